What follows belongs to an exercise in optimizing a design on an open flow for small area, a short achievable clock period and few clock cycles per item; a production flow would make more cautious choices. RTL that was checked went through simulation tests only; none was proved equivalent to the original. Order is by start time. A run may have started before the one above it ended, and the first run may already hold edits. Some runs may be left out. An edit can pass the tests and still lose a function that they never use. The RTL of runs 3 to 5 was laid out without a check of its function.

[flow/config.mk]
export PLATFORM = sky130hd
export DESIGN_NAME = eased_overlay_transition_sequencer_core
export DESIGN_NICKNAME = eased_overlay_transition_sequencer_core
export VERILOG_FILES = /design/flow/design.v
export SDC_FILE = /design/flow/constraint.sdc
export NUM_CORES = 4
export LEC_CHECK = 0
export CAP_MARGIN = 20
export CORE_MARGIN = 2
export CORE_UTILIZATION = 40
export PLACE_DENSITY = 0.6
export SLEW_MARGIN = 20
[flow/constraint.sdc]
create_clock -name core_clock -period 8.0 [get_ports {clock}]
set_input_delay 1.6000 -clock core_clock [delete_from_list [all_inputs] [get_ports {clock}]]
set_output_delay 1.6000 -clock core_clock [all_outputs]
set_load 0.01 [all_outputs]
[flow/design.v]
`default_nettype none
package eots_pkg;
   localparam int FRAC_BITS = 16;
   localparam int PW        = FRAC_BITS + 1;
   localparam int UW        = (PW > 17) ? PW : 17;
   localparam int CW        = $clog2(UW + 1);
   localparam int AW        = (PW > 17) ? PW : 17;
   localparam logic [PW-1:0] ONE  = {1'b1, {FRAC_BITS{1'b0}}};
   localparam logic [PW-1:0] HALF = {2'b01, {(FRAC_BITS - 1){1'b0}}};
   localparam logic OP_MUL = 1'b0;
   localparam logic OP_DIV = 1'b1;
   localparam logic [2:0] ACT_TICK     = 3'd0;
   localparam logic [2:0] ACT_CLOSE    = 3'd1;
   localparam logic [2:0] ACT_OPEN     = 3'd2;
   localparam logic [2:0] ACT_COMPLETE = 3'd3;
   localparam logic [2:0] ACT_CANCEL   = 3'd4;
   localparam logic [1:0] PH_IDLE      = 2'd0;
   localparam logic [1:0] PH_OPENING   = 2'd1;
   localparam logic [1:0] PH_CLOSING   = 2'd2;
   localparam logic [1:0] PH_COMPLETED = 2'd3;
   localparam logic [3:0] KIND_FADE     = 4'd0;
   localparam logic [3:0] KIND_SLIDE_L  = 4'd1;
   localparam logic [3:0] KIND_SLIDE_R  = 4'd2;
   localparam logic [3:0] KIND_SLIDE_U  = 4'd3;
   localparam logic [3:0] KIND_SLIDE_D  = 4'd4;
   localparam logic [3:0] KIND_WIPE_L   = 4'd5;
   localparam logic [3:0] KIND_WIPE_R   = 4'd6;
   localparam logic [3:0] KIND_CIRCLE_A = 4'd7;
   localparam logic [3:0] KIND_CIRCLE_B = 4'd8;
   localparam logic [1:0] CSR_SCREEN_W   = 2'd0;
   localparam logic [1:0] CSR_SCREEN_H   = 2'd1;
   localparam logic [1:0] CSR_BASE_ALPHA = 2'd2;
   localparam logic [11:0] SCREEN_W_RST   = 12'd1280;
   localparam logic [11:0] SCREEN_H_RST   = 12'd720;
   localparam logic [16:0] BASE_ALPHA_RST = 17'(ONE);
   localparam int RSP_W       = 88;
   localparam int RSP_VIS_BIT = 86;
   localparam int RSP_DONE_BIT = 87;
   typedef struct packed {
      logic          start;
      logic          op;
      logic [UW-1:0] a;
      logic [UW-1:0] b;
   } unit_req_type;
   typedef struct packed {
      logic            done;
      logic [2*UW-1:0] product;
   } unit_rsp_type;
endpackage
`default_nettype wire
`default_nettype none
module eots_unit (
   input  wire                    clock,
   input  wire                    reset,
   input  wire eots_pkg::unit_req_type req,
   output eots_pkg::unit_rsp_type rsp
);
   localparam int UW = eots_pkg::UW;
   localparam int CW = eots_pkg::CW;
   logic [2*UW-1:0] p_ff, p_in;
   logic [UW-1:0]   a_ff, a_in;
   logic            op_ff, op_in;
   logic [CW-1:0]   cnt_ff, cnt_in;
   logic            busy_ff, busy_in;
   logic            done_ff, done_in;
   logic [UW-1:0]   hi, lo, r2, base, addend, rem_next;
   logic [UW:0]     sum;
   logic [2*UW-1:0] step_p;
   always_comb begin
      hi     = p_ff[2*UW-1:UW];
      lo     = p_ff[UW-1:0];
      r2     = {hi[UW-2:0], 1'b0};
      base   = (op_ff == eots_pkg::OP_MUL) ? hi : r2;
      addend = (op_ff == eots_pkg::OP_MUL) ? (lo[0] ? a_ff : {UW{1'b0}}) : ~a_ff;
      sum    = {1'b0, base} + {1'b0, addend} + {{UW{1'b0}}, (op_ff == eots_pkg::OP_DIV)};
      rem_next = sum[UW] ? sum[UW-1:0] : r2;
      if (op_ff == eots_pkg::OP_MUL) begin
         step_p = {sum, lo[UW-1:1]};
      end else begin
         step_p = {rem_next, lo[UW-2:0], sum[UW]};
      end
   end
   always_comb begin
      p_in    = p_ff;
      a_in    = a_ff;
      op_in   = op_ff;
      cnt_in  = cnt_ff;
      busy_in = busy_ff;
      done_in = 1'b0;
      if (req.start) begin
         a_in    = req.a;
         op_in   = req.op;
         busy_in = 1'b1;
         if (req.op == eots_pkg::OP_MUL) begin
            p_in   = {{UW{1'b0}}, req.b};
            cnt_in = CW'(UW);
         end else begin
            p_in   = {req.b, {UW{1'b0}}};
            cnt_in = CW'(eots_pkg::FRAC_BITS);
         end
      end else if (busy_ff) begin
         p_in   = step_p;
         cnt_in = cnt_ff - CW'(1);
         if (cnt_ff == CW'(1)) begin
            busy_in = 1'b0;
            done_in = 1'b1;
         end
      end
   end
   always_ff @(posedge clock) begin
      p_ff  <= p_in;
      a_ff  <= a_in;
      op_ff <= op_in;
      if (reset) begin
         cnt_ff  <= '0;
         busy_ff <= 1'b0;
         done_ff <= 1'b0;
      end else begin
         cnt_ff  <= cnt_in;
         busy_ff <= busy_in;
         done_ff <= done_in;
      end
   end
   assign rsp.done    = done_ff;
   assign rsp.product = p_ff;
endmodule
`default_nettype wire
`default_nettype none
module eased_overlay_transition_sequencer_core (
   input  wire                       clock,
   input  wire                       reset,
   input  wire                       req_tvalid,
   output logic                      req_tready,
   input  wire  [15:0]               req_tdata,    
   input  wire  [6:0]                req_tuser,    
   output logic                      rsp_tvalid,
   input  wire                       rsp_tready,
   output logic [eots_pkg::RSP_W-1:0] rsp_tdata,
   input  wire                       csr_write_enable,
   input  wire  [1:0]                csr_index,
   input  wire  [16:0]               csr_wdata
);
   localparam int PW = eots_pkg::PW;
   localparam int UW = eots_pkg::UW;
   localparam int AW = eots_pkg::AW;
   localparam int FB = eots_pkg::FRAC_BITS;
   localparam logic [3:0] ST_IDLE      = 4'd0;
   localparam logic [3:0] ST_DIV_GO    = 4'd1;
   localparam logic [3:0] ST_DIV_WAIT  = 4'd2;
   localparam logic [3:0] ST_EASE_GO   = 4'd3;
   localparam logic [3:0] ST_EASE_WAIT = 4'd4;
   localparam logic [3:0] ST_SW_GO     = 4'd5;
   localparam logic [3:0] ST_SW_WAIT   = 4'd6;
   localparam logic [3:0] ST_SH_GO     = 4'd7;
   localparam logic [3:0] ST_SH_WAIT   = 4'd8;
   localparam logic [3:0] ST_FINISH    = 4'd9;
   logic [11:0] scr_w_ff, scr_h_ff;
   logic [16:0] base_alpha_ff;
   logic [1:0]    phase_ff, phase_in;
   logic [15:0]   elapsed_ff, elapsed_in;
   logic [15:0]   length_ff, length_in;
   logic [3:0]    kind_ff, kind_in;
   logic [PW-1:0] prog_ff, prog_in;
   logic [12:0]   rect_x_ff, rect_x_in;
   logic [12:0]   rect_y_ff, rect_y_in;
   logic [11:0]   rect_w_ff, rect_w_in;
   logic [11:0]   rect_h_ff, rect_h_in;
   logic [PW-1:0] alpha_ff, alpha_in;
   logic [3:0]    seq_ff, seq_in;
   logic [PW-1:0] raw_ff, raw_in;
   logic [PW-1:0] eff_ff, eff_in;
   logic [11:0]   sw_ff, sw_in;
   logic [11:0]   sh_ff, sh_in;
   logic                      rsp_valid_ff, rsp_valid_in;
   logic [eots_pkg::RSP_W-1:0] rsp_data_ff, rsp_data_in;
   eots_pkg::unit_req_type unit_req;
   eots_pkg::unit_rsp_type unit_rsp;
   logic [2:0]    req_action;
   logic [3:0]    req_kind;
   logic          req_fire;
   logic          rsp_free;
   logic          phase_active;
   logic [15:0]   elapsed_inc;
   logic [PW:0]   u_wide;
   logic [PW-1:0] ease_u;
   logic          ease_low;
   logic [PW-1:0] p_low, p_high, p_new;
   logic [PW-1:0] base_sat;
   logic          load_rsp;
   logic          done_flag;
   eots_unit u_unit (
      .clock (clock),
      .reset (reset),
      .req   (unit_req),
      .rsp   (unit_rsp)
   );
   function automatic logic [eots_pkg::RSP_W-1:0] pack_rsp(
      input logic [1:0]    phase,
      input logic [PW-1:0] prog,
      input logic [PW-1:0] alpha,
      input logic [12:0]   x,
      input logic [12:0]   y,
      input logic [11:0]   w,
      input logic [11:0]   h,
      input logic          done
   );
      logic vis;
      vis = (phase != eots_pkg::PH_IDLE);
      pack_rsp = {done, vis, h, w, y, x, 17'(alpha), 17'(prog), phase};
   endfunction
   assign req_action   = req_tuser[2:0];
   assign req_kind     = req_tuser[6:3];
   assign rsp_free     = !rsp_valid_ff || rsp_tready;
   assign req_tready   = (seq_ff == ST_IDLE) && rsp_free;
   assign req_fire     = req_tvalid && req_tready;
   assign phase_active = (phase_ff == eots_pkg::PH_OPENING) ||
                         (phase_ff == eots_pkg::PH_CLOSING);
   assign elapsed_inc  = (elapsed_ff == 16'hFFFF) ? elapsed_ff : elapsed_ff + 16'd1;
   assign u_wide   = ((PW+1)'(eots_pkg::ONE) << 1) - ((PW+1)'(raw_ff) << 1);
   assign ease_u   = u_wide[PW-1:0];
   assign ease_low = (raw_ff < eots_pkg::HALF);
   assign p_low    = PW'(unit_rsp.product >> (FB - 1));
   assign p_high   = eots_pkg::ONE - PW'(unit_rsp.product >> (FB + 1));
   assign p_new    = ease_low ? p_low : p_high;
   assign base_sat = (AW'(base_alpha_ff) > AW'(eots_pkg::ONE)) ? eots_pkg::ONE
                                                               : PW'(base_alpha_ff);
   always_comb begin
      phase_in     = phase_ff;
      elapsed_in   = elapsed_ff;
      length_in    = length_ff;
      kind_in      = kind_ff;
      prog_in      = prog_ff;
      rect_x_in    = rect_x_ff;
      rect_y_in    = rect_y_ff;
      rect_w_in    = rect_w_ff;
      rect_h_in    = rect_h_ff;
      alpha_in     = alpha_ff;
      seq_in       = seq_ff;
      raw_in       = raw_ff;
      eff_in       = eff_ff;
      sw_in        = sw_ff;
      sh_in        = sh_ff;
      rsp_valid_in = rsp_valid_ff && !rsp_tready;
      rsp_data_in  = rsp_data_ff;
      load_rsp     = 1'b0;
      done_flag    = 1'b0;
      unit_req.start = 1'b0;
      unit_req.op    = eots_pkg::OP_MUL;
      unit_req.a     = UW'(eff_ff);
      unit_req.b     = UW'(scr_w_ff);
      unique case (seq_ff)
         ST_IDLE: begin
            if (req_fire) begin
               unique case (req_action)
                  eots_pkg::ACT_TICK: begin
                     if (phase_active) begin
                        elapsed_in = elapsed_inc;
                        if (length_ff == 16'd0 || elapsed_inc >= length_ff) begin
                           raw_in = eots_pkg::ONE;
                           seq_in = ST_EASE_GO;
                        end else begin
                           seq_in = ST_DIV_GO;
                        end
                     end else begin
                        load_rsp = 1'b1;
                     end
                  end
                  eots_pkg::ACT_CLOSE, eots_pkg::ACT_OPEN: begin
                     kind_in    = req_kind;
                     length_in  = req_tdata;
                     elapsed_in = 16'd0;
                     prog_in    = '0;
                     phase_in   = (req_action == eots_pkg::ACT_CLOSE) ? eots_pkg::PH_CLOSING
                                                                      : eots_pkg::PH_OPENING;
                     load_rsp   = 1'b1;
                  end
                  eots_pkg::ACT_COMPLETE: begin
                     phase_in  = eots_pkg::PH_COMPLETED;
                     prog_in   = eots_pkg::ONE;
                     done_flag = 1'b1;
                     load_rsp  = 1'b1;
                  end
                  eots_pkg::ACT_CANCEL: begin
                     phase_in   = eots_pkg::PH_IDLE;
                     prog_in    = '0;
                     elapsed_in = 16'd0;
                     load_rsp   = 1'b1;
                  end
                  default: begin
                     load_rsp = 1'b1;
                  end
               endcase
            end
         end
         ST_DIV_GO: begin
            unit_req.start = 1'b1;
            unit_req.op    = eots_pkg::OP_DIV;
            unit_req.a     = UW'(length_ff);
            unit_req.b     = UW'(elapsed_ff);
            seq_in         = ST_DIV_WAIT;
         end
         ST_DIV_WAIT: begin
            if (unit_rsp.done) begin
               raw_in = PW'(unit_rsp.product[FB-1:0]);
               seq_in = ST_EASE_GO;
            end
         end
         ST_EASE_GO: begin
            unit_req.start = 1'b1;
            unit_req.op    = eots_pkg::OP_MUL;
            unit_req.a     = ease_low ? UW'(raw_ff) : UW'(ease_u);
            unit_req.b     = ease_low ? UW'(raw_ff) : UW'(ease_u);
            seq_in         = ST_EASE_WAIT;
         end
         ST_EASE_WAIT: begin
            if (unit_rsp.done) begin
               prog_in = p_new;
               eff_in  = (phase_ff == eots_pkg::PH_OPENING) ? eots_pkg::ONE - p_new : p_new;
               seq_in  = ST_SW_GO;
            end
         end
         ST_SW_GO: begin
            unit_req.start = 1'b1;
            unit_req.a     = UW'(eff_ff);
            unit_req.b     = UW'(scr_w_ff);
            seq_in         = ST_SW_WAIT;
         end
         ST_SW_WAIT: begin
            if (unit_rsp.done) begin
               sw_in  = 12'(unit_rsp.product >> FB);
               seq_in = ST_SH_GO;
            end
         end
         ST_SH_GO: begin
            unit_req.start = 1'b1;
            unit_req.a     = UW'(eff_ff);
            unit_req.b     = UW'(scr_h_ff);
            seq_in         = ST_SH_WAIT;
         end
         ST_SH_WAIT: begin
            if (unit_rsp.done) begin
               sh_in  = 12'(unit_rsp.product >> FB);
               seq_in = ST_FINISH;
            end
         end
         ST_FINISH: begin
            if (rsp_free) begin
               case (kind_ff)
                  eots_pkg::KIND_FADE, eots_pkg::KIND_CIRCLE_A, eots_pkg::KIND_CIRCLE_B: begin
                     alpha_in = eff_ff;
                  end
                  eots_pkg::KIND_SLIDE_L: begin
                     rect_x_in = 13'(sw_ff) - 13'(scr_w_ff);
                     rect_y_in = 13'd0;
                     alpha_in  = base_sat;
                  end
                  eots_pkg::KIND_SLIDE_R: begin
                     rect_x_in = 13'(scr_w_ff) - 13'(sw_ff);
                     rect_y_in = 13'd0;
                     alpha_in  = base_sat;
                  end
                  eots_pkg::KIND_SLIDE_U: begin
                     rect_x_in = 13'd0;
                     rect_y_in = 13'(sh_ff) - 13'(scr_h_ff);
                     alpha_in  = base_sat;
                  end
                  eots_pkg::KIND_SLIDE_D: begin
                     rect_x_in = 13'd0;
                     rect_y_in = 13'(scr_h_ff) - 13'(sh_ff);
                     alpha_in  = base_sat;
                  end
                  eots_pkg::KIND_WIPE_L, eots_pkg::KIND_WIPE_R: begin
                     rect_w_in = sw_ff;
                     rect_h_in = scr_h_ff;
                     rect_x_in = (kind_ff == eots_pkg::KIND_WIPE_R)
                                 ? 13'(scr_w_ff) - 13'(sw_ff) : 13'd0;
                     rect_y_in = 13'd0;
                     alpha_in  = base_sat;
                  end
                  default: begin
                  end
               endcase
               if (raw_ff == eots_pkg::ONE) begin
                  phase_in  = eots_pkg::PH_COMPLETED;
                  done_flag = 1'b1;
               end
               load_rsp = 1'b1;
               seq_in   = ST_IDLE;
            end
         end
         default: begin
            seq_in = ST_IDLE;
         end
      endcase
      if (load_rsp) begin
         rsp_valid_in = 1'b1;
         rsp_data_in  = pack_rsp(phase_in, prog_in, alpha_in, rect_x_in, rect_y_in,
                                 rect_w_in, rect_h_in, done_flag);
      end
   end
   always_ff @(posedge clock) begin
      if (reset) begin
         scr_w_ff      <= eots_pkg::SCREEN_W_RST;
         scr_h_ff      <= eots_pkg::SCREEN_H_RST;
         base_alpha_ff <= eots_pkg::BASE_ALPHA_RST;
      end else if (csr_write_enable) begin
         unique case (csr_index)
            eots_pkg::CSR_SCREEN_W:   scr_w_ff      <= csr_wdata[11:0];
            eots_pkg::CSR_SCREEN_H:   scr_h_ff      <= csr_wdata[11:0];
            eots_pkg::CSR_BASE_ALPHA: base_alpha_ff <= csr_wdata;
            default: begin
            end
         endcase
      end
   end
   always_ff @(posedge clock) begin
      raw_ff      <= raw_in;
      eff_ff      <= eff_in;
      sw_ff       <= sw_in;
      sh_ff       <= sh_in;
      rsp_data_ff <= rsp_data_in;
      if (reset) begin
         phase_ff     <= eots_pkg::PH_IDLE;
         elapsed_ff   <= 16'd0;
         length_ff    <= 16'd0;
         kind_ff      <= eots_pkg::KIND_FADE;
         prog_ff      <= '0;
         rect_x_ff    <= 13'd0;
         rect_y_ff    <= 13'd0;
         rect_w_ff    <= eots_pkg::SCREEN_W_RST;
         rect_h_ff    <= eots_pkg::SCREEN_H_RST;
         alpha_ff     <= eots_pkg::ONE;
         seq_ff       <= ST_IDLE;
         rsp_valid_ff <= 1'b0;
      end else begin
         phase_ff     <= phase_in;
         elapsed_ff   <= elapsed_in;
         length_ff    <= length_in;
         kind_ff      <= kind_in;
         prog_ff      <= prog_in;
         rect_x_ff    <= rect_x_in;
         rect_y_ff    <= rect_y_in;
         rect_w_ff    <= rect_w_in;
         rect_h_ff    <= rect_h_in;
         alpha_ff     <= alpha_in;
         seq_ff       <= seq_in;
         rsp_valid_ff <= rsp_valid_in;
      end
   end
   assign rsp_tvalid = rsp_valid_ff;
   assign rsp_tdata  = rsp_data_ff;
endmodule
`default_nettype wire
[flow/run.sh]
#!/bin/bash
# synth_recipe.tcl (not shown) runs the flow's synth.tcl, then flattens the netlist and writes it again
# the make line also repeats each setting of config.mk as NAME=value (left out here)
make -C /OpenROAD-flow-scripts/flow DESIGN_CONFIG=/design/flow/config.mk WORK_HOME=/design/flow/orfs CLKGATE_MAP_FILE= SYNTH_SCRIPT=/design/flow/synth_recipe.tcl finish
==> flow_metrics.tcl, run 1 <==
set metrics [dict create \
    design.portCount 137 \
    final.min_clock_period_ns 4.882 \
    max_cap_violations 0 \
    timing.hold.worst.class "reg -> reg" \
    antenna-diode-count 0 \
    synth_edf_count 198 \
    cp_most_frequent_cell "sky130_fd_sc_hd__o21ai_0" \
    timing.critical_path.fanout_max 26 \
    unrepaired_setup_endpoints_after_global_routing "no" \
    drtAntennaViolNets 0 \
    detail_route.wl_per_cell_um 20.83 \
    final_hold_viol_count 0 \
    layout-drive-gt1-share_pct 7.419 \
    flow.area_growth_from_synthesis_pct 16.91 \
    asyncSetResetFlopFracSynth_pct 0 \
    drv_slew 0 \
    max_slew.worst_pin.slew_ns 1.114 \
    tritoncts "built" \
    die_width_um 227.1 \
    place_congestion 0.8937 \
    clock_sink_count 373 \
    setup-violations-final 0 \
    synthesis.area_mm2 0.01991 \
    detail_route.iter0.violations 1361 \
    postSynthAreaPerCell_um2 9.564 \
    grt_pass1_wl_mm 90.53 \
    worstPathArrival_ns 5.19 \
    critPathCapture "u_unit.p_ff[23]" \
    worst_slack_ns 3.118 \
    worst_path_largest_cell_delay_ns 0.81 \
    cts_buffer_depth 3 \
    initial_core_util_pct 40.60 \
    detailedRoute.firstPassIterationCount 5 \
    timing.critical_path.required_ns 8.31 \
    fin_crit_sh_pct 61.03 \
    post_dp_cell_area_mm2 0.02188 \
    setup_repair_bufs_after_cts 0 \
    critical_path_buf_inv_count 2 \
    worstReg2RegEnd "u_unit.p_ff[23]" \
    clk-insertion-delay-late_ns 0.57 \
    finalNetCount 2304 \
    outcome "finished clean" \
    final_cell_area_mm2 0.02328 \
    remaining_drc_errors 0 \
    cts_inserted_buffers 41 \
    synth_cells 2082 \
    grt.overflow.total 0 \
    synthTopCellsByArea "sky130_fd_sc_hd__edfxtp_1 30%, sky130_fd_sc_hd__dfxtp_1 18%, sky130_fd_sc_hd__ha_1 5.5%" \
    seq_area_frac_synth_pct 47.45 \
    grt_usage_pct 23.00 \
    numPortBuffers 136 \
    detailedPlace.worstSlack_ns 3.266 \
    placementRows 81 \
    drt-vias-per-instance 5.610 \
    synth_cell_types 76 \
    cts_resizes 0 \
    worstSetupStartpointType "register" \
    timing.reg2reg.setup_slack_ns 3.12 \
    synth_most_common_cell "sky130_fd_sc_hd__nand2_1" \
    cp_top_family "compound AO/OA/AOI/OAI gates" \
    hold_buffers 0 \
    max_clock_freq_mhz 204.8 \
    clock_skew_ns 0.01447 \
    crit_chain "clkinv_1, o21ai_0, ha_1, nor2_1, a21oi_1, o211ai_1, a211oi_1, o221ai_2, buf_4, mux2i_1, o21ai_0, a22o_1" \
    ys.flop_type "sky130_fd_sc_hd__edfxtp_1" \
    synthesis.yosys.warnings 2 \
    criticalPathCategory "reg -> reg" \
    chipHeight_um 227.1 \
    setup_tns_ns 0 \
    grt_max_degree 87 \
    worst_r2r_startpoint "u_unit.op_ff" \
    antenna_found_initial 0 \
    cts_root_buf "sky130_fd_sc_hd__clkbuf_16" \
    coreArea_mm2 0.04905 \
    timing.critical_path.to_type "register" \
    crit_path_top_delay_cell "sky130_fd_sc_hd__edfxtp_1" \
    timing.reg2reg.worst_path_depth 12 \
    totalWireLength_mm 59.59 \
    max-slew-margin-rel_pct 25.43 \
    num_vias 16050 \
    netlist.top_cell.by_area "sky130_fd_sc_hd__edfxtp_1" \
    commonest_cells_post_synth "250 x sky130_fd_sc_hd__nand2_1, 198 x sky130_fd_sc_hd__edfxtp_1, 175 x sky130_fd_sc_hd__dfxtp_1" \
    cts.clk_slew.worst_paths_ns 0.06 \
    die_footprint_mm2 0.05158 \
    via_count_of_the_first_global_routing_pass 15080 \
    detailedPlacementHpwl_mm 44.04 \
    clock_tree.htree_level_count 2 \
    cp.depth 12 \
    yosysTopAreaCellShare_pct 29.86 \
    critPathLaunch "u_unit.op_ff" \
    ys_ff_latch 373 \
]
==> layout make-up <==
| cell class | count | area, um2 |
|---|---|---|
| fill | 4646 | 25770 |
| multi-input combinational | 1479 | 9637 |
| sequential | 373 | 9449 |
| timing repair buffer | 165 | 1574 |
| clock buffer | 51 | 1094 |
| tap | 664 | 830.8 |
| inverter | 104 | 390.4 |
| clock inverter | 25 | 305.3 |
==> registers in the layout, indices dropped and copies added, names as in the netlist, 13 cells and up <==
name / count
u_unit.a_ff: 17
elapsed_ff: 16
eff_ff: 17
base_alpha_ff: 17
rsp_data_ff: 88
length_ff: 16
raw_ff: 17
rect_y_ff: 13
rect_x_ff: 13
alpha_ff: 17
prog_ff: 17
u_unit.p_ff: 34
==> how the worst min path moves through the flow <==
stage / to / slack [ns] / from / cells after the start
after floorplan: sh_ff[5] / 0.44 / u_unit.p_ff[21] / 0
after global placement: rect_y_ff[2] / 0.45 / rect_y_ff[2] / 2
after detailed placement: rect_y_ff[2] / 0.45 / rect_y_ff[2] / 2
after CTS: rect_y_ff[2] / 0.46 / rect_y_ff[2] / 2
after global routing: rect_y_ff[10] / 0.48 / rect_y_ff[10] / 2
final: rect_y_ff[10] / 0.46 / rect_y_ff[10] / 2
==> metal layers <==
layer,share of wire [%],track usage [%]
met3,6.0,3.459
met5,0,0
met1,43,30.49
met2,47,37.54
met4,4.1,9.699
==> cells in the final DEF (no fill, tap or decap), types with 39 or more instances in the layout <==
master and n:
sky130_fd_sc_hd__dfxtp_1 175, sky130_fd_sc_hd__and2_1 91, sky130_fd_sc_hd__mux2i_1 45, sky130_fd_sc_hd__inv_1 101, sky130_fd_sc_hd__clkdlybuf4s50_1 135, sky130_fd_sc_hd__edfxtp_1 198, sky130_fd_sc_hd__a21oi_1 141, sky130_fd_sc_hd__mux2_2 41
sky130_fd_sc_hd__clkbuf_16 41, sky130_fd_sc_hd__o21ai_0 119, sky130_fd_sc_hd__nand2_1 248, sky130_fd_sc_hd__ha_1 87, sky130_fd_sc_hd__nand3_1 39, sky130_fd_sc_hd__xnor2_1 45, sky130_fd_sc_hd__nor2_1 133
==> cells by family after synthesis <==
family | after synthesis | synth area share (%)
adder cells (fa/ha/maj) | 93 | 6.070
XOR/XNOR | 62 | 2.727
AND/OR/NAND/NOR | 697 | 17.10
AO/OA/AOI/OAI | 541 | 17.68
flip-flops | 373 | 47.45
buffers and inverters | 230 | 4.392
multiplexers | 86 | 4.581
==> worst reg2reg max path: cells and delay by family (launching register included) <==
kind	cells	cell delay, ns
flip-flops	1	0.81
AO/OA/AOI/OAI	7	2.26
buffers and inverters	2	1.09
adder cells (fa/ha/maj)	1	0.25
AND/OR/NAND/NOR	1	0.05
multiplexers	1	0.17
==> per-stage QoR <==
step / std cells / hold slack, ns / util, %
2_1_floorplan: 2082 / 0.4393 / -
3_3_place_gp: 2785 / 0.4464 / 44.60
3_5_place_dp: 2785 / 0.4531 / 44.60
4_1_cts: 2861 / 0.4612 / 47.45
5_1_grt: 2861 / 0.4798 / 47.46
6_report: 2861 / 0.4576 / 47.46
Testbench counts, summed over its fixed seeds: cycles 395,456, items 7,142.
Power of run 1 is not shown: the default activity estimate is doubtful for this run.
==> run 2: changes to the inputs <==
==> flow/design.v (replaced) <==
`default_nettype none
package eots_pkg;
   localparam int FRAC_BITS = 16;
   localparam int PW        = FRAC_BITS + 1;
   localparam int UW        = (PW > 17) ? PW : 17;
   localparam int CW        = $clog2(UW + 1);
   localparam int AW        = (PW > 17) ? PW : 17;
   localparam logic [PW-1:0] ONE  = {1'b1, {FRAC_BITS{1'b0}}};
   localparam logic [PW-1:0] HALF = {2'b01, {(FRAC_BITS - 1){1'b0}}};
   localparam logic OP_MUL = 1'b0;
   localparam logic OP_DIV = 1'b1;
   localparam logic [2:0] ACT_TICK     = 3'd0;
   localparam logic [2:0] ACT_CLOSE    = 3'd1;
   localparam logic [2:0] ACT_OPEN     = 3'd2;
   localparam logic [2:0] ACT_COMPLETE = 3'd3;
   localparam logic [2:0] ACT_CANCEL   = 3'd4;
   localparam logic [1:0] PH_IDLE      = 2'd0;
   localparam logic [1:0] PH_OPENING   = 2'd1;
   localparam logic [1:0] PH_CLOSING   = 2'd2;
   localparam logic [1:0] PH_COMPLETED = 2'd3;
   localparam logic [3:0] KIND_FADE     = 4'd0;
   localparam logic [3:0] KIND_SLIDE_L  = 4'd1;
   localparam logic [3:0] KIND_SLIDE_R  = 4'd2;
   localparam logic [3:0] KIND_SLIDE_U  = 4'd3;
   localparam logic [3:0] KIND_SLIDE_D  = 4'd4;
   localparam logic [3:0] KIND_WIPE_L   = 4'd5;
   localparam logic [3:0] KIND_WIPE_R   = 4'd6;
   localparam logic [3:0] KIND_CIRCLE_A = 4'd7;
   localparam logic [3:0] KIND_CIRCLE_B = 4'd8;
   localparam logic [1:0] CSR_SCREEN_W   = 2'd0;
   localparam logic [1:0] CSR_SCREEN_H   = 2'd1;
   localparam logic [1:0] CSR_BASE_ALPHA = 2'd2;
   localparam logic [11:0] SCREEN_W_RST   = 12'd1280;
   localparam logic [11:0] SCREEN_H_RST   = 12'd720;
   localparam logic [16:0] BASE_ALPHA_RST = 17'(ONE);
   localparam int RSP_W       = 88;
   localparam int RSP_VIS_BIT = 86;
   localparam int RSP_DONE_BIT = 87;
   typedef struct packed {
      logic          start;
      logic          op;
      logic [UW-1:0] a;
      logic [UW-1:0] b;
   } unit_req_type;
   typedef struct packed {
      logic            done;
      logic [2*UW-1:0] product;
   } unit_rsp_type;
endpackage
`default_nettype wire
`default_nettype none
module eots_unit (
   input  wire         clock,
   input  wire         reset,
   input  wire         start,      
   input  wire  [15:0] len,
   output logic [15:0] len_q,      
   output logic [15:0] quo,        
   output logic [15:0] rem         
);
   logic [2:0] cnt_ff;
   function automatic logic [31:0] div_step(input logic [15:0] r, input logic [15:0] q,
                                            input logic [15:0] d);
      logic [16:0] r2;
      logic [17:0] t;
      r2 = {r, 1'b0};
      t  = {1'b0, r2} - {2'b00, d};
      if (!t[17]) div_step = {t[15:0], q[14:0], 1'b1};
      else        div_step = {r2[15:0], q[14:0], 1'b0};
   endfunction
   logic [31:0] s1, s2, l1, l2;
   always_comb begin
      s1 = div_step(rem, quo, len_q);
      s2 = div_step(s1[31:16], s1[15:0], len_q);
      l1 = div_step(16'd1, 16'd0, len);
      l2 = div_step(l1[31:16], l1[15:0], len);
   end
   always_ff @(posedge clock) begin
      if (start) begin
         len_q <= len;
         rem   <= l2[31:16];
         quo   <= l2[15:0];
      end else if (cnt_ff != 3'd0) begin
         rem <= s2[31:16];
         quo <= s2[15:0];
      end
      if (reset)      cnt_ff <= 3'd0;
      else if (start) cnt_ff <= 3'd7;
      else if (cnt_ff != 3'd0) cnt_ff <= cnt_ff - 3'd1;
   end
endmodule
`default_nettype wire
`default_nettype none
module eased_overlay_transition_sequencer_core (
   input  wire                       clock,
   input  wire                       reset,
   input  wire                       req_tvalid,
   output logic                      req_tready,
   input  wire  [15:0]               req_tdata,    
   input  wire  [6:0]                req_tuser,    
   output logic                      rsp_tvalid,
   input  wire                       rsp_tready,
   output logic [eots_pkg::RSP_W-1:0] rsp_tdata,
   input  wire                       csr_write_enable,
   input  wire  [1:0]                csr_index,
   input  wire  [16:0]               csr_wdata
);
   localparam int PW = eots_pkg::PW;
   localparam logic [PW-1:0] ONE = eots_pkg::ONE;
   localparam int DL = 8;
   localparam logic [2:0] T_TICK     = 3'd0;
   localparam logic [2:0] T_CLOSE    = 3'd1;
   localparam logic [2:0] T_OPEN     = 3'd2;
   localparam logic [2:0] T_COMPLETE = 3'd3;
   localparam logic [2:0] T_CANCEL   = 3'd4;
   localparam logic [2:0] T_NOP      = 3'd5;
   localparam logic [2:0] T_EMPTY    = 3'd7;
   localparam logic [2:0] U_KEEP  = 3'd0;    
   localparam logic [2:0] U_ZERO  = 3'd1;    
   localparam logic [2:0] U_ONE   = 3'd2;    
   localparam logic [2:0] U_TICK  = 3'd3;    
   localparam logic [2:0] U_EMPTY = 3'd7;    
   logic [11:0] scr_w_ff, scr_h_ff;
   logic [16:0] acap_ff;                     
   logic        rsp_valid_ff;
   logic        adv;
   logic        req_fire;
   logic        req_start;
   logic        nxt_busy_ff;
   logic [2:0]  dl_ff [DL];
   logic [2:0]  req_tok;
   logic [15:0] div_len, div_quo, div_rem;
   logic [3:0]  nxt_kind_ff;
   logic [1:0]  phase_ff;
   logic [3:0]  kind_ff;
   logic [15:0] qinc_ff;      
   logic [15:0] rinc_ff;      
   logic [15:0] rdec_ff;      
   logic        imm_ff;       
   logic [15:0] q_ff;         
   logic [15:0] r_ff;         
   logic [2:0]  u1_ff;
   logic [1:0]  ph1_ff;
   logic        done1_ff;
   logic        open1_ff;
   logic [2:0]  u2_ff;
   logic [1:0]  ph2_ff;
   logic        done2_ff;
   logic [3:0]  kind2_ff;
   logic [16:0] eased2_ff;
   logic [16:0] eff2_ff;
   logic [1:0]  o_phase_ff;
   logic [16:0] o_prog_ff, o_alpha_ff;
   logic [12:0] o_x_ff, o_y_ff;
   logic [11:0] o_w_ff, o_h_ff;
   logic        o_done_ff;
   assign adv       = !rsp_valid_ff || rsp_tready;
   assign req_start = (req_tuser[2:0] == eots_pkg::ACT_CLOSE) ||
                      (req_tuser[2:0] == eots_pkg::ACT_OPEN);
   assign req_tready = adv && !(nxt_busy_ff && req_start);
   assign req_fire   = req_tvalid && req_tready && !reset;
   always_comb begin
      unique case (req_tuser[2:0])
         eots_pkg::ACT_TICK:     req_tok = T_TICK;
         eots_pkg::ACT_CLOSE:    req_tok = T_CLOSE;
         eots_pkg::ACT_OPEN:     req_tok = T_OPEN;
         eots_pkg::ACT_COMPLETE: req_tok = T_COMPLETE;
         eots_pkg::ACT_CANCEL:   req_tok = T_CANCEL;
         default:                req_tok = T_NOP;
      endcase
   end
   always_ff @(posedge clock) begin
      if (reset) begin
         scr_w_ff <= eots_pkg::SCREEN_W_RST;
         scr_h_ff <= eots_pkg::SCREEN_H_RST;
         acap_ff  <= ONE;
      end else if (csr_write_enable) begin
         unique case (csr_index)
            eots_pkg::CSR_SCREEN_W:   scr_w_ff <= csr_wdata[11:0];
            eots_pkg::CSR_SCREEN_H:   scr_h_ff <= csr_wdata[11:0];
            eots_pkg::CSR_BASE_ALPHA: acap_ff  <= (csr_wdata > ONE) ? ONE : csr_wdata;
            default: begin
            end
         endcase
      end
   end
   always_ff @(posedge clock) begin
      if (reset) begin
         for (int i = 0; i < DL; i++) dl_ff[i] <= T_EMPTY;
      end else if (adv) begin
         dl_ff[0] <= req_fire ? req_tok : T_EMPTY;
         for (int i = 1; i < DL; i++) dl_ff[i] <= dl_ff[i-1];
      end
   end
   logic div_start;
   assign div_start = req_fire && req_start;
   eots_unit u_unit (
      .clock (clock),
      .reset (reset),
      .start (div_start),
      .len   (req_tdata),
      .len_q (div_len),
      .quo   (div_quo),
      .rem   (div_rem)
   );
   always_ff @(posedge clock) begin
      if (div_start) nxt_kind_ff <= req_tuser[6:3];
   end
   logic [2:0]  tok;
   logic        active;
   logic        c_step;
   logic [15:0] r_sub, r_add;
   logic [16:0] q_sum;
   logic        tick_done;
   logic        apply;
   assign tok       = dl_ff[DL-1];
   assign active    = (phase_ff == eots_pkg::PH_OPENING) || (phase_ff == eots_pkg::PH_CLOSING);
   assign r_sub     = r_ff - rdec_ff;
   assign c_step    = (r_ff >= rdec_ff);
   assign r_add     = r_ff + rinc_ff;
   assign q_sum     = {1'b0, q_ff} + {1'b0, qinc_ff} + {16'd0, c_step};
   assign tick_done = imm_ff || q_sum[16];
   assign apply     = adv && ((tok == T_OPEN) || (tok == T_CLOSE));
   always_ff @(posedge clock) begin
      if (reset) nxt_busy_ff <= 1'b0;
      else if (div_start) nxt_busy_ff <= 1'b1;
      else if (apply) nxt_busy_ff <= 1'b0;
   end
   always_ff @(posedge clock) begin
      if (reset) begin
         phase_ff <= eots_pkg::PH_IDLE;
         kind_ff  <= eots_pkg::KIND_FADE;
         u1_ff    <= U_EMPTY;
         ph1_ff   <= eots_pkg::PH_IDLE;
         done1_ff <= 1'b0;
         open1_ff <= 1'b0;
      end else if (adv) begin
         u1_ff    <= U_KEEP;
         done1_ff <= 1'b0;
         open1_ff <= (phase_ff == eots_pkg::PH_OPENING);
         ph1_ff   <= phase_ff;
         unique case (tok)
            T_TICK: begin
               if (active) begin
                  u1_ff <= U_TICK;
                  if (tick_done) begin
                     phase_ff <= eots_pkg::PH_COMPLETED;
                     ph1_ff   <= eots_pkg::PH_COMPLETED;
                     done1_ff <= 1'b1;
                  end
               end
            end
            T_CLOSE, T_OPEN: begin
               phase_ff <= (tok == T_CLOSE) ? eots_pkg::PH_CLOSING : eots_pkg::PH_OPENING;
               ph1_ff   <= (tok == T_CLOSE) ? eots_pkg::PH_CLOSING : eots_pkg::PH_OPENING;
               kind_ff  <= nxt_kind_ff;
               u1_ff    <= U_ZERO;
            end
            T_COMPLETE: begin
               phase_ff <= eots_pkg::PH_COMPLETED;
               ph1_ff   <= eots_pkg::PH_COMPLETED;
               done1_ff <= 1'b1;
               u1_ff    <= U_ONE;
            end
            T_CANCEL: begin
               phase_ff <= eots_pkg::PH_IDLE;
               ph1_ff   <= eots_pkg::PH_IDLE;
               u1_ff    <= U_ZERO;
            end
            T_NOP: begin
            end
            default: begin
               u1_ff <= U_EMPTY;
            end
         endcase
      end
   end
   always_ff @(posedge clock) begin
      if (adv) begin
         if (tok == T_OPEN || tok == T_CLOSE) begin
            qinc_ff <= div_quo;
            rinc_ff <= div_rem;
            rdec_ff <= div_len - div_rem;
            imm_ff  <= (div_len[15:1] == 15'd0);
            q_ff    <= 16'd0;
            r_ff    <= 16'd0;
         end else if (tok == T_TICK && active) begin
            q_ff <= q_sum[15:0];
            r_ff <= c_step ? r_sub : r_add;
         end
      end
   end
   logic [16:0] raw;
   logic        low;
   logic [15:0] m;
   logic [31:0] sq;
   logic [16:0] sq15;
   logic [16:0] eased, eff;
   always_comb begin
      raw   = done1_ff ? ONE : {1'b0, q_ff};
      low   = (raw < eots_pkg::HALF);
      m     = low ? raw[15:0] : 16'(ONE - raw);
      sq    = m * m;
      sq15  = 17'(sq >> 15);
      eased = low ? sq15 : ONE - sq15;
      eff   = open1_ff ? ONE - eased : eased;
   end
   always_ff @(posedge clock) begin
      if (reset) begin
         u2_ff <= U_EMPTY;
      end else if (adv) begin
         u2_ff <= u1_ff;
      end
   end
   always_ff @(posedge clock) begin
      if (adv) begin
         ph2_ff    <= ph1_ff;
         done2_ff  <= done1_ff;
         kind2_ff  <= kind_ff;
         eased2_ff <= eased;
         eff2_ff   <= eff;
      end
   end
   logic        use_h;
   logic [11:0] scr_s;
   logic [28:0] prod;
   logic [11:0] s_px;
   logic        s_neg;
   logic [12:0] diff;
   always_comb begin
      use_h = (kind2_ff == eots_pkg::KIND_SLIDE_U) || (kind2_ff == eots_pkg::KIND_SLIDE_D);
      s_neg = (kind2_ff == eots_pkg::KIND_SLIDE_L) || (kind2_ff == eots_pkg::KIND_SLIDE_U);
      scr_s = use_h ? scr_h_ff : scr_w_ff;
      prod  = scr_s * eff2_ff;
      s_px  = 12'(prod >> 16);
      diff  = s_neg ? 13'(s_px) - 13'(scr_s) : 13'(scr_s) - 13'(s_px);
   end
   always_ff @(posedge clock) begin
      if (reset) begin
         rsp_valid_ff <= 1'b0;
         o_phase_ff   <= eots_pkg::PH_IDLE;
         o_prog_ff    <= '0;
         o_alpha_ff   <= ONE;
         o_x_ff       <= 13'd0;
         o_y_ff       <= 13'd0;
         o_w_ff       <= eots_pkg::SCREEN_W_RST;
         o_h_ff       <= eots_pkg::SCREEN_H_RST;
         o_done_ff    <= 1'b0;
      end else if (adv) begin
         rsp_valid_ff <= (u2_ff != U_EMPTY);
         if (u2_ff != U_EMPTY) begin
            o_phase_ff <= ph2_ff;
            o_done_ff  <= done2_ff;
         end
         unique case (u2_ff)
            U_ZERO: o_prog_ff <= '0;
            U_ONE:  o_prog_ff <= ONE;
            U_TICK: begin
               o_prog_ff <= eased2_ff;
               unique case (kind2_ff)
                  eots_pkg::KIND_FADE, eots_pkg::KIND_CIRCLE_A, eots_pkg::KIND_CIRCLE_B: begin
                     o_alpha_ff <= eff2_ff;
                  end
                  eots_pkg::KIND_SLIDE_L, eots_pkg::KIND_SLIDE_R: begin
                     o_x_ff     <= diff;
                     o_y_ff     <= 13'd0;
                     o_alpha_ff <= acap_ff;
                  end
                  eots_pkg::KIND_SLIDE_U, eots_pkg::KIND_SLIDE_D: begin
                     o_x_ff     <= 13'd0;
                     o_y_ff     <= diff;
                     o_alpha_ff <= acap_ff;
                  end
                  eots_pkg::KIND_WIPE_L, eots_pkg::KIND_WIPE_R: begin
                     o_w_ff     <= s_px;
                     o_h_ff     <= scr_h_ff;
                     o_x_ff     <= (kind2_ff == eots_pkg::KIND_WIPE_R) ? diff : 13'd0;
                     o_y_ff     <= 13'd0;
                     o_alpha_ff <= acap_ff;
                  end
                  default: begin
                  end
               endcase
            end
            default: begin
            end
         endcase
      end
   end
   assign rsp_tvalid = rsp_valid_ff;
   assign rsp_tdata  = {o_done_ff, (o_phase_ff != eots_pkg::PH_IDLE), o_h_ff, o_w_ff,
                        o_y_ff, o_x_ff, o_alpha_ff, o_prog_ff, o_phase_ff};
endmodule
`default_nettype wire
==> run 2 against run 1 <==
Now fails the layout checks on setup timing. Worst hold slack got worse by 0.030 ns. Design area grew 76%. Wire length rose by 45%. Die area rose by 62%. Synthesized area grew 64%. Utilization up 3.4 points. Critical endpoint is now eff2_ff[12]. Largest cell class unchanged. Highest routed layer unchanged.
==> flow_metrics.tcl, run 2 <==
set metrics [dict create \
    outcome "complete, but fails checks" \
    violations "setup timing" \
    num_vias 26110 \
    met1_length_mm 39.54 \
    final.min_clock_period_ns 8.310 \
    die_width_um 289.5 \
    synthTopCellsByArea "sky130_fd_sc_hd__fa_1 19%, sky130_fd_sc_hd__edfxtp_1 16%, sky130_fd_sc_hd__ha_1 11%" \
    clock_skew_ns 0.03758 \
    finalNetCount 4723 \
    grt_max_degree 95 \
    worst_slack_ns -0.3095 \
    final_cell_mix "498 x sky130_fd_sc_hd__inv_1, 443 x sky130_fd_sc_hd__nand2_1, 368 x sky130_fd_sc_hd__buf_4" \
    synthesis.yosys.warnings 3 \
    cts_root_buf "sky130_fd_sc_hd__clkbuf_16" \
    synth_cells 3603 \
    place_congestion 0.8629 \
    fillers 7451 \
    cp_most_frequent_cell "sky130_fd_sc_hd__buf_4" \
    detail_route.iter0.violations 1505 \
    grt_usage_pct 20.62 \
    synth_most_common_cell "sky130_fd_sc_hd__inv_1" \
    flow.area_growth_from_synthesis_pct 25.62 \
    max_cap_violations 0 \
    timing.critical_path.required_ns 8.32 \
    yosysTopAreaCellShare_pct 19.47 \
    layout_commonest_cell "sky130_fd_sc_hd__inv_1" \
    die_footprint_mm2 0.08379 \
    design.portCount 137 \
    met2_length_mm 41.43 \
    cp_top_family "adder cells" \
    synth_edf_count 173 \
    crit_path_top_delay_cell "sky130_fd_sc_hd__fa_2" \
    netlist.top_cell.by_area "sky130_fd_sc_hd__fa_1" \
    max-slew-margin-rel_pct 24.86 \
    ys_ff_latch 344 \
    fin_crit_sh_pct 103.9 \
    top_layer_used "met4" \
    number_of_flip_flops_under_the_largest_register_name 24 \
    tritoncts "built" \
    initial_core_util_pct 40.47 \
    cts_buffer_depth 3 \
    worstPathArrival_ns 8.63 \
    via_count_of_the_first_global_routing_pass 25800 \
    totalWireLength_mm 86.23 \
    timing.critical_path.fanout_max 8 \
    ys.flop_type "sky130_fd_sc_hd__edfxtp_1" \
    criticalPathCategory "reg -> reg" \
    postSynthAreaPerCell_um2 9.047 \
    cts_inserted_buffers 40 \
    timing.hold.worst.class "reg -> reg" \
    numPortBuffers 136 \
    worst_r2r_startpoint "q_ff[0]" \
    fin_worst_hold_slack_ns 0.4281 \
    drtAntennaViolNets 0 \
    post_dp_cell_area_mm2 0.03793 \
    grt.overflow.total 0 \
    seq_area_frac_synth_pct 26.44 \
    asyncSetResetFlopFracSynth_pct 0 \
    chipHeight_um 289.5 \
    timing.critical_path.to_type "register" \
    coreArea_mm2 0.08055 \
    unrepaired_setup_endpoints_after_global_routing "yes" \
    drv_slew 0 \
    critical_path_buf_inv_count 12 \
    detailedPlacementHpwl_mm 68.25 \
    worst_path_largest_cell_delay_ns 0.61 \
    detailedRoute.firstPassIterationCount 7 \
    antenna_found_initial 0 \
    cts.clk_slew.worst_paths_ns 0.06 \
    grt_pass1_wl_mm 137.7 \
    critPathLaunch "q_ff[0]" \
    synth_cell_types 94 \
    clock_tree.htree_level_count 2 \
    layout-drive-gt1-share_pct 18.59 \
    final_cell_area_mm2 0.04095 \
    clk-insertion-delay-late_ns 0.60 \
    max_slew.worst_pin.slew_ns 1.126 \
    worstSetupStartpointType "register" \
    commonest_cells_post_synth "519 x sky130_fd_sc_hd__inv_1, 469 x sky130_fd_sc_hd__nand2_1, 317 x sky130_fd_sc_hd__fa_1" \
    largest-register "dl_ff" \
    clock_sink_count 344 \
    placementRows 104 \
    min_from "u_unit.quo[15]" \
    route.met3.wl_mm 3.025 \
    drt-vias-per-instance 5.065 \
    setup-violations-final 9 \
    max_clock_freq_mhz 120.3 \
    final_hold_viol_count 0 \
    remaining_drc_errors 0 \
    detail_route.wl_per_cell_um 16.73 \
    synthesis.area_mm2 0.03260 \
]
[run 2: cell types whose count changed after synthesis, moves of 28 or more]
cell	previous run	this run
sky130_fd_sc_hd__nand3b_1	8	45
sky130_fd_sc_hd__xnor2_1	45	107
sky130_fd_sc_hd__nand2_1	250	469
sky130_fd_sc_hd__ha_1	87	294
sky130_fd_sc_hd__xor2_1	17	45
sky130_fd_sc_hd__nor3_1	34	62
sky130_fd_sc_hd__fa_1	6	317
sky130_fd_sc_hd__nor2_1	134	283
sky130_fd_sc_hd__inv_1	103	519
[run 2: kinds of logic (layout without fill, tap and decap cells)]
family	after synthesis	after routing	share of synthesized area, %
AO/OA/AOI/OAI	584	584	11.77
XOR/XNOR	154	154	4.184
adder cells (fa/ha/maj)	612	612	30.79
buffers and inverters	663	1137	7.685
flip-flops	344	344	26.44
multiplexers	74	74	2.334
other	2	20	0.02304
AND/OR/NAND/NOR	1170	1170	16.78
[run 2: final timing paths]
| check | cells past startpoint | slack [ns] | end |
|---|---|---|---|
| worst max register to register | 36 | -0.31 | eff2_ff[12] |
| worst min-delay path | 0 | 0.43 | qinc_ff[15] |
| worst max-delay path | 36 | -0.31 | eff2_ff[12] |
| worst min register to register | 0 | 0.43 | qinc_ff[15] |
[run 2: worst reg2reg max path: cells and delay by family, from the launching register on]
kind | cells | cell delay, ns
AO/OA/AOI/OAI | 5 | 0.81
XOR/XNOR | 2 | 0.23
adder cells (fa/ha/maj) | 8 | 3.47
buffers and inverters | 12 | 1.37
flip-flops | 1 | 0.40
AND/OR/NAND/NOR | 9 | 1.77
[run 2: layout make-up]
cell class	instances	area [um2]	area share [%]
Inverter	530	2009	4.907
Clock buffer	52	1129	2.756
Multi-Input combinational cell	2613	23080	56.37
Tap cell	1060	1326	3.239
Antenna cell	1	2.502	0.006111
Clock inverter	19	227.7	0.5561
Sequential cell	344	8620	21.05
Timing Repair Buffer	536	4551	11.11
[run 2: timing repair]
action                                  in CTS  in global routing
hold buffers                                 0                  0
pin swaps                                   63                109
resized for setup                          116                150
gates cloned                                 0                  0
endpoints found under the setup margin      30                 37
setup buffers                               22                 38
[run 2: metrics by stage]
stage | utilization (%) | instances | setup TNS [ns] | worst slack (ns)
2_1_floorplan | - | 3620 | -1.401 | -0.3279
3_3_place_gp | 47.09 | 5026 | -3.567 | -0.3658
3_5_place_dp | 47.09 | 5026 | -5.833 | -0.4906
4_1_cts | 49.58 | 5118 | -1.116 | -0.2342
5_1_grt | 50.83 | 5154 | -8.855 | -0.6268
6_report | 50.84 | 5155 | -1.755 | -0.3095
[run 2: per-layer routing]
| metal | vias up | global-route usage, % |
|---|---|---|
| li1 | 12880 | - |
| met1 | 12630 | 27.80 |
| met2 | 486 | 35.44 |
| met3 | 117 | 2.000 |
| met4 | 0 | 5.296 |
| met5 | - | 0 |
Testbench counts for the RTL of run 2, summed over its fixed seeds: cycles 7,480, items 7,142.
Power of run 2 is not shown: default switching activity piles up to over one toggle a cycle in this logic, so the estimate is an artifact.
==> run 3: changes to the inputs <==
--- a/flow/design.v
+++ b/flow/design.v
@@ -92,4 +92,567 @@
 `default_nettype wire
 `default_nettype none
+module eots_sq (
+   input  wire [14:0] x,
+   input  wire        hi,
+   output wire [15:0] y
+);
+   wire q_s1 = (x[0] & x[9]) ^ (x[1] & x[8]);
+   wire q_c2 = (x[0] & x[9]) & (x[1] & x[8]);
+   wire q_s3 = (x[0] & x[10]) ^ (x[1] & x[9]);
+   wire q_c4 = (x[0] & x[10]) & (x[1] & x[9]);
+   wire q_s5 = (x[0] & x[11]) ^ (x[1] & x[10]) ^ (x[2] & x[9]);
+   wire q_c6 = ((x[0] & x[11]) & (x[1] & x[10])) | ((x[0] & x[11]) & (x[2] & x[9])) | ((x[1] & x[10]) & (x[2] & x[9]));
+   wire q_s7 = (x[3] & x[8]) ^ (x[4] & x[7]);
+   wire q_c8 = (x[3] & x[8]) & (x[4] & x[7]);
+   wire q_s9 = (x[0] & x[12]) ^ (x[1] & x[11]) ^ (x[2] & x[10]);
+   wire q_c10 = ((x[0] & x[12]) & (x[1] & x[11])) | ((x[0] & x[12]) & (x[2] & x[10])) | ((x[1] & x[11]) & (x[2] & x[10]));
+   wire q_s11 = (x[3] & x[9]) ^ (x[4] & x[8]);
+   wire q_c12 = (x[3] & x[9]) & (x[4] & x[8]);
+   wire q_s13 = (x[0] & x[13]) ^ (x[1] & x[12]) ^ (x[2] & x[11]);
+   wire q_c14 = ((x[0] & x[13]) & (x[1] & x[12])) | ((x[0] & x[13]) & (x[2] & x[11])) | ((x[1] & x[12]) & (x[2] & x[11]));
+   wire q_s15 = (x[3] & x[10]) ^ (x[4] & x[9]) ^ (x[5] & x[8]);
+   wire q_c16 = ((x[3] & x[10]) & (x[4] & x[9])) | ((x[3] & x[10]) & (x[5] & x[8])) | ((x[4] & x[9]) & (x[5] & x[8]));
+   wire q_s17 = (x[6] & x[7]) ^ x[7];
+   wire q_c18 = (x[6] & x[7]) & x[7];
+   wire q_s19 = (x[0] & x[14]) ^ (x[1] & x[13]) ^ (x[2] & x[12]);
+   wire q_c20 = ((x[0] & x[14]) & (x[1] & x[13])) | ((x[0] & x[14]) & (x[2] & x[12])) | ((x[1] & x[13]) & (x[2] & x[12]));
+   wire q_s21 = (x[3] & x[11]) ^ (x[4] & x[10]) ^ (x[5] & x[9]);
+   wire q_c22 = ((x[3] & x[11]) & (x[4] & x[10])) | ((x[3] & x[11]) & (x[5] & x[9])) | ((x[4] & x[10]) & (x[5] & x[9]));
+   wire q_s23 = (x[6] & x[8]) ^ (hi & x[14]);
+   wire q_c24 = (x[6] & x[8]) & (hi & x[14]);
+   wire q_s25 = (x[1] & x[14]) ^ (x[2] & x[13]) ^ (x[3] & x[12]);
+   wire q_c26 = ((x[1] & x[14]) & (x[2] & x[13])) | ((x[1] & x[14]) & (x[3] & x[12])) | ((x[2] & x[13]) & (x[3] & x[12]));
+   wire q_s27 = (x[4] & x[11]) ^ (x[5] & x[10]) ^ (x[6] & x[9]);
+   wire q_c28 = ((x[4] & x[11]) & (x[5] & x[10])) | ((x[4] & x[11]) & (x[6] & x[9])) | ((x[5] & x[10]) & (x[6] & x[9]));
+   wire q_s29 = (x[7] & x[8]) ^ x[8];
+   wire q_c30 = (x[7] & x[8]) & x[8];
+   wire q_s31 = (x[2] & x[14]) ^ (x[3] & x[13]) ^ (x[4] & x[12]);
+   wire q_c32 = ((x[2] & x[14]) & (x[3] & x[13])) | ((x[2] & x[14]) & (x[4] & x[12])) | ((x[3] & x[13]) & (x[4] & x[12]));
+   wire q_s33 = (x[5] & x[11]) ^ (x[6] & x[10]);
+   wire q_c34 = (x[5] & x[11]) & (x[6] & x[10]);
+   wire q_s35 = (x[3] & x[14]) ^ (x[4] & x[13]) ^ (x[5] & x[12]);
+   wire q_c36 = ((x[3] & x[14]) & (x[4] & x[13])) | ((x[3] & x[14]) & (x[5] & x[12])) | ((x[4] & x[13]) & (x[5] & x[12]));
+   wire q_s37 = (x[6] & x[11]) ^ (x[7] & x[10]);
+   wire q_c38 = (x[6] & x[11]) & (x[7] & x[10]);
+   wire q_s39 = (x[4] & x[14]) ^ (x[5] & x[13]);
+   wire q_c40 = (x[4] & x[14]) & (x[5] & x[13]);
+   wire q_s41 = (x[5] & x[14]) ^ (x[6] & x[13]);
+   wire q_c42 = (x[5] & x[14]) & (x[6] & x[13]);
+   wire q_s43 = (x[0] & x[5]) ^ (x[1] & x[4]);
+   wire q_c44 = (x[0] & x[5]) & (x[1] & x[4]);
+   wire q_s45 = (x[0] & x[6]) ^ (x[1] & x[5]);
+   wire q_c46 = (x[0] & x[6]) & (x[1] & x[5]);
+   wire q_s47 = (x[0] & x[7]) ^ (x[1] & x[6]) ^ (x[2] & x[5]);
+   wire q_c48 = ((x[0] & x[7]) & (x[1] & x[6])) | ((x[0] & x[7]) & (x[2] & x[5])) | ((x[1] & x[6]) & (x[2] & x[5]));
+   wire q_s49 = (x[3] & x[4]) ^ x[4];
+   wire q_c50 = (x[3] & x[4]) & x[4];
+   wire q_s51 = (x[0] & x[8]) ^ (x[1] & x[7]) ^ (x[2] & x[6]);
+   wire q_c52 = ((x[0] & x[8]) & (x[1] & x[7])) | ((x[0] & x[8]) & (x[2] & x[6])) | ((x[1] & x[7]) & (x[2] & x[6]));
+   wire q_s53 = (x[3] & x[5]) ^ (hi & x[8]);
+   wire q_c54 = (x[3] & x[5]) & (hi & x[8]);
+   wire q_s55 = q_s1 ^ (x[2] & x[7]) ^ (x[3] & x[6]);
+   wire q_c56 = (q_s1 & (x[2] & x[7])) | (q_s1 & (x[3] & x[6])) | ((x[2] & x[7]) & (x[3] & x[6]));
+   wire q_s57 = (x[4] & x[5]) ^ x[5] ^ (hi & x[9]);
+   wire q_c58 = ((x[4] & x[5]) & x[5]) | ((x[4] & x[5]) & (hi & x[9])) | (x[5] & (hi & x[9]));
+   wire q_s59 = q_s3 ^ (x[2] & x[8]) ^ (x[3] & x[7]);
+   wire q_c60 = (q_s3 & (x[2] & x[8])) | (q_s3 & (x[3] & x[7])) | ((x[2] & x[8]) & (x[3] & x[7]));
+   wire q_s61 = (x[4] & x[6]) ^ (hi & x[10]) ^ q_c2;
+   wire q_c62 = ((x[4] & x[6]) & (hi & x[10])) | ((x[4] & x[6]) & q_c2) | ((hi & x[10]) & q_c2);
+   wire q_s63 = q_s5 ^ q_s7 ^ (x[5] & x[6]);
+   wire q_c64 = (q_s5 & q_s7) | (q_s5 & (x[5] & x[6])) | (q_s7 & (x[5] & x[6]));
+   wire q_s65 = x[6] ^ (hi & x[11]) ^ q_c4;
+   wire q_c66 = (x[6] & (hi & x[11])) | (x[6] & q_c4) | ((hi & x[11]) & q_c4);
+   wire q_s67 = q_s9 ^ q_s11 ^ (x[5] & x[7]);
+   wire q_c68 = (q_s9 & q_s11) | (q_s9 & (x[5] & x[7])) | (q_s11 & (x[5] & x[7]));
+   wire q_s69 = (hi & x[12]) ^ q_c6 ^ q_c8;
+   wire q_c70 = ((hi & x[12]) & q_c6) | ((hi & x[12]) & q_c8) | (q_c6 & q_c8);
+   wire q_s71 = q_s13 ^ q_s15 ^ q_s17;
+   wire q_c72 = (q_s13 & q_s15) | (q_s13 & q_s17) | (q_s15 & q_s17);
+   wire q_s73 = (hi & x[13]) ^ q_c10 ^ q_c12;
+   wire q_c74 = ((hi & x[13]) & q_c10) | ((hi & x[13]) & q_c12) | (q_c10 & q_c12);
+   wire q_s75 = q_s19 ^ q_s21 ^ q_s23;
+   wire q_c76 = (q_s19 & q_s21) | (q_s19 & q_s23) | (q_s21 & q_s23);
+   wire q_s77 = q_c14 ^ q_c16 ^ q_c18;
+   wire q_c78 = (q_c14 & q_c16) | (q_c14 & q_c18) | (q_c16 & q_c18);
+   wire q_s79 = q_s25 ^ q_s27 ^ q_s29;
+   wire q_c80 = (q_s25 & q_s27) | (q_s25 & q_s29) | (q_s27 & q_s29);
+   wire q_s81 = q_c20 ^ q_c22 ^ q_c24;
+   wire q_c82 = (q_c20 & q_c22) | (q_c20 & q_c24) | (q_c22 & q_c24);
+   wire q_s83 = q_s31 ^ q_s33 ^ (x[7] & x[9]);
+   wire q_c84 = (q_s31 & q_s33) | (q_s31 & (x[7] & x[9])) | (q_s33 & (x[7] & x[9]));
+   wire q_s85 = q_c26 ^ q_c28 ^ q_c30;
+   wire q_c86 = (q_c26 & q_c28) | (q_c26 & q_c30) | (q_c28 & q_c30);
+   wire q_s87 = q_s35 ^ q_s37 ^ (x[8] & x[9]);
+   wire q_c88 = (q_s35 & q_s37) | (q_s35 & (x[8] & x[9])) | (q_s37 & (x[8] & x[9]));
+   wire q_s89 = x[9] ^ q_c32 ^ q_c34;
+   wire q_c90 = (x[9] & q_c32) | (x[9] & q_c34) | (q_c32 & q_c34);
+   wire q_s91 = q_s39 ^ (x[6] & x[12]) ^ (x[7] & x[11]);
+   wire q_c92 = (q_s39 & (x[6] & x[12])) | (q_s39 & (x[7] & x[11])) | ((x[6] & x[12]) & (x[7] & x[11]));
+   wire q_s93 = (x[8] & x[10]) ^ q_c36 ^ q_c38;
+   wire q_c94 = ((x[8] & x[10]) & q_c36) | ((x[8] & x[10]) & q_c38) | (q_c36 & q_c38);
+   wire q_s95 = q_s41 ^ (x[7] & x[12]) ^ (x[8] & x[11]);
+   wire q_c96 = (q_s41 & (x[7] & x[12])) | (q_s41 & (x[8] & x[11])) | ((x[7] & x[12]) & (x[8] & x[11]));
+   wire q_s97 = (x[9] & x[10]) ^ x[10] ^ q_c40;
+   wire q_c98 = ((x[9] & x[10]) & x[10]) | ((x[9] & x[10]) & q_c40) | (x[10] & q_c40);
+   wire q_s99 = (x[6] & x[14]) ^ (x[7] & x[13]) ^ (x[8] & x[12]);
+   wire q_c100 = ((x[6] & x[14]) & (x[7] & x[13])) | ((x[6] & x[14]) & (x[8] & x[12])) | ((x[7] & x[13]) & (x[8] & x[12]));
+   wire q_s101 = (x[9] & x[11]) ^ q_c42;
+   wire q_c102 = (x[9] & x[11]) & q_c42;
+   wire q_s103 = (x[7] & x[14]) ^ (x[8] & x[13]) ^ (x[9] & x[12]);
+   wire q_c104 = ((x[7] & x[14]) & (x[8] & x[13])) | ((x[7] & x[14]) & (x[9] & x[12])) | ((x[8] & x[13]) & (x[9] & x[12]));
+   wire q_s105 = (x[10] & x[11]) ^ x[11];
+   wire q_c106 = (x[10] & x[11]) & x[11];
+   wire q_s107 = (x[8] & x[14]) ^ (x[9] & x[13]);
+   wire q_c108 = (x[8] & x[14]) & (x[9] & x[13]);
+   wire q_s109 = (x[9] & x[14]) ^ (x[10] & x[13]);
+   wire q_c110 = (x[9] & x[14]) & (x[10] & x[13]);
+   wire q_s111 = (x[0] & x[3]) ^ (x[1] & x[2]);
+   wire q_c112 = (x[0] & x[3]) & (x[1] & x[2]);
+   wire q_s113 = (x[0] & x[4]) ^ (x[1] & x[3]);
+   wire q_c114 = (x[0] & x[4]) & (x[1] & x[3]);
+   wire q_s115 = q_s43 ^ (x[2] & x[3]) ^ x[3];
+   wire q_c116 = (q_s43 & (x[2] & x[3])) | (q_s43 & x[3]) | ((x[2] & x[3]) & x[3]);
+   wire q_s117 = q_s45 ^ (x[2] & x[4]) ^ (hi & x[6]);
+   wire q_c118 = (q_s45 & (x[2] & x[4])) | (q_s45 & (hi & x[6])) | ((x[2] & x[4]) & (hi & x[6]));
+   wire q_s119 = q_s47 ^ q_s49 ^ (hi & x[7]);
+   wire q_c120 = (q_s47 & q_s49) | (q_s47 & (hi & x[7])) | (q_s49 & (hi & x[7]));
+   wire q_s121 = q_s51 ^ q_s53 ^ q_c48;
+   wire q_c122 = (q_s51 & q_s53) | (q_s51 & q_c48) | (q_s53 & q_c48);
+   wire q_s123 = q_s55 ^ q_s57 ^ q_c52;
+   wire q_c124 = (q_s55 & q_s57) | (q_s55 & q_c52) | (q_s57 & q_c52);
+   wire q_s125 = q_s59 ^ q_s61 ^ q_c56;
+   wire q_c126 = (q_s59 & q_s61) | (q_s59 & q_c56) | (q_s61 & q_c56);
+   wire q_s127 = q_s63 ^ q_s65 ^ q_c60;
+   wire q_c128 = (q_s63 & q_s65) | (q_s63 & q_c60) | (q_s65 & q_c60);
+   wire q_s129 = q_s67 ^ q_s69 ^ q_c64;
+   wire q_c130 = (q_s67 & q_s69) | (q_s67 & q_c64) | (q_s69 & q_c64);
+   wire q_s131 = q_s71 ^ q_s73 ^ q_c68;
+   wire q_c132 = (q_s71 & q_s73) | (q_s71 & q_c68) | (q_s73 & q_c68);
+   wire q_s133 = q_s75 ^ q_s77 ^ q_c72;
+   wire q_c134 = (q_s75 & q_s77) | (q_s75 & q_c72) | (q_s77 & q_c72);
+   wire q_s135 = q_s79 ^ q_s81 ^ q_c76;
+   wire q_c136 = (q_s79 & q_s81) | (q_s79 & q_c76) | (q_s81 & q_c76);
+   wire q_s137 = q_s83 ^ q_s85 ^ q_c80;
+   wire q_c138 = (q_s83 & q_s85) | (q_s83 & q_c80) | (q_s85 & q_c80);
+   wire q_s139 = q_s87 ^ q_s89 ^ q_c84;
+   wire q_c140 = (q_s87 & q_s89) | (q_s87 & q_c84) | (q_s89 & q_c84);
+   wire q_s141 = q_s91 ^ q_s93 ^ q_c88;
+   wire q_c142 = (q_s91 & q_s93) | (q_s91 & q_c88) | (q_s93 & q_c88);
+   wire q_s143 = q_s95 ^ q_s97 ^ q_c92;
+   wire q_c144 = (q_s95 & q_s97) | (q_s95 & q_c92) | (q_s97 & q_c92);
+   wire q_s145 = q_s99 ^ q_s101 ^ q_c96;
+   wire q_c146 = (q_s99 & q_s101) | (q_s99 & q_c96) | (q_s101 & q_c96);
+   wire q_s147 = q_s103 ^ q_s105 ^ q_c100;
+   wire q_c148 = (q_s103 & q_s105) | (q_s103 & q_c100) | (q_s105 & q_c100);
+   wire q_s149 = q_s107 ^ (x[10] & x[12]) ^ q_c104;
+   wire q_c150 = (q_s107 & (x[10] & x[12])) | (q_s107 & q_c104) | ((x[10] & x[12]) & q_c104);
+   wire q_s151 = q_s109 ^ (x[11] & x[12]) ^ x[12];
+   wire q_c152 = (q_s109 & (x[11] & x[12])) | (q_s109 & x[12]) | ((x[11] & x[12]) & x[12]);
+   wire q_s153 = (x[10] & x[14]) ^ (x[11] & x[13]);
+   wire q_c154 = (x[10] & x[14]) & (x[11] & x[13]);
+   wire q_s155 = (x[11] & x[14]) ^ (x[12] & x[13]);
+   wire q_c156 = (x[11] & x[14]) & (x[12] & x[13]);
+   wire q_s157 = (x[0] & x[1]) ^ x[1];
+   wire q_c158 = (x[0] & x[1]) & x[1];
+   wire q_s159 = (x[0] & x[2]) ^ (hi & x[2]);
+   wire q_c160 = (x[0] & x[2]) & (hi & x[2]);
+   wire q_s161 = q_s111 ^ x[2] ^ (hi & x[3]);
+   wire q_c162 = (q_s111 & x[2]) | (q_s111 & (hi & x[3])) | (x[2] & (hi & x[3]));
+   wire q_s163 = q_s113 ^ (hi & x[4]) ^ q_c112;
+   wire q_c164 = (q_s113 & (hi & x[4])) | (q_s113 & q_c112) | ((hi & x[4]) & q_c112);
+   wire q_s165 = q_s115 ^ (hi & x[5]) ^ q_c114;
+   wire q_c166 = (q_s115 & (hi & x[5])) | (q_s115 & q_c114) | ((hi & x[5]) & q_c114);
+   wire q_s167 = q_s117 ^ q_c44 ^ q_c116;
+   wire q_c168 = (q_s117 & q_c44) | (q_s117 & q_c116) | (q_c44 & q_c116);
+   wire q_s169 = q_s119 ^ q_c46 ^ q_c118;
+   wire q_c170 = (q_s119 & q_c46) | (q_s119 & q_c118) | (q_c46 & q_c118);
+   wire q_s171 = q_s121 ^ q_c50 ^ q_c120;
+   wire q_c172 = (q_s121 & q_c50) | (q_s121 & q_c120) | (q_c50 & q_c120);
+   wire q_s173 = q_s123 ^ q_c54 ^ q_c122;
+   wire q_c174 = (q_s123 & q_c54) | (q_s123 & q_c122) | (q_c54 & q_c122);
+   wire q_s175 = q_s125 ^ q_c58 ^ q_c124;
+   wire q_c176 = (q_s125 & q_c58) | (q_s125 & q_c124) | (q_c58 & q_c124);
+   wire q_s177 = q_s127 ^ q_c62 ^ q_c126;
+   wire q_c178 = (q_s127 & q_c62) | (q_s127 & q_c126) | (q_c62 & q_c126);
+   wire q_s179 = q_s129 ^ q_c66 ^ q_c128;
+   wire q_c180 = (q_s129 & q_c66) | (q_s129 & q_c128) | (q_c66 & q_c128);
+   wire q_s181 = q_s131 ^ q_c70 ^ q_c130;
+   wire q_c182 = (q_s131 & q_c70) | (q_s131 & q_c130) | (q_c70 & q_c130);
+   wire q_s183 = q_s133 ^ q_c74 ^ q_c132;
+   wire q_c184 = (q_s133 & q_c74) | (q_s133 & q_c132) | (q_c74 & q_c132);
+   wire q_s185 = q_s135 ^ q_c78 ^ q_c134;
+   wire q_c186 = (q_s135 & q_c78) | (q_s135 & q_c134) | (q_c78 & q_c134);
+   wire q_s187 = q_s137 ^ q_c82 ^ q_c136;
+   wire q_c188 = (q_s137 & q_c82) | (q_s137 & q_c136) | (q_c82 & q_c136);
+   wire q_s189 = q_s139 ^ q_c86 ^ q_c138;
+   wire q_c190 = (q_s139 & q_c86) | (q_s139 & q_c138) | (q_c86 & q_c138);
+   wire q_s191 = q_s141 ^ q_c90 ^ q_c140;
+   wire q_c192 = (q_s141 & q_c90) | (q_s141 & q_c140) | (q_c90 & q_c140);
+   wire q_s193 = q_s143 ^ q_c94 ^ q_c142;
+   wire q_c194 = (q_s143 & q_c94) | (q_s143 & q_c142) | (q_c94 & q_c142);
+   wire q_s195 = q_s145 ^ q_c98 ^ q_c144;
+   wire q_c196 = (q_s145 & q_c98) | (q_s145 & q_c144) | (q_c98 & q_c144);
+   wire q_s197 = q_s147 ^ q_c102 ^ q_c146;
+   wire q_c198 = (q_s147 & q_c102) | (q_s147 & q_c146) | (q_c102 & q_c146);
+   wire q_s199 = q_s149 ^ q_c106 ^ q_c148;
+   wire q_c200 = (q_s149 & q_c106) | (q_s149 & q_c148) | (q_c106 & q_c148);
+   wire q_s201 = q_s151 ^ q_c108 ^ q_c150;
+   wire q_c202 = (q_s151 & q_c108) | (q_s151 & q_c150) | (q_c108 & q_c150);
+   wire q_s203 = q_s153 ^ q_c110 ^ q_c152;
+   wire q_c204 = (q_s153 & q_c110) | (q_s153 & q_c152) | (q_c110 & q_c152);
+   wire q_s205 = q_s155 ^ x[13] ^ q_c154;
+   wire q_c206 = (q_s155 & x[13]) | (q_s155 & q_c154) | (x[13] & q_c154);
+   wire q_s207 = (x[12] & x[14]) ^ q_c156;
+   wire q_c208 = (x[12] & x[14]) & q_c156;
+   wire q_s209 = (x[13] & x[14]) ^ x[14];
+   wire q_c210 = (x[13] & x[14]) & x[14];
+   wire [29:0] q_ra = {q_c210, q_s209, q_s207, q_s205, q_s203, q_s201, q_s199, q_s197, q_s195, q_s193, q_s191, q_s189, q_s187, q_s185, q_s183, q_s181, q_s179, q_s177, q_s175, q_s173, q_s171, q_s169, q_s167, q_s165, q_s163, q_s161, q_s159, q_s157, (hi & x[0]), x[0]};
+   wire [29:0] q_rb = {1'b0, q_c208, q_c206, q_c204, q_c202, q_c200, q_c198, q_c196, q_c194, q_c192, q_c190, q_c188, q_c186, q_c184, q_c182, q_c180, q_c178, q_c176, q_c174, q_c172, q_c170, q_c168, q_c166, q_c164, q_c162, q_c160, q_c158, (hi & x[1]), 1'b0, hi};
+   wire [30:0] q_sum = q_ra + q_rb;
+   assign y = q_sum[30:15];
+endmodule
+module eots_mul (
+   input  wire [11:0] a,
+   input  wire [15:0] t,
+   input  wire        neg,
+   output wire [11:0] s
+);
+   wire p_s1 = (a[0] & t[8]) ^ (a[1] & t[7]);
+   wire p_c2 = (a[0] & t[8]) & (a[1] & t[7]);
+   wire p_s3 = (a[0] & t[9]) ^ (a[1] & t[8]) ^ (a[2] & t[7]);
+   wire p_c4 = ((a[0] & t[9]) & (a[1] & t[8])) | ((a[0] & t[9]) & (a[2] & t[7])) | ((a[1] & t[8]) & (a[2] & t[7]));
+   wire p_s5 = (a[3] & t[6]) ^ (a[4] & t[5]);
+   wire p_c6 = (a[3] & t[6]) & (a[4] & t[5]);
+   wire p_s7 = (a[0] & t[10]) ^ (a[1] & t[9]) ^ (a[2] & t[8]);
+   wire p_c8 = ((a[0] & t[10]) & (a[1] & t[9])) | ((a[0] & t[10]) & (a[2] & t[8])) | ((a[1] & t[9]) & (a[2] & t[8]));
+   wire p_s9 = (a[3] & t[7]) ^ (a[4] & t[6]) ^ (a[5] & t[5]);
+   wire p_c10 = ((a[3] & t[7]) & (a[4] & t[6])) | ((a[3] & t[7]) & (a[5] & t[5])) | ((a[4] & t[6]) & (a[5] & t[5]));
+   wire p_s11 = (a[6] & t[4]) ^ (a[7] & t[3]);
+   wire p_c12 = (a[6] & t[4]) & (a[7] & t[3]);
+   wire p_s13 = (a[0] & t[11]) ^ (a[1] & t[10]) ^ (a[2] & t[9]);
+   wire p_c14 = ((a[0] & t[11]) & (a[1] & t[10])) | ((a[0] & t[11]) & (a[2] & t[9])) | ((a[1] & t[10]) & (a[2] & t[9]));
+   wire p_s15 = (a[3] & t[8]) ^ (a[4] & t[7]) ^ (a[5] & t[6]);
+   wire p_c16 = ((a[3] & t[8]) & (a[4] & t[7])) | ((a[3] & t[8]) & (a[5] & t[6])) | ((a[4] & t[7]) & (a[5] & t[6]));
+   wire p_s17 = (a[6] & t[5]) ^ (a[7] & t[4]) ^ (a[8] & t[3]);
+   wire p_c18 = ((a[6] & t[5]) & (a[7] & t[4])) | ((a[6] & t[5]) & (a[8] & t[3])) | ((a[7] & t[4]) & (a[8] & t[3]));
+   wire p_s19 = (a[9] & t[2]) ^ (a[10] & t[1]);
+   wire p_c20 = (a[9] & t[2]) & (a[10] & t[1]);
+   wire p_s21 = (a[0] & t[12]) ^ (a[1] & t[11]) ^ (a[2] & t[10]);
+   wire p_c22 = ((a[0] & t[12]) & (a[1] & t[11])) | ((a[0] & t[12]) & (a[2] & t[10])) | ((a[1] & t[11]) & (a[2] & t[10]));
+   wire p_s23 = (a[3] & t[9]) ^ (a[4] & t[8]) ^ (a[5] & t[7]);
+   wire p_c24 = ((a[3] & t[9]) & (a[4] & t[8])) | ((a[3] & t[9]) & (a[5] & t[7])) | ((a[4] & t[8]) & (a[5] & t[7]));
+   wire p_s25 = (a[6] & t[6]) ^ (a[7] & t[5]) ^ (a[8] & t[4]);
+   wire p_c26 = ((a[6] & t[6]) & (a[7] & t[5])) | ((a[6] & t[6]) & (a[8] & t[4])) | ((a[7] & t[5]) & (a[8] & t[4]));
+   wire p_s27 = (a[9] & t[3]) ^ (a[10] & t[2]);
+   wire p_c28 = (a[9] & t[3]) & (a[10] & t[2]);
+   wire p_s29 = (a[0] & t[13]) ^ (a[1] & t[12]) ^ (a[2] & t[11]);
+   wire p_c30 = ((a[0] & t[13]) & (a[1] & t[12])) | ((a[0] & t[13]) & (a[2] & t[11])) | ((a[1] & t[12]) & (a[2] & t[11]));
+   wire p_s31 = (a[3] & t[10]) ^ (a[4] & t[9]) ^ (a[5] & t[8]);
+   wire p_c32 = ((a[3] & t[10]) & (a[4] & t[9])) | ((a[3] & t[10]) & (a[5] & t[8])) | ((a[4] & t[9]) & (a[5] & t[8]));
+   wire p_s33 = (a[6] & t[7]) ^ (a[7] & t[6]) ^ (a[8] & t[5]);
+   wire p_c34 = ((a[6] & t[7]) & (a[7] & t[6])) | ((a[6] & t[7]) & (a[8] & t[5])) | ((a[7] & t[6]) & (a[8] & t[5]));
+   wire p_s35 = (a[9] & t[4]) ^ (a[10] & t[3]);
+   wire p_c36 = (a[9] & t[4]) & (a[10] & t[3]);
+   wire p_s37 = (a[0] & t[14]) ^ (a[1] & t[13]) ^ (a[2] & t[12]);
+   wire p_c38 = ((a[0] & t[14]) & (a[1] & t[13])) | ((a[0] & t[14]) & (a[2] & t[12])) | ((a[1] & t[13]) & (a[2] & t[12]));
+   wire p_s39 = (a[3] & t[11]) ^ (a[4] & t[10]) ^ (a[5] & t[9]);
+   wire p_c40 = ((a[3] & t[11]) & (a[4] & t[10])) | ((a[3] & t[11]) & (a[5] & t[9])) | ((a[4] & t[10]) & (a[5] & t[9]));
+   wire p_s41 = (a[6] & t[8]) ^ (a[7] & t[7]) ^ (a[8] & t[6]);
+   wire p_c42 = ((a[6] & t[8]) & (a[7] & t[7])) | ((a[6] & t[8]) & (a[8] & t[6])) | ((a[7] & t[7]) & (a[8] & t[6]));
+   wire p_s43 = (a[9] & t[5]) ^ (a[10] & t[4]);
+   wire p_c44 = (a[9] & t[5]) & (a[10] & t[4]);
+   wire p_s45 = (a[0] & t[15]) ^ (a[1] & t[14]) ^ (a[2] & t[13]);
+   wire p_c46 = ((a[0] & t[15]) & (a[1] & t[14])) | ((a[0] & t[15]) & (a[2] & t[13])) | ((a[1] & t[14]) & (a[2] & t[13]));
+   wire p_s47 = (a[3] & t[12]) ^ (a[4] & t[11]) ^ (a[5] & t[10]);
+   wire p_c48 = ((a[3] & t[12]) & (a[4] & t[11])) | ((a[3] & t[12]) & (a[5] & t[10])) | ((a[4] & t[11]) & (a[5] & t[10]));
+   wire p_s49 = (a[6] & t[9]) ^ (a[7] & t[8]) ^ (a[8] & t[7]);
+   wire p_c50 = ((a[6] & t[9]) & (a[7] & t[8])) | ((a[6] & t[9]) & (a[8] & t[7])) | ((a[7] & t[8]) & (a[8] & t[7]));
+   wire p_s51 = (a[9] & t[6]) ^ (a[10] & t[5]);
+   wire p_c52 = (a[9] & t[6]) & (a[10] & t[5]);
+   wire p_s53 = (a[1] & t[15]) ^ (a[2] & t[14]) ^ (a[3] & t[13]);
+   wire p_c54 = ((a[1] & t[15]) & (a[2] & t[14])) | ((a[1] & t[15]) & (a[3] & t[13])) | ((a[2] & t[14]) & (a[3] & t[13]));
+   wire p_s55 = (a[4] & t[12]) ^ (a[5] & t[11]) ^ (a[6] & t[10]);
+   wire p_c56 = ((a[4] & t[12]) & (a[5] & t[11])) | ((a[4] & t[12]) & (a[6] & t[10])) | ((a[5] & t[11]) & (a[6] & t[10]));
+   wire p_s57 = (a[7] & t[9]) ^ (a[8] & t[8]) ^ (a[9] & t[7]);
+   wire p_c58 = ((a[7] & t[9]) & (a[8] & t[8])) | ((a[7] & t[9]) & (a[9] & t[7])) | ((a[8] & t[8]) & (a[9] & t[7]));
+   wire p_s59 = (a[2] & t[15]) ^ (a[3] & t[14]) ^ (a[4] & t[13]);
+   wire p_c60 = ((a[2] & t[15]) & (a[3] & t[14])) | ((a[2] & t[15]) & (a[4] & t[13])) | ((a[3] & t[14]) & (a[4] & t[13]));
+   wire p_s61 = (a[5] & t[12]) ^ (a[6] & t[11]) ^ (a[7] & t[10]);
+   wire p_c62 = ((a[5] & t[12]) & (a[6] & t[11])) | ((a[5] & t[12]) & (a[7] & t[10])) | ((a[6] & t[11]) & (a[7] & t[10]));
+   wire p_s63 = (a[3] & t[15]) ^ (a[4] & t[14]) ^ (a[5] & t[13]);
+   wire p_c64 = ((a[3] & t[15]) & (a[4] & t[14])) | ((a[3] & t[15]) & (a[5] & t[13])) | ((a[4] & t[14]) & (a[5] & t[13]));
+   wire p_s65 = (a[0] & t[5]) ^ (a[1] & t[4]);
+   wire p_c66 = (a[0] & t[5]) & (a[1] & t[4]);
+   wire p_s67 = (a[0] & t[6]) ^ (a[1] & t[5]) ^ (a[2] & t[4]);
+   wire p_c68 = ((a[0] & t[6]) & (a[1] & t[5])) | ((a[0] & t[6]) & (a[2] & t[4])) | ((a[1] & t[5]) & (a[2] & t[4]));
+   wire p_s69 = (a[3] & t[3]) ^ (a[4] & t[2]);
+   wire p_c70 = (a[3] & t[3]) & (a[4] & t[2]);
+   wire p_s71 = (a[0] & t[7]) ^ (a[1] & t[6]) ^ (a[2] & t[5]);
+   wire p_c72 = ((a[0] & t[7]) & (a[1] & t[6])) | ((a[0] & t[7]) & (a[2] & t[5])) | ((a[1] & t[6]) & (a[2] & t[5]));
+   wire p_s73 = (a[3] & t[4]) ^ (a[4] & t[3]) ^ (a[5] & t[2]);
+   wire p_c74 = ((a[3] & t[4]) & (a[4] & t[3])) | ((a[3] & t[4]) & (a[5] & t[2])) | ((a[4] & t[3]) & (a[5] & t[2]));
+   wire p_s75 = (a[6] & t[1]) ^ (a[7] & t[0]);
+   wire p_c76 = (a[6] & t[1]) & (a[7] & t[0]);
+   wire p_s77 = p_s1 ^ (a[2] & t[6]) ^ (a[3] & t[5]);
+   wire p_c78 = (p_s1 & (a[2] & t[6])) | (p_s1 & (a[3] & t[5])) | ((a[2] & t[6]) & (a[3] & t[5]));
+   wire p_s79 = (a[4] & t[4]) ^ (a[5] & t[3]) ^ (a[6] & t[2]);
+   wire p_c80 = ((a[4] & t[4]) & (a[5] & t[3])) | ((a[4] & t[4]) & (a[6] & t[2])) | ((a[5] & t[3]) & (a[6] & t[2]));
+   wire p_s81 = (a[7] & t[1]) ^ (a[8] & t[0]) ^ (neg & a[8]);
+   wire p_c82 = ((a[7] & t[1]) & (a[8] & t[0])) | ((a[7] & t[1]) & (neg & a[8])) | ((a[8] & t[0]) & (neg & a[8]));
+   wire p_s83 = p_s3 ^ p_s5 ^ (a[5] & t[4]);
+   wire p_c84 = (p_s3 & p_s5) | (p_s3 & (a[5] & t[4])) | (p_s5 & (a[5] & t[4]));
+   wire p_s85 = (a[6] & t[3]) ^ (a[7] & t[2]) ^ (a[8] & t[1]);
+   wire p_c86 = ((a[6] & t[3]) & (a[7] & t[2])) | ((a[6] & t[3]) & (a[8] & t[1])) | ((a[7] & t[2]) & (a[8] & t[1]));
+   wire p_s87 = (a[9] & t[0]) ^ (neg & a[9]) ^ p_c2;
+   wire p_c88 = ((a[9] & t[0]) & (neg & a[9])) | ((a[9] & t[0]) & p_c2) | ((neg & a[9]) & p_c2);
+   wire p_s89 = p_s7 ^ p_s9 ^ p_s11;
+   wire p_c90 = (p_s7 & p_s9) | (p_s7 & p_s11) | (p_s9 & p_s11);
+   wire p_s91 = (a[8] & t[2]) ^ (a[9] & t[1]) ^ (a[10] & t[0]);
+   wire p_c92 = ((a[8] & t[2]) & (a[9] & t[1])) | ((a[8] & t[2]) & (a[10] & t[0])) | ((a[9] & t[1]) & (a[10] & t[0]));
+   wire p_s93 = (neg & a[10]) ^ p_c4 ^ p_c6;
+   wire p_c94 = ((neg & a[10]) & p_c4) | ((neg & a[10]) & p_c6) | (p_c4 & p_c6);
+   wire p_s95 = p_s13 ^ p_s15 ^ p_s17;
+   wire p_c96 = (p_s13 & p_s15) | (p_s13 & p_s17) | (p_s15 & p_s17);
+   wire p_s97 = p_s19 ^ (a[11] & t[0]) ^ (neg & a[11]);
+   wire p_c98 = (p_s19 & (a[11] & t[0])) | (p_s19 & (neg & a[11])) | ((a[11] & t[0]) & (neg & a[11]));
+   wire p_s99 = p_c8 ^ p_c10 ^ p_c12;
+   wire p_c100 = (p_c8 & p_c10) | (p_c8 & p_c12) | (p_c10 & p_c12);
+   wire p_s101 = p_s21 ^ p_s23 ^ p_s25;
+   wire p_c102 = (p_s21 & p_s23) | (p_s21 & p_s25) | (p_s23 & p_s25);
+   wire p_s103 = p_s27 ^ (a[11] & t[1]) ^ p_c14;
+   wire p_c104 = (p_s27 & (a[11] & t[1])) | (p_s27 & p_c14) | ((a[11] & t[1]) & p_c14);
+   wire p_s105 = p_c16 ^ p_c18 ^ p_c20;
+   wire p_c106 = (p_c16 & p_c18) | (p_c16 & p_c20) | (p_c18 & p_c20);
+   wire p_s107 = p_s29 ^ p_s31 ^ p_s33;
+   wire p_c108 = (p_s29 & p_s31) | (p_s29 & p_s33) | (p_s31 & p_s33);
+   wire p_s109 = p_s35 ^ (a[11] & t[2]) ^ p_c22;
+   wire p_c110 = (p_s35 & (a[11] & t[2])) | (p_s35 & p_c22) | ((a[11] & t[2]) & p_c22);
+   wire p_s111 = p_c24 ^ p_c26 ^ p_c28;
+   wire p_c112 = (p_c24 & p_c26) | (p_c24 & p_c28) | (p_c26 & p_c28);
+   wire p_s113 = p_s37 ^ p_s39 ^ p_s41;
+   wire p_c114 = (p_s37 & p_s39) | (p_s37 & p_s41) | (p_s39 & p_s41);
+   wire p_s115 = p_s43 ^ (a[11] & t[3]) ^ p_c30;
+   wire p_c116 = (p_s43 & (a[11] & t[3])) | (p_s43 & p_c30) | ((a[11] & t[3]) & p_c30);
+   wire p_s117 = p_c32 ^ p_c34 ^ p_c36;
+   wire p_c118 = (p_c32 & p_c34) | (p_c32 & p_c36) | (p_c34 & p_c36);
+   wire p_s119 = p_s45 ^ p_s47 ^ p_s49;
+   wire p_c120 = (p_s45 & p_s47) | (p_s45 & p_s49) | (p_s47 & p_s49);
+   wire p_s121 = p_s51 ^ (a[11] & t[4]) ^ p_c38;
+   wire p_c122 = (p_s51 & (a[11] & t[4])) | (p_s51 & p_c38) | ((a[11] & t[4]) & p_c38);
+   wire p_s123 = p_c40 ^ p_c42 ^ p_c44;
+   wire p_c124 = (p_c40 & p_c42) | (p_c40 & p_c44) | (p_c42 & p_c44);
+   wire p_s125 = p_s53 ^ p_s55 ^ p_s57;
+   wire p_c126 = (p_s53 & p_s55) | (p_s53 & p_s57) | (p_s55 & p_s57);
+   wire p_s127 = (a[10] & t[6]) ^ (a[11] & t[5]) ^ p_c46;
+   wire p_c128 = ((a[10] & t[6]) & (a[11] & t[5])) | ((a[10] & t[6]) & p_c46) | ((a[11] & t[5]) & p_c46);
+   wire p_s129 = p_c48 ^ p_c50 ^ p_c52;
+   wire p_c130 = (p_c48 & p_c50) | (p_c48 & p_c52) | (p_c50 & p_c52);
+   wire p_s131 = p_s59 ^ p_s61 ^ (a[8] & t[9]);
+   wire p_c132 = (p_s59 & p_s61) | (p_s59 & (a[8] & t[9])) | (p_s61 & (a[8] & t[9]));
+   wire p_s133 = (a[9] & t[8]) ^ (a[10] & t[7]) ^ (a[11] & t[6]);
+   wire p_c134 = ((a[9] & t[8]) & (a[10] & t[7])) | ((a[9] & t[8]) & (a[11] & t[6])) | ((a[10] & t[7]) & (a[11] & t[6]));
+   wire p_s135 = p_c54 ^ p_c56 ^ p_c58;
+   wire p_c136 = (p_c54 & p_c56) | (p_c54 & p_c58) | (p_c56 & p_c58);
+   wire p_s137 = p_s63 ^ (a[6] & t[12]) ^ (a[7] & t[11]);
+   wire p_c138 = (p_s63 & (a[6] & t[12])) | (p_s63 & (a[7] & t[11])) | ((a[6] & t[12]) & (a[7] & t[11]));
+   wire p_s139 = (a[8] & t[10]) ^ (a[9] & t[9]) ^ (a[10] & t[8]);
+   wire p_c140 = ((a[8] & t[10]) & (a[9] & t[9])) | ((a[8] & t[10]) & (a[10] & t[8])) | ((a[9] & t[9]) & (a[10] & t[8]));
+   wire p_s141 = (a[11] & t[7]) ^ p_c60 ^ p_c62;
+   wire p_c142 = ((a[11] & t[7]) & p_c60) | ((a[11] & t[7]) & p_c62) | (p_c60 & p_c62);
+   wire p_s143 = (a[4] & t[15]) ^ (a[5] & t[14]) ^ (a[6] & t[13]);
+   wire p_c144 = ((a[4] & t[15]) & (a[5] & t[14])) | ((a[4] & t[15]) & (a[6] & t[13])) | ((a[5] & t[14]) & (a[6] & t[13]));
+   wire p_s145 = (a[7] & t[12]) ^ (a[8] & t[11]) ^ (a[9] & t[10]);
+   wire p_c146 = ((a[7] & t[12]) & (a[8] & t[11])) | ((a[7] & t[12]) & (a[9] & t[10])) | ((a[8] & t[11]) & (a[9] & t[10]));
+   wire p_s147 = (a[10] & t[9]) ^ (a[11] & t[8]) ^ p_c64;
+   wire p_c148 = ((a[10] & t[9]) & (a[11] & t[8])) | ((a[10] & t[9]) & p_c64) | ((a[11] & t[8]) & p_c64);
+   wire p_s149 = (a[5] & t[15]) ^ (a[6] & t[14]) ^ (a[7] & t[13]);
+   wire p_c150 = ((a[5] & t[15]) & (a[6] & t[14])) | ((a[5] & t[15]) & (a[7] & t[13])) | ((a[6] & t[14]) & (a[7] & t[13]));
+   wire p_s151 = (a[8] & t[12]) ^ (a[9] & t[11]) ^ (a[10] & t[10]);
+   wire p_c152 = ((a[8] & t[12]) & (a[9] & t[11])) | ((a[8] & t[12]) & (a[10] & t[10])) | ((a[9] & t[11]) & (a[10] & t[10]));
+   wire p_s153 = (a[6] & t[15]) ^ (a[7] & t[14]) ^ (a[8] & t[13]);
+   wire p_c154 = ((a[6] & t[15]) & (a[7] & t[14])) | ((a[6] & t[15]) & (a[8] & t[13])) | ((a[7] & t[14]) & (a[8] & t[13]));
+   wire p_s155 = (a[0] & t[3]) ^ (a[1] & t[2]);
+   wire p_c156 = (a[0] & t[3]) & (a[1] & t[2]);
+   wire p_s157 = (a[0] & t[4]) ^ (a[1] & t[3]) ^ (a[2] & t[2]);
+   wire p_c158 = ((a[0] & t[4]) & (a[1] & t[3])) | ((a[0] & t[4]) & (a[2] & t[2])) | ((a[1] & t[3]) & (a[2] & t[2]));
+   wire p_s159 = (a[3] & t[1]) ^ (a[4] & t[0]);
+   wire p_c160 = (a[3] & t[1]) & (a[4] & t[0]);
+   wire p_s161 = p_s65 ^ (a[2] & t[3]) ^ (a[3] & t[2]);
+   wire p_c162 = (p_s65 & (a[2] & t[3])) | (p_s65 & (a[3] & t[2])) | ((a[2] & t[3]) & (a[3] & t[2]));
+   wire p_s163 = (a[4] & t[1]) ^ (a[5] & t[0]) ^ (neg & a[5]);
+   wire p_c164 = ((a[4] & t[1]) & (a[5] & t[0])) | ((a[4] & t[1]) & (neg & a[5])) | ((a[5] & t[0]) & (neg & a[5]));
+   wire p_s165 = p_s67 ^ p_s69 ^ (a[5] & t[1]);
+   wire p_c166 = (p_s67 & p_s69) | (p_s67 & (a[5] & t[1])) | (p_s69 & (a[5] & t[1]));
+   wire p_s167 = (a[6] & t[0]) ^ (neg & a[6]) ^ p_c66;
+   wire p_c168 = ((a[6] & t[0]) & (neg & a[6])) | ((a[6] & t[0]) & p_c66) | ((neg & a[6]) & p_c66);
+   wire p_s169 = p_s71 ^ p_s73 ^ p_s75;
+   wire p_c170 = (p_s71 & p_s73) | (p_s71 & p_s75) | (p_s73 & p_s75);
+   wire p_s171 = (neg & a[7]) ^ p_c68 ^ p_c70;
+   wire p_c172 = ((neg & a[7]) & p_c68) | ((neg & a[7]) & p_c70) | (p_c68 & p_c70);
+   wire p_s173 = p_s77 ^ p_s79 ^ p_s81;
+   wire p_c174 = (p_s77 & p_s79) | (p_s77 & p_s81) | (p_s79 & p_s81);
+   wire p_s175 = p_c72 ^ p_c74 ^ p_c76;
+   wire p_c176 = (p_c72 & p_c74) | (p_c72 & p_c76) | (p_c74 & p_c76);
+   wire p_s177 = p_s83 ^ p_s85 ^ p_s87;
+   wire p_c178 = (p_s83 & p_s85) | (p_s83 & p_s87) | (p_s85 & p_s87);
+   wire p_s179 = p_c78 ^ p_c80 ^ p_c82;
+   wire p_c180 = (p_c78 & p_c80) | (p_c78 & p_c82) | (p_c80 & p_c82);
+   wire p_s181 = p_s89 ^ p_s91 ^ p_s93;
+   wire p_c182 = (p_s89 & p_s91) | (p_s89 & p_s93) | (p_s91 & p_s93);
+   wire p_s183 = p_c84 ^ p_c86 ^ p_c88;
+   wire p_c184 = (p_c84 & p_c86) | (p_c84 & p_c88) | (p_c86 & p_c88);
+   wire p_s185 = p_s95 ^ p_s97 ^ p_s99;
+   wire p_c186 = (p_s95 & p_s97) | (p_s95 & p_s99) | (p_s97 & p_s99);
+   wire p_s187 = p_c90 ^ p_c92 ^ p_c94;
+   wire p_c188 = (p_c90 & p_c92) | (p_c90 & p_c94) | (p_c92 & p_c94);
+   wire p_s189 = p_s101 ^ p_s103 ^ p_s105;
+   wire p_c190 = (p_s101 & p_s103) | (p_s101 & p_s105) | (p_s103 & p_s105);
+   wire p_s191 = p_c96 ^ p_c98 ^ p_c100;
+   wire p_c192 = (p_c96 & p_c98) | (p_c96 & p_c100) | (p_c98 & p_c100);
+   wire p_s193 = p_s107 ^ p_s109 ^ p_s111;
+   wire p_c194 = (p_s107 & p_s109) | (p_s107 & p_s111) | (p_s109 & p_s111);
+   wire p_s195 = p_c102 ^ p_c104 ^ p_c106;
+   wire p_c196 = (p_c102 & p_c104) | (p_c102 & p_c106) | (p_c104 & p_c106);
+   wire p_s197 = p_s113 ^ p_s115 ^ p_s117;
+   wire p_c198 = (p_s113 & p_s115) | (p_s113 & p_s117) | (p_s115 & p_s117);
+   wire p_s199 = p_c108 ^ p_c110 ^ p_c112;
+   wire p_c200 = (p_c108 & p_c110) | (p_c108 & p_c112) | (p_c110 & p_c112);
+   wire p_s201 = p_s119 ^ p_s121 ^ p_s123;
+   wire p_c202 = (p_s119 & p_s121) | (p_s119 & p_s123) | (p_s121 & p_s123);
+   wire p_s203 = p_c114 ^ p_c116 ^ p_c118;
+   wire p_c204 = (p_c114 & p_c116) | (p_c114 & p_c118) | (p_c116 & p_c118);
+   wire p_s205 = p_s125 ^ p_s127 ^ p_s129;
+   wire p_c206 = (p_s125 & p_s127) | (p_s125 & p_s129) | (p_s127 & p_s129);
+   wire p_s207 = p_c120 ^ p_c122 ^ p_c124;
+   wire p_c208 = (p_c120 & p_c122) | (p_c120 & p_c124) | (p_c122 & p_c124);
+   wire p_s209 = p_s131 ^ p_s133 ^ p_s135;
+   wire p_c210 = (p_s131 & p_s133) | (p_s131 & p_s135) | (p_s133 & p_s135);
+   wire p_s211 = p_c126 ^ p_c128 ^ p_c130;
+   wire p_c212 = (p_c126 & p_c128) | (p_c126 & p_c130) | (p_c128 & p_c130);
+   wire p_s213 = p_s137 ^ p_s139 ^ p_s141;
+   wire p_c214 = (p_s137 & p_s139) | (p_s137 & p_s141) | (p_s139 & p_s141);
+   wire p_s215 = p_c132 ^ p_c134 ^ p_c136;
+   wire p_c216 = (p_c132 & p_c134) | (p_c132 & p_c136) | (p_c134 & p_c136);
+   wire p_s217 = p_s143 ^ p_s145 ^ p_s147;
+   wire p_c218 = (p_s143 & p_s145) | (p_s143 & p_s147) | (p_s145 & p_s147);
+   wire p_s219 = p_c138 ^ p_c140 ^ p_c142;
+   wire p_c220 = (p_c138 & p_c140) | (p_c138 & p_c142) | (p_c140 & p_c142);
+   wire p_s221 = p_s149 ^ p_s151 ^ (a[11] & t[9]);
+   wire p_c222 = (p_s149 & p_s151) | (p_s149 & (a[11] & t[9])) | (p_s151 & (a[11] & t[9]));
+   wire p_s223 = p_c144 ^ p_c146 ^ p_c148;
+   wire p_c224 = (p_c144 & p_c146) | (p_c144 & p_c148) | (p_c146 & p_c148);
+   wire p_s225 = p_s153 ^ (a[9] & t[12]) ^ (a[10] & t[11]);
+   wire p_c226 = (p_s153 & (a[9] & t[12])) | (p_s153 & (a[10] & t[11])) | ((a[9] & t[12]) & (a[10] & t[11]));
+   wire p_s227 = (a[11] & t[10]) ^ p_c150 ^ p_c152;
+   wire p_c228 = ((a[11] & t[10]) & p_c150) | ((a[11] & t[10]) & p_c152) | (p_c150 & p_c152);
+   wire p_s229 = (a[7] & t[15]) ^ (a[8] & t[14]) ^ (a[9] & t[13]);
+   wire p_c230 = ((a[7] & t[15]) & (a[8] & t[14])) | ((a[7] & t[15]) & (a[9] & t[13])) | ((a[8] & t[14]) & (a[9] & t[13]));
+   wire p_s231 = (a[10] & t[12]) ^ (a[11] & t[11]) ^ p_c154;
+   wire p_c232 = ((a[10] & t[12]) & (a[11] & t[11])) | ((a[10] & t[12]) & p_c154) | ((a[11] & t[11]) & p_c154);
+   wire p_s233 = (a[8] & t[15]) ^ (a[9] & t[14]) ^ (a[10] & t[13]);
+   wire p_c234 = ((a[8] & t[15]) & (a[9] & t[14])) | ((a[8] & t[15]) & (a[10] & t[13])) | ((a[9] & t[14]) & (a[10] & t[13]));
+   wire p_s235 = (a[0] & t[2]) ^ (a[1] & t[1]);
+   wire p_c236 = (a[0] & t[2]) & (a[1] & t[1]);
+   wire p_s237 = p_s155 ^ (a[2] & t[1]) ^ (a[3] & t[0]);
+   wire p_c238 = (p_s155 & (a[2] & t[1])) | (p_s155 & (a[3] & t[0])) | ((a[2] & t[1]) & (a[3] & t[0]));
+   wire p_s239 = p_s157 ^ p_s159 ^ (neg & a[4]);
+   wire p_c240 = (p_s157 & p_s159) | (p_s157 & (neg & a[4])) | (p_s159 & (neg & a[4]));
+   wire p_s241 = p_s161 ^ p_s163 ^ p_c158;
+   wire p_c242 = (p_s161 & p_s163) | (p_s161 & p_c158) | (p_s163 & p_c158);
+   wire p_s243 = p_s165 ^ p_s167 ^ p_c162;
+   wire p_c244 = (p_s165 & p_s167) | (p_s165 & p_c162) | (p_s167 & p_c162);
+   wire p_s245 = p_s169 ^ p_s171 ^ p_c166;
+   wire p_c246 = (p_s169 & p_s171) | (p_s169 & p_c166) | (p_s171 & p_c166);
+   wire p_s247 = p_s173 ^ p_s175 ^ p_c170;
+   wire p_c248 = (p_s173 & p_s175) | (p_s173 & p_c170) | (p_s175 & p_c170);
+   wire p_s249 = p_s177 ^ p_s179 ^ p_c174;
+   wire p_c250 = (p_s177 & p_s179) | (p_s177 & p_c174) | (p_s179 & p_c174);
+   wire p_s251 = p_s181 ^ p_s183 ^ p_c178;
+   wire p_c252 = (p_s181 & p_s183) | (p_s181 & p_c178) | (p_s183 & p_c178);
+   wire p_s253 = p_s185 ^ p_s187 ^ p_c182;
+   wire p_c254 = (p_s185 & p_s187) | (p_s185 & p_c182) | (p_s187 & p_c182);
+   wire p_s255 = p_s189 ^ p_s191 ^ p_c186;
+   wire p_c256 = (p_s189 & p_s191) | (p_s189 & p_c186) | (p_s191 & p_c186);
+   wire p_s257 = p_s193 ^ p_s195 ^ p_c190;
+   wire p_c258 = (p_s193 & p_s195) | (p_s193 & p_c190) | (p_s195 & p_c190);
+   wire p_s259 = p_s197 ^ p_s199 ^ p_c194;
+   wire p_c260 = (p_s197 & p_s199) | (p_s197 & p_c194) | (p_s199 & p_c194);
+   wire p_s261 = p_s201 ^ p_s203 ^ p_c198;
+   wire p_c262 = (p_s201 & p_s203) | (p_s201 & p_c198) | (p_s203 & p_c198);
+   wire p_s263 = p_s205 ^ p_s207 ^ p_c202;
+   wire p_c264 = (p_s205 & p_s207) | (p_s205 & p_c202) | (p_s207 & p_c202);
+   wire p_s265 = p_s209 ^ p_s211 ^ p_c206;
+   wire p_c266 = (p_s209 & p_s211) | (p_s209 & p_c206) | (p_s211 & p_c206);
+   wire p_s267 = p_s213 ^ p_s215 ^ p_c210;
+   wire p_c268 = (p_s213 & p_s215) | (p_s213 & p_c210) | (p_s215 & p_c210);
+   wire p_s269 = p_s217 ^ p_s219 ^ p_c214;
+   wire p_c270 = (p_s217 & p_s219) | (p_s217 & p_c214) | (p_s219 & p_c214);
+   wire p_s271 = p_s221 ^ p_s223 ^ p_c218;
+   wire p_c272 = (p_s221 & p_s223) | (p_s221 & p_c218) | (p_s223 & p_c218);
+   wire p_s273 = p_s225 ^ p_s227 ^ p_c222;
+   wire p_c274 = (p_s225 & p_s227) | (p_s225 & p_c222) | (p_s227 & p_c222);
+   wire p_s275 = p_s229 ^ p_s231 ^ p_c226;
+   wire p_c276 = (p_s229 & p_s231) | (p_s229 & p_c226) | (p_s231 & p_c226);
+   wire p_s277 = p_s233 ^ (a[11] & t[12]) ^ p_c230;
+   wire p_c278 = (p_s233 & (a[11] & t[12])) | (p_s233 & p_c230) | ((a[11] & t[12]) & p_c230);
+   wire p_s279 = (a[9] & t[15]) ^ (a[10] & t[14]) ^ (a[11] & t[13]);
+   wire p_c280 = ((a[9] & t[15]) & (a[10] & t[14])) | ((a[9] & t[15]) & (a[11] & t[13])) | ((a[10] & t[14]) & (a[11] & t[13]));
+   wire p_s281 = (a[0] & t[1]) ^ (a[1] & t[0]);
+   wire p_c282 = (a[0] & t[1]) & (a[1] & t[0]);
+   wire p_s283 = p_s235 ^ (a[2] & t[0]) ^ (neg & a[2]);
+   wire p_c284 = (p_s235 & (a[2] & t[0])) | (p_s235 & (neg & a[2])) | ((a[2] & t[0]) & (neg & a[2]));
+   wire p_s285 = p_s237 ^ (neg & a[3]) ^ p_c236;
+   wire p_c286 = (p_s237 & (neg & a[3])) | (p_s237 & p_c236) | ((neg & a[3]) & p_c236);
+   wire p_s287 = p_s239 ^ p_c156 ^ p_c238;
+   wire p_c288 = (p_s239 & p_c156) | (p_s239 & p_c238) | (p_c156 & p_c238);
+   wire p_s289 = p_s241 ^ p_c160 ^ p_c240;
+   wire p_c290 = (p_s241 & p_c160) | (p_s241 & p_c240) | (p_c160 & p_c240);
+   wire p_s291 = p_s243 ^ p_c164 ^ p_c242;
+   wire p_c292 = (p_s243 & p_c164) | (p_s243 & p_c242) | (p_c164 & p_c242);
+   wire p_s293 = p_s245 ^ p_c168 ^ p_c244;
+   wire p_c294 = (p_s245 & p_c168) | (p_s245 & p_c244) | (p_c168 & p_c244);
+   wire p_s295 = p_s247 ^ p_c172 ^ p_c246;
+   wire p_c296 = (p_s247 & p_c172) | (p_s247 & p_c246) | (p_c172 & p_c246);
+   wire p_s297 = p_s249 ^ p_c176 ^ p_c248;
+   wire p_c298 = (p_s249 & p_c176) | (p_s249 & p_c248) | (p_c176 & p_c248);
+   wire p_s299 = p_s251 ^ p_c180 ^ p_c250;
+   wire p_c300 = (p_s251 & p_c180) | (p_s251 & p_c250) | (p_c180 & p_c250);
+   wire p_s301 = p_s253 ^ p_c184 ^ p_c252;
+   wire p_c302 = (p_s253 & p_c184) | (p_s253 & p_c252) | (p_c184 & p_c252);
+   wire p_s303 = p_s255 ^ p_c188 ^ p_c254;
+   wire p_c304 = (p_s255 & p_c188) | (p_s255 & p_c254) | (p_c188 & p_c254);
+   wire p_s305 = p_s257 ^ p_c192 ^ p_c256;
+   wire p_c306 = (p_s257 & p_c192) | (p_s257 & p_c256) | (p_c192 & p_c256);
+   wire p_s307 = p_s259 ^ p_c196 ^ p_c258;
+   wire p_c308 = (p_s259 & p_c196) | (p_s259 & p_c258) | (p_c196 & p_c258);
+   wire p_s309 = p_s261 ^ p_c200 ^ p_c260;
+   wire p_c310 = (p_s261 & p_c200) | (p_s261 & p_c260) | (p_c200 & p_c260);
+   wire p_s311 = p_s263 ^ p_c204 ^ p_c262;
+   wire p_c312 = (p_s263 & p_c204) | (p_s263 & p_c262) | (p_c204 & p_c262);
+   wire p_s313 = p_s265 ^ p_c208 ^ p_c264;
+   wire p_c314 = (p_s265 & p_c208) | (p_s265 & p_c264) | (p_c208 & p_c264);
+   wire p_s315 = p_s267 ^ p_c212 ^ p_c266;
+   wire p_c316 = (p_s267 & p_c212) | (p_s267 & p_c266) | (p_c212 & p_c266);
+   wire p_s317 = p_s269 ^ p_c216 ^ p_c268;
+   wire p_c318 = (p_s269 & p_c216) | (p_s269 & p_c268) | (p_c216 & p_c268);
+   wire p_s319 = p_s271 ^ p_c220 ^ p_c270;
+   wire p_c320 = (p_s271 & p_c220) | (p_s271 & p_c270) | (p_c220 & p_c270);
+   wire p_s321 = p_s273 ^ p_c224 ^ p_c272;
+   wire p_c322 = (p_s273 & p_c224) | (p_s273 & p_c272) | (p_c224 & p_c272);
+   wire p_s323 = p_s275 ^ p_c228 ^ p_c274;
+   wire p_c324 = (p_s275 & p_c228) | (p_s275 & p_c274) | (p_c228 & p_c274);
+   wire p_s325 = p_s277 ^ p_c232 ^ p_c276;
+   wire p_c326 = (p_s277 & p_c232) | (p_s277 & p_c276) | (p_c232 & p_c276);
+   wire p_s327 = p_s279 ^ p_c234 ^ p_c278;
+   wire p_c328 = (p_s279 & p_c234) | (p_s279 & p_c278) | (p_c234 & p_c278);
+   wire p_s329 = (a[10] & t[15]) ^ (a[11] & t[14]) ^ p_c280;
+   wire p_c330 = ((a[10] & t[15]) & (a[11] & t[14])) | ((a[10] & t[15]) & p_c280) | ((a[11] & t[14]) & p_c280);
+   wire [26:0] p_ra = {(a[11] & t[15]), p_s329, p_s327, p_s325, p_s323, p_s321, p_s319, p_s317, p_s315, p_s313, p_s311, p_s309, p_s307, p_s305, p_s303, p_s301, p_s299, p_s297, p_s295, p_s293, p_s291, p_s289, p_s287, p_s285, p_s283, p_s281, (a[0] & t[0])};
+   wire [26:0] p_rb = {p_c330, p_c328, p_c326, p_c324, p_c322, p_c320, p_c318, p_c316, p_c314, p_c312, p_c310, p_c308, p_c306, p_c304, p_c302, p_c300, p_c298, p_c296, p_c294, p_c292, p_c290, p_c288, p_c286, p_c284, p_c282, (neg & a[1]), (neg & a[0])};
+   wire [27:0] p_sum = p_ra + p_rb;
+   assign s = p_sum[27:16];
+endmodule
+`default_nettype wire
+`default_nettype none
 module eased_overlay_transition_sequencer_core (
    input  wire                       clock,
@@ -148,6 +711,15 @@
    logic        done2_ff;
    logic [3:0]  kind2_ff;
-   logic [16:0] eased2_ff;
-   logic [16:0] eff2_ff;
+   logic [15:0] y2_ff;        
+   logic        nege2_ff;     
+   logic        negf2_ff;     
+   logic [2:0]  u3_ff;
+   logic [1:0]  ph3_ff;
+   logic        done3_ff;
+   logic [3:0]  kind3_ff;
+   logic [15:0] y3_ff;
+   logic        nege3_ff;
+   logic        negf3_ff;
+   logic [11:0] s3_ff;        
    logic [1:0]  o_phase_ff;
    logic [16:0] o_prog_ff, o_alpha_ff;
@@ -291,48 +863,72 @@
       end
    end
-   logic [16:0] raw;
-   logic        low;
-   logic [15:0] m;
-   logic [31:0] sq;
-   logic [16:0] sq15;
-   logic [16:0] eased, eff;
-   always_comb begin
-      raw   = done1_ff ? ONE : {1'b0, q_ff};
-      low   = (raw < eots_pkg::HALF);
-      m     = low ? raw[15:0] : 16'(ONE - raw);
-      sq    = m * m;
-      sq15  = 17'(sq >> 15);
-      eased = low ? sq15 : ONE - sq15;
-      eff   = open1_ff ? ONE - eased : eased;
-   end
+   logic [14:0] sq_x;
+   logic        sq_hi;
+   logic        nege;
+   logic [15:0] sq_y;
+   assign sq_x  = done1_ff ? 15'd0 : (q_ff[14:0] ^ {15{q_ff[15]}});
+   assign sq_hi = q_ff[15] && !done1_ff;
+   assign nege  = q_ff[15] || done1_ff;
+   eots_sq u_sq (
+      .x  (sq_x),
+      .hi (sq_hi),
+      .y  (sq_y)
+   );
    always_ff @(posedge clock) begin
       if (reset) begin
          u2_ff <= U_EMPTY;
+         u3_ff <= U_EMPTY;
       end else if (adv) begin
          u2_ff <= u1_ff;
+         u3_ff <= u2_ff;
       end
    end
    always_ff @(posedge clock) begin
       if (adv) begin
-         ph2_ff    <= ph1_ff;
-         done2_ff  <= done1_ff;
-         kind2_ff  <= kind_ff;
-         eased2_ff <= eased;
-         eff2_ff   <= eff;
+         ph2_ff   <= ph1_ff;
+         done2_ff <= done1_ff;
+         kind2_ff <= kind_ff;
+         y2_ff    <= sq_y;
+         nege2_ff <= nege;
+         negf2_ff <= nege ^ open1_ff;
       end
    end
    logic        use_h;
    logic [11:0] scr_s;
-   logic [28:0] prod;
+   logic [15:0] mul_t;
    logic [11:0] s_px;
+   assign use_h = (kind2_ff == eots_pkg::KIND_SLIDE_U) || (kind2_ff == eots_pkg::KIND_SLIDE_D);
+   assign scr_s = use_h ? scr_h_ff : scr_w_ff;
+   assign mul_t = y2_ff ^ {16{negf2_ff}};
+   eots_mul u_mul (
+      .a   (scr_s),
+      .t   (mul_t),
+      .neg (negf2_ff),
+      .s   (s_px)
+   );
+   always_ff @(posedge clock) begin
+      if (adv) begin
+         ph3_ff   <= ph2_ff;
+         done3_ff <= done2_ff;
+         kind3_ff <= kind2_ff;
+         y3_ff    <= y2_ff;
+         nege3_ff <= nege2_ff;
+         negf3_ff <= negf2_ff;
+         s3_ff    <= s_px;
+      end
+   end
+   logic [16:0] y_ext, y_cmp, eased, eff;
    logic        s_neg;
+   logic [11:0] scr_s3;
    logic [12:0] diff;
    always_comb begin
-      use_h = (kind2_ff == eots_pkg::KIND_SLIDE_U) || (kind2_ff == eots_pkg::KIND_SLIDE_D);
-      s_neg = (kind2_ff == eots_pkg::KIND_SLIDE_L) || (kind2_ff == eots_pkg::KIND_SLIDE_U);
-      scr_s = use_h ? scr_h_ff : scr_w_ff;
-      prod  = scr_s * eff2_ff;
-      s_px  = 12'(prod >> 16);
-      diff  = s_neg ? 13'(s_px) - 13'(scr_s) : 13'(scr_s) - 13'(s_px);
+      y_ext  = {1'b0, y3_ff};
+      y_cmp  = ONE - y_ext;
+      eased  = nege3_ff ? y_cmp : y_ext;
+      eff    = negf3_ff ? y_cmp : y_ext;
+      s_neg  = (kind3_ff == eots_pkg::KIND_SLIDE_L) || (kind3_ff == eots_pkg::KIND_SLIDE_U);
+      scr_s3 = ((kind3_ff == eots_pkg::KIND_SLIDE_U) || (kind3_ff == eots_pkg::KIND_SLIDE_D))
+               ? scr_h_ff : scr_w_ff;
+      diff   = s_neg ? 13'(s3_ff) - 13'(scr_s3) : 13'(scr_s3) - 13'(s3_ff);
    end
    always_ff @(posedge clock) begin
@@ -348,17 +944,17 @@
          o_done_ff    <= 1'b0;
       end else if (adv) begin
-         rsp_valid_ff <= (u2_ff != U_EMPTY);
-         if (u2_ff != U_EMPTY) begin
-            o_phase_ff <= ph2_ff;
-            o_done_ff  <= done2_ff;
+         rsp_valid_ff <= (u3_ff != U_EMPTY);
+         if (u3_ff != U_EMPTY) begin
+            o_phase_ff <= ph3_ff;
+            o_done_ff  <= done3_ff;
          end
-         unique case (u2_ff)
+         unique case (u3_ff)
             U_ZERO: o_prog_ff <= '0;
             U_ONE:  o_prog_ff <= ONE;
             U_TICK: begin
-               o_prog_ff <= eased2_ff;
-               unique case (kind2_ff)
+               o_prog_ff <= eased;
+               unique case (kind3_ff)
                   eots_pkg::KIND_FADE, eots_pkg::KIND_CIRCLE_A, eots_pkg::KIND_CIRCLE_B: begin
-                     o_alpha_ff <= eff2_ff;
+                     o_alpha_ff <= eff;
                   end
                   eots_pkg::KIND_SLIDE_L, eots_pkg::KIND_SLIDE_R: begin
@@ -373,7 +969,7 @@
                   end
                   eots_pkg::KIND_WIPE_L, eots_pkg::KIND_WIPE_R: begin
-                     o_w_ff     <= s_px;
+                     o_w_ff     <= s3_ff;
                      o_h_ff     <= scr_h_ff;
-                     o_x_ff     <= (kind2_ff == eots_pkg::KIND_WIPE_R) ? diff : 13'd0;
+                     o_x_ff     <= (kind3_ff == eots_pkg::KIND_WIPE_R) ? diff : 13'd0;
                      o_y_ff     <= 13'd0;
                      o_alpha_ff <= acap_ff;
==> run 3 against run 2 <==
The run now finishes clean. Sequential share of layout area rose by 6.0 points. Clock skew increased by 0.024 ns. Die area is 6.2% lower. Maximum frequency rose by 14%. Highest routed layer unchanged.
==> flow_metrics.tcl, run 3 <==
set metrics [dict create \
    outcome "finished clean" \
    post_dp_cell_area_mm2 0.03303 \
    cts_buffer_depth 3 \
    antenna-diode-count 0 \
    synthTopCellsByArea "sky130_fd_sc_hd__edfxtp_1 19%, sky130_fd_sc_hd__fa_1 15%, sky130_fd_sc_hd__dfxtp_1 11%" \
    num_vias 23610 \
    die_width_um 280.4 \
    drv_slew 0 \
    worstPathArrival_ns 7.62 \
    finalNetCount 4002 \
    setup_repair_bufs_after_cts 0 \
    initial_core_util_pct 40.30 \
    crit_path_top_delay_cell "sky130_fd_sc_hd__fa_1" \
    max-slew-margin-rel_pct 31.88 \
    postSynthAreaPerCell_um2 8.989 \
    crit_chain "or3b_1, a21o_1, buf_4, mux2_2, nand2_1, fa_1, inv_1, fa_1, fa_1, inv_1, fa_1, inv_1, fa_1, ha_1, a21oi_1, o21ai_0, a221o_1, a2111oi_0, a21oi_1, a21oi_1, o21ai_1, o21ai_0, nand2b_1" \
    detailedRoute.firstPassIterationCount 5 \
    timing.critical_path.fanout_max 10 \
    timing.critical_path.to_type "register" \
    synth_cell_types 92 \
    critPathLaunch "kind2_ff[1]" \
    placementRows 101 \
    timing.hold.worst.class "reg -> reg" \
    detail_route.iter0.violations 1601 \
    max_slew.worst_pin.slew_ns 0.9934 \
    largest-register "dl_ff" \
    yosysTopAreaCellShare_pct 19.16 \
    detail_route.wl_per_cell_um 18.04 \
    grt.overflow.total 0 \
    grt_usage_pct 20.93 \
    grt_pass1_wl_mm 130.4 \
    max_cap_violations 0 \
    critPathCapture "s3_ff[11]" \
    timing.reg2reg.setup_slack_ns 0.73 \
    clock_skew_ns 0.06156 \
    design.portCount 137 \
    layout-drive-gt1-share_pct 6.091 \
    worst_path_largest_cell_delay_ns 0.56 \
    final_hold_viol_count 0 \
    synth_most_common_cell "sky130_fd_sc_hd__nor2_1" \
    chipHeight_um 280.4 \
    coreArea_mm2 0.07582 \
    cts_root_buf "sky130_fd_sc_hd__clkbuf_16" \
    remaining_drc_errors 0 \
    setup_tns_ns 0 \
    cp_most_frequent_cell "sky130_fd_sc_hd__fa_1" \
    fin_crit_sh_pct 90.88 \
    flow.area_growth_from_synthesis_pct 12.94 \
    antenna_found_initial 1 \
    timing.critical_path.required_ns 8.35 \
    number_of_flip_flops_under_the_largest_register_name 24 \
    worstSetupStartpointType "register" \
    numPortBuffers 136 \
    worst_r2r_startpoint "kind2_ff[1]" \
    die_footprint_mm2 0.07861 \
    ys_ff_latch 369 \
    cts_resizes 0 \
    final.min_clock_period_ns 7.270 \
    seq_area_frac_synth_pct 30.57 \
    finalCoreUtilization_pct 45.51 \
    clock_sink_count 369 \
    setup-violations-final 0 \
    synthesis.area_mm2 0.03055 \
    unrepaired_setup_endpoints_after_global_routing "no" \
    synth_edf_count 195 \
    criticalPathCategory "reg -> reg" \
    final_cell_area_mm2 0.03451 \
    tritoncts "built" \
    place_congestion 0.9412 \
    worstReg2RegEnd "s3_ff[11]" \
    detailedPlacementHpwl_mm 63.19 \
    via_count_of_the_first_global_routing_pass 23250 \
    netlist.top_cell.by_area "sky130_fd_sc_hd__edfxtp_1" \
    totalWireLength_mm 81.32 \
    layout_commonest_cell "sky130_fd_sc_hd__nor2_1" \
    ys.flop_type "sky130_fd_sc_hd__edfxtp_1" \
    hold_buffers 0 \
    drtAntennaViolNets 0 \
    grt_max_degree 98 \
    clk-insertion-delay-late_ns 0.62 \
    timing.reg2reg.worst_path_depth 23 \
    cts_inserted_buffers 42 \
    drt-vias-per-instance 5.237 \
    commonest_cells_post_synth "464 x sky130_fd_sc_hd__nor2_1, 364 x sky130_fd_sc_hd__inv_1, 330 x sky130_fd_sc_hd__nand2_1" \
    final_cell_mix "463 x sky130_fd_sc_hd__nor2_1, 362 x sky130_fd_sc_hd__inv_1, 330 x sky130_fd_sc_hd__nand2_1" \
    max_clock_freq_mhz 137.5 \
    asyncSetResetFlopFracSynth_pct 0 \
    min_from "ph2_ff[0]" \
    cts.clk_slew.worst_paths_ns 0.06 \
    synthesis.yosys.warnings 3 \
    synth_cells 3399 \
    clock_tree.htree_level_count 2 \
]
run 3: changes by cell type in the layout (fill, tap and decap cells not counted), moves of 22 or more:
| cell | delta |
|---|---|
| sky130_fd_sc_hd__a21oi_1 | +92 |
| sky130_fd_sc_hd__and2_1 | -50 |
| sky130_fd_sc_hd__buf_4 | -313 |
| sky130_fd_sc_hd__buf_6 | -24 |
| sky130_fd_sc_hd__edfxtp_1 | +22 |
| sky130_fd_sc_hd__fa_1 | -71 |
| sky130_fd_sc_hd__ha_1 | -42 |
| sky130_fd_sc_hd__inv_1 | -136 |
| sky130_fd_sc_hd__nand2_1 | -113 |
| sky130_fd_sc_hd__nand2b_1 | +49 |
| sky130_fd_sc_hd__nor2_1 | +196 |
| sky130_fd_sc_hd__nor2b_1 | +26 |
| sky130_fd_sc_hd__or2_2 | +25 |
| sky130_fd_sc_hd__xor2_1 | +31 |
run 3: cell type report:
cell class	count	area [um2]
inverters	365	1374
fillers	7361	41320
clock inverters	18	242.7
flip-flops and latches	369	9340
well taps	978	1224
clock buffers	60	1230
multi-input cells	2526	19300
repair buffers	192	1795
run 3: worst min path at each step:
stage | to | cells after the start
2_1_floorplan | done3_ff | 0
3_3_place_gp | qinc_ff[15] | 0
3_5_place_dp | ph3_ff[0] | 0
4_1_cts | ph3_ff[0] | 0
5_1_grt | ph3_ff[1] | 0
6_report | ph3_ff[0] | 0
run 3: through the flow:
stage,cells,worst slack (ns),hold WS (ns)
6_report,4508,0.7299,0.4158
5_1_grt,4508,0.3490,0.4320
4_1_cts,4508,0.7165,0.4170
3_5_place_dp,4430,0.7269,0.4052
3_3_place_gp,4430,0.8382,0.4017
2_1_floorplan,3405,1.105,0.4003
run 3: cells by family (layout without fill, tap and decap cells):
kind of cell / count (synthesis) / in the layout / synth area share, %
muxes: 63 / 63 / 2.142
and+or+nand+nor: 1198 / 1198 / 18.31
other: 1 / 7 / 0.01227
adders and majority gates: 459 / 459 / 24.50
buffers and inverters: 510 / 635 / 6.392
xor gates and xnor gates: 175 / 175 / 5.016
DFF: 369 / 369 / 30.57
AOI/OAI and AO/OA: 624 / 624 / 13.07
run 3: worst max-delay path: cells and delay by family, from the launching register on:
kind / cells / cell delay (ns)
multiplexers: 1 / 0.38
buffers and inverters: 4 / 0.43
adder cells (fa/ha/maj): 6 / 2.92
AND/OR/NAND/NOR: 3 / 0.60
AO/OA/AOI/OAI: 9 / 2.31
flip-flops: 1 / 0.40
run 3: metal layers:
layer / routed length (um) / GRT usage (%) / up-vias
li1: - / - / 11620
met1: 38240 / 29.40 / 11270
met2: 36690 / 34.01 / 614
met3: 4416 / 2.731 / 103
met4: 1970 / 5.389 / 0
met5: 0 / 0 / -
Power of run 3 is not shown: the default activity estimate is doubtful for this run.
==> run 4: changes to the inputs <==
--- a/flow/design.v
+++ b/flow/design.v
@@ -679,9 +679,12 @@
    localparam logic [2:0] T_NOP      = 3'd5;
    localparam logic [2:0] T_EMPTY    = 3'd7;
-   localparam logic [2:0] U_KEEP  = 3'd0;    
-   localparam logic [2:0] U_ZERO  = 3'd1;    
-   localparam logic [2:0] U_ONE   = 3'd2;    
-   localparam logic [2:0] U_TICK  = 3'd3;    
-   localparam logic [2:0] U_EMPTY = 3'd7;    
+   localparam logic [2:0] U_KEEP     = 3'd0;    
+   localparam logic [2:0] U_OPEN     = 3'd1;    
+   localparam logic [2:0] U_CLOSE    = 3'd2;    
+   localparam logic [2:0] U_CANCEL   = 3'd3;    
+   localparam logic [2:0] U_COMPLETE = 3'd4;    
+   localparam logic [2:0] U_TICK     = 3'd5;    
+   localparam logic [2:0] U_LAST     = 3'd6;    
+   localparam logic [2:0] U_EMPTY    = 3'd7;    
    logic [11:0] scr_w_ff, scr_h_ff;
    logic [16:0] acap_ff;                     
@@ -699,22 +702,17 @@
    logic [15:0] qinc_ff;      
    logic [15:0] rinc_ff;      
-   logic [15:0] rdec_ff;      
+   logic [16:0] rdec_ff;      
    logic        imm_ff;       
    logic [15:0] q_ff;         
-   logic [15:0] r_ff;         
+   logic [16:0] e_ff;         
    logic [2:0]  u1_ff;
-   logic [1:0]  ph1_ff;
-   logic        done1_ff;
    logic        open1_ff;
    logic [2:0]  u2_ff;
-   logic [1:0]  ph2_ff;
-   logic        done2_ff;
    logic [3:0]  kind2_ff;
+   logic        useh2_ff;
    logic [15:0] y2_ff;        
    logic        nege2_ff;     
    logic        negf2_ff;     
    logic [2:0]  u3_ff;
-   logic [1:0]  ph3_ff;
-   logic        done3_ff;
    logic [3:0]  kind3_ff;
    logic [15:0] y3_ff;
@@ -727,7 +725,7 @@
    logic [11:0] o_w_ff, o_h_ff;
    logic        o_done_ff;
-   assign adv       = !rsp_valid_ff || rsp_tready;
-   assign req_start = (req_tuser[2:0] == eots_pkg::ACT_CLOSE) ||
-                      (req_tuser[2:0] == eots_pkg::ACT_OPEN);
+   assign adv        = !rsp_valid_ff || rsp_tready;
+   assign req_start  = (req_tuser[2:0] == eots_pkg::ACT_CLOSE) ||
+                       (req_tuser[2:0] == eots_pkg::ACT_OPEN);
    assign req_tready = adv && !(nxt_busy_ff && req_start);
    assign req_fire   = req_tvalid && req_tready && !reset;
@@ -751,5 +749,5 @@
             eots_pkg::CSR_SCREEN_W:   scr_w_ff <= csr_wdata[11:0];
             eots_pkg::CSR_SCREEN_H:   scr_h_ff <= csr_wdata[11:0];
-            eots_pkg::CSR_BASE_ALPHA: acap_ff  <= (csr_wdata > ONE) ? ONE : csr_wdata;
+            eots_pkg::CSR_BASE_ALPHA: acap_ff  <= csr_wdata[16] ? ONE : csr_wdata;
             default: begin
             end
@@ -782,16 +780,15 @@
    logic        active;
    logic        c_step;
-   logic [15:0] r_sub, r_add;
    logic [16:0] q_sum;
    logic        tick_done;
    logic        apply;
+   logic [16:0] rdec_new;
    assign tok       = dl_ff[DL-1];
    assign active    = (phase_ff == eots_pkg::PH_OPENING) || (phase_ff == eots_pkg::PH_CLOSING);
-   assign r_sub     = r_ff - rdec_ff;
-   assign c_step    = (r_ff >= rdec_ff);
-   assign r_add     = r_ff + rinc_ff;
+   assign c_step    = !e_ff[16];
    assign q_sum     = {1'b0, q_ff} + {1'b0, qinc_ff} + {16'd0, c_step};
    assign tick_done = imm_ff || q_sum[16];
    assign apply     = adv && ((tok == T_OPEN) || (tok == T_CLOSE));
+   assign rdec_new  = {1'b0, div_rem} - {1'b0, div_len};
    always_ff @(posedge clock) begin
       if (reset) nxt_busy_ff <= 1'b0;
@@ -804,41 +801,38 @@
          kind_ff  <= eots_pkg::KIND_FADE;
          u1_ff    <= U_EMPTY;
-         ph1_ff   <= eots_pkg::PH_IDLE;
-         done1_ff <= 1'b0;
          open1_ff <= 1'b0;
       end else if (adv) begin
-         u1_ff    <= U_KEEP;
-         done1_ff <= 1'b0;
          open1_ff <= (phase_ff == eots_pkg::PH_OPENING);
-         ph1_ff   <= phase_ff;
          unique case (tok)
             T_TICK: begin
-               if (active) begin
+               if (!active) begin
+                  u1_ff <= U_KEEP;
+               end else if (tick_done) begin
+                  u1_ff    <= U_LAST;
+                  phase_ff <= eots_pkg::PH_COMPLETED;
+               end else begin
                   u1_ff <= U_TICK;
-                  if (tick_done) begin
-                     phase_ff <= eots_pkg::PH_COMPLETED;
-                     ph1_ff   <= eots_pkg::PH_COMPLETED;
-                     done1_ff <= 1'b1;
-                  end
                end
             end
-            T_CLOSE, T_OPEN: begin
-               phase_ff <= (tok == T_CLOSE) ? eots_pkg::PH_CLOSING : eots_pkg::PH_OPENING;
-               ph1_ff   <= (tok == T_CLOSE) ? eots_pkg::PH_CLOSING : eots_pkg::PH_OPENING;
+            T_CLOSE: begin
+               phase_ff <= eots_pkg::PH_CLOSING;
                kind_ff  <= nxt_kind_ff;
-               u1_ff    <= U_ZERO;
+               u1_ff    <= U_CLOSE;
+            end
+            T_OPEN: begin
+               phase_ff <= eots_pkg::PH_OPENING;
+               kind_ff  <= nxt_kind_ff;
+               u1_ff    <= U_OPEN;
             end
             T_COMPLETE: begin
                phase_ff <= eots_pkg::PH_COMPLETED;
-               ph1_ff   <= eots_pkg::PH_COMPLETED;
-               done1_ff <= 1'b1;
-               u1_ff    <= U_ONE;
+               u1_ff    <= U_COMPLETE;
             end
             T_CANCEL: begin
                phase_ff <= eots_pkg::PH_IDLE;
-               ph1_ff   <= eots_pkg::PH_IDLE;
-               u1_ff    <= U_ZERO;
+               u1_ff    <= U_CANCEL;
             end
             T_NOP: begin
+               u1_ff <= U_KEEP;
             end
             default: begin
@@ -853,21 +847,23 @@
             qinc_ff <= div_quo;
             rinc_ff <= div_rem;
-            rdec_ff <= div_len - div_rem;
+            rdec_ff <= rdec_new;
             imm_ff  <= (div_len[15:1] == 15'd0);
             q_ff    <= 16'd0;
-            r_ff    <= 16'd0;
+            e_ff    <= rdec_new;
          end else if (tok == T_TICK && active) begin
             q_ff <= q_sum[15:0];
-            r_ff <= c_step ? r_sub : r_add;
+            e_ff <= e_ff + (c_step ? rdec_ff : {1'b0, rinc_ff});
          end
       end
    end
+   logic        last1;
    logic [14:0] sq_x;
    logic        sq_hi;
    logic        nege;
    logic [15:0] sq_y;
-   assign sq_x  = done1_ff ? 15'd0 : (q_ff[14:0] ^ {15{q_ff[15]}});
-   assign sq_hi = q_ff[15] && !done1_ff;
-   assign nege  = q_ff[15] || done1_ff;
+   assign last1 = (u1_ff == U_LAST);
+   assign sq_x  = last1 ? 15'd0 : (q_ff[14:0] ^ {15{q_ff[15]}});
+   assign sq_hi = q_ff[15] && !last1;
+   assign nege  = q_ff[15] || last1;
    eots_sq u_sq (
       .x  (sq_x),
@@ -886,7 +882,6 @@
    always_ff @(posedge clock) begin
       if (adv) begin
-         ph2_ff   <= ph1_ff;
-         done2_ff <= done1_ff;
          kind2_ff <= kind_ff;
+         useh2_ff <= (kind_ff == eots_pkg::KIND_SLIDE_U) || (kind_ff == eots_pkg::KIND_SLIDE_D);
          y2_ff    <= sq_y;
          nege2_ff <= nege;
@@ -894,10 +889,8 @@
       end
    end
-   logic        use_h;
    logic [11:0] scr_s;
    logic [15:0] mul_t;
    logic [11:0] s_px;
-   assign use_h = (kind2_ff == eots_pkg::KIND_SLIDE_U) || (kind2_ff == eots_pkg::KIND_SLIDE_D);
-   assign scr_s = use_h ? scr_h_ff : scr_w_ff;
+   assign scr_s = useh2_ff ? scr_h_ff : scr_w_ff;
    assign mul_t = y2_ff ^ {16{negf2_ff}};
    eots_mul u_mul (
@@ -909,6 +902,4 @@
    always_ff @(posedge clock) begin
       if (adv) begin
-         ph3_ff   <= ph2_ff;
-         done3_ff <= done2_ff;
          kind3_ff <= kind2_ff;
          y3_ff    <= y2_ff;
@@ -922,4 +913,5 @@
    logic [11:0] scr_s3;
    logic [12:0] diff;
+   logic        tick3;
    always_comb begin
       y_ext  = {1'b0, y3_ff};
@@ -931,4 +923,5 @@
                ? scr_h_ff : scr_w_ff;
       diff   = s_neg ? 13'(s3_ff) - 13'(scr_s3) : 13'(scr_s3) - 13'(s3_ff);
+      tick3  = (u3_ff == U_TICK) || (u3_ff == U_LAST);
    end
    always_ff @(posedge clock) begin
@@ -945,41 +938,48 @@
       end else if (adv) begin
          rsp_valid_ff <= (u3_ff != U_EMPTY);
-         if (u3_ff != U_EMPTY) begin
-            o_phase_ff <= ph3_ff;
-            o_done_ff  <= done3_ff;
-         end
          unique case (u3_ff)
-            U_ZERO: o_prog_ff <= '0;
-            U_ONE:  o_prog_ff <= ONE;
-            U_TICK: begin
-               o_prog_ff <= eased;
-               unique case (kind3_ff)
-                  eots_pkg::KIND_FADE, eots_pkg::KIND_CIRCLE_A, eots_pkg::KIND_CIRCLE_B: begin
-                     o_alpha_ff <= eff;
-                  end
-                  eots_pkg::KIND_SLIDE_L, eots_pkg::KIND_SLIDE_R: begin
-                     o_x_ff     <= diff;
-                     o_y_ff     <= 13'd0;
-                     o_alpha_ff <= acap_ff;
-                  end
-                  eots_pkg::KIND_SLIDE_U, eots_pkg::KIND_SLIDE_D: begin
-                     o_x_ff     <= 13'd0;
-                     o_y_ff     <= diff;
-                     o_alpha_ff <= acap_ff;
-                  end
-                  eots_pkg::KIND_WIPE_L, eots_pkg::KIND_WIPE_R: begin
-                     o_w_ff     <= s3_ff;
-                     o_h_ff     <= scr_h_ff;
-                     o_x_ff     <= (kind3_ff == eots_pkg::KIND_WIPE_R) ? diff : 13'd0;
-                     o_y_ff     <= 13'd0;
-                     o_alpha_ff <= acap_ff;
-                  end
-                  default: begin
-                  end
-               endcase
+            U_KEEP:     begin o_done_ff <= 1'b0; end
+            U_OPEN:     begin o_done_ff <= 1'b0; o_phase_ff <= eots_pkg::PH_OPENING; end
+            U_CLOSE:    begin o_done_ff <= 1'b0; o_phase_ff <= eots_pkg::PH_CLOSING; end
+            U_CANCEL:   begin o_done_ff <= 1'b0; o_phase_ff <= eots_pkg::PH_IDLE; end
+            U_COMPLETE: begin o_done_ff <= 1'b1; o_phase_ff <= eots_pkg::PH_COMPLETED; end
+            U_TICK:     begin o_done_ff <= 1'b0; end
+            U_LAST:     begin o_done_ff <= 1'b1; o_phase_ff <= eots_pkg::PH_COMPLETED; end
+            default: begin
             end
+         endcase
+         unique case (u3_ff)
+            U_OPEN, U_CLOSE, U_CANCEL: o_prog_ff <= '0;
+            U_COMPLETE:                o_prog_ff <= ONE;
+            U_TICK, U_LAST:            o_prog_ff <= eased;
             default: begin
             end
          endcase
+         if (tick3) begin
+            unique case (kind3_ff)
+               eots_pkg::KIND_FADE, eots_pkg::KIND_CIRCLE_A, eots_pkg::KIND_CIRCLE_B: begin
+                  o_alpha_ff <= eff;
+               end
+               eots_pkg::KIND_SLIDE_L, eots_pkg::KIND_SLIDE_R: begin
+                  o_x_ff     <= diff;
+                  o_y_ff     <= 13'd0;
+                  o_alpha_ff <= acap_ff;
+               end
+               eots_pkg::KIND_SLIDE_U, eots_pkg::KIND_SLIDE_D: begin
+                  o_x_ff     <= 13'd0;
+                  o_y_ff     <= diff;
+                  o_alpha_ff <= acap_ff;
+               end
+               eots_pkg::KIND_WIPE_L, eots_pkg::KIND_WIPE_R: begin
+                  o_w_ff     <= s3_ff;
+                  o_h_ff     <= scr_h_ff;
+                  o_x_ff     <= (kind3_ff == eots_pkg::KIND_WIPE_R) ? diff : 13'd0;
+                  o_y_ff     <= 13'd0;
+                  o_alpha_ff <= acap_ff;
+               end
+               default: begin
+               end
+            endcase
+         end
       end
    end
--- a/flow/config.mk
+++ b/flow/config.mk
@@ -6,7 +6,9 @@
 export NUM_CORES = 4
 export LEC_CHECK = 0
+export ABC_CLOCK_PERIOD_IN_PS = 4500
 export CAP_MARGIN = 20
 export CORE_MARGIN = 2
 export CORE_UTILIZATION = 40
 export PLACE_DENSITY = 0.6
+export SETUP_SLACK_MARGIN = 3.5
 export SLEW_MARGIN = 20
==> run 4 against run 3 <==
Maximum frequency is 17% higher. Register-to-register slack improved by 1.1 ns. Clock skew decreased by 0.041 ns. Worst hold slack lost 0.0016 ns. Critical path depth fell by 1. Setup slack improved by 1.1 ns. Synthesized area fell by 4.3%. Design area up 5.6%. Via count fell by 2.3%. Synthesized cell count shrank 6.8%. Cell count fell by 1.4%. Wire length down 1.1%. Highest routed layer is now met5.
==> flow_metrics.tcl, run 4 <==
set metrics [dict create \
    layout-drive-gt1-share_pct 16.39 \
    clock_sink_count 365 \
    setup-violations-final 0 \
    unrepaired_setup_endpoints_after_global_routing "yes" \
    via_count_of_the_first_global_routing_pass 23430 \
    synthTopCellsByArea "sky130_fd_sc_hd__edfxtp_1 20%, sky130_fd_sc_hd__fa_1 16%, sky130_fd_sc_hd__dfxtp_1 12%" \
    fin_crit_sh_pct 77.36 \
    num_vias 23050 \
    timing.critical_path.required_ns 8.32 \
    place_congestion 0.9060 \
    number_of_flip_flops_under_the_largest_register_name 24 \
    max_slew.worst_pin.slew_ns 0.9752 \
    timing.critical_path.fanout_max 8 \
    yosysTopAreaCellShare_pct 19.72 \
    layout_commonest_cell "sky130_fd_sc_hd__nand2_1" \
    final_hold_viol_count 0 \
    synth_cell_types 98 \
    antenna-diode-count 0 \
    cts_buffer_depth 3 \
    setup_tns_ns 0 \
    grt.overflow.total 0 \
    grt_max_degree 87 \
    detailedRoute.firstPassIterationCount 6 \
    synthesis.area_mm2 0.02924 \
    synth_cells 3167 \
    grt_usage_pct 21.47 \
    drtAntennaViolNets 0 \
    detailedPlacementHpwl_mm 58.26 \
    detail_route.wl_per_cell_um 18.09 \
    initial_core_util_pct 40.21 \
    criticalPathCategory "reg -> reg" \
    ys_ff_latch 365 \
    clk-insertion-delay-late_ns 0.57 \
    totalWireLength_mm 80.39 \
    outcome "finished clean" \
    detail_route.iter0.violations 1466 \
    chipHeight_um 274.4 \
    cts_inserted_buffers 42 \
    drt-vias-per-instance 5.189 \
    fillers 6695 \
    max-slew-margin-rel_pct 34.98 \
    worstSetupStartpointType "register" \
    design.portCount 137 \
    placementRows 99 \
    max_clock_freq_mhz 161.6 \
    asyncSetResetFlopFracSynth_pct 0 \
    finalNetCount 3941 \
    timing.critical_path.to_type "register" \
    cts.clk_slew.worst_paths_ns 0.07 \
    die_footprint_mm2 0.07527 \
    numPortBuffers 136 \
    max_cap_violations 0 \
    cts_root_buf "sky130_fd_sc_hd__clkbuf_16" \
    antenna_found_initial 1 \
    seq_area_frac_synth_pct 31.57 \
    final.min_clock_period_ns 6.189 \
    worstPathArrival_ns 6.51 \
    final_cell_mix "383 x sky130_fd_sc_hd__nand2_1, 364 x sky130_fd_sc_hd__nor2_1, 337 x sky130_fd_sc_hd__inv_1" \
    remaining_drc_errors 0 \
    commonest_cells_post_synth "404 x sky130_fd_sc_hd__nand2_1, 379 x sky130_fd_sc_hd__nor2_1, 355 x sky130_fd_sc_hd__inv_1" \
    postSynthAreaPerCell_um2 9.232 \
    synthesis.yosys.warnings 3 \
    timing.hold.worst.class "reg -> reg" \
    ys.flop_type "sky130_fd_sc_hd__edfxtp_1" \
    tritoncts "built" \
    flow.area_growth_from_synthesis_pct 24.67 \
    largest-register "dl_ff" \
    die_width_um 274.4 \
    netlist.top_cell.by_area "sky130_fd_sc_hd__edfxtp_1" \
    drv_slew 0 \
    clock_skew_ns 0.02028 \
    grt_pass1_wl_mm 127.6 \
    clock_tree.htree_level_count 2 \
    synth_most_common_cell "sky130_fd_sc_hd__nand2_1" \
    synth_edf_count 192 \
    coreArea_mm2 0.07271 \
    hold_buffers 0 \
]
==> run 4: changes by cell type in the layout (fill, tap and decap cells not counted), moves of 34 or more <==
cell	delta
sky130_fd_sc_hd__nand2_1	+53
sky130_fd_sc_hd__buf_4	+107
sky130_fd_sc_hd__ha_1	-36
sky130_fd_sc_hd__a21oi_1	-58
sky130_fd_sc_hd__nand2b_1	-34
sky130_fd_sc_hd__nor2_1	-99
sky130_fd_sc_hd__o21ai_0	-49
==> run 4: cell type report <==
class | count | area [um2] | area share [%]
Multi-Input combinational cell | 2338 | 20010 | 54.91
Sequential cell | 365 | 9230 | 25.32
Timing Repair Buffer | 346 | 3337 | 9.155
Inverter | 357 | 1350 | 3.704
Clock buffer | 66 | 1235 | 3.388
Tap cell | 959 | 1200 | 3.292
Clock inverter | 12 | 85.08 | 0.2334
==> run 4: timing repair <==
action | in CTS | in global routing
cloned | 8 | 0
pin swaps | 97 | 71
endpoints found under the setup margin | 53 | 55
setup buffers | 132 | 45
resized for setup | 194 | 97
==> run 4: worst max-delay path, cell delays in order, from the launching register on <==
cell	delay [ns]
sky130_fd_sc_hd__edfxtp_1	0.42
sky130_fd_sc_hd__buf_12	0.18
sky130_fd_sc_hd__buf_12	0.15
sky130_fd_sc_hd__mux2_4	0.36
sky130_fd_sc_hd__nand2b_4	0.09
sky130_fd_sc_hd__fa_1	0.46
sky130_fd_sc_hd__fa_1	0.54
sky130_fd_sc_hd__inv_2	0.04
sky130_fd_sc_hd__fa_1	0.53
sky130_fd_sc_hd__inv_1	0.05
sky130_fd_sc_hd__fa_1	0.49
sky130_fd_sc_hd__inv_2	0.04
sky130_fd_sc_hd__fa_1	0.53
sky130_fd_sc_hd__ha_4	0.22
sky130_fd_sc_hd__a211o_1	0.32
sky130_fd_sc_hd__a211o_1	0.23
sky130_fd_sc_hd__o31a_1	0.29
sky130_fd_sc_hd__o211ai_1	0.21
sky130_fd_sc_hd__buf_4	0.18
sky130_fd_sc_hd__a21oi_4	0.08
sky130_fd_sc_hd__o41ai_4	0.24
sky130_fd_sc_hd__and2b_1	0.21
sky130_fd_sc_hd__xnor2_1	0.07
==> run 4: logic make-up (layout without fill, tap and decap cells) <==
kind of cell             Yosys count  count (layout)  synth area share (%)
multiplexers                      79              79                 2.863
AND/OR/NAND/NOR                 1106            1107                 17.19
AO/OA/AOI/OAI                    505             506                 11.39
buffers and inverters            472             781                 6.184
flip-flops                       365             365                 31.57
other                              1               7               0.01283
XOR/XNOR                         195             195                 5.867
adder cells (fa/ha/maj)          444             444                 24.93
==> run 4: final timing paths <==
path	start	to	slack, ns	cells past startpoint
max	useh2_ff	s3_ff[10]	1.81	22
min	kind2_ff[0]	kind3_ff[0]	0.41	0
max reg2reg	useh2_ff	s3_ff[10]	1.81	22
min reg2reg	kind2_ff[0]	kind3_ff[0]	0.41	0
==> run 4: routing by layer <==
layer	wire length [um]	GRT usage [%]	vias to the layer above
met5	12	0	-
met4	2733	7.294	2
met3	4040	3.030	152
met2	38960	36.99	604
met1	34650	27.59	11160
li1	-	-	11140
==> run 4: per-stage QoR <==
step           setup slack, ns  area [um2]  cells  hold WS (ns)  util, %
3_5_place_dp             1.006       32190   4180        0.4045    44.27
3_3_place_gp             1.079       32190   4180        0.4021    44.27
6_report                 1.811       36450   4443        0.4141    50.13
2_1_floorplan            2.129       30080   3173        0.4003        -
5_1_grt                  1.639       36450   4443        0.4261    50.13
4_1_cts                  1.808       35710   4398        0.4179    49.11
Power of run 4 is not shown: the default activity estimate is doubtful for this run.
==> run 5: changes to the inputs <==
--- a/flow/config.mk
+++ b/flow/config.mk
@@ -6,9 +6,9 @@
 export NUM_CORES = 4
 export LEC_CHECK = 0
-export ABC_CLOCK_PERIOD_IN_PS = 4500
+export ABC_CLOCK_PERIOD_IN_PS = 3500
 export CAP_MARGIN = 20
 export CORE_MARGIN = 2
 export CORE_UTILIZATION = 40
 export PLACE_DENSITY = 0.6
-export SETUP_SLACK_MARGIN = 3.5
+export SETUP_SLACK_MARGIN = 4.5
 export SLEW_MARGIN = 20
==> run 5 against run 4 <==
Largest cell class unchanged. Still clean on timing, DRC and antenna. Clock skew is 0.011 ns lower. Sequential share of layout area down 0.77 points. Synthesized cell count is the same. Synthesized area is the same. Die area unchanged. Non-clock buffer count increased by 70. Maximum frequency is essentially flat.
==> flow_metrics.tcl, run 5 <==
set metrics [dict create \
    grt_pass1_wl_mm 127.8 \
    fillers 6589 \
    top_layer_used "met4" \
    coreArea_mm2 0.07271 \
    commonest_cells_post_synth "404 x sky130_fd_sc_hd__nand2_1, 379 x sky130_fd_sc_hd__nor2_1, 355 x sky130_fd_sc_hd__inv_1" \
    crit_path_top_delay_cell "sky130_fd_sc_hd__fa_1" \
    setup-violations-final 0 \
    postSynthAreaPerCell_um2 9.232 \
    synthesis.area_mm2 0.02924 \
    timing.critical_path.to_type "register" \
    cp_top_family "adder cells" \
    synth_cells 3167 \
    ys_ff_latch 365 \
    cts_buffer_depth 3 \
    numPortBuffers 136 \
    synth_most_common_cell "sky130_fd_sc_hd__nand2_1" \
    max_cap_violations 0 \
    critical_path_buf_inv_count 5 \
    finalNetCount 4009 \
    largest-register "dl_ff" \
    detail_route.iter0.violations 1382 \
    seq_area_frac_synth_pct 31.57 \
    post_dp_cell_area_mm2 0.03222 \
    unrepaired_setup_endpoints_after_global_routing "yes" \
    netlist.top_cell.by_area "sky130_fd_sc_hd__edfxtp_1" \
    layout-drive-gt1-share_pct 19.97 \
    cts.clk_slew.worst_paths_ns 0.06 \
    final.min_clock_period_ns 6.184 \
    outcome "finished clean" \
    final_cell_area_mm2 0.03759 \
    muxShareOfSynthArea_pct 2.863 \
    synth_simple_gate_area_share_pct 17.19 \
    fin_worst_hold_slack_ns 0.4202 \
    number_of_flip_flops_under_the_largest_register_name 24 \
    initial_core_util_pct 40.21 \
    timing.critical_path.required_ns 8.31 \
    final_hold_viol_count 0 \
    asyncSetResetFlopFracSynth_pct 0 \
    place_congestion 0.8984 \
    route.met3.wl_mm 4.235 \
    worstPathArrival_ns 6.49 \
    cts_inserted_buffers 41 \
    clock_tree.htree_level_count 2 \
    drv_slew 0 \
    synth_cell_types 98 \
    timing.critical_path.fanout_max 6 \
    placementRows 99 \
    setup_tns_ns 0 \
    criticalPathCategory "reg -> reg" \
    compound_cell_area_share_of_the_yosys_netlist_pct 11.39 \
    detailedRoute.firstPassIterationCount 5 \
    drtAntennaViolNets 0 \
    antenna_found_initial 0 \
    final_cell_mix "390 x sky130_fd_sc_hd__nand2_1, 356 x sky130_fd_sc_hd__nor2_1, 341 x sky130_fd_sc_hd__inv_1" \
    fin_crit_sh_pct 77.30 \
    grt.overflow.total 0 \
    die_footprint_mm2 0.07527 \
    yosysTopAreaCellShare_pct 19.72 \
    met1_length_mm 34.28 \
    cp_most_frequent_cell "sky130_fd_sc_hd__fa_1" \
    detail_route.wl_per_cell_um 17.97 \
    grt_max_degree 73 \
    max-slew-margin-rel_pct 28.64 \
    timing.hold.worst.class "reg -> reg" \
    via_count_of_the_first_global_routing_pass 23680 \
    hold_buffers 0 \
    detailedPlacementHpwl_mm 58.27 \
    synthAdderAreaFrac_pct 24.93 \
    layout_commonest_cell "sky130_fd_sc_hd__nand2_1" \
    synthesis.yosys.warnings 3 \
    antenna-diode-count 0 \
    fraction_of_synthesized_cell_area_in_xor_and_xnor_cells_pct 5.867 \
    clk-insertion-delay-late_ns 0.56 \
    max_clock_freq_mhz 161.7 \
    design.portCount 137 \
    totalWireLength_mm 81.01 \
    met2_length_mm 39.84 \
    drt-vias-per-instance 5.197 \
    die_width_um 274.4 \
    worst_path_largest_cell_delay_ns 0.57 \
    synth_edf_count 192 \
    synthTopCellsByArea "sky130_fd_sc_hd__edfxtp_1 20%, sky130_fd_sc_hd__fa_1 16%, sky130_fd_sc_hd__dfxtp_1 12%" \
    tritoncts "built" \
    chipHeight_um 274.4 \
    remaining_drc_errors 0 \
    combinational_family_with_the_most_area_after_synthesis "adder cells" \
    ys.flop_type "sky130_fd_sc_hd__edfxtp_1" \
    flow.area_growth_from_synthesis_pct 28.57 \
    clock_skew_ns 0.009578 \
    worstSetupStartpointType "register" \
    cts_root_buf "sky130_fd_sc_hd__clkbuf_16" \
    clock_sink_count 365 \
    max_slew.worst_pin.slew_ns 1.070 \
    grt_usage_pct 21.41 \
    crit_chain "buf_12, buf_8, mux2i_4, nor2_2, fa_1, fa_2, fa_1, inv_1, fa_1, inv_1, fa_1, ha_1, a21o_1, a21o_1, a211o_1, o31a_1, o211ai_1, buf_4, a21oi_4, o41ai_4, and2b_1, o21bai_1" \
    num_vias 23430 \
]
-- run 5: cell counts after synthesis --
No cell type changed its count.
-- run 5: cell type report --
cell class	count	area [um2]	area share (%)
Tap cell	959	1200	3.192
Sequential cell	365	9229	24.55
Clock inverter	20	264.0	0.7023
Inverter	357	1358	3.611
Multi-Input combinational cell	2337	20420	54.33
Clock buffer	55	1191	3.169
Timing Repair Buffer	416	3928	10.45
-- run 5: per-layer routing --
metal	track usage (%)	vias up
met4	7.280	0
met5	0	-
met1	27.39	11320
li1	-	11300
met2	37.07	667
met3	2.986	157
-- run 5: metrics by stage --
stage	std cells	utilization [%]	setup slack (ns)
3_5_place_dp	4181	44.31	1.042
5_1_grt	4509	51.70	1.553
6_report	4509	51.70	1.816
4_1_cts	4437	49.96	1.848
2_1_floorplan	3173	-	2.129
3_3_place_gp	4181	44.31	1.127
-- run 5: what timing repair did --
item / in CTS / in global routing
gates cloned: 7 / 2
setup buffers: 174 / 70
gates resized for setup: 259 / 146
setup endpoints to repair: 249 / 156
pin swaps: 117 / 115
-- run 5: path summary, 6_finish.rpt --
kind	start	depth (start not counted)	slack [ns]	end
max	useh2_ff	22	1.82	s3_ff[11]
min	kind2_ff[2]	0	0.42	kind3_ff[2]
max reg2reg	useh2_ff	22	1.82	s3_ff[11]
min reg2reg	kind2_ff[2]	0	0.42	kind3_ff[2]
-- run 5: logic make-up (layout without fill, tap and decap cells) --
kind of cell	after synthesis	after routing
and+or+nand+nor	1106	1106
AOI/OAI and AO/OA	505	506
buffers and inverters	472	848
adders and majority gates	444	444
DFF	365	365
xor gates and xnor gates	195	195
muxes	79	79
other	1	7
Power of run 5 is not shown: the default activity estimate is doubtful for this run.
==> run 6: changes to the inputs <==
--- a/flow/design.v
+++ b/flow/design.v
@@ -69,16 +69,26 @@
       else        div_step = {r2[15:0], q[14:0], 1'b0};
    endfunction
-   logic [31:0] s1, s2, l1, l2;
+   logic [31:0] s1, s2;
+   logic [15:0] l_rem, l_quo;
    always_comb begin
       s1 = div_step(rem, quo, len_q);
       s2 = div_step(s1[31:16], s1[15:0], len_q);
-      l1 = div_step(16'd1, 16'd0, len);
-      l2 = div_step(l1[31:16], l1[15:0], len);
+   end
+   always_comb begin
+      if (len[15:3] != 13'd0 || len[2:0] >= 3'd5) begin
+         l_rem = 16'd4; l_quo = 16'd0;
+      end else if (len[2:0] == 3'd2) begin
+         l_rem = 16'd0; l_quo = 16'd2;
+      end else if (len[2:0] == 3'd3) begin
+         l_rem = 16'd1; l_quo = 16'd1;
+      end else begin
+         l_rem = 16'd0; l_quo = 16'd1;
+      end
    end
    always_ff @(posedge clock) begin
       if (start) begin
          len_q <= len;
-         rem   <= l2[31:16];
-         quo   <= l2[15:0];
+         rem   <= l_rem;
+         quo   <= l_quo;
       end else if (cnt_ff != 3'd0) begin
          rem <= s2[31:16];
@@ -694,4 +704,13 @@
    logic        req_start;
    logic        nxt_busy_ff;
+   logic        rdy_ff;
+   logic        skid_v_ff;
+   logic [2:0]  skid_tok_ff;
+   logic [15:0] skid_len_ff;
+   logic [3:0]  skid_kind_ff;
+   logic        div_free;
+   logic        skid_start;
+   logic        go_skid;
+   logic        go_req;
    logic [2:0]  dl_ff [DL];
    logic [2:0]  req_tok;
@@ -728,6 +747,6 @@
    assign req_start  = (req_tuser[2:0] == eots_pkg::ACT_CLOSE) ||
                        (req_tuser[2:0] == eots_pkg::ACT_OPEN);
-   assign req_tready = adv && !(nxt_busy_ff && req_start);
-   assign req_fire   = req_tvalid && req_tready && !reset;
+   assign req_tready = rdy_ff;
+   assign req_fire   = req_tvalid && rdy_ff && !reset;
    always_comb begin
       unique case (req_tuser[2:0])
@@ -755,19 +774,47 @@
       end
    end
+   logic apply;
+   assign div_free   = !nxt_busy_ff || apply;
+   assign skid_start = (skid_tok_ff == T_OPEN) || (skid_tok_ff == T_CLOSE);
+   assign go_skid    = skid_v_ff && adv && (!skid_start || div_free);
+   assign go_req     = req_fire && adv && (!req_start || div_free);
    always_ff @(posedge clock) begin
       if (reset) begin
          for (int i = 0; i < DL; i++) dl_ff[i] <= T_EMPTY;
       end else if (adv) begin
-         dl_ff[0] <= req_fire ? req_tok : T_EMPTY;
+         dl_ff[0] <= go_skid ? skid_tok_ff : (go_req ? req_tok : T_EMPTY);
          for (int i = 1; i < DL; i++) dl_ff[i] <= dl_ff[i-1];
       end
    end
-   logic div_start;
-   assign div_start = req_fire && req_start;
+   always_ff @(posedge clock) begin
+      if (reset) begin
+         skid_v_ff <= 1'b0;
+         rdy_ff    <= 1'b1;
+      end else begin
+         if (skid_v_ff) begin
+            skid_v_ff <= !go_skid;
+            rdy_ff    <= go_skid;
+         end else begin
+            skid_v_ff <= req_fire && !go_req;
+            rdy_ff    <= !(req_fire && !go_req);
+         end
+      end
+   end
+   always_ff @(posedge clock) begin
+      if (!skid_v_ff) begin
+         skid_tok_ff  <= req_tok;
+         skid_len_ff  <= req_tdata;
+         skid_kind_ff <= req_tuser[6:3];
+      end
+   end
+   logic        div_start;
+   logic [15:0] div_len_in;
+   assign div_start  = (go_skid && skid_start) || (go_req && req_start);
+   assign div_len_in = go_skid ? skid_len_ff : req_tdata;
    eots_unit u_unit (
       .clock (clock),
       .reset (reset),
       .start (div_start),
-      .len   (req_tdata),
+      .len   (div_len_in),
       .len_q (div_len),
       .quo   (div_quo),
@@ -775,17 +822,18 @@
    );
    always_ff @(posedge clock) begin
-      if (div_start) nxt_kind_ff <= req_tuser[6:3];
+      if (div_start) nxt_kind_ff <= go_skid ? skid_kind_ff : req_tuser[6:3];
    end
    logic [2:0]  tok;
    logic        active;
    logic        c_step;
+   logic [17:0] q_sum2;
    logic [16:0] q_sum;
    logic        tick_done;
-   logic        apply;
    logic [16:0] rdec_new;
    assign tok       = dl_ff[DL-1];
    assign active    = (phase_ff == eots_pkg::PH_OPENING) || (phase_ff == eots_pkg::PH_CLOSING);
    assign c_step    = !e_ff[16];
-   assign q_sum     = {1'b0, q_ff} + {1'b0, qinc_ff} + {16'd0, c_step};
+   assign q_sum2    = {1'b0, q_ff, 1'b1} + {1'b0, qinc_ff, c_step};
+   assign q_sum     = q_sum2[17:1];
    assign tick_done = imm_ff || q_sum[16];
    assign apply     = adv && ((tok == T_OPEN) || (tok == T_CLOSE));
@@ -913,4 +961,5 @@
    logic [11:0] scr_s3;
    logic [12:0] diff;
+   logic [13:0] diff2;
    logic        tick3;
    always_comb begin
@@ -922,5 +971,6 @@
       scr_s3 = ((kind3_ff == eots_pkg::KIND_SLIDE_U) || (kind3_ff == eots_pkg::KIND_SLIDE_D))
                ? scr_h_ff : scr_w_ff;
-      diff   = s_neg ? 13'(s3_ff) - 13'(scr_s3) : 13'(scr_s3) - 13'(s3_ff);
+      diff2  = {13'(s3_ff) ^ {13{!s_neg}}, 1'b1} + {13'(scr_s3) ^ {13{s_neg}}, 1'b1};
+      diff   = diff2[13:1];
       tick3  = (u3_ff == U_TICK) || (u3_ff == U_LAST);
    end
--- a/flow/config.mk
+++ b/flow/config.mk
@@ -6,9 +6,7 @@
 export NUM_CORES = 4
 export LEC_CHECK = 0
-export ABC_CLOCK_PERIOD_IN_PS = 3500
 export CAP_MARGIN = 20
 export CORE_MARGIN = 2
 export CORE_UTILIZATION = 40
 export PLACE_DENSITY = 0.6
-export SETUP_SLACK_MARGIN = 4.5
 export SLEW_MARGIN = 20
==> run 6 against run 5 <==
Synthesized area rose by 1.8%. Sequential share of layout area increased by 5.1 points. Maximum frequency fell by 12%. Design area is 11% lower. Synthesized cell count up 1.3%. Critical path type unchanged. Largest cell class unchanged. Highest routed layer unchanged.
==> flow_metrics.tcl, run 6 <==
set metrics [dict create \
    layout_commonest_cell "sky130_fd_sc_hd__nor2_1" \
    number_of_flip_flops_under_the_largest_register_name 24 \
    synthTopCellsByArea "sky130_fd_sc_hd__edfxtp_1 22%, sky130_fd_sc_hd__fa_1 15%, sky130_fd_sc_hd__dfxtp_1 12%" \
    synth_cells 3207 \
    fillers 7164 \
    antenna-diode-count 0 \
    timing.hold.worst.class "reg -> reg" \
    detailedPlacementHpwl_mm 59.82 \
    drt-vias-per-instance 5.248 \
    placementRows 100 \
    clock_sink_count 390 \
    unrepaired_setup_endpoints_after_global_routing "no" \
    timing.reg2reg.setup_slack_ns 0.94 \
    cts.clk_slew.worst_paths_ns 0.07 \
    grt.overflow.total 0 \
    max_cap_violations 0 \
    grt_pass1_wl_mm 124.1 \
    clock_tree.htree_level_count 2 \
    place_congestion 0.9435 \
    finalNetCount 3768 \
    crit_path_top_delay_cell "sky130_fd_sc_hd__xnor2_1" \
    synth_cell_types 89 \
    commonest_cells_post_synth "414 x sky130_fd_sc_hd__nor2_1, 385 x sky130_fd_sc_hd__nand2_1, 313 x sky130_fd_sc_hd__inv_1" \
    final_cell_count_no_fill 4310 \
    outcome "finished clean" \
    setup_repair_bufs_after_cts 0 \
    fraction_of_synthesized_cell_area_in_xor_and_xnor_cells_pct 5.501 \
    ys.flop_type "sky130_fd_sc_hd__edfxtp_1" \
    cts_buffer_depth 3 \
    tritoncts "built" \
    asyncSetResetFlopFracSynth_pct 0 \
    postSynthAreaPerCell_um2 9.284 \
    final.min_clock_period_ns 7.061 \
    num_vias 22620 \
    detail_route.iter0.violations 1620 \
    synthesis.area_mm2 0.02977 \
    worst_slack_ns 0.9395 \
    crit_chain "buf_4, xnor2_1, nor2_1, ha_1, inv_1, fa_1, inv_1, fa_1, inv_1, fa_1, inv_1, fa_1, ha_1, and4_1, a221o_1, nand3_1, o221ai_2, o2111a_1, o41a_1, o32a_1" \
    netlist.top_cell.by_area "sky130_fd_sc_hd__edfxtp_1" \
    cts_root_buf "sky130_fd_sc_hd__clkbuf_16" \
    compound_cell_area_share_of_the_yosys_netlist_pct 11.92 \
    worst_r2r_startpoint "negf2_ff" \
    coreArea_mm2 0.07407 \
    timing.critical_path.to_type "register" \
    count_of_placed_standard_cells_including_taps 4231 \
    timing.critical_path.required_ns 8.36 \
    min_from "kind2_ff[1]" \
    max_slew.worst_pin.slew_ns 0.9590 \
    cts_inserted_buffers 43 \
    yosysTopAreaCellShare_pct 21.68 \
    seq_area_frac_synth_pct 33.45 \
    flow.area_growth_from_synthesis_pct 12.67 \
    antenna_found_initial 0 \
    detailedPlace.worstSlack_ns 0.9405 \
    synth_edf_count 215 \
    design.portCount 137 \
    muxShareOfSynthArea_pct 2.795 \
    largest-register "dl_ff" \
    synth_simple_gate_area_share_pct 17.52 \
    worst_path_largest_cell_delay_ns 0.75 \
    synthesis.yosys.warnings 3 \
    drtAntennaViolNets 0 \
    timing.critical_path.fanout_max 27 \
    via_count_of_the_first_global_routing_pass 22080 \
    critical_path_buf_inv_count 5 \
    setup-violations-final 0 \
    criticalPathCategory "reg -> reg" \
    final_hold_viol_count 0 \
    setup_tns_ns 0 \
    drv_slew 0 \
    worstPathArrival_ns 7.42 \
    fin_crit_sh_pct 88.26 \
    grt_usage_pct 20.21 \
    final_cell_mix "414 x sky130_fd_sc_hd__nor2_1, 385 x sky130_fd_sc_hd__nand2_1, 312 x sky130_fd_sc_hd__inv_1" \
    detailedRoute.firstPassIterationCount 5 \
    max_clock_freq_mhz 141.6 \
    die_footprint_mm2 0.07663 \
    cts_resizes 0 \
    totalWireLength_mm 77.58 \
    hold_buffers 0 \
    synthAdderAreaFrac_pct 23.17 \
    clk-insertion-delay-late_ns 0.60 \
    detail_route.wl_per_cell_um 18.00 \
    layout-drive-gt1-share_pct 6.016 \
    combinational_family_with_the_most_area_after_synthesis "adder cells" \
    grt_max_degree 71 \
    die_width_um 276.8 \
    ys_ff_latch 390 \
    numPortBuffers 136 \
    remaining_drc_errors 0 \
    chipHeight_um 276.8 \
    max-slew-margin-rel_pct 34.24 \
    clock_skew_ns 0.03593 \
    synth_most_common_cell "sky130_fd_sc_hd__nor2_1" \
    initial_core_util_pct 40.20 \
    cp_top_family "adder cells" \
    worstSetupStartpointType "register" \
    critPathLaunch "negf2_ff" \
]
-- run 6: changes by cell type in the layout (fill, tap and decap cells not counted), sizes merged, moves of 21 or more --
cell | previous run | this run
o21ai | 58 | 103
buf | 285 | 47
inv | 360 | 319
edfxtp | 192 | 215
nor2 | 380 | 414
nor3 | 35 | 56
ha | 213 | 185
-- run 6: final timing paths --
| kind | endpoint | cells past startpoint |
|---|---|---|
| max | s3_ff[10] | 20 |
| min | kind3_ff[1] | 0 |
| max reg2reg | s3_ff[10] | 20 |
| min reg2reg | kind3_ff[1] | 0 |
-- run 6: cell families after synthesis --
group	after synthesis
AOI/OAI and AO/OA	550
xor gates and xnor gates	187
adders and majority gates	414
buffers and inverters	442
DFF	390
muxes	77
and+or+nand+nor	1147
-- run 6: stage by stage --
stage               instance area (um2)  utilization [%]  hold WS, ns
CTS                               33540            45.28       0.4188
global route                      33550            45.29       0.4243
finish                            33550            45.29       0.4173
global placement                  32230            43.51       0.4031
floorplan                         29770                -       0.4003
detailed placement                32230            43.51       0.4045
-- run 6: worst register-to-register path: cells and delay by family, from the launching register on --
kind	cells	cell delay (ns)
adders and majority gates	6	2.70
AOI/OAI and AO/OA	5	1.58
xor gates and xnor gates	1	0.76
DFF	1	0.70
buffers and inverters	5	0.61
and+or+nand+nor	3	0.45
-- run 6: cell type report --
| cell class | instances | area [um2] | share of cell area, % |
|---|---|---|---|
| multi-input combinational | 2375 | 18170 | 54.16 |
| sequential | 390 | 9960 | 29.69 |
| timing repair buffer | 182 | 1704 | 5.080 |
| tap | 969 | 1212 | 3.614 |
| clock buffer | 68 | 1210 | 3.607 |
| inverter | 315 | 1185 | 3.532 |
| clock inverter | 11 | 106.4 | 0.3170 |
-- run 6: layer usage --
metal  track usage, %  up-vias  routed length [um]
li1                 -    11050                   -
met1            28.22    10940               35650
met2            33.04      537               36250
met3            2.438      103                3616
met4            5.686        0                2054
met5                0        -                   0
Testbench counts for the RTL of run 6, summed over its fixed seeds: cycles 7,492, items 7,142.
Power of run 6 is not shown: the default activity estimate is doubtful for this run.
==> run 7: changes to the inputs <==
--- a/flow/design.v
+++ b/flow/design.v
@@ -326,5 +326,6 @@
    input  wire [15:0] t,
    input  wire        neg,
-   output wire [11:0] s
+   output wire [26:0] ra,
+   output wire [26:0] rb
 );
    wire p_s1 = (a[0] & t[8]) ^ (a[1] & t[7]);
@@ -658,8 +659,6 @@
    wire p_s329 = (a[10] & t[15]) ^ (a[11] & t[14]) ^ p_c280;
    wire p_c330 = ((a[10] & t[15]) & (a[11] & t[14])) | ((a[10] & t[15]) & p_c280) | ((a[11] & t[14]) & p_c280);
-   wire [26:0] p_ra = {(a[11] & t[15]), p_s329, p_s327, p_s325, p_s323, p_s321, p_s319, p_s317, p_s315, p_s313, p_s311, p_s309, p_s307, p_s305, p_s303, p_s301, p_s299, p_s297, p_s295, p_s293, p_s291, p_s289, p_s287, p_s285, p_s283, p_s281, (a[0] & t[0])};
-   wire [26:0] p_rb = {p_c330, p_c328, p_c326, p_c324, p_c322, p_c320, p_c318, p_c316, p_c314, p_c312, p_c310, p_c308, p_c306, p_c304, p_c302, p_c300, p_c298, p_c296, p_c294, p_c292, p_c290, p_c288, p_c286, p_c284, p_c282, (neg & a[1]), (neg & a[0])};
-   wire [27:0] p_sum = p_ra + p_rb;
-   assign s = p_sum[27:16];
+   assign ra = {(a[11] & t[15]), p_s329, p_s327, p_s325, p_s323, p_s321, p_s319, p_s317, p_s315, p_s313, p_s311, p_s309, p_s307, p_s305, p_s303, p_s301, p_s299, p_s297, p_s295, p_s293, p_s291, p_s289, p_s287, p_s285, p_s283, p_s281, (a[0] & t[0])};
+   assign rb = {p_c330, p_c328, p_c326, p_c324, p_c322, p_c320, p_c318, p_c316, p_c314, p_c312, p_c310, p_c308, p_c306, p_c304, p_c302, p_c300, p_c298, p_c296, p_c294, p_c292, p_c290, p_c288, p_c286, p_c284, p_c282, (neg & a[1]), (neg & a[0])};
 endmodule
 `default_nettype wire
@@ -723,5 +722,7 @@
    logic [16:0] rdec_ff;      
    logic        imm_ff;       
-   logic [15:0] q_ff;         
+   logic [14:0] qx_ff;        
+   logic        qh_ff;        
+   logic [15:0] q_cur;
    logic [16:0] e_ff;         
    logic [2:0]  u1_ff;
@@ -729,5 +730,5 @@
    logic [2:0]  u2_ff;
    logic [3:0]  kind2_ff;
-   logic        useh2_ff;
+   logic [11:0] scr2_ff;      
    logic [15:0] y2_ff;        
    logic        nege2_ff;     
@@ -738,5 +739,8 @@
    logic        nege3_ff;
    logic        negf3_ff;
-   logic [11:0] s3_ff;        
+   logic [10:0] pa3_ff;       
+   logic [10:0] pb3_ff;
+   logic [3:0]  pg3_ff;       
+   logic [3:0]  pp3_ff;
    logic [1:0]  o_phase_ff;
    logic [16:0] o_prog_ff, o_alpha_ff;
@@ -834,5 +838,6 @@
    assign active    = (phase_ff == eots_pkg::PH_OPENING) || (phase_ff == eots_pkg::PH_CLOSING);
    assign c_step    = !e_ff[16];
-   assign q_sum2    = {1'b0, q_ff, 1'b1} + {1'b0, qinc_ff, c_step};
+   assign q_cur     = {qh_ff, qx_ff ^ {15{qh_ff}}};
+   assign q_sum2    = {1'b0, q_cur, 1'b1} + {1'b0, qinc_ff, c_step};
    assign q_sum     = q_sum2[17:1];
    assign tick_done = imm_ff || q_sum[16];
@@ -897,8 +902,10 @@
             rdec_ff <= rdec_new;
             imm_ff  <= (div_len[15:1] == 15'd0);
-            q_ff    <= 16'd0;
+            qx_ff   <= 15'd0;
+            qh_ff   <= 1'b0;
             e_ff    <= rdec_new;
          end else if (tok == T_TICK && active) begin
-            q_ff <= q_sum[15:0];
+            qx_ff <= tick_done ? 15'd0 : (q_sum[14:0] ^ {15{q_sum[15]}});
+            qh_ff <= q_sum[15] && !tick_done;
             e_ff <= e_ff + (c_step ? rdec_ff : {1'b0, rinc_ff});
          end
@@ -911,7 +918,7 @@
    logic [15:0] sq_y;
    assign last1 = (u1_ff == U_LAST);
-   assign sq_x  = last1 ? 15'd0 : (q_ff[14:0] ^ {15{q_ff[15]}});
-   assign sq_hi = q_ff[15] && !last1;
-   assign nege  = q_ff[15] || last1;
+   assign sq_x  = qx_ff;
+   assign sq_hi = qh_ff;
+   assign nege  = qh_ff || last1;
    eots_sq u_sq (
       .x  (sq_x),
@@ -931,5 +938,6 @@
       if (adv) begin
          kind2_ff <= kind_ff;
-         useh2_ff <= (kind_ff == eots_pkg::KIND_SLIDE_U) || (kind_ff == eots_pkg::KIND_SLIDE_D);
+         scr2_ff  <= ((kind_ff == eots_pkg::KIND_SLIDE_U) || (kind_ff == eots_pkg::KIND_SLIDE_D))
+                     ? scr_h_ff : scr_w_ff;
          y2_ff    <= sq_y;
          nege2_ff <= nege;
@@ -940,12 +948,23 @@
    logic [15:0] mul_t;
    logic [11:0] s_px;
-   assign scr_s = useh2_ff ? scr_h_ff : scr_w_ff;
+   assign scr_s = scr2_ff;
    assign mul_t = y2_ff ^ {16{negf2_ff}};
+   logic [26:0] mul_ra, mul_rb;
+   logic [3:0]  mul_g, mul_p;
    eots_mul u_mul (
       .a   (scr_s),
       .t   (mul_t),
       .neg (negf2_ff),
-      .s   (s_px)
+      .ra  (mul_ra),
+      .rb  (mul_rb)
    );
+   always_comb begin
+      for (int g = 0; g < 4; g++) begin
+         logic [4:0] ns;
+         ns       = {1'b0, mul_ra[4*g +: 4]} + {1'b0, mul_rb[4*g +: 4]};
+         mul_g[g] = ns[4];
+         mul_p[g] = (ns[3:0] == 4'hF);
+      end
+   end
    always_ff @(posedge clock) begin
       if (adv) begin
@@ -954,7 +973,15 @@
          nege3_ff <= nege2_ff;
          negf3_ff <= negf2_ff;
-         s3_ff    <= s_px;
+         pa3_ff   <= mul_ra[26:16];
+         pb3_ff   <= mul_rb[26:16];
+         pg3_ff   <= mul_g;
+         pp3_ff   <= mul_p;
       end
    end
+   logic        c16;
+   logic [11:0] s3;
+   assign c16 = pg3_ff[3] || (pp3_ff[3] && (pg3_ff[2] || (pp3_ff[2] && (pg3_ff[1] ||
+                (pp3_ff[1] && pg3_ff[0])))));
+   assign s3  = 12'({1'b0, pa3_ff} + {1'b0, pb3_ff} + {11'd0, c16});
    logic [16:0] y_ext, y_cmp, eased, eff;
    logic        s_neg;
@@ -971,5 +998,5 @@
       scr_s3 = ((kind3_ff == eots_pkg::KIND_SLIDE_U) || (kind3_ff == eots_pkg::KIND_SLIDE_D))
                ? scr_h_ff : scr_w_ff;
-      diff2  = {13'(s3_ff) ^ {13{!s_neg}}, 1'b1} + {13'(scr_s3) ^ {13{s_neg}}, 1'b1};
+      diff2  = {13'(s3) ^ {13{!s_neg}}, 1'b1} + {13'(scr_s3) ^ {13{s_neg}}, 1'b1};
       diff   = diff2[13:1];
       tick3  = (u3_ff == U_TICK) || (u3_ff == U_LAST);
@@ -1022,5 +1049,5 @@
                end
                eots_pkg::KIND_WIPE_L, eots_pkg::KIND_WIPE_R: begin
-                  o_w_ff     <= s3_ff;
+                  o_w_ff     <= s3;
                   o_h_ff     <= scr_h_ff;
                   o_x_ff     <= (kind3_ff == eots_pkg::KIND_WIPE_R) ? diff : 13'd0;
--- a/flow/config.mk
+++ b/flow/config.mk
@@ -10,3 +10,4 @@
 export CORE_UTILIZATION = 40
 export PLACE_DENSITY = 0.6
+export SETUP_SLACK_MARGIN = 3.5
 export SLEW_MARGIN = 20
==> run 7 against run 6 <==
Count of clock-buffer cells in the layout decreased by 11. Sequential share of layout area decreased by 0.52 points. Non-clock buffer count increased by 115. Critical path depth decreased by 4. Critical path type unchanged. Critical endpoint is now pp3_ff[3].
==> flow_metrics.tcl, run 7 <==
set metrics [dict create \
    clock_tree.htree_level_count 2 \
    seq_area_frac_synth_pct 35.04 \
    max_slew.worst_pin.slew_ns 1.065 \
    synthTopCellsByArea "sky130_fd_sc_hd__edfxtp_1 24%, sky130_fd_sc_hd__fa_1 15%, sky130_fd_sc_hd__dfxtp_1 11%" \
    max_clock_freq_mhz 207.3 \
    worstPathArrival_ns 5.19 \
    crit_path_top_delay_cell "sky130_fd_sc_hd__fa_1" \
    hold_buffers 0 \
    layout-drive-gt1-share_pct 14.01 \
    timing.critical_path.fanout_max 9 \
    yosysTopAreaCellShare_pct 23.67 \
    synth_edf_count 243 \
    multiInputGateArea_mm2 0.01938 \
    timing.hold.worst.class "reg -> reg" \
    synthAdderAreaFrac_pct 23.27 \
    netlist.top_cell.by_area "sky130_fd_sc_hd__edfxtp_1" \
    compound_cell_area_share_of_the_yosys_netlist_pct 10.31 \
    commonest_cells_post_synth "312 x sky130_fd_sc_hd__nand2_1, 306 x sky130_fd_sc_hd__inv_1, 251 x sky130_fd_sc_hd__and2_1" \
    worstSetupStartpointType "register" \
    synthesis.area_mm2 0.03082 \
    asyncSetResetFlopFracSynth_pct 0 \
    detailedRoute.firstPassIterationCount 5 \
    flow.area_growth_from_synthesis_pct 20.12 \
    final.min_clock_period_ns 4.824 \
    setup_tns_ns 0 \
    detailedPlacementHpwl_mm 54.51 \
    drv_slew 0 \
    drt-vias-per-instance 5.110 \
    crit_chain "buf_12, buf_12, xor2_4, and2_4, fa_1, inv_1, fa_1, fa_1, inv_1, fa_1, fa_1, ha_1, a21o_1, a21oi_2, xor2_1, nor2_1" \
    antenna-diode-count 0 \
    die_footprint_mm2 0.07930 \
    synth_simple_gate_area_share_pct 17.54 \
    clock_sink_count 418 \
    fin_crit_sh_pct 60.30 \
    unrepaired_setup_endpoints_after_global_routing "yes" \
    final_hold_viol_count 0 \
    cts_buffer_depth 3 \
    coreArea_mm2 0.07608 \
    number_of_flip_flops_under_the_largest_register_name 24 \
    fraction_of_synthesized_cell_area_in_xor_and_xnor_cells_pct 5.050 \
    fillers 7178 \
    cts.clk_slew.worst_paths_ns 0.06 \
    timing.critical_path.to_type "register" \
    combinational_family_with_the_most_area_after_synthesis "adder cells" \
    totalWireLength_mm 76.24 \
    cts_inserted_buffers 47 \
    antenna_found_initial 0 \
    remaining_drc_errors 0 \
    setup-violations-final 0 \
    ys_ff_latch 418 \
    muxShareOfSynthArea_pct 3.154 \
    numPortBuffers 136 \
    outcome "finished clean" \
    initial_core_util_pct 40.52 \
    timing.critical_path.required_ns 8.36 \
    ys.flop_type "sky130_fd_sc_hd__edfxtp_1" \
    final_cell_mix "301 x sky130_fd_sc_hd__nand2_1, 287 x sky130_fd_sc_hd__inv_1, 243 x sky130_fd_sc_hd__edfxtp_1" \
    criticalPathCategory "reg -> reg" \
    grt_usage_pct 19.11 \
    drtAntennaViolNets 0 \
    worst_path_largest_cell_delay_ns 0.53 \
    synthesis.yosys.warnings 3 \
    cts_root_buf "sky130_fd_sc_hd__clkbuf_16" \
    register_area_mm2 0.01080 \
    tritoncts "built" \
    grt_pass1_wl_mm 120.0 \
    layout_commonest_cell "sky130_fd_sc_hd__nand2_1" \
    cp_most_frequent_cell "sky130_fd_sc_hd__fa_1" \
    grt.overflow.total 0 \
    die_width_um 281.6 \
    clock_skew_ns 0.02625 \
    chipHeight_um 281.6 \
    synth_cells 3133 \
    clk-insertion-delay-late_ns 0.61 \
    design.portCount 137 \
    detail_route.wl_per_cell_um 17.30 \
    num_vias 22520 \
    detail_route.iter0.violations 1402 \
    placementRows 101 \
    synth_cell_types 82 \
    largest-register "dl_ff" \
    place_congestion 0.8674 \
    max-slew-margin-rel_pct 28.48 \
    finalNetCount 3819 \
    grt_max_degree 104 \
    synth_most_common_cell "sky130_fd_sc_hd__nand2_1" \
    postSynthAreaPerCell_um2 9.839 \
    max_cap_violations 0 \
    via_count_of_the_first_global_routing_pass 22030 \
]
## run 7: cell count changes after synthesis, moves of 18 or more
cell                       previous run  this run
sky130_fd_sc_hd__and2_1              27       251
sky130_fd_sc_hd__nor2_1             414       229
sky130_fd_sc_hd__nand2_1            385       312
sky130_fd_sc_hd__edfxtp_1           215       243
sky130_fd_sc_hd__xnor2_1            125        98
sky130_fd_sc_hd__or2_2               28        10
## run 7: worst paths after layout
path                  from        end  slack, ns  depth (start not counted)
hold reg to reg   nege2_ff   nege3_ff       0.40                          0
setup / recovery  negf2_ff  pp3_ff[3]       3.18                         16
hold / removal    nege2_ff   nege3_ff       0.40                          0
setup reg to reg  negf2_ff  pp3_ff[3]       3.18                         16
## run 7: cell type report
type / count / area share, %
multi-input cells: 2269 / 52.33
well taps: 1030 / 3.480
repair buffers: 297 / 7.221
clock buffers: 57 / 3.535
clock inverters: 30 / 1.132
inverters: 306 / 3.132
flip-flops and latches: 418 / 29.17
## run 7: logic make-up after synthesis
family	count (synthesis)
AO/OA/AOI/OAI	495
XOR/XNOR	176
adder cells (fa/ha/maj)	433
buffers and inverters	448
flip-flops	418
multiplexers	90
AND/OR/NAND/NOR	1073
## run 7: timing repair
action / CTS / global route
endpoints found under the hold margin: 0 / 0
pin swaps: 35 / 41
gates resized for setup: 90 / 84
setup buffers: 77 / 54
gates cloned: 3 / 1
endpoints found under the setup margin: 103 / 66
## run 7: critical path, delay by kind of cell, from the launching register on
family | cells | cell delay [ns]
adder cells (fa/ha/maj) | 6 | 2.79
flip-flops | 1 | 0.43
AO/OA/AOI/OAI | 2 | 0.30
buffers and inverters | 4 | 0.47
AND/OR/NAND/NOR | 2 | 0.26
XOR/XNOR | 2 | 0.33
## run 7: per-stage QoR
| stage | area, um2 | util [%] | instances | setup slack [ns] | hold slack (ns) |
|---|---|---|---|---|---|
| finish | 37030 | 48.67 | 4407 | 3.176 | 0.4032 |
| global route | 37030 | 48.67 | 4407 | 2.997 | 0.4268 |
| CTS | 36240 | 47.63 | 4352 | 3.103 | 0.4020 |
| detailed placement | 33340 | 43.82 | 4185 | 2.231 | 0.4066 |
| global placement | 33340 | 43.82 | 4185 | 2.298 | 0.4011 |
| floorplan | 31160 | - | 3133 | 3.306 | 0.4003 |
## run 7: per-layer routing
layer / global-route usage [%] / vias up / share of wire, %
met3: 2.693 / 90 / 4.4
li1: - / 10960 / -
met1: 26.27 / 11070 / 46
met5: 0 / - / 0
met4: 4.896 / 0 / 2.1
met2: 31.69 / 394 / 47
Testbench counts for the RTL of run 7, summed over its fixed seeds: cycles 7,492, items 7,142.
Power of run 7 is not shown: the default activity estimate is doubtful for this run.
==> run 8: changes to the inputs <==
--- a/flow/config.mk
+++ b/flow/config.mk
@@ -10,4 +10,4 @@
 export CORE_UTILIZATION = 40
 export PLACE_DENSITY = 0.6
-export SETUP_SLACK_MARGIN = 3.5
+export SETUP_SLACK_MARGIN = 5
 export SLEW_MARGIN = 20
==> run 8 against run 7 <==
Still clean. Global-route usage is 1.0 points higher. Critical path depth stayed put. Worst hold slack better by 0.015 ns. Synthesized area stayed put. Count of clock-buffer cells in the layout is 15 higher. Largest cell class unchanged.
==> flow_metrics.tcl, run 8 <==
set metrics [dict create \
    outcome "finished clean" \
    largest-register "dl_ff" \
    finalNetCount 3930 \
    multiInputGateArea_mm2 0.02092 \
    coreArea_mm2 0.07608 \
    fin_crit_sh_pct 61.19 \
    flow.area_growth_from_synthesis_pct 28.49 \
    clock_tree.htree_level_count 2 \
    num_vias 23350 \
    synthTopCellsByArea "sky130_fd_sc_hd__edfxtp_1 24%, sky130_fd_sc_hd__fa_1 15%, sky130_fd_sc_hd__dfxtp_1 11%" \
    yosysTopAreaCellShare_pct 23.67 \
    design.portCount 137 \
    final.min_clock_period_ns 4.895 \
    cts_inserted_buffers 48 \
    die_width_um 281.6 \
    seq_area_frac_synth_pct 35.04 \
    antenna_found_initial 1 \
    via_count_of_the_first_global_routing_pass 23210 \
    ys_ff_latch 418 \
    synth_most_common_cell "sky130_fd_sc_hd__nand2_1" \
    tritoncts "built" \
    min_from "nege2_ff" \
    max_clock_freq_mhz 204.3 \
    worst_r2r_startpoint "negf2_ff" \
    clock_sink_count 418 \
    drtAntennaViolNets 0 \
    netlist.top_cell.by_area "sky130_fd_sc_hd__edfxtp_1" \
    timing.critical_path.required_ns 8.36 \
    grt_usage_pct 20.11 \
    grt.overflow.total 0 \
    final_cell_count_no_fill 4518 \
    totalWireLength_mm 80.73 \
    placementRows 101 \
    layout_commonest_cell "sky130_fd_sc_hd__nand2_1" \
    synth_cells 3133 \
    detailedPlacementHpwl_mm 53.42 \
    worstPathArrival_ns 5.25 \
    grt_max_degree 93 \
    timing.hold.worst.class "reg -> reg" \
    drt-vias-per-instance 5.168 \
    grt_pass1_wl_mm 126.6 \
    detailedRoute.firstPassIterationCount 5 \
    worstSetupStartpointType "register" \
    synth_cell_types 82 \
    max-slew-margin-rel_pct 35.04 \
    unrepaired_setup_endpoints_after_global_routing "yes" \
    critPathLaunch "negf2_ff" \
    timing.critical_path.to_type "register" \
    timing.reg2reg.setup_slack_ns 3.10 \
    detail_route.iter0.violations 1329 \
    place_congestion 0.8492 \
    clock_skew_ns 0.01934 \
    asyncSetResetFlopFracSynth_pct 0 \
    synthesis.area_mm2 0.03082 \
    postSynthAreaPerCell_um2 9.839 \
    synth_edf_count 243 \
    initial_core_util_pct 40.52 \
    setup_tns_ns 0 \
    max_cap_violations 0 \
    cts.clk_slew.worst_paths_ns 0.06 \
    drv_slew 0 \
    commonest_cells_post_synth "312 x sky130_fd_sc_hd__nand2_1, 306 x sky130_fd_sc_hd__inv_1, 251 x sky130_fd_sc_hd__and2_1" \
    fillers 6778 \
    final_hold_viol_count 0 \
    chipHeight_um 281.6 \
    remaining_drc_errors 0 \
    clk-insertion-delay-late_ns 0.61 \
    timing.critical_path.fanout_max 8 \
    die_footprint_mm2 0.07930 \
    number_of_flip_flops_under_the_largest_register_name 24 \
    setup-violations-final 0 \
    hold_buffers 0 \
    layout-drive-gt1-share_pct 23.25 \
    cts_buffer_depth 3 \
    antenna-diode-count 0 \
    numPortBuffers 136 \
    count_of_placed_standard_cells_including_taps 4181 \
    detail_route.wl_per_cell_um 17.87 \
    final_cell_mix "292 x sky130_fd_sc_hd__nand2_1, 273 x sky130_fd_sc_hd__inv_1, 243 x sky130_fd_sc_hd__edfxtp_1" \
    cts_root_buf "sky130_fd_sc_hd__clkbuf_16" \
    max_slew.worst_pin.slew_ns 0.9744 \
    synthesis.yosys.warnings 3 \
    register_area_mm2 0.01082 \
    criticalPathCategory "reg -> reg" \
    ys.flop_type "sky130_fd_sc_hd__edfxtp_1" \
]
run 8: routing by layer:
layer  wire, um  up-vias  track usage [%]
met1      36240    11510            27.20
met5          0        -                0
li1           -    11190                -
met4       1994        0            5.169
met3       3627      126            2.544
met2      38870      517            34.08
run 8: area by class of cell:
type / count / area share [%]
Tap cell: 1030 / 3.254
Timing Repair inverter: 2 / 0.02843
Clock inverter: 16 / 0.5086
Sequential cell: 418 / 27.31
Multi-Input combinational cell: 2272 / 52.81
Timing Repair Buffer: 402 / 9.531
Clock buffer: 72 / 3.605
Inverter: 306 / 2.944
run 8: repair_timing:
item                                    in CTS  in global routing
pin swaps                                  124                124
hold endpoints to repair                     0                  0
setup buffers                              171                 64
endpoints found under the setup margin     478                160
gates cloned                                14                  0
gates resized for setup                    365                166
run 8: path summary, 6_finish.rpt:
check | to | depth (start not counted)
setup / recovery | pg3_ff[3] | 16
hold / removal | nege3_ff | 0
setup reg to reg | pg3_ff[3] | 16
hold reg to reg | nege3_ff | 0
run 8: per-stage QoR:
step	utilization, %	hold WS (ns)	setup slack [ns]	cell area (um2)
floorplan	-	0.4003	3.309	31780
global placement	44.39	0.4011	2.657	33770
detailed placement	44.39	0.4045	2.614	33770
CTS	50.24	0.4187	3.129	38220
global route	52.06	0.4267	2.962	39610
finish	52.06	0.4186	3.105	39610
run 8: critical path, cell delays in order (launching register included):
cell                       delay [ns]
sky130_fd_sc_hd__edfxtp_1        0.43
sky130_fd_sc_hd__buf_12          0.16
sky130_fd_sc_hd__buf_12          0.15
sky130_fd_sc_hd__xor2_4          0.31
sky130_fd_sc_hd__nand2_2         0.10
sky130_fd_sc_hd__fa_1            0.59
sky130_fd_sc_hd__inv_2           0.05
sky130_fd_sc_hd__fa_2            0.38
sky130_fd_sc_hd__fa_1            0.53
sky130_fd_sc_hd__inv_1           0.05
sky130_fd_sc_hd__fa_1            0.47
sky130_fd_sc_hd__fa_1            0.49
sky130_fd_sc_hd__inv_1           0.04
sky130_fd_sc_hd__ha_2            0.18
sky130_fd_sc_hd__fa_2            0.39
sky130_fd_sc_hd__a21o_1          0.17
sky130_fd_sc_hd__a21o_1          0.14
run 8: cell families after synthesis:
group / Yosys count / share of synthesized area (%)
muxes: 90 / 3.154
xor gates and xnor gates: 176 / 5.050
buffers and inverters: 448 / 5.630
adders and majority gates: 433 / 23.27
DFF: 418 / 35.04
AOI/OAI and AO/OA: 495 / 10.31
and+or+nand+nor: 1073 / 17.54
Power of run 8 is not shown: the default activity estimate is doubtful for this run.
==> run 9: changes to the inputs <==
--- a/flow/config.mk
+++ b/flow/config.mk
@@ -9,5 +9,6 @@
 export CORE_MARGIN = 2
 export CORE_UTILIZATION = 40
+export CTS_BUF_LIST = sky130_fd_sc_hd__clkbuf_4
 export PLACE_DENSITY = 0.6
-export SETUP_SLACK_MARGIN = 5
+export SETUP_SLACK_MARGIN = 3.5
 export SLEW_MARGIN = 20
==> run 9 against run 8 <==
Still clean on timing, DRC and antenna. First-iteration DRC count decreased by 5.0%. Maximum frequency increased by 1.2%. Sequential share of layout area increased by 2.1 points. Via count decreased by 1.7%. Global-route usage decreased by 0.87 points. Non-clock buffer count decreased by 107. Register-to-register slack improved by 0.06 ns. Critical endpoint is now pp3_ff[3]. Critical path type unchanged. Die area unchanged.
==> flow_metrics.tcl, run 9 <==
set metrics [dict create \
    fillers 7301 \
    grt_max_degree 104 \
    synthesis.yosys.warnings 3 \
    final.min_clock_period_ns 4.839 \
    seq_area_frac_synth_pct 35.04 \
    timing.hold.worst.class "reg -> reg" \
    synth_cell_types 82 \
    final_hold_viol_count 0 \
    timing.critical_path.fanout_max 6 \
    ys.flop_type "sky130_fd_sc_hd__edfxtp_1" \
    final_cell_mix "302 x sky130_fd_sc_hd__nand2_1, 290 x sky130_fd_sc_hd__inv_1, 243 x sky130_fd_sc_hd__edfxtp_1" \
    fin_crit_sh_pct 60.49 \
    worstPathArrival_ns 5.46 \
    yosysTopAreaCellShare_pct 23.67 \
    max_cap_violations 0 \
    layout-drive-gt1-share_pct 16.32 \
    cts.clk_slew.worst_paths_ns 0.07 \
    totalWireLength_mm 76.69 \
    via_count_of_the_first_global_routing_pass 22540 \
    ys_ff_latch 418 \
    clock_sink_count 418 \
    criticalPathCategory "reg -> reg" \
    number_of_flip_flops_under_the_largest_register_name 24 \
    setup_tns_ns 0 \
    remaining_drc_errors 0 \
    layout_commonest_cell "sky130_fd_sc_hd__nand2_1" \
    grt.overflow.total 0 \
    largest-register "dl_ff" \
    clk-insertion-delay-late_ns 0.90 \
    die_footprint_mm2 0.07930 \
    timing.critical_path.to_type "register" \
    setup-violations-final 0 \
    drt-vias-per-instance 5.069 \
    detail_route.iter0.violations 1263 \
    max_clock_freq_mhz 206.6 \
    outcome "finished clean" \
    cts_root_buf "sky130_fd_sc_hd__clkbuf_4" \
    synthesis.area_mm2 0.03082 \
    detailedPlacementHpwl_mm 54.51 \
    max-slew-margin-rel_pct 29.81 \
    netlist.top_cell.by_area "sky130_fd_sc_hd__edfxtp_1" \
    drv_slew 0 \
    finalCoreUtilization_pct 48.31 \
    hold_buffers 0 \
    grt_pass1_wl_mm 120.5 \
    final_cell_count_no_fill 4530 \
    initial_core_util_pct 40.52 \
    tritoncts "built" \
    design.portCount 137 \
    detail_route.wl_per_cell_um 16.93 \
    placementRows 101 \
    detailedRoute.firstPassIterationCount 5 \
    numPortBuffers 136 \
    cts_buffer_depth 3 \
    synthTopCellsByArea "sky130_fd_sc_hd__edfxtp_1 24%, sky130_fd_sc_hd__fa_1 15%, sky130_fd_sc_hd__dfxtp_1 11%" \
    drtAntennaViolNets 0 \
    die_width_um 281.6 \
    commonest_cells_post_synth "312 x sky130_fd_sc_hd__nand2_1, 306 x sky130_fd_sc_hd__inv_1, 251 x sky130_fd_sc_hd__and2_1" \
    postSynthAreaPerCell_um2 9.839 \
    count_of_placed_standard_cells_including_taps 4185 \
    antenna_found_initial 1 \
    worstSetupStartpointType "register" \
    synth_edf_count 243 \
    num_vias 22960 \
    finalNetCount 3884 \
    chipHeight_um 281.6 \
    synth_cells 3133 \
    clock_tree.htree_level_count 3 \
    timing.critical_path.required_ns 8.62 \
    place_congestion 0.8674 \
    asyncSetResetFlopFracSynth_pct 0 \
    grt_usage_pct 19.23 \
    cts_inserted_buffers 114 \
    flow.area_growth_from_synthesis_pct 19.24 \
    coreArea_mm2 0.07608 \
    max_slew.worst_pin.slew_ns 1.053 \
    clock_skew_ns 0.08806 \
    synth_most_common_cell "sky130_fd_sc_hd__nand2_1" \
    unrepaired_setup_endpoints_after_global_routing "yes" \
]
run 9: cell counts after synthesis:
No cell type changed its count.
run 9: worst paths after layout:
kind	from	endpoint	slack (ns)	cells after the start
setup reg to reg	negf2_ff	pp3_ff[3]	3.16	16
hold / removal	nege2_ff	nege3_ff	0.39	0
setup / recovery	negf2_ff	pp3_ff[3]	3.16	16
hold reg to reg	nege2_ff	nege3_ff	0.39	0
run 9: stage by stage:
stage / hold WS, ns / instance area, um2 / worst slack, ns
finish: 0.3929 / 36750 / 3.161
global route: 0.3895 / 36750 / 2.990
CTS: 0.3889 / 35910 / 3.132
detailed placement: 0.4066 / 33340 / 2.231
global placement: 0.4011 / 33340 / 2.298
floorplan: 0.4003 / 31160 / 3.306
run 9: kinds of logic (layout without fill, tap and decap cells):
family | after synthesis | after routing | synth area share (%)
flip-flops | 418 | 418 | 35.04
multiplexers | 90 | 90 | 3.154
AND/OR/NAND/NOR | 1073 | 1073 | 17.54
buffers and inverters | 448 | 811 | 5.630
AO/OA/AOI/OAI | 495 | 495 | 10.31
XOR/XNOR | 176 | 178 | 5.050
other | 0 | 2 | 0
adder cells (fa/ha/maj) | 433 | 433 | 23.27
run 9: cell type report:
cell class                      instances  area, um2  share of cell area, %
Multi-Input combinational cell       2269      19360                  52.68
Sequential cell                       418      10800                  29.39
Timing Repair Buffer                  295       2638                  7.176
Tap cell                             1030       1289                  3.506
Clock buffer                          167       1254                  3.411
Inverter                              306       1154                  3.139
Clock inverter                         43      252.7                 0.6877
Antenna cell                            2      5.005                0.01362
run 9: timing repair:
| item | in CTS | in global routing |
|---|---|---|
| setup buffers | 68 | 61 |
| cloned | 3 | 1 |
| resized for setup | 89 | 82 |
| pin swaps | 36 | 42 |
| setup endpoints to repair | 59 | 77 |
run 9: worst max-delay path, stage by stage, from the launching register on:
cell and delay [ns]:
sky130_fd_sc_hd__edfxtp_1 0.43, sky130_fd_sc_hd__buf_4 0.24, sky130_fd_sc_hd__xor2_4 0.22, sky130_fd_sc_hd__buf_4 0.18, sky130_fd_sc_hd__and2_1 0.17, sky130_fd_sc_hd__fa_1 0.50, sky130_fd_sc_hd__fa_1 0.49, sky130_fd_sc_hd__inv_1 0.06
sky130_fd_sc_hd__fa_1 0.55, sky130_fd_sc_hd__inv_1 0.06, sky130_fd_sc_hd__fa_1 0.53, sky130_fd_sc_hd__inv_1 0.06, sky130_fd_sc_hd__fa_1 0.58, sky130_fd_sc_hd__inv_1 0.05, sky130_fd_sc_hd__ha_1 0.29, sky130_fd_sc_hd__xor2_1 0.14
sky130_fd_sc_hd__nor2_1 0.06
run 9: per-layer routing:
| metal | part of all wire [%] | routed length [um] | track usage (%) |
|---|---|---|---|
| met3 | 4.4 | 3390 | 3.049 |
| met1 | 46 | 35510 | 26.12 |
| met2 | 47 | 35940 | 31.46 |
| met4 | 2.4 | 1844 | 6.151 |
| met5 | 0 | 0 | 0 |
Power of run 9 is not shown: the default activity estimate is doubtful for this run.
==> run 10: changes to the inputs <==
--- a/flow/config.mk
+++ b/flow/config.mk
@@ -11,4 +11,4 @@
 export CTS_BUF_LIST = sky130_fd_sc_hd__clkbuf_4
 export PLACE_DENSITY = 0.6
-export SETUP_SLACK_MARGIN = 3.5
+export SETUP_SLACK_MARGIN = 2.8
 export SLEW_MARGIN = 20
==> run 10 against run 9 <==
Still clean on timing, DRC and antenna. Via count is 1.8% lower. Global-route usage about the same. Sequential share of layout area up 1.0 points. Clock skew is 0.015 ns higher. Worst hold slack better by 0.022 ns. Sequential cell count stayed put. Maximum frequency fell by 4.5%. Utilization fell by 1.6 points. Setup slack got worse by 0.23 ns. Critical path depth rose by 1. Non-clock buffer count fell by 79. Design area fell by 3.4%. Critical path type unchanged.
==> flow_metrics.tcl, run 10 <==
set metrics [dict create \
    outcome "finished clean" \
    clk-insertion-delay-late_ns 0.92 \
    max_slew.worst_pin.slew_ns 1.101 \
    crit_chain "clkbuf_16, buf_4, xor2_4, buf_4, and2_1, fa_1, inv_1, fa_1, fa_1, inv_1, fa_1, fa_2, ha_1, a21o_1, a21oi_2, xor2_1, nor2_1" \
    grt_pass1_wl_mm 121.0 \
    timing.critical_path.required_ns 8.65 \
    timing.critical_path.fanout_max 9 \
    commonest_cells_post_synth "312 x sky130_fd_sc_hd__nand2_1, 306 x sky130_fd_sc_hd__inv_1, 251 x sky130_fd_sc_hd__and2_1" \
    final_cell_area_mm2 0.03550 \
    tritoncts "built" \
    numPortBuffers 136 \
    grt.met1_usage_pct 26.30 \
    critical_path_buf_inv_count 5 \
    detailedRoute.firstPassIterationCount 5 \
    unrepaired_setup_endpoints_after_global_routing "yes" \
    asyncSetResetFlopFracSynth_pct 0 \
    detail_route.wl_per_cell_um 16.93 \
    met2_usage_pct 30.23 \
    clock_sink_count 418 \
    cts_inserted_buffers 114 \
    crit_path_top_delay_cell "sky130_fd_sc_hd__fa_1" \
    fin_worst_hold_slack_ns 0.4151 \
    fin_crit_sh_pct 63.34 \
    ys_ff_latch 418 \
    grt.overflow.total 0 \
    timing.hold.worst.class "reg -> reg" \
    final_hold_viol_count 0 \
    global_route.usage.met3_pct 4.516 \
    grt_max_degree 98 \
    synth_cell_types 82 \
    die_footprint_mm2 0.07930 \
    via_count_of_the_first_global_routing_pass 22510 \
    max_clock_freq_mhz 197.4 \
    synthesis.area_mm2 0.03082 \
    synth_cells 3133 \
    largest-register "dl_ff" \
    synthesis.yosys.warnings 3 \
    worstSetupStartpointType "register" \
    remaining_drc_errors 0 \
    max-slew-margin-rel_pct 26.06 \
    drt-vias-per-instance 5.068 \
    worstPathArrival_ns 5.71 \
    cp_most_frequent_cell "sky130_fd_sc_hd__fa_1" \
    setup_tns_ns 0 \
    flow.area_growth_from_synthesis_pct 15.17 \
    placementRows 101 \
    place_congestion 0.8810 \
    cts.clk_slew.worst_paths_ns 0.06 \
    layout_commonest_cell "sky130_fd_sc_hd__nand2_1" \
    hold_buffers 0 \
    synth_most_common_cell "sky130_fd_sc_hd__nand2_1" \
    synth_edf_count 243 \
    fillers 7303 \
    drv_slew 0 \
    antenna_found_initial 3 \
    drtAntennaViolNets 0 \
    ys.flop_type "sky130_fd_sc_hd__edfxtp_1" \
    finalNetCount 3803 \
    postSynthAreaPerCell_um2 9.839 \
    detailedPlacementHpwl_mm 54.76 \
    cts_root_buf "sky130_fd_sc_hd__clkbuf_4" \
    die_width_um 281.6 \
    netlist.top_cell.by_area "sky130_fd_sc_hd__edfxtp_1" \
    max_cap_violations 0 \
    post_dp_cell_area_mm2 0.03312 \
    grt_usage_pct 19.25 \
    synthTopCellsByArea "sky130_fd_sc_hd__edfxtp_1 24%, sky130_fd_sc_hd__fa_1 15%, sky130_fd_sc_hd__dfxtp_1 11%" \
    yosysTopAreaCellShare_pct 23.67 \
    timing.reg2reg.setup_slack_ns 2.93 \
    layout-drive-gt1-share_pct 11.23 \
    setup-violations-final 0 \
    final_cell_mix "312 x sky130_fd_sc_hd__nand2_1, 304 x sky130_fd_sc_hd__inv_1, 249 x sky130_fd_sc_hd__and2_1" \
    design.portCount 137 \
    criticalPathCategory "reg -> reg" \
    cp_top_family "adder cells" \
    detail_route.iter0.violations 1390 \
    cts_buffer_depth 3 \
    number_of_flip_flops_under_the_largest_register_name 24 \
    coreArea_mm2 0.07608 \
    timing.critical_path.to_type "register" \
    seq_area_frac_synth_pct 35.04 \
    final.min_clock_period_ns 5.067 \
    grt-busiest-layer "met2" \
    initial_core_util_pct 40.52 \
    worst_path_largest_cell_delay_ns 0.56 \
    totalWireLength_mm 75.34 \
    num_vias 22560 \
    clock_tree.htree_level_count 3 \
    clock_skew_ns 0.1032 \
    chipHeight_um 281.6 \
]
[run 10: cell count changes in the layout (fill, tap and decap cells not counted), moves of 9 or more]
cell / previous run / this run
sky130_fd_sc_hd__o21ai_1: 9 / 0
sky130_fd_sc_hd__fa_2: 10 / 1
sky130_fd_sc_hd__inv_1: 290 / 304
sky130_fd_sc_hd__a21oi_1: 154 / 171
sky130_fd_sc_hd__ha_4: 19 / 2
sky130_fd_sc_hd__buf_4: 143 / 76
sky130_fd_sc_hd__o21ai_0: 66 / 80
sky130_fd_sc_hd__ha_1: 176 / 197
sky130_fd_sc_hd__nand2_1: 302 / 312
sky130_fd_sc_hd__inv_2: 15 / 0
sky130_fd_sc_hd__a21oi_2: 16 / 1
sky130_fd_sc_hd__buf_6: 12 / 1
sky130_fd_sc_hd__fa_1: 224 / 233
[run 10: what timing repair did]
| action | in CTS | in global routing |
|---|---|---|
| gates resized for setup | 28 | 18 |
| pin swaps | 2 | 15 |
| cloned | 0 | 1 |
| setup endpoints to repair | 30 | 30 |
| setup buffers | 30 | 25 |
[run 10: final timing paths]
kind               startpoint     endpoint  cells past startpoint
setup / recovery     negf2_ff    pp3_ff[3]                     17
hold / removal    kind2_ff[0]  kind3_ff[0]                      0
setup reg to reg     negf2_ff    pp3_ff[3]                     17
hold reg to reg   kind2_ff[0]  kind3_ff[0]                      0
[run 10: worst reg2reg max path: stages, from the launching register on]
cell and delay, ns:
sky130_fd_sc_hd__edfxtp_1 0.42, sky130_fd_sc_hd__clkbuf_16 0.22, sky130_fd_sc_hd__buf_4 0.17, sky130_fd_sc_hd__xor2_4 0.20, sky130_fd_sc_hd__buf_4 0.17, sky130_fd_sc_hd__and2_1 0.17
sky130_fd_sc_hd__fa_1 0.53, sky130_fd_sc_hd__inv_1 0.05, sky130_fd_sc_hd__fa_1 0.47, sky130_fd_sc_hd__fa_1 0.56, sky130_fd_sc_hd__inv_1 0.06, sky130_fd_sc_hd__fa_1 0.55
sky130_fd_sc_hd__fa_2 0.46, sky130_fd_sc_hd__ha_1 0.32, sky130_fd_sc_hd__a21o_1 0.18, sky130_fd_sc_hd__a21oi_2 0.15, sky130_fd_sc_hd__xor2_1 0.15, sky130_fd_sc_hd__nor2_1 0.06
[run 10: kinds of logic (layout without fill, tap and decap cells)]
family | count (synthesis) | after routing | share of synthesized area [%]
compound gates | 495 | 495 | 10.31
xor+xnor | 176 | 176 | 5.050
fa+ha+maj | 433 | 433 | 23.27
buf+inv | 448 | 733 | 5.630
flops | 418 | 418 | 35.04
mux | 90 | 90 | 3.154
other cells | 0 | 3 | 0
simple gates | 1073 | 1073 | 17.54
[run 10: routing by layer]
layer  vias up  wire length (um)
met5         -                13
met4         2              1764
met3       116              4407
met2       496             34160
met1     10920             34990
li1      11030                 -
[run 10: layout make-up]
cell class	instances	area, um2	share of cell area [%]
clock buffers	167	1254	3.531
repair buffers	216	2026	5.706
diodes	3	7.507	0.02115
inverters	306	1154	3.249
multi-input cells	2267	18680	52.63
flip-flops and latches	418	10800	30.42
well taps	1030	1289	3.630
clock inverters	44	289.0	0.8141
[run 10: through the flow]
stage | std cells | util [%] | worst slack (ns)
after CTS | 4422 | 46.18 | 2.790
after global routing | 4451 | 46.67 | 2.744
after floorplan | 3133 | - | 2.805
final | 4451 | 46.67 | 2.933
after global placement | 4181 | 43.54 | 2.368
after detailed placement | 4181 | 43.54 | 2.288
Power of run 10 is not shown: the default activity estimate is doubtful for this run.
==> run 11: changes to the inputs <==
--- a/flow/design.v
+++ b/flow/design.v
@@ -703,13 +703,4 @@
    logic        req_start;
    logic        nxt_busy_ff;
-   logic        rdy_ff;
-   logic        skid_v_ff;
-   logic [2:0]  skid_tok_ff;
-   logic [15:0] skid_len_ff;
-   logic [3:0]  skid_kind_ff;
-   logic        div_free;
-   logic        skid_start;
-   logic        go_skid;
-   logic        go_req;
    logic [2:0]  dl_ff [DL];
    logic [2:0]  req_tok;
@@ -751,6 +742,6 @@
    assign req_start  = (req_tuser[2:0] == eots_pkg::ACT_CLOSE) ||
                        (req_tuser[2:0] == eots_pkg::ACT_OPEN);
-   assign req_tready = rdy_ff;
-   assign req_fire   = req_tvalid && rdy_ff && !reset;
+   assign req_tready = adv && !(nxt_busy_ff && req_start);
+   assign req_fire   = req_tvalid && req_tready && !reset;
    always_comb begin
       unique case (req_tuser[2:0])
@@ -778,47 +769,19 @@
       end
    end
-   logic apply;
-   assign div_free   = !nxt_busy_ff || apply;
-   assign skid_start = (skid_tok_ff == T_OPEN) || (skid_tok_ff == T_CLOSE);
-   assign go_skid    = skid_v_ff && adv && (!skid_start || div_free);
-   assign go_req     = req_fire && adv && (!req_start || div_free);
    always_ff @(posedge clock) begin
       if (reset) begin
          for (int i = 0; i < DL; i++) dl_ff[i] <= T_EMPTY;
       end else if (adv) begin
-         dl_ff[0] <= go_skid ? skid_tok_ff : (go_req ? req_tok : T_EMPTY);
+         dl_ff[0] <= req_fire ? req_tok : T_EMPTY;
          for (int i = 1; i < DL; i++) dl_ff[i] <= dl_ff[i-1];
       end
    end
-   always_ff @(posedge clock) begin
-      if (reset) begin
-         skid_v_ff <= 1'b0;
-         rdy_ff    <= 1'b1;
-      end else begin
-         if (skid_v_ff) begin
-            skid_v_ff <= !go_skid;
-            rdy_ff    <= go_skid;
-         end else begin
-            skid_v_ff <= req_fire && !go_req;
-            rdy_ff    <= !(req_fire && !go_req);
-         end
-      end
-   end
-   always_ff @(posedge clock) begin
-      if (!skid_v_ff) begin
-         skid_tok_ff  <= req_tok;
-         skid_len_ff  <= req_tdata;
-         skid_kind_ff <= req_tuser[6:3];
-      end
-   end
-   logic        div_start;
-   logic [15:0] div_len_in;
-   assign div_start  = (go_skid && skid_start) || (go_req && req_start);
-   assign div_len_in = go_skid ? skid_len_ff : req_tdata;
+   logic div_start;
+   assign div_start = req_fire && req_start;
    eots_unit u_unit (
       .clock (clock),
       .reset (reset),
       .start (div_start),
-      .len   (div_len_in),
+      .len   (req_tdata),
       .len_q (div_len),
       .quo   (div_quo),
@@ -826,5 +789,5 @@
    );
    always_ff @(posedge clock) begin
-      if (div_start) nxt_kind_ff <= go_skid ? skid_kind_ff : req_tuser[6:3];
+      if (div_start) nxt_kind_ff <= req_tuser[6:3];
    end
    logic [2:0]  tok;
@@ -834,4 +797,5 @@
    logic [16:0] q_sum;
    logic        tick_done;
+   logic        apply;
    logic [16:0] rdec_new;
    assign tok       = dl_ff[DL-1];
--- a/flow/config.mk
+++ b/flow/config.mk
@@ -11,4 +11,4 @@
 export CTS_BUF_LIST = sky130_fd_sc_hd__clkbuf_4
 export PLACE_DENSITY = 0.6
-export SETUP_SLACK_MARGIN = 2.8
+export SETUP_SLACK_MARGIN = 3.5
 export SLEW_MARGIN = 20
==> run 11 against run 10 <==
Still clean. Count of clock-buffer cells in the layout decreased by 5. Die area decreased by 3.1%. Global-route usage increased by 0.80 points. Via count increased by 0.98%. Sequential share of layout area decreased by 2.5 points. Non-clock buffer count increased by 89. Critical path depth decreased by 2. First-iteration DRC count decreased by 6.0%. Largest cell class unchanged. Highest routed layer unchanged.
==> flow_metrics.tcl, run 11 <==
set metrics [dict create \
    synth_cell_types 83 \
    antenna_found_initial 2 \
    asyncSetResetFlopFracSynth_pct 0 \
    cts_root_buf "sky130_fd_sc_hd__clkbuf_4" \
    unrepaired_setup_endpoints_after_global_routing "yes" \
    synthesis.yosys.warnings 3 \
    timing.reg2reg.worst_path_depth 15 \
    design.portCount 137 \
    die_footprint_mm2 0.07685 \
    timing.critical_path.to_type "register" \
    cp_top_family "adder cells" \
    grt_max_degree 66 \
    max_slew.worst_pin.slew_ns 0.8691 \
    place_congestion 0.8524 \
    criticalPathCategory "reg -> reg" \
    postSynthAreaPerCell_um2 9.688 \
    grt.overflow.total 0 \
    setup-violations-final 0 \
    final.min_clock_period_ns 4.936 \
    cp.depth 15 \
    compound_cell_area_share_of_the_yosys_netlist_pct 11.25 \
    final_cell_area_mm2 0.03605 \
    synth_simple_gate_area_share_pct 18.16 \
    synth_most_common_cell "sky130_fd_sc_hd__nand2_1" \
    tritoncts "built" \
    synthAdderAreaFrac_pct 24.03 \
    seq_area_frac_synth_pct 33.72 \
    finalNetCount 3833 \
    synthesis.area_mm2 0.02986 \
    crit_chain "buf_6, and2_4, fa_1, fa_1, fa_1, fa_1, ha_4, nand4_1, or3_4, o32ai_4, buf_4, a31oi_4, o21bai_2, a21oi_1, xnor2_1" \
    layout_commonest_cell "sky130_fd_sc_hd__nand2_1" \
    cts_buffer_depth 3 \
    drt-vias-per-instance 5.158 \
    clk-insertion-delay-late_ns 0.88 \
    detailedPlacementHpwl_mm 55.23 \
    worstPathArrival_ns 5.54 \
    detail_route.iter0.violations 1306 \
    muxShareOfSynthArea_pct 2.145 \
    max_clock_freq_mhz 202.6 \
    coreArea_mm2 0.07420 \
    netlist.top_cell.by_area "sky130_fd_sc_hd__edfxtp_1" \
    cp_most_frequent_cell "sky130_fd_sc_hd__fa_1" \
    totalWireLength_mm 78.47 \
    detailedRoute.firstPassIterationCount 5 \
    combinational_family_with_the_most_area_after_synthesis "adder cells" \
    worst_path_largest_cell_delay_ns 0.57 \
    detail_route.wl_per_cell_um 17.77 \
    synth_cells 3082 \
    outcome "finished clean" \
    cts_inserted_buffers 108 \
    synthTopCellsByArea "sky130_fd_sc_hd__edfxtp_1 22%, sky130_fd_sc_hd__fa_1 16%, sky130_fd_sc_hd__dfxtp_1 12%" \
    clock_sink_count 393 \
    cts.clk_slew.worst_paths_ns 0.07 \
    final_cell_mix "327 x sky130_fd_sc_hd__nand2_1, 279 x sky130_fd_sc_hd__inv_1, 239 x sky130_fd_sc_hd__and2_1" \
    remaining_drc_errors 0 \
    largest-register "dl_ff" \
    layout-drive-gt1-share_pct 16.28 \
    ys.flop_type "sky130_fd_sc_hd__edfxtp_1" \
    initial_core_util_pct 40.24 \
    timing.hold.worst.class "reg -> reg" \
    hold-path-cell-count 0 \
    drv_slew 0 \
    timing.critical_path.required_ns 8.61 \
    chipHeight_um 277.2 \
    finalCoreUtilization_pct 48.59 \
    commonest_cells_post_synth "337 x sky130_fd_sc_hd__nand2_1, 290 x sky130_fd_sc_hd__inv_1, 255 x sky130_fd_sc_hd__and2_1" \
    number_of_flip_flops_under_the_largest_register_name 24 \
    ys_ff_latch 393 \
    count_of_placed_standard_cells_including_taps 4066 \
    fraction_of_synthesized_cell_area_in_xor_and_xnor_cells_pct 5.162 \
    fin_crit_sh_pct 61.70 \
    crit_path_top_delay_cell "sky130_fd_sc_hd__fa_1" \
    max_cap_violations 0 \
    num_vias 22780 \
    placementRows 100 \
    clock_skew_ns 0.06169 \
    setup_tns_ns 0 \
    final_cell_count_no_fill 4416 \
    flow.area_growth_from_synthesis_pct 20.74 \
    yosysTopAreaCellShare_pct 22.12 \
    synth_edf_count 220 \
    worstSetupStartpointType "register" \
    final_hold_viol_count 0 \
    clock_tree.htree_level_count 3 \
    die_width_um 277.2 \
    grt_usage_pct 20.06 \
    timing.critical_path.fanout_max 6 \
    max-slew-margin-rel_pct 42.06 \
    critical_path_buf_inv_count 2 \
    numPortBuffers 136 \
    grt_pass1_wl_mm 122.6 \
    post_dp_cell_area_mm2 0.03236 \
    via_count_of_the_first_global_routing_pass 22450 \
    drtAntennaViolNets 0 \
]
[run 11: changes by cell type after synthesis, sizes merged, moves of 10 or more]
cell    delta
clkbuf    +10
edfxtp    -23
inv       -15
mux2      -17
mux2i     -14
nand2     +25
nand4     +18
nor2      -36
nor3      -10
nor3b     -17
o31ai     +14
[run 11: cell families (layout without fill, tap and decap cells)]
family	count (synthesis)	in the layout
other	0	1
xor gates and xnor gates	176	176
buffers and inverters	435	799
AOI/OAI and AO/OA	513	513
and+or+nand+nor	1073	1073
muxes	59	59
adders and majority gates	433	433
DFF	393	393
[run 11: path summary, 6_finish.rpt]
check	slack (ns)	to	from
worst max register to register	3.06	y2_ff[9]	qx_ff[1]
worst min-delay path	0.42	nege3_ff	nege2_ff
worst min register to register	0.42	nege3_ff	nege2_ff
worst max-delay path	3.06	y2_ff[9]	qx_ff[1]
[run 11: area by class of cell]
| type | count | area, um2 |
|---|---|---|
| fill | 6951 | 38140 |
| multi-input combinational | 2254 | 19270 |
| sequential | 393 | 10070 |
| timing repair buffer | 305 | 2949 |
| clock buffer | 162 | 1216 |
| tap | 969 | 1212 |
| inverter | 291 | 1095 |
| clock inverter | 41 | 237.7 |
| antenna | 1 | 2.502 |
[run 11: layer usage]
metal / global-route usage, % / part of all wire (%) / wire length [um]
met1: 27.53 / 46 / 36280
met2: 32.67 / 47 / 36590
met3: 3.054 / 4.6 / 3604
met4: 6.076 / 2.5 / 1972
met5: 0 / 0.017 / 13
[run 11: stage by stage]
stage | hold slack (ns) | setup slack (ns)
4_1_cts | 0.4189 | 3.088
3_3_place_gp | 0.4002 | 2.458
2_1_floorplan | 0.4003 | 3.281
6_report | 0.4173 | 3.064
5_1_grt | 0.4356 | 2.892
3_5_place_dp | 0.4045 | 2.429
[run 11: timing repair]
action | CTS | global route
setup buffers | 96 | 45
setup endpoints to repair | 52 | 121
pin swaps | 49 | 68
hold buffers | 0 | 0
gates cloned | 3 | 2
resized for setup | 97 | 78
Testbench counts for the RTL of run 11, summed over its fixed seeds: cycles 7,504, items 7,142.
Power of run 11 is not shown: the default activity estimate is doubtful for this run.
==> run 12: changes to the inputs <==
--- a/flow/config.mk
+++ b/flow/config.mk
@@ -8,7 +8,7 @@
 export CAP_MARGIN = 20
 export CORE_MARGIN = 2
-export CORE_UTILIZATION = 40
+export CORE_UTILIZATION = 60
 export CTS_BUF_LIST = sky130_fd_sc_hd__clkbuf_4
-export PLACE_DENSITY = 0.6
+export PLACE_DENSITY = 0.75
 export SETUP_SLACK_MARGIN = 3.5
 export SLEW_MARGIN = 20
==> run 12 against run 11 <==
Cell count is 7.1% lower. Die area down 33%. Utilization grew 24 points. Maximum frequency is 0.48% higher. Count of clock-buffer cells in the layout up 1. Highest routed layer is now met4.
==> flow_metrics.tcl, run 12 <==
set metrics [dict create \
    outcome "finished clean" \
    final_cell_mix "327 x sky130_fd_sc_hd__nand2_1, 268 x sky130_fd_sc_hd__inv_1, 236 x sky130_fd_sc_hd__and2_1" \
    worst_r2r_startpoint "qx_ff[11]" \
    grt_pass1_wl_mm 123.3 \
    hold_buffers 0 \
    totalWireLength_mm 77.19 \
    cts_inserted_buffers 104 \
    timing.reg2reg.setup_slack_ns 3.09 \
    die_footprint_mm2 0.05157 \
    antenna_found_initial 1 \
    coreArea_mm2 0.04905 \
    worstSetupStartpointType "register" \
    register_area_mm2 0.01007 \
    postSynthAreaPerCell_um2 9.688 \
    finalNetCount 3832 \
    detailedPlace.worstSlack_ns 2.569 \
    grt.overflow.total 0 \
    grt_usage_pct 30.30 \
    fraction_of_synthesized_cell_area_in_xor_and_xnor_cells_pct 5.162 \
    worst_slack_ns 3.088 \
    clock_skew_ns 0.06128 \
    count_of_placed_standard_cells_including_taps 3754 \
    max-slew-margin-rel_pct 31.17 \
    grt_max_degree 94 \
    worstPathArrival_ns 5.49 \
    final_hold_viol_count 0 \
    clk-insertion-delay-late_ns 0.87 \
    design.portCount 137 \
    yosysTopAreaCellShare_pct 22.12 \
    ys_ff_latch 393 \
    min_from "u_unit.quo[15]" \
    drv_slew 0 \
    synth_cells 3082 \
    max_cap_violations 0 \
    layout_commonest_cell "sky130_fd_sc_hd__nand2_1" \
    hold-path-cell-count 0 \
    worst_path_largest_cell_delay_ns 0.51 \
    setup-violations-final 0 \
    cts_root_buf "sky130_fd_sc_hd__clkbuf_4" \
    combinational_family_with_the_most_area_after_synthesis "adder cells" \
    detail_route.iter0.violations 1681 \
    crit_path_top_delay_cell "sky130_fd_sc_hd__fa_1" \
    remaining_drc_errors 0 \
    numPortBuffers 136 \
    unrepaired_setup_endpoints_after_global_routing "yes" \
    netlist.top_cell.by_area "sky130_fd_sc_hd__edfxtp_1" \
    flow.area_growth_from_synthesis_pct 19.64 \
    worstReg2RegEnd "y2_ff[8]" \
    muxShareOfSynthArea_pct 2.145 \
    detail_route.wl_per_cell_um 18.82 \
    drt-vias-per-instance 5.729 \
    clock_tree.htree_level_count 3 \
    fin_crit_sh_pct 61.41 \
    timing.hold.worst.class "reg -> reg" \
    synthesis.yosys.warnings 3 \
    synth_most_common_cell "sky130_fd_sc_hd__nand2_1" \
    crit_chain "buf_6, nand2_2, fa_1, inv_1, fa_1, inv_1, fa_1, inv_1, fa_1, ha_4, a221oi_2, o21ai_1, a31oi_2, o32ai_4, buf_4, a31oi_4, o21bai_1, buf_4, xor2_1" \
    setup_tns_ns 0 \
    synthTopCellsByArea "sky130_fd_sc_hd__edfxtp_1 22%, sky130_fd_sc_hd__fa_1 16%, sky130_fd_sc_hd__dfxtp_1 12%" \
    timing.critical_path.required_ns 8.58 \
    synth_edf_count 220 \
    chipHeight_um 227.1 \
    clock_sink_count 393 \
    die_width_um 227.1 \
    num_vias 23500 \
    synthAdderAreaFrac_pct 24.03 \
    compound_cell_area_share_of_the_yosys_netlist_pct 11.25 \
    asyncSetResetFlopFracSynth_pct 0 \
    tritoncts "built" \
    placementRows 81 \
    fillers 3557 \
    cts.clk_slew.worst_paths_ns 0.06 \
    timing.critical_path.fanout_max 4 \
    multiInputGateArea_mm2 0.01938 \
    layout-drive-gt1-share_pct 16.98 \
    seq_area_frac_synth_pct 33.72 \
    criticalPathCategory "reg -> reg" \
    cts_buffer_depth 3 \
    max_clock_freq_mhz 203.6 \
    synthesis.area_mm2 0.02986 \
    final.min_clock_period_ns 4.912 \
    timing.critical_path.to_type "register" \
    detailedRoute.firstPassIterationCount 6 \
    number_of_flip_flops_under_the_largest_register_name 24 \
    detailedPlacementHpwl_mm 54.20 \
    drtAntennaViolNets 0 \
    synth_cell_types 83 \
    cp_most_frequent_cell "sky130_fd_sc_hd__fa_1" \
    via_count_of_the_first_global_routing_pass 24430 \
    hold_path_end "qinc_ff[15]" \
    initial_core_util_pct 60.87 \
    final_cell_count_no_fill 4102 \
    ys.flop_type "sky130_fd_sc_hd__edfxtp_1" \
    largest-register "dl_ff" \
    synth_simple_gate_area_share_pct 18.16 \
    place_congestion 0.8989 \
    timing.reg2reg.worst_path_depth 19 \
    fin_worst_hold_slack_ns 0.4069 \
    commonest_cells_post_synth "337 x sky130_fd_sc_hd__nand2_1, 290 x sky130_fd_sc_hd__inv_1, 255 x sky130_fd_sc_hd__and2_1" \
    max_slew.worst_pin.slew_ns 1.032 \
]
==> run 12: metrics by stage <==
step	util, %	cell area, um2
6_report	72.83	35730
5_1_grt	72.82	35720
4_1_cts	71.48	35060
3_5_place_dp	65.09	31930
3_3_place_gp	65.09	31930
2_1_floorplan	-	30310
==> run 12: layout make-up <==
class | instances | area share, %
multi-input combinational | 2255 | 54.25
sequential | 393 | 28.19
timing repair buffer | 307 | 8.265
clock buffer | 163 | 3.425
inverter | 291 | 3.082
tap | 664 | 2.326
clock inverter | 25 | 0.4378
antenna | 4 | 0.02802
==> run 12: metal layers <==
metal	GRT usage, %	up-vias	wire length (um)
met4	13.01	0	3177
met3	5.498	207	4765
met1	37.07	11420	30860
li1	-	11040	-
met5	0	-	0
met2	52.63	837	38390
==> run 12: cell families after synthesis <==
group | count (synthesis)
xor gates and xnor gates | 176
adders and majority gates | 433
and+or+nand+nor | 1073
buffers and inverters | 435
DFF | 393
AOI/OAI and AO/OA | 513
muxes | 59
==> run 12: how the worst max path moves through the flow <==
stage	to	slack [ns]	start
2_1_floorplan	pg3_ff[3]	3.28	negf2_ff
3_3_place_gp	qinc_ff[0]	2.67	rsp_tready
3_5_place_dp	qinc_ff[0]	2.57	rsp_tready
4_1_cts	y2_ff[14]	3.17	qx_ff[9]
5_1_grt	y2_ff[8]	2.95	qx_ff[11]
6_report	y2_ff[8]	3.09	qx_ff[11]
==> run 12: timing repair <==
item | 4_1_cts | 5_1_grt
setup endpoints to repair | 76 | 90
pin swaps | 66 | 66
setup buffers | 122 | 27
cloned | 6 | 1
resized for setup | 109 | 94
==> run 12: critical path, delay by kind of cell, from the launching register on <==
family	cells	cell delay [ns]
XOR/XNOR	1	0.13
flip-flops	1	0.50
AO/OA/AOI/OAI	6	1.11
buffers and inverters	6	0.62
AND/OR/NAND/NOR	1	0.05
adder cells (fa/ha/maj)	5	2.21
Power of run 12 is not shown: the default activity estimate is doubtful for this run.
==> run 13: changes to the inputs <==
--- a/flow/config.mk
+++ b/flow/config.mk
@@ -8,7 +8,7 @@
 export CAP_MARGIN = 20
 export CORE_MARGIN = 2
-export CORE_UTILIZATION = 60
+export CORE_UTILIZATION = 70
 export CTS_BUF_LIST = sky130_fd_sc_hd__clkbuf_4
-export PLACE_DENSITY = 0.75
-export SETUP_SLACK_MARGIN = 3.5
+export PLACE_DENSITY = 0.85
+export SETUP_SLACK_MARGIN = 3.8
 export SLEW_MARGIN = 20
==> run 13 against run 12 <==
Non-clock buffer count grew 20. Count of clock-buffer cells in the layout shrank 17. Synthesized cell count is the same. Utilization grew 13 points. Via count grew 9.2%. Sequential cell count is the same. Worst hold slack gained 0.0078 ns. Design area grew 1.1%. Maximum frequency shrank 2.8%. Die area shrank 14%. First-iteration DRC count grew 69%. Largest cell class unchanged.
==> flow_metrics.tcl, run 13 <==
set metrics [dict create \
    outcome "finished clean" \
    finalNetCount 3852 \
    detail_route.iter0.violations 2833 \
    worstReg2RegEnd "y2_ff[14]" \
    design.portCount 137 \
    synth_most_common_cell "sky130_fd_sc_hd__nand2_1" \
    unrepaired_setup_endpoints_after_global_routing "yes" \
    seq_area_frac_synth_pct 33.72 \
    cts_inserted_buffers 102 \
    tritoncts "built" \
    grt.overflow.total 0 \
    coreArea_mm2 0.04204 \
    cts_root_buf "sky130_fd_sc_hd__clkbuf_4" \
    initial_core_util_pct 71.03 \
    final_cell_mix "327 x sky130_fd_sc_hd__nand2_1, 265 x sky130_fd_sc_hd__inv_1, 236 x sky130_fd_sc_hd__and2_1" \
    grt_max_degree 93 \
    min_from "dl_ff[3][2]" \
    drv_slew 0 \
    die_footprint_mm2 0.04433 \
    cts.clk_slew.worst_paths_ns 0.07 \
    detailedPlacementHpwl_mm 54.71 \
    worst_path_largest_cell_delay_ns 0.54 \
    synthTopCellsByArea "sky130_fd_sc_hd__edfxtp_1 22%, sky130_fd_sc_hd__fa_1 16%, sky130_fd_sc_hd__dfxtp_1 12%" \
    max-slew-margin-rel_pct 32.28 \
    final_hold_viol_count 0 \
    flow.area_growth_from_synthesis_pct 20.91 \
    cts_buffer_depth 3 \
    crit_chain "buf_6, buf_6, nand2_1, fa_1, fa_1, inv_1, fa_1, fa_1, ha_1, inv_1, or3_4, o32ai_4, nand4_1, nand3_2, a31oi_4, xor2_1" \
    cp_most_frequent_cell "sky130_fd_sc_hd__fa_1" \
    timing.critical_path.fanout_max 4 \
    asyncSetResetFlopFracSynth_pct 0 \
    clock_sink_count 393 \
    hold_path_end "dl_ff[4][2]" \
    die_width_um 210.5 \
    crit_path_top_delay_cell "sky130_fd_sc_hd__fa_1" \
    criticalPathCategory "reg -> reg" \
    remaining_drc_errors 0 \
    antenna_found_initial 3 \
    clock_tree.htree_level_count 3 \
    grt_usage_pct 37.82 \
    max_slew.worst_pin.slew_ns 1.008 \
    hold-path-cell-count 2 \
    timing.critical_path.to_type "register" \
    synth_cells 3082 \
    grt_pass1_wl_mm 131.7 \
    ys.flop_type "sky130_fd_sc_hd__edfxtp_1" \
    yosysTopAreaCellShare_pct 22.12 \
    worst_r2r_startpoint "qx_ff[2]" \
    postSynthAreaPerCell_um2 9.688 \
    max_clock_freq_mhz 197.9 \
    largest-register "dl_ff" \
    chipHeight_um 210.5 \
    drtAntennaViolNets 0 \
    setup-violations-final 0 \
    synthesis.yosys.warnings 3 \
    place_congestion 0.9607 \
    max_cap_violations 0 \
    detailedRoute.firstPassIterationCount 6 \
    commonest_cells_post_synth "337 x sky130_fd_sc_hd__nand2_1, 290 x sky130_fd_sc_hd__inv_1, 255 x sky130_fd_sc_hd__and2_1" \
    timing.critical_path.required_ns 8.60 \
    worstPathArrival_ns 5.65 \
    synth_edf_count 220 \
    number_of_flip_flops_under_the_largest_register_name 24 \
    num_vias 25660 \
    drt-vias-per-instance 6.415 \
    timing.reg2reg.setup_slack_ns 2.95 \
    layout-drive-gt1-share_pct 17.99 \
    timing.reg2reg.worst_path_depth 16 \
    via_count_of_the_first_global_routing_pass 25490 \
    setup_tns_ns 0 \
    synth_cell_types 83 \
    detail_route.wl_per_cell_um 22.71 \
    ys_ff_latch 393 \
    worstSetupStartpointType "register" \
    fin_crit_sh_pct 63.18 \
    final.min_clock_period_ns 5.054 \
    timing.hold.worst.class "reg -> reg" \
    totalWireLength_mm 90.83 \
    numPortBuffers 136 \
    layout_commonest_cell "sky130_fd_sc_hd__nand2_1" \
    clk-insertion-delay-late_ns 0.87 \
    netlist.top_cell.by_area "sky130_fd_sc_hd__edfxtp_1" \
    clock_skew_ns 0.08881 \
    hold_buffers 0 \
    synthesis.area_mm2 0.02986 \
    placementRows 75 \
]
run 13: logic make-up after synthesis:
group	synth area share, %
simple gates	18.16
fa+ha+maj	24.03
mux	2.145
buf+inv	5.531
flops	33.72
compound gates	11.26
xor+xnor	5.162
run 13: cell type report:
class                           instances  area, um2
Inverter                              291       1096
Multi-Input combinational cell       2257      19650
Antenna cell                            4      10.01
Clock inverter                         43      316.6
Sequential cell                       393      10070
Timing Repair Buffer                  327       3191
Clock buffer                          146       1096
Fill cell                            2083       5936
Tap cell                              539      674.4
run 13: metal layers:
metal  routed length (um)  up-vias  global-route usage [%]  share of wire (%)
met5                    0        -                       0                  0
met4                 6256        0                   20.64                6.9
met3                 8525      505                   8.075                9.4
met2                43960     1659                   64.57                 48
met1                32090    12430                   44.81                 35
li1                     -    11070                       -                  -
run 13: worst max-delay path by stage:
stage	start	endpoint	slack [ns]	cells past startpoint
floorplan	negf2_ff	pg3_ff[3]	3.28	16
global placement	rsp_tready	qinc_ff[0]	2.71	7
detailed placement	negf2_ff	pg3_ff[3]	2.54	15
CTS	negf2_ff	pp3_ff[3]	3.07	17
global route	qx_ff[2]	y2_ff[4]	2.86	20
finish	qx_ff[2]	y2_ff[14]	2.95	16
run 13: worst max-delay path: cells and delay by family, from the launching register on:
| kind | cells | cell delay (ns) |
|---|---|---|
| fa+ha+maj | 5 | 2.30 |
| simple gates | 4 | 0.94 |
| flops | 1 | 0.52 |
| compound gates | 2 | 0.46 |
| buf+inv | 4 | 0.45 |
| xor+xnor | 1 | 0.17 |
run 13: through the flow:
stage	setup WS, ns	hold WS, ns	std cells	cell area [um2]	utilization (%)
global placement	2.709	0.4035	3629	31840	75.73
floorplan	3.281	0.4003	3082	30370	-
finish	2.946	0.4147	4000	36100	85.88
CTS	3.069	0.3924	3934	35110	83.52
global route	2.865	0.4094	3998	36100	85.87
detailed placement	2.541	0.4045	3629	31840	75.73
run 13: repair_timing:
item,CTS,global route
setup buffers,108,59
setup endpoints to repair,130,60
resized for setup,152,107
cloned,8,3
pin swaps,87,89
Power of run 13 is not shown: the default activity estimate is doubtful for this run.
==> run 14: changes to the inputs <==
--- a/flow/design.v
+++ b/flow/design.v
@@ -76,12 +76,26 @@
    end
    always_comb begin
-      if (len[15:3] != 13'd0 || len[2:0] >= 3'd5) begin
-         l_rem = 16'd4; l_quo = 16'd0;
-      end else if (len[2:0] == 3'd2) begin
-         l_rem = 16'd0; l_quo = 16'd2;
-      end else if (len[2:0] == 3'd3) begin
-         l_rem = 16'd1; l_quo = 16'd1;
-      end else begin
-         l_rem = 16'd0; l_quo = 16'd1;
+      l_rem = 16'd16;
+      l_quo = 16'd0;
+      if (len[15:5] == 11'd0) begin
+         unique case (len[4:0])
+            5'd2:  begin l_quo = 16'd8; l_rem = 16'd0; end
+            5'd3:  begin l_quo = 16'd5; l_rem = 16'd1; end
+            5'd4:  begin l_quo = 16'd4; l_rem = 16'd0; end
+            5'd5:  begin l_quo = 16'd3; l_rem = 16'd1; end
+            5'd6:  begin l_quo = 16'd2; l_rem = 16'd4; end
+            5'd7:  begin l_quo = 16'd2; l_rem = 16'd2; end
+            5'd8:  begin l_quo = 16'd2; l_rem = 16'd0; end
+            5'd9:  begin l_quo = 16'd1; l_rem = 16'd7; end
+            5'd10: begin l_quo = 16'd1; l_rem = 16'd6; end
+            5'd11: begin l_quo = 16'd1; l_rem = 16'd5; end
+            5'd12: begin l_quo = 16'd1; l_rem = 16'd4; end
+            5'd13: begin l_quo = 16'd1; l_rem = 16'd3; end
+            5'd14: begin l_quo = 16'd1; l_rem = 16'd2; end
+            5'd15: begin l_quo = 16'd1; l_rem = 16'd1; end
+            5'd16: begin l_quo = 16'd1; l_rem = 16'd0; end
+            default: begin
+            end
+         endcase
       end
    end
@@ -96,5 +110,5 @@
       end
       if (reset)      cnt_ff <= 3'd0;
-      else if (start) cnt_ff <= 3'd7;
+      else if (start) cnt_ff <= 3'd6;
       else if (cnt_ff != 3'd0) cnt_ff <= cnt_ff - 3'd1;
    end
@@ -680,5 +694,5 @@
    localparam int PW = eots_pkg::PW;
    localparam logic [PW-1:0] ONE = eots_pkg::ONE;
-   localparam int DL = 8;
+   localparam int DL = 7;
    localparam logic [2:0] T_TICK     = 3'd0;
    localparam logic [2:0] T_CLOSE    = 3'd1;
--- a/flow/config.mk
+++ b/flow/config.mk
@@ -8,7 +8,7 @@
 export CAP_MARGIN = 20
 export CORE_MARGIN = 2
-export CORE_UTILIZATION = 70
+export CORE_UTILIZATION = 60
 export CTS_BUF_LIST = sky130_fd_sc_hd__clkbuf_4
-export PLACE_DENSITY = 0.85
-export SETUP_SLACK_MARGIN = 3.8
+export PLACE_DENSITY = 0.75
+export SETUP_SLACK_MARGIN = 3.5
 export SLEW_MARGIN = 20
==> run 14 against run 13 <==
Still clean on timing, DRC and antenna. Sequential cell count shrank 3. Die area rose by 16%. Design area decreased by 0.15%. First-iteration DRC count shrank 41%. Via count fell by 6.0%. Sequential share of layout area down 0.12 points. Clock skew is 0.011 ns lower. Register-to-register slack gained 0.15 ns. Non-clock buffer count increased by 11. Cell count increased by 4.2%. Utilization decreased by 12 points. Critical path depth stayed put.
==> flow_metrics.tcl, run 14 <==
set metrics [dict create \
    outcome "finished clean" \
    synth_cells 3103 \
    met1_length_mm 31.54 \
    die_width_um 227.1 \
    numPortBuffers 136 \
    cts_buffer_depth 3 \
    count_of_placed_standard_cells_including_taps 3784 \
    via_count_of_the_first_global_routing_pass 24240 \
    top_layer_used "met5" \
    criticalPathCategory "reg -> reg" \
    synth_cell_types 91 \
    postSynthAreaPerCell_um2 9.620 \
    design.portCount 137 \
    clock_tree.htree_level_count 3 \
    timing.reg2reg.setup_slack_ns 3.10 \
    setup-violations-final 0 \
    detailedPlacementHpwl_mm 54.49 \
    antenna_found_initial 2 \
    commonest_cells_post_synth "353 x sky130_fd_sc_hd__nand2_1, 296 x sky130_fd_sc_hd__inv_1, 254 x sky130_fd_sc_hd__and2_1" \
    detail_route.iter0.violations 1683 \
    max_slew.worst_pin.slew_ns 0.9615 \
    drt-vias-per-instance 5.790 \
    layout_commonest_cell "sky130_fd_sc_hd__nand2_1" \
    cts.clk_slew.worst_paths_ns 0.09 \
    timing.critical_path.to_type "register" \
    grt_pass1_wl_mm 123.9 \
    number_of_flip_flops_under_the_largest_register_name 21 \
    tritoncts "built" \
    clock_skew_ns 0.07749 \
    max_clock_freq_mhz 204.0 \
    synth_edf_count 220 \
    worstPathArrival_ns 5.51 \
    die_footprint_mm2 0.05155 \
    flow.area_growth_from_synthesis_pct 20.76 \
    detail_route.wl_per_cell_um 19.10 \
    clk-insertion-delay-late_ns 0.87 \
    cts_inserted_buffers 104 \
    remaining_drc_errors 0 \
    finalNetCount 3896 \
    max_cap_violations 0 \
    final_hold_viol_count 0 \
    synthesis.area_mm2 0.02985 \
    initial_core_util_pct 60.86 \
    synth_most_common_cell "sky130_fd_sc_hd__nand2_1" \
    final.min_clock_period_ns 4.903 \
    final_cell_count_no_fill 4167 \
    grt_max_degree 85 \
    seq_area_frac_synth_pct 33.53 \
    layout-drive-gt1-share_pct 18.02 \
    cts_root_buf "sky130_fd_sc_hd__clkbuf_4" \
    yosysTopAreaCellShare_pct 22.13 \
    totalWireLength_mm 79.57 \
    place_congestion 0.9234 \
    detailedRoute.firstPassIterationCount 6 \
    final_cell_mix "344 x sky130_fd_sc_hd__nand2_1, 274 x sky130_fd_sc_hd__inv_1, 236 x sky130_fd_sc_hd__and2_1" \
    timing.hold.worst.class "reg -> reg" \
    asyncSetResetFlopFracSynth_pct 0 \
    synthTopCellsByArea "sky130_fd_sc_hd__edfxtp_1 22%, sky130_fd_sc_hd__fa_1 16%, sky130_fd_sc_hd__dfxtp_1 11%" \
    worstSetupStartpointType "register" \
    fin_crit_sh_pct 61.29 \
    route.met3.wl_mm 5.098 \
    ys_ff_latch 390 \
    netlist.top_cell.by_area "sky130_fd_sc_hd__edfxtp_1" \
    grt.overflow.total 0 \
    coreArea_mm2 0.04905 \
    drv_slew 0 \
    drtAntennaViolNets 0 \
    chipHeight_um 227.1 \
    hold_buffers 0 \
    setup_tns_ns 0 \
    placementRows 81 \
    largest-register "dl_ff" \
    clock_sink_count 390 \
    timing.critical_path.fanout_max 7 \
    grt_usage_pct 30.74 \
    max-slew-margin-rel_pct 35.41 \
    finalCoreUtilization_pct 73.49 \
    timing.critical_path.required_ns 8.61 \
    num_vias 24130 \
    met2_length_mm 39.75 \
    unrepaired_setup_endpoints_after_global_routing "yes" \
    synthesis.yosys.warnings 3 \
    ys.flop_type "sky130_fd_sc_hd__edfxtp_1" \
]
[run 14: changes by cell type after synthesis, moves of 6 or more]
cell                       before  now
sky130_fd_sc_hd__nand4_1       21    7
sky130_fd_sc_hd__o21a_1        29   23
sky130_fd_sc_hd__o31ai_1       31   22
sky130_fd_sc_hd__nor2_1       192  206
sky130_fd_sc_hd__or3_1         26   15
sky130_fd_sc_hd__inv_1        290  296
sky130_fd_sc_hd__nand3b_1      49   43
sky130_fd_sc_hd__o21ai_0       79  103
sky130_fd_sc_hd__nand2_1      337  353
sky130_fd_sc_hd__mux2_2        40   34
[run 14: worst max-delay path, cell delays in order, from the launching register on]
cell and delay, ns:
sky130_fd_sc_hd__edfxtp_1 0.52, sky130_fd_sc_hd__buf_6 0.18, sky130_fd_sc_hd__buf_12 0.14, sky130_fd_sc_hd__xor2_4 0.17, sky130_fd_sc_hd__buf_6 0.15, sky130_fd_sc_hd__and2_4 0.15
sky130_fd_sc_hd__fa_2 0.36, sky130_fd_sc_hd__fa_1 0.53, sky130_fd_sc_hd__inv_1 0.06, sky130_fd_sc_hd__fa_1 0.56, sky130_fd_sc_hd__fa_1 0.44, sky130_fd_sc_hd__fa_1 0.51
sky130_fd_sc_hd__inv_1 0.07, sky130_fd_sc_hd__ha_4 0.16, sky130_fd_sc_hd__fa_2 0.35, sky130_fd_sc_hd__a21o_1 0.17, sky130_fd_sc_hd__a21o_1 0.17
[run 14: worst paths after layout]
| kind | start | to | depth (start not counted) |
|---|---|---|---|
| max | negf2_ff | pg3_ff[3] | 16 |
| min | u_unit.quo[13] | qinc_ff[13] | 0 |
| max reg2reg | negf2_ff | pg3_ff[3] | 16 |
| min reg2reg | u_unit.quo[13] | qinc_ff[13] | 0 |
[run 14: area by class of cell]
class / count / area [um2]
diodes: 2 / 5.005
fillers: 3520 / 13000
repair buffers: 338 / 3124
clock inverters: 46 / 387.9
multi-input cells: 2280 / 19450
well taps: 664 / 830.8
inverters: 297 / 1117
flip-flops and latches: 390 / 10010
clock buffers: 150 / 1126
[run 14: routing by layer]
| metal | GRT usage [%] | up-vias |
|---|---|---|
| met5 | 0 | - |
| li1 | - | 11140 |
| met1 | 37.41 | 11870 |
| met3 | 6.131 | 247 |
| met4 | 12.73 | 2 |
| met2 | 53.49 | 869 |
[run 14: logic make-up (layout without fill, tap and decap cells)]
family / after synthesis / in the layout / synth area share (%)
AOI/OAI and AO/OA: 537 / 538 / 11.56
xor gates and xnor gates: 167 / 167 / 4.946
adders and majority gates: 438 / 438 / 24.24
buffers and inverters: 436 / 831 / 5.587
DFF: 390 / 390 / 33.53
muxes: 57 / 57 / 2.070
other: 0 / 2 / 0
and+or+nand+nor: 1078 / 1080 / 18.06
[run 14: stage by stage]
step / hold slack [ns] / worst slack [ns] / area, um2
2_1_floorplan: 0.4003 / 3.190 / 30060
3_3_place_gp: 0.4018 / 2.123 / 31770
3_5_place_dp: 0.4052 / 1.905 / 31770
4_1_cts: 0.3839 / 3.128 / 35000
5_1_grt: 0.4197 / 2.964 / 36050
6_report: 0.4100 / 3.097 / 36050
[run 14: timing repair]
| action | 4_1_cts | 5_1_grt |
|---|---|---|
| pin swaps | 80 | 109 |
| endpoints found under the setup margin | 57 | 46 |
| cloned | 3 | 0 |
| resized for setup | 131 | 129 |
| setup buffers | 115 | 67 |
Testbench counts for the RTL of run 14, summed over its fixed seeds: cycles 7,468, items 7,142.
Power of run 14 is not shown: the default activity estimate is doubtful for this run.
==> run 15: changes to the inputs <==
==> flow/flow/run.sh (new file) <==
#!/bin/bash
# The standard layout, with the port buffers made of the smallest buffer cell.
set -euo pipefail
export BUFFER_PORTS_ARGS="-buffer_cell sky130_fd_sc_hd__buf_1"
bash standard.sh > standard.log 2>&1
==> flow/standard.sh (new file) <==
#!/bin/bash
# synth_recipe.tcl (not shown) runs the flow's synth.tcl, then flattens the netlist and writes it again
# the make line also repeats each setting of config.mk as NAME=value (left out here)
make -C /OpenROAD-flow-scripts/flow DESIGN_CONFIG=/design/flow/config.mk WORK_HOME=/design/flow/orfs CLKGATE_MAP_FILE= SYNTH_SCRIPT=/design/flow/synth_recipe.tcl "${@:-finish}"
removed: flow/run.sh
==> run 15 against run 14 <==
Global-route usage is 0.57 points lower. Synthesized area is the same. Sequential share of layout area up 1.2 points. Sequential cell count is the same. Count of clock-buffer cells in the layout increased by 2. Wire length shrank 1.3%. Setup slack improved by 0.066 ns.
==> flow_metrics.tcl, run 15 <==
set metrics [dict create \
    outcome "finished clean" \
    place_congestion 0.9084 \
    synth_most_common_cell "sky130_fd_sc_hd__nand2_1" \
    tritoncts "built" \
    worstPathArrival_ns 5.47 \
    worstSetupStartpointType "register" \
    final_hold_viol_count 0 \
    cts_buffer_depth 3 \
    clk-insertion-delay-late_ns 0.89 \
    via_count_of_the_first_global_routing_pass 24060 \
    drtAntennaViolNets 0 \
    initial_core_util_pct 60.86 \
    crit_path_top_delay_cell "sky130_fd_sc_hd__fa_1" \
    num_vias 23860 \
    timing.reg2reg.setup_slack_ns 3.16 \
    max_clock_freq_mhz 206.7 \
    seq_area_frac_synth_pct 33.53 \
    design.portCount 137 \
    clock_tree.htree_level_count 3 \
    detailedRoute.firstPassIterationCount 9 \
    fin_worst_hold_slack_ns 0.4099 \
    count_of_placed_standard_cells_including_taps 3783 \
    detailedPlacementHpwl_mm 53.92 \
    finalNetCount 3849 \
    crit_chain "buf_6, buf_16, xor2_4, buf_12, and2_4, fa_1, inv_2, fa_1, fa_1, inv_1, fa_1, fa_1, ha_1, a21o_1, a21oi_2, xor2_1, nor2_1" \
    worst_slack_ns 3.163 \
    die_width_um 227.1 \
    number_of_flip_flops_under_the_largest_register_name 21 \
    synthesis.area_mm2 0.02985 \
    totalWireLength_mm 78.56 \
    synth_cell_types 91 \
    drv_slew 0 \
    timing.critical_path.fanout_max 8 \
    synth_edf_count 220 \
    grt_usage_pct 30.17 \
    drt-vias-per-instance 5.798 \
    cts_root_buf "sky130_fd_sc_hd__clkbuf_4" \
    grt_max_degree 90 \
    clock_skew_ns 0.08434 \
    layout_commonest_cell "sky130_fd_sc_hd__nand2_1" \
    grt.overflow.total 0 \
    timing.critical_path.required_ns 8.63 \
    criticalPathCategory "reg -> reg" \
    detail_route.wl_per_cell_um 19.09 \
    met2_length_mm 39.19 \
    setup-violations-final 0 \
    top_layer_used "met4" \
    ys_ff_latch 390 \
    remaining_drc_errors 0 \
    layout-drive-gt1-share_pct 15.93 \
    cts.clk_slew.worst_paths_ns 0.07 \
    clock_sink_count 390 \
    synth_cells 3103 \
    detail_route.iter0.violations 1836 \
    max_slew.worst_pin.slew_ns 1.034 \
    yosysTopAreaCellShare_pct 22.13 \
    synthTopCellsByArea "sky130_fd_sc_hd__edfxtp_1 22%, sky130_fd_sc_hd__fa_1 16%, sky130_fd_sc_hd__dfxtp_1 11%" \
    placementRows 81 \
    flow.area_growth_from_synthesis_pct 15.81 \
    timing.hold.worst.class "reg -> reg" \
    netlist.top_cell.by_area "sky130_fd_sc_hd__edfxtp_1" \
    coreArea_mm2 0.04905 \
    detailedPlace.worstSlack_ns 2.361 \
    fin_crit_sh_pct 60.46 \
    postSynthAreaPerCell_um2 9.620 \
    commonest_cells_post_synth "353 x sky130_fd_sc_hd__nand2_1, 296 x sky130_fd_sc_hd__inv_1, 254 x sky130_fd_sc_hd__and2_1" \
    antenna_found_initial 2 \
    setup_tns_ns 0 \
    final.min_clock_period_ns 4.837 \
    ys.flop_type "sky130_fd_sc_hd__edfxtp_1" \
    met1_length_mm 31.52 \
    worst_path_largest_cell_delay_ns 0.59 \
    final_cell_mix "343 x sky130_fd_sc_hd__nand2_1, 283 x sky130_fd_sc_hd__inv_1, 237 x sky130_fd_sc_hd__and2_1" \
    final_cell_count_no_fill 4116 \
    die_footprint_mm2 0.05155 \
    hold_buffers 0 \
    numPortBuffers 136 \
    max_cap_violations 0 \
    unrepaired_setup_endpoints_after_global_routing "yes" \
    grt_pass1_wl_mm 122.4 \
    timing.critical_path.to_type "register" \
    largest-register "dl_ff" \
    synthesis.yosys.warnings 3 \
    cts_inserted_buffers 106 \
    route.met3.wl_mm 5.001 \
    max-slew-margin-rel_pct 30.88 \
    chipHeight_um 227.1 \
    cp_most_frequent_cell "sky130_fd_sc_hd__fa_1" \
    asyncSetResetFlopFracSynth_pct 0 \
]
[run 15: cell count changes in the layout (fill, tap and decap cells not counted), moves of 6 or more]
cell                              delta
sky130_fd_sc_hd__inv_1               +9
sky130_fd_sc_hd__clkinv_2           -13
sky130_fd_sc_hd__bufinv_16           -6
sky130_fd_sc_hd__inv_2               -7
sky130_fd_sc_hd__clkdlybuf4s50_1   -134
sky130_fd_sc_hd__buf_6               -9
sky130_fd_sc_hd__clkinv_1           +10
sky130_fd_sc_hd__buf_1             +135
sky130_fd_sc_hd__buf_4              -40
sky130_fd_sc_hd__ha_4                -7
[run 15: cells by family (layout without fill, tap and decap cells)]
kind of cell,after synthesis,after routing,share of synthesized area (%)
adder cells (fa/ha/maj),438,438,24.24
other,0,5,0
AND/OR/NAND/NOR,1078,1079,18.06
XOR/XNOR,167,168,4.946
multiplexers,57,57,2.070
buffers and inverters,436,777,5.587
flip-flops,390,390,33.53
AO/OA/AOI/OAI,537,538,11.56
[run 15: cell type report]
cell class	count	area [um2]
Antenna cell	5	12.51
Clock buffer	152	1141
Multi-Input combinational cell	2280	19370
Tap cell	664	830.8
Sequential cell	390	10010
Clock inverter	39	187.7
Fill cell	3720	14480
Inverter	297	1117
Timing Repair Buffer	289	1904
[run 15: per-stage QoR]
step | utilization, % | area (um2)
after floorplan | - | 30060
after global placement | 63.05 | 30930
after detailed placement | 63.05 | 30930
after CTS | 68.98 | 33840
after global routing | 70.48 | 34570
final | 70.48 | 34570
[run 15: worst paths after layout]
check / startpoint / endpoint / cells past startpoint
setup / recovery: negf2_ff / pp3_ff[3] / 17
hold / removal: u2_ff[1] / u3_ff[1] / 2
setup reg to reg: negf2_ff / pp3_ff[3] / 17
hold reg to reg: u2_ff[1] / u3_ff[1] / 2
[run 15: what timing repair did]
| action | 4_1_cts | 5_1_grt |
|---|---|---|
| gates cloned | 3 | 2 |
| setup endpoints to repair | 52 | 46 |
| pin swaps | 91 | 64 |
| resized for setup | 119 | 110 |
| setup buffers | 104 | 28 |
[run 15: critical path: cells and delay by family, from the launching register on]
family / cells / cell delay, ns
AO/OA/AOI/OAI: 2 / 0.32
XOR/XNOR: 2 / 0.33
adder cells (fa/ha/maj): 6 / 2.81
buffers and inverters: 5 / 0.56
flip-flops: 1 / 0.43
AND/OR/NAND/NOR: 2 / 0.20
[run 15: layer usage]
layer,GRT usage (%),vias up
met4,12.04,0
met3,5.472,234
met5,0,-
li1,-,11060
met2,52.06,917
met1,37.66,11650
Power of run 15 is not shown: the default activity estimate is doubtful for this run.
==> run 16: changes to the inputs <==
--- a/flow/config.mk
+++ b/flow/config.mk
@@ -13,2 +13,3 @@
 export SETUP_SLACK_MARGIN = 3.5
 export SLEW_MARGIN = 20
+export TNS_END_PERCENT = 10
==> run 16 against run 15 <==
Still clean. Die area unchanged. Via count down 1.1%. Sequential cell count did not move. Cell count is 0.53% lower. Design area shrank 1.4%. Synthesized area did not move. Utilization shrank 1.0 points. Wire length decreased by 2.9%.
==> flow_metrics.tcl, run 16 <==
set metrics [dict create \
    outcome "finished clean" \
    critPathLaunch "negf2_ff" \
    timing.hold.worst.class "reg -> reg" \
    unrepaired_setup_endpoints_after_global_routing "yes" \
    final_cell_mix "349 x sky130_fd_sc_hd__nand2_1, 280 x sky130_fd_sc_hd__inv_1, 251 x sky130_fd_sc_hd__and2_1" \
    criticalPathCategory "reg -> reg" \
    synth_cell_types 91 \
    worst_r2r_startpoint "negf2_ff" \
    clock_sink_count 390 \
    numPortBuffers 136 \
    tritoncts "built" \
    multiInputGateArea_mm2 0.01910 \
    largest-register "dl_ff" \
    cts.clk_slew.worst_paths_ns 0.07 \
    max_clock_freq_mhz 200.8 \
    flow.area_growth_from_synthesis_pct 14.13 \
    cts_root_buf "sky130_fd_sc_hd__clkbuf_4" \
    setup_tns_ns 0 \
    totalWireLength_mm 76.32 \
    synthesis.area_mm2 0.02985 \
    seq_area_frac_synth_pct 33.53 \
    postSynthAreaPerCell_um2 9.620 \
    synth_edf_count 220 \
    drtAntennaViolNets 0 \
    synth_cells 3103 \
    netlist.top_cell.by_area "sky130_fd_sc_hd__edfxtp_1" \
    die_width_um 227.1 \
    remaining_drc_errors 0 \
    synthesis.yosys.warnings 3 \
    detail_route.iter0.violations 1675 \
    grt_max_degree 113 \
    fin_crit_sh_pct 62.25 \
    cts_inserted_buffers 102 \
    ys.flop_type "sky130_fd_sc_hd__edfxtp_1" \
    critPathCapture "pg3_ff[3]" \
    timing.critical_path.to_type "register" \
    crit_chain "buf_6, buf_12, clkbuf_16, xor2_4, and2_4, fa_1, inv_2, fa_1, fa_1, fa_1, fa_1, inv_2, ha_4, fa_2, a21o_1, a21o_1" \
    drv_slew 0 \
    grt_pass1_wl_mm 119.7 \
    max_slew.worst_pin.slew_ns 1.101 \
    chipHeight_um 227.1 \
    grt.overflow.total 0 \
    cp.depth 16 \
    cp_top_family "adder cells" \
    die_footprint_mm2 0.05155 \
    worstReg2RegEnd "pg3_ff[3]" \
    timing.reg2reg.worst_path_depth 16 \
    clk-insertion-delay-late_ns 0.87 \
    detail_route.wl_per_cell_um 18.64 \
    grt_usage_pct 29.47 \
    finalNetCount 3832 \
    min_from "u_unit.quo[10]" \
    fillers 3791 \
    timing.critical_path.required_ns 8.56 \
    final_hold_viol_count 0 \
    max_cap_violations 0 \
    antenna_found_initial 1 \
    worst_path_largest_cell_delay_ns 0.55 \
    commonest_cells_post_synth "353 x sky130_fd_sc_hd__nand2_1, 296 x sky130_fd_sc_hd__inv_1, 254 x sky130_fd_sc_hd__and2_1" \
    worstSetupStartpointType "register" \
    asyncSetResetFlopFracSynth_pct 0 \
    synth_most_common_cell "sky130_fd_sc_hd__nand2_1" \
    number_of_flip_flops_under_the_largest_register_name 21 \
    detailedPlacementHpwl_mm 54.33 \
    coreArea_mm2 0.04905 \
    num_vias 23600 \
    yosysTopAreaCellShare_pct 22.13 \
    clock_tree.htree_level_count 3 \
    place_congestion 0.9545 \
    critical_path_buf_inv_count 5 \
    setup-violations-final 0 \
    layout_commonest_cell "sky130_fd_sc_hd__nand2_1" \
    register_area_mm2 0.01001 \
    drt-vias-per-instance 5.765 \
    design.portCount 137 \
    cts_buffer_depth 3 \
    worstPathArrival_ns 5.54 \
    ys_ff_latch 390 \
    timing.reg2reg.setup_slack_ns 3.02 \
    placementRows 81 \
    initial_core_util_pct 60.86 \
    clock_skew_ns 0.06501 \
    layout-drive-gt1-share_pct 14.23 \
    cp_most_frequent_cell "sky130_fd_sc_hd__fa_1" \
    timing.critical_path.fanout_max 6 \
    detailedRoute.firstPassIterationCount 6 \
    max-slew-margin-rel_pct 26.43 \
    final.min_clock_period_ns 4.980 \
    crit_path_top_delay_cell "sky130_fd_sc_hd__fa_1" \
    synthTopCellsByArea "sky130_fd_sc_hd__edfxtp_1 22%, sky130_fd_sc_hd__fa_1 16%, sky130_fd_sc_hd__dfxtp_1 11%" \
    via_count_of_the_first_global_routing_pass 23570 \
]
run 16: cell types whose count changed in the layout (fill, tap and decap cells not counted), sizes merged:
cell	delta
buf	-14
bufbuf	+1
bufinv	+1
clkbuf	-7
clkinv	+4
diode	-4
inv	-2
xor2	-1
run 16: worst min path at each step:
| stage | to | slack (ns) | cells after the start |
|---|---|---|---|
| floorplan | kind3_ff[0] | 0.40 | 0 |
| global placement | nege3_ff | 0.40 | 0 |
| detailed placement | kind3_ff[0] | 0.40 | 0 |
| CTS | nege3_ff | 0.42 | 0 |
| global route | kind3_ff[0] | 0.43 | 0 |
| finish | qinc_ff[10] | 0.42 | 0 |
run 16: worst reg2reg max path: cells and delay by family, from the launching register on:
| kind | cells | cell delay (ns) |
|---|---|---|
| fa+ha+maj | 7 | 3.06 |
| buf+inv | 5 | 0.53 |
| flops | 1 | 0.42 |
| compound gates | 2 | 0.36 |
| simple gates | 1 | 0.18 |
| xor+xnor | 1 | 0.18 |
run 16: metrics by stage:
stage | util [%] | hold WS, ns | instances | worst slack, ns | area, um2
6_report | 69.46 | 0.4179 | 4094 | 3.020 | 34070
5_1_grt | 69.46 | 0.4281 | 4094 | 2.900 | 34070
4_1_cts | 67.41 | 0.4186 | 4038 | 2.975 | 33070
3_5_place_dp | 62.90 | 0.4045 | 3787 | 2.181 | 30850
3_3_place_gp | 62.90 | 0.4042 | 3787 | 2.381 | 30850
2_1_floorplan | - | 0.4003 | 3103 | 2.636 | 29860
run 16: cell families (layout without fill, tap and decap cells):
group	Yosys count	in the layout	share of synthesized area, %
adders and majority gates	438	438	24.24
buffers and inverters	436	760	5.587
DFF	390	390	33.53
xor gates and xnor gates	167	167	4.946
and+or+nand+nor	1078	1079	18.06
other	0	1	0
muxes	57	57	2.070
AOI/OAI and AO/OA	537	538	11.56
run 16: metal layers:
metal	routed length, um	vias up	global-route usage, %
met4	2762	0	11.03
met1	30920	11490	37.32
met2	37710	931	50.67
met3	4919	195	5.176
met5	0	-	0
li1	-	10990	-
run 16: cell type report:
| type | instances | share of cell area (%) |
|---|---|---|
| multi-input combinational | 2279 | 56.07 |
| sequential | 390 | 29.38 |
| timing repair buffer | 277 | 4.950 |
| inverter | 297 | 3.283 |
| clock buffer | 144 | 3.173 |
| tap | 664 | 2.438 |
| clock inverter | 42 | 0.6977 |
| antenna | 1 | 0.007345 |
run 16: what timing repair did:
item	4_1_cts	5_1_grt
setup buffers	64	52
pin swaps	21	60
resized for setup	58	114
hold buffers	0	0
cloned	1	3
setup endpoints to repair	51	52
Power of run 16 is not shown: the default activity estimate is doubtful for this run.
==> run 17: changes to the inputs <==
--- a/flow/config.mk
+++ b/flow/config.mk
@@ -9,7 +9,8 @@
 export CORE_MARGIN = 2
 export CORE_UTILIZATION = 60
-export CTS_BUF_LIST = sky130_fd_sc_hd__clkbuf_4
+export CTS_BUF_LIST = sky130_fd_sc_hd__clkbuf_8
+export CTS_CLUSTER_DIAMETER = 60
+export CTS_CLUSTER_SIZE = 14
 export PLACE_DENSITY = 0.75
 export SETUP_SLACK_MARGIN = 3.5
 export SLEW_MARGIN = 20
-export TNS_END_PERCENT = 10
==> run 17 against run 16 <==
Sequential share of layout area decreased by 0.14 points. Clock skew decreased by 0.025 ns. First-iteration DRC count increased by 0.66%. Synthesized cell count unchanged. Worst hold slack improved by 0.0035 ns. Setup slack improved by 0.12 ns. Non-clock buffer count increased by 32. Design area increased by 0.47%. Count of clock-buffer cells in the layout decreased by 101.
==> flow_metrics.tcl, run 17 <==
set metrics [dict create \
    outcome "finished clean" \
    fillers 3644 \
    synthTopCellsByArea "sky130_fd_sc_hd__edfxtp_1 22%, sky130_fd_sc_hd__fa_1 16%, sky130_fd_sc_hd__dfxtp_1 11%" \
    seq_area_frac_synth_pct 33.53 \
    max_cap_violations 0 \
    max_clock_freq_mhz 205.7 \
    cp_most_frequent_cell "sky130_fd_sc_hd__fa_1" \
    hold-path-cell-count 0 \
    tritoncts "built" \
    clk-insertion-delay-late_ns 0.65 \
    numPortBuffers 136 \
    flow.area_growth_from_synthesis_pct 14.67 \
    synth_most_common_cell "sky130_fd_sc_hd__nand2_1" \
    design.portCount 137 \
    antenna-diode-count 0 \
    final.min_clock_period_ns 4.862 \
    layout-drive-gt1-share_pct 14.42 \
    placementRows 81 \
    min_from "kind2_ff[0]" \
    synth_edf_count 220 \
    netlist.top_cell.by_area "sky130_fd_sc_hd__edfxtp_1" \
    drv_slew 0 \
    yosysTopAreaCellShare_pct 22.13 \
    drtAntennaViolNets 0 \
    layout_commonest_cell "sky130_fd_sc_hd__nand2_1" \
    grt_max_degree 90 \
    multiInputGateArea_mm2 0.01940 \
    worstPathArrival_ns 5.26 \
    grt_usage_pct 29.75 \
    number_of_flip_flops_under_the_largest_register_name 21 \
    largest-register "dl_ff" \
    setup_tns_ns 0 \
    timing.critical_path.required_ns 8.40 \
    initial_core_util_pct 60.86 \
    clock_sink_count 390 \
    timing.reg2reg.worst_path_depth 16 \
    timing.critical_path.fanout_max 7 \
    place_congestion 0.9084 \
    chipHeight_um 227.1 \
    worst_path_largest_cell_delay_ns 0.59 \
    clock_skew_ns 0.03995 \
    register_area_mm2 0.01001 \
    drt-vias-per-instance 5.833 \
    asyncSetResetFlopFracSynth_pct 0 \
    final_cell_mix "341 x sky130_fd_sc_hd__nand2_1, 294 x sky130_fd_sc_hd__inv_1, 233 x sky130_fd_sc_hd__and2_1" \
    detail_route.wl_per_cell_um 19.27 \
    synth_cell_types 91 \
    postSynthAreaPerCell_um2 9.620 \
    cts_buffer_depth 3 \
    timing.reg2reg.setup_slack_ns 3.14 \
    detail_route.iter0.violations 1686 \
    cts_inserted_buffers 41 \
    synthesis.area_mm2 0.02985 \
    synthesis.yosys.warnings 3 \
    detailedRoute.firstPassIterationCount 5 \
    antenna_found_initial 0 \
    worst_slack_ns 3.138 \
    worst_r2r_startpoint "negf2_ff" \
    synth_cells 3103 \
    timing.hold.worst.class "reg -> reg" \
    timing.critical_path.to_type "register" \
    coreArea_mm2 0.04905 \
    die_width_um 227.1 \
    cp_top_family "adder cells" \
    max_slew.worst_pin.slew_ns 0.9430 \
    fin_crit_sh_pct 60.77 \
    detailedPlacementHpwl_mm 53.92 \
    die_footprint_mm2 0.05155 \
    detailedPlace.worstSlack_ns 2.361 \
    hold_path_end "kind3_ff[0]" \
    ys_ff_latch 390 \
    finalNetCount 3803 \
    num_vias 23410 \
    remaining_drc_errors 0 \
    worstSetupStartpointType "register" \
    totalWireLength_mm 77.36 \
    hold_buffers 0 \
    clock_tree.htree_level_count 2 \
    criticalPathCategory "reg -> reg" \
    worstReg2RegEnd "pp3_ff[3]" \
    cts_root_buf "sky130_fd_sc_hd__clkbuf_8" \
    crit_chain "buf_6, buf_16, xor2_4, and2_4, fa_1, inv_1, fa_1, fa_1, inv_1, fa_1, fa_1, ha_1, a21o_1, a21oi_2, xor2_1, nor2_1" \
    grt.overflow.total 0 \
    crit_path_top_delay_cell "sky130_fd_sc_hd__fa_1" \
    max-slew-margin-rel_pct 36.65 \
    via_count_of_the_first_global_routing_pass 23440 \
    commonest_cells_post_synth "353 x sky130_fd_sc_hd__nand2_1, 296 x sky130_fd_sc_hd__inv_1, 254 x sky130_fd_sc_hd__and2_1" \
    ys.flop_type "sky130_fd_sc_hd__edfxtp_1" \
    final_hold_viol_count 0 \
    grt_pass1_wl_mm 121.0 \
    cts.clk_slew.worst_paths_ns 0.09 \
    critical_path_buf_inv_count 4 \
    setup-violations-final 0 \
    unrepaired_setup_endpoints_after_global_routing "yes" \
]
run 17: cell counts after synthesis:
Identical to the previous run, type by type.
run 17: final cells by class:
type,count,area share [%]
clock buffers,43,1.729
clock inverters,32,0.6799
inverters,297,3.264
multi-input cells,2279,56.69
flip-flops and latches,390,29.24
well taps,664,2.427
repair buffers,309,5.969
run 17: worst max-delay path by stage:
stage,startpoint,end,slack [ns],cells after the start
2_1_floorplan,negf2_ff,pg3_ff[3],3.19,16
3_3_place_gp,negf2_ff,pp3_ff[2],2.55,16
3_5_place_dp,negf2_ff,pp3_ff[2],2.36,16
4_1_cts,negf2_ff,pp3_ff[3],3.13,16
5_1_grt,negf2_ff,pg3_ff[3],2.99,14
6_report,negf2_ff,pp3_ff[3],3.14,16
run 17: logic make-up (layout without fill, tap and decap cells):
logic type	count (synthesis)	after routing	synth area share (%)
and+or+nand+nor	1078	1079	18.06
xor gates and xnor gates	167	167	4.946
AOI/OAI and AO/OA	537	538	11.56
adders and majority gates	438	438	24.24
buffers and inverters	436	681	5.587
DFF	390	390	33.53
muxes	57	57	2.070
run 17: metrics by stage:
stage	utilization (%)	hold WS, ns	std cells	cell area [um2]
after floorplan	-	0.4003	3103	30060
after global placement	63.05	0.4007	3783	30930
after detailed placement	63.05	0.4054	3783	30930
after CTS	67.99	0.4212	3964	33350
after global routing	69.78	0.4283	4014	34230
final	69.78	0.4215	4014	34230
run 17: metal layers:
metal	global-route usage [%]	vias to the layer above	part of all wire, %
met1	38.16	11490	40
met2	51.82	872	50
met4	10.58	0	3.6
met5	0	-	0
met3	3.975	192	6.2
li1	-	10860	-
run 17: worst register-to-register path: cells and delay by family, from the launching register on:
| kind | cells | cell delay, ns |
|---|---|---|
| buffers and inverters | 4 | 0.45 |
| adder cells (fa/ha/maj) | 6 | 2.61 |
| XOR/XNOR | 2 | 0.51 |
| flip-flops | 1 | 0.48 |
| AO/OA/AOI/OAI | 2 | 0.32 |
| AND/OR/NAND/NOR | 2 | 0.27 |
run 17: repair_timing:
action                     4_1_cts  5_1_grt
cloned                           4        1
setup buffers                  102       49
resized for setup              117      125
pin swaps                       84      105
setup endpoints to repair       53       49
Power of run 17 is not shown: the default activity estimate is doubtful for this run.
==> run 18: changes to the inputs <==
--- a/flow/config.mk
+++ b/flow/config.mk
@@ -13,4 +13,4 @@
 export CTS_CLUSTER_SIZE = 14
 export PLACE_DENSITY = 0.75
-export SETUP_SLACK_MARGIN = 3.5
+export SETUP_SLACK_MARGIN = 2.95
 export SLEW_MARGIN = 20
==> run 18 against run 17 <==
Critical path type unchanged. Cell count down 1.9%. Critical endpoint is now pg3_ff[3]. Critical path depth is the same. Die area unchanged.
==> flow_metrics.tcl, run 18 <==
set metrics [dict create \
    cts.clk_slew.worst_paths_ns 0.09 \
    register_area_mm2 0.01001 \
    max_cap_violations 0 \
    max_clock_freq_mhz 201.0 \
    crit_chain "clkbuf_16, buf_12, buf_12, xor2_4, and2_4, fa_1, inv_1, fa_1, fa_1, fa_1, fa_1, inv_1, ha_2, fa_2, a21o_1, a21o_1" \
    count_of_placed_standard_cells_including_taps 3782 \
    detailedPlacementHpwl_mm 54.34 \
    multiInputGateArea_mm2 0.01869 \
    synthesis.area_mm2 0.02985 \
    netlist.top_cell.by_area "sky130_fd_sc_hd__edfxtp_1" \
    cp_top_family "adder cells" \
    chipHeight_um 227.1 \
    final.min_clock_period_ns 4.975 \
    die_footprint_mm2 0.05155 \
    coreArea_mm2 0.04905 \
    grt_max_degree 84 \
    place_congestion 0.9842 \
    drv_slew 0 \
    max-slew-margin-rel_pct 28.72 \
    cts_root_buf "sky130_fd_sc_hd__clkbuf_8" \
    layout-drive-gt1-share_pct 9.110 \
    worst_path_largest_cell_delay_ns 0.54 \
    placementRows 81 \
    number_of_flip_flops_under_the_largest_register_name 21 \
    yosysTopAreaCellShare_pct 22.13 \
    commonest_cells_post_synth "353 x sky130_fd_sc_hd__nand2_1, 296 x sky130_fd_sc_hd__inv_1, 254 x sky130_fd_sc_hd__and2_1" \
    seq_area_frac_synth_pct 33.53 \
    grt_usage_pct 28.49 \
    clock_tree.htree_level_count 2 \
    final_cell_count_no_fill 3938 \
    synthTopCellsByArea "sky130_fd_sc_hd__edfxtp_1 22%, sky130_fd_sc_hd__fa_1 16%, sky130_fd_sc_hd__dfxtp_1 11%" \
    criticalPathCategory "reg -> reg" \
    post_dp_cell_area_mm2 0.03082 \
    hold-path-cell-count 0 \
    fin_crit_sh_pct 62.19 \
    grt_pass1_wl_mm 116.1 \
    layout_commonest_cell "sky130_fd_sc_hd__nand2_1" \
    cp_most_frequent_cell "sky130_fd_sc_hd__fa_1" \
    largest-register "dl_ff" \
    detail_route.iter0.violations 1495 \
    synth_most_common_cell "sky130_fd_sc_hd__nand2_1" \
    clock_skew_ns 0.02510 \
    ys.flop_type "sky130_fd_sc_hd__edfxtp_1" \
    clock_sink_count 390 \
    numPortBuffers 136 \
    flow.area_growth_from_synthesis_pct 10.15 \
    fillers 3829 \
    initial_core_util_pct 60.86 \
    setup_tns_ns 0 \
    tritoncts "built" \
    max_slew.worst_pin.slew_ns 1.069 \
    cts_inserted_buffers 38 \
    synth_edf_count 220 \
    timing.critical_path.to_type "register" \
    outcome "finished clean" \
    via_count_of_the_first_global_routing_pass 22590 \
    hold_buffers 0 \
    drt-vias-per-instance 5.777 \
    timing.hold.worst.class "reg -> reg" \
    cts_buffer_depth 3 \
    final_cell_mix "349 x sky130_fd_sc_hd__nand2_1, 297 x sky130_fd_sc_hd__inv_1, 244 x sky130_fd_sc_hd__and2_1" \
    num_vias 22750 \
    crit_path_top_delay_cell "sky130_fd_sc_hd__fa_1" \
    design.portCount 137 \
    synth_cell_types 91 \
    asyncSetResetFlopFracSynth_pct 0 \
    setup-violations-final 0 \
    timing.reg2reg.worst_path_depth 16 \
    synth_cells 3103 \
    antenna_found_initial 3 \
    detailedRoute.firstPassIterationCount 5 \
    unrepaired_setup_endpoints_after_global_routing "yes" \
    detail_route.wl_per_cell_um 18.81 \
    grt.overflow.total 0 \
    worstSetupStartpointType "register" \
    totalWireLength_mm 74.09 \
    critical_path_buf_inv_count 5 \
    final_cell_area_mm2 0.03288 \
    timing.critical_path.fanout_max 7 \
    remaining_drc_errors 0 \
    synthesis.yosys.warnings 3 \
    cp.depth 16 \
    timing.critical_path.required_ns 8.36 \
    die_width_um 227.1 \
    worstPathArrival_ns 5.34 \
    drtAntennaViolNets 0 \
    postSynthAreaPerCell_um2 9.620 \
    ys_ff_latch 390 \
    clk-insertion-delay-late_ns 0.62 \
    finalNetCount 3734 \
    final_hold_viol_count 0 \
]
run 18: cell counts after synthesis:
No cell type changed its count.
run 18: stage by stage:
step,worst slack [ns],utilization [%],hold slack (ns)
3_5_place_dp,2.608,62.83,0.4081
3_3_place_gp,2.673,62.83,0.4058
4_1_cts,2.925,65.44,0.4357
2_1_floorplan,2.968,-,0.4003
6_report,3.025,67.03,0.4291
5_1_grt,2.843,67.03,0.4397
run 18: layer usage:
metal | wire (um) | vias to the layer above | global-route usage, %
li1 | - | 10710 | -
met3 | 3895 | 149 | 3.523
met1 | 30530 | 11190 | 36.37
met4 | 2545 | 0 | 10.10
met2 | 37110 | 697 | 50.02
met5 | 0 | - | 0
run 18: cell families after synthesis:
logic type               count (synthesis)  share of synthesized area [%]
buffers and inverters                  436                          5.587
AO/OA/AOI/OAI                          537                          11.56
multiplexers                            57                          2.070
AND/OR/NAND/NOR                       1078                          18.06
adder cells (fa/ha/maj)                438                          24.24
XOR/XNOR                               167                          4.946
flip-flops                             390                          33.53
run 18: cell type report:
cell class | instances | share of cell area (%)
Antenna cell | 3 | 0.02283
Clock buffer | 41 | 1.716
Clock inverter | 21 | 0.6811
Inverter | 297 | 3.398
Multi-Input combinational cell | 2280 | 56.84
Sequential cell | 390 | 30.44
Tap cell | 664 | 2.527
Timing Repair Buffer | 242 | 4.372
run 18: worst paths after layout:
path / from / endpoint / slack (ns)
max: negf2_ff / pg3_ff[3] / 3.03
min: kind2_ff[2] / kind3_ff[2] / 0.43
max reg2reg: negf2_ff / pg3_ff[3] / 3.03
min reg2reg: kind2_ff[2] / kind3_ff[2] / 0.43
run 18: worst reg2reg max path, stage by stage, from the launching register on:
cell                        delay (ns)
sky130_fd_sc_hd__edfxtp_1         0.43
sky130_fd_sc_hd__clkbuf_16        0.20
sky130_fd_sc_hd__buf_12           0.14
sky130_fd_sc_hd__buf_12           0.12
sky130_fd_sc_hd__xor2_4           0.16
sky130_fd_sc_hd__and2_4           0.19
sky130_fd_sc_hd__fa_1             0.54
sky130_fd_sc_hd__inv_1            0.05
sky130_fd_sc_hd__fa_1             0.46
sky130_fd_sc_hd__fa_1             0.54
sky130_fd_sc_hd__fa_1             0.44
sky130_fd_sc_hd__fa_1             0.50
sky130_fd_sc_hd__inv_1            0.04
sky130_fd_sc_hd__ha_2             0.20
sky130_fd_sc_hd__fa_2             0.40
sky130_fd_sc_hd__a21o_1           0.16
sky130_fd_sc_hd__a21o_1           0.17
run 18: what timing repair did:
item                                   in CTS  in global routing
cloned                                      0                  4
pin swaps                                   1                 39
setup buffers                              31                 56
setup endpoints to repair                  14                 30
resized for setup                          32                 50
endpoints found under the hold margin       0                  0
Power of run 18 is not shown: the default activity estimate is doubtful for this run.
==> run 19: changes to the inputs <==
--- a/flow/config.mk
+++ b/flow/config.mk
@@ -13,4 +13,4 @@
 export CTS_CLUSTER_SIZE = 14
 export PLACE_DENSITY = 0.75
-export SETUP_SLACK_MARGIN = 2.95
+export SETUP_SLACK_MARGIN = 3.2
 export SLEW_MARGIN = 20
==> run 19 against run 18 <==
Still clean. Design area is 0.36% higher. Sequential cell count stayed put. Utilization is 0.24 points higher. Maximum frequency is 2.2% higher. Synthesized area stayed put. Register-to-register slack better by 0.11 ns. Worst hold slack worse by 0.0071 ns. Global-route usage is 0.54 points lower. Clock skew is 0.036 ns higher. Wire length is 2.7% lower. Setup slack better by 0.11 ns. Count of clock-buffer cells in the layout is 2 higher. Critical path type unchanged. Highest routed layer unchanged.
==> flow_metrics.tcl, run 19 <==
set metrics [dict create \
    count_of_placed_standard_cells_including_taps 3784 \
    number_of_flip_flops_under_the_largest_register_name 21 \
    finalCoreUtilization_pct 67.27 \
    yosysTopAreaCellShare_pct 22.13 \
    cts_inserted_buffers 39 \
    seq_area_frac_synth_pct 33.53 \
    chipHeight_um 227.1 \
    timing.reg2reg.setup_slack_ns 3.13 \
    worst_path_largest_cell_delay_ns 0.52 \
    unrepaired_setup_endpoints_after_global_routing "yes" \
    max-slew-margin-rel_pct 36.00 \
    setup_tns_ns 0 \
    drv_slew 0 \
    antenna-diode-count 0 \
    detailedPlacementHpwl_mm 52.12 \
    detail_route.iter0.violations 1754 \
    synth_cell_types 91 \
    max_slew.worst_pin.slew_ns 0.9574 \
    post_dp_cell_area_mm2 0.03088 \
    final_cell_area_mm2 0.03300 \
    clk-insertion-delay-late_ns 0.64 \
    postSynthAreaPerCell_um2 9.620 \
    asyncSetResetFlopFracSynth_pct 0 \
    worstReg2RegEnd "pp3_ff[2]" \
    num_vias 22800 \
    cp_most_frequent_cell "sky130_fd_sc_hd__fa_1" \
    initial_core_util_pct 60.86 \
    final_cell_mix "348 x sky130_fd_sc_hd__nand2_1, 298 x sky130_fd_sc_hd__inv_1, 244 x sky130_fd_sc_hd__and2_1" \
    synthesis.area_mm2 0.02985 \
    outcome "finished clean" \
    placementRows 81 \
    timing.critical_path.required_ns 8.39 \
    crit_chain "buf_6, buf_6, xor2_4, nand2_2, fa_1, inv_1, fa_1, inv_1, fa_1, fa_1, fa_1, inv_1, ha_1, a21o_1, a21oi_2, xor2_1, nor2_1" \
    ys_ff_latch 390 \
    timing.hold.worst.class "reg -> reg" \
    finalNetCount 3730 \
    synth_edf_count 220 \
    ys.flop_type "sky130_fd_sc_hd__edfxtp_1" \
    clock_tree.htree_level_count 2 \
    max_clock_freq_mhz 205.4 \
    timing.critical_path.to_type "register" \
    setup-violations-final 0 \
    cts_buffer_depth 3 \
    detailedRoute.firstPassIterationCount 5 \
    worstPathArrival_ns 5.26 \
    remaining_drc_errors 0 \
    die_width_um 227.1 \
    crit_path_top_delay_cell "sky130_fd_sc_hd__fa_1" \
    max_cap_violations 0 \
    die_footprint_mm2 0.05155 \
    final_hold_viol_count 0 \
    drtAntennaViolNets 0 \
    multiInputGateArea_mm2 0.01885 \
    synth_cells 3103 \
    antenna_found_initial 0 \
    flow.area_growth_from_synthesis_pct 10.54 \
    grt_usage_pct 27.95 \
    clock_sink_count 390 \
    final.min_clock_period_ns 4.868 \
    clock_skew_ns 0.06141 \
    worstSetupStartpointType "register" \
    final_cell_count_no_fill 3938 \
    numPortBuffers 136 \
    layout_commonest_cell "sky130_fd_sc_hd__nand2_1" \
    fillers 3795 \
    grt_pass1_wl_mm 115.0 \
    largest-register "dl_ff" \
    coreArea_mm2 0.04905 \
    totalWireLength_mm 72.10 \
    worst_r2r_startpoint "negf2_ff" \
    hold_buffers 0 \
    timing.critical_path.fanout_max 8 \
    fin_crit_sh_pct 60.85 \
    cts.clk_slew.worst_paths_ns 0.10 \
    grt_max_degree 88 \
    cts_root_buf "sky130_fd_sc_hd__clkbuf_8" \
    synth_most_common_cell "sky130_fd_sc_hd__nand2_1" \
    timing.reg2reg.worst_path_depth 17 \
    synthesis.yosys.warnings 3 \
    design.portCount 137 \
    place_congestion 0.9032 \
    detail_route.wl_per_cell_um 18.31 \
    drt-vias-per-instance 5.789 \
    tritoncts "built" \
    criticalPathCategory "reg -> reg" \
    critPathLaunch "negf2_ff" \
    netlist.top_cell.by_area "sky130_fd_sc_hd__edfxtp_1" \
    layout-drive-gt1-share_pct 10.11 \
    via_count_of_the_first_global_routing_pass 22920 \
    grt.overflow.total 0 \
    commonest_cells_post_synth "353 x sky130_fd_sc_hd__nand2_1, 296 x sky130_fd_sc_hd__inv_1, 254 x sky130_fd_sc_hd__and2_1" \
    register_area_mm2 0.01001 \
    synthTopCellsByArea "sky130_fd_sc_hd__edfxtp_1 22%, sky130_fd_sc_hd__fa_1 16%, sky130_fd_sc_hd__dfxtp_1 11%" \
    critPathCapture "pp3_ff[2]" \
]
## run 19: logic make-up after synthesis
kind of cell,share of synthesized area [%]
buffers and inverters,5.587
multiplexers,2.070
AND/OR/NAND/NOR,18.06
flip-flops,33.53
adder cells (fa/ha/maj),24.24
AO/OA/AOI/OAI,11.56
XOR/XNOR,4.946
## run 19: worst min-delay path by stage
| stage | end | from | cells past startpoint |
|---|---|---|---|
| after floorplan | kind3_ff[0] | kind2_ff[0] | 0 |
| after global placement | qinc_ff[14] | u_unit.quo[14] | 0 |
| after detailed placement | kind3_ff[1] | kind2_ff[1] | 0 |
| after CTS | u3_ff[2] | u2_ff[2] | 2 |
| after global routing | kind3_ff[1] | kind2_ff[1] | 0 |
| final | qinc_ff[14] | u_unit.quo[14] | 0 |
## run 19: per-layer routing
layer / wire length (um) / vias up / GRT usage, % / share of wire, %
met3: 4339 / 187 / 3.614 / 6.0
met4: 2646 / 0 / 10.79 / 3.7
met2: 35840 / 761 / 48.53 / 50
li1: - / 10690 / - / -
met5: 0 / - / 0 / 0
met1: 29270 / 11160 / 35.71 / 41
## run 19: metrics by stage
| step | hold slack [ns] | setup WS (ns) |
|---|---|---|
| 2_1_floorplan | 0.4003 | 3.193 |
| 3_3_place_gp | 0.4045 | 2.408 |
| 3_5_place_dp | 0.4045 | 2.333 |
| 4_1_cts | 0.4104 | 3.153 |
| 5_1_grt | 0.4340 | 3.013 |
| 6_report | 0.4219 | 3.132 |
## run 19: timing repair
item / CTS / global route
gates cloned: 1 / 1
setup buffers: 57 / 25
pin swaps: 26 / 43
resized for setup: 49 / 73
setup endpoints to repair: 42 / 36
## run 19: final cells by class
| class | count | area share (%) |
|---|---|---|
| clock buffers | 43 | 1.793 |
| clock inverters | 27 | 0.7545 |
| inverters | 297 | 3.386 |
| multi-input cells | 2279 | 57.14 |
| flip-flops and latches | 390 | 30.33 |
| well taps | 664 | 2.518 |
| repair buffers | 238 | 4.080 |
## run 19: critical path, delay by kind of cell, from the launching register on
kind / cells / cell delay (ns)
XOR/XNOR: 2 / 0.48
buffers and inverters: 5 / 0.49
AO/OA/AOI/OAI: 2 / 0.34
AND/OR/NAND/NOR: 2 / 0.18
flip-flops: 1 / 0.42
adder cells (fa/ha/maj): 6 / 2.72
Power of run 19 is not shown: the default activity estimate is doubtful for this run.
==> run 20: changes to the inputs <==
--- a/flow/config.mk
+++ b/flow/config.mk
@@ -13,4 +13,4 @@
 export CTS_CLUSTER_SIZE = 14
 export PLACE_DENSITY = 0.75
-export SETUP_SLACK_MARGIN = 3.2
+export SETUP_SLACK_MARGIN = 3.35
 export SLEW_MARGIN = 20
==> run 20 against run 19 <==
Still clean. Non-clock buffer count increased by 62. Synthesized area is the same. Global-route usage up 1.3 points. Setup slack better by 0.012 ns. Largest cell class unchanged. Highest routed layer unchanged.
==> flow_metrics.tcl, run 20 <==
set metrics [dict create \
    timing.hold.worst.class "reg -> reg" \
    via_count_of_the_first_global_routing_pass 23440 \
    remaining_drc_errors 0 \
    max_clock_freq_mhz 205.9 \
    finalNetCount 3796 \
    netlist.top_cell.by_area "sky130_fd_sc_hd__edfxtp_1" \
    grt_usage_pct 29.29 \
    clock_tree.htree_level_count 2 \
    synth_cell_types 91 \
    num_vias 23130 \
    initial_core_util_pct 60.86 \
    largest-register "dl_ff" \
    clk-insertion-delay-late_ns 0.67 \
    chipHeight_um 227.1 \
    max-slew-margin-rel_pct 24.81 \
    final_cell_area_mm2 0.03400 \
    numPortBuffers 136 \
    crit_chain "buf_6, buf_16, xor2_4, and2_4, fa_1, inv_2, fa_1, fa_1, fa_1, fa_1, inv_1, ha_2, fa_2, a21o_1, a21o_1" \
    seq_area_frac_synth_pct 33.53 \
    place_congestion 0.9000 \
    antenna_found_initial 0 \
    ys.flop_type "sky130_fd_sc_hd__edfxtp_1" \
    design.portCount 137 \
    number_of_flip_flops_under_the_largest_register_name 21 \
    setup-violations-final 0 \
    synthesis.area_mm2 0.02985 \
    drv_slew 0 \
    die_width_um 227.1 \
    worst_path_largest_cell_delay_ns 0.56 \
    coreArea_mm2 0.04905 \
    multiInputGateArea_mm2 0.01928 \
    detail_route.wl_per_cell_um 19.13 \
    synthTopCellsByArea "sky130_fd_sc_hd__edfxtp_1 22%, sky130_fd_sc_hd__fa_1 16%, sky130_fd_sc_hd__dfxtp_1 11%" \
    timing.critical_path.to_type "register" \
    timing.critical_path.required_ns 8.41 \
    totalWireLength_mm 76.59 \
    flow.area_growth_from_synthesis_pct 13.89 \
    commonest_cells_post_synth "353 x sky130_fd_sc_hd__nand2_1, 296 x sky130_fd_sc_hd__inv_1, 254 x sky130_fd_sc_hd__and2_1" \
    detailedPlacementHpwl_mm 54.06 \
    fillers 3724 \
    die_footprint_mm2 0.05155 \
    setup_tns_ns 0 \
    synth_edf_count 220 \
    outcome "finished clean" \
    final_hold_viol_count 0 \
    register_area_mm2 0.01001 \
    timing.critical_path.fanout_max 6 \
    layout_commonest_cell "sky130_fd_sc_hd__nand2_1" \
    final_cell_mix "345 x sky130_fd_sc_hd__nand2_1, 293 x sky130_fd_sc_hd__inv_1, 235 x sky130_fd_sc_hd__and2_1" \
    asyncSetResetFlopFracSynth_pct 0 \
    postSynthAreaPerCell_um2 9.620 \
    criticalPathCategory "reg -> reg" \
    synth_most_common_cell "sky130_fd_sc_hd__nand2_1" \
    worstPathArrival_ns 5.27 \
    cp_most_frequent_cell "sky130_fd_sc_hd__fa_1" \
    ys_ff_latch 390 \
    post_dp_cell_area_mm2 0.03089 \
    cts_buffer_depth 3 \
    grt.overflow.total 0 \
    fin_crit_sh_pct 60.71 \
    detailedRoute.firstPassIterationCount 5 \
    final.min_clock_period_ns 4.856 \
    detail_route.iter0.violations 1703 \
    max_cap_violations 0 \
    drt-vias-per-instance 5.778 \
    max_slew.worst_pin.slew_ns 1.128 \
    synthesis.yosys.warnings 3 \
    cts_root_buf "sky130_fd_sc_hd__clkbuf_8" \
    unrepaired_setup_endpoints_after_global_routing "yes" \
    cts.clk_slew.worst_paths_ns 0.10 \
    clock_skew_ns 0.03656 \
    crit_path_top_delay_cell "sky130_fd_sc_hd__fa_1" \
    cts_inserted_buffers 41 \
    drtAntennaViolNets 0 \
    clock_sink_count 390 \
    tritoncts "built" \
    synth_cells 3103 \
    grt_pass1_wl_mm 119.5 \
    layout-drive-gt1-share_pct 13.39 \
    placementRows 81 \
    yosysTopAreaCellShare_pct 22.13 \
    worstSetupStartpointType "register" \
    grt_max_degree 72 \
]
run 20: cell families (layout without fill, tap and decap cells):
group | count (synthesis) | count (layout) | synth area share [%]
AOI/OAI and AO/OA | 537 | 538 | 11.56
DFF | 390 | 390 | 33.53
adders and majority gates | 438 | 438 | 24.24
other | 0 | 1 | 0
and+or+nand+nor | 1078 | 1080 | 18.06
muxes | 57 | 57 | 2.070
xor gates and xnor gates | 167 | 168 | 4.946
buffers and inverters | 436 | 667 | 5.587
run 20: layout make-up:
type,count,area share [%]
Antenna cell,1,0.007360
Clock inverter,28,0.8464
Multi-Input combinational cell,2281,56.70
Timing Repair Buffer,300,5.572
Inverter,297,3.286
Clock buffer,42,1.700
Tap cell,664,2.444
Sequential cell,390,29.44
run 20: routing by layer:
| metal | wire, um | track usage, % | share of wire (%) |
|---|---|---|---|
| met5 | 0 | 0 | 0 |
| met1 | 31220 | 36.96 | 41 |
| met2 | 38340 | 51.01 | 50 |
| met3 | 4252 | 4.388 | 5.6 |
| met4 | 2783 | 11.22 | 3.6 |
run 20: stage by stage:
step	hold WS, ns	cells	setup slack (ns)	util [%]
after floorplan	0.4003	3103	3.189	-
after CTS	0.4244	3939	3.136	67.31
after global routing	0.4224	4002	2.986	69.31
after global placement	0.4028	3783	2.337	62.97
after detailed placement	0.4107	3783	2.202	62.98
final	0.4223	4003	3.144	69.31
run 20: repair_timing:
action,4_1_cts,5_1_grt
pin swaps,63,77
setup buffers,84,59
resized for setup,94,105
hold buffers,0,0
cloned,2,3
setup endpoints to repair,55,47
run 20: path summary, 6_finish.rpt:
path                  from  depth (start not counted)         to  slack, ns
setup / recovery  negf2_ff                         15  pg3_ff[3]       3.14
hold / removal    nege2_ff                          0   nege3_ff       0.42
setup reg to reg  negf2_ff                         15  pg3_ff[3]       3.14
hold reg to reg   nege2_ff                          0   nege3_ff       0.42
run 20: critical path, delay by kind of cell (launching register included):
kind	cells	cell delay [ns]
xor+xnor	1	0.22
flops	1	0.45
simple gates	1	0.20
fa+ha+maj	7	3.04
buf+inv	4	0.39
compound gates	2	0.30
Power of run 20 is not shown: the default activity estimate is doubtful for this run.
==> run 21: changes to the inputs <==
--- a/flow/config.mk
+++ b/flow/config.mk
@@ -10,7 +10,7 @@
 export CORE_UTILIZATION = 60
 export CTS_BUF_LIST = sky130_fd_sc_hd__clkbuf_8
-export CTS_CLUSTER_DIAMETER = 60
-export CTS_CLUSTER_SIZE = 14
+export CTS_CLUSTER_DIAMETER = 70
+export CTS_CLUSTER_SIZE = 17
 export PLACE_DENSITY = 0.75
-export SETUP_SLACK_MARGIN = 3.35
+export SETUP_SLACK_MARGIN = 3.2
 export SLEW_MARGIN = 20
==> run 21 against run 20 <==
Clock skew grew 0.035 ns. Design area shrank 3.5%. Synthesized cell count is the same. Critical path depth grew 1. Sequential share of layout area grew 1.1 points. Critical endpoint is now pp3_ff[3]. Highest routed layer unchanged.
==> flow_metrics.tcl, run 21 <==
set metrics [dict create \
    max_cap_violations 0 \
    chipHeight_um 227.1 \
    synth_most_common_cell "sky130_fd_sc_hd__nand2_1" \
    detailedPlacementHpwl_mm 52.12 \
    detail_route.wl_per_cell_um 18.21 \
    final_hold_viol_count 0 \
    hold_path_end "qinc_ff[14]" \
    antenna_found_initial 0 \
    detailedRoute.firstPassIterationCount 7 \
    placementRows 81 \
    layout-drive-gt1-share_pct 9.641 \
    grt_usage_pct 27.67 \
    number_of_flip_flops_under_the_largest_register_name 21 \
    ys.flop_type "sky130_fd_sc_hd__edfxtp_1" \
    seq_area_frac_synth_pct 33.53 \
    postSynthAreaPerCell_um2 9.620 \
    asyncSetResetFlopFracSynth_pct 0 \
    design.portCount 137 \
    place_congestion 0.9032 \
    final.min_clock_period_ns 4.858 \
    synth_edf_count 220 \
    grt_pass1_wl_mm 114.2 \
    antenna-diode-count 0 \
    worst_slack_ns 3.142 \
    detailedPlace.worstSlack_ns 2.333 \
    cts_root_buf "sky130_fd_sc_hd__clkbuf_8" \
    initial_core_util_pct 60.86 \
    coreArea_mm2 0.04905 \
    clk-insertion-delay-late_ns 0.70 \
    unrepaired_setup_endpoints_after_global_routing "yes" \
    setup-violations-final 0 \
    hold-path-cell-count 0 \
    remaining_drc_errors 0 \
    flow.area_growth_from_synthesis_pct 9.896 \
    die_width_um 227.1 \
    largest-register "dl_ff" \
    die_footprint_mm2 0.05155 \
    cts.clk_slew.worst_paths_ns 0.11 \
    via_count_of_the_first_global_routing_pass 22630 \
    numPortBuffers 136 \
    synth_cells 3103 \
    timing.critical_path.required_ns 8.46 \
    num_vias 22730 \
    cts_inserted_buffers 30 \
    fin_crit_sh_pct 60.72 \
    min_from "u_unit.quo[14]" \
    cts_buffer_depth 3 \
    max_clock_freq_mhz 205.9 \
    layout_commonest_cell "sky130_fd_sc_hd__nand2_1" \
    clock_skew_ns 0.07203 \
    max_slew.worst_pin.slew_ns 0.9392 \
    timing.reg2reg.setup_slack_ns 3.14 \
    drtAntennaViolNets 0 \
    fillers 3803 \
    worstReg2RegEnd "pp3_ff[3]" \
    timing.critical_path.to_type "register" \
    totalWireLength_mm 71.41 \
    grt.overflow.total 0 \
    yosysTopAreaCellShare_pct 22.13 \
    grt_max_degree 88 \
    setup_tns_ns 0 \
    worst_r2r_startpoint "negf2_ff" \
    commonest_cells_post_synth "353 x sky130_fd_sc_hd__nand2_1, 296 x sky130_fd_sc_hd__inv_1, 254 x sky130_fd_sc_hd__and2_1" \
    max-slew-margin-rel_pct 37.21 \
    timing.reg2reg.worst_path_depth 16 \
    clock_tree.htree_level_count 1 \
    worstPathArrival_ns 5.31 \
    finalNetCount 3720 \
    count_of_placed_standard_cells_including_taps 3784 \
    tritoncts "built" \
    drt-vias-per-instance 5.796 \
    final_cell_count_no_fill 3921 \
    criticalPathCategory "reg -> reg" \
    timing.critical_path.fanout_max 8 \
    synthesis.area_mm2 0.02985 \
    ys_ff_latch 390 \
    outcome "finished clean" \
    drv_slew 0 \
    fin_worst_hold_slack_ns 0.4222 \
    synth_cell_types 91 \
    final_cell_mix "350 x sky130_fd_sc_hd__nand2_1, 300 x sky130_fd_sc_hd__inv_1, 244 x sky130_fd_sc_hd__and2_1" \
    critPathLaunch "negf2_ff" \
    detail_route.iter0.violations 1941 \
    timing.hold.worst.class "reg -> reg" \
    synthesis.yosys.warnings 3 \
    worstSetupStartpointType "register" \
    synthTopCellsByArea "sky130_fd_sc_hd__edfxtp_1 22%, sky130_fd_sc_hd__fa_1 16%, sky130_fd_sc_hd__dfxtp_1 11%" \
    netlist.top_cell.by_area "sky130_fd_sc_hd__edfxtp_1" \
    clock_sink_count 390 \
]
## run 21: worst max-delay path by stage
stage	endpoint	slack [ns]	depth (start not counted)
3_3_place_gp	pg3_ff[3]	2.41	15
3_5_place_dp	pg3_ff[3]	2.33	15
5_1_grt	pp3_ff[3]	3.01	16
6_report	pp3_ff[3]	3.14	16
4_1_cts	pp3_ff[3]	3.09	16
2_1_floorplan	pg3_ff[3]	3.19	16
## run 21: through the flow
step           cell area [um2]  utilization (%)
2_1_floorplan            29920                -
3_3_place_gp             30850            62.89
3_5_place_dp             30880            62.95
4_1_cts                  32270            65.80
5_1_grt                  32810            66.88
6_report                 32810            66.88
## run 21: critical path, cell delays in order (launching register included)
cell and delay (ns):
sky130_fd_sc_hd__edfxtp_1 0.44, sky130_fd_sc_hd__buf_12 0.19, sky130_fd_sc_hd__buf_8 0.14, sky130_fd_sc_hd__xor2_4 0.21, sky130_fd_sc_hd__and2_4 0.19, sky130_fd_sc_hd__fa_1 0.53, sky130_fd_sc_hd__inv_1 0.05, sky130_fd_sc_hd__fa_1 0.50
sky130_fd_sc_hd__fa_1 0.54, sky130_fd_sc_hd__inv_1 0.06, sky130_fd_sc_hd__fa_1 0.52, sky130_fd_sc_hd__fa_1 0.46, sky130_fd_sc_hd__ha_1 0.31, sky130_fd_sc_hd__a21o_1 0.17, sky130_fd_sc_hd__a21oi_2 0.12, sky130_fd_sc_hd__xor2_1 0.14
sky130_fd_sc_hd__nor2_1 0.05
## run 21: per-layer routing
metal / global-route usage [%] / share of wire, % / vias up
met4: 10.29 / 3.7 / 0
li1: - / - / 10670
met5: 0 / 0 / -
met2: 47.96 / 49 / 757
met3: 2.788 / 5.6 / 182
met1: 36.12 / 41 / 11120
## run 21: layout make-up
class | instances | area (um2) | share of cell area [%]
inverter | 297 | 1117 | 3.406
multi-input combinational | 2279 | 18870 | 57.53
sequential | 390 | 10010 | 30.51
clock buffer | 31 | 426.7 | 1.301
clock inverter | 23 | 168.9 | 0.5149
timing repair buffer | 237 | 1379 | 4.203
tap | 664 | 830.8 | 2.532
## run 21: repair_timing
item                                    CTS  global route
hold buffers                              0             0
gates cloned                              1             1
endpoints found under the hold margin     0             0
endpoints found under the setup margin   41            35
pin swaps                                24            58
resized for setup                        56            73
setup buffers                            54            27
## run 21: cell families after synthesis
kind of cell,count (synthesis),synth area share (%)
and+or+nand+nor,1078,18.06
adders and majority gates,438,24.24
AOI/OAI and AO/OA,537,11.56
DFF,390,33.53
muxes,57,2.070
buffers and inverters,436,5.587
xor gates and xnor gates,167,4.946
Power of run 21 is not shown: the default activity estimate is doubtful for this run.

[afterwards: timing with drivers on the ports]
Ports are ideal in the flow. The routed layouts listed here were re-timed in OpenROAD.
Step 1 sets driving cells, clkbuf_16 on the clock port and buf_2 on the other inputs (assumed; they add their load-dependent delay and slew).
Step 2, shift: input delay + t, output delay - t, t = (earliest + latest rising clock arrival at the registers) / 2. This alone moves slack from input paths to output paths.
a / b / c = ideal ports / drivers / drivers and shift; a / b = the first two.
run | t, ns | slack for setup (ns) | worst register clock-pin slew, ns | worst data-port slew with drivers (ns) | cell pins on the clock port's net
run 1 | 0.616 | 3.118 / 3.118 / 3.118 | 0.07 / 0.07 | 0.08 | 1
run 2 | 0.641 | -0.310 / -0.310 / -0.310 | 0.07 / 0.07 | 0.07 | 1
run 3 | 0.647 | 0.730 / 0.730 / 0.730 | 0.06 / 0.06 | 0.05 | 1
run 4 | 0.612 | 1.811 / 1.811 / 1.811 | 0.07 / 0.07 | 0.05 | 1
run 5 | 0.609 | 1.816 / 1.816 / 1.816 | 0.06 / 0.06 | 0.06 | 1
run 6 | 0.647 | 0.939 / 0.939 / 0.939 | 0.07 / 0.07 | 0.06 | 1
run 7 | 0.665 | 3.176 / 3.176 / 3.098 | 0.07 / 0.07 | 0.06 | 1
run 8 | 0.667 | 3.105 / 3.105 / 3.105 | 0.07 / 0.07 | 0.07 | 1
run 9 | 0.911 | 3.161 / 3.161 / 2.934 | 0.08 / 0.08 | 0.06 | 1
run 10 | 0.931 | 2.933 / 2.933 / 2.933 | 0.10 / 0.10 | 0.09 | 1
run 11 | 0.906 | 3.064 / 3.064 / 2.829 | 0.08 / 0.08 | 0.06 | 1
run 12 | 0.897 | 3.088 / 3.088 / 2.847 | 0.08 / 0.08 | 0.05 | 1
run 13 | 0.880 | 2.946 / 2.946 / 2.946 | 0.09 / 0.09 | 0.11 | 1
run 14 | 0.895 | 3.097 / 3.097 / 2.875 | 0.09 / 0.09 | 0.05 | 1
run 15 | 0.898 | 3.163 / 3.163 / 3.004 | 0.08 / 0.08 | 0.05 | 1
run 16 | 0.891 | 3.020 / 3.020 / 2.958 | 0.08 / 0.08 | 0.07 | 1
run 17 | 0.680 | 3.138 / 3.138 / 3.138 | 0.10 / 0.10 | 0.04 | 1
run 18 | 0.664 | 3.025 / 3.025 / 3.025 | 0.10 / 0.10 | 0.10 | 1
run 19 | 0.667 | 3.132 / 3.132 / 3.132 | 0.10 / 0.10 | 0.04 | 1
run 20 | 0.707 | 3.144 / 3.144 / 3.144 | 0.10 / 0.10 | 0.06 | 1
run 21 | 0.716 | 3.142 / 3.142 / 3.142 | 0.11 / 0.11 | 0.04 | 1
The setup slack of run 12, which loses most, moves by 0.000 ns with the drivers and by -0.241 ns with both steps.
